Source: an optimization exercise on an open RTL-to-GDS flow (aim: small area, a short achievable clock period and few clock cycles). Production flows keep margins and buffers that such runs may drop. Where RTL was checked, it was by simulation tests only, not by an equivalence proof against the original. Runs are listed by start time; runs that overlapped did not see each other's results, and the first one shown may already differ from the original design. Not every run is shown, and edits may drop behaviour that the tests do not exercise. The RTL of runs 1 and 2 was laid out without a check of its function.

## flow/config.mk

```make
export PLATFORM = sky130hd
export DESIGN_NAME = decaying_sine_click_generator_top
export DESIGN_NICKNAME = decaying_sine_click_generator_top
export VERILOG_FILES = /design/flow/design.v
export SDC_FILE = /design/flow/constraint.sdc
export NUM_CORES = 4
export LEC_CHECK = 0
export ABC_AREA = 1
export CAP_MARGIN = 20
export CORE_MARGIN = 2
export CORE_UTILIZATION = 40
export SLEW_MARGIN = 20
export SYNTH_MEMORY_MAX_BITS = 16384
```

## flow/constraint.sdc

```tcl
create_clock -name core_clock -period 11.0 [get_ports {clk}]
set_input_delay 2.2000 -clock core_clock [delete_from_list [all_inputs] [get_ports {clk}]]
set_output_delay 2.2000 -clock core_clock [all_outputs]
set_load 0.01 [all_outputs]
```

## flow/design.v

```verilog
package dscg_pkg;
	localparam int SINE_TABLE_BITS_DEF   = 10;
	localparam int MAX_CLICK_SAMPLES_DEF = 65535;
	localparam int CFG_INDEX_W = 2;
	localparam int CFG_DATA_W  = 24;
	localparam logic [CFG_INDEX_W-1:0] REG_PHASE_STEP    = 2'd0;
	localparam logic [CFG_INDEX_W-1:0] REG_CLICK_SAMPLES = 2'd1;
	localparam logic [CFG_INDEX_W-1:0] REG_VOLUME_GAIN   = 2'd2;
	localparam logic [CFG_INDEX_W-1:0] REG_DECAY_FACTOR  = 2'd3;
	localparam logic [22:0] PHASE_STEP_RST    = 23'd218870;
	localparam logic [15:0] CLICK_SAMPLES_RST = 16'd2205;
	localparam logic [15:0] VOLUME_GAIN_RST   = 16'd4096;
	localparam logic [23:0] DECAY_FACTOR_RST  = 24'd16762005;
	localparam logic [23:0] ENV_FULL   = 24'hFFFFFF;
	localparam logic [15:0] SIN_ONE    = 16'd32768;
	localparam logic [23:0] SCALE_MULT = 24'd875;
	localparam logic [60:0] PROD_LIMIT = 61'd1 << 51;
	localparam longint Q30_ONE = 64'sd1 << 30;
	localparam longint POLY_C1 = 64'sd1686629713;
	localparam longint POLY_C3 = -64'sd693598669;
	localparam longint POLY_C5 = 64'sd85569306;
	localparam longint POLY_C7 = -64'sd5026995;
	localparam longint POLY_C9 = 64'sd172272;
endpackage
module decaying_sine_click_generator_top #(
	parameter int SINE_TABLE_BITS   = dscg_pkg::SINE_TABLE_BITS_DEF,
	parameter int MAX_CLICK_SAMPLES = dscg_pkg::MAX_CLICK_SAMPLES_DEF
) (
	input  logic                             clk,
	input  logic                             arst_n,
	input  logic                             s_tvalid,
	output logic                             s_tready,
	input  logic [7:0]                       s_tdata,    
	output logic                             m_tvalid,
	input  logic                             m_tready,
	output logic [15:0]                      m_tdata,    
	output logic                             m_tuser,    
	output logic                             m_tlast,
	input  logic                             cfg_valid,
	output logic                             cfg_ready,
	input  logic [dscg_pkg::CFG_INDEX_W-1:0] cfg_index,
	input  logic [dscg_pkg::CFG_DATA_W-1:0]  cfg_data
);
	localparam int TBL_SIZE = 1 << SINE_TABLE_BITS;
	logic [15:0] SINE_ROM [TBL_SIZE];
	initial begin
		$readmemh("dscg_sine_rom.hex", SINE_ROM);
	end
	logic [22:0] phase_step_q;
	logic [15:0] click_samples_q;
	logic [15:0] volume_gain_q;
	logic [23:0] decay_factor_q;
	logic [17:0] volume_x3_q;      
	logic [25:0] decay_x3_q;       
	logic q0_v, q0_s, q1_v, q1_s;
	logic s_tready_q;
	logic [23:0] phase_q;
	logic [SINE_TABLE_BITS-1:0] addr_q;    
	logic        one_q;                    
	logic [23:0] env_q;
	logic [15:0] cnt_q;
	logic        active_q;
	logic        vb_q, vc_q;
	logic        actb_q, actc_q;
	logic        lastb_q, lastc_q;
	logic        negb_q, negc_q;
	logic [15:0] magb_q;
	logic [39:0] evb_q;
	logic [50:0] yc_q;
	logic        ovfc_q;
	logic        m_tvalid_q;
	logic [15:0] m_tdata_q;
	logic        m_tuser_q;
	logic        m_tlast_q;
	logic        adv, push, pop, cfg_ok;
	logic        start, act_cur, last_cur;
	logic [23:0] phase_cur, phase_nxt, env_dp, env_mul;
	logic [23:0] dec_m1;
	logic [15:0] cnt_cur;
	logic [SINE_TABLE_BITS-1:0] idx_nxt, addr_cur;
	logic [15:0] mag;
	logic [39:0] ev;
	logic [54:0] y;
	logic [14:0] z;
	logic [14:0] scaled;
	assign adv       = !m_tvalid_q || m_tready;
	assign push      = s_tvalid && s_tready_q;
	assign pop       = q0_v && adv;
	assign s_tready  = s_tready_q;
	assign cfg_ready = 1'b1;
	assign m_tvalid  = m_tvalid_q;
	assign m_tuser   = m_tuser_q;
	assign m_tlast   = m_tlast_q;
	assign m_tdata   = m_tdata_q;
	always_ff @(posedge clk or negedge arst_n) begin
		if (!arst_n) begin
			phase_step_q    <= dscg_pkg::PHASE_STEP_RST;
			click_samples_q <= dscg_pkg::CLICK_SAMPLES_RST;
			volume_gain_q   <= dscg_pkg::VOLUME_GAIN_RST;
			decay_factor_q  <= dscg_pkg::DECAY_FACTOR_RST;
		end else if (cfg_valid) begin
			unique case (cfg_index)
				dscg_pkg::REG_PHASE_STEP:    phase_step_q    <= cfg_data[22:0];
				dscg_pkg::REG_CLICK_SAMPLES: click_samples_q <= cfg_data[15:0];
				dscg_pkg::REG_VOLUME_GAIN:   volume_gain_q   <= cfg_data[15:0];
				dscg_pkg::REG_DECAY_FACTOR:  decay_factor_q  <= cfg_data[23:0];
			endcase
		end
	end
	always_ff @(posedge clk) begin
		volume_x3_q <= 18'(volume_gain_q) + {1'b0, volume_gain_q, 1'b0};
		decay_x3_q  <= 26'(decay_factor_q) + {1'b0, decay_factor_q, 1'b0};
	end
	assign cfg_ok = (phase_step_q != '0) && (click_samples_q != '0);
	always_ff @(posedge clk or negedge arst_n) begin
		if (!arst_n) begin
			q0_v       <= 1'b0;
			q1_v       <= 1'b0;
			s_tready_q <= 1'b0;
		end else begin
			if (pop) begin
				q0_v <= q1_v || push;
				q1_v <= 1'b0;
			end else if (push) begin
				q0_v <= 1'b1;
				q1_v <= q0_v;
			end
			s_tready_q <= !(!pop && (q1_v || (q0_v && push)));
		end
	end
	always_ff @(posedge clk) begin
		if (pop) begin
			q0_s <= q1_v ? q1_s : (s_tdata[0] && cfg_ok);
		end else if (push && !q0_v) begin
			q0_s <= s_tdata[0] && cfg_ok;
		end
		if (push) begin
			q1_s <= s_tdata[0] && cfg_ok;
		end
	end
	assign start     = q0_s;
	assign act_cur   = start || active_q;
	assign phase_cur = start ? '0 : phase_q;
	assign cnt_cur   = start ? click_samples_q : cnt_q;
	assign last_cur  = act_cur && (cnt_cur == 16'd1);
	assign phase_nxt = phase_cur + {1'b0, phase_step_q};
	assign idx_nxt   = phase_nxt[21 -: SINE_TABLE_BITS];
	assign dec_m1    = (decay_factor_q != '0) ? (decay_factor_q - 24'd1) : '0;
	mul_env u_env (
		.a  (env_q),
		.m  (decay_factor_q),
		.m3 (decay_x3_q),
		.p  (env_mul)
	);
	always_ff @(posedge clk or negedge arst_n) begin
		if (!arst_n) begin
			phase_q  <= '0;
			addr_q   <= '0;
			one_q    <= 1'b0;
			env_q    <= '0;
			cnt_q    <= '0;
			active_q <= 1'b0;
		end else if (pop) begin
			phase_q  <= phase_nxt;
			addr_q   <= phase_nxt[22] ? (~idx_nxt + SINE_TABLE_BITS'(1)) : idx_nxt;
			one_q    <= phase_nxt[22] && (idx_nxt == '0);
			env_q    <= start ? dec_m1 : env_mul;
			cnt_q    <= cnt_cur - 16'd1;
			active_q <= act_cur && !last_cur;
		end
	end
	assign addr_cur = (start || !active_q) ? '0 : addr_q;
	assign mag      = SINE_ROM[addr_cur] | {(one_q && !start && active_q), 15'd0};
	assign env_dp   = start ? 24'hFFFFFF : env_q;
	mul_ev u_ev (
		.a  (env_dp),
		.m  (volume_gain_q),
		.m3 (volume_x3_q),
		.p  (ev)
	);
	mul_y u_y (
		.a (evb_q),
		.b (magb_q),
		.p (y)
	);
	mul_875 u_875 (
		.x (yc_q),
		.p (z)
	);
	assign scaled = ovfc_q ? 15'd28000 : z;
	always_ff @(posedge clk or negedge arst_n) begin
		if (!arst_n) begin
			vb_q       <= 1'b0;
			vc_q       <= 1'b0;
			m_tvalid_q <= 1'b0;
		end else if (adv) begin
			vb_q       <= q0_v;
			vc_q       <= vb_q;
			m_tvalid_q <= vc_q;
		end
	end
	always_ff @(posedge clk) begin
		if (adv) begin
			actb_q    <= act_cur;
			lastb_q   <= last_cur;
			negb_q    <= phase_cur[23];
			magb_q    <= mag;
			evb_q     <= ev;
			actc_q    <= actb_q;
			lastc_q   <= lastb_q;
			negc_q    <= negb_q;
			yc_q      <= y[50:0];
			ovfc_q    <= y[54:51] != '0;
			m_tuser_q <= actc_q;
			m_tlast_q <= lastc_q;
			m_tdata_q <= negc_q ? (16'd0 - {1'b0, scaled}) : {1'b0, scaled};
		end
	end
endmodule
module mul_env (
	input  logic [23:0] a,
	input  logic [23:0] m,
	input  logic [25:0] m3,
	output logic [23:0] p
);
	logic s1_0, s2_0, s3_0;
	assign s1_0 = a[0] & ~a[1];
	assign s2_0 = ~a[0] & a[1];
	assign s3_0 = a[0] & a[1];
	logic r0_0;
	assign r0_0 = (s1_0 & m[0]) | (s3_0 & m3[0]);
	logic r0_1;
	assign r0_1 = (s1_0 & m[1]) | (s2_0 & m[0]) | (s3_0 & m3[1]);
	logic r0_2;
	assign r0_2 = (s1_0 & m[2]) | (s2_0 & m[1]) | (s3_0 & m3[2]);
	logic r0_3;
	assign r0_3 = (s1_0 & m[3]) | (s2_0 & m[2]) | (s3_0 & m3[3]);
	logic r0_4;
	assign r0_4 = (s1_0 & m[4]) | (s2_0 & m[3]) | (s3_0 & m3[4]);
	logic r0_5;
	assign r0_5 = (s1_0 & m[5]) | (s2_0 & m[4]) | (s3_0 & m3[5]);
	logic r0_6;
	assign r0_6 = (s1_0 & m[6]) | (s2_0 & m[5]) | (s3_0 & m3[6]);
	logic r0_7;
	assign r0_7 = (s1_0 & m[7]) | (s2_0 & m[6]) | (s3_0 & m3[7]);
	logic r0_8;
	assign r0_8 = (s1_0 & m[8]) | (s2_0 & m[7]) | (s3_0 & m3[8]);
	logic r0_9;
	assign r0_9 = (s1_0 & m[9]) | (s2_0 & m[8]) | (s3_0 & m3[9]);
	logic r0_10;
	assign r0_10 = (s1_0 & m[10]) | (s2_0 & m[9]) | (s3_0 & m3[10]);
	logic r0_11;
	assign r0_11 = (s1_0 & m[11]) | (s2_0 & m[10]) | (s3_0 & m3[11]);
	logic r0_12;
	assign r0_12 = (s1_0 & m[12]) | (s2_0 & m[11]) | (s3_0 & m3[12]);
	logic r0_13;
	assign r0_13 = (s1_0 & m[13]) | (s2_0 & m[12]) | (s3_0 & m3[13]);
	logic r0_14;
	assign r0_14 = (s1_0 & m[14]) | (s2_0 & m[13]) | (s3_0 & m3[14]);
	logic r0_15;
	assign r0_15 = (s1_0 & m[15]) | (s2_0 & m[14]) | (s3_0 & m3[15]);
	logic r0_16;
	assign r0_16 = (s1_0 & m[16]) | (s2_0 & m[15]) | (s3_0 & m3[16]);
	logic r0_17;
	assign r0_17 = (s1_0 & m[17]) | (s2_0 & m[16]) | (s3_0 & m3[17]);
	logic r0_18;
	assign r0_18 = (s1_0 & m[18]) | (s2_0 & m[17]) | (s3_0 & m3[18]);
	logic r0_19;
	assign r0_19 = (s1_0 & m[19]) | (s2_0 & m[18]) | (s3_0 & m3[19]);
	logic r0_20;
	assign r0_20 = (s1_0 & m[20]) | (s2_0 & m[19]) | (s3_0 & m3[20]);
	logic r0_21;
	assign r0_21 = (s1_0 & m[21]) | (s2_0 & m[20]) | (s3_0 & m3[21]);
	logic r0_22;
	assign r0_22 = (s1_0 & m[22]) | (s2_0 & m[21]) | (s3_0 & m3[22]);
	logic r0_23;
	assign r0_23 = (s1_0 & m[23]) | (s2_0 & m[22]) | (s3_0 & m3[23]);
	logic r0_24;
	assign r0_24 = (s2_0 & m[23]) | (s3_0 & m3[24]);
	logic r0_25;
	assign r0_25 = (s3_0 & m3[25]);
	logic s1_1, s2_1, s3_1;
	assign s1_1 = a[2] & ~a[3];
	assign s2_1 = ~a[2] & a[3];
	assign s3_1 = a[2] & a[3];
	logic r1_0;
	assign r1_0 = (s1_1 & m[0]) | (s3_1 & m3[0]);
	logic r1_1;
	assign r1_1 = (s1_1 & m[1]) | (s2_1 & m[0]) | (s3_1 & m3[1]);
	logic r1_2;
	assign r1_2 = (s1_1 & m[2]) | (s2_1 & m[1]) | (s3_1 & m3[2]);
	logic r1_3;
	assign r1_3 = (s1_1 & m[3]) | (s2_1 & m[2]) | (s3_1 & m3[3]);
	logic r1_4;
	assign r1_4 = (s1_1 & m[4]) | (s2_1 & m[3]) | (s3_1 & m3[4]);
	logic r1_5;
	assign r1_5 = (s1_1 & m[5]) | (s2_1 & m[4]) | (s3_1 & m3[5]);
	logic r1_6;
	assign r1_6 = (s1_1 & m[6]) | (s2_1 & m[5]) | (s3_1 & m3[6]);
	logic r1_7;
	assign r1_7 = (s1_1 & m[7]) | (s2_1 & m[6]) | (s3_1 & m3[7]);
	logic r1_8;
	assign r1_8 = (s1_1 & m[8]) | (s2_1 & m[7]) | (s3_1 & m3[8]);
	logic r1_9;
	assign r1_9 = (s1_1 & m[9]) | (s2_1 & m[8]) | (s3_1 & m3[9]);
	logic r1_10;
	assign r1_10 = (s1_1 & m[10]) | (s2_1 & m[9]) | (s3_1 & m3[10]);
	logic r1_11;
	assign r1_11 = (s1_1 & m[11]) | (s2_1 & m[10]) | (s3_1 & m3[11]);
	logic r1_12;
	assign r1_12 = (s1_1 & m[12]) | (s2_1 & m[11]) | (s3_1 & m3[12]);
	logic r1_13;
	assign r1_13 = (s1_1 & m[13]) | (s2_1 & m[12]) | (s3_1 & m3[13]);
	logic r1_14;
	assign r1_14 = (s1_1 & m[14]) | (s2_1 & m[13]) | (s3_1 & m3[14]);
	logic r1_15;
	assign r1_15 = (s1_1 & m[15]) | (s2_1 & m[14]) | (s3_1 & m3[15]);
	logic r1_16;
	assign r1_16 = (s1_1 & m[16]) | (s2_1 & m[15]) | (s3_1 & m3[16]);
	logic r1_17;
	assign r1_17 = (s1_1 & m[17]) | (s2_1 & m[16]) | (s3_1 & m3[17]);
	logic r1_18;
	assign r1_18 = (s1_1 & m[18]) | (s2_1 & m[17]) | (s3_1 & m3[18]);
	logic r1_19;
	assign r1_19 = (s1_1 & m[19]) | (s2_1 & m[18]) | (s3_1 & m3[19]);
	logic r1_20;
	assign r1_20 = (s1_1 & m[20]) | (s2_1 & m[19]) | (s3_1 & m3[20]);
	logic r1_21;
	assign r1_21 = (s1_1 & m[21]) | (s2_1 & m[20]) | (s3_1 & m3[21]);
	logic r1_22;
	assign r1_22 = (s1_1 & m[22]) | (s2_1 & m[21]) | (s3_1 & m3[22]);
	logic r1_23;
	assign r1_23 = (s1_1 & m[23]) | (s2_1 & m[22]) | (s3_1 & m3[23]);
	logic r1_24;
	assign r1_24 = (s2_1 & m[23]) | (s3_1 & m3[24]);
	logic r1_25;
	assign r1_25 = (s3_1 & m3[25]);
	logic s1_2, s2_2, s3_2;
	assign s1_2 = a[4] & ~a[5];
	assign s2_2 = ~a[4] & a[5];
	assign s3_2 = a[4] & a[5];
	logic r2_0;
	assign r2_0 = (s1_2 & m[0]) | (s3_2 & m3[0]);
	logic r2_1;
	assign r2_1 = (s1_2 & m[1]) | (s2_2 & m[0]) | (s3_2 & m3[1]);
	logic r2_2;
	assign r2_2 = (s1_2 & m[2]) | (s2_2 & m[1]) | (s3_2 & m3[2]);
	logic r2_3;
	assign r2_3 = (s1_2 & m[3]) | (s2_2 & m[2]) | (s3_2 & m3[3]);
	logic r2_4;
	assign r2_4 = (s1_2 & m[4]) | (s2_2 & m[3]) | (s3_2 & m3[4]);
	logic r2_5;
	assign r2_5 = (s1_2 & m[5]) | (s2_2 & m[4]) | (s3_2 & m3[5]);
	logic r2_6;
	assign r2_6 = (s1_2 & m[6]) | (s2_2 & m[5]) | (s3_2 & m3[6]);
	logic r2_7;
	assign r2_7 = (s1_2 & m[7]) | (s2_2 & m[6]) | (s3_2 & m3[7]);
	logic r2_8;
	assign r2_8 = (s1_2 & m[8]) | (s2_2 & m[7]) | (s3_2 & m3[8]);
	logic r2_9;
	assign r2_9 = (s1_2 & m[9]) | (s2_2 & m[8]) | (s3_2 & m3[9]);
	logic r2_10;
	assign r2_10 = (s1_2 & m[10]) | (s2_2 & m[9]) | (s3_2 & m3[10]);
	logic r2_11;
	assign r2_11 = (s1_2 & m[11]) | (s2_2 & m[10]) | (s3_2 & m3[11]);
	logic r2_12;
	assign r2_12 = (s1_2 & m[12]) | (s2_2 & m[11]) | (s3_2 & m3[12]);
	logic r2_13;
	assign r2_13 = (s1_2 & m[13]) | (s2_2 & m[12]) | (s3_2 & m3[13]);
	logic r2_14;
	assign r2_14 = (s1_2 & m[14]) | (s2_2 & m[13]) | (s3_2 & m3[14]);
	logic r2_15;
	assign r2_15 = (s1_2 & m[15]) | (s2_2 & m[14]) | (s3_2 & m3[15]);
	logic r2_16;
	assign r2_16 = (s1_2 & m[16]) | (s2_2 & m[15]) | (s3_2 & m3[16]);
	logic r2_17;
	assign r2_17 = (s1_2 & m[17]) | (s2_2 & m[16]) | (s3_2 & m3[17]);
	logic r2_18;
	assign r2_18 = (s1_2 & m[18]) | (s2_2 & m[17]) | (s3_2 & m3[18]);
	logic r2_19;
	assign r2_19 = (s1_2 & m[19]) | (s2_2 & m[18]) | (s3_2 & m3[19]);
	logic r2_20;
	assign r2_20 = (s1_2 & m[20]) | (s2_2 & m[19]) | (s3_2 & m3[20]);
	logic r2_21;
	assign r2_21 = (s1_2 & m[21]) | (s2_2 & m[20]) | (s3_2 & m3[21]);
	logic r2_22;
	assign r2_22 = (s1_2 & m[22]) | (s2_2 & m[21]) | (s3_2 & m3[22]);
	logic r2_23;
	assign r2_23 = (s1_2 & m[23]) | (s2_2 & m[22]) | (s3_2 & m3[23]);
	logic r2_24;
	assign r2_24 = (s2_2 & m[23]) | (s3_2 & m3[24]);
	logic r2_25;
	assign r2_25 = (s3_2 & m3[25]);
	logic s1_3, s2_3, s3_3;
	assign s1_3 = a[6] & ~a[7];
	assign s2_3 = ~a[6] & a[7];
	assign s3_3 = a[6] & a[7];
	logic r3_0;
	assign r3_0 = (s1_3 & m[0]) | (s3_3 & m3[0]);
	logic r3_1;
	assign r3_1 = (s1_3 & m[1]) | (s2_3 & m[0]) | (s3_3 & m3[1]);
	logic r3_2;
	assign r3_2 = (s1_3 & m[2]) | (s2_3 & m[1]) | (s3_3 & m3[2]);
	logic r3_3;
	assign r3_3 = (s1_3 & m[3]) | (s2_3 & m[2]) | (s3_3 & m3[3]);
	logic r3_4;
	assign r3_4 = (s1_3 & m[4]) | (s2_3 & m[3]) | (s3_3 & m3[4]);
	logic r3_5;
	assign r3_5 = (s1_3 & m[5]) | (s2_3 & m[4]) | (s3_3 & m3[5]);
	logic r3_6;
	assign r3_6 = (s1_3 & m[6]) | (s2_3 & m[5]) | (s3_3 & m3[6]);
	logic r3_7;
	assign r3_7 = (s1_3 & m[7]) | (s2_3 & m[6]) | (s3_3 & m3[7]);
	logic r3_8;
	assign r3_8 = (s1_3 & m[8]) | (s2_3 & m[7]) | (s3_3 & m3[8]);
	logic r3_9;
	assign r3_9 = (s1_3 & m[9]) | (s2_3 & m[8]) | (s3_3 & m3[9]);
	logic r3_10;
	assign r3_10 = (s1_3 & m[10]) | (s2_3 & m[9]) | (s3_3 & m3[10]);
	logic r3_11;
	assign r3_11 = (s1_3 & m[11]) | (s2_3 & m[10]) | (s3_3 & m3[11]);
	logic r3_12;
	assign r3_12 = (s1_3 & m[12]) | (s2_3 & m[11]) | (s3_3 & m3[12]);
	logic r3_13;
	assign r3_13 = (s1_3 & m[13]) | (s2_3 & m[12]) | (s3_3 & m3[13]);
	logic r3_14;
	assign r3_14 = (s1_3 & m[14]) | (s2_3 & m[13]) | (s3_3 & m3[14]);
	logic r3_15;
	assign r3_15 = (s1_3 & m[15]) | (s2_3 & m[14]) | (s3_3 & m3[15]);
	logic r3_16;
	assign r3_16 = (s1_3 & m[16]) | (s2_3 & m[15]) | (s3_3 & m3[16]);
	logic r3_17;
	assign r3_17 = (s1_3 & m[17]) | (s2_3 & m[16]) | (s3_3 & m3[17]);
	logic r3_18;
	assign r3_18 = (s1_3 & m[18]) | (s2_3 & m[17]) | (s3_3 & m3[18]);
	logic r3_19;
	assign r3_19 = (s1_3 & m[19]) | (s2_3 & m[18]) | (s3_3 & m3[19]);
	logic r3_20;
	assign r3_20 = (s1_3 & m[20]) | (s2_3 & m[19]) | (s3_3 & m3[20]);
	logic r3_21;
	assign r3_21 = (s1_3 & m[21]) | (s2_3 & m[20]) | (s3_3 & m3[21]);
	logic r3_22;
	assign r3_22 = (s1_3 & m[22]) | (s2_3 & m[21]) | (s3_3 & m3[22]);
	logic r3_23;
	assign r3_23 = (s1_3 & m[23]) | (s2_3 & m[22]) | (s3_3 & m3[23]);
	logic r3_24;
	assign r3_24 = (s2_3 & m[23]) | (s3_3 & m3[24]);
	logic r3_25;
	assign r3_25 = (s3_3 & m3[25]);
	logic s1_4, s2_4, s3_4;
	assign s1_4 = a[8] & ~a[9];
	assign s2_4 = ~a[8] & a[9];
	assign s3_4 = a[8] & a[9];
	logic r4_0;
	assign r4_0 = (s1_4 & m[0]) | (s3_4 & m3[0]);
	logic r4_1;
	assign r4_1 = (s1_4 & m[1]) | (s2_4 & m[0]) | (s3_4 & m3[1]);
	logic r4_2;
	assign r4_2 = (s1_4 & m[2]) | (s2_4 & m[1]) | (s3_4 & m3[2]);
	logic r4_3;
	assign r4_3 = (s1_4 & m[3]) | (s2_4 & m[2]) | (s3_4 & m3[3]);
	logic r4_4;
	assign r4_4 = (s1_4 & m[4]) | (s2_4 & m[3]) | (s3_4 & m3[4]);
	logic r4_5;
	assign r4_5 = (s1_4 & m[5]) | (s2_4 & m[4]) | (s3_4 & m3[5]);
	logic r4_6;
	assign r4_6 = (s1_4 & m[6]) | (s2_4 & m[5]) | (s3_4 & m3[6]);
	logic r4_7;
	assign r4_7 = (s1_4 & m[7]) | (s2_4 & m[6]) | (s3_4 & m3[7]);
	logic r4_8;
	assign r4_8 = (s1_4 & m[8]) | (s2_4 & m[7]) | (s3_4 & m3[8]);
	logic r4_9;
	assign r4_9 = (s1_4 & m[9]) | (s2_4 & m[8]) | (s3_4 & m3[9]);
	logic r4_10;
	assign r4_10 = (s1_4 & m[10]) | (s2_4 & m[9]) | (s3_4 & m3[10]);
	logic r4_11;
	assign r4_11 = (s1_4 & m[11]) | (s2_4 & m[10]) | (s3_4 & m3[11]);
	logic r4_12;
	assign r4_12 = (s1_4 & m[12]) | (s2_4 & m[11]) | (s3_4 & m3[12]);
	logic r4_13;
	assign r4_13 = (s1_4 & m[13]) | (s2_4 & m[12]) | (s3_4 & m3[13]);
	logic r4_14;
	assign r4_14 = (s1_4 & m[14]) | (s2_4 & m[13]) | (s3_4 & m3[14]);
	logic r4_15;
	assign r4_15 = (s1_4 & m[15]) | (s2_4 & m[14]) | (s3_4 & m3[15]);
	logic r4_16;
	assign r4_16 = (s1_4 & m[16]) | (s2_4 & m[15]) | (s3_4 & m3[16]);
	logic r4_17;
	assign r4_17 = (s1_4 & m[17]) | (s2_4 & m[16]) | (s3_4 & m3[17]);
	logic r4_18;
	assign r4_18 = (s1_4 & m[18]) | (s2_4 & m[17]) | (s3_4 & m3[18]);
	logic r4_19;
	assign r4_19 = (s1_4 & m[19]) | (s2_4 & m[18]) | (s3_4 & m3[19]);
	logic r4_20;
	assign r4_20 = (s1_4 & m[20]) | (s2_4 & m[19]) | (s3_4 & m3[20]);
	logic r4_21;
	assign r4_21 = (s1_4 & m[21]) | (s2_4 & m[20]) | (s3_4 & m3[21]);
	logic r4_22;
	assign r4_22 = (s1_4 & m[22]) | (s2_4 & m[21]) | (s3_4 & m3[22]);
	logic r4_23;
	assign r4_23 = (s1_4 & m[23]) | (s2_4 & m[22]) | (s3_4 & m3[23]);
	logic r4_24;
	assign r4_24 = (s2_4 & m[23]) | (s3_4 & m3[24]);
	logic r4_25;
	assign r4_25 = (s3_4 & m3[25]);
	logic s1_5, s2_5, s3_5;
	assign s1_5 = a[10] & ~a[11];
	assign s2_5 = ~a[10] & a[11];
	assign s3_5 = a[10] & a[11];
	logic r5_0;
	assign r5_0 = (s1_5 & m[0]) | (s3_5 & m3[0]);
	logic r5_1;
	assign r5_1 = (s1_5 & m[1]) | (s2_5 & m[0]) | (s3_5 & m3[1]);
	logic r5_2;
	assign r5_2 = (s1_5 & m[2]) | (s2_5 & m[1]) | (s3_5 & m3[2]);
	logic r5_3;
	assign r5_3 = (s1_5 & m[3]) | (s2_5 & m[2]) | (s3_5 & m3[3]);
	logic r5_4;
	assign r5_4 = (s1_5 & m[4]) | (s2_5 & m[3]) | (s3_5 & m3[4]);
	logic r5_5;
	assign r5_5 = (s1_5 & m[5]) | (s2_5 & m[4]) | (s3_5 & m3[5]);
	logic r5_6;
	assign r5_6 = (s1_5 & m[6]) | (s2_5 & m[5]) | (s3_5 & m3[6]);
	logic r5_7;
	assign r5_7 = (s1_5 & m[7]) | (s2_5 & m[6]) | (s3_5 & m3[7]);
	logic r5_8;
	assign r5_8 = (s1_5 & m[8]) | (s2_5 & m[7]) | (s3_5 & m3[8]);
	logic r5_9;
	assign r5_9 = (s1_5 & m[9]) | (s2_5 & m[8]) | (s3_5 & m3[9]);
	logic r5_10;
	assign r5_10 = (s1_5 & m[10]) | (s2_5 & m[9]) | (s3_5 & m3[10]);
	logic r5_11;
	assign r5_11 = (s1_5 & m[11]) | (s2_5 & m[10]) | (s3_5 & m3[11]);
	logic r5_12;
	assign r5_12 = (s1_5 & m[12]) | (s2_5 & m[11]) | (s3_5 & m3[12]);
	logic r5_13;
	assign r5_13 = (s1_5 & m[13]) | (s2_5 & m[12]) | (s3_5 & m3[13]);
	logic r5_14;
	assign r5_14 = (s1_5 & m[14]) | (s2_5 & m[13]) | (s3_5 & m3[14]);
	logic r5_15;
	assign r5_15 = (s1_5 & m[15]) | (s2_5 & m[14]) | (s3_5 & m3[15]);
	logic r5_16;
	assign r5_16 = (s1_5 & m[16]) | (s2_5 & m[15]) | (s3_5 & m3[16]);
	logic r5_17;
	assign r5_17 = (s1_5 & m[17]) | (s2_5 & m[16]) | (s3_5 & m3[17]);
	logic r5_18;
	assign r5_18 = (s1_5 & m[18]) | (s2_5 & m[17]) | (s3_5 & m3[18]);
	logic r5_19;
	assign r5_19 = (s1_5 & m[19]) | (s2_5 & m[18]) | (s3_5 & m3[19]);
	logic r5_20;
	assign r5_20 = (s1_5 & m[20]) | (s2_5 & m[19]) | (s3_5 & m3[20]);
	logic r5_21;
	assign r5_21 = (s1_5 & m[21]) | (s2_5 & m[20]) | (s3_5 & m3[21]);
	logic r5_22;
	assign r5_22 = (s1_5 & m[22]) | (s2_5 & m[21]) | (s3_5 & m3[22]);
	logic r5_23;
	assign r5_23 = (s1_5 & m[23]) | (s2_5 & m[22]) | (s3_5 & m3[23]);
	logic r5_24;
	assign r5_24 = (s2_5 & m[23]) | (s3_5 & m3[24]);
	logic r5_25;
	assign r5_25 = (s3_5 & m3[25]);
	logic s1_6, s2_6, s3_6;
	assign s1_6 = a[12] & ~a[13];
	assign s2_6 = ~a[12] & a[13];
	assign s3_6 = a[12] & a[13];
	logic r6_0;
	assign r6_0 = (s1_6 & m[0]) | (s3_6 & m3[0]);
	logic r6_1;
	assign r6_1 = (s1_6 & m[1]) | (s2_6 & m[0]) | (s3_6 & m3[1]);
	logic r6_2;
	assign r6_2 = (s1_6 & m[2]) | (s2_6 & m[1]) | (s3_6 & m3[2]);
	logic r6_3;
	assign r6_3 = (s1_6 & m[3]) | (s2_6 & m[2]) | (s3_6 & m3[3]);
	logic r6_4;
	assign r6_4 = (s1_6 & m[4]) | (s2_6 & m[3]) | (s3_6 & m3[4]);
	logic r6_5;
	assign r6_5 = (s1_6 & m[5]) | (s2_6 & m[4]) | (s3_6 & m3[5]);
	logic r6_6;
	assign r6_6 = (s1_6 & m[6]) | (s2_6 & m[5]) | (s3_6 & m3[6]);
	logic r6_7;
	assign r6_7 = (s1_6 & m[7]) | (s2_6 & m[6]) | (s3_6 & m3[7]);
	logic r6_8;
	assign r6_8 = (s1_6 & m[8]) | (s2_6 & m[7]) | (s3_6 & m3[8]);
	logic r6_9;
	assign r6_9 = (s1_6 & m[9]) | (s2_6 & m[8]) | (s3_6 & m3[9]);
	logic r6_10;
	assign r6_10 = (s1_6 & m[10]) | (s2_6 & m[9]) | (s3_6 & m3[10]);
	logic r6_11;
	assign r6_11 = (s1_6 & m[11]) | (s2_6 & m[10]) | (s3_6 & m3[11]);
	logic r6_12;
	assign r6_12 = (s1_6 & m[12]) | (s2_6 & m[11]) | (s3_6 & m3[12]);
	logic r6_13;
	assign r6_13 = (s1_6 & m[13]) | (s2_6 & m[12]) | (s3_6 & m3[13]);
	logic r6_14;
	assign r6_14 = (s1_6 & m[14]) | (s2_6 & m[13]) | (s3_6 & m3[14]);
	logic r6_15;
	assign r6_15 = (s1_6 & m[15]) | (s2_6 & m[14]) | (s3_6 & m3[15]);
	logic r6_16;
	assign r6_16 = (s1_6 & m[16]) | (s2_6 & m[15]) | (s3_6 & m3[16]);
	logic r6_17;
	assign r6_17 = (s1_6 & m[17]) | (s2_6 & m[16]) | (s3_6 & m3[17]);
	logic r6_18;
	assign r6_18 = (s1_6 & m[18]) | (s2_6 & m[17]) | (s3_6 & m3[18]);
	logic r6_19;
	assign r6_19 = (s1_6 & m[19]) | (s2_6 & m[18]) | (s3_6 & m3[19]);
	logic r6_20;
	assign r6_20 = (s1_6 & m[20]) | (s2_6 & m[19]) | (s3_6 & m3[20]);
	logic r6_21;
	assign r6_21 = (s1_6 & m[21]) | (s2_6 & m[20]) | (s3_6 & m3[21]);
	logic r6_22;
	assign r6_22 = (s1_6 & m[22]) | (s2_6 & m[21]) | (s3_6 & m3[22]);
	logic r6_23;
	assign r6_23 = (s1_6 & m[23]) | (s2_6 & m[22]) | (s3_6 & m3[23]);
	logic r6_24;
	assign r6_24 = (s2_6 & m[23]) | (s3_6 & m3[24]);
	logic r6_25;
	assign r6_25 = (s3_6 & m3[25]);
	logic s1_7, s2_7, s3_7;
	assign s1_7 = a[14] & ~a[15];
	assign s2_7 = ~a[14] & a[15];
	assign s3_7 = a[14] & a[15];
	logic r7_0;
	assign r7_0 = (s1_7 & m[0]) | (s3_7 & m3[0]);
	logic r7_1;
	assign r7_1 = (s1_7 & m[1]) | (s2_7 & m[0]) | (s3_7 & m3[1]);
	logic r7_2;
	assign r7_2 = (s1_7 & m[2]) | (s2_7 & m[1]) | (s3_7 & m3[2]);
	logic r7_3;
	assign r7_3 = (s1_7 & m[3]) | (s2_7 & m[2]) | (s3_7 & m3[3]);
	logic r7_4;
	assign r7_4 = (s1_7 & m[4]) | (s2_7 & m[3]) | (s3_7 & m3[4]);
	logic r7_5;
	assign r7_5 = (s1_7 & m[5]) | (s2_7 & m[4]) | (s3_7 & m3[5]);
	logic r7_6;
	assign r7_6 = (s1_7 & m[6]) | (s2_7 & m[5]) | (s3_7 & m3[6]);
	logic r7_7;
	assign r7_7 = (s1_7 & m[7]) | (s2_7 & m[6]) | (s3_7 & m3[7]);
	logic r7_8;
	assign r7_8 = (s1_7 & m[8]) | (s2_7 & m[7]) | (s3_7 & m3[8]);
	logic r7_9;
	assign r7_9 = (s1_7 & m[9]) | (s2_7 & m[8]) | (s3_7 & m3[9]);
	logic r7_10;
	assign r7_10 = (s1_7 & m[10]) | (s2_7 & m[9]) | (s3_7 & m3[10]);
	logic r7_11;
	assign r7_11 = (s1_7 & m[11]) | (s2_7 & m[10]) | (s3_7 & m3[11]);
	logic r7_12;
	assign r7_12 = (s1_7 & m[12]) | (s2_7 & m[11]) | (s3_7 & m3[12]);
	logic r7_13;
	assign r7_13 = (s1_7 & m[13]) | (s2_7 & m[12]) | (s3_7 & m3[13]);
	logic r7_14;
	assign r7_14 = (s1_7 & m[14]) | (s2_7 & m[13]) | (s3_7 & m3[14]);
	logic r7_15;
	assign r7_15 = (s1_7 & m[15]) | (s2_7 & m[14]) | (s3_7 & m3[15]);
	logic r7_16;
	assign r7_16 = (s1_7 & m[16]) | (s2_7 & m[15]) | (s3_7 & m3[16]);
	logic r7_17;
	assign r7_17 = (s1_7 & m[17]) | (s2_7 & m[16]) | (s3_7 & m3[17]);
	logic r7_18;
	assign r7_18 = (s1_7 & m[18]) | (s2_7 & m[17]) | (s3_7 & m3[18]);
	logic r7_19;
	assign r7_19 = (s1_7 & m[19]) | (s2_7 & m[18]) | (s3_7 & m3[19]);
	logic r7_20;
	assign r7_20 = (s1_7 & m[20]) | (s2_7 & m[19]) | (s3_7 & m3[20]);
	logic r7_21;
	assign r7_21 = (s1_7 & m[21]) | (s2_7 & m[20]) | (s3_7 & m3[21]);
	logic r7_22;
	assign r7_22 = (s1_7 & m[22]) | (s2_7 & m[21]) | (s3_7 & m3[22]);
	logic r7_23;
	assign r7_23 = (s1_7 & m[23]) | (s2_7 & m[22]) | (s3_7 & m3[23]);
	logic r7_24;
	assign r7_24 = (s2_7 & m[23]) | (s3_7 & m3[24]);
	logic r7_25;
	assign r7_25 = (s3_7 & m3[25]);
	logic s1_8, s2_8, s3_8;
	assign s1_8 = a[16] & ~a[17];
	assign s2_8 = ~a[16] & a[17];
	assign s3_8 = a[16] & a[17];
	logic r8_0;
	assign r8_0 = (s1_8 & m[0]) | (s3_8 & m3[0]);
	logic r8_1;
	assign r8_1 = (s1_8 & m[1]) | (s2_8 & m[0]) | (s3_8 & m3[1]);
	logic r8_2;
	assign r8_2 = (s1_8 & m[2]) | (s2_8 & m[1]) | (s3_8 & m3[2]);
	logic r8_3;
	assign r8_3 = (s1_8 & m[3]) | (s2_8 & m[2]) | (s3_8 & m3[3]);
	logic r8_4;
	assign r8_4 = (s1_8 & m[4]) | (s2_8 & m[3]) | (s3_8 & m3[4]);
	logic r8_5;
	assign r8_5 = (s1_8 & m[5]) | (s2_8 & m[4]) | (s3_8 & m3[5]);
	logic r8_6;
	assign r8_6 = (s1_8 & m[6]) | (s2_8 & m[5]) | (s3_8 & m3[6]);
	logic r8_7;
	assign r8_7 = (s1_8 & m[7]) | (s2_8 & m[6]) | (s3_8 & m3[7]);
	logic r8_8;
	assign r8_8 = (s1_8 & m[8]) | (s2_8 & m[7]) | (s3_8 & m3[8]);
	logic r8_9;
	assign r8_9 = (s1_8 & m[9]) | (s2_8 & m[8]) | (s3_8 & m3[9]);
	logic r8_10;
	assign r8_10 = (s1_8 & m[10]) | (s2_8 & m[9]) | (s3_8 & m3[10]);
	logic r8_11;
	assign r8_11 = (s1_8 & m[11]) | (s2_8 & m[10]) | (s3_8 & m3[11]);
	logic r8_12;
	assign r8_12 = (s1_8 & m[12]) | (s2_8 & m[11]) | (s3_8 & m3[12]);
	logic r8_13;
	assign r8_13 = (s1_8 & m[13]) | (s2_8 & m[12]) | (s3_8 & m3[13]);
	logic r8_14;
	assign r8_14 = (s1_8 & m[14]) | (s2_8 & m[13]) | (s3_8 & m3[14]);
	logic r8_15;
	assign r8_15 = (s1_8 & m[15]) | (s2_8 & m[14]) | (s3_8 & m3[15]);
	logic r8_16;
	assign r8_16 = (s1_8 & m[16]) | (s2_8 & m[15]) | (s3_8 & m3[16]);
	logic r8_17;
	assign r8_17 = (s1_8 & m[17]) | (s2_8 & m[16]) | (s3_8 & m3[17]);
	logic r8_18;
	assign r8_18 = (s1_8 & m[18]) | (s2_8 & m[17]) | (s3_8 & m3[18]);
	logic r8_19;
	assign r8_19 = (s1_8 & m[19]) | (s2_8 & m[18]) | (s3_8 & m3[19]);
	logic r8_20;
	assign r8_20 = (s1_8 & m[20]) | (s2_8 & m[19]) | (s3_8 & m3[20]);
	logic r8_21;
	assign r8_21 = (s1_8 & m[21]) | (s2_8 & m[20]) | (s3_8 & m3[21]);
	logic r8_22;
	assign r8_22 = (s1_8 & m[22]) | (s2_8 & m[21]) | (s3_8 & m3[22]);
	logic r8_23;
	assign r8_23 = (s1_8 & m[23]) | (s2_8 & m[22]) | (s3_8 & m3[23]);
	logic r8_24;
	assign r8_24 = (s2_8 & m[23]) | (s3_8 & m3[24]);
	logic r8_25;
	assign r8_25 = (s3_8 & m3[25]);
	logic s1_9, s2_9, s3_9;
	assign s1_9 = a[18] & ~a[19];
	assign s2_9 = ~a[18] & a[19];
	assign s3_9 = a[18] & a[19];
	logic r9_0;
	assign r9_0 = (s1_9 & m[0]) | (s3_9 & m3[0]);
	logic r9_1;
	assign r9_1 = (s1_9 & m[1]) | (s2_9 & m[0]) | (s3_9 & m3[1]);
	logic r9_2;
	assign r9_2 = (s1_9 & m[2]) | (s2_9 & m[1]) | (s3_9 & m3[2]);
	logic r9_3;
	assign r9_3 = (s1_9 & m[3]) | (s2_9 & m[2]) | (s3_9 & m3[3]);
	logic r9_4;
	assign r9_4 = (s1_9 & m[4]) | (s2_9 & m[3]) | (s3_9 & m3[4]);
	logic r9_5;
	assign r9_5 = (s1_9 & m[5]) | (s2_9 & m[4]) | (s3_9 & m3[5]);
	logic r9_6;
	assign r9_6 = (s1_9 & m[6]) | (s2_9 & m[5]) | (s3_9 & m3[6]);
	logic r9_7;
	assign r9_7 = (s1_9 & m[7]) | (s2_9 & m[6]) | (s3_9 & m3[7]);
	logic r9_8;
	assign r9_8 = (s1_9 & m[8]) | (s2_9 & m[7]) | (s3_9 & m3[8]);
	logic r9_9;
	assign r9_9 = (s1_9 & m[9]) | (s2_9 & m[8]) | (s3_9 & m3[9]);
	logic r9_10;
	assign r9_10 = (s1_9 & m[10]) | (s2_9 & m[9]) | (s3_9 & m3[10]);
	logic r9_11;
	assign r9_11 = (s1_9 & m[11]) | (s2_9 & m[10]) | (s3_9 & m3[11]);
	logic r9_12;
	assign r9_12 = (s1_9 & m[12]) | (s2_9 & m[11]) | (s3_9 & m3[12]);
	logic r9_13;
	assign r9_13 = (s1_9 & m[13]) | (s2_9 & m[12]) | (s3_9 & m3[13]);
	logic r9_14;
	assign r9_14 = (s1_9 & m[14]) | (s2_9 & m[13]) | (s3_9 & m3[14]);
	logic r9_15;
	assign r9_15 = (s1_9 & m[15]) | (s2_9 & m[14]) | (s3_9 & m3[15]);
	logic r9_16;
	assign r9_16 = (s1_9 & m[16]) | (s2_9 & m[15]) | (s3_9 & m3[16]);
	logic r9_17;
	assign r9_17 = (s1_9 & m[17]) | (s2_9 & m[16]) | (s3_9 & m3[17]);
	logic r9_18;
	assign r9_18 = (s1_9 & m[18]) | (s2_9 & m[17]) | (s3_9 & m3[18]);
	logic r9_19;
	assign r9_19 = (s1_9 & m[19]) | (s2_9 & m[18]) | (s3_9 & m3[19]);
	logic r9_20;
	assign r9_20 = (s1_9 & m[20]) | (s2_9 & m[19]) | (s3_9 & m3[20]);
	logic r9_21;
	assign r9_21 = (s1_9 & m[21]) | (s2_9 & m[20]) | (s3_9 & m3[21]);
	logic r9_22;
	assign r9_22 = (s1_9 & m[22]) | (s2_9 & m[21]) | (s3_9 & m3[22]);
	logic r9_23;
	assign r9_23 = (s1_9 & m[23]) | (s2_9 & m[22]) | (s3_9 & m3[23]);
	logic r9_24;
	assign r9_24 = (s2_9 & m[23]) | (s3_9 & m3[24]);
	logic r9_25;
	assign r9_25 = (s3_9 & m3[25]);
	logic s1_10, s2_10, s3_10;
	assign s1_10 = a[20] & ~a[21];
	assign s2_10 = ~a[20] & a[21];
	assign s3_10 = a[20] & a[21];
	logic r10_0;
	assign r10_0 = (s1_10 & m[0]) | (s3_10 & m3[0]);
	logic r10_1;
	assign r10_1 = (s1_10 & m[1]) | (s2_10 & m[0]) | (s3_10 & m3[1]);
	logic r10_2;
	assign r10_2 = (s1_10 & m[2]) | (s2_10 & m[1]) | (s3_10 & m3[2]);
	logic r10_3;
	assign r10_3 = (s1_10 & m[3]) | (s2_10 & m[2]) | (s3_10 & m3[3]);
	logic r10_4;
	assign r10_4 = (s1_10 & m[4]) | (s2_10 & m[3]) | (s3_10 & m3[4]);
	logic r10_5;
	assign r10_5 = (s1_10 & m[5]) | (s2_10 & m[4]) | (s3_10 & m3[5]);
	logic r10_6;
	assign r10_6 = (s1_10 & m[6]) | (s2_10 & m[5]) | (s3_10 & m3[6]);
	logic r10_7;
	assign r10_7 = (s1_10 & m[7]) | (s2_10 & m[6]) | (s3_10 & m3[7]);
	logic r10_8;
	assign r10_8 = (s1_10 & m[8]) | (s2_10 & m[7]) | (s3_10 & m3[8]);
	logic r10_9;
	assign r10_9 = (s1_10 & m[9]) | (s2_10 & m[8]) | (s3_10 & m3[9]);
	logic r10_10;
	assign r10_10 = (s1_10 & m[10]) | (s2_10 & m[9]) | (s3_10 & m3[10]);
	logic r10_11;
	assign r10_11 = (s1_10 & m[11]) | (s2_10 & m[10]) | (s3_10 & m3[11]);
	logic r10_12;
	assign r10_12 = (s1_10 & m[12]) | (s2_10 & m[11]) | (s3_10 & m3[12]);
	logic r10_13;
	assign r10_13 = (s1_10 & m[13]) | (s2_10 & m[12]) | (s3_10 & m3[13]);
	logic r10_14;
	assign r10_14 = (s1_10 & m[14]) | (s2_10 & m[13]) | (s3_10 & m3[14]);
	logic r10_15;
	assign r10_15 = (s1_10 & m[15]) | (s2_10 & m[14]) | (s3_10 & m3[15]);
	logic r10_16;
	assign r10_16 = (s1_10 & m[16]) | (s2_10 & m[15]) | (s3_10 & m3[16]);
	logic r10_17;
	assign r10_17 = (s1_10 & m[17]) | (s2_10 & m[16]) | (s3_10 & m3[17]);
	logic r10_18;
	assign r10_18 = (s1_10 & m[18]) | (s2_10 & m[17]) | (s3_10 & m3[18]);
	logic r10_19;
	assign r10_19 = (s1_10 & m[19]) | (s2_10 & m[18]) | (s3_10 & m3[19]);
	logic r10_20;
	assign r10_20 = (s1_10 & m[20]) | (s2_10 & m[19]) | (s3_10 & m3[20]);
	logic r10_21;
	assign r10_21 = (s1_10 & m[21]) | (s2_10 & m[20]) | (s3_10 & m3[21]);
	logic r10_22;
	assign r10_22 = (s1_10 & m[22]) | (s2_10 & m[21]) | (s3_10 & m3[22]);
	logic r10_23;
	assign r10_23 = (s1_10 & m[23]) | (s2_10 & m[22]) | (s3_10 & m3[23]);
	logic r10_24;
	assign r10_24 = (s2_10 & m[23]) | (s3_10 & m3[24]);
	logic r10_25;
	assign r10_25 = (s3_10 & m3[25]);
	logic s1_11, s2_11, s3_11;
	assign s1_11 = a[22] & ~a[23];
	assign s2_11 = ~a[22] & a[23];
	assign s3_11 = a[22] & a[23];
	logic r11_0;
	assign r11_0 = (s1_11 & m[0]) | (s3_11 & m3[0]);
	logic r11_1;
	assign r11_1 = (s1_11 & m[1]) | (s2_11 & m[0]) | (s3_11 & m3[1]);
	logic r11_2;
	assign r11_2 = (s1_11 & m[2]) | (s2_11 & m[1]) | (s3_11 & m3[2]);
	logic r11_3;
	assign r11_3 = (s1_11 & m[3]) | (s2_11 & m[2]) | (s3_11 & m3[3]);
	logic r11_4;
	assign r11_4 = (s1_11 & m[4]) | (s2_11 & m[3]) | (s3_11 & m3[4]);
	logic r11_5;
	assign r11_5 = (s1_11 & m[5]) | (s2_11 & m[4]) | (s3_11 & m3[5]);
	logic r11_6;
	assign r11_6 = (s1_11 & m[6]) | (s2_11 & m[5]) | (s3_11 & m3[6]);
	logic r11_7;
	assign r11_7 = (s1_11 & m[7]) | (s2_11 & m[6]) | (s3_11 & m3[7]);
	logic r11_8;
	assign r11_8 = (s1_11 & m[8]) | (s2_11 & m[7]) | (s3_11 & m3[8]);
	logic r11_9;
	assign r11_9 = (s1_11 & m[9]) | (s2_11 & m[8]) | (s3_11 & m3[9]);
	logic r11_10;
	assign r11_10 = (s1_11 & m[10]) | (s2_11 & m[9]) | (s3_11 & m3[10]);
	logic r11_11;
	assign r11_11 = (s1_11 & m[11]) | (s2_11 & m[10]) | (s3_11 & m3[11]);
	logic r11_12;
	assign r11_12 = (s1_11 & m[12]) | (s2_11 & m[11]) | (s3_11 & m3[12]);
	logic r11_13;
	assign r11_13 = (s1_11 & m[13]) | (s2_11 & m[12]) | (s3_11 & m3[13]);
	logic r11_14;
	assign r11_14 = (s1_11 & m[14]) | (s2_11 & m[13]) | (s3_11 & m3[14]);
	logic r11_15;
	assign r11_15 = (s1_11 & m[15]) | (s2_11 & m[14]) | (s3_11 & m3[15]);
	logic r11_16;
	assign r11_16 = (s1_11 & m[16]) | (s2_11 & m[15]) | (s3_11 & m3[16]);
	logic r11_17;
	assign r11_17 = (s1_11 & m[17]) | (s2_11 & m[16]) | (s3_11 & m3[17]);
	logic r11_18;
	assign r11_18 = (s1_11 & m[18]) | (s2_11 & m[17]) | (s3_11 & m3[18]);
	logic r11_19;
	assign r11_19 = (s1_11 & m[19]) | (s2_11 & m[18]) | (s3_11 & m3[19]);
	logic r11_20;
	assign r11_20 = (s1_11 & m[20]) | (s2_11 & m[19]) | (s3_11 & m3[20]);
	logic r11_21;
	assign r11_21 = (s1_11 & m[21]) | (s2_11 & m[20]) | (s3_11 & m3[21]);
	logic r11_22;
	assign r11_22 = (s1_11 & m[22]) | (s2_11 & m[21]) | (s3_11 & m3[22]);
	logic r11_23;
	assign r11_23 = (s1_11 & m[23]) | (s2_11 & m[22]) | (s3_11 & m3[23]);
	logic r11_24;
	assign r11_24 = (s2_11 & m[23]) | (s3_11 & m3[24]);
	logic r11_25;
	assign r11_25 = (s3_11 & m3[25]);
	logic [49:0] full;
	logic c2;
	logic c4;
	logic c6;
	logic c8;
	logic c10;
	logic c12;
	logic c14;
	logic c16;
	logic c18;
	logic c20;
	logic c22;
	logic c24;
	logic c26;
	logic c28;
	logic c30;
	logic c32;
	logic c34;
	logic c36;
	logic c38;
	logic c40;
	logic c42;
	logic c44;
	logic c46;
	logic c48;
	logic c50;
	logic c52;
	logic c54;
	logic c56;
	logic c58;
	logic c60;
	logic c62;
	logic c64;
	logic c66;
	logic c68;
	logic c70;
	logic c72;
	logic c74;
	logic c76;
	logic c78;
	logic c80;
	logic c82;
	logic c84;
	logic c86;
	logic c88;
	logic c90;
	logic c92;
	logic c94;
	logic c96;
	logic c98;
	logic c100;
	logic c102;
	logic c104;
	logic c106;
	logic c108;
	logic c110;
	logic c112;
	logic c114;
	logic c116;
	logic c118;
	logic c120;
	logic c122;
	logic c124;
	logic c126;
	logic c128;
	logic c130;
	logic c132;
	logic c134;
	logic c136;
	logic c138;
	logic c140;
	logic c142;
	logic c144;
	logic c146;
	logic c148;
	logic c150;
	logic c152;
	logic c154;
	logic c156;
	logic c158;
	logic c160;
	logic c162;
	logic c164;
	logic c166;
	logic c168;
	logic c170;
	logic c172;
	logic c174;
	logic c176;
	logic c178;
	logic c180;
	logic c182;
	logic c184;
	logic c186;
	logic c188;
	logic c190;
	logic c192;
	logic c194;
	logic c196;
	logic c198;
	logic c200;
	logic c202;
	logic c204;
	logic c206;
	logic c208;
	logic c210;
	logic c212;
	logic c214;
	logic c216;
	logic c218;
	logic c220;
	logic c222;
	logic c224;
	logic c226;
	logic c228;
	logic c230;
	logic c232;
	logic c234;
	logic c236;
	logic c238;
	logic c240;
	logic c242;
	logic c244;
	logic c246;
	logic c248;
	logic c250;
	logic c252;
	logic c254;
	logic c256;
	logic c258;
	logic c260;
	logic c262;
	logic c264;
	logic c266;
	logic c268;
	logic c270;
	logic c272;
	logic c274;
	logic c276;
	logic c278;
	logic c280;
	logic c282;
	logic c284;
	logic c286;
	logic c288;
	logic c290;
	logic c292;
	logic c294;
	logic c296;
	logic c298;
	logic c300;
	logic c302;
	logic c304;
	logic c306;
	logic c308;
	logic c310;
	logic c312;
	logic c314;
	logic c316;
	logic c318;
	logic c320;
	logic c322;
	logic c324;
	logic c326;
	logic c328;
	logic c330;
	logic c332;
	logic c334;
	logic c336;
	logic c338;
	logic c340;
	logic c342;
	logic c344;
	logic c346;
	logic c348;
	logic c350;
	logic c352;
	logic c354;
	logic c356;
	logic c358;
	logic c360;
	logic c362;
	logic c364;
	logic c366;
	logic c368;
	logic c370;
	logic c372;
	logic c374;
	logic c376;
	logic c378;
	logic c380;
	logic c382;
	logic c384;
	logic c386;
	logic c388;
	logic c390;
	logic c392;
	logic c394;
	logic c396;
	logic c398;
	logic c400;
	logic c402;
	logic c404;
	logic c406;
	logic c408;
	logic c410;
	logic c412;
	logic c414;
	logic c416;
	logic c418;
	logic c420;
	logic c422;
	logic c424;
	logic c426;
	logic c428;
	logic c430;
	logic c432;
	logic c434;
	logic c436;
	logic c438;
	logic c440;
	logic c442;
	logic c444;
	logic c446;
	logic c448;
	logic c450;
	logic c452;
	logic c454;
	logic c456;
	logic c458;
	logic c460;
	logic c462;
	logic c464;
	logic c466;
	logic c468;
	logic c470;
	logic c472;
	logic c474;
	logic c476;
	logic c478;
	logic c480;
	logic s1;
	logic s3;
	logic s5;
	logic s7;
	logic s9;
	logic s11;
	logic s13;
	logic s15;
	logic s17;
	logic s19;
	logic s21;
	logic s23;
	logic s25;
	logic s27;
	logic s29;
	logic s31;
	logic s33;
	logic s35;
	logic s37;
	logic s39;
	logic s41;
	logic s43;
	logic s45;
	logic s47;
	logic s49;
	logic s51;
	logic s53;
	logic s55;
	logic s57;
	logic s59;
	logic s61;
	logic s63;
	logic s65;
	logic s67;
	logic s69;
	logic s71;
	logic s73;
	logic s75;
	logic s77;
	logic s79;
	logic s81;
	logic s83;
	logic s85;
	logic s87;
	logic s89;
	logic s91;
	logic s93;
	logic s95;
	logic s97;
	logic s99;
	logic s101;
	logic s103;
	logic s105;
	logic s107;
	logic s109;
	logic s111;
	logic s113;
	logic s115;
	logic s117;
	logic s119;
	logic s121;
	logic s123;
	logic s125;
	logic s127;
	logic s129;
	logic s131;
	logic s133;
	logic s135;
	logic s137;
	logic s139;
	logic s141;
	logic s143;
	logic s145;
	logic s147;
	logic s149;
	logic s151;
	logic s153;
	logic s155;
	logic s157;
	logic s159;
	logic s161;
	logic s163;
	logic s165;
	logic s167;
	logic s169;
	logic s171;
	logic s173;
	logic s175;
	logic s177;
	logic s179;
	logic s181;
	logic s183;
	logic s185;
	logic s187;
	logic s189;
	logic s191;
	logic s193;
	logic s195;
	logic s197;
	logic s199;
	logic s201;
	logic s203;
	logic s205;
	logic s207;
	logic s209;
	logic s211;
	logic s213;
	logic s215;
	logic s217;
	logic s219;
	logic s221;
	logic s223;
	logic s225;
	logic s227;
	logic s229;
	logic s231;
	logic s233;
	logic s235;
	logic s237;
	logic s239;
	logic s241;
	logic s243;
	logic s245;
	logic s247;
	logic s249;
	logic s251;
	logic s253;
	logic s255;
	logic s257;
	logic s259;
	logic s261;
	logic s263;
	logic s265;
	logic s267;
	logic s269;
	logic s271;
	logic s273;
	logic s275;
	logic s277;
	logic s279;
	logic s281;
	logic s283;
	logic s285;
	logic s287;
	logic s289;
	logic s291;
	logic s293;
	logic s295;
	logic s297;
	logic s299;
	logic s301;
	logic s303;
	logic s305;
	logic s307;
	logic s309;
	logic s311;
	logic s313;
	logic s315;
	logic s317;
	logic s319;
	logic s321;
	logic s323;
	logic s325;
	logic s327;
	logic s329;
	logic s331;
	logic s333;
	logic s335;
	logic s337;
	logic s339;
	logic s341;
	logic s343;
	logic s345;
	logic s347;
	logic s349;
	logic s351;
	logic s353;
	logic s355;
	logic s357;
	logic s359;
	logic s361;
	logic s363;
	logic s365;
	logic s367;
	logic s369;
	logic s371;
	logic s373;
	logic s375;
	logic s377;
	logic s379;
	logic s381;
	logic s383;
	logic s385;
	logic s387;
	logic s389;
	logic s391;
	logic s393;
	logic s395;
	logic s397;
	logic s399;
	logic s401;
	logic s403;
	logic s405;
	logic s407;
	logic s409;
	logic s411;
	logic s413;
	logic s415;
	logic s417;
	logic s419;
	logic s421;
	logic s423;
	logic s425;
	logic s427;
	logic s429;
	logic s431;
	logic s433;
	logic s435;
	logic s437;
	logic s439;
	logic s441;
	logic s443;
	logic s445;
	logic s447;
	logic s449;
	logic s451;
	logic s453;
	logic s455;
	logic s457;
	logic s459;
	logic s461;
	logic s463;
	logic s465;
	logic s467;
	logic s469;
	logic s471;
	logic s473;
	logic s475;
	logic s477;
	logic s479;
	assign s1 = r0_4 ^ r1_2;
	assign c2 = r0_4 & r1_2;
	assign s3 = r0_5 ^ r1_3 ^ r2_1;
	assign c4 = (r0_5 & r1_3) | (r2_1 & (r0_5 ^ r1_3));
	assign s5 = r0_6 ^ r1_4 ^ r2_2;
	assign c6 = (r0_6 & r1_4) | (r2_2 & (r0_6 ^ r1_4));
	assign s7 = r3_0 ^ c4;
	assign c8 = r3_0 & c4;
	assign s9 = r0_7 ^ r1_5 ^ r2_3;
	assign c10 = (r0_7 & r1_5) | (r2_3 & (r0_7 ^ r1_5));
	assign s11 = r3_1 ^ c6 ^ s9;
	assign c12 = (r3_1 & c6) | (s9 & (r3_1 ^ c6));
	assign s13 = r0_8 ^ r1_6 ^ r2_4;
	assign c14 = (r0_8 & r1_6) | (r2_4 & (r0_8 ^ r1_6));
	assign s15 = r3_2 ^ r4_0 ^ c10;
	assign c16 = (r3_2 & r4_0) | (c10 & (r3_2 ^ r4_0));
	assign s17 = s13 ^ c12;
	assign c18 = s13 & c12;
	assign s19 = r0_9 ^ r1_7 ^ r2_5;
	assign c20 = (r0_9 & r1_7) | (r2_5 & (r0_9 ^ r1_7));
	assign s21 = r3_3 ^ r4_1 ^ c14;
	assign c22 = (r3_3 & r4_1) | (c14 & (r3_3 ^ r4_1));
	assign s23 = s19 ^ c16 ^ s21;
	assign c24 = (s19 & c16) | (s21 & (s19 ^ c16));
	assign s25 = r0_10 ^ r1_8 ^ r2_6;
	assign c26 = (r0_10 & r1_8) | (r2_6 & (r0_10 ^ r1_8));
	assign s27 = r3_4 ^ r4_2 ^ r5_0;
	assign c28 = (r3_4 & r4_2) | (r5_0 & (r3_4 ^ r4_2));
	assign s29 = c20 ^ s25 ^ s27;
	assign c30 = (c20 & s25) | (s27 & (c20 ^ s25));
	assign s31 = c22 ^ s29;
	assign c32 = c22 & s29;
	assign s33 = r0_11 ^ r1_9 ^ r2_7;
	assign c34 = (r0_11 & r1_9) | (r2_7 & (r0_11 ^ r1_9));
	assign s35 = r3_5 ^ r4_3 ^ r5_1;
	assign c36 = (r3_5 & r4_3) | (r5_1 & (r3_5 ^ r4_3));
	assign s37 = c26 ^ c28 ^ s33;
	assign c38 = (c26 & c28) | (s33 & (c26 ^ c28));
	assign s39 = s35 ^ c30 ^ s37;
	assign c40 = (s35 & c30) | (s37 & (s35 ^ c30));
	assign s41 = r0_12 ^ r1_10 ^ r2_8;
	assign c42 = (r0_12 & r1_10) | (r2_8 & (r0_12 ^ r1_10));
	assign s43 = r3_6 ^ r4_4 ^ r5_2;
	assign c44 = (r3_6 & r4_4) | (r5_2 & (r3_6 ^ r4_4));
	assign s45 = r6_0 ^ c34 ^ c36;
	assign c46 = (r6_0 & c34) | (c36 & (r6_0 ^ c34));
	assign s47 = s41 ^ s43 ^ c38;
	assign c48 = (s41 & s43) | (c38 & (s41 ^ s43));
	assign s49 = s45 ^ c40;
	assign c50 = s45 & c40;
	assign s51 = r0_13 ^ r1_11 ^ r2_9;
	assign c52 = (r0_13 & r1_11) | (r2_9 & (r0_13 ^ r1_11));
	assign s53 = r3_7 ^ r4_5 ^ r5_3;
	assign c54 = (r3_7 & r4_5) | (r5_3 & (r3_7 ^ r4_5));
	assign s55 = r6_1 ^ c42 ^ c44;
	assign c56 = (r6_1 & c42) | (c44 & (r6_1 ^ c42));
	assign s57 = s51 ^ s53 ^ c46;
	assign c58 = (s51 & s53) | (c46 & (s51 ^ s53));
	assign s59 = s55 ^ c48 ^ s57;
	assign c60 = (s55 & c48) | (s57 & (s55 ^ c48));
	assign s61 = r0_14 ^ r1_12 ^ r2_10;
	assign c62 = (r0_14 & r1_12) | (r2_10 & (r0_14 ^ r1_12));
	assign s63 = r3_8 ^ r4_6 ^ r5_4;
	assign c64 = (r3_8 & r4_6) | (r5_4 & (r3_8 ^ r4_6));
	assign s65 = r6_2 ^ r7_0 ^ c52;
	assign c66 = (r6_2 & r7_0) | (c52 & (r6_2 ^ r7_0));
	assign s67 = c54 ^ s61 ^ s63;
	assign c68 = (c54 & s61) | (s63 & (c54 ^ s61));
	assign s69 = c56 ^ s65 ^ s67;
	assign c70 = (c56 & s65) | (s67 & (c56 ^ s65));
	assign s71 = c58 ^ s69;
	assign c72 = c58 & s69;
	assign s73 = r0_15 ^ r1_13 ^ r2_11;
	assign c74 = (r0_15 & r1_13) | (r2_11 & (r0_15 ^ r1_13));
	assign s75 = r3_9 ^ r4_7 ^ r5_5;
	assign c76 = (r3_9 & r4_7) | (r5_5 & (r3_9 ^ r4_7));
	assign s77 = r6_3 ^ r7_1 ^ c62;
	assign c78 = (r6_3 & r7_1) | (c62 & (r6_3 ^ r7_1));
	assign s79 = c64 ^ s73 ^ s75;
	assign c80 = (c64 & s73) | (s75 & (c64 ^ s73));
	assign s81 = c66 ^ c68 ^ s77;
	assign c82 = (c66 & c68) | (s77 & (c66 ^ c68));
	assign s83 = s79 ^ c70 ^ s81;
	assign c84 = (s79 & c70) | (s81 & (s79 ^ c70));
	assign s85 = r0_16 ^ r1_14 ^ r2_12;
	assign c86 = (r0_16 & r1_14) | (r2_12 & (r0_16 ^ r1_14));
	assign s87 = r3_10 ^ r4_8 ^ r5_6;
	assign c88 = (r3_10 & r4_8) | (r5_6 & (r3_10 ^ r4_8));
	assign s89 = r6_4 ^ r7_2 ^ r8_0;
	assign c90 = (r6_4 & r7_2) | (r8_0 & (r6_4 ^ r7_2));
	assign s91 = c74 ^ c76 ^ s85;
	assign c92 = (c74 & c76) | (s85 & (c74 ^ c76));
	assign s93 = s87 ^ s89 ^ c78;
	assign c94 = (s87 & s89) | (c78 & (s87 ^ s89));
	assign s95 = c80 ^ s91 ^ c82;
	assign c96 = (c80 & s91) | (c82 & (c80 ^ s91));
	assign s97 = s93 ^ c84;
	assign c98 = s93 & c84;
	assign s99 = r0_17 ^ r1_15 ^ r2_13;
	assign c100 = (r0_17 & r1_15) | (r2_13 & (r0_17 ^ r1_15));
	assign s101 = r3_11 ^ r4_9 ^ r5_7;
	assign c102 = (r3_11 & r4_9) | (r5_7 & (r3_11 ^ r4_9));
	assign s103 = r6_5 ^ r7_3 ^ r8_1;
	assign c104 = (r6_5 & r7_3) | (r8_1 & (r6_5 ^ r7_3));
	assign s105 = c86 ^ c88 ^ c90;
	assign c106 = (c86 & c88) | (c90 & (c86 ^ c88));
	assign s107 = s101 ^ s103 ^ s99;
	assign c108 = (s101 & s103) | (s99 & (s101 ^ s103));
	assign s109 = c92 ^ s105 ^ s107;
	assign c110 = (c92 & s105) | (s107 & (c92 ^ s105));
	assign s111 = c94 ^ s109 ^ c96;
	assign c112 = (c94 & s109) | (c96 & (c94 ^ s109));
	assign s113 = r0_18 ^ r1_16 ^ r2_14;
	assign c114 = (r0_18 & r1_16) | (r2_14 & (r0_18 ^ r1_16));
	assign s115 = r3_12 ^ r4_10 ^ r5_8;
	assign c116 = (r3_12 & r4_10) | (r5_8 & (r3_12 ^ r4_10));
	assign s117 = r6_6 ^ r7_4 ^ r8_2;
	assign c118 = (r6_6 & r7_4) | (r8_2 & (r6_6 ^ r7_4));
	assign s119 = r9_0 ^ c100 ^ c102;
	assign c120 = (r9_0 & c100) | (c102 & (r9_0 ^ c100));
	assign s121 = c104 ^ s113 ^ s115;
	assign c122 = (c104 & s113) | (s115 & (c104 ^ s113));
	assign s123 = s117 ^ c106 ^ c108;
	assign c124 = (s117 & c106) | (c108 & (s117 ^ c106));
	assign s125 = s119 ^ s121 ^ c110;
	assign c126 = (s119 & s121) | (c110 & (s119 ^ s121));
	assign s127 = s123 ^ s125;
	assign c128 = s123 & s125;
	assign s129 = r0_19 ^ r1_17 ^ r2_15;
	assign c130 = (r0_19 & r1_17) | (r2_15 & (r0_19 ^ r1_17));
	assign s131 = r3_13 ^ r4_11 ^ r5_9;
	assign c132 = (r3_13 & r4_11) | (r5_9 & (r3_13 ^ r4_11));
	assign s133 = r6_7 ^ r7_5 ^ r8_3;
	assign c134 = (r6_7 & r7_5) | (r8_3 & (r6_7 ^ r7_5));
	assign s135 = r9_1 ^ c114 ^ c116;
	assign c136 = (r9_1 & c114) | (c116 & (r9_1 ^ c114));
	assign s137 = c118 ^ s129 ^ s131;
	assign c138 = (c118 & s129) | (s131 & (c118 ^ s129));
	assign s139 = s133 ^ c120 ^ c122;
	assign c140 = (s133 & c120) | (c122 & (s133 ^ c120));
	assign s141 = s135 ^ s137 ^ c124;
	assign c142 = (s135 & s137) | (c124 & (s135 ^ s137));
	assign s143 = s139 ^ c126 ^ s141;
	assign c144 = (s139 & c126) | (s141 & (s139 ^ c126));
	assign s145 = r0_20 ^ r10_0 ^ r1_18;
	assign c146 = (r0_20 & r10_0) | (r1_18 & (r0_20 ^ r10_0));
	assign s147 = r2_16 ^ r3_14 ^ r4_12;
	assign c148 = (r2_16 & r3_14) | (r4_12 & (r2_16 ^ r3_14));
	assign s149 = r5_10 ^ r6_8 ^ r7_6;
	assign c150 = (r5_10 & r6_8) | (r7_6 & (r5_10 ^ r6_8));
	assign s151 = r8_4 ^ r9_2 ^ c130;
	assign c152 = (r8_4 & r9_2) | (c130 & (r8_4 ^ r9_2));
	assign s153 = c132 ^ c134 ^ s145;
	assign c154 = (c132 & c134) | (s145 & (c132 ^ c134));
	assign s155 = s147 ^ s149 ^ c136;
	assign c156 = (s147 & s149) | (c136 & (s147 ^ s149));
	assign s157 = c138 ^ s151 ^ s153;
	assign c158 = (c138 & s151) | (s153 & (c138 ^ s151));
	assign s159 = c140 ^ s155 ^ s157;
	assign c160 = (c140 & s155) | (s157 & (c140 ^ s155));
	assign s161 = c142 ^ s159;
	assign c162 = c142 & s159;
	assign s163 = r0_21 ^ r10_1 ^ r1_19;
	assign c164 = (r0_21 & r10_1) | (r1_19 & (r0_21 ^ r10_1));
	assign s165 = r2_17 ^ r3_15 ^ r4_13;
	assign c166 = (r2_17 & r3_15) | (r4_13 & (r2_17 ^ r3_15));
	assign s167 = r5_11 ^ r6_9 ^ r7_7;
	assign c168 = (r5_11 & r6_9) | (r7_7 & (r5_11 ^ r6_9));
	assign s169 = r8_5 ^ r9_3 ^ c146;
	assign c170 = (r8_5 & r9_3) | (c146 & (r8_5 ^ r9_3));
	assign s171 = c148 ^ c150 ^ s163;
	assign c172 = (c148 & c150) | (s163 & (c148 ^ c150));
	assign s173 = s165 ^ s167 ^ c152;
	assign c174 = (s165 & s167) | (c152 & (s165 ^ s167));
	assign s175 = c154 ^ s169 ^ s171;
	assign c176 = (c154 & s169) | (s171 & (c154 ^ s169));
	assign s177 = c156 ^ s173 ^ c158;
	assign c178 = (c156 & s173) | (c158 & (c156 ^ s173));
	assign s179 = s175 ^ c160 ^ s177;
	assign c180 = (s175 & c160) | (s177 & (s175 ^ c160));
	assign s181 = r0_22 ^ r10_2 ^ r11_0;
	assign c182 = (r0_22 & r10_2) | (r11_0 & (r0_22 ^ r10_2));
	assign s183 = r1_20 ^ r2_18 ^ r3_16;
	assign c184 = (r1_20 & r2_18) | (r3_16 & (r1_20 ^ r2_18));
	assign s185 = r4_14 ^ r5_12 ^ r6_10;
	assign c186 = (r4_14 & r5_12) | (r6_10 & (r4_14 ^ r5_12));
	assign s187 = r7_8 ^ r8_6 ^ r9_4;
	assign c188 = (r7_8 & r8_6) | (r9_4 & (r7_8 ^ r8_6));
	assign s189 = c164 ^ c166 ^ c168;
	assign c190 = (c164 & c166) | (c168 & (c164 ^ c166));
	assign s191 = s181 ^ s183 ^ s185;
	assign c192 = (s181 & s183) | (s185 & (s181 ^ s183));
	assign s193 = s187 ^ c170 ^ c172;
	assign c194 = (s187 & c170) | (c172 & (s187 ^ c170));
	assign s195 = s189 ^ s191 ^ c174;
	assign c196 = (s189 & s191) | (c174 & (s189 ^ s191));
	assign s197 = c176 ^ s193 ^ s195;
	assign c198 = (c176 & s193) | (s195 & (c176 ^ s193));
	assign s199 = c178 ^ s197;
	assign c200 = c178 & s197;
	assign s201 = r0_23 ^ r10_3 ^ r11_1;
	assign c202 = (r0_23 & r10_3) | (r11_1 & (r0_23 ^ r10_3));
	assign s203 = r1_21 ^ r2_19 ^ r3_17;
	assign c204 = (r1_21 & r2_19) | (r3_17 & (r1_21 ^ r2_19));
	assign s205 = r4_15 ^ r5_13 ^ r6_11;
	assign c206 = (r4_15 & r5_13) | (r6_11 & (r4_15 ^ r5_13));
	assign s207 = r7_9 ^ r8_7 ^ r9_5;
	assign c208 = (r7_9 & r8_7) | (r9_5 & (r7_9 ^ r8_7));
	assign s209 = c182 ^ c184 ^ c186;
	assign c210 = (c182 & c184) | (c186 & (c182 ^ c184));
	assign s211 = c188 ^ s201 ^ s203;
	assign c212 = (c188 & s201) | (s203 & (c188 ^ s201));
	assign s213 = s205 ^ s207 ^ c190;
	assign c214 = (s205 & s207) | (c190 & (s205 ^ s207));
	assign s215 = c192 ^ s209 ^ s211;
	assign c216 = (c192 & s209) | (s211 & (c192 ^ s209));
	assign s217 = c194 ^ s213 ^ s215;
	assign c218 = (c194 & s213) | (s215 & (c194 ^ s213));
	assign s219 = c196 ^ s217 ^ c198;
	assign c220 = (c196 & s217) | (c198 & (c196 ^ s217));
	assign s221 = r0_24 ^ r10_4 ^ r11_2;
	assign c222 = (r0_24 & r10_4) | (r11_2 & (r0_24 ^ r10_4));
	assign s223 = r1_22 ^ r2_20 ^ r3_18;
	assign c224 = (r1_22 & r2_20) | (r3_18 & (r1_22 ^ r2_20));
	assign s225 = r4_16 ^ r5_14 ^ r6_12;
	assign c226 = (r4_16 & r5_14) | (r6_12 & (r4_16 ^ r5_14));
	assign s227 = r7_10 ^ r8_8 ^ r9_6;
	assign c228 = (r7_10 & r8_8) | (r9_6 & (r7_10 ^ r8_8));
	assign s229 = c202 ^ c204 ^ c206;
	assign c230 = (c202 & c204) | (c206 & (c202 ^ c204));
	assign s231 = c208 ^ s221 ^ s223;
	assign c232 = (c208 & s221) | (s223 & (c208 ^ s221));
	assign s233 = s225 ^ s227 ^ c210;
	assign c234 = (s225 & s227) | (c210 & (s225 ^ s227));
	assign s235 = c212 ^ s229 ^ s231;
	assign c236 = (c212 & s229) | (s231 & (c212 ^ s229));
	assign s237 = c214 ^ s233 ^ c216;
	assign c238 = (c214 & s233) | (c216 & (c214 ^ s233));
	assign s239 = s235 ^ c218 ^ s237;
	assign c240 = (s235 & c218) | (s237 & (s235 ^ c218));
	assign s241 = r0_25 ^ r10_5 ^ r11_3;
	assign c242 = (r0_25 & r10_5) | (r11_3 & (r0_25 ^ r10_5));
	assign s243 = r1_23 ^ r2_21 ^ r3_19;
	assign c244 = (r1_23 & r2_21) | (r3_19 & (r1_23 ^ r2_21));
	assign s245 = r4_17 ^ r5_15 ^ r6_13;
	assign c246 = (r4_17 & r5_15) | (r6_13 & (r4_17 ^ r5_15));
	assign s247 = r7_11 ^ r8_9 ^ r9_7;
	assign c248 = (r7_11 & r8_9) | (r9_7 & (r7_11 ^ r8_9));
	assign s249 = c222 ^ c224 ^ c226;
	assign c250 = (c222 & c224) | (c226 & (c222 ^ c224));
	assign s251 = c228 ^ s241 ^ s243;
	assign c252 = (c228 & s241) | (s243 & (c228 ^ s241));
	assign s253 = s245 ^ s247 ^ c230;
	assign c254 = (s245 & s247) | (c230 & (s245 ^ s247));
	assign s255 = c232 ^ s249 ^ s251;
	assign c256 = (c232 & s249) | (s251 & (c232 ^ s249));
	assign s257 = c234 ^ s253 ^ c236;
	assign c258 = (c234 & s253) | (c236 & (c234 ^ s253));
	assign s259 = s255 ^ c238 ^ s257;
	assign c260 = (s255 & c238) | (s257 & (s255 ^ c238));
	assign s261 = r10_6 ^ r11_4 ^ r1_24;
	assign c262 = (r10_6 & r11_4) | (r1_24 & (r10_6 ^ r11_4));
	assign s263 = r2_22 ^ r3_20 ^ r4_18;
	assign c264 = (r2_22 & r3_20) | (r4_18 & (r2_22 ^ r3_20));
	assign s265 = r5_16 ^ r6_14 ^ r7_12;
	assign c266 = (r5_16 & r6_14) | (r7_12 & (r5_16 ^ r6_14));
	assign s267 = r8_10 ^ r9_8 ^ c242;
	assign c268 = (r8_10 & r9_8) | (c242 & (r8_10 ^ r9_8));
	assign s269 = c244 ^ c246 ^ c248;
	assign c270 = (c244 & c246) | (c248 & (c244 ^ c246));
	assign s271 = s261 ^ s263 ^ s265;
	assign c272 = (s261 & s263) | (s265 & (s261 ^ s263));
	assign s273 = c250 ^ c252 ^ s267;
	assign c274 = (c250 & c252) | (s267 & (c250 ^ c252));
	assign s275 = s269 ^ s271 ^ c254;
	assign c276 = (s269 & s271) | (c254 & (s269 ^ s271));
	assign s277 = c256 ^ s273 ^ s275;
	assign c278 = (c256 & s273) | (s275 & (c256 ^ s273));
	assign s279 = c258 ^ s277;
	assign c280 = c258 & s277;
	assign s281 = r10_7 ^ r11_5 ^ r1_25;
	assign c282 = (r10_7 & r11_5) | (r1_25 & (r10_7 ^ r11_5));
	assign s283 = r2_23 ^ r3_21 ^ r4_19;
	assign c284 = (r2_23 & r3_21) | (r4_19 & (r2_23 ^ r3_21));
	assign s285 = r5_17 ^ r6_15 ^ r7_13;
	assign c286 = (r5_17 & r6_15) | (r7_13 & (r5_17 ^ r6_15));
	assign s287 = r8_11 ^ r9_9 ^ c262;
	assign c288 = (r8_11 & r9_9) | (c262 & (r8_11 ^ r9_9));
	assign s289 = c264 ^ c266 ^ s281;
	assign c290 = (c264 & c266) | (s281 & (c264 ^ c266));
	assign s291 = s283 ^ s285 ^ c268;
	assign c292 = (s283 & s285) | (c268 & (s283 ^ s285));
	assign s293 = c270 ^ c272 ^ s287;
	assign c294 = (c270 & c272) | (s287 & (c270 ^ c272));
	assign s295 = s289 ^ c274 ^ s291;
	assign c296 = (s289 & c274) | (s291 & (s289 ^ c274));
	assign s297 = s293 ^ c276 ^ s295;
	assign c298 = (s293 & c276) | (s295 & (s293 ^ c276));
	assign s299 = c278 ^ s297;
	assign c300 = c278 & s297;
	assign s301 = r10_8 ^ r11_6 ^ r2_24;
	assign c302 = (r10_8 & r11_6) | (r2_24 & (r10_8 ^ r11_6));
	assign s303 = r3_22 ^ r4_20 ^ r5_18;
	assign c304 = (r3_22 & r4_20) | (r5_18 & (r3_22 ^ r4_20));
	assign s305 = r6_16 ^ r7_14 ^ r8_12;
	assign c306 = (r6_16 & r7_14) | (r8_12 & (r6_16 ^ r7_14));
	assign s307 = r9_10 ^ c282 ^ c284;
	assign c308 = (r9_10 & c282) | (c284 & (r9_10 ^ c282));
	assign s309 = c286 ^ s301 ^ s303;
	assign c310 = (c286 & s301) | (s303 & (c286 ^ s301));
	assign s311 = s305 ^ c288 ^ c290;
	assign c312 = (s305 & c288) | (c290 & (s305 ^ c288));
	assign s313 = s307 ^ s309 ^ c292;
	assign c314 = (s307 & s309) | (c292 & (s307 ^ s309));
	assign s315 = c294 ^ s311 ^ c296;
	assign c316 = (c294 & s311) | (c296 & (c294 ^ s311));
	assign s317 = s313 ^ c298 ^ s315;
	assign c318 = (s313 & c298) | (s315 & (s313 ^ c298));
	assign s319 = r10_9 ^ r11_7 ^ r2_25;
	assign c320 = (r10_9 & r11_7) | (r2_25 & (r10_9 ^ r11_7));
	assign s321 = r3_23 ^ r4_21 ^ r5_19;
	assign c322 = (r3_23 & r4_21) | (r5_19 & (r3_23 ^ r4_21));
	assign s323 = r6_17 ^ r7_15 ^ r8_13;
	assign c324 = (r6_17 & r7_15) | (r8_13 & (r6_17 ^ r7_15));
	assign s325 = r9_11 ^ c302 ^ c304;
	assign c326 = (r9_11 & c302) | (c304 & (r9_11 ^ c302));
	assign s327 = c306 ^ s319 ^ s321;
	assign c328 = (c306 & s319) | (s321 & (c306 ^ s319));
	assign s329 = s323 ^ c308 ^ c310;
	assign c330 = (s323 & c308) | (c310 & (s323 ^ c308));
	assign s331 = s325 ^ s327 ^ c312;
	assign c332 = (s325 & s327) | (c312 & (s325 ^ s327));
	assign s333 = s329 ^ c314 ^ s331;
	assign c334 = (s329 & c314) | (s331 & (s329 ^ c314));
	assign s335 = c316 ^ s333;
	assign c336 = c316 & s333;
	assign s337 = r10_10 ^ r11_8 ^ r3_24;
	assign c338 = (r10_10 & r11_8) | (r3_24 & (r10_10 ^ r11_8));
	assign s339 = r4_22 ^ r5_20 ^ r6_18;
	assign c340 = (r4_22 & r5_20) | (r6_18 & (r4_22 ^ r5_20));
	assign s341 = r7_16 ^ r8_14 ^ r9_12;
	assign c342 = (r7_16 & r8_14) | (r9_12 & (r7_16 ^ r8_14));
	assign s343 = c320 ^ c322 ^ c324;
	assign c344 = (c320 & c322) | (c324 & (c320 ^ c322));
	assign s345 = s337 ^ s339 ^ s341;
	assign c346 = (s337 & s339) | (s341 & (s337 ^ s339));
	assign s347 = c326 ^ c328 ^ s343;
	assign c348 = (c326 & c328) | (s343 & (c326 ^ c328));
	assign s349 = s345 ^ c330 ^ s347;
	assign c350 = (s345 & c330) | (s347 & (s345 ^ c330));
	assign s351 = c332 ^ s349 ^ c334;
	assign c352 = (c332 & s349) | (c334 & (c332 ^ s349));
	assign s353 = r10_11 ^ r11_9 ^ r3_25;
	assign c354 = (r10_11 & r11_9) | (r3_25 & (r10_11 ^ r11_9));
	assign s355 = r4_23 ^ r5_21 ^ r6_19;
	assign c356 = (r4_23 & r5_21) | (r6_19 & (r4_23 ^ r5_21));
	assign s357 = r7_17 ^ r8_15 ^ r9_13;
	assign c358 = (r7_17 & r8_15) | (r9_13 & (r7_17 ^ r8_15));
	assign s359 = c338 ^ c340 ^ c342;
	assign c360 = (c338 & c340) | (c342 & (c338 ^ c340));
	assign s361 = s353 ^ s355 ^ s357;
	assign c362 = (s353 & s355) | (s357 & (s353 ^ s355));
	assign s363 = c344 ^ c346 ^ s359;
	assign c364 = (c344 & c346) | (s359 & (c344 ^ c346));
	assign s365 = s361 ^ c348 ^ s363;
	assign c366 = (s361 & c348) | (s363 & (s361 ^ c348));
	assign s367 = c350 ^ s365;
	assign c368 = c350 & s365;
	assign s369 = r10_12 ^ r11_10 ^ r4_24;
	assign c370 = (r10_12 & r11_10) | (r4_24 & (r10_12 ^ r11_10));
	assign s371 = r5_22 ^ r6_20 ^ r7_18;
	assign c372 = (r5_22 & r6_20) | (r7_18 & (r5_22 ^ r6_20));
	assign s373 = r8_16 ^ r9_14 ^ c354;
	assign c374 = (r8_16 & r9_14) | (c354 & (r8_16 ^ r9_14));
	assign s375 = c356 ^ c358 ^ s369;
	assign c376 = (c356 & c358) | (s369 & (c356 ^ c358));
	assign s377 = s371 ^ c360 ^ c362;
	assign c378 = (s371 & c360) | (c362 & (s371 ^ c360));
	assign s379 = s373 ^ s375 ^ c364;
	assign c380 = (s373 & s375) | (c364 & (s373 ^ s375));
	assign s381 = s377 ^ c366 ^ s379;
	assign c382 = (s377 & c366) | (s379 & (s377 ^ c366));
	assign s383 = r10_13 ^ r11_11 ^ r4_25;
	assign c384 = (r10_13 & r11_11) | (r4_25 & (r10_13 ^ r11_11));
	assign s385 = r5_23 ^ r6_21 ^ r7_19;
	assign c386 = (r5_23 & r6_21) | (r7_19 & (r5_23 ^ r6_21));
	assign s387 = r8_17 ^ r9_15 ^ c370;
	assign c388 = (r8_17 & r9_15) | (c370 & (r8_17 ^ r9_15));
	assign s389 = c372 ^ s383 ^ s385;
	assign c390 = (c372 & s383) | (s385 & (c372 ^ s383));
	assign s391 = c374 ^ c376 ^ s387;
	assign c392 = (c374 & c376) | (s387 & (c374 ^ c376));
	assign s393 = s389 ^ c378 ^ s391;
	assign c394 = (s389 & c378) | (s391 & (s389 ^ c378));
	assign s395 = c380 ^ s393;
	assign c396 = c380 & s393;
	assign s397 = r10_14 ^ r11_12 ^ r5_24;
	assign c398 = (r10_14 & r11_12) | (r5_24 & (r10_14 ^ r11_12));
	assign s399 = r6_22 ^ r7_20 ^ r8_18;
	assign c400 = (r6_22 & r7_20) | (r8_18 & (r6_22 ^ r7_20));
	assign s401 = r9_16 ^ c384 ^ c386;
	assign c402 = (r9_16 & c384) | (c386 & (r9_16 ^ c384));
	assign s403 = s397 ^ s399 ^ c388;
	assign c404 = (s397 & s399) | (c388 & (s397 ^ s399));
	assign s405 = c390 ^ s401 ^ c392;
	assign c406 = (c390 & s401) | (c392 & (c390 ^ s401));
	assign s407 = s403 ^ c394 ^ s405;
	assign c408 = (s403 & c394) | (s405 & (s403 ^ c394));
	assign s409 = r10_15 ^ r11_13 ^ r5_25;
	assign c410 = (r10_15 & r11_13) | (r5_25 & (r10_15 ^ r11_13));
	assign s411 = r6_23 ^ r7_21 ^ r8_19;
	assign c412 = (r6_23 & r7_21) | (r8_19 & (r6_23 ^ r7_21));
	assign s413 = r9_17 ^ c398 ^ c400;
	assign c414 = (r9_17 & c398) | (c400 & (r9_17 ^ c398));
	assign s415 = s409 ^ s411 ^ c402;
	assign c416 = (s409 & s411) | (c402 & (s409 ^ s411));
	assign s417 = s413 ^ c404 ^ s415;
	assign c418 = (s413 & c404) | (s415 & (s413 ^ c404));
	assign s419 = c406 ^ s417;
	assign c420 = c406 & s417;
	assign s421 = r10_16 ^ r11_14 ^ r6_24;
	assign c422 = (r10_16 & r11_14) | (r6_24 & (r10_16 ^ r11_14));
	assign s423 = r7_22 ^ r8_20 ^ r9_18;
	assign c424 = (r7_22 & r8_20) | (r9_18 & (r7_22 ^ r8_20));
	assign s425 = c410 ^ c412 ^ s421;
	assign c426 = (c410 & c412) | (s421 & (c410 ^ c412));
	assign s427 = s423 ^ c414 ^ s425;
	assign c428 = (s423 & c414) | (s425 & (s423 ^ c414));
	assign s429 = c416 ^ s427 ^ c418;
	assign c430 = (c416 & s427) | (c418 & (c416 ^ s427));
	assign s431 = r10_17 ^ r11_15 ^ r6_25;
	assign c432 = (r10_17 & r11_15) | (r6_25 & (r10_17 ^ r11_15));
	assign s433 = r7_23 ^ r8_21 ^ r9_19;
	assign c434 = (r7_23 & r8_21) | (r9_19 & (r7_23 ^ r8_21));
	assign s435 = c422 ^ c424 ^ s431;
	assign c436 = (c422 & c424) | (s431 & (c422 ^ c424));
	assign s437 = s433 ^ c426 ^ s435;
	assign c438 = (s433 & c426) | (s435 & (s433 ^ c426));
	assign s439 = c428 ^ s437;
	assign c440 = c428 & s437;
	assign s441 = r10_18 ^ r11_16 ^ r7_24;
	assign c442 = (r10_18 & r11_16) | (r7_24 & (r10_18 ^ r11_16));
	assign s443 = r8_22 ^ r9_20 ^ c432;
	assign c444 = (r8_22 & r9_20) | (c432 & (r8_22 ^ r9_20));
	assign s445 = c434 ^ s441 ^ c436;
	assign c446 = (c434 & s441) | (c436 & (c434 ^ s441));
	assign s447 = s443 ^ c438 ^ s445;
	assign c448 = (s443 & c438) | (s445 & (s443 ^ c438));
	assign s449 = r10_19 ^ r11_17 ^ r7_25;
	assign c450 = (r10_19 & r11_17) | (r7_25 & (r10_19 ^ r11_17));
	assign s451 = r8_23 ^ r9_21 ^ c442;
	assign c452 = (r8_23 & r9_21) | (c442 & (r8_23 ^ r9_21));
	assign s453 = s449 ^ c444 ^ s451;
	assign c454 = (s449 & c444) | (s451 & (s449 ^ c444));
	assign s455 = c446 ^ s453;
	assign c456 = c446 & s453;
	assign s457 = r10_20 ^ r11_18 ^ r8_24;
	assign c458 = (r10_20 & r11_18) | (r8_24 & (r10_20 ^ r11_18));
	assign s459 = r9_22 ^ c450 ^ s457;
	assign c460 = (r9_22 & c450) | (s457 & (r9_22 ^ c450));
	assign s461 = c452 ^ s459 ^ c454;
	assign c462 = (c452 & s459) | (c454 & (c452 ^ s459));
	assign s463 = r10_21 ^ r11_19 ^ r8_25;
	assign c464 = (r10_21 & r11_19) | (r8_25 & (r10_21 ^ r11_19));
	assign s465 = r9_23 ^ c458 ^ s463;
	assign c466 = (r9_23 & c458) | (s463 & (r9_23 ^ c458));
	assign s467 = c460 ^ s465;
	assign c468 = c460 & s465;
	assign s469 = r10_22 ^ r11_20 ^ r9_24;
	assign c470 = (r10_22 & r11_20) | (r9_24 & (r10_22 ^ r11_20));
	assign s471 = c464 ^ s469 ^ c466;
	assign c472 = (c464 & s469) | (c466 & (c464 ^ s469));
	assign s473 = r10_23 ^ r11_21 ^ r9_25;
	assign c474 = (r10_23 & r11_21) | (r9_25 & (r10_23 ^ r11_21));
	assign s475 = c470 ^ s473;
	assign c476 = c470 & s473;
	assign s477 = r10_24 ^ r11_22 ^ c474;
	assign c478 = (r10_24 & r11_22) | (c474 & (r10_24 ^ r11_22));
	assign s479 = r10_25 ^ r11_23;
	assign c480 = r10_25 & r11_23;
	logic [49:0] ra, rb;
	assign ra = {1'b0, 1'b0, r11_25, r11_24, s479, c476, s475, c468, s467, c456, s455, c440, s439, c420, s419, c396, s395, c368, s367, c336, s335, c300, c280, c260, c240, s239, c200, c180, c162, c144, c128, c112, c98, s95, c72, c60, c50, s47, c32, s31, c18, s15, c8, s5, c2, r2_0, r0_3, r0_2, r0_1, r0_0};
	assign rb = {1'b0, 1'b0, 1'b0, c480, c478, s477, c472, s471, c462, s461, c448, s447, c430, s429, c408, s407, c382, s381, c352, s351, c318, s317, s299, s279, s259, c220, s219, s199, s179, s161, s143, s127, s111, s97, s83, s71, s59, s49, s39, c24, s23, s17, s11, s7, s3, s1, r1_1, r1_0, 1'b0, 1'b0};
	assign full = ra + rb;
	assign p = full[47:24];
endmodule
module mul_ev (
	input  logic [23:0] a,
	input  logic [15:0] m,
	input  logic [17:0] m3,
	output logic [39:0] p
);
	logic s1_0, s2_0, s3_0;
	assign s1_0 = a[0] & ~a[1];
	assign s2_0 = ~a[0] & a[1];
	assign s3_0 = a[0] & a[1];
	logic r0_0;
	assign r0_0 = (s1_0 & m[0]) | (s3_0 & m3[0]);
	logic r0_1;
	assign r0_1 = (s1_0 & m[1]) | (s2_0 & m[0]) | (s3_0 & m3[1]);
	logic r0_2;
	assign r0_2 = (s1_0 & m[2]) | (s2_0 & m[1]) | (s3_0 & m3[2]);
	logic r0_3;
	assign r0_3 = (s1_0 & m[3]) | (s2_0 & m[2]) | (s3_0 & m3[3]);
	logic r0_4;
	assign r0_4 = (s1_0 & m[4]) | (s2_0 & m[3]) | (s3_0 & m3[4]);
	logic r0_5;
	assign r0_5 = (s1_0 & m[5]) | (s2_0 & m[4]) | (s3_0 & m3[5]);
	logic r0_6;
	assign r0_6 = (s1_0 & m[6]) | (s2_0 & m[5]) | (s3_0 & m3[6]);
	logic r0_7;
	assign r0_7 = (s1_0 & m[7]) | (s2_0 & m[6]) | (s3_0 & m3[7]);
	logic r0_8;
	assign r0_8 = (s1_0 & m[8]) | (s2_0 & m[7]) | (s3_0 & m3[8]);
	logic r0_9;
	assign r0_9 = (s1_0 & m[9]) | (s2_0 & m[8]) | (s3_0 & m3[9]);
	logic r0_10;
	assign r0_10 = (s1_0 & m[10]) | (s2_0 & m[9]) | (s3_0 & m3[10]);
	logic r0_11;
	assign r0_11 = (s1_0 & m[11]) | (s2_0 & m[10]) | (s3_0 & m3[11]);
	logic r0_12;
	assign r0_12 = (s1_0 & m[12]) | (s2_0 & m[11]) | (s3_0 & m3[12]);
	logic r0_13;
	assign r0_13 = (s1_0 & m[13]) | (s2_0 & m[12]) | (s3_0 & m3[13]);
	logic r0_14;
	assign r0_14 = (s1_0 & m[14]) | (s2_0 & m[13]) | (s3_0 & m3[14]);
	logic r0_15;
	assign r0_15 = (s1_0 & m[15]) | (s2_0 & m[14]) | (s3_0 & m3[15]);
	logic r0_16;
	assign r0_16 = (s2_0 & m[15]) | (s3_0 & m3[16]);
	logic r0_17;
	assign r0_17 = (s3_0 & m3[17]);
	logic s1_1, s2_1, s3_1;
	assign s1_1 = a[2] & ~a[3];
	assign s2_1 = ~a[2] & a[3];
	assign s3_1 = a[2] & a[3];
	logic r1_0;
	assign r1_0 = (s1_1 & m[0]) | (s3_1 & m3[0]);
	logic r1_1;
	assign r1_1 = (s1_1 & m[1]) | (s2_1 & m[0]) | (s3_1 & m3[1]);
	logic r1_2;
	assign r1_2 = (s1_1 & m[2]) | (s2_1 & m[1]) | (s3_1 & m3[2]);
	logic r1_3;
	assign r1_3 = (s1_1 & m[3]) | (s2_1 & m[2]) | (s3_1 & m3[3]);
	logic r1_4;
	assign r1_4 = (s1_1 & m[4]) | (s2_1 & m[3]) | (s3_1 & m3[4]);
	logic r1_5;
	assign r1_5 = (s1_1 & m[5]) | (s2_1 & m[4]) | (s3_1 & m3[5]);
	logic r1_6;
	assign r1_6 = (s1_1 & m[6]) | (s2_1 & m[5]) | (s3_1 & m3[6]);
	logic r1_7;
	assign r1_7 = (s1_1 & m[7]) | (s2_1 & m[6]) | (s3_1 & m3[7]);
	logic r1_8;
	assign r1_8 = (s1_1 & m[8]) | (s2_1 & m[7]) | (s3_1 & m3[8]);
	logic r1_9;
	assign r1_9 = (s1_1 & m[9]) | (s2_1 & m[8]) | (s3_1 & m3[9]);
	logic r1_10;
	assign r1_10 = (s1_1 & m[10]) | (s2_1 & m[9]) | (s3_1 & m3[10]);
	logic r1_11;
	assign r1_11 = (s1_1 & m[11]) | (s2_1 & m[10]) | (s3_1 & m3[11]);
	logic r1_12;
	assign r1_12 = (s1_1 & m[12]) | (s2_1 & m[11]) | (s3_1 & m3[12]);
	logic r1_13;
	assign r1_13 = (s1_1 & m[13]) | (s2_1 & m[12]) | (s3_1 & m3[13]);
	logic r1_14;
	assign r1_14 = (s1_1 & m[14]) | (s2_1 & m[13]) | (s3_1 & m3[14]);
	logic r1_15;
	assign r1_15 = (s1_1 & m[15]) | (s2_1 & m[14]) | (s3_1 & m3[15]);
	logic r1_16;
	assign r1_16 = (s2_1 & m[15]) | (s3_1 & m3[16]);
	logic r1_17;
	assign r1_17 = (s3_1 & m3[17]);
	logic s1_2, s2_2, s3_2;
	assign s1_2 = a[4] & ~a[5];
	assign s2_2 = ~a[4] & a[5];
	assign s3_2 = a[4] & a[5];
	logic r2_0;
	assign r2_0 = (s1_2 & m[0]) | (s3_2 & m3[0]);
	logic r2_1;
	assign r2_1 = (s1_2 & m[1]) | (s2_2 & m[0]) | (s3_2 & m3[1]);
	logic r2_2;
	assign r2_2 = (s1_2 & m[2]) | (s2_2 & m[1]) | (s3_2 & m3[2]);
	logic r2_3;
	assign r2_3 = (s1_2 & m[3]) | (s2_2 & m[2]) | (s3_2 & m3[3]);
	logic r2_4;
	assign r2_4 = (s1_2 & m[4]) | (s2_2 & m[3]) | (s3_2 & m3[4]);
	logic r2_5;
	assign r2_5 = (s1_2 & m[5]) | (s2_2 & m[4]) | (s3_2 & m3[5]);
	logic r2_6;
	assign r2_6 = (s1_2 & m[6]) | (s2_2 & m[5]) | (s3_2 & m3[6]);
	logic r2_7;
	assign r2_7 = (s1_2 & m[7]) | (s2_2 & m[6]) | (s3_2 & m3[7]);
	logic r2_8;
	assign r2_8 = (s1_2 & m[8]) | (s2_2 & m[7]) | (s3_2 & m3[8]);
	logic r2_9;
	assign r2_9 = (s1_2 & m[9]) | (s2_2 & m[8]) | (s3_2 & m3[9]);
	logic r2_10;
	assign r2_10 = (s1_2 & m[10]) | (s2_2 & m[9]) | (s3_2 & m3[10]);
	logic r2_11;
	assign r2_11 = (s1_2 & m[11]) | (s2_2 & m[10]) | (s3_2 & m3[11]);
	logic r2_12;
	assign r2_12 = (s1_2 & m[12]) | (s2_2 & m[11]) | (s3_2 & m3[12]);
	logic r2_13;
	assign r2_13 = (s1_2 & m[13]) | (s2_2 & m[12]) | (s3_2 & m3[13]);
	logic r2_14;
	assign r2_14 = (s1_2 & m[14]) | (s2_2 & m[13]) | (s3_2 & m3[14]);
	logic r2_15;
	assign r2_15 = (s1_2 & m[15]) | (s2_2 & m[14]) | (s3_2 & m3[15]);
	logic r2_16;
	assign r2_16 = (s2_2 & m[15]) | (s3_2 & m3[16]);
	logic r2_17;
	assign r2_17 = (s3_2 & m3[17]);
	logic s1_3, s2_3, s3_3;
	assign s1_3 = a[6] & ~a[7];
	assign s2_3 = ~a[6] & a[7];
	assign s3_3 = a[6] & a[7];
	logic r3_0;
	assign r3_0 = (s1_3 & m[0]) | (s3_3 & m3[0]);
	logic r3_1;
	assign r3_1 = (s1_3 & m[1]) | (s2_3 & m[0]) | (s3_3 & m3[1]);
	logic r3_2;
	assign r3_2 = (s1_3 & m[2]) | (s2_3 & m[1]) | (s3_3 & m3[2]);
	logic r3_3;
	assign r3_3 = (s1_3 & m[3]) | (s2_3 & m[2]) | (s3_3 & m3[3]);
	logic r3_4;
	assign r3_4 = (s1_3 & m[4]) | (s2_3 & m[3]) | (s3_3 & m3[4]);
	logic r3_5;
	assign r3_5 = (s1_3 & m[5]) | (s2_3 & m[4]) | (s3_3 & m3[5]);
	logic r3_6;
	assign r3_6 = (s1_3 & m[6]) | (s2_3 & m[5]) | (s3_3 & m3[6]);
	logic r3_7;
	assign r3_7 = (s1_3 & m[7]) | (s2_3 & m[6]) | (s3_3 & m3[7]);
	logic r3_8;
	assign r3_8 = (s1_3 & m[8]) | (s2_3 & m[7]) | (s3_3 & m3[8]);
	logic r3_9;
	assign r3_9 = (s1_3 & m[9]) | (s2_3 & m[8]) | (s3_3 & m3[9]);
	logic r3_10;
	assign r3_10 = (s1_3 & m[10]) | (s2_3 & m[9]) | (s3_3 & m3[10]);
	logic r3_11;
	assign r3_11 = (s1_3 & m[11]) | (s2_3 & m[10]) | (s3_3 & m3[11]);
	logic r3_12;
	assign r3_12 = (s1_3 & m[12]) | (s2_3 & m[11]) | (s3_3 & m3[12]);
	logic r3_13;
	assign r3_13 = (s1_3 & m[13]) | (s2_3 & m[12]) | (s3_3 & m3[13]);
	logic r3_14;
	assign r3_14 = (s1_3 & m[14]) | (s2_3 & m[13]) | (s3_3 & m3[14]);
	logic r3_15;
	assign r3_15 = (s1_3 & m[15]) | (s2_3 & m[14]) | (s3_3 & m3[15]);
	logic r3_16;
	assign r3_16 = (s2_3 & m[15]) | (s3_3 & m3[16]);
	logic r3_17;
	assign r3_17 = (s3_3 & m3[17]);
	logic s1_4, s2_4, s3_4;
	assign s1_4 = a[8] & ~a[9];
	assign s2_4 = ~a[8] & a[9];
	assign s3_4 = a[8] & a[9];
	logic r4_0;
	assign r4_0 = (s1_4 & m[0]) | (s3_4 & m3[0]);
	logic r4_1;
	assign r4_1 = (s1_4 & m[1]) | (s2_4 & m[0]) | (s3_4 & m3[1]);
	logic r4_2;
	assign r4_2 = (s1_4 & m[2]) | (s2_4 & m[1]) | (s3_4 & m3[2]);
	logic r4_3;
	assign r4_3 = (s1_4 & m[3]) | (s2_4 & m[2]) | (s3_4 & m3[3]);
	logic r4_4;
	assign r4_4 = (s1_4 & m[4]) | (s2_4 & m[3]) | (s3_4 & m3[4]);
	logic r4_5;
	assign r4_5 = (s1_4 & m[5]) | (s2_4 & m[4]) | (s3_4 & m3[5]);
	logic r4_6;
	assign r4_6 = (s1_4 & m[6]) | (s2_4 & m[5]) | (s3_4 & m3[6]);
	logic r4_7;
	assign r4_7 = (s1_4 & m[7]) | (s2_4 & m[6]) | (s3_4 & m3[7]);
	logic r4_8;
	assign r4_8 = (s1_4 & m[8]) | (s2_4 & m[7]) | (s3_4 & m3[8]);
	logic r4_9;
	assign r4_9 = (s1_4 & m[9]) | (s2_4 & m[8]) | (s3_4 & m3[9]);
	logic r4_10;
	assign r4_10 = (s1_4 & m[10]) | (s2_4 & m[9]) | (s3_4 & m3[10]);
	logic r4_11;
	assign r4_11 = (s1_4 & m[11]) | (s2_4 & m[10]) | (s3_4 & m3[11]);
	logic r4_12;
	assign r4_12 = (s1_4 & m[12]) | (s2_4 & m[11]) | (s3_4 & m3[12]);
	logic r4_13;
	assign r4_13 = (s1_4 & m[13]) | (s2_4 & m[12]) | (s3_4 & m3[13]);
	logic r4_14;
	assign r4_14 = (s1_4 & m[14]) | (s2_4 & m[13]) | (s3_4 & m3[14]);
	logic r4_15;
	assign r4_15 = (s1_4 & m[15]) | (s2_4 & m[14]) | (s3_4 & m3[15]);
	logic r4_16;
	assign r4_16 = (s2_4 & m[15]) | (s3_4 & m3[16]);
	logic r4_17;
	assign r4_17 = (s3_4 & m3[17]);
	logic s1_5, s2_5, s3_5;
	assign s1_5 = a[10] & ~a[11];
	assign s2_5 = ~a[10] & a[11];
	assign s3_5 = a[10] & a[11];
	logic r5_0;
	assign r5_0 = (s1_5 & m[0]) | (s3_5 & m3[0]);
	logic r5_1;
	assign r5_1 = (s1_5 & m[1]) | (s2_5 & m[0]) | (s3_5 & m3[1]);
	logic r5_2;
	assign r5_2 = (s1_5 & m[2]) | (s2_5 & m[1]) | (s3_5 & m3[2]);
	logic r5_3;
	assign r5_3 = (s1_5 & m[3]) | (s2_5 & m[2]) | (s3_5 & m3[3]);
	logic r5_4;
	assign r5_4 = (s1_5 & m[4]) | (s2_5 & m[3]) | (s3_5 & m3[4]);
	logic r5_5;
	assign r5_5 = (s1_5 & m[5]) | (s2_5 & m[4]) | (s3_5 & m3[5]);
	logic r5_6;
	assign r5_6 = (s1_5 & m[6]) | (s2_5 & m[5]) | (s3_5 & m3[6]);
	logic r5_7;
	assign r5_7 = (s1_5 & m[7]) | (s2_5 & m[6]) | (s3_5 & m3[7]);
	logic r5_8;
	assign r5_8 = (s1_5 & m[8]) | (s2_5 & m[7]) | (s3_5 & m3[8]);
	logic r5_9;
	assign r5_9 = (s1_5 & m[9]) | (s2_5 & m[8]) | (s3_5 & m3[9]);
	logic r5_10;
	assign r5_10 = (s1_5 & m[10]) | (s2_5 & m[9]) | (s3_5 & m3[10]);
	logic r5_11;
	assign r5_11 = (s1_5 & m[11]) | (s2_5 & m[10]) | (s3_5 & m3[11]);
	logic r5_12;
	assign r5_12 = (s1_5 & m[12]) | (s2_5 & m[11]) | (s3_5 & m3[12]);
	logic r5_13;
	assign r5_13 = (s1_5 & m[13]) | (s2_5 & m[12]) | (s3_5 & m3[13]);
	logic r5_14;
	assign r5_14 = (s1_5 & m[14]) | (s2_5 & m[13]) | (s3_5 & m3[14]);
	logic r5_15;
	assign r5_15 = (s1_5 & m[15]) | (s2_5 & m[14]) | (s3_5 & m3[15]);
	logic r5_16;
	assign r5_16 = (s2_5 & m[15]) | (s3_5 & m3[16]);
	logic r5_17;
	assign r5_17 = (s3_5 & m3[17]);
	logic s1_6, s2_6, s3_6;
	assign s1_6 = a[12] & ~a[13];
	assign s2_6 = ~a[12] & a[13];
	assign s3_6 = a[12] & a[13];
	logic r6_0;
	assign r6_0 = (s1_6 & m[0]) | (s3_6 & m3[0]);
	logic r6_1;
	assign r6_1 = (s1_6 & m[1]) | (s2_6 & m[0]) | (s3_6 & m3[1]);
	logic r6_2;
	assign r6_2 = (s1_6 & m[2]) | (s2_6 & m[1]) | (s3_6 & m3[2]);
	logic r6_3;
	assign r6_3 = (s1_6 & m[3]) | (s2_6 & m[2]) | (s3_6 & m3[3]);
	logic r6_4;
	assign r6_4 = (s1_6 & m[4]) | (s2_6 & m[3]) | (s3_6 & m3[4]);
	logic r6_5;
	assign r6_5 = (s1_6 & m[5]) | (s2_6 & m[4]) | (s3_6 & m3[5]);
	logic r6_6;
	assign r6_6 = (s1_6 & m[6]) | (s2_6 & m[5]) | (s3_6 & m3[6]);
	logic r6_7;
	assign r6_7 = (s1_6 & m[7]) | (s2_6 & m[6]) | (s3_6 & m3[7]);
	logic r6_8;
	assign r6_8 = (s1_6 & m[8]) | (s2_6 & m[7]) | (s3_6 & m3[8]);
	logic r6_9;
	assign r6_9 = (s1_6 & m[9]) | (s2_6 & m[8]) | (s3_6 & m3[9]);
	logic r6_10;
	assign r6_10 = (s1_6 & m[10]) | (s2_6 & m[9]) | (s3_6 & m3[10]);
	logic r6_11;
	assign r6_11 = (s1_6 & m[11]) | (s2_6 & m[10]) | (s3_6 & m3[11]);
	logic r6_12;
	assign r6_12 = (s1_6 & m[12]) | (s2_6 & m[11]) | (s3_6 & m3[12]);
	logic r6_13;
	assign r6_13 = (s1_6 & m[13]) | (s2_6 & m[12]) | (s3_6 & m3[13]);
	logic r6_14;
	assign r6_14 = (s1_6 & m[14]) | (s2_6 & m[13]) | (s3_6 & m3[14]);
	logic r6_15;
	assign r6_15 = (s1_6 & m[15]) | (s2_6 & m[14]) | (s3_6 & m3[15]);
	logic r6_16;
	assign r6_16 = (s2_6 & m[15]) | (s3_6 & m3[16]);
	logic r6_17;
	assign r6_17 = (s3_6 & m3[17]);
	logic s1_7, s2_7, s3_7;
	assign s1_7 = a[14] & ~a[15];
	assign s2_7 = ~a[14] & a[15];
	assign s3_7 = a[14] & a[15];
	logic r7_0;
	assign r7_0 = (s1_7 & m[0]) | (s3_7 & m3[0]);
	logic r7_1;
	assign r7_1 = (s1_7 & m[1]) | (s2_7 & m[0]) | (s3_7 & m3[1]);
	logic r7_2;
	assign r7_2 = (s1_7 & m[2]) | (s2_7 & m[1]) | (s3_7 & m3[2]);
	logic r7_3;
	assign r7_3 = (s1_7 & m[3]) | (s2_7 & m[2]) | (s3_7 & m3[3]);
	logic r7_4;
	assign r7_4 = (s1_7 & m[4]) | (s2_7 & m[3]) | (s3_7 & m3[4]);
	logic r7_5;
	assign r7_5 = (s1_7 & m[5]) | (s2_7 & m[4]) | (s3_7 & m3[5]);
	logic r7_6;
	assign r7_6 = (s1_7 & m[6]) | (s2_7 & m[5]) | (s3_7 & m3[6]);
	logic r7_7;
	assign r7_7 = (s1_7 & m[7]) | (s2_7 & m[6]) | (s3_7 & m3[7]);
	logic r7_8;
	assign r7_8 = (s1_7 & m[8]) | (s2_7 & m[7]) | (s3_7 & m3[8]);
	logic r7_9;
	assign r7_9 = (s1_7 & m[9]) | (s2_7 & m[8]) | (s3_7 & m3[9]);
	logic r7_10;
	assign r7_10 = (s1_7 & m[10]) | (s2_7 & m[9]) | (s3_7 & m3[10]);
	logic r7_11;
	assign r7_11 = (s1_7 & m[11]) | (s2_7 & m[10]) | (s3_7 & m3[11]);
	logic r7_12;
	assign r7_12 = (s1_7 & m[12]) | (s2_7 & m[11]) | (s3_7 & m3[12]);
	logic r7_13;
	assign r7_13 = (s1_7 & m[13]) | (s2_7 & m[12]) | (s3_7 & m3[13]);
	logic r7_14;
	assign r7_14 = (s1_7 & m[14]) | (s2_7 & m[13]) | (s3_7 & m3[14]);
	logic r7_15;
	assign r7_15 = (s1_7 & m[15]) | (s2_7 & m[14]) | (s3_7 & m3[15]);
	logic r7_16;
	assign r7_16 = (s2_7 & m[15]) | (s3_7 & m3[16]);
	logic r7_17;
	assign r7_17 = (s3_7 & m3[17]);
	logic s1_8, s2_8, s3_8;
	assign s1_8 = a[16] & ~a[17];
	assign s2_8 = ~a[16] & a[17];
	assign s3_8 = a[16] & a[17];
	logic r8_0;
	assign r8_0 = (s1_8 & m[0]) | (s3_8 & m3[0]);
	logic r8_1;
	assign r8_1 = (s1_8 & m[1]) | (s2_8 & m[0]) | (s3_8 & m3[1]);
	logic r8_2;
	assign r8_2 = (s1_8 & m[2]) | (s2_8 & m[1]) | (s3_8 & m3[2]);
	logic r8_3;
	assign r8_3 = (s1_8 & m[3]) | (s2_8 & m[2]) | (s3_8 & m3[3]);
	logic r8_4;
	assign r8_4 = (s1_8 & m[4]) | (s2_8 & m[3]) | (s3_8 & m3[4]);
	logic r8_5;
	assign r8_5 = (s1_8 & m[5]) | (s2_8 & m[4]) | (s3_8 & m3[5]);
	logic r8_6;
	assign r8_6 = (s1_8 & m[6]) | (s2_8 & m[5]) | (s3_8 & m3[6]);
	logic r8_7;
	assign r8_7 = (s1_8 & m[7]) | (s2_8 & m[6]) | (s3_8 & m3[7]);
	logic r8_8;
	assign r8_8 = (s1_8 & m[8]) | (s2_8 & m[7]) | (s3_8 & m3[8]);
	logic r8_9;
	assign r8_9 = (s1_8 & m[9]) | (s2_8 & m[8]) | (s3_8 & m3[9]);
	logic r8_10;
	assign r8_10 = (s1_8 & m[10]) | (s2_8 & m[9]) | (s3_8 & m3[10]);
	logic r8_11;
	assign r8_11 = (s1_8 & m[11]) | (s2_8 & m[10]) | (s3_8 & m3[11]);
	logic r8_12;
	assign r8_12 = (s1_8 & m[12]) | (s2_8 & m[11]) | (s3_8 & m3[12]);
	logic r8_13;
	assign r8_13 = (s1_8 & m[13]) | (s2_8 & m[12]) | (s3_8 & m3[13]);
	logic r8_14;
	assign r8_14 = (s1_8 & m[14]) | (s2_8 & m[13]) | (s3_8 & m3[14]);
	logic r8_15;
	assign r8_15 = (s1_8 & m[15]) | (s2_8 & m[14]) | (s3_8 & m3[15]);
	logic r8_16;
	assign r8_16 = (s2_8 & m[15]) | (s3_8 & m3[16]);
	logic r8_17;
	assign r8_17 = (s3_8 & m3[17]);
	logic s1_9, s2_9, s3_9;
	assign s1_9 = a[18] & ~a[19];
	assign s2_9 = ~a[18] & a[19];
	assign s3_9 = a[18] & a[19];
	logic r9_0;
	assign r9_0 = (s1_9 & m[0]) | (s3_9 & m3[0]);
	logic r9_1;
	assign r9_1 = (s1_9 & m[1]) | (s2_9 & m[0]) | (s3_9 & m3[1]);
	logic r9_2;
	assign r9_2 = (s1_9 & m[2]) | (s2_9 & m[1]) | (s3_9 & m3[2]);
	logic r9_3;
	assign r9_3 = (s1_9 & m[3]) | (s2_9 & m[2]) | (s3_9 & m3[3]);
	logic r9_4;
	assign r9_4 = (s1_9 & m[4]) | (s2_9 & m[3]) | (s3_9 & m3[4]);
	logic r9_5;
	assign r9_5 = (s1_9 & m[5]) | (s2_9 & m[4]) | (s3_9 & m3[5]);
	logic r9_6;
	assign r9_6 = (s1_9 & m[6]) | (s2_9 & m[5]) | (s3_9 & m3[6]);
	logic r9_7;
	assign r9_7 = (s1_9 & m[7]) | (s2_9 & m[6]) | (s3_9 & m3[7]);
	logic r9_8;
	assign r9_8 = (s1_9 & m[8]) | (s2_9 & m[7]) | (s3_9 & m3[8]);
	logic r9_9;
	assign r9_9 = (s1_9 & m[9]) | (s2_9 & m[8]) | (s3_9 & m3[9]);
	logic r9_10;
	assign r9_10 = (s1_9 & m[10]) | (s2_9 & m[9]) | (s3_9 & m3[10]);
	logic r9_11;
	assign r9_11 = (s1_9 & m[11]) | (s2_9 & m[10]) | (s3_9 & m3[11]);
	logic r9_12;
	assign r9_12 = (s1_9 & m[12]) | (s2_9 & m[11]) | (s3_9 & m3[12]);
	logic r9_13;
	assign r9_13 = (s1_9 & m[13]) | (s2_9 & m[12]) | (s3_9 & m3[13]);
	logic r9_14;
	assign r9_14 = (s1_9 & m[14]) | (s2_9 & m[13]) | (s3_9 & m3[14]);
	logic r9_15;
	assign r9_15 = (s1_9 & m[15]) | (s2_9 & m[14]) | (s3_9 & m3[15]);
	logic r9_16;
	assign r9_16 = (s2_9 & m[15]) | (s3_9 & m3[16]);
	logic r9_17;
	assign r9_17 = (s3_9 & m3[17]);
	logic s1_10, s2_10, s3_10;
	assign s1_10 = a[20] & ~a[21];
	assign s2_10 = ~a[20] & a[21];
	assign s3_10 = a[20] & a[21];
	logic r10_0;
	assign r10_0 = (s1_10 & m[0]) | (s3_10 & m3[0]);
	logic r10_1;
	assign r10_1 = (s1_10 & m[1]) | (s2_10 & m[0]) | (s3_10 & m3[1]);
	logic r10_2;
	assign r10_2 = (s1_10 & m[2]) | (s2_10 & m[1]) | (s3_10 & m3[2]);
	logic r10_3;
	assign r10_3 = (s1_10 & m[3]) | (s2_10 & m[2]) | (s3_10 & m3[3]);
	logic r10_4;
	assign r10_4 = (s1_10 & m[4]) | (s2_10 & m[3]) | (s3_10 & m3[4]);
	logic r10_5;
	assign r10_5 = (s1_10 & m[5]) | (s2_10 & m[4]) | (s3_10 & m3[5]);
	logic r10_6;
	assign r10_6 = (s1_10 & m[6]) | (s2_10 & m[5]) | (s3_10 & m3[6]);
	logic r10_7;
	assign r10_7 = (s1_10 & m[7]) | (s2_10 & m[6]) | (s3_10 & m3[7]);
	logic r10_8;
	assign r10_8 = (s1_10 & m[8]) | (s2_10 & m[7]) | (s3_10 & m3[8]);
	logic r10_9;
	assign r10_9 = (s1_10 & m[9]) | (s2_10 & m[8]) | (s3_10 & m3[9]);
	logic r10_10;
	assign r10_10 = (s1_10 & m[10]) | (s2_10 & m[9]) | (s3_10 & m3[10]);
	logic r10_11;
	assign r10_11 = (s1_10 & m[11]) | (s2_10 & m[10]) | (s3_10 & m3[11]);
	logic r10_12;
	assign r10_12 = (s1_10 & m[12]) | (s2_10 & m[11]) | (s3_10 & m3[12]);
	logic r10_13;
	assign r10_13 = (s1_10 & m[13]) | (s2_10 & m[12]) | (s3_10 & m3[13]);
	logic r10_14;
	assign r10_14 = (s1_10 & m[14]) | (s2_10 & m[13]) | (s3_10 & m3[14]);
	logic r10_15;
	assign r10_15 = (s1_10 & m[15]) | (s2_10 & m[14]) | (s3_10 & m3[15]);
	logic r10_16;
	assign r10_16 = (s2_10 & m[15]) | (s3_10 & m3[16]);
	logic r10_17;
	assign r10_17 = (s3_10 & m3[17]);
	logic s1_11, s2_11, s3_11;
	assign s1_11 = a[22] & ~a[23];
	assign s2_11 = ~a[22] & a[23];
	assign s3_11 = a[22] & a[23];
	logic r11_0;
	assign r11_0 = (s1_11 & m[0]) | (s3_11 & m3[0]);
	logic r11_1;
	assign r11_1 = (s1_11 & m[1]) | (s2_11 & m[0]) | (s3_11 & m3[1]);
	logic r11_2;
	assign r11_2 = (s1_11 & m[2]) | (s2_11 & m[1]) | (s3_11 & m3[2]);
	logic r11_3;
	assign r11_3 = (s1_11 & m[3]) | (s2_11 & m[2]) | (s3_11 & m3[3]);
	logic r11_4;
	assign r11_4 = (s1_11 & m[4]) | (s2_11 & m[3]) | (s3_11 & m3[4]);
	logic r11_5;
	assign r11_5 = (s1_11 & m[5]) | (s2_11 & m[4]) | (s3_11 & m3[5]);
	logic r11_6;
	assign r11_6 = (s1_11 & m[6]) | (s2_11 & m[5]) | (s3_11 & m3[6]);
	logic r11_7;
	assign r11_7 = (s1_11 & m[7]) | (s2_11 & m[6]) | (s3_11 & m3[7]);
	logic r11_8;
	assign r11_8 = (s1_11 & m[8]) | (s2_11 & m[7]) | (s3_11 & m3[8]);
	logic r11_9;
	assign r11_9 = (s1_11 & m[9]) | (s2_11 & m[8]) | (s3_11 & m3[9]);
	logic r11_10;
	assign r11_10 = (s1_11 & m[10]) | (s2_11 & m[9]) | (s3_11 & m3[10]);
	logic r11_11;
	assign r11_11 = (s1_11 & m[11]) | (s2_11 & m[10]) | (s3_11 & m3[11]);
	logic r11_12;
	assign r11_12 = (s1_11 & m[12]) | (s2_11 & m[11]) | (s3_11 & m3[12]);
	logic r11_13;
	assign r11_13 = (s1_11 & m[13]) | (s2_11 & m[12]) | (s3_11 & m3[13]);
	logic r11_14;
	assign r11_14 = (s1_11 & m[14]) | (s2_11 & m[13]) | (s3_11 & m3[14]);
	logic r11_15;
	assign r11_15 = (s1_11 & m[15]) | (s2_11 & m[14]) | (s3_11 & m3[15]);
	logic r11_16;
	assign r11_16 = (s2_11 & m[15]) | (s3_11 & m3[16]);
	logic r11_17;
	assign r11_17 = (s3_11 & m3[17]);
	logic [41:0] full;
	logic c2;
	logic c4;
	logic c6;
	logic c8;
	logic c10;
	logic c12;
	logic c14;
	logic c16;
	logic c18;
	logic c20;
	logic c22;
	logic c24;
	logic c26;
	logic c28;
	logic c30;
	logic c32;
	logic c34;
	logic c36;
	logic c38;
	logic c40;
	logic c42;
	logic c44;
	logic c46;
	logic c48;
	logic c50;
	logic c52;
	logic c54;
	logic c56;
	logic c58;
	logic c60;
	logic c62;
	logic c64;
	logic c66;
	logic c68;
	logic c70;
	logic c72;
	logic c74;
	logic c76;
	logic c78;
	logic c80;
	logic c82;
	logic c84;
	logic c86;
	logic c88;
	logic c90;
	logic c92;
	logic c94;
	logic c96;
	logic c98;
	logic c100;
	logic c102;
	logic c104;
	logic c106;
	logic c108;
	logic c110;
	logic c112;
	logic c114;
	logic c116;
	logic c118;
	logic c120;
	logic c122;
	logic c124;
	logic c126;
	logic c128;
	logic c130;
	logic c132;
	logic c134;
	logic c136;
	logic c138;
	logic c140;
	logic c142;
	logic c144;
	logic c146;
	logic c148;
	logic c150;
	logic c152;
	logic c154;
	logic c156;
	logic c158;
	logic c160;
	logic c162;
	logic c164;
	logic c166;
	logic c168;
	logic c170;
	logic c172;
	logic c174;
	logic c176;
	logic c178;
	logic c180;
	logic c182;
	logic c184;
	logic c186;
	logic c188;
	logic c190;
	logic c192;
	logic c194;
	logic c196;
	logic c198;
	logic c200;
	logic c202;
	logic c204;
	logic c206;
	logic c208;
	logic c210;
	logic c212;
	logic c214;
	logic c216;
	logic c218;
	logic c220;
	logic c222;
	logic c224;
	logic c226;
	logic c228;
	logic c230;
	logic c232;
	logic c234;
	logic c236;
	logic c238;
	logic c240;
	logic c242;
	logic c244;
	logic c246;
	logic c248;
	logic c250;
	logic c252;
	logic c254;
	logic c256;
	logic c258;
	logic c260;
	logic c262;
	logic c264;
	logic c266;
	logic c268;
	logic c270;
	logic c272;
	logic c274;
	logic c276;
	logic c278;
	logic c280;
	logic c282;
	logic c284;
	logic c286;
	logic c288;
	logic c290;
	logic c292;
	logic c294;
	logic c296;
	logic c298;
	logic c300;
	logic c302;
	logic c304;
	logic c306;
	logic c308;
	logic s1;
	logic s3;
	logic s5;
	logic s7;
	logic s9;
	logic s11;
	logic s13;
	logic s15;
	logic s17;
	logic s19;
	logic s21;
	logic s23;
	logic s25;
	logic s27;
	logic s29;
	logic s31;
	logic s33;
	logic s35;
	logic s37;
	logic s39;
	logic s41;
	logic s43;
	logic s45;
	logic s47;
	logic s49;
	logic s51;
	logic s53;
	logic s55;
	logic s57;
	logic s59;
	logic s61;
	logic s63;
	logic s65;
	logic s67;
	logic s69;
	logic s71;
	logic s73;
	logic s75;
	logic s77;
	logic s79;
	logic s81;
	logic s83;
	logic s85;
	logic s87;
	logic s89;
	logic s91;
	logic s93;
	logic s95;
	logic s97;
	logic s99;
	logic s101;
	logic s103;
	logic s105;
	logic s107;
	logic s109;
	logic s111;
	logic s113;
	logic s115;
	logic s117;
	logic s119;
	logic s121;
	logic s123;
	logic s125;
	logic s127;
	logic s129;
	logic s131;
	logic s133;
	logic s135;
	logic s137;
	logic s139;
	logic s141;
	logic s143;
	logic s145;
	logic s147;
	logic s149;
	logic s151;
	logic s153;
	logic s155;
	logic s157;
	logic s159;
	logic s161;
	logic s163;
	logic s165;
	logic s167;
	logic s169;
	logic s171;
	logic s173;
	logic s175;
	logic s177;
	logic s179;
	logic s181;
	logic s183;
	logic s185;
	logic s187;
	logic s189;
	logic s191;
	logic s193;
	logic s195;
	logic s197;
	logic s199;
	logic s201;
	logic s203;
	logic s205;
	logic s207;
	logic s209;
	logic s211;
	logic s213;
	logic s215;
	logic s217;
	logic s219;
	logic s221;
	logic s223;
	logic s225;
	logic s227;
	logic s229;
	logic s231;
	logic s233;
	logic s235;
	logic s237;
	logic s239;
	logic s241;
	logic s243;
	logic s245;
	logic s247;
	logic s249;
	logic s251;
	logic s253;
	logic s255;
	logic s257;
	logic s259;
	logic s261;
	logic s263;
	logic s265;
	logic s267;
	logic s269;
	logic s271;
	logic s273;
	logic s275;
	logic s277;
	logic s279;
	logic s281;
	logic s283;
	logic s285;
	logic s287;
	logic s289;
	logic s291;
	logic s293;
	logic s295;
	logic s297;
	logic s299;
	logic s301;
	logic s303;
	logic s305;
	logic s307;
	assign s1 = r0_4 ^ r1_2;
	assign c2 = r0_4 & r1_2;
	assign s3 = r0_5 ^ r1_3 ^ r2_1;
	assign c4 = (r0_5 & r1_3) | (r2_1 & (r0_5 ^ r1_3));
	assign s5 = r0_6 ^ r1_4 ^ r2_2;
	assign c6 = (r0_6 & r1_4) | (r2_2 & (r0_6 ^ r1_4));
	assign s7 = r3_0 ^ c4;
	assign c8 = r3_0 & c4;
	assign s9 = r0_7 ^ r1_5 ^ r2_3;
	assign c10 = (r0_7 & r1_5) | (r2_3 & (r0_7 ^ r1_5));
	assign s11 = r3_1 ^ c6 ^ s9;
	assign c12 = (r3_1 & c6) | (s9 & (r3_1 ^ c6));
	assign s13 = r0_8 ^ r1_6 ^ r2_4;
	assign c14 = (r0_8 & r1_6) | (r2_4 & (r0_8 ^ r1_6));
	assign s15 = r3_2 ^ r4_0 ^ c10;
	assign c16 = (r3_2 & r4_0) | (c10 & (r3_2 ^ r4_0));
	assign s17 = s13 ^ c12;
	assign c18 = s13 & c12;
	assign s19 = r0_9 ^ r1_7 ^ r2_5;
	assign c20 = (r0_9 & r1_7) | (r2_5 & (r0_9 ^ r1_7));
	assign s21 = r3_3 ^ r4_1 ^ c14;
	assign c22 = (r3_3 & r4_1) | (c14 & (r3_3 ^ r4_1));
	assign s23 = s19 ^ c16 ^ s21;
	assign c24 = (s19 & c16) | (s21 & (s19 ^ c16));
	assign s25 = r0_10 ^ r1_8 ^ r2_6;
	assign c26 = (r0_10 & r1_8) | (r2_6 & (r0_10 ^ r1_8));
	assign s27 = r3_4 ^ r4_2 ^ r5_0;
	assign c28 = (r3_4 & r4_2) | (r5_0 & (r3_4 ^ r4_2));
	assign s29 = c20 ^ s25 ^ s27;
	assign c30 = (c20 & s25) | (s27 & (c20 ^ s25));
	assign s31 = c22 ^ s29;
	assign c32 = c22 & s29;
	assign s33 = r0_11 ^ r1_9 ^ r2_7;
	assign c34 = (r0_11 & r1_9) | (r2_7 & (r0_11 ^ r1_9));
	assign s35 = r3_5 ^ r4_3 ^ r5_1;
	assign c36 = (r3_5 & r4_3) | (r5_1 & (r3_5 ^ r4_3));
	assign s37 = c26 ^ c28 ^ s33;
	assign c38 = (c26 & c28) | (s33 & (c26 ^ c28));
	assign s39 = s35 ^ c30 ^ s37;
	assign c40 = (s35 & c30) | (s37 & (s35 ^ c30));
	assign s41 = r0_12 ^ r1_10 ^ r2_8;
	assign c42 = (r0_12 & r1_10) | (r2_8 & (r0_12 ^ r1_10));
	assign s43 = r3_6 ^ r4_4 ^ r5_2;
	assign c44 = (r3_6 & r4_4) | (r5_2 & (r3_6 ^ r4_4));
	assign s45 = r6_0 ^ c34 ^ c36;
	assign c46 = (r6_0 & c34) | (c36 & (r6_0 ^ c34));
	assign s47 = s41 ^ s43 ^ c38;
	assign c48 = (s41 & s43) | (c38 & (s41 ^ s43));
	assign s49 = s45 ^ c40;
	assign c50 = s45 & c40;
	assign s51 = r0_13 ^ r1_11 ^ r2_9;
	assign c52 = (r0_13 & r1_11) | (r2_9 & (r0_13 ^ r1_11));
	assign s53 = r3_7 ^ r4_5 ^ r5_3;
	assign c54 = (r3_7 & r4_5) | (r5_3 & (r3_7 ^ r4_5));
	assign s55 = r6_1 ^ c42 ^ c44;
	assign c56 = (r6_1 & c42) | (c44 & (r6_1 ^ c42));
	assign s57 = s51 ^ s53 ^ c46;
	assign c58 = (s51 & s53) | (c46 & (s51 ^ s53));
	assign s59 = s55 ^ c48 ^ s57;
	assign c60 = (s55 & c48) | (s57 & (s55 ^ c48));
	assign s61 = r0_14 ^ r1_12 ^ r2_10;
	assign c62 = (r0_14 & r1_12) | (r2_10 & (r0_14 ^ r1_12));
	assign s63 = r3_8 ^ r4_6 ^ r5_4;
	assign c64 = (r3_8 & r4_6) | (r5_4 & (r3_8 ^ r4_6));
	assign s65 = r6_2 ^ r7_0 ^ c52;
	assign c66 = (r6_2 & r7_0) | (c52 & (r6_2 ^ r7_0));
	assign s67 = c54 ^ s61 ^ s63;
	assign c68 = (c54 & s61) | (s63 & (c54 ^ s61));
	assign s69 = c56 ^ s65 ^ s67;
	assign c70 = (c56 & s65) | (s67 & (c56 ^ s65));
	assign s71 = c58 ^ s69;
	assign c72 = c58 & s69;
	assign s73 = r0_15 ^ r1_13 ^ r2_11;
	assign c74 = (r0_15 & r1_13) | (r2_11 & (r0_15 ^ r1_13));
	assign s75 = r3_9 ^ r4_7 ^ r5_5;
	assign c76 = (r3_9 & r4_7) | (r5_5 & (r3_9 ^ r4_7));
	assign s77 = r6_3 ^ r7_1 ^ c62;
	assign c78 = (r6_3 & r7_1) | (c62 & (r6_3 ^ r7_1));
	assign s79 = c64 ^ s73 ^ s75;
	assign c80 = (c64 & s73) | (s75 & (c64 ^ s73));
	assign s81 = c66 ^ c68 ^ s77;
	assign c82 = (c66 & c68) | (s77 & (c66 ^ c68));
	assign s83 = s79 ^ c70 ^ s81;
	assign c84 = (s79 & c70) | (s81 & (s79 ^ c70));
	assign s85 = r0_16 ^ r1_14 ^ r2_12;
	assign c86 = (r0_16 & r1_14) | (r2_12 & (r0_16 ^ r1_14));
	assign s87 = r3_10 ^ r4_8 ^ r5_6;
	assign c88 = (r3_10 & r4_8) | (r5_6 & (r3_10 ^ r4_8));
	assign s89 = r6_4 ^ r7_2 ^ r8_0;
	assign c90 = (r6_4 & r7_2) | (r8_0 & (r6_4 ^ r7_2));
	assign s91 = c74 ^ c76 ^ s85;
	assign c92 = (c74 & c76) | (s85 & (c74 ^ c76));
	assign s93 = s87 ^ s89 ^ c78;
	assign c94 = (s87 & s89) | (c78 & (s87 ^ s89));
	assign s95 = c80 ^ s91 ^ c82;
	assign c96 = (c80 & s91) | (c82 & (c80 ^ s91));
	assign s97 = s93 ^ c84;
	assign c98 = s93 & c84;
	assign s99 = r0_17 ^ r1_15 ^ r2_13;
	assign c100 = (r0_17 & r1_15) | (r2_13 & (r0_17 ^ r1_15));
	assign s101 = r3_11 ^ r4_9 ^ r5_7;
	assign c102 = (r3_11 & r4_9) | (r5_7 & (r3_11 ^ r4_9));
	assign s103 = r6_5 ^ r7_3 ^ r8_1;
	assign c104 = (r6_5 & r7_3) | (r8_1 & (r6_5 ^ r7_3));
	assign s105 = c86 ^ c88 ^ c90;
	assign c106 = (c86 & c88) | (c90 & (c86 ^ c88));
	assign s107 = s101 ^ s103 ^ s99;
	assign c108 = (s101 & s103) | (s99 & (s101 ^ s103));
	assign s109 = c92 ^ s105 ^ s107;
	assign c110 = (c92 & s105) | (s107 & (c92 ^ s105));
	assign s111 = c94 ^ s109 ^ c96;
	assign c112 = (c94 & s109) | (c96 & (c94 ^ s109));
	assign s113 = r1_16 ^ r2_14 ^ r3_12;
	assign c114 = (r1_16 & r2_14) | (r3_12 & (r1_16 ^ r2_14));
	assign s115 = r4_10 ^ r5_8 ^ r6_6;
	assign c116 = (r4_10 & r5_8) | (r6_6 & (r4_10 ^ r5_8));
	assign s117 = r7_4 ^ r8_2 ^ r9_0;
	assign c118 = (r7_4 & r8_2) | (r9_0 & (r7_4 ^ r8_2));
	assign s119 = c100 ^ c102 ^ c104;
	assign c120 = (c100 & c102) | (c104 & (c100 ^ c102));
	assign s121 = s113 ^ s115 ^ s117;
	assign c122 = (s113 & s115) | (s117 & (s113 ^ s115));
	assign s123 = c106 ^ c108 ^ s119;
	assign c124 = (c106 & c108) | (s119 & (c106 ^ c108));
	assign s125 = s121 ^ c110 ^ s123;
	assign c126 = (s121 & c110) | (s123 & (s121 ^ c110));
	assign s127 = r1_17 ^ r2_15 ^ r3_13;
	assign c128 = (r1_17 & r2_15) | (r3_13 & (r1_17 ^ r2_15));
	assign s129 = r4_11 ^ r5_9 ^ r6_7;
	assign c130 = (r4_11 & r5_9) | (r6_7 & (r4_11 ^ r5_9));
	assign s131 = r7_5 ^ r8_3 ^ r9_1;
	assign c132 = (r7_5 & r8_3) | (r9_1 & (r7_5 ^ r8_3));
	assign s133 = c114 ^ c116 ^ c118;
	assign c134 = (c114 & c116) | (c118 & (c114 ^ c116));
	assign s135 = s127 ^ s129 ^ s131;
	assign c136 = (s127 & s129) | (s131 & (s127 ^ s129));
	assign s137 = c120 ^ c122 ^ s133;
	assign c138 = (c120 & c122) | (s133 & (c120 ^ c122));
	assign s139 = s135 ^ c124 ^ s137;
	assign c140 = (s135 & c124) | (s137 & (s135 ^ c124));
	assign s141 = r10_0 ^ r2_16 ^ r3_14;
	assign c142 = (r10_0 & r2_16) | (r3_14 & (r10_0 ^ r2_16));
	assign s143 = r4_12 ^ r5_10 ^ r6_8;
	assign c144 = (r4_12 & r5_10) | (r6_8 & (r4_12 ^ r5_10));
	assign s145 = r7_6 ^ r8_4 ^ r9_2;
	assign c146 = (r7_6 & r8_4) | (r9_2 & (r7_6 ^ r8_4));
	assign s147 = c128 ^ c130 ^ c132;
	assign c148 = (c128 & c130) | (c132 & (c128 ^ c130));
	assign s149 = s141 ^ s143 ^ s145;
	assign c150 = (s141 & s143) | (s145 & (s141 ^ s143));
	assign s151 = c134 ^ c136 ^ s147;
	assign c152 = (c134 & c136) | (s147 & (c134 ^ c136));
	assign s153 = s149 ^ c138 ^ s151;
	assign c154 = (s149 & c138) | (s151 & (s149 ^ c138));
	assign s155 = r10_1 ^ r2_17 ^ r3_15;
	assign c156 = (r10_1 & r2_17) | (r3_15 & (r10_1 ^ r2_17));
	assign s157 = r4_13 ^ r5_11 ^ r6_9;
	assign c158 = (r4_13 & r5_11) | (r6_9 & (r4_13 ^ r5_11));
	assign s159 = r7_7 ^ r8_5 ^ r9_3;
	assign c160 = (r7_7 & r8_5) | (r9_3 & (r7_7 ^ r8_5));
	assign s161 = c142 ^ c144 ^ c146;
	assign c162 = (c142 & c144) | (c146 & (c142 ^ c144));
	assign s163 = s155 ^ s157 ^ s159;
	assign c164 = (s155 & s157) | (s159 & (s155 ^ s157));
	assign s165 = c148 ^ c150 ^ s161;
	assign c166 = (c148 & c150) | (s161 & (c148 ^ c150));
	assign s167 = s163 ^ c152 ^ s165;
	assign c168 = (s163 & c152) | (s165 & (s163 ^ c152));
	assign s169 = r10_2 ^ r11_0 ^ r3_16;
	assign c170 = (r10_2 & r11_0) | (r3_16 & (r10_2 ^ r11_0));
	assign s171 = r4_14 ^ r5_12 ^ r6_10;
	assign c172 = (r4_14 & r5_12) | (r6_10 & (r4_14 ^ r5_12));
	assign s173 = r7_8 ^ r8_6 ^ r9_4;
	assign c174 = (r7_8 & r8_6) | (r9_4 & (r7_8 ^ r8_6));
	assign s175 = c156 ^ c158 ^ c160;
	assign c176 = (c156 & c158) | (c160 & (c156 ^ c158));
	assign s177 = s169 ^ s171 ^ s173;
	assign c178 = (s169 & s171) | (s173 & (s169 ^ s171));
	assign s179 = c162 ^ c164 ^ s175;
	assign c180 = (c162 & c164) | (s175 & (c162 ^ c164));
	assign s181 = s177 ^ c166 ^ s179;
	assign c182 = (s177 & c166) | (s179 & (s177 ^ c166));
	assign s183 = r10_3 ^ r11_1 ^ r3_17;
	assign c184 = (r10_3 & r11_1) | (r3_17 & (r10_3 ^ r11_1));
	assign s185 = r4_15 ^ r5_13 ^ r6_11;
	assign c186 = (r4_15 & r5_13) | (r6_11 & (r4_15 ^ r5_13));
	assign s187 = r7_9 ^ r8_7 ^ r9_5;
	assign c188 = (r7_9 & r8_7) | (r9_5 & (r7_9 ^ r8_7));
	assign s189 = c170 ^ c172 ^ c174;
	assign c190 = (c170 & c172) | (c174 & (c170 ^ c172));
	assign s191 = s183 ^ s185 ^ s187;
	assign c192 = (s183 & s185) | (s187 & (s183 ^ s185));
	assign s193 = c176 ^ c178 ^ s189;
	assign c194 = (c176 & c178) | (s189 & (c176 ^ c178));
	assign s195 = s191 ^ c180 ^ s193;
	assign c196 = (s191 & c180) | (s193 & (s191 ^ c180));
	assign s197 = r10_4 ^ r11_2 ^ r4_16;
	assign c198 = (r10_4 & r11_2) | (r4_16 & (r10_4 ^ r11_2));
	assign s199 = r5_14 ^ r6_12 ^ r7_10;
	assign c200 = (r5_14 & r6_12) | (r7_10 & (r5_14 ^ r6_12));
	assign s201 = r8_8 ^ r9_6 ^ c184;
	assign c202 = (r8_8 & r9_6) | (c184 & (r8_8 ^ r9_6));
	assign s203 = c186 ^ c188 ^ s197;
	assign c204 = (c186 & c188) | (s197 & (c186 ^ c188));
	assign s205 = s199 ^ c190 ^ c192;
	assign c206 = (s199 & c190) | (c192 & (s199 ^ c190));
	assign s207 = s201 ^ s203 ^ c194;
	assign c208 = (s201 & s203) | (c194 & (s201 ^ s203));
	assign s209 = s205 ^ c196;
	assign c210 = s205 & c196;
	assign s211 = r10_5 ^ r11_3 ^ r4_17;
	assign c212 = (r10_5 & r11_3) | (r4_17 & (r10_5 ^ r11_3));
	assign s213 = r5_15 ^ r6_13 ^ r7_11;
	assign c214 = (r5_15 & r6_13) | (r7_11 & (r5_15 ^ r6_13));
	assign s215 = r8_9 ^ r9_7 ^ c198;
	assign c216 = (r8_9 & r9_7) | (c198 & (r8_9 ^ r9_7));
	assign s217 = c200 ^ s211 ^ s213;
	assign c218 = (c200 & s211) | (s213 & (c200 ^ s211));
	assign s219 = c202 ^ c204 ^ s215;
	assign c220 = (c202 & c204) | (s215 & (c202 ^ c204));
	assign s221 = s217 ^ c206 ^ s219;
	assign c222 = (s217 & c206) | (s219 & (s217 ^ c206));
	assign s223 = c208 ^ s221;
	assign c224 = c208 & s221;
	assign s225 = r10_6 ^ r11_4 ^ r5_16;
	assign c226 = (r10_6 & r11_4) | (r5_16 & (r10_6 ^ r11_4));
	assign s227 = r6_14 ^ r7_12 ^ r8_10;
	assign c228 = (r6_14 & r7_12) | (r8_10 & (r6_14 ^ r7_12));
	assign s229 = r9_8 ^ c212 ^ c214;
	assign c230 = (r9_8 & c212) | (c214 & (r9_8 ^ c212));
	assign s231 = s225 ^ s227 ^ c216;
	assign c232 = (s225 & s227) | (c216 & (s225 ^ s227));
	assign s233 = c218 ^ s229 ^ c220;
	assign c234 = (c218 & s229) | (c220 & (c218 ^ s229));
	assign s235 = s231 ^ c222 ^ s233;
	assign c236 = (s231 & c222) | (s233 & (s231 ^ c222));
	assign s237 = r10_7 ^ r11_5 ^ r5_17;
	assign c238 = (r10_7 & r11_5) | (r5_17 & (r10_7 ^ r11_5));
	assign s239 = r6_15 ^ r7_13 ^ r8_11;
	assign c240 = (r6_15 & r7_13) | (r8_11 & (r6_15 ^ r7_13));
	assign s241 = r9_9 ^ c226 ^ c228;
	assign c242 = (r9_9 & c226) | (c228 & (r9_9 ^ c226));
	assign s243 = s237 ^ s239 ^ c230;
	assign c244 = (s237 & s239) | (c230 & (s237 ^ s239));
	assign s245 = s241 ^ c232 ^ s243;
	assign c246 = (s241 & c232) | (s243 & (s241 ^ c232));
	assign s247 = c234 ^ s245;
	assign c248 = c234 & s245;
	assign s249 = r10_8 ^ r11_6 ^ r6_16;
	assign c250 = (r10_8 & r11_6) | (r6_16 & (r10_8 ^ r11_6));
	assign s251 = r7_14 ^ r8_12 ^ r9_10;
	assign c252 = (r7_14 & r8_12) | (r9_10 & (r7_14 ^ r8_12));
	assign s253 = c238 ^ c240 ^ s249;
	assign c254 = (c238 & c240) | (s249 & (c238 ^ c240));
	assign s255 = s251 ^ c242 ^ s253;
	assign c256 = (s251 & c242) | (s253 & (s251 ^ c242));
	assign s257 = c244 ^ s255 ^ c246;
	assign c258 = (c244 & s255) | (c246 & (c244 ^ s255));
	assign s259 = r10_9 ^ r11_7 ^ r6_17;
	assign c260 = (r10_9 & r11_7) | (r6_17 & (r10_9 ^ r11_7));
	assign s261 = r7_15 ^ r8_13 ^ r9_11;
	assign c262 = (r7_15 & r8_13) | (r9_11 & (r7_15 ^ r8_13));
	assign s263 = c250 ^ c252 ^ s259;
	assign c264 = (c250 & c252) | (s259 & (c250 ^ c252));
	assign s265 = s261 ^ c254 ^ s263;
	assign c266 = (s261 & c254) | (s263 & (s261 ^ c254));
	assign s267 = c256 ^ s265;
	assign c268 = c256 & s265;
	assign s269 = r10_10 ^ r11_8 ^ r7_16;
	assign c270 = (r10_10 & r11_8) | (r7_16 & (r10_10 ^ r11_8));
	assign s271 = r8_14 ^ r9_12 ^ c260;
	assign c272 = (r8_14 & r9_12) | (c260 & (r8_14 ^ r9_12));
	assign s273 = c262 ^ s269 ^ c264;
	assign c274 = (c262 & s269) | (c264 & (c262 ^ s269));
	assign s275 = s271 ^ c266 ^ s273;
	assign c276 = (s271 & c266) | (s273 & (s271 ^ c266));
	assign s277 = r10_11 ^ r11_9 ^ r7_17;
	assign c278 = (r10_11 & r11_9) | (r7_17 & (r10_11 ^ r11_9));
	assign s279 = r8_15 ^ r9_13 ^ c270;
	assign c280 = (r8_15 & r9_13) | (c270 & (r8_15 ^ r9_13));
	assign s281 = s277 ^ c272 ^ s279;
	assign c282 = (s277 & c272) | (s279 & (s277 ^ c272));
	assign s283 = c274 ^ s281;
	assign c284 = c274 & s281;
	assign s285 = r10_12 ^ r11_10 ^ r8_16;
	assign c286 = (r10_12 & r11_10) | (r8_16 & (r10_12 ^ r11_10));
	assign s287 = r9_14 ^ c278 ^ s285;
	assign c288 = (r9_14 & c278) | (s285 & (r9_14 ^ c278));
	assign s289 = c280 ^ s287 ^ c282;
	assign c290 = (c280 & s287) | (c282 & (c280 ^ s287));
	assign s291 = r10_13 ^ r11_11 ^ r8_17;
	assign c292 = (r10_13 & r11_11) | (r8_17 & (r10_13 ^ r11_11));
	assign s293 = r9_15 ^ c286 ^ s291;
	assign c294 = (r9_15 & c286) | (s291 & (r9_15 ^ c286));
	assign s295 = c288 ^ s293;
	assign c296 = c288 & s293;
	assign s297 = r10_14 ^ r11_12 ^ r9_16;
	assign c298 = (r10_14 & r11_12) | (r9_16 & (r10_14 ^ r11_12));
	assign s299 = c292 ^ s297 ^ c294;
	assign c300 = (c292 & s297) | (c294 & (c292 ^ s297));
	assign s301 = r10_15 ^ r11_13 ^ r9_17;
	assign c302 = (r10_15 & r11_13) | (r9_17 & (r10_15 ^ r11_13));
	assign s303 = c298 ^ s301;
	assign c304 = c298 & s301;
	assign s305 = r10_16 ^ r11_14 ^ c302;
	assign c306 = (r10_16 & r11_14) | (c302 & (r10_16 ^ r11_14));
	assign s307 = r10_17 ^ r11_15;
	assign c308 = r10_17 & r11_15;
	logic [41:0] ra, rb;
	assign ra = {1'b0, 1'b0, r11_17, r11_16, s307, c304, s303, c296, s295, c284, s283, c268, s267, c248, s247, c224, c210, s207, c182, c168, c154, c140, c126, s125, c98, s95, c72, c60, c50, s47, c32, s31, c18, s15, c8, s5, c2, r2_0, r0_3, r0_2, r0_1, r0_0};
	assign rb = {1'b0, 1'b0, 1'b0, c308, c306, s305, c300, s299, c290, s289, c276, s275, c258, s257, c236, s235, s223, s209, s195, s181, s167, s153, s139, c112, s111, s97, s83, s71, s59, s49, s39, c24, s23, s17, s11, s7, s3, s1, r1_1, r1_0, 1'b0, 1'b0};
	assign full = ra + rb;
	assign p = full[39:0];
endmodule
module mul_y (
	input  logic [39:0] a,
	input  logic [15:0] b,
	output logic [54:0] p
);
	logic one0, two0, neg0;
	assign one0 = b[0] ^ 1'b0;
	assign two0 = (b[1] & ~b[0] & ~1'b0) | (~b[1] & b[0] & 1'b0);
	assign neg0 = b[1];
	logic p0_0;
	assign p0_0 = ((one0 & a[0])) ^ neg0;
	logic p0_1;
	assign p0_1 = ((one0 & a[1]) | (two0 & a[0])) ^ neg0;
	logic p0_2;
	assign p0_2 = ((one0 & a[2]) | (two0 & a[1])) ^ neg0;
	logic p0_3;
	assign p0_3 = ((one0 & a[3]) | (two0 & a[2])) ^ neg0;
	logic p0_4;
	assign p0_4 = ((one0 & a[4]) | (two0 & a[3])) ^ neg0;
	logic p0_5;
	assign p0_5 = ((one0 & a[5]) | (two0 & a[4])) ^ neg0;
	logic p0_6;
	assign p0_6 = ((one0 & a[6]) | (two0 & a[5])) ^ neg0;
	logic p0_7;
	assign p0_7 = ((one0 & a[7]) | (two0 & a[6])) ^ neg0;
	logic p0_8;
	assign p0_8 = ((one0 & a[8]) | (two0 & a[7])) ^ neg0;
	logic p0_9;
	assign p0_9 = ((one0 & a[9]) | (two0 & a[8])) ^ neg0;
	logic p0_10;
	assign p0_10 = ((one0 & a[10]) | (two0 & a[9])) ^ neg0;
	logic p0_11;
	assign p0_11 = ((one0 & a[11]) | (two0 & a[10])) ^ neg0;
	logic p0_12;
	assign p0_12 = ((one0 & a[12]) | (two0 & a[11])) ^ neg0;
	logic p0_13;
	assign p0_13 = ((one0 & a[13]) | (two0 & a[12])) ^ neg0;
	logic p0_14;
	assign p0_14 = ((one0 & a[14]) | (two0 & a[13])) ^ neg0;
	logic p0_15;
	assign p0_15 = ((one0 & a[15]) | (two0 & a[14])) ^ neg0;
	logic p0_16;
	assign p0_16 = ((one0 & a[16]) | (two0 & a[15])) ^ neg0;
	logic p0_17;
	assign p0_17 = ((one0 & a[17]) | (two0 & a[16])) ^ neg0;
	logic p0_18;
	assign p0_18 = ((one0 & a[18]) | (two0 & a[17])) ^ neg0;
	logic p0_19;
	assign p0_19 = ((one0 & a[19]) | (two0 & a[18])) ^ neg0;
	logic p0_20;
	assign p0_20 = ((one0 & a[20]) | (two0 & a[19])) ^ neg0;
	logic p0_21;
	assign p0_21 = ((one0 & a[21]) | (two0 & a[20])) ^ neg0;
	logic p0_22;
	assign p0_22 = ((one0 & a[22]) | (two0 & a[21])) ^ neg0;
	logic p0_23;
	assign p0_23 = ((one0 & a[23]) | (two0 & a[22])) ^ neg0;
	logic p0_24;
	assign p0_24 = ((one0 & a[24]) | (two0 & a[23])) ^ neg0;
	logic p0_25;
	assign p0_25 = ((one0 & a[25]) | (two0 & a[24])) ^ neg0;
	logic p0_26;
	assign p0_26 = ((one0 & a[26]) | (two0 & a[25])) ^ neg0;
	logic p0_27;
	assign p0_27 = ((one0 & a[27]) | (two0 & a[26])) ^ neg0;
	logic p0_28;
	assign p0_28 = ((one0 & a[28]) | (two0 & a[27])) ^ neg0;
	logic p0_29;
	assign p0_29 = ((one0 & a[29]) | (two0 & a[28])) ^ neg0;
	logic p0_30;
	assign p0_30 = ((one0 & a[30]) | (two0 & a[29])) ^ neg0;
	logic p0_31;
	assign p0_31 = ((one0 & a[31]) | (two0 & a[30])) ^ neg0;
	logic p0_32;
	assign p0_32 = ((one0 & a[32]) | (two0 & a[31])) ^ neg0;
	logic p0_33;
	assign p0_33 = ((one0 & a[33]) | (two0 & a[32])) ^ neg0;
	logic p0_34;
	assign p0_34 = ((one0 & a[34]) | (two0 & a[33])) ^ neg0;
	logic p0_35;
	assign p0_35 = ((one0 & a[35]) | (two0 & a[34])) ^ neg0;
	logic p0_36;
	assign p0_36 = ((one0 & a[36]) | (two0 & a[35])) ^ neg0;
	logic p0_37;
	assign p0_37 = ((one0 & a[37]) | (two0 & a[36])) ^ neg0;
	logic p0_38;
	assign p0_38 = ((one0 & a[38]) | (two0 & a[37])) ^ neg0;
	logic p0_39;
	assign p0_39 = ((one0 & a[39]) | (two0 & a[38])) ^ neg0;
	logic p0_40;
	assign p0_40 = ((two0 & a[39])) ^ neg0;
	logic nn0;
	assign nn0 = ~neg0;
	logic one1, two1, neg1;
	assign one1 = b[2] ^ b[1];
	assign two1 = (b[3] & ~b[2] & ~b[1]) | (~b[3] & b[2] & b[1]);
	assign neg1 = b[3];
	logic p1_0;
	assign p1_0 = ((one1 & a[0])) ^ neg1;
	logic p1_1;
	assign p1_1 = ((one1 & a[1]) | (two1 & a[0])) ^ neg1;
	logic p1_2;
	assign p1_2 = ((one1 & a[2]) | (two1 & a[1])) ^ neg1;
	logic p1_3;
	assign p1_3 = ((one1 & a[3]) | (two1 & a[2])) ^ neg1;
	logic p1_4;
	assign p1_4 = ((one1 & a[4]) | (two1 & a[3])) ^ neg1;
	logic p1_5;
	assign p1_5 = ((one1 & a[5]) | (two1 & a[4])) ^ neg1;
	logic p1_6;
	assign p1_6 = ((one1 & a[6]) | (two1 & a[5])) ^ neg1;
	logic p1_7;
	assign p1_7 = ((one1 & a[7]) | (two1 & a[6])) ^ neg1;
	logic p1_8;
	assign p1_8 = ((one1 & a[8]) | (two1 & a[7])) ^ neg1;
	logic p1_9;
	assign p1_9 = ((one1 & a[9]) | (two1 & a[8])) ^ neg1;
	logic p1_10;
	assign p1_10 = ((one1 & a[10]) | (two1 & a[9])) ^ neg1;
	logic p1_11;
	assign p1_11 = ((one1 & a[11]) | (two1 & a[10])) ^ neg1;
	logic p1_12;
	assign p1_12 = ((one1 & a[12]) | (two1 & a[11])) ^ neg1;
	logic p1_13;
	assign p1_13 = ((one1 & a[13]) | (two1 & a[12])) ^ neg1;
	logic p1_14;
	assign p1_14 = ((one1 & a[14]) | (two1 & a[13])) ^ neg1;
	logic p1_15;
	assign p1_15 = ((one1 & a[15]) | (two1 & a[14])) ^ neg1;
	logic p1_16;
	assign p1_16 = ((one1 & a[16]) | (two1 & a[15])) ^ neg1;
	logic p1_17;
	assign p1_17 = ((one1 & a[17]) | (two1 & a[16])) ^ neg1;
	logic p1_18;
	assign p1_18 = ((one1 & a[18]) | (two1 & a[17])) ^ neg1;
	logic p1_19;
	assign p1_19 = ((one1 & a[19]) | (two1 & a[18])) ^ neg1;
	logic p1_20;
	assign p1_20 = ((one1 & a[20]) | (two1 & a[19])) ^ neg1;
	logic p1_21;
	assign p1_21 = ((one1 & a[21]) | (two1 & a[20])) ^ neg1;
	logic p1_22;
	assign p1_22 = ((one1 & a[22]) | (two1 & a[21])) ^ neg1;
	logic p1_23;
	assign p1_23 = ((one1 & a[23]) | (two1 & a[22])) ^ neg1;
	logic p1_24;
	assign p1_24 = ((one1 & a[24]) | (two1 & a[23])) ^ neg1;
	logic p1_25;
	assign p1_25 = ((one1 & a[25]) | (two1 & a[24])) ^ neg1;
	logic p1_26;
	assign p1_26 = ((one1 & a[26]) | (two1 & a[25])) ^ neg1;
	logic p1_27;
	assign p1_27 = ((one1 & a[27]) | (two1 & a[26])) ^ neg1;
	logic p1_28;
	assign p1_28 = ((one1 & a[28]) | (two1 & a[27])) ^ neg1;
	logic p1_29;
	assign p1_29 = ((one1 & a[29]) | (two1 & a[28])) ^ neg1;
	logic p1_30;
	assign p1_30 = ((one1 & a[30]) | (two1 & a[29])) ^ neg1;
	logic p1_31;
	assign p1_31 = ((one1 & a[31]) | (two1 & a[30])) ^ neg1;
	logic p1_32;
	assign p1_32 = ((one1 & a[32]) | (two1 & a[31])) ^ neg1;
	logic p1_33;
	assign p1_33 = ((one1 & a[33]) | (two1 & a[32])) ^ neg1;
	logic p1_34;
	assign p1_34 = ((one1 & a[34]) | (two1 & a[33])) ^ neg1;
	logic p1_35;
	assign p1_35 = ((one1 & a[35]) | (two1 & a[34])) ^ neg1;
	logic p1_36;
	assign p1_36 = ((one1 & a[36]) | (two1 & a[35])) ^ neg1;
	logic p1_37;
	assign p1_37 = ((one1 & a[37]) | (two1 & a[36])) ^ neg1;
	logic p1_38;
	assign p1_38 = ((one1 & a[38]) | (two1 & a[37])) ^ neg1;
	logic p1_39;
	assign p1_39 = ((one1 & a[39]) | (two1 & a[38])) ^ neg1;
	logic p1_40;
	assign p1_40 = ((two1 & a[39])) ^ neg1;
	logic nn1;
	assign nn1 = ~neg1;
	logic one2, two2, neg2;
	assign one2 = b[4] ^ b[3];
	assign two2 = (b[5] & ~b[4] & ~b[3]) | (~b[5] & b[4] & b[3]);
	assign neg2 = b[5];
	logic p2_0;
	assign p2_0 = ((one2 & a[0])) ^ neg2;
	logic p2_1;
	assign p2_1 = ((one2 & a[1]) | (two2 & a[0])) ^ neg2;
	logic p2_2;
	assign p2_2 = ((one2 & a[2]) | (two2 & a[1])) ^ neg2;
	logic p2_3;
	assign p2_3 = ((one2 & a[3]) | (two2 & a[2])) ^ neg2;
	logic p2_4;
	assign p2_4 = ((one2 & a[4]) | (two2 & a[3])) ^ neg2;
	logic p2_5;
	assign p2_5 = ((one2 & a[5]) | (two2 & a[4])) ^ neg2;
	logic p2_6;
	assign p2_6 = ((one2 & a[6]) | (two2 & a[5])) ^ neg2;
	logic p2_7;
	assign p2_7 = ((one2 & a[7]) | (two2 & a[6])) ^ neg2;
	logic p2_8;
	assign p2_8 = ((one2 & a[8]) | (two2 & a[7])) ^ neg2;
	logic p2_9;
	assign p2_9 = ((one2 & a[9]) | (two2 & a[8])) ^ neg2;
	logic p2_10;
	assign p2_10 = ((one2 & a[10]) | (two2 & a[9])) ^ neg2;
	logic p2_11;
	assign p2_11 = ((one2 & a[11]) | (two2 & a[10])) ^ neg2;
	logic p2_12;
	assign p2_12 = ((one2 & a[12]) | (two2 & a[11])) ^ neg2;
	logic p2_13;
	assign p2_13 = ((one2 & a[13]) | (two2 & a[12])) ^ neg2;
	logic p2_14;
	assign p2_14 = ((one2 & a[14]) | (two2 & a[13])) ^ neg2;
	logic p2_15;
	assign p2_15 = ((one2 & a[15]) | (two2 & a[14])) ^ neg2;
	logic p2_16;
	assign p2_16 = ((one2 & a[16]) | (two2 & a[15])) ^ neg2;
	logic p2_17;
	assign p2_17 = ((one2 & a[17]) | (two2 & a[16])) ^ neg2;
	logic p2_18;
	assign p2_18 = ((one2 & a[18]) | (two2 & a[17])) ^ neg2;
	logic p2_19;
	assign p2_19 = ((one2 & a[19]) | (two2 & a[18])) ^ neg2;
	logic p2_20;
	assign p2_20 = ((one2 & a[20]) | (two2 & a[19])) ^ neg2;
	logic p2_21;
	assign p2_21 = ((one2 & a[21]) | (two2 & a[20])) ^ neg2;
	logic p2_22;
	assign p2_22 = ((one2 & a[22]) | (two2 & a[21])) ^ neg2;
	logic p2_23;
	assign p2_23 = ((one2 & a[23]) | (two2 & a[22])) ^ neg2;
	logic p2_24;
	assign p2_24 = ((one2 & a[24]) | (two2 & a[23])) ^ neg2;
	logic p2_25;
	assign p2_25 = ((one2 & a[25]) | (two2 & a[24])) ^ neg2;
	logic p2_26;
	assign p2_26 = ((one2 & a[26]) | (two2 & a[25])) ^ neg2;
	logic p2_27;
	assign p2_27 = ((one2 & a[27]) | (two2 & a[26])) ^ neg2;
	logic p2_28;
	assign p2_28 = ((one2 & a[28]) | (two2 & a[27])) ^ neg2;
	logic p2_29;
	assign p2_29 = ((one2 & a[29]) | (two2 & a[28])) ^ neg2;
	logic p2_30;
	assign p2_30 = ((one2 & a[30]) | (two2 & a[29])) ^ neg2;
	logic p2_31;
	assign p2_31 = ((one2 & a[31]) | (two2 & a[30])) ^ neg2;
	logic p2_32;
	assign p2_32 = ((one2 & a[32]) | (two2 & a[31])) ^ neg2;
	logic p2_33;
	assign p2_33 = ((one2 & a[33]) | (two2 & a[32])) ^ neg2;
	logic p2_34;
	assign p2_34 = ((one2 & a[34]) | (two2 & a[33])) ^ neg2;
	logic p2_35;
	assign p2_35 = ((one2 & a[35]) | (two2 & a[34])) ^ neg2;
	logic p2_36;
	assign p2_36 = ((one2 & a[36]) | (two2 & a[35])) ^ neg2;
	logic p2_37;
	assign p2_37 = ((one2 & a[37]) | (two2 & a[36])) ^ neg2;
	logic p2_38;
	assign p2_38 = ((one2 & a[38]) | (two2 & a[37])) ^ neg2;
	logic p2_39;
	assign p2_39 = ((one2 & a[39]) | (two2 & a[38])) ^ neg2;
	logic p2_40;
	assign p2_40 = ((two2 & a[39])) ^ neg2;
	logic nn2;
	assign nn2 = ~neg2;
	logic one3, two3, neg3;
	assign one3 = b[6] ^ b[5];
	assign two3 = (b[7] & ~b[6] & ~b[5]) | (~b[7] & b[6] & b[5]);
	assign neg3 = b[7];
	logic p3_0;
	assign p3_0 = ((one3 & a[0])) ^ neg3;
	logic p3_1;
	assign p3_1 = ((one3 & a[1]) | (two3 & a[0])) ^ neg3;
	logic p3_2;
	assign p3_2 = ((one3 & a[2]) | (two3 & a[1])) ^ neg3;
	logic p3_3;
	assign p3_3 = ((one3 & a[3]) | (two3 & a[2])) ^ neg3;
	logic p3_4;
	assign p3_4 = ((one3 & a[4]) | (two3 & a[3])) ^ neg3;
	logic p3_5;
	assign p3_5 = ((one3 & a[5]) | (two3 & a[4])) ^ neg3;
	logic p3_6;
	assign p3_6 = ((one3 & a[6]) | (two3 & a[5])) ^ neg3;
	logic p3_7;
	assign p3_7 = ((one3 & a[7]) | (two3 & a[6])) ^ neg3;
	logic p3_8;
	assign p3_8 = ((one3 & a[8]) | (two3 & a[7])) ^ neg3;
	logic p3_9;
	assign p3_9 = ((one3 & a[9]) | (two3 & a[8])) ^ neg3;
	logic p3_10;
	assign p3_10 = ((one3 & a[10]) | (two3 & a[9])) ^ neg3;
	logic p3_11;
	assign p3_11 = ((one3 & a[11]) | (two3 & a[10])) ^ neg3;
	logic p3_12;
	assign p3_12 = ((one3 & a[12]) | (two3 & a[11])) ^ neg3;
	logic p3_13;
	assign p3_13 = ((one3 & a[13]) | (two3 & a[12])) ^ neg3;
	logic p3_14;
	assign p3_14 = ((one3 & a[14]) | (two3 & a[13])) ^ neg3;
	logic p3_15;
	assign p3_15 = ((one3 & a[15]) | (two3 & a[14])) ^ neg3;
	logic p3_16;
	assign p3_16 = ((one3 & a[16]) | (two3 & a[15])) ^ neg3;
	logic p3_17;
	assign p3_17 = ((one3 & a[17]) | (two3 & a[16])) ^ neg3;
	logic p3_18;
	assign p3_18 = ((one3 & a[18]) | (two3 & a[17])) ^ neg3;
	logic p3_19;
	assign p3_19 = ((one3 & a[19]) | (two3 & a[18])) ^ neg3;
	logic p3_20;
	assign p3_20 = ((one3 & a[20]) | (two3 & a[19])) ^ neg3;
	logic p3_21;
	assign p3_21 = ((one3 & a[21]) | (two3 & a[20])) ^ neg3;
	logic p3_22;
	assign p3_22 = ((one3 & a[22]) | (two3 & a[21])) ^ neg3;
	logic p3_23;
	assign p3_23 = ((one3 & a[23]) | (two3 & a[22])) ^ neg3;
	logic p3_24;
	assign p3_24 = ((one3 & a[24]) | (two3 & a[23])) ^ neg3;
	logic p3_25;
	assign p3_25 = ((one3 & a[25]) | (two3 & a[24])) ^ neg3;
	logic p3_26;
	assign p3_26 = ((one3 & a[26]) | (two3 & a[25])) ^ neg3;
	logic p3_27;
	assign p3_27 = ((one3 & a[27]) | (two3 & a[26])) ^ neg3;
	logic p3_28;
	assign p3_28 = ((one3 & a[28]) | (two3 & a[27])) ^ neg3;
	logic p3_29;
	assign p3_29 = ((one3 & a[29]) | (two3 & a[28])) ^ neg3;
	logic p3_30;
	assign p3_30 = ((one3 & a[30]) | (two3 & a[29])) ^ neg3;
	logic p3_31;
	assign p3_31 = ((one3 & a[31]) | (two3 & a[30])) ^ neg3;
	logic p3_32;
	assign p3_32 = ((one3 & a[32]) | (two3 & a[31])) ^ neg3;
	logic p3_33;
	assign p3_33 = ((one3 & a[33]) | (two3 & a[32])) ^ neg3;
	logic p3_34;
	assign p3_34 = ((one3 & a[34]) | (two3 & a[33])) ^ neg3;
	logic p3_35;
	assign p3_35 = ((one3 & a[35]) | (two3 & a[34])) ^ neg3;
	logic p3_36;
	assign p3_36 = ((one3 & a[36]) | (two3 & a[35])) ^ neg3;
	logic p3_37;
	assign p3_37 = ((one3 & a[37]) | (two3 & a[36])) ^ neg3;
	logic p3_38;
	assign p3_38 = ((one3 & a[38]) | (two3 & a[37])) ^ neg3;
	logic p3_39;
	assign p3_39 = ((one3 & a[39]) | (two3 & a[38])) ^ neg3;
	logic p3_40;
	assign p3_40 = ((two3 & a[39])) ^ neg3;
	logic nn3;
	assign nn3 = ~neg3;
	logic one4, two4, neg4;
	assign one4 = b[8] ^ b[7];
	assign two4 = (b[9] & ~b[8] & ~b[7]) | (~b[9] & b[8] & b[7]);
	assign neg4 = b[9];
	logic p4_0;
	assign p4_0 = ((one4 & a[0])) ^ neg4;
	logic p4_1;
	assign p4_1 = ((one4 & a[1]) | (two4 & a[0])) ^ neg4;
	logic p4_2;
	assign p4_2 = ((one4 & a[2]) | (two4 & a[1])) ^ neg4;
	logic p4_3;
	assign p4_3 = ((one4 & a[3]) | (two4 & a[2])) ^ neg4;
	logic p4_4;
	assign p4_4 = ((one4 & a[4]) | (two4 & a[3])) ^ neg4;
	logic p4_5;
	assign p4_5 = ((one4 & a[5]) | (two4 & a[4])) ^ neg4;
	logic p4_6;
	assign p4_6 = ((one4 & a[6]) | (two4 & a[5])) ^ neg4;
	logic p4_7;
	assign p4_7 = ((one4 & a[7]) | (two4 & a[6])) ^ neg4;
	logic p4_8;
	assign p4_8 = ((one4 & a[8]) | (two4 & a[7])) ^ neg4;
	logic p4_9;
	assign p4_9 = ((one4 & a[9]) | (two4 & a[8])) ^ neg4;
	logic p4_10;
	assign p4_10 = ((one4 & a[10]) | (two4 & a[9])) ^ neg4;
	logic p4_11;
	assign p4_11 = ((one4 & a[11]) | (two4 & a[10])) ^ neg4;
	logic p4_12;
	assign p4_12 = ((one4 & a[12]) | (two4 & a[11])) ^ neg4;
	logic p4_13;
	assign p4_13 = ((one4 & a[13]) | (two4 & a[12])) ^ neg4;
	logic p4_14;
	assign p4_14 = ((one4 & a[14]) | (two4 & a[13])) ^ neg4;
	logic p4_15;
	assign p4_15 = ((one4 & a[15]) | (two4 & a[14])) ^ neg4;
	logic p4_16;
	assign p4_16 = ((one4 & a[16]) | (two4 & a[15])) ^ neg4;
	logic p4_17;
	assign p4_17 = ((one4 & a[17]) | (two4 & a[16])) ^ neg4;
	logic p4_18;
	assign p4_18 = ((one4 & a[18]) | (two4 & a[17])) ^ neg4;
	logic p4_19;
	assign p4_19 = ((one4 & a[19]) | (two4 & a[18])) ^ neg4;
	logic p4_20;
	assign p4_20 = ((one4 & a[20]) | (two4 & a[19])) ^ neg4;
	logic p4_21;
	assign p4_21 = ((one4 & a[21]) | (two4 & a[20])) ^ neg4;
	logic p4_22;
	assign p4_22 = ((one4 & a[22]) | (two4 & a[21])) ^ neg4;
	logic p4_23;
	assign p4_23 = ((one4 & a[23]) | (two4 & a[22])) ^ neg4;
	logic p4_24;
	assign p4_24 = ((one4 & a[24]) | (two4 & a[23])) ^ neg4;
	logic p4_25;
	assign p4_25 = ((one4 & a[25]) | (two4 & a[24])) ^ neg4;
	logic p4_26;
	assign p4_26 = ((one4 & a[26]) | (two4 & a[25])) ^ neg4;
	logic p4_27;
	assign p4_27 = ((one4 & a[27]) | (two4 & a[26])) ^ neg4;
	logic p4_28;
	assign p4_28 = ((one4 & a[28]) | (two4 & a[27])) ^ neg4;
	logic p4_29;
	assign p4_29 = ((one4 & a[29]) | (two4 & a[28])) ^ neg4;
	logic p4_30;
	assign p4_30 = ((one4 & a[30]) | (two4 & a[29])) ^ neg4;
	logic p4_31;
	assign p4_31 = ((one4 & a[31]) | (two4 & a[30])) ^ neg4;
	logic p4_32;
	assign p4_32 = ((one4 & a[32]) | (two4 & a[31])) ^ neg4;
	logic p4_33;
	assign p4_33 = ((one4 & a[33]) | (two4 & a[32])) ^ neg4;
	logic p4_34;
	assign p4_34 = ((one4 & a[34]) | (two4 & a[33])) ^ neg4;
	logic p4_35;
	assign p4_35 = ((one4 & a[35]) | (two4 & a[34])) ^ neg4;
	logic p4_36;
	assign p4_36 = ((one4 & a[36]) | (two4 & a[35])) ^ neg4;
	logic p4_37;
	assign p4_37 = ((one4 & a[37]) | (two4 & a[36])) ^ neg4;
	logic p4_38;
	assign p4_38 = ((one4 & a[38]) | (two4 & a[37])) ^ neg4;
	logic p4_39;
	assign p4_39 = ((one4 & a[39]) | (two4 & a[38])) ^ neg4;
	logic p4_40;
	assign p4_40 = ((two4 & a[39])) ^ neg4;
	logic nn4;
	assign nn4 = ~neg4;
	logic one5, two5, neg5;
	assign one5 = b[10] ^ b[9];
	assign two5 = (b[11] & ~b[10] & ~b[9]) | (~b[11] & b[10] & b[9]);
	assign neg5 = b[11];
	logic p5_0;
	assign p5_0 = ((one5 & a[0])) ^ neg5;
	logic p5_1;
	assign p5_1 = ((one5 & a[1]) | (two5 & a[0])) ^ neg5;
	logic p5_2;
	assign p5_2 = ((one5 & a[2]) | (two5 & a[1])) ^ neg5;
	logic p5_3;
	assign p5_3 = ((one5 & a[3]) | (two5 & a[2])) ^ neg5;
	logic p5_4;
	assign p5_4 = ((one5 & a[4]) | (two5 & a[3])) ^ neg5;
	logic p5_5;
	assign p5_5 = ((one5 & a[5]) | (two5 & a[4])) ^ neg5;
	logic p5_6;
	assign p5_6 = ((one5 & a[6]) | (two5 & a[5])) ^ neg5;
	logic p5_7;
	assign p5_7 = ((one5 & a[7]) | (two5 & a[6])) ^ neg5;
	logic p5_8;
	assign p5_8 = ((one5 & a[8]) | (two5 & a[7])) ^ neg5;
	logic p5_9;
	assign p5_9 = ((one5 & a[9]) | (two5 & a[8])) ^ neg5;
	logic p5_10;
	assign p5_10 = ((one5 & a[10]) | (two5 & a[9])) ^ neg5;
	logic p5_11;
	assign p5_11 = ((one5 & a[11]) | (two5 & a[10])) ^ neg5;
	logic p5_12;
	assign p5_12 = ((one5 & a[12]) | (two5 & a[11])) ^ neg5;
	logic p5_13;
	assign p5_13 = ((one5 & a[13]) | (two5 & a[12])) ^ neg5;
	logic p5_14;
	assign p5_14 = ((one5 & a[14]) | (two5 & a[13])) ^ neg5;
	logic p5_15;
	assign p5_15 = ((one5 & a[15]) | (two5 & a[14])) ^ neg5;
	logic p5_16;
	assign p5_16 = ((one5 & a[16]) | (two5 & a[15])) ^ neg5;
	logic p5_17;
	assign p5_17 = ((one5 & a[17]) | (two5 & a[16])) ^ neg5;
	logic p5_18;
	assign p5_18 = ((one5 & a[18]) | (two5 & a[17])) ^ neg5;
	logic p5_19;
	assign p5_19 = ((one5 & a[19]) | (two5 & a[18])) ^ neg5;
	logic p5_20;
	assign p5_20 = ((one5 & a[20]) | (two5 & a[19])) ^ neg5;
	logic p5_21;
	assign p5_21 = ((one5 & a[21]) | (two5 & a[20])) ^ neg5;
	logic p5_22;
	assign p5_22 = ((one5 & a[22]) | (two5 & a[21])) ^ neg5;
	logic p5_23;
	assign p5_23 = ((one5 & a[23]) | (two5 & a[22])) ^ neg5;
	logic p5_24;
	assign p5_24 = ((one5 & a[24]) | (two5 & a[23])) ^ neg5;
	logic p5_25;
	assign p5_25 = ((one5 & a[25]) | (two5 & a[24])) ^ neg5;
	logic p5_26;
	assign p5_26 = ((one5 & a[26]) | (two5 & a[25])) ^ neg5;
	logic p5_27;
	assign p5_27 = ((one5 & a[27]) | (two5 & a[26])) ^ neg5;
	logic p5_28;
	assign p5_28 = ((one5 & a[28]) | (two5 & a[27])) ^ neg5;
	logic p5_29;
	assign p5_29 = ((one5 & a[29]) | (two5 & a[28])) ^ neg5;
	logic p5_30;
	assign p5_30 = ((one5 & a[30]) | (two5 & a[29])) ^ neg5;
	logic p5_31;
	assign p5_31 = ((one5 & a[31]) | (two5 & a[30])) ^ neg5;
	logic p5_32;
	assign p5_32 = ((one5 & a[32]) | (two5 & a[31])) ^ neg5;
	logic p5_33;
	assign p5_33 = ((one5 & a[33]) | (two5 & a[32])) ^ neg5;
	logic p5_34;
	assign p5_34 = ((one5 & a[34]) | (two5 & a[33])) ^ neg5;
	logic p5_35;
	assign p5_35 = ((one5 & a[35]) | (two5 & a[34])) ^ neg5;
	logic p5_36;
	assign p5_36 = ((one5 & a[36]) | (two5 & a[35])) ^ neg5;
	logic p5_37;
	assign p5_37 = ((one5 & a[37]) | (two5 & a[36])) ^ neg5;
	logic p5_38;
	assign p5_38 = ((one5 & a[38]) | (two5 & a[37])) ^ neg5;
	logic p5_39;
	assign p5_39 = ((one5 & a[39]) | (two5 & a[38])) ^ neg5;
	logic p5_40;
	assign p5_40 = ((two5 & a[39])) ^ neg5;
	logic nn5;
	assign nn5 = ~neg5;
	logic one6, two6, neg6;
	assign one6 = b[12] ^ b[11];
	assign two6 = (b[13] & ~b[12] & ~b[11]) | (~b[13] & b[12] & b[11]);
	assign neg6 = b[13];
	logic p6_0;
	assign p6_0 = ((one6 & a[0])) ^ neg6;
	logic p6_1;
	assign p6_1 = ((one6 & a[1]) | (two6 & a[0])) ^ neg6;
	logic p6_2;
	assign p6_2 = ((one6 & a[2]) | (two6 & a[1])) ^ neg6;
	logic p6_3;
	assign p6_3 = ((one6 & a[3]) | (two6 & a[2])) ^ neg6;
	logic p6_4;
	assign p6_4 = ((one6 & a[4]) | (two6 & a[3])) ^ neg6;
	logic p6_5;
	assign p6_5 = ((one6 & a[5]) | (two6 & a[4])) ^ neg6;
	logic p6_6;
	assign p6_6 = ((one6 & a[6]) | (two6 & a[5])) ^ neg6;
	logic p6_7;
	assign p6_7 = ((one6 & a[7]) | (two6 & a[6])) ^ neg6;
	logic p6_8;
	assign p6_8 = ((one6 & a[8]) | (two6 & a[7])) ^ neg6;
	logic p6_9;
	assign p6_9 = ((one6 & a[9]) | (two6 & a[8])) ^ neg6;
	logic p6_10;
	assign p6_10 = ((one6 & a[10]) | (two6 & a[9])) ^ neg6;
	logic p6_11;
	assign p6_11 = ((one6 & a[11]) | (two6 & a[10])) ^ neg6;
	logic p6_12;
	assign p6_12 = ((one6 & a[12]) | (two6 & a[11])) ^ neg6;
	logic p6_13;
	assign p6_13 = ((one6 & a[13]) | (two6 & a[12])) ^ neg6;
	logic p6_14;
	assign p6_14 = ((one6 & a[14]) | (two6 & a[13])) ^ neg6;
	logic p6_15;
	assign p6_15 = ((one6 & a[15]) | (two6 & a[14])) ^ neg6;
	logic p6_16;
	assign p6_16 = ((one6 & a[16]) | (two6 & a[15])) ^ neg6;
	logic p6_17;
	assign p6_17 = ((one6 & a[17]) | (two6 & a[16])) ^ neg6;
	logic p6_18;
	assign p6_18 = ((one6 & a[18]) | (two6 & a[17])) ^ neg6;
	logic p6_19;
	assign p6_19 = ((one6 & a[19]) | (two6 & a[18])) ^ neg6;
	logic p6_20;
	assign p6_20 = ((one6 & a[20]) | (two6 & a[19])) ^ neg6;
	logic p6_21;
	assign p6_21 = ((one6 & a[21]) | (two6 & a[20])) ^ neg6;
	logic p6_22;
	assign p6_22 = ((one6 & a[22]) | (two6 & a[21])) ^ neg6;
	logic p6_23;
	assign p6_23 = ((one6 & a[23]) | (two6 & a[22])) ^ neg6;
	logic p6_24;
	assign p6_24 = ((one6 & a[24]) | (two6 & a[23])) ^ neg6;
	logic p6_25;
	assign p6_25 = ((one6 & a[25]) | (two6 & a[24])) ^ neg6;
	logic p6_26;
	assign p6_26 = ((one6 & a[26]) | (two6 & a[25])) ^ neg6;
	logic p6_27;
	assign p6_27 = ((one6 & a[27]) | (two6 & a[26])) ^ neg6;
	logic p6_28;
	assign p6_28 = ((one6 & a[28]) | (two6 & a[27])) ^ neg6;
	logic p6_29;
	assign p6_29 = ((one6 & a[29]) | (two6 & a[28])) ^ neg6;
	logic p6_30;
	assign p6_30 = ((one6 & a[30]) | (two6 & a[29])) ^ neg6;
	logic p6_31;
	assign p6_31 = ((one6 & a[31]) | (two6 & a[30])) ^ neg6;
	logic p6_32;
	assign p6_32 = ((one6 & a[32]) | (two6 & a[31])) ^ neg6;
	logic p6_33;
	assign p6_33 = ((one6 & a[33]) | (two6 & a[32])) ^ neg6;
	logic p6_34;
	assign p6_34 = ((one6 & a[34]) | (two6 & a[33])) ^ neg6;
	logic p6_35;
	assign p6_35 = ((one6 & a[35]) | (two6 & a[34])) ^ neg6;
	logic p6_36;
	assign p6_36 = ((one6 & a[36]) | (two6 & a[35])) ^ neg6;
	logic p6_37;
	assign p6_37 = ((one6 & a[37]) | (two6 & a[36])) ^ neg6;
	logic p6_38;
	assign p6_38 = ((one6 & a[38]) | (two6 & a[37])) ^ neg6;
	logic p6_39;
	assign p6_39 = ((one6 & a[39]) | (two6 & a[38])) ^ neg6;
	logic p6_40;
	assign p6_40 = ((two6 & a[39])) ^ neg6;
	logic nn6;
	assign nn6 = ~neg6;
	logic one7, two7, neg7;
	assign one7 = b[14] ^ b[13];
	assign two7 = (b[15] & ~b[14] & ~b[13]) | (~b[15] & b[14] & b[13]);
	assign neg7 = b[15];
	logic p7_0;
	assign p7_0 = ((one7 & a[0])) ^ neg7;
	logic p7_1;
	assign p7_1 = ((one7 & a[1]) | (two7 & a[0])) ^ neg7;
	logic p7_2;
	assign p7_2 = ((one7 & a[2]) | (two7 & a[1])) ^ neg7;
	logic p7_3;
	assign p7_3 = ((one7 & a[3]) | (two7 & a[2])) ^ neg7;
	logic p7_4;
	assign p7_4 = ((one7 & a[4]) | (two7 & a[3])) ^ neg7;
	logic p7_5;
	assign p7_5 = ((one7 & a[5]) | (two7 & a[4])) ^ neg7;
	logic p7_6;
	assign p7_6 = ((one7 & a[6]) | (two7 & a[5])) ^ neg7;
	logic p7_7;
	assign p7_7 = ((one7 & a[7]) | (two7 & a[6])) ^ neg7;
	logic p7_8;
	assign p7_8 = ((one7 & a[8]) | (two7 & a[7])) ^ neg7;
	logic p7_9;
	assign p7_9 = ((one7 & a[9]) | (two7 & a[8])) ^ neg7;
	logic p7_10;
	assign p7_10 = ((one7 & a[10]) | (two7 & a[9])) ^ neg7;
	logic p7_11;
	assign p7_11 = ((one7 & a[11]) | (two7 & a[10])) ^ neg7;
	logic p7_12;
	assign p7_12 = ((one7 & a[12]) | (two7 & a[11])) ^ neg7;
	logic p7_13;
	assign p7_13 = ((one7 & a[13]) | (two7 & a[12])) ^ neg7;
	logic p7_14;
	assign p7_14 = ((one7 & a[14]) | (two7 & a[13])) ^ neg7;
	logic p7_15;
	assign p7_15 = ((one7 & a[15]) | (two7 & a[14])) ^ neg7;
	logic p7_16;
	assign p7_16 = ((one7 & a[16]) | (two7 & a[15])) ^ neg7;
	logic p7_17;
	assign p7_17 = ((one7 & a[17]) | (two7 & a[16])) ^ neg7;
	logic p7_18;
	assign p7_18 = ((one7 & a[18]) | (two7 & a[17])) ^ neg7;
	logic p7_19;
	assign p7_19 = ((one7 & a[19]) | (two7 & a[18])) ^ neg7;
	logic p7_20;
	assign p7_20 = ((one7 & a[20]) | (two7 & a[19])) ^ neg7;
	logic p7_21;
	assign p7_21 = ((one7 & a[21]) | (two7 & a[20])) ^ neg7;
	logic p7_22;
	assign p7_22 = ((one7 & a[22]) | (two7 & a[21])) ^ neg7;
	logic p7_23;
	assign p7_23 = ((one7 & a[23]) | (two7 & a[22])) ^ neg7;
	logic p7_24;
	assign p7_24 = ((one7 & a[24]) | (two7 & a[23])) ^ neg7;
	logic p7_25;
	assign p7_25 = ((one7 & a[25]) | (two7 & a[24])) ^ neg7;
	logic p7_26;
	assign p7_26 = ((one7 & a[26]) | (two7 & a[25])) ^ neg7;
	logic p7_27;
	assign p7_27 = ((one7 & a[27]) | (two7 & a[26])) ^ neg7;
	logic p7_28;
	assign p7_28 = ((one7 & a[28]) | (two7 & a[27])) ^ neg7;
	logic p7_29;
	assign p7_29 = ((one7 & a[29]) | (two7 & a[28])) ^ neg7;
	logic p7_30;
	assign p7_30 = ((one7 & a[30]) | (two7 & a[29])) ^ neg7;
	logic p7_31;
	assign p7_31 = ((one7 & a[31]) | (two7 & a[30])) ^ neg7;
	logic p7_32;
	assign p7_32 = ((one7 & a[32]) | (two7 & a[31])) ^ neg7;
	logic p7_33;
	assign p7_33 = ((one7 & a[33]) | (two7 & a[32])) ^ neg7;
	logic p7_34;
	assign p7_34 = ((one7 & a[34]) | (two7 & a[33])) ^ neg7;
	logic p7_35;
	assign p7_35 = ((one7 & a[35]) | (two7 & a[34])) ^ neg7;
	logic p7_36;
	assign p7_36 = ((one7 & a[36]) | (two7 & a[35])) ^ neg7;
	logic p7_37;
	assign p7_37 = ((one7 & a[37]) | (two7 & a[36])) ^ neg7;
	logic p7_38;
	assign p7_38 = ((one7 & a[38]) | (two7 & a[37])) ^ neg7;
	logic p7_39;
	assign p7_39 = ((one7 & a[39]) | (two7 & a[38])) ^ neg7;
	logic p7_40;
	assign p7_40 = ((two7 & a[39])) ^ neg7;
	logic nn7;
	assign nn7 = ~neg7;
	logic one8, two8, neg8;
	assign one8 = 1'b0 ^ b[15];
	assign two8 = (1'b0 & ~1'b0 & ~b[15]) | (~1'b0 & 1'b0 & b[15]);
	assign neg8 = 1'b0;
	logic p8_0;
	assign p8_0 = (one8 & a[0]);
	logic p8_1;
	assign p8_1 = (one8 & a[1]) | (two8 & a[0]);
	logic p8_2;
	assign p8_2 = (one8 & a[2]) | (two8 & a[1]);
	logic p8_3;
	assign p8_3 = (one8 & a[3]) | (two8 & a[2]);
	logic p8_4;
	assign p8_4 = (one8 & a[4]) | (two8 & a[3]);
	logic p8_5;
	assign p8_5 = (one8 & a[5]) | (two8 & a[4]);
	logic p8_6;
	assign p8_6 = (one8 & a[6]) | (two8 & a[5]);
	logic p8_7;
	assign p8_7 = (one8 & a[7]) | (two8 & a[6]);
	logic p8_8;
	assign p8_8 = (one8 & a[8]) | (two8 & a[7]);
	logic p8_9;
	assign p8_9 = (one8 & a[9]) | (two8 & a[8]);
	logic p8_10;
	assign p8_10 = (one8 & a[10]) | (two8 & a[9]);
	logic p8_11;
	assign p8_11 = (one8 & a[11]) | (two8 & a[10]);
	logic p8_12;
	assign p8_12 = (one8 & a[12]) | (two8 & a[11]);
	logic p8_13;
	assign p8_13 = (one8 & a[13]) | (two8 & a[12]);
	logic p8_14;
	assign p8_14 = (one8 & a[14]) | (two8 & a[13]);
	logic p8_15;
	assign p8_15 = (one8 & a[15]) | (two8 & a[14]);
	logic p8_16;
	assign p8_16 = (one8 & a[16]) | (two8 & a[15]);
	logic p8_17;
	assign p8_17 = (one8 & a[17]) | (two8 & a[16]);
	logic p8_18;
	assign p8_18 = (one8 & a[18]) | (two8 & a[17]);
	logic p8_19;
	assign p8_19 = (one8 & a[19]) | (two8 & a[18]);
	logic p8_20;
	assign p8_20 = (one8 & a[20]) | (two8 & a[19]);
	logic p8_21;
	assign p8_21 = (one8 & a[21]) | (two8 & a[20]);
	logic p8_22;
	assign p8_22 = (one8 & a[22]) | (two8 & a[21]);
	logic p8_23;
	assign p8_23 = (one8 & a[23]) | (two8 & a[22]);
	logic p8_24;
	assign p8_24 = (one8 & a[24]) | (two8 & a[23]);
	logic p8_25;
	assign p8_25 = (one8 & a[25]) | (two8 & a[24]);
	logic p8_26;
	assign p8_26 = (one8 & a[26]) | (two8 & a[25]);
	logic p8_27;
	assign p8_27 = (one8 & a[27]) | (two8 & a[26]);
	logic p8_28;
	assign p8_28 = (one8 & a[28]) | (two8 & a[27]);
	logic p8_29;
	assign p8_29 = (one8 & a[29]) | (two8 & a[28]);
	logic p8_30;
	assign p8_30 = (one8 & a[30]) | (two8 & a[29]);
	logic p8_31;
	assign p8_31 = (one8 & a[31]) | (two8 & a[30]);
	logic p8_32;
	assign p8_32 = (one8 & a[32]) | (two8 & a[31]);
	logic p8_33;
	assign p8_33 = (one8 & a[33]) | (two8 & a[32]);
	logic p8_34;
	assign p8_34 = (one8 & a[34]) | (two8 & a[33]);
	logic p8_35;
	assign p8_35 = (one8 & a[35]) | (two8 & a[34]);
	logic p8_36;
	assign p8_36 = (one8 & a[36]) | (two8 & a[35]);
	logic p8_37;
	assign p8_37 = (one8 & a[37]) | (two8 & a[36]);
	logic p8_38;
	assign p8_38 = (one8 & a[38]) | (two8 & a[37]);
	logic p8_39;
	assign p8_39 = (one8 & a[39]) | (two8 & a[38]);
	logic p8_40;
	assign p8_40 = (two8 & a[39]);
	logic [57:0] full;
	logic c2;
	logic c4;
	logic c6;
	logic c8;
	logic c10;
	logic c12;
	logic c14;
	logic c16;
	logic c18;
	logic c20;
	logic c22;
	logic c24;
	logic c26;
	logic c28;
	logic c30;
	logic c32;
	logic c34;
	logic c36;
	logic c38;
	logic c40;
	logic c42;
	logic c44;
	logic c46;
	logic c48;
	logic c50;
	logic c52;
	logic c54;
	logic c56;
	logic c58;
	logic c60;
	logic c62;
	logic c64;
	logic c66;
	logic c68;
	logic c70;
	logic c72;
	logic c74;
	logic c76;
	logic c78;
	logic c80;
	logic c82;
	logic c84;
	logic c86;
	logic c88;
	logic c90;
	logic c92;
	logic c94;
	logic c96;
	logic c98;
	logic c100;
	logic c102;
	logic c104;
	logic c106;
	logic c108;
	logic c110;
	logic c112;
	logic c114;
	logic c116;
	logic c118;
	logic c120;
	logic c122;
	logic c124;
	logic c126;
	logic c128;
	logic c130;
	logic c132;
	logic c134;
	logic c136;
	logic c138;
	logic c140;
	logic c142;
	logic c144;
	logic c146;
	logic c148;
	logic c150;
	logic c152;
	logic c154;
	logic c156;
	logic c158;
	logic c160;
	logic c162;
	logic c164;
	logic c166;
	logic c168;
	logic c170;
	logic c172;
	logic c174;
	logic c176;
	logic c178;
	logic c180;
	logic c182;
	logic c184;
	logic c186;
	logic c188;
	logic c190;
	logic c192;
	logic c194;
	logic c196;
	logic c198;
	logic c200;
	logic c202;
	logic c204;
	logic c206;
	logic c208;
	logic c210;
	logic c212;
	logic c214;
	logic c216;
	logic c218;
	logic c220;
	logic c222;
	logic c224;
	logic c226;
	logic c228;
	logic c230;
	logic c232;
	logic c234;
	logic c236;
	logic c238;
	logic c240;
	logic c242;
	logic c244;
	logic c246;
	logic c248;
	logic c250;
	logic c252;
	logic c254;
	logic c256;
	logic c258;
	logic c260;
	logic c262;
	logic c264;
	logic c266;
	logic c268;
	logic c270;
	logic c272;
	logic c274;
	logic c276;
	logic c278;
	logic c280;
	logic c282;
	logic c284;
	logic c286;
	logic c288;
	logic c290;
	logic c292;
	logic c294;
	logic c296;
	logic c298;
	logic c300;
	logic c302;
	logic c304;
	logic c306;
	logic c308;
	logic c310;
	logic c312;
	logic c314;
	logic c316;
	logic c318;
	logic c320;
	logic c322;
	logic c324;
	logic c326;
	logic c328;
	logic c330;
	logic c332;
	logic c334;
	logic c336;
	logic c338;
	logic c340;
	logic c342;
	logic c344;
	logic c346;
	logic c348;
	logic c350;
	logic c352;
	logic c354;
	logic c356;
	logic c358;
	logic c360;
	logic c362;
	logic c364;
	logic c366;
	logic c368;
	logic c370;
	logic c372;
	logic c374;
	logic c376;
	logic c378;
	logic c380;
	logic c382;
	logic c384;
	logic c386;
	logic c388;
	logic c390;
	logic c392;
	logic c394;
	logic c396;
	logic c398;
	logic c400;
	logic c402;
	logic c404;
	logic c406;
	logic c408;
	logic c410;
	logic c412;
	logic c414;
	logic c416;
	logic c418;
	logic c420;
	logic c422;
	logic c424;
	logic c426;
	logic c428;
	logic c430;
	logic c432;
	logic c434;
	logic c436;
	logic c438;
	logic c440;
	logic c442;
	logic c444;
	logic c446;
	logic c448;
	logic c450;
	logic c452;
	logic c454;
	logic c456;
	logic c458;
	logic c460;
	logic c462;
	logic c464;
	logic c466;
	logic c468;
	logic c470;
	logic c472;
	logic c474;
	logic c476;
	logic c478;
	logic c480;
	logic c482;
	logic c484;
	logic c486;
	logic c488;
	logic c490;
	logic c492;
	logic c494;
	logic c496;
	logic c498;
	logic c500;
	logic c502;
	logic c504;
	logic c506;
	logic c508;
	logic c510;
	logic c512;
	logic c514;
	logic c516;
	logic c518;
	logic c520;
	logic c522;
	logic c524;
	logic c526;
	logic c528;
	logic c530;
	logic c532;
	logic c534;
	logic c536;
	logic c538;
	logic c540;
	logic c542;
	logic c544;
	logic c546;
	logic c548;
	logic c550;
	logic c552;
	logic c554;
	logic c556;
	logic c558;
	logic c560;
	logic c562;
	logic c564;
	logic c566;
	logic c568;
	logic c570;
	logic c572;
	logic c574;
	logic c576;
	logic c578;
	logic c580;
	logic c582;
	logic c584;
	logic c586;
	logic c588;
	logic c590;
	logic c592;
	logic c594;
	logic c596;
	logic c598;
	logic c600;
	logic c602;
	logic c604;
	logic c606;
	logic s1;
	logic s3;
	logic s5;
	logic s7;
	logic s9;
	logic s11;
	logic s13;
	logic s15;
	logic s17;
	logic s19;
	logic s21;
	logic s23;
	logic s25;
	logic s27;
	logic s29;
	logic s31;
	logic s33;
	logic s35;
	logic s37;
	logic s39;
	logic s41;
	logic s43;
	logic s45;
	logic s47;
	logic s49;
	logic s51;
	logic s53;
	logic s55;
	logic s57;
	logic s59;
	logic s61;
	logic s63;
	logic s65;
	logic s67;
	logic s69;
	logic s71;
	logic s73;
	logic s75;
	logic s77;
	logic s79;
	logic s81;
	logic s83;
	logic s85;
	logic s87;
	logic s89;
	logic s91;
	logic s93;
	logic s95;
	logic s97;
	logic s99;
	logic s101;
	logic s103;
	logic s105;
	logic s107;
	logic s109;
	logic s111;
	logic s113;
	logic s115;
	logic s117;
	logic s119;
	logic s121;
	logic s123;
	logic s125;
	logic s127;
	logic s129;
	logic s131;
	logic s133;
	logic s135;
	logic s137;
	logic s139;
	logic s141;
	logic s143;
	logic s145;
	logic s147;
	logic s149;
	logic s151;
	logic s153;
	logic s155;
	logic s157;
	logic s159;
	logic s161;
	logic s163;
	logic s165;
	logic s167;
	logic s169;
	logic s171;
	logic s173;
	logic s175;
	logic s177;
	logic s179;
	logic s181;
	logic s183;
	logic s185;
	logic s187;
	logic s189;
	logic s191;
	logic s193;
	logic s195;
	logic s197;
	logic s199;
	logic s201;
	logic s203;
	logic s205;
	logic s207;
	logic s209;
	logic s211;
	logic s213;
	logic s215;
	logic s217;
	logic s219;
	logic s221;
	logic s223;
	logic s225;
	logic s227;
	logic s229;
	logic s231;
	logic s233;
	logic s235;
	logic s237;
	logic s239;
	logic s241;
	logic s243;
	logic s245;
	logic s247;
	logic s249;
	logic s251;
	logic s253;
	logic s255;
	logic s257;
	logic s259;
	logic s261;
	logic s263;
	logic s265;
	logic s267;
	logic s269;
	logic s271;
	logic s273;
	logic s275;
	logic s277;
	logic s279;
	logic s281;
	logic s283;
	logic s285;
	logic s287;
	logic s289;
	logic s291;
	logic s293;
	logic s295;
	logic s297;
	logic s299;
	logic s301;
	logic s303;
	logic s305;
	logic s307;
	logic s309;
	logic s311;
	logic s313;
	logic s315;
	logic s317;
	logic s319;
	logic s321;
	logic s323;
	logic s325;
	logic s327;
	logic s329;
	logic s331;
	logic s333;
	logic s335;
	logic s337;
	logic s339;
	logic s341;
	logic s343;
	logic s345;
	logic s347;
	logic s349;
	logic s351;
	logic s353;
	logic s355;
	logic s357;
	logic s359;
	logic s361;
	logic s363;
	logic s365;
	logic s367;
	logic s369;
	logic s371;
	logic s373;
	logic s375;
	logic s377;
	logic s379;
	logic s381;
	logic s383;
	logic s385;
	logic s387;
	logic s389;
	logic s391;
	logic s393;
	logic s395;
	logic s397;
	logic s399;
	logic s401;
	logic s403;
	logic s405;
	logic s407;
	logic s409;
	logic s411;
	logic s413;
	logic s415;
	logic s417;
	logic s419;
	logic s421;
	logic s423;
	logic s425;
	logic s427;
	logic s429;
	logic s431;
	logic s433;
	logic s435;
	logic s437;
	logic s439;
	logic s441;
	logic s443;
	logic s445;
	logic s447;
	logic s449;
	logic s451;
	logic s453;
	logic s455;
	logic s457;
	logic s459;
	logic s461;
	logic s463;
	logic s465;
	logic s467;
	logic s469;
	logic s471;
	logic s473;
	logic s475;
	logic s477;
	logic s479;
	logic s481;
	logic s483;
	logic s485;
	logic s487;
	logic s489;
	logic s491;
	logic s493;
	logic s495;
	logic s497;
	logic s499;
	logic s501;
	logic s503;
	logic s505;
	logic s507;
	logic s509;
	logic s511;
	logic s513;
	logic s515;
	logic s517;
	logic s519;
	logic s521;
	logic s523;
	logic s525;
	logic s527;
	logic s529;
	logic s531;
	logic s533;
	logic s535;
	logic s537;
	logic s539;
	logic s541;
	logic s543;
	logic s545;
	logic s547;
	logic s549;
	logic s551;
	logic s553;
	logic s555;
	logic s557;
	logic s559;
	logic s561;
	logic s563;
	logic s565;
	logic s567;
	logic s569;
	logic s571;
	logic s573;
	logic s575;
	logic s577;
	logic s579;
	logic s581;
	logic s583;
	logic s585;
	logic s587;
	logic s589;
	logic s591;
	logic s593;
	logic s595;
	logic s597;
	logic s599;
	logic s601;
	logic s603;
	logic s605;
	assign s1 = neg1 ^ p0_2;
	assign c2 = neg1 & p0_2;
	assign s3 = p0_3 ^ p1_1;
	assign c4 = p0_3 & p1_1;
	assign s5 = neg2 ^ p0_4 ^ p1_2;
	assign c6 = (neg2 & p0_4) | (p1_2 & (neg2 ^ p0_4));
	assign s7 = p2_0 ^ c4;
	assign c8 = p2_0 & c4;
	assign s9 = p0_5 ^ p1_3 ^ p2_1;
	assign c10 = (p0_5 & p1_3) | (p2_1 & (p0_5 ^ p1_3));
	assign s11 = c6 ^ c8;
	assign c12 = c6 & c8;
	assign s13 = neg3 ^ p0_6 ^ p1_4;
	assign c14 = (neg3 & p0_6) | (p1_4 & (neg3 ^ p0_6));
	assign s15 = p2_2 ^ p3_0 ^ c10;
	assign c16 = (p2_2 & p3_0) | (c10 & (p2_2 ^ p3_0));
	assign s17 = s13 ^ c12;
	assign c18 = s13 & c12;
	assign s19 = p0_7 ^ p1_5 ^ p2_3;
	assign c20 = (p0_7 & p1_5) | (p2_3 & (p0_7 ^ p1_5));
	assign s21 = p3_1 ^ c14 ^ s19;
	assign c22 = (p3_1 & c14) | (s19 & (p3_1 ^ c14));
	assign s23 = c16 ^ c18;
	assign c24 = c16 & c18;
	assign s25 = neg4 ^ p0_8 ^ p1_6;
	assign c26 = (neg4 & p0_8) | (p1_6 & (neg4 ^ p0_8));
	assign s27 = p2_4 ^ p3_2 ^ p4_0;
	assign c28 = (p2_4 & p3_2) | (p4_0 & (p2_4 ^ p3_2));
	assign s29 = c20 ^ s25 ^ s27;
	assign c30 = (c20 & s25) | (s27 & (c20 ^ s25));
	assign s31 = c22 ^ s29;
	assign c32 = c22 & s29;
	assign s33 = p0_9 ^ p1_7 ^ p2_5;
	assign c34 = (p0_9 & p1_7) | (p2_5 & (p0_9 ^ p1_7));
	assign s35 = p3_3 ^ p4_1 ^ c26;
	assign c36 = (p3_3 & p4_1) | (c26 & (p3_3 ^ p4_1));
	assign s37 = c28 ^ s33 ^ c30;
	assign c38 = (c28 & s33) | (c30 & (c28 ^ s33));
	assign s39 = s35 ^ c32;
	assign c40 = s35 & c32;
	assign s41 = neg5 ^ p0_10 ^ p1_8;
	assign c42 = (neg5 & p0_10) | (p1_8 & (neg5 ^ p0_10));
	assign s43 = p2_6 ^ p3_4 ^ p4_2;
	assign c44 = (p2_6 & p3_4) | (p4_2 & (p2_6 ^ p3_4));
	assign s45 = p5_0 ^ c34 ^ s41;
	assign c46 = (p5_0 & c34) | (s41 & (p5_0 ^ c34));
	assign s47 = s43 ^ c36 ^ s45;
	assign c48 = (s43 & c36) | (s45 & (s43 ^ c36));
	assign s49 = c38 ^ c40;
	assign c50 = c38 & c40;
	assign s51 = p0_11 ^ p1_9 ^ p2_7;
	assign c52 = (p0_11 & p1_9) | (p2_7 & (p0_11 ^ p1_9));
	assign s53 = p3_5 ^ p4_3 ^ p5_1;
	assign c54 = (p3_5 & p4_3) | (p5_1 & (p3_5 ^ p4_3));
	assign s55 = c42 ^ c44 ^ s51;
	assign c56 = (c42 & c44) | (s51 & (c42 ^ c44));
	assign s57 = s53 ^ c46 ^ s55;
	assign c58 = (s53 & c46) | (s55 & (s53 ^ c46));
	assign s59 = c48 ^ s57;
	assign c60 = c48 & s57;
	assign s61 = neg6 ^ p0_12 ^ p1_10;
	assign c62 = (neg6 & p0_12) | (p1_10 & (neg6 ^ p0_12));
	assign s63 = p2_8 ^ p3_6 ^ p4_4;
	assign c64 = (p2_8 & p3_6) | (p4_4 & (p2_8 ^ p3_6));
	assign s65 = p5_2 ^ p6_0 ^ c52;
	assign c66 = (p5_2 & p6_0) | (c52 & (p5_2 ^ p6_0));
	assign s67 = c54 ^ s61 ^ s63;
	assign c68 = (c54 & s61) | (s63 & (c54 ^ s61));
	assign s69 = c56 ^ s65 ^ s67;
	assign c70 = (c56 & s65) | (s67 & (c56 ^ s65));
	assign s71 = c58 ^ s69;
	assign c72 = c58 & s69;
	assign s73 = p0_13 ^ p1_11 ^ p2_9;
	assign c74 = (p0_13 & p1_11) | (p2_9 & (p0_13 ^ p1_11));
	assign s75 = p3_7 ^ p4_5 ^ p5_3;
	assign c76 = (p3_7 & p4_5) | (p5_3 & (p3_7 ^ p4_5));
	assign s77 = p6_1 ^ c62 ^ c64;
	assign c78 = (p6_1 & c62) | (c64 & (p6_1 ^ c62));
	assign s79 = s73 ^ s75 ^ c66;
	assign c80 = (s73 & s75) | (c66 & (s73 ^ s75));
	assign s81 = c68 ^ s77 ^ s79;
	assign c82 = (c68 & s77) | (s79 & (c68 ^ s77));
	assign s83 = c70 ^ c72;
	assign c84 = c70 & c72;
	assign s85 = neg7 ^ p0_14 ^ p1_12;
	assign c86 = (neg7 & p0_14) | (p1_12 & (neg7 ^ p0_14));
	assign s87 = p2_10 ^ p3_8 ^ p4_6;
	assign c88 = (p2_10 & p3_8) | (p4_6 & (p2_10 ^ p3_8));
	assign s89 = p5_4 ^ p6_2 ^ p7_0;
	assign c90 = (p5_4 & p6_2) | (p7_0 & (p5_4 ^ p6_2));
	assign s91 = c74 ^ c76 ^ s85;
	assign c92 = (c74 & c76) | (s85 & (c74 ^ c76));
	assign s93 = s87 ^ s89 ^ c78;
	assign c94 = (s87 & s89) | (c78 & (s87 ^ s89));
	assign s95 = s91 ^ c80 ^ s93;
	assign c96 = (s91 & c80) | (s93 & (s91 ^ c80));
	assign s97 = c82 ^ s95;
	assign c98 = c82 & s95;
	assign s99 = p0_15 ^ p1_13 ^ p2_11;
	assign c100 = (p0_15 & p1_13) | (p2_11 & (p0_15 ^ p1_13));
	assign s101 = p3_9 ^ p4_7 ^ p5_5;
	assign c102 = (p3_9 & p4_7) | (p5_5 & (p3_9 ^ p4_7));
	assign s103 = p6_3 ^ p7_1 ^ c86;
	assign c104 = (p6_3 & p7_1) | (c86 & (p6_3 ^ p7_1));
	assign s105 = c88 ^ c90 ^ s101;
	assign c106 = (c88 & c90) | (s101 & (c88 ^ c90));
	assign s107 = s99 ^ c92 ^ s103;
	assign c108 = (s99 & c92) | (s103 & (s99 ^ c92));
	assign s109 = s105 ^ c94 ^ s107;
	assign c110 = (s105 & c94) | (s107 & (s105 ^ c94));
	assign s111 = c96 ^ s109;
	assign c112 = c96 & s109;
	assign s113 = p0_16 ^ p1_14 ^ p2_12;
	assign c114 = (p0_16 & p1_14) | (p2_12 & (p0_16 ^ p1_14));
	assign s115 = p3_10 ^ p4_8 ^ p5_6;
	assign c116 = (p3_10 & p4_8) | (p5_6 & (p3_10 ^ p4_8));
	assign s117 = p6_4 ^ p7_2 ^ p8_0;
	assign c118 = (p6_4 & p7_2) | (p8_0 & (p6_4 ^ p7_2));
	assign s119 = c100 ^ c102 ^ s113;
	assign c120 = (c100 & c102) | (s113 & (c100 ^ c102));
	assign s121 = s115 ^ s117 ^ c104;
	assign c122 = (s115 & s117) | (c104 & (s115 ^ s117));
	assign s123 = c106 ^ s119 ^ s121;
	assign c124 = (c106 & s119) | (s121 & (c106 ^ s119));
	assign s125 = c108 ^ c110 ^ s123;
	assign c126 = (c108 & c110) | (s123 & (c108 ^ c110));
	assign s127 = p0_17 ^ p1_15 ^ p2_13;
	assign c128 = (p0_17 & p1_15) | (p2_13 & (p0_17 ^ p1_15));
	assign s129 = p3_11 ^ p4_9 ^ p5_7;
	assign c130 = (p3_11 & p4_9) | (p5_7 & (p3_11 ^ p4_9));
	assign s131 = p6_5 ^ p7_3 ^ p8_1;
	assign c132 = (p6_5 & p7_3) | (p8_1 & (p6_5 ^ p7_3));
	assign s133 = c114 ^ c116 ^ c118;
	assign c134 = (c114 & c116) | (c118 & (c114 ^ c116));
	assign s135 = s127 ^ s129 ^ s131;
	assign c136 = (s127 & s129) | (s131 & (s127 ^ s129));
	assign s137 = c120 ^ s133 ^ s135;
	assign c138 = (c120 & s133) | (s135 & (c120 ^ s133));
	assign s139 = c122 ^ s137 ^ c124;
	assign c140 = (c122 & s137) | (c124 & (c122 ^ s137));
	assign s141 = p0_18 ^ p1_16 ^ p2_14;
	assign c142 = (p0_18 & p1_16) | (p2_14 & (p0_18 ^ p1_16));
	assign s143 = p3_12 ^ p4_10 ^ p5_8;
	assign c144 = (p3_12 & p4_10) | (p5_8 & (p3_12 ^ p4_10));
	assign s145 = p6_6 ^ p7_4 ^ p8_2;
	assign c146 = (p6_6 & p7_4) | (p8_2 & (p6_6 ^ p7_4));
	assign s147 = c128 ^ c130 ^ c132;
	assign c148 = (c128 & c130) | (c132 & (c128 ^ c130));
	assign s149 = s141 ^ s143 ^ s145;
	assign c150 = (s141 & s143) | (s145 & (s141 ^ s143));
	assign s151 = c134 ^ c136 ^ s147;
	assign c152 = (c134 & c136) | (s147 & (c134 ^ c136));
	assign s153 = s149 ^ c138 ^ s151;
	assign c154 = (s149 & c138) | (s151 & (s149 ^ c138));
	assign s155 = p0_19 ^ p1_17 ^ p2_15;
	assign c156 = (p0_19 & p1_17) | (p2_15 & (p0_19 ^ p1_17));
	assign s157 = p3_13 ^ p4_11 ^ p5_9;
	assign c158 = (p3_13 & p4_11) | (p5_9 & (p3_13 ^ p4_11));
	assign s159 = p6_7 ^ p7_5 ^ p8_3;
	assign c160 = (p6_7 & p7_5) | (p8_3 & (p6_7 ^ p7_5));
	assign s161 = c142 ^ c144 ^ c146;
	assign c162 = (c142 & c144) | (c146 & (c142 ^ c144));
	assign s163 = s155 ^ s157 ^ s159;
	assign c164 = (s155 & s157) | (s159 & (s155 ^ s157));
	assign s165 = c148 ^ c150 ^ s161;
	assign c166 = (c148 & c150) | (s161 & (c148 ^ c150));
	assign s167 = s163 ^ c152 ^ s165;
	assign c168 = (s163 & c152) | (s165 & (s163 ^ c152));
	assign s169 = p0_20 ^ p1_18 ^ p2_16;
	assign c170 = (p0_20 & p1_18) | (p2_16 & (p0_20 ^ p1_18));
	assign s171 = p3_14 ^ p4_12 ^ p5_10;
	assign c172 = (p3_14 & p4_12) | (p5_10 & (p3_14 ^ p4_12));
	assign s173 = p6_8 ^ p7_6 ^ p8_4;
	assign c174 = (p6_8 & p7_6) | (p8_4 & (p6_8 ^ p7_6));
	assign s175 = c156 ^ c158 ^ c160;
	assign c176 = (c156 & c158) | (c160 & (c156 ^ c158));
	assign s177 = s169 ^ s171 ^ s173;
	assign c178 = (s169 & s171) | (s173 & (s169 ^ s171));
	assign s179 = c162 ^ c164 ^ s175;
	assign c180 = (c162 & c164) | (s175 & (c162 ^ c164));
	assign s181 = s177 ^ c166 ^ s179;
	assign c182 = (s177 & c166) | (s179 & (s177 ^ c166));
	assign s183 = p0_21 ^ p1_19 ^ p2_17;
	assign c184 = (p0_21 & p1_19) | (p2_17 & (p0_21 ^ p1_19));
	assign s185 = p3_15 ^ p4_13 ^ p5_11;
	assign c186 = (p3_15 & p4_13) | (p5_11 & (p3_15 ^ p4_13));
	assign s187 = p6_9 ^ p7_7 ^ p8_5;
	assign c188 = (p6_9 & p7_7) | (p8_5 & (p6_9 ^ p7_7));
	assign s189 = c170 ^ c172 ^ c174;
	assign c190 = (c170 & c172) | (c174 & (c170 ^ c172));
	assign s191 = s183 ^ s185 ^ s187;
	assign c192 = (s183 & s185) | (s187 & (s183 ^ s185));
	assign s193 = c176 ^ c178 ^ s189;
	assign c194 = (c176 & c178) | (s189 & (c176 ^ c178));
	assign s195 = s191 ^ c180 ^ s193;
	assign c196 = (s191 & c180) | (s193 & (s191 ^ c180));
	assign s197 = p0_22 ^ p1_20 ^ p2_18;
	assign c198 = (p0_22 & p1_20) | (p2_18 & (p0_22 ^ p1_20));
	assign s199 = p3_16 ^ p4_14 ^ p5_12;
	assign c200 = (p3_16 & p4_14) | (p5_12 & (p3_16 ^ p4_14));
	assign s201 = p6_10 ^ p7_8 ^ p8_6;
	assign c202 = (p6_10 & p7_8) | (p8_6 & (p6_10 ^ p7_8));
	assign s203 = c184 ^ c186 ^ c188;
	assign c204 = (c184 & c186) | (c188 & (c184 ^ c186));
	assign s205 = s197 ^ s199 ^ s201;
	assign c206 = (s197 & s199) | (s201 & (s197 ^ s199));
	assign s207 = c190 ^ c192 ^ s203;
	assign c208 = (c190 & c192) | (s203 & (c190 ^ c192));
	assign s209 = s205 ^ c194 ^ s207;
	assign c210 = (s205 & c194) | (s207 & (s205 ^ c194));
	assign s211 = p0_23 ^ p1_21 ^ p2_19;
	assign c212 = (p0_23 & p1_21) | (p2_19 & (p0_23 ^ p1_21));
	assign s213 = p3_17 ^ p4_15 ^ p5_13;
	assign c214 = (p3_17 & p4_15) | (p5_13 & (p3_17 ^ p4_15));
	assign s215 = p6_11 ^ p7_9 ^ p8_7;
	assign c216 = (p6_11 & p7_9) | (p8_7 & (p6_11 ^ p7_9));
	assign s217 = c198 ^ c200 ^ c202;
	assign c218 = (c198 & c200) | (c202 & (c198 ^ c200));
	assign s219 = s211 ^ s213 ^ s215;
	assign c220 = (s211 & s213) | (s215 & (s211 ^ s213));
	assign s221 = c204 ^ c206 ^ s217;
	assign c222 = (c204 & c206) | (s217 & (c204 ^ c206));
	assign s223 = s219 ^ c208 ^ s221;
	assign c224 = (s219 & c208) | (s221 & (s219 ^ c208));
	assign s225 = p0_24 ^ p1_22 ^ p2_20;
	assign c226 = (p0_24 & p1_22) | (p2_20 & (p0_24 ^ p1_22));
	assign s227 = p3_18 ^ p4_16 ^ p5_14;
	assign c228 = (p3_18 & p4_16) | (p5_14 & (p3_18 ^ p4_16));
	assign s229 = p6_12 ^ p7_10 ^ p8_8;
	assign c230 = (p6_12 & p7_10) | (p8_8 & (p6_12 ^ p7_10));
	assign s231 = c212 ^ c214 ^ c216;
	assign c232 = (c212 & c214) | (c216 & (c212 ^ c214));
	assign s233 = s225 ^ s227 ^ s229;
	assign c234 = (s225 & s227) | (s229 & (s225 ^ s227));
	assign s235 = c218 ^ c220 ^ s231;
	assign c236 = (c218 & c220) | (s231 & (c218 ^ c220));
	assign s237 = s233 ^ c222 ^ s235;
	assign c238 = (s233 & c222) | (s235 & (s233 ^ c222));
	assign s239 = p0_25 ^ p1_23 ^ p2_21;
	assign c240 = (p0_25 & p1_23) | (p2_21 & (p0_25 ^ p1_23));
	assign s241 = p3_19 ^ p4_17 ^ p5_15;
	assign c242 = (p3_19 & p4_17) | (p5_15 & (p3_19 ^ p4_17));
	assign s243 = p6_13 ^ p7_11 ^ p8_9;
	assign c244 = (p6_13 & p7_11) | (p8_9 & (p6_13 ^ p7_11));
	assign s245 = c226 ^ c228 ^ c230;
	assign c246 = (c226 & c228) | (c230 & (c226 ^ c228));
	assign s247 = s239 ^ s241 ^ s243;
	assign c248 = (s239 & s241) | (s243 & (s239 ^ s241));
	assign s249 = c232 ^ c234 ^ s245;
	assign c250 = (c232 & c234) | (s245 & (c232 ^ c234));
	assign s251 = s247 ^ c236 ^ s249;
	assign c252 = (s247 & c236) | (s249 & (s247 ^ c236));
	assign s253 = p0_26 ^ p1_24 ^ p2_22;
	assign c254 = (p0_26 & p1_24) | (p2_22 & (p0_26 ^ p1_24));
	assign s255 = p3_20 ^ p4_18 ^ p5_16;
	assign c256 = (p3_20 & p4_18) | (p5_16 & (p3_20 ^ p4_18));
	assign s257 = p6_14 ^ p7_12 ^ p8_10;
	assign c258 = (p6_14 & p7_12) | (p8_10 & (p6_14 ^ p7_12));
	assign s259 = c240 ^ c242 ^ c244;
	assign c260 = (c240 & c242) | (c244 & (c240 ^ c242));
	assign s261 = s253 ^ s255 ^ s257;
	assign c262 = (s253 & s255) | (s257 & (s253 ^ s255));
	assign s263 = c246 ^ c248 ^ s259;
	assign c264 = (c246 & c248) | (s259 & (c246 ^ c248));
	assign s265 = s261 ^ c250 ^ s263;
	assign c266 = (s261 & c250) | (s263 & (s261 ^ c250));
	assign s267 = p0_27 ^ p1_25 ^ p2_23;
	assign c268 = (p0_27 & p1_25) | (p2_23 & (p0_27 ^ p1_25));
	assign s269 = p3_21 ^ p4_19 ^ p5_17;
	assign c270 = (p3_21 & p4_19) | (p5_17 & (p3_21 ^ p4_19));
	assign s271 = p6_15 ^ p7_13 ^ p8_11;
	assign c272 = (p6_15 & p7_13) | (p8_11 & (p6_15 ^ p7_13));
	assign s273 = c254 ^ c256 ^ c258;
	assign c274 = (c254 & c256) | (c258 & (c254 ^ c256));
	assign s275 = s267 ^ s269 ^ s271;
	assign c276 = (s267 & s269) | (s271 & (s267 ^ s269));
	assign s277 = c260 ^ c262 ^ s273;
	assign c278 = (c260 & c262) | (s273 & (c260 ^ c262));
	assign s279 = s275 ^ c264 ^ s277;
	assign c280 = (s275 & c264) | (s277 & (s275 ^ c264));
	assign s281 = p0_28 ^ p1_26 ^ p2_24;
	assign c282 = (p0_28 & p1_26) | (p2_24 & (p0_28 ^ p1_26));
	assign s283 = p3_22 ^ p4_20 ^ p5_18;
	assign c284 = (p3_22 & p4_20) | (p5_18 & (p3_22 ^ p4_20));
	assign s285 = p6_16 ^ p7_14 ^ p8_12;
	assign c286 = (p6_16 & p7_14) | (p8_12 & (p6_16 ^ p7_14));
	assign s287 = c268 ^ c270 ^ c272;
	assign c288 = (c268 & c270) | (c272 & (c268 ^ c270));
	assign s289 = s281 ^ s283 ^ s285;
	assign c290 = (s281 & s283) | (s285 & (s281 ^ s283));
	assign s291 = c274 ^ c276 ^ s287;
	assign c292 = (c274 & c276) | (s287 & (c274 ^ c276));
	assign s293 = s289 ^ c278 ^ s291;
	assign c294 = (s289 & c278) | (s291 & (s289 ^ c278));
	assign s295 = p0_29 ^ p1_27 ^ p2_25;
	assign c296 = (p0_29 & p1_27) | (p2_25 & (p0_29 ^ p1_27));
	assign s297 = p3_23 ^ p4_21 ^ p5_19;
	assign c298 = (p3_23 & p4_21) | (p5_19 & (p3_23 ^ p4_21));
	assign s299 = p6_17 ^ p7_15 ^ p8_13;
	assign c300 = (p6_17 & p7_15) | (p8_13 & (p6_17 ^ p7_15));
	assign s301 = c282 ^ c284 ^ c286;
	assign c302 = (c282 & c284) | (c286 & (c282 ^ c284));
	assign s303 = s295 ^ s297 ^ s299;
	assign c304 = (s295 & s297) | (s299 & (s295 ^ s297));
	assign s305 = c288 ^ c290 ^ s301;
	assign c306 = (c288 & c290) | (s301 & (c288 ^ c290));
	assign s307 = s303 ^ c292 ^ s305;
	assign c308 = (s303 & c292) | (s305 & (s303 ^ c292));
	assign s309 = p0_30 ^ p1_28 ^ p2_26;
	assign c310 = (p0_30 & p1_28) | (p2_26 & (p0_30 ^ p1_28));
	assign s311 = p3_24 ^ p4_22 ^ p5_20;
	assign c312 = (p3_24 & p4_22) | (p5_20 & (p3_24 ^ p4_22));
	assign s313 = p6_18 ^ p7_16 ^ p8_14;
	assign c314 = (p6_18 & p7_16) | (p8_14 & (p6_18 ^ p7_16));
	assign s315 = c296 ^ c298 ^ c300;
	assign c316 = (c296 & c298) | (c300 & (c296 ^ c298));
	assign s317 = s309 ^ s311 ^ s313;
	assign c318 = (s309 & s311) | (s313 & (s309 ^ s311));
	assign s319 = c302 ^ c304 ^ s315;
	assign c320 = (c302 & c304) | (s315 & (c302 ^ c304));
	assign s321 = s317 ^ c306 ^ s319;
	assign c322 = (s317 & c306) | (s319 & (s317 ^ c306));
	assign s323 = p0_31 ^ p1_29 ^ p2_27;
	assign c324 = (p0_31 & p1_29) | (p2_27 & (p0_31 ^ p1_29));
	assign s325 = p3_25 ^ p4_23 ^ p5_21;
	assign c326 = (p3_25 & p4_23) | (p5_21 & (p3_25 ^ p4_23));
	assign s327 = p6_19 ^ p7_17 ^ p8_15;
	assign c328 = (p6_19 & p7_17) | (p8_15 & (p6_19 ^ p7_17));
	assign s329 = c310 ^ c312 ^ c314;
	assign c330 = (c310 & c312) | (c314 & (c310 ^ c312));
	assign s331 = s323 ^ s325 ^ s327;
	assign c332 = (s323 & s325) | (s327 & (s323 ^ s325));
	assign s333 = c316 ^ c318 ^ s329;
	assign c334 = (c316 & c318) | (s329 & (c316 ^ c318));
	assign s335 = s331 ^ c320 ^ s333;
	assign c336 = (s331 & c320) | (s333 & (s331 ^ c320));
	assign s337 = p0_32 ^ p1_30 ^ p2_28;
	assign c338 = (p0_32 & p1_30) | (p2_28 & (p0_32 ^ p1_30));
	assign s339 = p3_26 ^ p4_24 ^ p5_22;
	assign c340 = (p3_26 & p4_24) | (p5_22 & (p3_26 ^ p4_24));
	assign s341 = p6_20 ^ p7_18 ^ p8_16;
	assign c342 = (p6_20 & p7_18) | (p8_16 & (p6_20 ^ p7_18));
	assign s343 = c324 ^ c326 ^ c328;
	assign c344 = (c324 & c326) | (c328 & (c324 ^ c326));
	assign s345 = s337 ^ s339 ^ s341;
	assign c346 = (s337 & s339) | (s341 & (s337 ^ s339));
	assign s347 = c330 ^ c332 ^ s343;
	assign c348 = (c330 & c332) | (s343 & (c330 ^ c332));
	assign s349 = s345 ^ c334 ^ s347;
	assign c350 = (s345 & c334) | (s347 & (s345 ^ c334));
	assign s351 = p0_33 ^ p1_31 ^ p2_29;
	assign c352 = (p0_33 & p1_31) | (p2_29 & (p0_33 ^ p1_31));
	assign s353 = p3_27 ^ p4_25 ^ p5_23;
	assign c354 = (p3_27 & p4_25) | (p5_23 & (p3_27 ^ p4_25));
	assign s355 = p6_21 ^ p7_19 ^ p8_17;
	assign c356 = (p6_21 & p7_19) | (p8_17 & (p6_21 ^ p7_19));
	assign s357 = c338 ^ c340 ^ c342;
	assign c358 = (c338 & c340) | (c342 & (c338 ^ c340));
	assign s359 = s351 ^ s353 ^ s355;
	assign c360 = (s351 & s353) | (s355 & (s351 ^ s353));
	assign s361 = c344 ^ c346 ^ s357;
	assign c362 = (c344 & c346) | (s357 & (c344 ^ c346));
	assign s363 = s359 ^ c348 ^ s361;
	assign c364 = (s359 & c348) | (s361 & (s359 ^ c348));
	assign s365 = p0_34 ^ p1_32 ^ p2_30;
	assign c366 = (p0_34 & p1_32) | (p2_30 & (p0_34 ^ p1_32));
	assign s367 = p3_28 ^ p4_26 ^ p5_24;
	assign c368 = (p3_28 & p4_26) | (p5_24 & (p3_28 ^ p4_26));
	assign s369 = p6_22 ^ p7_20 ^ p8_18;
	assign c370 = (p6_22 & p7_20) | (p8_18 & (p6_22 ^ p7_20));
	assign s371 = c352 ^ c354 ^ c356;
	assign c372 = (c352 & c354) | (c356 & (c352 ^ c354));
	assign s373 = s365 ^ s367 ^ s369;
	assign c374 = (s365 & s367) | (s369 & (s365 ^ s367));
	assign s375 = c358 ^ c360 ^ s371;
	assign c376 = (c358 & c360) | (s371 & (c358 ^ c360));
	assign s377 = s373 ^ c362 ^ s375;
	assign c378 = (s373 & c362) | (s375 & (s373 ^ c362));
	assign s379 = p0_35 ^ p1_33 ^ p2_31;
	assign c380 = (p0_35 & p1_33) | (p2_31 & (p0_35 ^ p1_33));
	assign s381 = p3_29 ^ p4_27 ^ p5_25;
	assign c382 = (p3_29 & p4_27) | (p5_25 & (p3_29 ^ p4_27));
	assign s383 = p6_23 ^ p7_21 ^ p8_19;
	assign c384 = (p6_23 & p7_21) | (p8_19 & (p6_23 ^ p7_21));
	assign s385 = c366 ^ c368 ^ c370;
	assign c386 = (c366 & c368) | (c370 & (c366 ^ c368));
	assign s387 = s379 ^ s381 ^ s383;
	assign c388 = (s379 & s381) | (s383 & (s379 ^ s381));
	assign s389 = c372 ^ c374 ^ s385;
	assign c390 = (c372 & c374) | (s385 & (c372 ^ c374));
	assign s391 = s387 ^ c376 ^ s389;
	assign c392 = (s387 & c376) | (s389 & (s387 ^ c376));
	assign s393 = p0_36 ^ p1_34 ^ p2_32;
	assign c394 = (p0_36 & p1_34) | (p2_32 & (p0_36 ^ p1_34));
	assign s395 = p3_30 ^ p4_28 ^ p5_26;
	assign c396 = (p3_30 & p4_28) | (p5_26 & (p3_30 ^ p4_28));
	assign s397 = p6_24 ^ p7_22 ^ p8_20;
	assign c398 = (p6_24 & p7_22) | (p8_20 & (p6_24 ^ p7_22));
	assign s399 = c380 ^ c382 ^ c384;
	assign c400 = (c380 & c382) | (c384 & (c380 ^ c382));
	assign s401 = s393 ^ s395 ^ s397;
	assign c402 = (s393 & s395) | (s397 & (s393 ^ s395));
	assign s403 = c386 ^ c388 ^ s399;
	assign c404 = (c386 & c388) | (s399 & (c386 ^ c388));
	assign s405 = s401 ^ c390 ^ s403;
	assign c406 = (s401 & c390) | (s403 & (s401 ^ c390));
	assign s407 = p0_37 ^ p1_35 ^ p2_33;
	assign c408 = (p0_37 & p1_35) | (p2_33 & (p0_37 ^ p1_35));
	assign s409 = p3_31 ^ p4_29 ^ p5_27;
	assign c410 = (p3_31 & p4_29) | (p5_27 & (p3_31 ^ p4_29));
	assign s411 = p6_25 ^ p7_23 ^ p8_21;
	assign c412 = (p6_25 & p7_23) | (p8_21 & (p6_25 ^ p7_23));
	assign s413 = c394 ^ c396 ^ c398;
	assign c414 = (c394 & c396) | (c398 & (c394 ^ c396));
	assign s415 = s407 ^ s409 ^ s411;
	assign c416 = (s407 & s409) | (s411 & (s407 ^ s409));
	assign s417 = c400 ^ c402 ^ s413;
	assign c418 = (c400 & c402) | (s413 & (c400 ^ c402));
	assign s419 = s415 ^ c404 ^ s417;
	assign c420 = (s415 & c404) | (s417 & (s415 ^ c404));
	assign s421 = p0_38 ^ p1_36 ^ p2_34;
	assign c422 = (p0_38 & p1_36) | (p2_34 & (p0_38 ^ p1_36));
	assign s423 = p3_32 ^ p4_30 ^ p5_28;
	assign c424 = (p3_32 & p4_30) | (p5_28 & (p3_32 ^ p4_30));
	assign s425 = p6_26 ^ p7_24 ^ p8_22;
	assign c426 = (p6_26 & p7_24) | (p8_22 & (p6_26 ^ p7_24));
	assign s427 = c408 ^ c410 ^ c412;
	assign c428 = (c408 & c410) | (c412 & (c408 ^ c410));
	assign s429 = s421 ^ s423 ^ s425;
	assign c430 = (s421 & s423) | (s425 & (s421 ^ s423));
	assign s431 = c414 ^ c416 ^ s427;
	assign c432 = (c414 & c416) | (s427 & (c414 ^ c416));
	assign s433 = s429 ^ c418 ^ s431;
	assign c434 = (s429 & c418) | (s431 & (s429 ^ c418));
	assign s435 = p0_39 ^ p1_37 ^ p2_35;
	assign c436 = (p0_39 & p1_37) | (p2_35 & (p0_39 ^ p1_37));
	assign s437 = p3_33 ^ p4_31 ^ p5_29;
	assign c438 = (p3_33 & p4_31) | (p5_29 & (p3_33 ^ p4_31));
	assign s439 = p6_27 ^ p7_25 ^ p8_23;
	assign c440 = (p6_27 & p7_25) | (p8_23 & (p6_27 ^ p7_25));
	assign s441 = c422 ^ c424 ^ c426;
	assign c442 = (c422 & c424) | (c426 & (c422 ^ c424));
	assign s443 = s435 ^ s437 ^ s439;
	assign c444 = (s435 & s437) | (s439 & (s435 ^ s437));
	assign s445 = c428 ^ c430 ^ s441;
	assign c446 = (c428 & c430) | (s441 & (c428 ^ c430));
	assign s447 = s443 ^ c432 ^ s445;
	assign c448 = (s443 & c432) | (s445 & (s443 ^ c432));
	assign s449 = p0_40 ^ p1_38 ^ p2_36;
	assign c450 = (p0_40 & p1_38) | (p2_36 & (p0_40 ^ p1_38));
	assign s451 = p3_34 ^ p4_32 ^ p5_30;
	assign c452 = (p3_34 & p4_32) | (p5_30 & (p3_34 ^ p4_32));
	assign s453 = p6_28 ^ p7_26 ^ p8_24;
	assign c454 = (p6_28 & p7_26) | (p8_24 & (p6_28 ^ p7_26));
	assign s455 = c436 ^ c438 ^ c440;
	assign c456 = (c436 & c438) | (c440 & (c436 ^ c438));
	assign s457 = s449 ^ s451 ^ s453;
	assign c458 = (s449 & s451) | (s453 & (s449 ^ s451));
	assign s459 = c442 ^ c444 ^ s455;
	assign c460 = (c442 & c444) | (s455 & (c442 ^ c444));
	assign s461 = s457 ^ c446 ^ s459;
	assign c462 = (s457 & c446) | (s459 & (s457 ^ c446));
	assign s463 = 1'b1 ^ nn0 ^ p1_39;
	assign c464 = (1'b1 & nn0) | (p1_39 & (1'b1 ^ nn0));
	assign s465 = p2_37 ^ p3_35 ^ p4_33;
	assign c466 = (p2_37 & p3_35) | (p4_33 & (p2_37 ^ p3_35));
	assign s467 = p5_31 ^ p6_29 ^ p7_27;
	assign c468 = (p5_31 & p6_29) | (p7_27 & (p5_31 ^ p6_29));
	assign s469 = p8_25 ^ c450 ^ c452;
	assign c470 = (p8_25 & c450) | (c452 & (p8_25 ^ c450));
	assign s471 = c454 ^ s463 ^ s465;
	assign c472 = (c454 & s463) | (s465 & (c454 ^ s463));
	assign s473 = s467 ^ c456 ^ c458;
	assign c474 = (s467 & c456) | (c458 & (s467 ^ c456));
	assign s475 = s469 ^ s471 ^ c460;
	assign c476 = (s469 & s471) | (c460 & (s469 ^ s471));
	assign s477 = s473 ^ c462;
	assign c478 = s473 & c462;
	assign s479 = 1'b1 ^ p1_40 ^ p2_38;
	assign c480 = (1'b1 & p1_40) | (p2_38 & (1'b1 ^ p1_40));
	assign s481 = p3_36 ^ p4_34 ^ p5_32;
	assign c482 = (p3_36 & p4_34) | (p5_32 & (p3_36 ^ p4_34));
	assign s483 = p6_30 ^ p7_28 ^ p8_26;
	assign c484 = (p6_30 & p7_28) | (p8_26 & (p6_30 ^ p7_28));
	assign s485 = c464 ^ c466 ^ c468;
	assign c486 = (c464 & c466) | (c468 & (c464 ^ c466));
	assign s487 = s479 ^ s481 ^ s483;
	assign c488 = (s479 & s481) | (s483 & (s479 ^ s481));
	assign s489 = c470 ^ c472 ^ s485;
	assign c490 = (c470 & c472) | (s485 & (c470 ^ c472));
	assign s491 = s487 ^ c474 ^ s489;
	assign c492 = (s487 & c474) | (s489 & (s487 ^ c474));
	assign s493 = c476 ^ s491;
	assign c494 = c476 & s491;
	assign s495 = nn1 ^ p2_39 ^ p3_37;
	assign c496 = (nn1 & p2_39) | (p3_37 & (nn1 ^ p2_39));
	assign s497 = p4_35 ^ p5_33 ^ p6_31;
	assign c498 = (p4_35 & p5_33) | (p6_31 & (p4_35 ^ p5_33));
	assign s499 = p7_29 ^ p8_27 ^ c480;
	assign c500 = (p7_29 & p8_27) | (c480 & (p7_29 ^ p8_27));
	assign s501 = c482 ^ c484 ^ s495;
	assign c502 = (c482 & c484) | (s495 & (c482 ^ c484));
	assign s503 = s497 ^ c486 ^ c488;
	assign c504 = (s497 & c486) | (c488 & (s497 ^ c486));
	assign s505 = s499 ^ s501 ^ c490;
	assign c506 = (s499 & s501) | (c490 & (s499 ^ s501));
	assign s507 = s503 ^ c492 ^ s505;
	assign c508 = (s503 & c492) | (s505 & (s503 ^ c492));
	assign s509 = 1'b1 ^ p2_40 ^ p3_38;
	assign c510 = (1'b1 & p2_40) | (p3_38 & (1'b1 ^ p2_40));
	assign s511 = p4_36 ^ p5_34 ^ p6_32;
	assign c512 = (p4_36 & p5_34) | (p6_32 & (p4_36 ^ p5_34));
	assign s513 = p7_30 ^ p8_28 ^ c496;
	assign c514 = (p7_30 & p8_28) | (c496 & (p7_30 ^ p8_28));
	assign s515 = c498 ^ s509 ^ s511;
	assign c516 = (c498 & s509) | (s511 & (c498 ^ s509));
	assign s517 = c500 ^ c502 ^ s513;
	assign c518 = (c500 & c502) | (s513 & (c500 ^ c502));
	assign s519 = s515 ^ c504 ^ s517;
	assign c520 = (s515 & c504) | (s517 & (s515 ^ c504));
	assign s521 = c506 ^ s519;
	assign c522 = c506 & s519;
	assign s523 = nn2 ^ p3_39 ^ p4_37;
	assign c524 = (nn2 & p3_39) | (p4_37 & (nn2 ^ p3_39));
	assign s525 = p5_35 ^ p6_33 ^ p7_31;
	assign c526 = (p5_35 & p6_33) | (p7_31 & (p5_35 ^ p6_33));
	assign s527 = p8_29 ^ c510 ^ c512;
	assign c528 = (p8_29 & c510) | (c512 & (p8_29 ^ c510));
	assign s529 = s523 ^ s525 ^ c514;
	assign c530 = (s523 & s525) | (c514 & (s523 ^ s525));
	assign s531 = c516 ^ s527 ^ s529;
	assign c532 = (c516 & s527) | (s529 & (c516 ^ s527));
	assign s533 = c518 ^ c520 ^ s531;
	assign c534 = (c518 & c520) | (s531 & (c518 ^ c520));
	assign s535 = 1'b1 ^ p3_40 ^ p4_38;
	assign c536 = (1'b1 & p3_40) | (p4_38 & (1'b1 ^ p3_40));
	assign s537 = p5_36 ^ p6_34 ^ p7_32;
	assign c538 = (p5_36 & p6_34) | (p7_32 & (p5_36 ^ p6_34));
	assign s539 = p8_30 ^ c524 ^ c526;
	assign c540 = (p8_30 & c524) | (c526 & (p8_30 ^ c524));
	assign s541 = s535 ^ s537 ^ c528;
	assign c542 = (s535 & s537) | (c528 & (s535 ^ s537));
	assign s543 = s539 ^ c530 ^ s541;
	assign c544 = (s539 & c530) | (s541 & (s539 ^ c530));
	assign s545 = c532 ^ s543;
	assign c546 = c532 & s543;
	assign s547 = nn3 ^ p4_39 ^ p5_37;
	assign c548 = (nn3 & p4_39) | (p5_37 & (nn3 ^ p4_39));
	assign s549 = p6_35 ^ p7_33 ^ p8_31;
	assign c550 = (p6_35 & p7_33) | (p8_31 & (p6_35 ^ p7_33));
	assign s551 = c536 ^ c538 ^ s547;
	assign c552 = (c536 & c538) | (s547 & (c536 ^ c538));
	assign s553 = s549 ^ c540 ^ s551;
	assign c554 = (s549 & c540) | (s551 & (s549 ^ c540));
	assign s555 = c542 ^ s553 ^ c544;
	assign c556 = (c542 & s553) | (c544 & (c542 ^ s553));
	assign s557 = 1'b1 ^ p4_40 ^ p5_38;
	assign c558 = (1'b1 & p4_40) | (p5_38 & (1'b1 ^ p4_40));
	assign s559 = p6_36 ^ p7_34 ^ p8_32;
	assign c560 = (p6_36 & p7_34) | (p8_32 & (p6_36 ^ p7_34));
	assign s561 = c548 ^ c550 ^ s557;
	assign c562 = (c548 & c550) | (s557 & (c548 ^ c550));
	assign s563 = s559 ^ c552 ^ s561;
	assign c564 = (s559 & c552) | (s561 & (s559 ^ c552));
	assign s565 = c554 ^ s563;
	assign c566 = c554 & s563;
	assign s567 = nn4 ^ p5_39 ^ p6_37;
	assign c568 = (nn4 & p5_39) | (p6_37 & (nn4 ^ p5_39));
	assign s569 = p7_35 ^ p8_33 ^ c558;
	assign c570 = (p7_35 & p8_33) | (c558 & (p7_35 ^ p8_33));
	assign s571 = c560 ^ s567 ^ c562;
	assign c572 = (c560 & s567) | (c562 & (c560 ^ s567));
	assign s573 = s569 ^ s571 ^ c564;
	assign c574 = (s569 & s571) | (c564 & (s569 ^ s571));
	assign s575 = 1'b1 ^ p5_40 ^ p6_38;
	assign c576 = (1'b1 & p5_40) | (p6_38 & (1'b1 ^ p5_40));
	assign s577 = p7_36 ^ p8_34 ^ c568;
	assign c578 = (p7_36 & p8_34) | (c568 & (p7_36 ^ p8_34));
	assign s579 = s575 ^ c570 ^ s577;
	assign c580 = (s575 & c570) | (s577 & (s575 ^ c570));
	assign s581 = c572 ^ s579;
	assign c582 = c572 & s579;
	assign s583 = nn5 ^ p6_39 ^ p7_37;
	assign c584 = (nn5 & p6_39) | (p7_37 & (nn5 ^ p6_39));
	assign s585 = p8_35 ^ c576 ^ s583;
	assign c586 = (p8_35 & c576) | (s583 & (p8_35 ^ c576));
	assign s587 = c578 ^ s585 ^ c580;
	assign c588 = (c578 & s585) | (c580 & (c578 ^ s585));
	assign s589 = 1'b1 ^ p6_40 ^ p7_38;
	assign c590 = (1'b1 & p6_40) | (p7_38 & (1'b1 ^ p6_40));
	assign s591 = p8_36 ^ c584 ^ s589;
	assign c592 = (p8_36 & c584) | (s589 & (p8_36 ^ c584));
	assign s593 = c586 ^ s591;
	assign c594 = c586 & s591;
	assign s595 = nn6 ^ p7_39 ^ p8_37;
	assign c596 = (nn6 & p7_39) | (p8_37 & (nn6 ^ p7_39));
	assign s597 = c590 ^ s595 ^ c592;
	assign c598 = (c590 & s595) | (c592 & (c590 ^ s595));
	assign s599 = 1'b1 ^ p7_40 ^ p8_38;
	assign c600 = (1'b1 & p7_40) | (p8_38 & (1'b1 ^ p7_40));
	assign s601 = c596 ^ s599;
	assign c602 = c596 & s599;
	assign s603 = nn7 ^ p8_39 ^ c600;
	assign c604 = (nn7 & p8_39) | (c600 & (nn7 ^ p8_39));
	assign s605 = ~p8_40;
	assign c606 = p8_40;
	logic [57:0] ra, rb;
	assign ra = {1'b1, s605, c602, s601, c594, s593, c582, s581, c566, s565, c546, s545, c522, s521, c494, c478, s475, c448, c434, c420, c406, c392, c378, c364, c350, c336, c322, c308, c294, c280, c266, c252, c238, c224, c210, c196, c182, c168, c154, s153, c126, c112, c98, c84, s81, c60, c50, s47, s37, c24, s21, s15, s9, s5, c2, p1_0, p0_1, neg0};
	assign rb = {c606, c604, s603, c598, s597, c588, s587, c574, s573, c556, s555, c534, s533, c508, s507, s493, s477, s461, s447, s433, s419, s405, s391, s377, s363, s349, s335, s321, s307, s293, s279, s265, s251, s237, s223, s209, s195, s181, s167, c140, s139, s125, s111, s97, s83, s71, s59, s49, s39, s31, s23, s17, s11, s7, s3, s1, 1'b0, p0_0};
	assign full = ra + rb;
	assign p = full[54:0];
endmodule
module mul_875 (
	input  logic [50:0] x,
	output logic [14:0] p
);
	logic [50:0] xn;
	assign xn = ~x;
	logic [60:0] full;
	logic c2;
	logic c4;
	logic c6;
	logic c8;
	logic c10;
	logic c12;
	logic c14;
	logic c16;
	logic c18;
	logic c20;
	logic c22;
	logic c24;
	logic c26;
	logic c28;
	logic c30;
	logic c32;
	logic c34;
	logic c36;
	logic c38;
	logic c40;
	logic c42;
	logic c44;
	logic c46;
	logic c48;
	logic c50;
	logic c52;
	logic c54;
	logic c56;
	logic c58;
	logic c60;
	logic c62;
	logic c64;
	logic c66;
	logic c68;
	logic c70;
	logic c72;
	logic c74;
	logic c76;
	logic c78;
	logic c80;
	logic c82;
	logic c84;
	logic c86;
	logic c88;
	logic c90;
	logic c92;
	logic c94;
	logic c96;
	logic c98;
	logic c100;
	logic c102;
	logic c104;
	logic c106;
	logic c108;
	logic c110;
	logic c112;
	logic c114;
	logic c116;
	logic c118;
	logic c120;
	logic c122;
	logic c124;
	logic c126;
	logic c128;
	logic c130;
	logic c132;
	logic c134;
	logic c136;
	logic c138;
	logic c140;
	logic c142;
	logic c144;
	logic c146;
	logic c148;
	logic c150;
	logic c152;
	logic c154;
	logic c156;
	logic c158;
	logic c160;
	logic c162;
	logic c164;
	logic c166;
	logic c168;
	logic c170;
	logic c172;
	logic c174;
	logic c176;
	logic c178;
	logic c180;
	logic c182;
	logic c184;
	logic c186;
	logic c188;
	logic c190;
	logic c192;
	logic c194;
	logic c196;
	logic c198;
	logic c200;
	logic c202;
	logic c204;
	logic c206;
	logic c208;
	logic c210;
	logic c212;
	logic c214;
	logic c216;
	logic c218;
	logic c220;
	logic c222;
	logic c224;
	logic c226;
	logic c228;
	logic c230;
	logic c232;
	logic c234;
	logic c236;
	logic c238;
	logic c240;
	logic c242;
	logic c244;
	logic c246;
	logic c248;
	logic c250;
	logic c252;
	logic c254;
	logic c256;
	logic c258;
	logic c260;
	logic c262;
	logic c264;
	logic c266;
	logic c268;
	logic c270;
	logic c272;
	logic c274;
	logic c276;
	logic c278;
	logic c280;
	logic c282;
	logic c284;
	logic c286;
	logic c288;
	logic c290;
	logic c292;
	logic c294;
	logic c296;
	logic c298;
	logic c300;
	logic c302;
	logic c304;
	logic c306;
	logic s1;
	logic s3;
	logic s5;
	logic s7;
	logic s9;
	logic s11;
	logic s13;
	logic s15;
	logic s17;
	logic s19;
	logic s21;
	logic s23;
	logic s25;
	logic s27;
	logic s29;
	logic s31;
	logic s33;
	logic s35;
	logic s37;
	logic s39;
	logic s41;
	logic s43;
	logic s45;
	logic s47;
	logic s49;
	logic s51;
	logic s53;
	logic s55;
	logic s57;
	logic s59;
	logic s61;
	logic s63;
	logic s65;
	logic s67;
	logic s69;
	logic s71;
	logic s73;
	logic s75;
	logic s77;
	logic s79;
	logic s81;
	logic s83;
	logic s85;
	logic s87;
	logic s89;
	logic s91;
	logic s93;
	logic s95;
	logic s97;
	logic s99;
	logic s101;
	logic s103;
	logic s105;
	logic s107;
	logic s109;
	logic s111;
	logic s113;
	logic s115;
	logic s117;
	logic s119;
	logic s121;
	logic s123;
	logic s125;
	logic s127;
	logic s129;
	logic s131;
	logic s133;
	logic s135;
	logic s137;
	logic s139;
	logic s141;
	logic s143;
	logic s145;
	logic s147;
	logic s149;
	logic s151;
	logic s153;
	logic s155;
	logic s157;
	logic s159;
	logic s161;
	logic s163;
	logic s165;
	logic s167;
	logic s169;
	logic s171;
	logic s173;
	logic s175;
	logic s177;
	logic s179;
	logic s181;
	logic s183;
	logic s185;
	logic s187;
	logic s189;
	logic s191;
	logic s193;
	logic s195;
	logic s197;
	logic s199;
	logic s201;
	logic s203;
	logic s205;
	logic s207;
	logic s209;
	logic s211;
	logic s213;
	logic s215;
	logic s217;
	logic s219;
	logic s221;
	logic s223;
	logic s225;
	logic s227;
	logic s229;
	logic s231;
	logic s233;
	logic s235;
	logic s237;
	logic s239;
	logic s241;
	logic s243;
	logic s245;
	logic s247;
	logic s249;
	logic s251;
	logic s253;
	logic s255;
	logic s257;
	logic s259;
	logic s261;
	logic s263;
	logic s265;
	logic s267;
	logic s269;
	logic s271;
	logic s273;
	logic s275;
	logic s277;
	logic s279;
	logic s281;
	logic s283;
	logic s285;
	logic s287;
	logic s289;
	logic s291;
	logic s293;
	logic s295;
	logic s297;
	logic s299;
	logic s301;
	logic s303;
	logic s305;
	assign s1 = ~xn[0];
	assign c2 = xn[0];
	assign s3 = xn[1] ^ xn[3];
	assign c4 = xn[1] & xn[3];
	assign s5 = 1'b1 ^ xn[0] ^ xn[2];
	assign c6 = (1'b1 & xn[0]) | (xn[2] & (1'b1 ^ xn[0]));
	assign s7 = xn[4] ^ c4;
	assign c8 = xn[4] & c4;
	assign s9 = xn[1] ^ xn[3] ^ xn[5];
	assign c10 = (xn[1] & xn[3]) | (xn[5] & (xn[1] ^ xn[3]));
	assign s11 = c6 ^ c8;
	assign c12 = c6 & c8;
	assign s13 = xn[2] ^ xn[4] ^ xn[6];
	assign c14 = (xn[2] & xn[4]) | (xn[6] & (xn[2] ^ xn[4]));
	assign s15 = c10 ^ s13;
	assign c16 = c10 & s13;
	assign s17 = 1'b1 ^ xn[0] ^ xn[3];
	assign c18 = (1'b1 & xn[0]) | (xn[3] & (1'b1 ^ xn[0]));
	assign s19 = xn[5] ^ xn[7] ^ c14;
	assign c20 = (xn[5] & xn[7]) | (c14 & (xn[5] ^ xn[7]));
	assign s21 = s17 ^ c16;
	assign c22 = s17 & c16;
	assign s23 = xn[1] ^ xn[4] ^ xn[6];
	assign c24 = (xn[1] & xn[4]) | (xn[6] & (xn[1] ^ xn[4]));
	assign s25 = xn[8] ^ c18 ^ s23;
	assign c26 = (xn[8] & c18) | (s23 & (xn[8] ^ c18));
	assign s27 = c20 ^ c22;
	assign c28 = c20 & c22;
	assign s29 = xn[2] ^ xn[5] ^ xn[7];
	assign c30 = (xn[2] & xn[5]) | (xn[7] & (xn[2] ^ xn[5]));
	assign s31 = xn[9] ^ c24 ^ s29;
	assign c32 = (xn[9] & c24) | (s29 & (xn[9] ^ c24));
	assign s33 = c26 ^ s31;
	assign c34 = c26 & s31;
	assign s35 = x[0] ^ xn[10] ^ xn[3];
	assign c36 = (x[0] & xn[10]) | (xn[3] & (x[0] ^ xn[10]));
	assign s37 = xn[6] ^ xn[8] ^ c30;
	assign c38 = (xn[6] & xn[8]) | (c30 & (xn[6] ^ xn[8]));
	assign s39 = s35 ^ c32 ^ s37;
	assign c40 = (s35 & c32) | (s37 & (s35 ^ c32));
	assign s41 = x[1] ^ xn[11] ^ xn[4];
	assign c42 = (x[1] & xn[11]) | (xn[4] & (x[1] ^ xn[11]));
	assign s43 = xn[7] ^ xn[9] ^ c36;
	assign c44 = (xn[7] & xn[9]) | (c36 & (xn[7] ^ xn[9]));
	assign s45 = s41 ^ c38 ^ s43;
	assign c46 = (s41 & c38) | (s43 & (s41 ^ c38));
	assign s47 = x[2] ^ xn[10] ^ xn[12];
	assign c48 = (x[2] & xn[10]) | (xn[12] & (x[2] ^ xn[10]));
	assign s49 = xn[5] ^ xn[8] ^ c42;
	assign c50 = (xn[5] & xn[8]) | (c42 & (xn[5] ^ xn[8]));
	assign s51 = s47 ^ c44 ^ s49;
	assign c52 = (s47 & c44) | (s49 & (s47 ^ c44));
	assign s53 = x[3] ^ xn[11] ^ xn[13];
	assign c54 = (x[3] & xn[11]) | (xn[13] & (x[3] ^ xn[11]));
	assign s55 = xn[6] ^ xn[9] ^ c48;
	assign c56 = (xn[6] & xn[9]) | (c48 & (xn[6] ^ xn[9]));
	assign s57 = s53 ^ c50 ^ s55;
	assign c58 = (s53 & c50) | (s55 & (s53 ^ c50));
	assign s59 = x[4] ^ xn[10] ^ xn[12];
	assign c60 = (x[4] & xn[10]) | (xn[12] & (x[4] ^ xn[10]));
	assign s61 = xn[14] ^ xn[7] ^ c54;
	assign c62 = (xn[14] & xn[7]) | (c54 & (xn[14] ^ xn[7]));
	assign s63 = s59 ^ c56 ^ s61;
	assign c64 = (s59 & c56) | (s61 & (s59 ^ c56));
	assign s65 = x[5] ^ xn[11] ^ xn[13];
	assign c66 = (x[5] & xn[11]) | (xn[13] & (x[5] ^ xn[11]));
	assign s67 = xn[15] ^ xn[8] ^ c60;
	assign c68 = (xn[15] & xn[8]) | (c60 & (xn[15] ^ xn[8]));
	assign s69 = s65 ^ c62 ^ s67;
	assign c70 = (s65 & c62) | (s67 & (s65 ^ c62));
	assign s71 = x[6] ^ xn[12] ^ xn[14];
	assign c72 = (x[6] & xn[12]) | (xn[14] & (x[6] ^ xn[12]));
	assign s73 = xn[16] ^ xn[9] ^ c66;
	assign c74 = (xn[16] & xn[9]) | (c66 & (xn[16] ^ xn[9]));
	assign s75 = s71 ^ c68 ^ s73;
	assign c76 = (s71 & c68) | (s73 & (s71 ^ c68));
	assign s77 = x[7] ^ xn[10] ^ xn[13];
	assign c78 = (x[7] & xn[10]) | (xn[13] & (x[7] ^ xn[10]));
	assign s79 = xn[15] ^ xn[17] ^ c72;
	assign c80 = (xn[15] & xn[17]) | (c72 & (xn[15] ^ xn[17]));
	assign s81 = s77 ^ c74 ^ s79;
	assign c82 = (s77 & c74) | (s79 & (s77 ^ c74));
	assign s83 = x[8] ^ xn[11] ^ xn[14];
	assign c84 = (x[8] & xn[11]) | (xn[14] & (x[8] ^ xn[11]));
	assign s85 = xn[16] ^ xn[18] ^ c78;
	assign c86 = (xn[16] & xn[18]) | (c78 & (xn[16] ^ xn[18]));
	assign s87 = s83 ^ c80 ^ s85;
	assign c88 = (s83 & c80) | (s85 & (s83 ^ c80));
	assign s89 = x[9] ^ xn[12] ^ xn[15];
	assign c90 = (x[9] & xn[12]) | (xn[15] & (x[9] ^ xn[12]));
	assign s91 = xn[17] ^ xn[19] ^ c84;
	assign c92 = (xn[17] & xn[19]) | (c84 & (xn[17] ^ xn[19]));
	assign s93 = s89 ^ c86 ^ s91;
	assign c94 = (s89 & c86) | (s91 & (s89 ^ c86));
	assign s95 = x[10] ^ xn[13] ^ xn[16];
	assign c96 = (x[10] & xn[13]) | (xn[16] & (x[10] ^ xn[13]));
	assign s97 = xn[18] ^ xn[20] ^ c90;
	assign c98 = (xn[18] & xn[20]) | (c90 & (xn[18] ^ xn[20]));
	assign s99 = s95 ^ c92 ^ s97;
	assign c100 = (s95 & c92) | (s97 & (s95 ^ c92));
	assign s101 = x[11] ^ xn[14] ^ xn[17];
	assign c102 = (x[11] & xn[14]) | (xn[17] & (x[11] ^ xn[14]));
	assign s103 = xn[19] ^ xn[21] ^ c96;
	assign c104 = (xn[19] & xn[21]) | (c96 & (xn[19] ^ xn[21]));
	assign s105 = s101 ^ c98 ^ s103;
	assign c106 = (s101 & c98) | (s103 & (s101 ^ c98));
	assign s107 = x[12] ^ xn[15] ^ xn[18];
	assign c108 = (x[12] & xn[15]) | (xn[18] & (x[12] ^ xn[15]));
	assign s109 = xn[20] ^ xn[22] ^ c102;
	assign c110 = (xn[20] & xn[22]) | (c102 & (xn[20] ^ xn[22]));
	assign s111 = s107 ^ c104 ^ s109;
	assign c112 = (s107 & c104) | (s109 & (s107 ^ c104));
	assign s113 = x[13] ^ xn[16] ^ xn[19];
	assign c114 = (x[13] & xn[16]) | (xn[19] & (x[13] ^ xn[16]));
	assign s115 = xn[21] ^ xn[23] ^ c108;
	assign c116 = (xn[21] & xn[23]) | (c108 & (xn[21] ^ xn[23]));
	assign s117 = s113 ^ c110 ^ s115;
	assign c118 = (s113 & c110) | (s115 & (s113 ^ c110));
	assign s119 = x[14] ^ xn[17] ^ xn[20];
	assign c120 = (x[14] & xn[17]) | (xn[20] & (x[14] ^ xn[17]));
	assign s121 = xn[22] ^ xn[24] ^ c114;
	assign c122 = (xn[22] & xn[24]) | (c114 & (xn[22] ^ xn[24]));
	assign s123 = s119 ^ c116 ^ s121;
	assign c124 = (s119 & c116) | (s121 & (s119 ^ c116));
	assign s125 = x[15] ^ xn[18] ^ xn[21];
	assign c126 = (x[15] & xn[18]) | (xn[21] & (x[15] ^ xn[18]));
	assign s127 = xn[23] ^ xn[25] ^ c120;
	assign c128 = (xn[23] & xn[25]) | (c120 & (xn[23] ^ xn[25]));
	assign s129 = s125 ^ c122 ^ s127;
	assign c130 = (s125 & c122) | (s127 & (s125 ^ c122));
	assign s131 = x[16] ^ xn[19] ^ xn[22];
	assign c132 = (x[16] & xn[19]) | (xn[22] & (x[16] ^ xn[19]));
	assign s133 = xn[24] ^ xn[26] ^ c126;
	assign c134 = (xn[24] & xn[26]) | (c126 & (xn[24] ^ xn[26]));
	assign s135 = s131 ^ c128 ^ s133;
	assign c136 = (s131 & c128) | (s133 & (s131 ^ c128));
	assign s137 = x[17] ^ xn[20] ^ xn[23];
	assign c138 = (x[17] & xn[20]) | (xn[23] & (x[17] ^ xn[20]));
	assign s139 = xn[25] ^ xn[27] ^ c132;
	assign c140 = (xn[25] & xn[27]) | (c132 & (xn[25] ^ xn[27]));
	assign s141 = s137 ^ c134 ^ s139;
	assign c142 = (s137 & c134) | (s139 & (s137 ^ c134));
	assign s143 = x[18] ^ xn[21] ^ xn[24];
	assign c144 = (x[18] & xn[21]) | (xn[24] & (x[18] ^ xn[21]));
	assign s145 = xn[26] ^ xn[28] ^ c138;
	assign c146 = (xn[26] & xn[28]) | (c138 & (xn[26] ^ xn[28]));
	assign s147 = s143 ^ c140 ^ s145;
	assign c148 = (s143 & c140) | (s145 & (s143 ^ c140));
	assign s149 = x[19] ^ xn[22] ^ xn[25];
	assign c150 = (x[19] & xn[22]) | (xn[25] & (x[19] ^ xn[22]));
	assign s151 = xn[27] ^ xn[29] ^ c144;
	assign c152 = (xn[27] & xn[29]) | (c144 & (xn[27] ^ xn[29]));
	assign s153 = s149 ^ c146 ^ s151;
	assign c154 = (s149 & c146) | (s151 & (s149 ^ c146));
	assign s155 = x[20] ^ xn[23] ^ xn[26];
	assign c156 = (x[20] & xn[23]) | (xn[26] & (x[20] ^ xn[23]));
	assign s157 = xn[28] ^ xn[30] ^ c150;
	assign c158 = (xn[28] & xn[30]) | (c150 & (xn[28] ^ xn[30]));
	assign s159 = s155 ^ c152 ^ s157;
	assign c160 = (s155 & c152) | (s157 & (s155 ^ c152));
	assign s161 = x[21] ^ xn[24] ^ xn[27];
	assign c162 = (x[21] & xn[24]) | (xn[27] & (x[21] ^ xn[24]));
	assign s163 = xn[29] ^ xn[31] ^ c156;
	assign c164 = (xn[29] & xn[31]) | (c156 & (xn[29] ^ xn[31]));
	assign s165 = s161 ^ c158 ^ s163;
	assign c166 = (s161 & c158) | (s163 & (s161 ^ c158));
	assign s167 = x[22] ^ xn[25] ^ xn[28];
	assign c168 = (x[22] & xn[25]) | (xn[28] & (x[22] ^ xn[25]));
	assign s169 = xn[30] ^ xn[32] ^ c162;
	assign c170 = (xn[30] & xn[32]) | (c162 & (xn[30] ^ xn[32]));
	assign s171 = s167 ^ c164 ^ s169;
	assign c172 = (s167 & c164) | (s169 & (s167 ^ c164));
	assign s173 = x[23] ^ xn[26] ^ xn[29];
	assign c174 = (x[23] & xn[26]) | (xn[29] & (x[23] ^ xn[26]));
	assign s175 = xn[31] ^ xn[33] ^ c168;
	assign c176 = (xn[31] & xn[33]) | (c168 & (xn[31] ^ xn[33]));
	assign s177 = s173 ^ c170 ^ s175;
	assign c178 = (s173 & c170) | (s175 & (s173 ^ c170));
	assign s179 = x[24] ^ xn[27] ^ xn[30];
	assign c180 = (x[24] & xn[27]) | (xn[30] & (x[24] ^ xn[27]));
	assign s181 = xn[32] ^ xn[34] ^ c174;
	assign c182 = (xn[32] & xn[34]) | (c174 & (xn[32] ^ xn[34]));
	assign s183 = s179 ^ c176 ^ s181;
	assign c184 = (s179 & c176) | (s181 & (s179 ^ c176));
	assign s185 = x[25] ^ xn[28] ^ xn[31];
	assign c186 = (x[25] & xn[28]) | (xn[31] & (x[25] ^ xn[28]));
	assign s187 = xn[33] ^ xn[35] ^ c180;
	assign c188 = (xn[33] & xn[35]) | (c180 & (xn[33] ^ xn[35]));
	assign s189 = s185 ^ c182 ^ s187;
	assign c190 = (s185 & c182) | (s187 & (s185 ^ c182));
	assign s191 = x[26] ^ xn[29] ^ xn[32];
	assign c192 = (x[26] & xn[29]) | (xn[32] & (x[26] ^ xn[29]));
	assign s193 = xn[34] ^ xn[36] ^ c186;
	assign c194 = (xn[34] & xn[36]) | (c186 & (xn[34] ^ xn[36]));
	assign s195 = s191 ^ c188 ^ s193;
	assign c196 = (s191 & c188) | (s193 & (s191 ^ c188));
	assign s197 = x[27] ^ xn[30] ^ xn[33];
	assign c198 = (x[27] & xn[30]) | (xn[33] & (x[27] ^ xn[30]));
	assign s199 = xn[35] ^ xn[37] ^ c192;
	assign c200 = (xn[35] & xn[37]) | (c192 & (xn[35] ^ xn[37]));
	assign s201 = s197 ^ c194 ^ s199;
	assign c202 = (s197 & c194) | (s199 & (s197 ^ c194));
	assign s203 = x[28] ^ xn[31] ^ xn[34];
	assign c204 = (x[28] & xn[31]) | (xn[34] & (x[28] ^ xn[31]));
	assign s205 = xn[36] ^ xn[38] ^ c198;
	assign c206 = (xn[36] & xn[38]) | (c198 & (xn[36] ^ xn[38]));
	assign s207 = s203 ^ c200 ^ s205;
	assign c208 = (s203 & c200) | (s205 & (s203 ^ c200));
	assign s209 = x[29] ^ xn[32] ^ xn[35];
	assign c210 = (x[29] & xn[32]) | (xn[35] & (x[29] ^ xn[32]));
	assign s211 = xn[37] ^ xn[39] ^ c204;
	assign c212 = (xn[37] & xn[39]) | (c204 & (xn[37] ^ xn[39]));
	assign s213 = s209 ^ c206 ^ s211;
	assign c214 = (s209 & c206) | (s211 & (s209 ^ c206));
	assign s215 = x[30] ^ xn[33] ^ xn[36];
	assign c216 = (x[30] & xn[33]) | (xn[36] & (x[30] ^ xn[33]));
	assign s217 = xn[38] ^ xn[40] ^ c210;
	assign c218 = (xn[38] & xn[40]) | (c210 & (xn[38] ^ xn[40]));
	assign s219 = s215 ^ c212 ^ s217;
	assign c220 = (s215 & c212) | (s217 & (s215 ^ c212));
	assign s221 = x[31] ^ xn[34] ^ xn[37];
	assign c222 = (x[31] & xn[34]) | (xn[37] & (x[31] ^ xn[34]));
	assign s223 = xn[39] ^ xn[41] ^ c216;
	assign c224 = (xn[39] & xn[41]) | (c216 & (xn[39] ^ xn[41]));
	assign s225 = s221 ^ c218 ^ s223;
	assign c226 = (s221 & c218) | (s223 & (s221 ^ c218));
	assign s227 = x[32] ^ xn[35] ^ xn[38];
	assign c228 = (x[32] & xn[35]) | (xn[38] & (x[32] ^ xn[35]));
	assign s229 = xn[40] ^ xn[42] ^ c222;
	assign c230 = (xn[40] & xn[42]) | (c222 & (xn[40] ^ xn[42]));
	assign s231 = s227 ^ c224 ^ s229;
	assign c232 = (s227 & c224) | (s229 & (s227 ^ c224));
	assign s233 = x[33] ^ xn[36] ^ xn[39];
	assign c234 = (x[33] & xn[36]) | (xn[39] & (x[33] ^ xn[36]));
	assign s235 = xn[41] ^ xn[43] ^ c228;
	assign c236 = (xn[41] & xn[43]) | (c228 & (xn[41] ^ xn[43]));
	assign s237 = s233 ^ c230 ^ s235;
	assign c238 = (s233 & c230) | (s235 & (s233 ^ c230));
	assign s239 = x[34] ^ xn[37] ^ xn[40];
	assign c240 = (x[34] & xn[37]) | (xn[40] & (x[34] ^ xn[37]));
	assign s241 = xn[42] ^ xn[44] ^ c234;
	assign c242 = (xn[42] & xn[44]) | (c234 & (xn[42] ^ xn[44]));
	assign s243 = s239 ^ c236 ^ s241;
	assign c244 = (s239 & c236) | (s241 & (s239 ^ c236));
	assign s245 = x[35] ^ xn[38] ^ xn[41];
	assign c246 = (x[35] & xn[38]) | (xn[41] & (x[35] ^ xn[38]));
	assign s247 = xn[43] ^ xn[45] ^ c240;
	assign c248 = (xn[43] & xn[45]) | (c240 & (xn[43] ^ xn[45]));
	assign s249 = s245 ^ c242 ^ s247;
	assign c250 = (s245 & c242) | (s247 & (s245 ^ c242));
	assign s251 = x[36] ^ xn[39] ^ xn[42];
	assign c252 = (x[36] & xn[39]) | (xn[42] & (x[36] ^ xn[39]));
	assign s253 = xn[44] ^ xn[46] ^ c246;
	assign c254 = (xn[44] & xn[46]) | (c246 & (xn[44] ^ xn[46]));
	assign s255 = s251 ^ c248 ^ s253;
	assign c256 = (s251 & c248) | (s253 & (s251 ^ c248));
	assign s257 = x[37] ^ xn[40] ^ xn[43];
	assign c258 = (x[37] & xn[40]) | (xn[43] & (x[37] ^ xn[40]));
	assign s259 = xn[45] ^ xn[47] ^ c252;
	assign c260 = (xn[45] & xn[47]) | (c252 & (xn[45] ^ xn[47]));
	assign s261 = s257 ^ c254 ^ s259;
	assign c262 = (s257 & c254) | (s259 & (s257 ^ c254));
	assign s263 = x[38] ^ xn[41] ^ xn[44];
	assign c264 = (x[38] & xn[41]) | (xn[44] & (x[38] ^ xn[41]));
	assign s265 = xn[46] ^ xn[48] ^ c258;
	assign c266 = (xn[46] & xn[48]) | (c258 & (xn[46] ^ xn[48]));
	assign s267 = s263 ^ c260 ^ s265;
	assign c268 = (s263 & c260) | (s265 & (s263 ^ c260));
	assign s269 = x[39] ^ xn[42] ^ xn[45];
	assign c270 = (x[39] & xn[42]) | (xn[45] & (x[39] ^ xn[42]));
	assign s271 = xn[47] ^ xn[49] ^ c264;
	assign c272 = (xn[47] & xn[49]) | (c264 & (xn[47] ^ xn[49]));
	assign s273 = s269 ^ c266 ^ s271;
	assign c274 = (s269 & c266) | (s271 & (s269 ^ c266));
	assign s275 = x[40] ^ xn[43] ^ xn[46];
	assign c276 = (x[40] & xn[43]) | (xn[46] & (x[40] ^ xn[43]));
	assign s277 = xn[48] ^ xn[50] ^ c270;
	assign c278 = (xn[48] & xn[50]) | (c270 & (xn[48] ^ xn[50]));
	assign s279 = s275 ^ c272 ^ s277;
	assign c280 = (s275 & c272) | (s277 & (s275 ^ c272));
	assign s281 = 1'b1 ^ x[41] ^ xn[44];
	assign c282 = (1'b1 & x[41]) | (xn[44] & (1'b1 ^ x[41]));
	assign s283 = xn[47] ^ xn[49] ^ c276;
	assign c284 = (xn[47] & xn[49]) | (c276 & (xn[47] ^ xn[49]));
	assign s285 = s281 ^ c278 ^ s283;
	assign c286 = (s281 & c278) | (s283 & (s281 ^ c278));
	assign s287 = 1'b1 ^ x[42] ^ xn[45];
	assign c288 = (1'b1 & x[42]) | (xn[45] & (1'b1 ^ x[42]));
	assign s289 = xn[48] ^ xn[50] ^ c282;
	assign c290 = (xn[48] & xn[50]) | (c282 & (xn[48] ^ xn[50]));
	assign s291 = s287 ^ c284 ^ s289;
	assign c292 = (s287 & c284) | (s289 & (s287 ^ c284));
	assign s293 = x[43] ^ xn[46] ^ xn[49];
	assign c294 = (x[43] & xn[46]) | (xn[49] & (x[43] ^ xn[46]));
	assign s295 = c288 ^ s293 ^ c290;
	assign c296 = (c288 & s293) | (c290 & (c288 ^ s293));
	assign s297 = 1'b1 ^ x[44] ^ xn[47];
	assign c298 = (1'b1 & x[44]) | (xn[47] & (1'b1 ^ x[44]));
	assign s299 = xn[50] ^ c294 ^ s297;
	assign c300 = (xn[50] & c294) | (s297 & (xn[50] ^ c294));
	assign s301 = x[45] ^ xn[48] ^ c298;
	assign c302 = (x[45] & xn[48]) | (c298 & (x[45] ^ xn[48]));
	assign s303 = 1'b1 ^ x[46] ^ xn[49];
	assign c304 = (1'b1 & x[46]) | (xn[49] & (1'b1 ^ x[46]));
	assign s305 = 1'b1 ^ x[47] ^ xn[50];
	assign c306 = (1'b1 & x[47]) | (xn[50] & (1'b1 ^ x[47]));
	logic [60:0] ra, rb;
	assign ra = {1'b1, 1'b1, x[48], c304, s303, c300, s299, c292, c286, c280, c274, c268, c262, c256, c250, c244, c238, c232, c226, c220, c214, c208, c202, c196, c190, c184, c178, c172, c166, c160, c154, c148, c142, c136, c130, c124, c118, c112, c106, c100, c94, c88, c82, c76, c70, c64, c58, c52, c46, c40, c34, c28, s25, s19, c12, s9, s5, c2, xn[2], xn[1], 1'b1};
	assign rb = {x[50], x[49], c306, s305, c302, s301, c296, s295, s291, s285, s279, s273, s267, s261, s255, s249, s243, s237, s231, s225, s219, s213, s207, s201, s195, s189, s183, s177, s171, s165, s159, s153, s147, s141, s135, s129, s123, s117, s111, s105, s99, s93, s87, s81, s75, s69, s63, s57, s51, s45, s39, s33, s27, s21, s15, s11, s7, s3, s1, 1'b0, xn[0]};
	assign full = ra + rb;
	assign p = full[60:46];
endmodule
```

## flow/dscg_sine_rom.hex

```
0000
0032
0065
0097
00c9
00fb
012e
0160
0192
01c4
01f7
0229
025b
028d
02c0
02f2
0324
0356
0389
03bb
03ed
041f
0452
0484
04b6
04e8
051b
054d
057f
05b1
05e3
0616
0648
067a
06ac
06de
0711
0743
0775
07a7
07d9
080c
083e
0870
08a2
08d4
0906
0938
096b
099d
09cf
0a01
0a33
0a65
0a97
0ac9
0afb
0b2d
0b60
0b92
0bc4
0bf6
0c28
0c5a
0c8c
0cbe
0cf0
0d22
0d54
0d86
0db8
0dea
0e1c
0e4e
0e80
0eb2
0ee4
0f15
0f47
0f79
0fab
0fdd
100f
1041
1073
10a4
10d6
1108
113a
116c
119e
11cf
1201
1233
1265
1296
12c8
12fa
132b
135d
138f
13c1
13f2
1424
1455
1487
14b9
14ea
151c
154d
157f
15b1
15e2
1614
1645
1677
16a8
16da
170b
173c
176e
179f
17d1
1802
1833
1865
1896
18c7
18f9
192a
195b
198d
19be
19ef
1a20
1a51
1a83
1ab4
1ae5
1b16
1b47
1b78
1ba9
1bda
1c0c
1c3d
1c6e
1c9f
1cd0
1d01
1d31
1d62
1d93
1dc4
1df5
1e26
1e57
1e88
1eb8
1ee9
1f1a
1f4b
1f7b
1fac
1fdd
200e
203e
206f
209f
20d0
2101
2131
2162
2192
21c3
21f3
2224
2254
2284
22b5
22e5
2316
2346
2376
23a7
23d7
2407
2437
2467
2498
24c8
24f8
2528
2558
2588
25b8
25e8
2618
2648
2678
26a8
26d8
2708
2738
2768
2797
27c7
27f7
2827
2856
2886
28b6
28e5
2915
2945
2974
29a4
29d3
2a03
2a32
2a62
2a91
2ac1
2af0
2b1f
2b4f
2b7e
2bad
2bdc
2c0c
2c3b
2c6a
2c99
2cc8
2cf7
2d26
2d55
2d84
2db3
2de2
2e11
2e40
2e6f
2e9e
2ecc
2efb
2f2a
2f59
2f87
2fb6
2fe5
3013
3042
3070
309f
30cd
30fc
312a
3159
3187
31b5
31e4
3212
3240
326e
329d
32cb
32f9
3327
3355
3383
33b1
33df
340d
343b
3469
3497
34c4
34f2
3520
354e
357b
35a9
35d7
3604
3632
365f
368d
36ba
36e8
3715
3742
3770
379d
37ca
37f7
3825
3852
387f
38ac
38d9
3906
3933
3960
398d
39ba
39e7
3a13
3a40
3a6d
3a9a
3ac6
3af3
3b20
3b4c
3b79
3ba5
3bd2
3bfe
3c2a
3c57
3c83
3caf
3cdc
3d08
3d34
3d60
3d8c
3db8
3de4
3e10
3e3c
3e68
3e94
3ec0
3eec
3f17
3f43
3f6f
3f9a
3fc6
3ff1
401d
4048
4074
409f
40cb
40f6
4121
414d
4178
41a3
41ce
41f9
4224
424f
427a
42a5
42d0
42fb
4326
4351
437b
43a6
43d1
43fb
4426
4450
447b
44a5
44d0
44fa
4524
454f
4579
45a3
45cd
45f7
4621
464b
4675
469f
46c9
46f3
471d
4747
4770
479a
47c4
47ed
4817
4840
486a
4893
48bd
48e6
490f
4939
4962
498b
49b4
49dd
4a06
4a2f
4a58
4a81
4aaa
4ad3
4afb
4b24
4b4d
4b75
4b9e
4bc7
4bef
4c17
4c40
4c68
4c91
4cb9
4ce1
4d09
4d31
4d59
4d81
4da9
4dd1
4df9
4e21
4e49
4e71
4e98
4ec0
4ee8
4f0f
4f37
4f5e
4f85
4fad
4fd4
4ffb
5023
504a
5071
5098
50bf
50e6
510d
5134
515b
5181
51a8
51cf
51f5
521c
5243
5269
5290
52b6
52dc
5303
5329
534f
5375
539b
53c1
53e7
540d
5433
5459
547f
54a4
54ca
54f0
5515
553b
5560
5586
55ab
55d0
55f6
561b
5640
5665
568a
56af
56d4
56f9
571e
5743
5767
578c
57b1
57d5
57fa
581e
5843
5867
588c
58b0
58d4
58f8
591c
5940
5964
5988
59ac
59d0
59f4
5a18
5a3b
5a5f
5a82
5aa6
5ac9
5aed
5b10
5b34
5b57
5b7a
5b9d
5bc0
5be3
5c06
5c29
5c4c
5c6f
5c91
5cb4
5cd7
5cf9
5d1c
5d3e
5d61
5d83
5da5
5dc8
5dea
5e0c
5e2e
5e50
5e72
5e94
5eb6
5ed7
5ef9
5f1b
5f3c
5f5e
5f80
5fa1
5fc2
5fe4
6005
6026
6047
6068
6089
60aa
60cb
60ec
610d
612e
614e
616f
6190
61b0
61d1
61f1
6211
6232
6252
6272
6292
62b2
62d2
62f2
6312
6332
6351
6371
6391
63b0
63d0
63ef
640f
642e
644d
646c
648b
64ab
64ca
64e9
6507
6526
6545
6564
6582
65a1
65c0
65de
65fc
661b
6639
6657
6675
6693
66b2
66d0
66ed
670b
6729
6747
6764
6782
67a0
67bd
67da
67f8
6815
6832
6850
686d
688a
68a7
68c4
68e0
68fd
691a
6937
6953
6970
698c
69a9
69c5
69e1
69fd
6a1a
6a36
6a52
6a6e
6a89
6aa5
6ac1
6add
6af8
6b14
6b30
6b4b
6b66
6b82
6b9d
6bb8
6bd3
6bee
6c09
6c24
6c3f
6c5a
6c75
6c8f
6caa
6cc4
6cdf
6cf9
6d14
6d2e
6d48
6d62
6d7c
6d96
6db0
6dca
6de4
6dfe
6e17
6e31
6e4a
6e64
6e7d
6e97
6eb0
6ec9
6ee2
6efb
6f14
6f2d
6f46
6f5f
6f78
6f90
6fa9
6fc2
6fda
6ff2
700b
7023
703b
7053
706b
7083
709b
70b3
70cb
70e3
70fa
7112
712a
7141
7158
7170
7187
719e
71b5
71cc
71e3
71fa
7211
7228
723f
7255
726c
7282
7299
72af
72c5
72dc
72f2
7308
731e
7334
734a
735f
7375
738b
73a0
73b6
73cb
73e1
73f6
740b
7421
7436
744b
7460
7475
7489
749e
74b3
74c7
74dc
74f0
7505
7519
752d
7542
7556
756a
757e
7592
75a6
75b9
75cd
75e1
75f4
7608
761b
762e
7642
7655
7668
767b
768e
76a1
76b4
76c7
76d9
76ec
76fe
7711
7723
7736
7748
775a
776c
777e
7790
77a2
77b4
77c6
77d8
77e9
77fb
780c
781e
782f
7840
7851
7863
7874
7885
7895
78a6
78b7
78c8
78d8
78e9
78f9
790a
791a
792a
793a
794a
795b
796a
797a
798a
799a
79aa
79b9
79c9
79d8
79e7
79f7
7a06
7a15
7a24
7a33
7a42
7a51
7a60
7a6e
7a7d
7a8c
7a9a
7aa8
7ab7
7ac5
7ad3
7ae1
7aef
7afd
7b0b
7b19
7b27
7b34
7b42
7b50
7b5d
7b6a
7b78
7b85
7b92
7b9f
7bac
7bb9
7bc6
7bd3
7bdf
7bec
7bf9
7c05
7c11
7c1e
7c2a
7c36
7c42
7c4e
7c5a
7c66
7c72
7c7e
7c89
7c95
7ca0
7cac
7cb7
7cc2
7cce
7cd9
7ce4
7cef
7cfa
7d05
7d0f
7d1a
7d25
7d2f
7d3a
7d44
7d4e
7d58
7d63
7d6d
7d77
7d81
7d8a
7d94
7d9e
7da7
7db1
7dba
7dc4
7dcd
7dd6
7de0
7de9
7df2
7dfb
7e03
7e0c
7e15
7e1e
7e26
7e2f
7e37
7e3f
7e48
7e50
7e58
7e60
7e68
7e70
7e78
7e7f
7e87
7e8e
7e96
7e9d
7ea5
7eac
7eb3
7eba
7ec1
7ec8
7ecf
7ed6
7edd
7ee3
7eea
7ef0
7ef7
7efd
7f03
7f0a
7f10
7f16
7f1c
7f22
7f27
7f2d
7f33
7f38
7f3e
7f43
7f49
7f4e
7f53
7f58
7f5d
7f62
7f67
7f6c
7f71
7f75
7f7a
7f7e
7f83
7f87
7f8c
7f90
7f94
7f98
7f9c
7fa0
7fa4
7fa7
7fab
7faf
7fb2
7fb5
7fb9
7fbc
7fbf
7fc2
7fc5
7fc8
7fcb
7fce
7fd1
7fd4
7fd6
7fd9
7fdb
7fdd
7fe0
7fe2
7fe4
7fe6
7fe8
7fea
7fec
7fed
7fef
7ff1
7ff2
7ff4
7ff5
7ff6
7ff7
7ff9
7ffa
7ffb
7ffb
7ffc
7ffd
7ffe
7ffe
7fff
7fff
7fff
8000
8000
8000
```

## flow/run.sh

```bash
#!/bin/bash
# synth_recipe.tcl (not shown) runs the flow's synth.tcl, then flattens the netlist and writes it again
# the make line also repeats each setting of config.mk as NAME=value (left out here)
make -C /OpenROAD-flow-scripts/flow DESIGN_CONFIG=/design/flow/config.mk WORK_HOME=/design/flow/orfs CLKGATE_MAP_FILE= SYNTH_SCRIPT=/design/flow/synth_recipe.tcl finish
```

==> results of run 1 <==
state kept, by name, indices dropped and copies added (netlist names), 9 cells and up:
signal / flops
yc_q: 51
phase_step_q: 23
click_samples_q: 16
volume_gain_q: 16
cnt_q: 16
decay_factor_q: 24
addr_q: 9
magb_q: 16
volume_x3_q: 18
decay_x3_q: 26
m_tdata_q: 16
env_q: 24
evb_q: 40
phase_q: 24
layout make-up:
| class | count | area share (%) |
|---|---|---|
| diodes | 5 | 0.0172 |
| clock inverters | 33 | 0.401 |
| multi-input cells | 7165 | 71.3 |
| well taps | 2218 | 3.82 |
| repair buffers | 207 | 2.35 |
| flip-flops and latches | 338 | 12.3 |
| clock buffers | 57 | 1.76 |
| inverters | 1561 | 8.07 |
worst min-delay path by stage:
stage | startpoint | cells past startpoint | end
2_1_floorplan | volume_gain_q[0] | 0 | volume_x3_q[0]
3_3_place_gp | actb_q | 0 | actc_q
3_5_place_dp | lastb_q | 0 | lastc_q
4_1_cts | lastc_q | 0 | m_tlast_q
5_1_grt | lastb_q | 0 | lastc_q
6_report | lastb_q | 0 | lastc_q
routing by layer:
layer | part of all wire [%] | GRT usage (%) | vias to the layer above
li1 | - | - | 31200
met1 | 38 | 44.3 | 34300
met2 | 43 | 54.4 | 5257
met3 | 12 | 9.18 | 1428
met4 | 7.4 | 21.1 | 8
met5 | 0.018 | 0 | -
metrics by stage:
stage	instance area [um2]	utilization [%]	worst slack [ns]	hold WS [ns]
3_3_place_gp	71100	41.9	3.75	0.401
5_1_grt	72700	42.8	3.37	0.420
6_report	72700	42.8	3.53	0.417
2_1_floorplan	68600	-	4.95	0.372
4_1_cts	72700	42.8	3.81	0.415
3_5_place_dp	71100	41.9	3.84	0.405
cell usage after synthesis (all sizes together) (8+ instances only):
| master | number |
|---|---|
| a211oi | 13 |
| a21boi | 14 |
| a21o | 16 |
| a21oi | 713 |
| a22oi | 14 |
| a31oi | 65 |
| and3 | 8 |
| buf | 133 |
| clkbuf | 397 |
| clkinv | 20 |
| dfrtp | 126 |
| dfstp | 34 |
| dfxtp | 44 |
| edfxtp | 134 |
| fa | 771 |
| ha | 380 |
| inv | 1541 |
| nand2 | 2069 |
| nand3 | 313 |
| nand3b | 15 |
| nand4 | 59 |
| nor2 | 648 |
| nor3 | 60 |
| nor4 | 23 |
| o2111ai | 19 |
| o211ai | 61 |
| o21a | 18 |
| o21ai | 467 |
| o21bai | 21 |
| o221ai | 307 |
| o22ai | 527 |
| o31ai | 17 |
| or2 | 9 |
| xnor2 | 68 |
| xor2 | 432 |
logic make-up (layout without fill, tap and decap cells):
logic type                 Yosys count  count (layout)  share of synthesized area (%)
DFF                                338             338                           13.0
buffers and inverters             2091            1858                           11.6
adders and majority gates         1151            1151                           29.4
muxes                                3               3                         0.0456
AOI/OAI and AO/OA                 2300            2300                           20.5
xor gates and xnor gates           500             500                           6.38
and+or+nand+nor                   3210            3210                           19.0
other                                1               6                        0.00547
layout by cell type, fill, tap and decap left out, types with 311 or more instances in the layout:
cell and count:
sky130_fd_sc_hd__xor2_1 432, sky130_fd_sc_hd__o21ai_0 425, sky130_fd_sc_hd__ha_1 380, sky130_fd_sc_hd__inv_1 1508
sky130_fd_sc_hd__nand3_1 311, sky130_fd_sc_hd__nand2_1 2039, sky130_fd_sc_hd__o22ai_1 527, sky130_fd_sc_hd__fa_1 771
sky130_fd_sc_hd__nor2_1 625, sky130_fd_sc_hd__a21oi_1 707
==> results.txt, run 1 <==
* Launching instance or port of the critical path: env_q[13]
- Summed over all layers, the routed wires come to 315 mm.
- H-tree lvl count: 2
* Count of max-cap constraint violations: 0
- Crit. path cell count: 27
* Period utilisation layout: 67.9%
* Accumulated negative setup slack: 0 ns
- Residual overflow from global routing: 0
* Final hold viol count: 0
- Path type of the worst min-delay path: reg2reg
- Pin count of the biggest net entering global routing: 98
- For the worst flop-to-flop path, the logic depth is 27.
- In the global route stage, overall resource usage came out at 35.3%.
- The endpoint identified for the worst register-to-register timing path is evb_q[34].
- The number of buffers and inverters on the critical path is 7.
* Post-synthesis sequential area ratio: between 10% and 20%
* Core region area: approximately 0.17 mm2
- Actual transition at the worst max-transition pin: 1.24 ns
- Cell count after placement: around 11000
* Synth area leaders: sky130_fd_sc_hd__fa_1 (22%), sky130_fd_sc_hd__nand2_1 (11%), sky130_fd_sc_hd__inv_1 (8.3%), sky130_fd_sc_hd__ha_1 (6.9%), sky130_fd_sc_hd__edfxtp_1 (5.9%)
- The floorplan step defined a die boundary enclosing 0.175 mm2.
- The startpoint identified for the worst register-to-register timing path is env_q[13].
* Minimum clock period after layout: 7.47 ns
- Number of filler cells placed in the layout: 17600
* Ys flop type: sky130_fd_sc_hd__edfxtp_1
- In the routed layout, each cell is associated on average with a via count of 6.23.
- Hold repair after CTS inserted 0 buffers.
- Async S/R FF share, synth: a little under half
- The detailed router finished its first iteration with 9762 violations.
- Die W: around 420 um
* Layout net count: 10500
- Area of the multi-input gates: 0.0518 mm2
* Buffer cell driving the clock tree root: sky130_fd_sc_hd__clkbuf_16
- Post-cts repair resize count: 0
* Setup fix buffers added after clock tree synthesis: 0
* Ports placed on the boundary: 60
- The count of pins over their slew limit was 0.
- Antenna violations before repair: 9
- At the later pin of the worst-skew pair, clock insertion delay measures 0.71 ns.
- Starting density of the core: 40.4%
- After technology mapping, the gate count stands at 9594.
* Global-route wire length before repair: 466 mm
- STA classifies the critical path startpoint as a flip-flop.
* Capturing element of the worst setup path: evb_q[34]
- DRC violation count after routing: 0
* Area occupied by registers: 0.00895 mm2
- Clock transition at the registers of the reported paths: 0.06 ns
- Setup violations remaining at the end of the flow were counted as 0.
- The worst setup path is of the reg2reg kind.
- Vias after detailed routing: 72100
- Clock tree from TritonCTS: built
- In this run, synthesis produced a sequential element count of 338.
- For flop-to-flop paths, the worst setup slack is 3.53 ns.
- The longest clock path from root to sink contains 3 buffers.
* Skew final: 0.0731 ns
* Achievable frequency: 134 MHz
- Max FO, Critical Path: 14
- Cells with a size suffix above 1 make up 4.02% of the layout.
- Vias in the first global route: 71600
- DP Wirelength: 228 mm
- Warnings, synthesis: 1
* Clk sink count: approximately 340
- Slowest CP cell: sky130_fd_sc_hd__nor2_1
- Post-Syn Area: 0.0686 mm2
* CP Capture Type: flip-flop
- The congestion estimate from routability-driven global placement came to roughly 1.1.
- Worst path required time: 11.52 ns
- Summed over its instances, the top area cell type makes up 22.5% of the synthesized netlist area.
- Highest cell delay on the worst timing path: 0.85 ns
* Drt pass-1 iters: 10
- The cell that appears most often on the critical path is sky130_fd_sc_hd__nand2_1.
- In this run the tool buffered the top-level ports with 51 buffer cells.
* Area Growth Syn to Fin: 5.93%
* Result of the run: complete, no violations
- Tightest slew margin relative to the limit: 17.1%
* Net count after synthesis: 10800
- Once detail routing completed, the nets flagged for antenna violations numbered 0.
* Routed wire length per instance: 27.2 um
- STA puts the critical path data arrival time at about 8 ns.
- Setup repair after global routing left no endpoint under its margin.
* Biggest area consumer among synthesized cells: sky130_fd_sc_hd__fa_1
* EDFF count, synth: 134
* Post-Syn Area per Cell: 7.15 um2
- Cell Count, Final, Fillers Out: 11600
- The netlist uses a little under 70 different library cells.
- Cell type group with the largest total delay on the critical path: adder cells
- Die boundary height: 418 um
- After floorplanning, the core was divided into 151 placement rows.
- The number of clock buffers added by TritonCTS is 48.
Power of run 1 is not shown: default switching activity piles up to over one toggle a cycle in this logic, so the estimate is an artifact.
## Run 2: large edit since run 1, in outline
flow/design.v: 5612 -> 7986 lines; modules unchanged: 1
  decaying_sine_click_generator_top: edited, 195 -> 231 lines
  sine_lookup: new, 1302 lines, not shown
  mul_ev: edited, 1109 -> 1501 lines
  mul_y: edited, 2014 -> 2082 lines, shown in part
  mul_875: edited, 625 -> 1201 lines, not shown
==> module decaying_sine_click_generator_top as of run 2 <==
module decaying_sine_click_generator_top #(
	parameter int SINE_TABLE_BITS   = dscg_pkg::SINE_TABLE_BITS_DEF,
	parameter int MAX_CLICK_SAMPLES = dscg_pkg::MAX_CLICK_SAMPLES_DEF
) (
	input  logic                             clk,
	input  logic                             arst_n,
	input  logic                             s_tvalid,
	output logic                             s_tready,
	input  logic [7:0]                       s_tdata,    
	output logic                             m_tvalid,
	input  logic                             m_tready,
	output logic [15:0]                      m_tdata,    
	output logic                             m_tuser,    
	output logic                             m_tlast,
	input  logic                             cfg_valid,
	output logic                             cfg_ready,
	input  logic [dscg_pkg::CFG_INDEX_W-1:0] cfg_index,
	input  logic [dscg_pkg::CFG_DATA_W-1:0]  cfg_data
);
	logic [22:0] phase_step_q;
	logic [15:0] click_samples_q;
	logic [15:0] volume_gain_q;
	logic [23:0] decay_factor_q;
	logic [17:0] volume_x3_q;      
	logic [25:0] decay_x3_q;       
	logic q0_v, q1_v, q1_s;
	logic s_tready_q;
	logic [23:0] phase_q;
	logic [15:0] tb_q;                     
	logic [7:0]  ts_q;                     
	logic [2:0]  tj_q;                     
	logic [1:0]  tc_q;
	logic        one_q;                    
	logic [23:0] env_q;
	logic [15:0] cnt_q;
	logic        active_q;
	logic        vb_q, vc_q;
	logic        actb_q, actc_q;
	logic        lastb_q, lastc_q;
	logic        negb_q, negc_q;
	logic [8:0]  oneb_q;
	logic [7:0]  twob_q, ngb_q;
	logic [39:0] evb_q;
	logic [50:0] yc_q;
	logic        ovfc_q;
	logic        m_tvalid_q;
	logic [15:0] m_tdata_q;
	logic        m_tuser_q;
	logic        m_tlast_q;
	logic        adv, push, pop, cfg_ok, in_s, nh_start, load_start, step_state;
	logic        last_cur, run_nxt, one_nxt;
	logic [23:0] phase_nxt, env_nxt;
	logic [SINE_TABLE_BITS-1:0] idx_nxt, addr_nxt;
	logic [15:0] tbl, mag, lb;
	logic [7:0]  ls;
	logic [1:0]  lc;
	logic [10:0] tsj;
	logic [17:0] magx;
	logic [8:0]  bone;
	logic [7:0]  btwo, bneg;
	logic [39:0] ev;
	logic [54:0] y;
	logic [14:0] z;
	logic [14:0] scaled;
	assign adv       = !m_tvalid_q || m_tready;
	assign push      = s_tvalid && s_tready_q;
	assign pop       = q0_v && adv;
	assign s_tready  = s_tready_q;
	assign cfg_ready = 1'b1;
	assign m_tvalid  = m_tvalid_q;
	assign m_tuser   = m_tuser_q;
	assign m_tlast   = m_tlast_q;
	assign m_tdata   = m_tdata_q;
	always_ff @(posedge clk or negedge arst_n) begin
		if (!arst_n) begin
			phase_step_q    <= dscg_pkg::PHASE_STEP_RST;
			click_samples_q <= dscg_pkg::CLICK_SAMPLES_RST;
			volume_gain_q   <= dscg_pkg::VOLUME_GAIN_RST;
			decay_factor_q  <= dscg_pkg::DECAY_FACTOR_RST;
		end else if (cfg_valid) begin
			unique case (cfg_index)
				dscg_pkg::REG_PHASE_STEP:    phase_step_q    <= cfg_data[22:0];
				dscg_pkg::REG_CLICK_SAMPLES: click_samples_q <= cfg_data[15:0];
				dscg_pkg::REG_VOLUME_GAIN:   volume_gain_q   <= cfg_data[15:0];
				dscg_pkg::REG_DECAY_FACTOR:  decay_factor_q  <= cfg_data[23:0];
			endcase
		end
	end
	always_ff @(posedge clk) begin
		volume_x3_q <= 18'(volume_gain_q) + {1'b0, volume_gain_q, 1'b0};
		decay_x3_q  <= 26'(decay_factor_q) + {1'b0, decay_factor_q, 1'b0};
	end
	assign cfg_ok = (phase_step_q != '0) && (click_samples_q != '0);
	assign in_s   = s_tdata[0] && cfg_ok;
	always_ff @(posedge clk or negedge arst_n) begin
		if (!arst_n) begin
			q0_v       <= 1'b0;
			q1_v       <= 1'b0;
			s_tready_q <= 1'b0;
		end else begin
			if (pop) begin
				q0_v <= q1_v || push;
				q1_v <= 1'b0;
			end else if (push) begin
				q0_v <= 1'b1;
				q1_v <= q0_v;
			end
			s_tready_q <= !(!pop && (q1_v || (q0_v && push)));
		end
	end
	always_ff @(posedge clk) begin
		if (push) begin
			q1_s <= in_s;
		end
	end
	assign nh_start   = pop ? (q1_v ? q1_s : (push && in_s)) : (push && !q0_v && in_s);
	assign step_state = pop;
	assign load_start = nh_start;
	assign last_cur  = active_q && (cnt_q == 16'd1);
	assign run_nxt   = active_q && !last_cur;
	assign phase_nxt = phase_q + {1'b0, phase_step_q};
	assign idx_nxt   = phase_nxt[21 -: SINE_TABLE_BITS];
	assign addr_nxt  = phase_nxt[22] ? (~idx_nxt + SINE_TABLE_BITS'(1)) : idx_nxt;
	assign one_nxt   = phase_nxt[22] && (idx_nxt == '0);
	sine_lookup u_tbl (
		.i (addr_nxt),
		.b (lb),
		.s (ls),
		.c (lc)
	);
	mul_env u_env (
		.a  (env_q),
		.m  (decay_factor_q),
		.m3 (decay_x3_q),
		.p  (env_nxt)
	);
	always_ff @(posedge clk or negedge arst_n) begin
		if (!arst_n) begin
			phase_q  <= '0;
			tb_q     <= '0;
			ts_q     <= '0;
			tj_q     <= '0;
			tc_q     <= '0;
			one_q    <= 1'b0;
			env_q    <= '0;
			cnt_q    <= '0;
			active_q <= 1'b0;
		end else if (load_start) begin
			phase_q  <= '0;
			tb_q     <= '0;
			ts_q     <= '0;
			tj_q     <= '0;
			tc_q     <= '0;
			one_q    <= 1'b0;
			env_q    <= dscg_pkg::ENV_FULL;
			cnt_q    <= click_samples_q;
			active_q <= 1'b1;
		end else if (step_state) begin
			phase_q  <= phase_nxt;
			tb_q     <= run_nxt ? lb : '0;
			ts_q     <= run_nxt ? ls : '0;
			tj_q     <= run_nxt ? addr_nxt[2:0] : '0;
			tc_q     <= run_nxt ? lc : '0;
			one_q    <= run_nxt && one_nxt;
			env_q    <= env_nxt;
			cnt_q    <= cnt_q - 16'd1;
			active_q <= run_nxt;
		end
	end
	assign tsj  = 11'(ts_q) * 11'(tj_q);
	assign tbl  = tb_q + 16'(tsj[10:2]) + 16'(tc_q);
	assign mag  = tbl | {one_q, 15'd0};
	assign magx = {1'b0, mag, 1'b0};
	always_comb begin
		for (int j = 0; j < 8; j++) begin
			bone[j] = magx[2*j+1] ^ magx[2*j];
			btwo[j] = (magx[2*j+2] && !magx[2*j+1] && !magx[2*j]) ||
				(!magx[2*j+2] && magx[2*j+1] && magx[2*j]);
			bneg[j] = magx[2*j+2];
		end
		bone[8] = magx[16];
	end
	mul_ev u_ev (
		.a  (env_q),
		.m  (volume_gain_q),
		.m3 (volume_x3_q),
		.p  (ev)
	);
	mul_y u_y (
		.a   (evb_q),
		.one (oneb_q),
		.two ({1'b0, twob_q}),
		.neg ({1'b0, ngb_q}),
		.p   (y)
	);
	mul_875 u_875 (
		.x (yc_q),
		.p (z)
	);
	assign scaled = ovfc_q ? 15'd28000 : z;
	always_ff @(posedge clk or negedge arst_n) begin
		if (!arst_n) begin
			vb_q       <= 1'b0;
			vc_q       <= 1'b0;
			m_tvalid_q <= 1'b0;
		end else if (adv) begin
			vb_q       <= q0_v;
			vc_q       <= vb_q;
			m_tvalid_q <= vc_q;
		end
	end
	always_ff @(posedge clk) begin
		if (adv) begin
			actb_q    <= active_q;
			lastb_q   <= last_cur;
			negb_q    <= phase_q[23];
			oneb_q    <= bone;
			twob_q    <= btwo;
			ngb_q     <= bneg;
			evb_q     <= ev;
			actc_q    <= actb_q;
			lastc_q   <= lastb_q;
			negc_q    <= negb_q;
			yc_q      <= y[50:0];
			ovfc_q    <= y[54:51] != '0;
			m_tuser_q <= actc_q;
			m_tlast_q <= lastc_q;
			m_tdata_q <= negc_q ? (16'd0 - {1'b0, scaled}) : {1'b0, scaled};
		end
	end
endmodule
==> module mul_ev, changes in run 2 <==
@@ -1104,6 +1104,398 @@
 	logic [41:0] ra, rb;
 	assign ra = {1'b0, 1'b0, r11_17, r11_16, s307, c304, s303, c296, s295, c284, s283, c268, s267, c248, s247, c224, c210, s207, c182, c168, c154, c140, c126, s125, c98, s95, c72, c60, c50, s47, c32, s31, c18, s15, c8, s5, c2, r2_0, r0_3, r0_2, r0_1, r0_0};
 	assign rb = {1'b0, 1'b0, 1'b0, c308, c306, s305, c300, s299, c290, s289, c276, s275, c258, s257, c236, s235, s223, s209, s195, s181, s167, s153, s139, c112, s111, s97, s83, s71, s59, s49, s39, c24, s23, s17, s11, s7, s3, s1, r1_1, r1_0, 1'b0, 1'b0};
-	assign full = ra + rb;
+	logic kg0, kp0;
+	assign kg0 = ra[0] & rb[0];
+	assign kp0 = ra[0] ^ rb[0];
+	logic kg1, kp1;
+	assign kg1 = ra[1] & rb[1];
+	assign kp1 = ra[1] ^ rb[1];
+	logic kg2, kp2;
+	assign kg2 = ra[2] & rb[2];
+	assign kp2 = ra[2] ^ rb[2];
+	logic kg3, kp3;
+	assign kg3 = ra[3] & rb[3];
+	assign kp3 = ra[3] ^ rb[3];
+	logic kg4, kp4;
+	assign kg4 = ra[4] & rb[4];
+	assign kp4 = ra[4] ^ rb[4];
+	logic kg5, kp5;
+	assign kg5 = ra[5] & rb[5];
+	assign kp5 = ra[5] ^ rb[5];
+	logic kg6, kp6;
+	assign kg6 = ra[6] & rb[6];
+	assign kp6 = ra[6] ^ rb[6];
+	logic kg7, kp7;
+	assign kg7 = ra[7] & rb[7];
+	assign kp7 = ra[7] ^ rb[7];
+	logic kg8, kp8;
+	assign kg8 = ra[8] & rb[8];
+	assign kp8 = ra[8] ^ rb[8];
+	logic kg9, kp9;
+	assign kg9 = ra[9] & rb[9];
+	assign kp9 = ra[9] ^ rb[9];
+	logic kg10, kp10;
+	assign kg10 = ra[10] & rb[10];
+	assign kp10 = ra[10] ^ rb[10];
+	logic kg11, kp11;
+	assign kg11 = ra[11] & rb[11];
+	assign kp11 = ra[11] ^ rb[11];
+	logic kg12, kp12;
+	assign kg12 = ra[12] & rb[12];
+	assign kp12 = ra[12] ^ rb[12];
+	logic kg13, kp13;
+	assign kg13 = ra[13] & rb[13];
+	assign kp13 = ra[13] ^ rb[13];
+	logic kg14, kp14;
+	assign kg14 = ra[14] & rb[14];
+	assign kp14 = ra[14] ^ rb[14];
+	logic kg15, kp15;
+	assign kg15 = ra[15] & rb[15];
+	assign kp15 = ra[15] ^ rb[15];
+	logic kg16, kp16;
+	assign kg16 = ra[16] & rb[16];
+	assign kp16 = ra[16] ^ rb[16];
+	logic kg17, kp17;
+	assign kg17 = ra[17] & rb[17];
+	assign kp17 = ra[17] ^ rb[17];
+	logic kg18, kp18;
+	assign kg18 = ra[18] & rb[18];
+	assign kp18 = ra[18] ^ rb[18];
+	logic kg19, kp19;
+	assign kg19 = ra[19] & rb[19];
+	assign kp19 = ra[19] ^ rb[19];
+	logic kg20, kp20;
+	assign kg20 = ra[20] & rb[20];
+	assign kp20 = ra[20] ^ rb[20];
+	logic kg21, kp21;
+	assign kg21 = ra[21] & rb[21];
+	assign kp21 = ra[21] ^ rb[21];
+	logic kg22, kp22;
+	assign kg22 = ra[22] & rb[22];
+	assign kp22 = ra[22] ^ rb[22];
+	logic kg23, kp23;
+	assign kg23 = ra[23] & rb[23];
+	assign kp23 = ra[23] ^ rb[23];
+	logic kg24, kp24;
+	assign kg24 = ra[24] & rb[24];
+	assign kp24 = ra[24] ^ rb[24];
+	logic kg25, kp25;
+	assign kg25 = ra[25] & rb[25];
+	assign kp25 = ra[25] ^ rb[25];
+	logic kg26, kp26;
+	assign kg26 = ra[26] & rb[26];
+	assign kp26 = ra[26] ^ rb[26];
+	logic kg27, kp27;
+	assign kg27 = ra[27] & rb[27];
+	assign kp27 = ra[27] ^ rb[27];
+	logic kg28, kp28;
+	assign kg28 = ra[28] & rb[28];
+	assign kp28 = ra[28] ^ rb[28];
+	logic kg29, kp29;
+	assign kg29 = ra[29] & rb[29];
+	assign kp29 = ra[29] ^ rb[29];
+	logic kg30, kp30;
+	assign kg30 = ra[30] & rb[30];
+	assign kp30 = ra[30] ^ rb[30];
+	logic kg31, kp31;
+	assign kg31 = ra[31] & rb[31];
+	assign kp31 = ra[31] ^ rb[31];
+	logic kg32, kp32;
+	assign kg32 = ra[32] & rb[32];
+	assign kp32 = ra[32] ^ rb[32];
+	logic kg33, kp33;
+	assign kg33 = ra[33] & rb[33];
+	assign kp33 = ra[33] ^ rb[33];
+	logic kg34, kp34;
+	assign kg34 = ra[34] & rb[34];
+	assign kp34 = ra[34] ^ rb[34];
+	logic kg35, kp35;
+	assign kg35 = ra[35] & rb[35];
+	assign kp35 = ra[35] ^ rb[35];
+	logic kg36, kp36;
+	assign kg36 = ra[36] & rb[36];
+	assign kp36 = ra[36] ^ rb[36];
+	logic kg37, kp37;
+	assign kg37 = ra[37] & rb[37];
+	assign kp37 = ra[37] ^ rb[37];
+	logic kg38, kp38;
+	assign kg38 = ra[38] & rb[38];
+	assign kp38 = ra[38] ^ rb[38];
+	logic kg39, kp39;
+	assign kg39 = ra[39] & rb[39];
+	assign kp39 = ra[39] ^ rb[39];
+	logic kg40, kp40;
+	assign kg40 = ra[40] & rb[40];
+	assign kp40 = ra[40] ^ rb[40];
+	logic kg41, kp41;
+	assign kg41 = ra[41] & rb[41];
+	assign kp41 = ra[41] ^ rb[41];
+	logic kG1, kP1;
+	assign kG1 = kg1 | (kp1 & kg0);
+	assign kP1 = kp1 & kp0;
+	logic kG2, kP2;
+	assign kG2 = kg3 | (kp3 & kg2);
+	assign kP2 = kp3 & kp2;
+	logic kG3, kP3;
+	assign kG3 = kg5 | (kp5 & kg4);
+	assign kP3 = kp5 & kp4;
+	logic kG4, kP4;
+	assign kG4 = kg7 | (kp7 & kg6);
+	assign kP4 = kp7 & kp6;
+	logic kG5, kP5;
+	assign kG5 = kg9 | (kp9 & kg8);
+	assign kP5 = kp9 & kp8;
+	logic kG6, kP6;
+	assign kG6 = kg11 | (kp11 & kg10);
+	assign kP6 = kp11 & kp10;
+	logic kG7, kP7;
+	assign kG7 = kg13 | (kp13 & kg12);
+	assign kP7 = kp13 & kp12;
+	logic kG8, kP8;
+	assign kG8 = kg15 | (kp15 & kg14);
+	assign kP8 = kp15 & kp14;
+	logic kG9, kP9;
+	assign kG9 = kg17 | (kp17 & kg16);
+	assign kP9 = kp17 & kp16;
+	logic kG10, kP10;
+	assign kG10 = kg19 | (kp19 & kg18);
+	assign kP10 = kp19 & kp18;
+	logic kG11, kP11;
+	assign kG11 = kg21 | (kp21 & kg20);
+	assign kP11 = kp21 & kp20;
+	logic kG12, kP12;
+	assign kG12 = kg23 | (kp23 & kg22);
+	assign kP12 = kp23 & kp22;
+	logic kG13, kP13;
+	assign kG13 = kg25 | (kp25 & kg24);
+	assign kP13 = kp25 & kp24;
+	logic kG14, kP14;
+	assign kG14 = kg27 | (kp27 & kg26);
+	assign kP14 = kp27 & kp26;
+	logic kG15, kP15;
+	assign kG15 = kg29 | (kp29 & kg28);
+	assign kP15 = kp29 & kp28;
+	logic kG16, kP16;
+	assign kG16 = kg31 | (kp31 & kg30);
+	assign kP16 = kp31 & kp30;
+	logic kG17, kP17;
+	assign kG17 = kg33 | (kp33 & kg32);
+	assign kP17 = kp33 & kp32;
+	logic kG18, kP18;
+	assign kG18 = kg35 | (kp35 & kg34);
+	assign kP18 = kp35 & kp34;
+	logic kG19, kP19;
+	assign kG19 = kg37 | (kp37 & kg36);
+	assign kP19 = kp37 & kp36;
+	logic kG20, kP20;
+	assign kG20 = kg39 | (kp39 & kg38);
+	assign kP20 = kp39 & kp38;
+	logic kG21, kP21;
+	assign kG21 = kg41 | (kp41 & kg40);
+	assign kP21 = kp41 & kp40;
+	logic kG22, kP22;
+	assign kG22 = kG2 | (kP2 & kG1);
+	assign kP22 = kP2 & kP1;
+	logic kG23, kP23;
+	assign kG23 = kG4 | (kP4 & kG3);
+	assign kP23 = kP4 & kP3;
+	logic kG24, kP24;
+	assign kG24 = kG6 | (kP6 & kG5);
+	assign kP24 = kP6 & kP5;
+	logic kG25, kP25;
+	assign kG25 = kG8 | (kP8 & kG7);
+	assign kP25 = kP8 & kP7;
+	logic kG26, kP26;
+	assign kG26 = kG10 | (kP10 & kG9);
+	assign kP26 = kP10 & kP9;
+	logic kG27, kP27;
+	assign kG27 = kG12 | (kP12 & kG11);
+	assign kP27 = kP12 & kP11;
+	logic kG28, kP28;
+	assign kG28 = kG14 | (kP14 & kG13);
+	assign kP28 = kP14 & kP13;
+	logic kG29, kP29;
+	assign kG29 = kG16 | (kP16 & kG15);
+	assign kP29 = kP16 & kP15;
+	logic kG30, kP30;
+	assign kG30 = kG18 | (kP18 & kG17);
+	assign kP30 = kP18 & kP17;
+	logic kG31, kP31;
+	assign kG31 = kG20 | (kP20 & kG19);
+	assign kP31 = kP20 & kP19;
+	logic kG32, kP32;
+	assign kG32 = kG23 | (kP23 & kG22);
+	assign kP32 = kP23 & kP22;
+	logic kG33, kP33;
+	assign kG33 = kG25 | (kP25 & kG24);
+	assign kP33 = kP25 & kP24;
+	logic kG34, kP34;
+	assign kG34 = kG27 | (kP27 & kG26);
+	assign kP34 = kP27 & kP26;
+	logic kG35, kP35;
+	assign kG35 = kG29 | (kP29 & kG28);
+	assign kP35 = kP29 & kP28;
+	logic kG36, kP36;
+	assign kG36 = kG31 | (kP31 & kG30);
+	assign kP36 = kP31 & kP30;
+	logic kG37, kP37;
+	assign kG37 = kG33 | (kP33 & kG32);
+	assign kP37 = kP33 & kP32;
+	logic kG38, kP38;
+	assign kG38 = kG35 | (kP35 & kG34);
+	assign kP38 = kP35 & kP34;
+	logic kG39, kP39;
+	assign kG39 = kG38 | (kP38 & kG37);
+	assign kP39 = kP38 & kP37;
+	logic kG40, kP40;
+	assign kG40 = kG34 | (kP34 & kG37);
+	assign kP40 = kP34 & kP37;
+	logic kG41, kP41;
+	assign kG41 = kG36 | (kP36 & kG39);
+	assign kP41 = kP36 & kP39;
+	logic kG42, kP42;
+	assign kG42 = kG24 | (kP24 & kG32);
+	assign kP42 = kP24 & kP32;
+	logic kG43, kP43;
+	assign kG43 = kG26 | (kP26 & kG37);
+	assign kP43 = kP26 & kP37;
+	logic kG44, kP44;
+	assign kG44 = kG28 | (kP28 & kG40);
+	assign kP44 = kP28 & kP40;
+	logic kG45, kP45;
+	assign kG45 = kG30 | (kP30 & kG39);
+	assign kP45 = kP30 & kP39;
+	logic kG46, kP46;
+	assign kG46 = kG3 | (kP3 & kG22);
+	assign kP46 = kP3 & kP22;
+	logic kG47, kP47;
+	assign kG47 = kG5 | (kP5 & kG32);
+	assign kP47 = kP5 & kP32;
+	logic kG48, kP48;
+	assign kG48 = kG7 | (kP7 & kG42);
+	assign kP48 = kP7 & kP42;
+	logic kG49, kP49;
+	assign kG49 = kG9 | (kP9 & kG37);
+	assign kP49 = kP9 & kP37;
+	logic kG50, kP50;
+	assign kG50 = kG11 | (kP11 & kG43);
+	assign kP50 = kP11 & kP43;
+	logic kG51, kP51;
+	assign kG51 = kG13 | (kP13 & kG40);
+	assign kP51 = kP13 & kP40;
+	logic kG52, kP52;
+	assign kG52 = kG15 | (kP15 & kG44);
+	assign kP52 = kP15 & kP44;
+	logic kG53, kP53;
+	assign kG53 = kG17 | (kP17 & kG39);
+	assign kP53 = kP17 & kP39;
+	logic kG54, kP54;
+	assign kG54 = kG19 | (kP19 & kG45);
+	assign kP54 = kP19 & kP45;
+	logic kG55, kP55;
+	assign kG55 = kG21 | (kP21 & kG41);
+	assign kP55 = kP21 & kP41;
+	logic kG56, kP56;
+	assign kG56 = kg2 | (kp2 & kG1);
+	assign kP56 = kp2 & kP1;
+	logic kG57, kP57;
+	assign kG57 = kg4 | (kp4 & kG22);
+	assign kP57 = kp4 & kP22;
+	logic kG58, kP58;
+	assign kG58 = kg6 | (kp6 & kG46);
+	assign kP58 = kp6 & kP46;
+	logic kG59, kP59;
+	assign kG59 = kg8 | (kp8 & kG32);
+	assign kP59 = kp8 & kP32;
+	logic kG60, kP60;
+	assign kG60 = kg10 | (kp10 & kG47);
+	assign kP60 = kp10 & kP47;
+	logic kG61, kP61;
+	assign kG61 = kg12 | (kp12 & kG42);
+	assign kP61 = kp12 & kP42;
+	logic kG62, kP62;
+	assign kG62 = kg14 | (kp14 & kG48);
+	assign kP62 = kp14 & kP48;
+	logic kG63, kP63;
+	assign kG63 = kg16 | (kp16 & kG37);
+	assign kP63 = kp16 & kP37;
+	logic kG64, kP64;
+	assign kG64 = kg18 | (kp18 & kG49);
+	assign kP64 = kp18 & kP49;
+	logic kG65, kP65;
+	assign kG65 = kg20 | (kp20 & kG43);
+	assign kP65 = kp20 & kP43;
+	logic kG66, kP66;
+	assign kG66 = kg22 | (kp22 & kG50);
+	assign kP66 = kp22 & kP50;
+	logic kG67, kP67;
+	assign kG67 = kg24 | (kp24 & kG40);
+	assign kP67 = kp24 & kP40;
+	logic kG68, kP68;
+	assign kG68 = kg26 | (kp26 & kG51);
+	assign kP68 = kp26 & kP51;
+	logic kG69, kP69;
+	assign kG69 = kg28 | (kp28 & kG44);
+	assign kP69 = kp28 & kP44;
+	logic kG70, kP70;
+	assign kG70 = kg30 | (kp30 & kG52);
+	assign kP70 = kp30 & kP52;
+	logic kG71, kP71;
+	assign kG71 = kg32 | (kp32 & kG39);
+	assign kP71 = kp32 & kP39;
+	logic kG72, kP72;
+	assign kG72 = kg34 | (kp34 & kG53);
+	assign kP72 = kp34 & kP53;
+	logic kG73, kP73;
+	assign kG73 = kg36 | (kp36 & kG45);
+	assign kP73 = kp36 & kP45;
+	logic kG74, kP74;
+	assign kG74 = kg38 | (kp38 & kG54);
+	assign kP74 = kp38 & kP54;
+	logic kG75, kP75;
+	assign kG75 = kg40 | (kp40 & kG41);
+	assign kP75 = kp40 & kP41;
+	assign full[0] = kp0;
+	assign full[1] = kp1 ^ kg0;
+	assign full[2] = kp2 ^ kG1;
+	assign full[3] = kp3 ^ kG56;
+	assign full[4] = kp4 ^ kG22;
+	assign full[5] = kp5 ^ kG57;
+	assign full[6] = kp6 ^ kG46;
+	assign full[7] = kp7 ^ kG58;
+	assign full[8] = kp8 ^ kG32;
+	assign full[9] = kp9 ^ kG59;
+	assign full[10] = kp10 ^ kG47;
+	assign full[11] = kp11 ^ kG60;
+	assign full[12] = kp12 ^ kG42;
+	assign full[13] = kp13 ^ kG61;
+	assign full[14] = kp14 ^ kG48;
+	assign full[15] = kp15 ^ kG62;
+	assign full[16] = kp16 ^ kG37;
+	assign full[17] = kp17 ^ kG63;
+	assign full[18] = kp18 ^ kG49;
+	assign full[19] = kp19 ^ kG64;
+	assign full[20] = kp20 ^ kG43;
+	assign full[21] = kp21 ^ kG65;
+	assign full[22] = kp22 ^ kG50;
+	assign full[23] = kp23 ^ kG66;
+	assign full[24] = kp24 ^ kG40;
+	assign full[25] = kp25 ^ kG67;
+	assign full[26] = kp26 ^ kG51;
+	assign full[27] = kp27 ^ kG68;
+	assign full[28] = kp28 ^ kG44;
+	assign full[29] = kp29 ^ kG69;
+	assign full[30] = kp30 ^ kG52;
+	assign full[31] = kp31 ^ kG70;
+	assign full[32] = kp32 ^ kG39;
+	assign full[33] = kp33 ^ kG71;
+	assign full[34] = kp34 ^ kG53;
+	assign full[35] = kp35 ^ kG72;
+	assign full[36] = kp36 ^ kG45;
+	assign full[37] = kp37 ^ kG73;
+	assign full[38] = kp38 ^ kG54;
+	assign full[39] = kp39 ^ kG74;
+	assign full[40] = kp40 ^ kG41;
+	assign full[41] = kp41 ^ kG75;
 	assign p = full[39:0];
 endmodule
==> module mul_y, changes in run 2, first 47 of 2388 lines <==
@@ -1,799 +1,767 @@
 module mul_y (
 	input  logic [39:0] a,
-	input  logic [15:0] b,
+	input  logic [8:0] one,
+	input  logic [8:0] two,
+	input  logic [8:0] neg,
 	output logic [54:0] p
 );
-	logic one0, two0, neg0;
-	assign one0 = b[0] ^ 1'b0;
-	assign two0 = (b[1] & ~b[0] & ~1'b0) | (~b[1] & b[0] & 1'b0);
-	assign neg0 = b[1];
 	logic p0_0;
-	assign p0_0 = ((one0 & a[0])) ^ neg0;
+	assign p0_0 = ((one[0] & a[0])) ^ neg[0];
 	logic p0_1;
-	assign p0_1 = ((one0 & a[1]) | (two0 & a[0])) ^ neg0;
+	assign p0_1 = ((one[0] & a[1]) | (two[0] & a[0])) ^ neg[0];
 	logic p0_2;
-	assign p0_2 = ((one0 & a[2]) | (two0 & a[1])) ^ neg0;
+	assign p0_2 = ((one[0] & a[2]) | (two[0] & a[1])) ^ neg[0];
 	logic p0_3;
-	assign p0_3 = ((one0 & a[3]) | (two0 & a[2])) ^ neg0;
+	assign p0_3 = ((one[0] & a[3]) | (two[0] & a[2])) ^ neg[0];
 	logic p0_4;
-	assign p0_4 = ((one0 & a[4]) | (two0 & a[3])) ^ neg0;
+	assign p0_4 = ((one[0] & a[4]) | (two[0] & a[3])) ^ neg[0];
 	logic p0_5;
-	assign p0_5 = ((one0 & a[5]) | (two0 & a[4])) ^ neg0;
+	assign p0_5 = ((one[0] & a[5]) | (two[0] & a[4])) ^ neg[0];
 	logic p0_6;
-	assign p0_6 = ((one0 & a[6]) | (two0 & a[5])) ^ neg0;
+	assign p0_6 = ((one[0] & a[6]) | (two[0] & a[5])) ^ neg[0];
 	logic p0_7;
-	assign p0_7 = ((one0 & a[7]) | (two0 & a[6])) ^ neg0;
+	assign p0_7 = ((one[0] & a[7]) | (two[0] & a[6])) ^ neg[0];
 	logic p0_8;
-	assign p0_8 = ((one0 & a[8]) | (two0 & a[7])) ^ neg0;
+	assign p0_8 = ((one[0] & a[8]) | (two[0] & a[7])) ^ neg[0];
 	logic p0_9;
-	assign p0_9 = ((one0 & a[9]) | (two0 & a[8])) ^ neg0;
+	assign p0_9 = ((one[0] & a[9]) | (two[0] & a[8])) ^ neg[0];
 	logic p0_10;
-	assign p0_10 = ((one0 & a[10]) | (two0 & a[9])) ^ neg0;
+	assign p0_10 = ((one[0] & a[10]) | (two[0] & a[9])) ^ neg[0];
 	logic p0_11;
removed: flow/dscg_sine_rom.hex
==> run 2 against run 1 <==
Global-route usage fell by 6.6 points. Utilization is 0.093 points lower. Register-to-register slack improved by 0.02 ns. Clock-buffer cell count is 3 higher. Worst hold slack improved by 0.0041 ns. Still clean. First-iteration DRC count fell by 24%. Flip-flop and latch count up 26. Area after synthesis decreased by 9.2%.
==> results.txt, run 2 <==
- The flow ran to the end and the layout has no timing, DRC or antenna violations.
* Kind of critical path: reg2reg
- Cell area reported after detailed placement: 0.0643 mm2 (-9.6%)
- Startpoint Class: flip-flop
- Layout net count: 8835 (-16%)
- The post-synthesis cell area was 0.0623 mm2 (-9.2%).
- Biggest regs: yc_q (51), evb_q (40), decay_x3_q (26)
- The clock-pin slew reported for the worst setup and hold paths after clock tree synthesis is 0.06 ns (about the same).
* Antenna violations before repair: 6 (-3)
- DRC violation count after routing: 0 (unchanged)
- The post-synth net total came to 9105 (-16%).
- Setup fix buffers added after clock tree synthesis: 0 (unchanged)
- Depth of the most critical reg-to-reg path: 24 (-11%)
- Skew final: 0.0406 ns (-0.0325 ns)
- Final count of negative-setup-slack endpoints: 0 (unchanged)
- R2R Path Start: env_q[13]
- The HPWL after detailed placement is 161 mm (-29%).
- The total number of vias is 58200 (-19%).
- Data arrival time of the worst path: 7.85 ns (-0.14 ns)
- The top-area cell type share of the netlist area is 25.9% (+3.4 points).
- Number of nets with antenna violations after routing: 0 (unchanged)
- Final estimated routing congestion in global placement: 0.980 (-9.4%)
* Share of cells above drive strength 1: 4.27% (+0.25 points)
* Number of filler cells placed in the layout: 15600 (-12%)
- The slack of the worst reg-to-reg path came to 3.55 ns (+0.02 ns).
* Buffer cell driving the clock tree root: sky130_fd_sc_hd__clkbuf_16
- In this run the worst setup path begins at env_q[13].
- Most frequent cell after synthesis: sky130_fd_sc_hd__inv_1
- Drt pass-1 iters: 9 (-1)
- The register area share after synthesis came to 15.5% (+2.4 points).
- Post-route cell area: 0.0659 mm2 (-9.3%)
* Achievable frequency: 134 MHz (+0.31%)
* Netlist cell types: 69 (unchanged)
- The post-synthesis average cell area came to 7.94 um2 (+11%).
- Among all flip-flop cells after synthesis, the most frequent one is sky130_fd_sc_hd__dfrtp_1.
- The number of gates resized after CTS was 0 (unchanged).
- Worst path required time: 11.40 ns (-0.12 ns)
- Die boundary height: 399 um (-4.7%)
* Die footprint: 0.159 mm2 (-9.1%)
* Post-synthesis sequential element count: 364 (+7.7%)
- The pin count of the biggest net entering global routing came to 89 (-9.2%).
- Global-route wire length before repair: 352 mm (-24%)
- The final-layout setup total negative slack came to 0 ns (unchanged).
- Endpoint of the worst-slack reg-to-reg timing path: evb_q[39]
- Number of stages on the worst hold path: 0 (unchanged)
* Residual overflow from global routing: 0 (unchanged)
- Max reg flops: 51 (unchanged)
* Actual transition at the worst max-transition pin: 1.23 ns (-0.0118 ns)
* Vias in the first global route: 58400 (-18%)
- Routed wire length per instance: 23.9 um (-12%)
- Leading cell types by count after synthesis: sky130_fd_sc_hd__inv_1 (1412), sky130_fd_sc_hd__nand2_1 (1247), sky130_fd_sc_hd__fa_1 (806)
- The area overhead of the layout relative to synthesis is 5.83% (about the same).
* Tightest slew margin relative to the limit: 18.0% (+0.89 points)
* Warnings, synthesis: 2 (+1)
- Core region area: 0.154 mm2 (-9.1%)
- The startpoint identified for the worst hold timing path is lastc_q.
- The number of DRC markers after the initial detailed-route iteration was 7431 (-24%).
- Via/cell ratio: 6.02 (-3.3%)
* Clk sink count: 364 (+7.7%)
- Ports placed on the boundary: 60 (unchanged)
* Period utilisation layout: 67.7% (-0.21 points)
- The clock latency at the later pin of the worst-skew pair came to 0.66 ns (-0.05 ns).
* Combined global-route utilization of all metal layers: 28.6% (-6.6 points)
* CP Capture Type: flip-flop
- Most common cell after layout, fill and taps aside: sky130_fd_sc_hd__inv_1
- Clock tree from TritonCTS: built
- Number of buffers created by CTS: 47 (-2.1%)
- Total Wirelength: 231 mm (-27%)
- Biggest area consumer among synthesized cells: sky130_fd_sc_hd__fa_1
- H-tree lvl count: 2 (unchanged)
* Count of max-cap constraint violations: 0 (unchanged)
- The gate count of the mapped netlist came to 7848 (-18%).
- The count of pins over their slew limit was 0 (unchanged).
- The placement row count was 144 (-4.6%).
* Starting density of the core: 40.3% (-0.050 points)
- Worst Hold Path EP: m_tlast_q
* EDFF count, synth: 141 (+5.2%)
* Final hold viol count: 0 (unchanged)
- Max FO, Critical Path: 22 (+8)
- The die width was 399 um (-4.7%).
- In the layout the commonest cells are sky130_fd_sc_hd__inv_1 (1410), sky130_fd_sc_hd__nand2_1 (1246), sky130_fd_sc_hd__fa_1 (806).
- In this run the worst hold path is classified as reg2reg.
- Counting flops per register, the top entry is yc_q.
* Async S/R FF share, synth: 49.2% (+1.8 points)
- The port buffer count came to 51 (unchanged).
- Minimum clock period after layout: 7.45 ns (-0.0228 ns)
- The quantity of hold-fixing buffers added after cts was 0 (unchanged).
- Setup repair after global routing left no endpoint under its margin.
- Sorting the synthesized cells by area gives the leading types as sky130_fd_sc_hd__fa_1 (26%), sky130_fd_sc_hd__inv_1 (8.5%), sky130_fd_sc_hd__ha_1 (8.3%), sky130_fd_sc_hd__nand2_1 (7.5%), sky130_fd_sc_hd__edfxtp_1 (6.8%).
* Buffer levels on the longest clock path: 3 (unchanged)
[run 2: cell types whose count changed in the layout (fill, tap and decap cells not counted), sizes merged, moves of 80 or more]
cell and change:
a21oi -159, inv -101, nand2 -798, nor2 -336, o21ai -137, o22ai +80
[run 2: metal layers]
| metal | routed length, um | GRT usage [%] |
|---|---|---|
| met1 | 90200 | 37.1 |
| met4 | 14000 | 13.9 |
| met5 | 22 | 0 |
| met3 | 26900 | 7.68 |
| met2 | 99700 | 44.1 |
[run 2: per-stage QoR]
stage	utilization [%]	instances	worst slack, ns	hold WS [ns]
6_report	42.7	9664	3.55	0.421
5_1_grt	42.7	9661	3.30	0.429
4_1_cts	42.7	9661	3.79	0.423
3_5_place_dp	41.6	9573	3.80	0.406
3_3_place_gp	41.6	9573	3.83	0.407
2_1_floorplan	-	7848	4.28	0.400
[run 2: worst max-delay path by stage]
stage,endpoint,slack [ns],cells past startpoint
floorplan,tb_q[8],4.28,11
global placement,env_q[23],3.83,27
detailed placement,evb_q[39],3.80,22
CTS,env_q[19],3.79,26
global route,env_q[23],3.30,28
finish,evb_q[39],3.55,24
[run 2: cell families (layout without fill, tap and decap cells)]
group,after synthesis,count (layout),synth area share [%]
flops,364,364,15.5
mux,1,1,0.0161
compound gates,1897,1897,18.6
buf+inv,1930,1699,11.9
fa+ha+maj,1218,1218,34.2
other cells,1,4,0.00602
simple gates,1945,1945,12.9
xor+xnor,492,492,6.95
[run 2: critical path, cell delays in order (launching register included)]
cell and delay [ns]:
sky130_fd_sc_hd__dfrtp_1 0.39, sky130_fd_sc_hd__inv_1 0.09, sky130_fd_sc_hd__nor2_2 0.07, sky130_fd_sc_hd__buf_4 0.45, sky130_fd_sc_hd__clkinv_1 0.74, sky130_fd_sc_hd__buf_4 0.44
sky130_fd_sc_hd__o22ai_1 0.13, sky130_fd_sc_hd__a21oi_1 0.08, sky130_fd_sc_hd__fa_1 0.53, sky130_fd_sc_hd__fa_1 0.55, sky130_fd_sc_hd__fa_1 0.46, sky130_fd_sc_hd__fa_1 0.52
sky130_fd_sc_hd__inv_1 0.05, sky130_fd_sc_hd__ha_1 0.32, sky130_fd_sc_hd__inv_1 0.08, sky130_fd_sc_hd__nor4_1 0.27, sky130_fd_sc_hd__inv_1 0.06, sky130_fd_sc_hd__nor2_1 0.20
sky130_fd_sc_hd__o21ai_0 0.26, sky130_fd_sc_hd__o21bai_1 0.40, sky130_fd_sc_hd__nand2_1 0.10, sky130_fd_sc_hd__nand2_1 0.11, sky130_fd_sc_hd__a31oi_1 0.11, sky130_fd_sc_hd__fa_1 0.40
sky130_fd_sc_hd__xnor2_1 0.38
[run 2: cell type report]
type                            instances  area, um2  area share, %
Timing Repair Buffer                  162       1350           2.04
Inverter                             1449       5450           8.26
Clock inverter                         28        280          0.425
Tap cell                             2044       2560           3.88
Multi-Input combinational cell       5554      45300           68.7
Antenna cell                            3       7.51         0.0114
Clock buffer                           60       1360           2.07
Sequential cell                       364       9640           14.6
Power of run 2 is not shown: the default activity estimate is doubtful for this run.
==> run 3: changes to the inputs <==
--- a/flow/design.v
+++ b/flow/design.v
@@ -62,8 +62,8 @@
 	logic        actb_q, actc_q;
 	logic        lastb_q, lastc_q;
 	logic        negb_q, negc_q;
-	logic [8:0]  oneb_q;
-	logic [7:0]  twob_q, ngb_q;
+	logic [7:0]  oneb_q, twob_q;
+	logic [6:0]  ngb_q;
 	logic [39:0] evb_q;
 	logic [50:0] yc_q;
 	logic        ovfc_q;
@@ -80,8 +80,8 @@
 	logic [1:0]  lc;
 	logic [10:0] tsj;
 	logic [17:0] magx;
-	logic [8:0]  bone;
-	logic [7:0]  btwo, bneg;
+	logic [7:0]  bone, btwo;
+	logic [6:0]  bneg;
 	logic [39:0] ev;
 	logic [54:0] y;
 	logic [14:0] z;
@@ -196,13 +196,14 @@
 	assign mag  = tbl | {one_q, 15'd0};
 	assign magx = {1'b0, mag, 1'b0};
 	always_comb begin
-		for (int j = 0; j < 8; j++) begin
+		for (int j = 0; j < 7; j++) begin
 			bone[j] = magx[2*j+1] ^ magx[2*j];
 			btwo[j] = (magx[2*j+2] && !magx[2*j+1] && !magx[2*j]) ||
 				(!magx[2*j+2] && magx[2*j+1] && magx[2*j]);
 			bneg[j] = magx[2*j+2];
 		end
-		bone[8] = magx[16];
+		bone[7] = magx[15] ^ magx[14];
+		btwo[7] = magx[16] || (magx[15] && magx[14]);
 	end
 	mul_ev u_ev (
 		.a  (env_q),
@@ -213,8 +214,8 @@
 	mul_y u_y (
 		.a   (evb_q),
 		.one (oneb_q),
-		.two ({1'b0, twob_q}),
-		.neg ({1'b0, ngb_q}),
+		.two (twob_q),
+		.neg (ngb_q),
 		.p   (y)
 	);
 	mul_875 u_875 (
@@ -4703,9 +4704,9 @@
 endmodule
 module mul_y (
 	input  logic [39:0] a,
-	input  logic [8:0] one,
-	input  logic [8:0] two,
-	input  logic [8:0] neg,
+	input  logic [7:0] one,
+	input  logic [7:0] two,
+	input  logic [6:0] neg,
 	output logic [54:0] p
 );
 	logic p0_0;
@@ -5297,174 +5298,88 @@
 	logic nn6;
 	assign nn6 = ~neg[6];
 	logic p7_0;
-	assign p7_0 = ((one[7] & a[0])) ^ neg[7];
+	assign p7_0 = (one[7] & a[0]);
 	logic p7_1;
-	assign p7_1 = ((one[7] & a[1]) | (two[7] & a[0])) ^ neg[7];
+	assign p7_1 = (one[7] & a[1]) | (two[7] & a[0]);
 	logic p7_2;
-	assign p7_2 = ((one[7] & a[2]) | (two[7] & a[1])) ^ neg[7];
+	assign p7_2 = (one[7] & a[2]) | (two[7] & a[1]);
 	logic p7_3;
-	assign p7_3 = ((one[7] & a[3]) | (two[7] & a[2])) ^ neg[7];
+	assign p7_3 = (one[7] & a[3]) | (two[7] & a[2]);
 	logic p7_4;
-	assign p7_4 = ((one[7] & a[4]) | (two[7] & a[3])) ^ neg[7];
+	assign p7_4 = (one[7] & a[4]) | (two[7] & a[3]);
 	logic p7_5;
-	assign p7_5 = ((one[7] & a[5]) | (two[7] & a[4])) ^ neg[7];
+	assign p7_5 = (one[7] & a[5]) | (two[7] & a[4]);
 	logic p7_6;
-	assign p7_6 = ((one[7] & a[6]) | (two[7] & a[5])) ^ neg[7];
+	assign p7_6 = (one[7] & a[6]) | (two[7] & a[5]);
 	logic p7_7;
-	assign p7_7 = ((one[7] & a[7]) | (two[7] & a[6])) ^ neg[7];
+	assign p7_7 = (one[7] & a[7]) | (two[7] & a[6]);
 	logic p7_8;
-	assign p7_8 = ((one[7] & a[8]) | (two[7] & a[7])) ^ neg[7];
+	assign p7_8 = (one[7] & a[8]) | (two[7] & a[7]);
 	logic p7_9;
-	assign p7_9 = ((one[7] & a[9]) | (two[7] & a[8])) ^ neg[7];
+	assign p7_9 = (one[7] & a[9]) | (two[7] & a[8]);
 	logic p7_10;
-	assign p7_10 = ((one[7] & a[10]) | (two[7] & a[9])) ^ neg[7];
+	assign p7_10 = (one[7] & a[10]) | (two[7] & a[9]);
 	logic p7_11;
-	assign p7_11 = ((one[7] & a[11]) | (two[7] & a[10])) ^ neg[7];
+	assign p7_11 = (one[7] & a[11]) | (two[7] & a[10]);
 	logic p7_12;
-	assign p7_12 = ((one[7] & a[12]) | (two[7] & a[11])) ^ neg[7];
+	assign p7_12 = (one[7] & a[12]) | (two[7] & a[11]);
 	logic p7_13;
-	assign p7_13 = ((one[7] & a[13]) | (two[7] & a[12])) ^ neg[7];
+	assign p7_13 = (one[7] & a[13]) | (two[7] & a[12]);
 	logic p7_14;
-	assign p7_14 = ((one[7] & a[14]) | (two[7] & a[13])) ^ neg[7];
+	assign p7_14 = (one[7] & a[14]) | (two[7] & a[13]);
 	logic p7_15;
-	assign p7_15 = ((one[7] & a[15]) | (two[7] & a[14])) ^ neg[7];
+	assign p7_15 = (one[7] & a[15]) | (two[7] & a[14]);
 	logic p7_16;
-	assign p7_16 = ((one[7] & a[16]) | (two[7] & a[15])) ^ neg[7];
+	assign p7_16 = (one[7] & a[16]) | (two[7] & a[15]);
 	logic p7_17;
-	assign p7_17 = ((one[7] & a[17]) | (two[7] & a[16])) ^ neg[7];
+	assign p7_17 = (one[7] & a[17]) | (two[7] & a[16]);
 	logic p7_18;
-	assign p7_18 = ((one[7] & a[18]) | (two[7] & a[17])) ^ neg[7];
+	assign p7_18 = (one[7] & a[18]) | (two[7] & a[17]);
 	logic p7_19;
-	assign p7_19 = ((one[7] & a[19]) | (two[7] & a[18])) ^ neg[7];
+	assign p7_19 = (one[7] & a[19]) | (two[7] & a[18]);
 	logic p7_20;
-	assign p7_20 = ((one[7] & a[20]) | (two[7] & a[19])) ^ neg[7];
+	assign p7_20 = (one[7] & a[20]) | (two[7] & a[19]);
 	logic p7_21;
-	assign p7_21 = ((one[7] & a[21]) | (two[7] & a[20])) ^ neg[7];
+	assign p7_21 = (one[7] & a[21]) | (two[7] & a[20]);
 	logic p7_22;
-	assign p7_22 = ((one[7] & a[22]) | (two[7] & a[21])) ^ neg[7];
+	assign p7_22 = (one[7] & a[22]) | (two[7] & a[21]);
 	logic p7_23;
-	assign p7_23 = ((one[7] & a[23]) | (two[7] & a[22])) ^ neg[7];
+	assign p7_23 = (one[7] & a[23]) | (two[7] & a[22]);
 	logic p7_24;
-	assign p7_24 = ((one[7] & a[24]) | (two[7] & a[23])) ^ neg[7];
+	assign p7_24 = (one[7] & a[24]) | (two[7] & a[23]);
 	logic p7_25;
-	assign p7_25 = ((one[7] & a[25]) | (two[7] & a[24])) ^ neg[7];
+	assign p7_25 = (one[7] & a[25]) | (two[7] & a[24]);
 	logic p7_26;
-	assign p7_26 = ((one[7] & a[26]) | (two[7] & a[25])) ^ neg[7];
+	assign p7_26 = (one[7] & a[26]) | (two[7] & a[25]);
 	logic p7_27;
-	assign p7_27 = ((one[7] & a[27]) | (two[7] & a[26])) ^ neg[7];
+	assign p7_27 = (one[7] & a[27]) | (two[7] & a[26]);
 	logic p7_28;
-	assign p7_28 = ((one[7] & a[28]) | (two[7] & a[27])) ^ neg[7];
+	assign p7_28 = (one[7] & a[28]) | (two[7] & a[27]);
 	logic p7_29;
-	assign p7_29 = ((one[7] & a[29]) | (two[7] & a[28])) ^ neg[7];
+	assign p7_29 = (one[7] & a[29]) | (two[7] & a[28]);
 	logic p7_30;
-	assign p7_30 = ((one[7] & a[30]) | (two[7] & a[29])) ^ neg[7];
+	assign p7_30 = (one[7] & a[30]) | (two[7] & a[29]);
 	logic p7_31;
-	assign p7_31 = ((one[7] & a[31]) | (two[7] & a[30])) ^ neg[7];
+	assign p7_31 = (one[7] & a[31]) | (two[7] & a[30]);
 	logic p7_32;
-	assign p7_32 = ((one[7] & a[32]) | (two[7] & a[31])) ^ neg[7];
+	assign p7_32 = (one[7] & a[32]) | (two[7] & a[31]);
 	logic p7_33;
-	assign p7_33 = ((one[7] & a[33]) | (two[7] & a[32])) ^ neg[7];
+	assign p7_33 = (one[7] & a[33]) | (two[7] & a[32]);
 	logic p7_34;
-	assign p7_34 = ((one[7] & a[34]) | (two[7] & a[33])) ^ neg[7];
+	assign p7_34 = (one[7] & a[34]) | (two[7] & a[33]);
 	logic p7_35;
-	assign p7_35 = ((one[7] & a[35]) | (two[7] & a[34])) ^ neg[7];
+	assign p7_35 = (one[7] & a[35]) | (two[7] & a[34]);
 	logic p7_36;
-	assign p7_36 = ((one[7] & a[36]) | (two[7] & a[35])) ^ neg[7];
+	assign p7_36 = (one[7] & a[36]) | (two[7] & a[35]);
 	logic p7_37;
-	assign p7_37 = ((one[7] & a[37]) | (two[7] & a[36])) ^ neg[7];
+	assign p7_37 = (one[7] & a[37]) | (two[7] & a[36]);
 	logic p7_38;
-	assign p7_38 = ((one[7] & a[38]) | (two[7] & a[37])) ^ neg[7];
+	assign p7_38 = (one[7] & a[38]) | (two[7] & a[37]);
 	logic p7_39;
-	assign p7_39 = ((one[7] & a[39]) | (two[7] & a[38])) ^ neg[7];
+	assign p7_39 = (one[7] & a[39]) | (two[7] & a[38]);
 	logic p7_40;
-	assign p7_40 = ((two[7] & a[39])) ^ neg[7];
-	logic nn7;
-	assign nn7 = ~neg[7];
-	logic p8_0;
-	assign p8_0 = ((one[8] & a[0])) ^ neg[8];
-	logic p8_1;
-	assign p8_1 = ((one[8] & a[1]) | (two[8] & a[0])) ^ neg[8];
-	logic p8_2;
-	assign p8_2 = ((one[8] & a[2]) | (two[8] & a[1])) ^ neg[8];
-	logic p8_3;
-	assign p8_3 = ((one[8] & a[3]) | (two[8] & a[2])) ^ neg[8];
-	logic p8_4;
-	assign p8_4 = ((one[8] & a[4]) | (two[8] & a[3])) ^ neg[8];
-	logic p8_5;
-	assign p8_5 = ((one[8] & a[5]) | (two[8] & a[4])) ^ neg[8];
-	logic p8_6;
-	assign p8_6 = ((one[8] & a[6]) | (two[8] & a[5])) ^ neg[8];
-	logic p8_7;
-	assign p8_7 = ((one[8] & a[7]) | (two[8] & a[6])) ^ neg[8];
-	logic p8_8;
-	assign p8_8 = ((one[8] & a[8]) | (two[8] & a[7])) ^ neg[8];
-	logic p8_9;
-	assign p8_9 = ((one[8] & a[9]) | (two[8] & a[8])) ^ neg[8];
-	logic p8_10;
-	assign p8_10 = ((one[8] & a[10]) | (two[8] & a[9])) ^ neg[8];
-	logic p8_11;
-	assign p8_11 = ((one[8] & a[11]) | (two[8] & a[10])) ^ neg[8];
-	logic p8_12;
-	assign p8_12 = ((one[8] & a[12]) | (two[8] & a[11])) ^ neg[8];
-	logic p8_13;
-	assign p8_13 = ((one[8] & a[13]) | (two[8] & a[12])) ^ neg[8];
-	logic p8_14;
-	assign p8_14 = ((one[8] & a[14]) | (two[8] & a[13])) ^ neg[8];
-	logic p8_15;
-	assign p8_15 = ((one[8] & a[15]) | (two[8] & a[14])) ^ neg[8];
-	logic p8_16;
-	assign p8_16 = ((one[8] & a[16]) | (two[8] & a[15])) ^ neg[8];
-	logic p8_17;
-	assign p8_17 = ((one[8] & a[17]) | (two[8] & a[16])) ^ neg[8];
-	logic p8_18;
-	assign p8_18 = ((one[8] & a[18]) | (two[8] & a[17])) ^ neg[8];
-	logic p8_19;
-	assign p8_19 = ((one[8] & a[19]) | (two[8] & a[18])) ^ neg[8];
-	logic p8_20;
-	assign p8_20 = ((one[8] & a[20]) | (two[8] & a[19])) ^ neg[8];
-	logic p8_21;
-	assign p8_21 = ((one[8] & a[21]) | (two[8] & a[20])) ^ neg[8];
-	logic p8_22;
-	assign p8_22 = ((one[8] & a[22]) | (two[8] & a[21])) ^ neg[8];
-	logic p8_23;
-	assign p8_23 = ((one[8] & a[23]) | (two[8] & a[22])) ^ neg[8];
-	logic p8_24;
-	assign p8_24 = ((one[8] & a[24]) | (two[8] & a[23])) ^ neg[8];
-	logic p8_25;
-	assign p8_25 = ((one[8] & a[25]) | (two[8] & a[24])) ^ neg[8];
-	logic p8_26;
-	assign p8_26 = ((one[8] & a[26]) | (two[8] & a[25])) ^ neg[8];
-	logic p8_27;
-	assign p8_27 = ((one[8] & a[27]) | (two[8] & a[26])) ^ neg[8];
-	logic p8_28;
-	assign p8_28 = ((one[8] & a[28]) | (two[8] & a[27])) ^ neg[8];
-	logic p8_29;
-	assign p8_29 = ((one[8] & a[29]) | (two[8] & a[28])) ^ neg[8];
-	logic p8_30;
-	assign p8_30 = ((one[8] & a[30]) | (two[8] & a[29])) ^ neg[8];
-	logic p8_31;
-	assign p8_31 = ((one[8] & a[31]) | (two[8] & a[30])) ^ neg[8];
-	logic p8_32;
-	assign p8_32 = ((one[8] & a[32]) | (two[8] & a[31])) ^ neg[8];
-	logic p8_33;
-	assign p8_33 = ((one[8] & a[33]) | (two[8] & a[32])) ^ neg[8];
-	logic p8_34;
-	assign p8_34 = ((one[8] & a[34]) | (two[8] & a[33])) ^ neg[8];
-	logic p8_35;
-	assign p8_35 = ((one[8] & a[35]) | (two[8] & a[34])) ^ neg[8];
-	logic p8_36;
-	assign p8_36 = ((one[8] & a[36]) | (two[8] & a[35])) ^ neg[8];
-	logic p8_37;
-	assign p8_37 = ((one[8] & a[37]) | (two[8] & a[36])) ^ neg[8];
-	logic p8_38;
-	assign p8_38 = ((one[8] & a[38]) | (two[8] & a[37])) ^ neg[8];
-	logic p8_39;
-	assign p8_39 = ((one[8] & a[39]) | (two[8] & a[38])) ^ neg[8];
-	logic p8_40;
-	assign p8_40 = ((two[8] & a[39])) ^ neg[8];
-	logic nn8;
-	assign nn8 = ~neg[8];
-	logic [59:0] full;
+	assign p7_40 = (two[7] & a[39]);
+	logic [57:0] full;
 	logic c2;
 	logic c4;
 	logic c6;
@@ -5725,74 +5640,6 @@
 	logic c516;
 	logic c518;
 	logic c520;
-	logic c522;
-	logic c524;
-	logic c526;
-	logic c528;
-	logic c530;
-	logic c532;
-	logic c534;
-	logic c536;
-	logic c538;
-	logic c540;
-	logic c542;
-	logic c544;
-	logic c546;
-	logic c548;
-	logic c550;
-	logic c552;
-	logic c554;
-	logic c556;
-	logic c558;
-	logic c560;
-	logic c562;
-	logic c564;
-	logic c566;
-	logic c568;
-	logic c570;
-	logic c572;
-	logic c574;
-	logic c576;
-	logic c578;
-	logic c580;
-	logic c582;
-	logic c584;
-	logic c586;
-	logic c588;
-	logic c590;
-	logic c592;
-	logic c594;
-	logic c596;
-	logic c598;
-	logic c600;
-	logic c602;
-	logic c604;
-	logic c606;
-	logic c608;
-	logic c610;
-	logic c612;
-	logic c614;
-	logic c616;
-	logic c618;
-	logic c620;
-	logic c622;
-	logic c624;
-	logic c626;
-	logic c628;
-	logic c630;
-	logic c632;
-	logic c634;
-	logic c636;
-	logic c638;
-	logic c640;
-	logic c642;
-	logic c644;
-	logic c646;
-	logic c648;
-	logic c650;
-	logic c652;
-	logic c654;
-	logic c656;
 	logic s1;
 	logic s3;
 	logic s5;
@@ -6053,74 +5900,6 @@
 	logic s515;
 	logic s517;
 	logic s519;
-	logic s521;
-	logic s523;
-	logic s525;
-	logic s527;
-	logic s529;
-	logic s531;
-	logic s533;
-	logic s535;
-	logic s537;
-	logic s539;
-	logic s541;
-	logic s543;
-	logic s545;
-	logic s547;
-	logic s549;
-	logic s551;
-	logic s553;
-	logic s555;
-	logic s557;
-	logic s559;
-	logic s561;
-	logic s563;
-	logic s565;
-	logic s567;
-	logic s569;
-	logic s571;
-	logic s573;
-	logic s575;
-	logic s577;
-	logic s579;
-	logic s581;
-	logic s583;
-	logic s585;
-	logic s587;
-	logic s589;
-	logic s591;
-	logic s593;
-	logic s595;
-	logic s597;
-	logic s599;
-	logic s601;
-	logic s603;
-	logic s605;
-	logic s607;
-	logic s609;
-	logic s611;
-	logic s613;
-	logic s615;
-	logic s617;
-	logic s619;
-	logic s621;
-	logic s623;
-	logic s625;
-	logic s627;
-	logic s629;
-	logic s631;
-	logic s633;
-	logic s635;
-	logic s637;
-	logic s639;
-	logic s641;
-	logic s643;
-	logic s645;
-	logic s647;
-	logic s649;
-	logic s651;
-	logic s653;
-	logic s655;
 	assign s1 = neg[1] ^ p0_2;
 	assign c2 = neg[1] & p0_2;
 	assign s3 = p0_3 ^ p1_1;
@@ -6205,581 +5984,445 @@
 	assign c82 = (s77 & c68) | (s79 & (s77 ^ c68));
 	assign s83 = c70 ^ c72;
 	assign c84 = c70 & c72;
-	assign s85 = neg[7] ^ p0_14 ^ p1_12;
-	assign c86 = (neg[7] & p0_14) | (p1_12 & (neg[7] ^ p0_14));
-	assign s87 = p2_10 ^ p3_8 ^ p4_6;
-	assign c88 = (p2_10 & p3_8) | (p4_6 & (p2_10 ^ p3_8));
-	assign s89 = p5_4 ^ p6_2 ^ p7_0;
-	assign c90 = (p5_4 & p6_2) | (p7_0 & (p5_4 ^ p6_2));
-	assign s91 = c74 ^ c76 ^ s85;
-	assign c92 = (c74 & c76) | (s85 & (c74 ^ c76));
-	assign s93 = s87 ^ s89 ^ c78;
-	assign c94 = (s87 & s89) | (c78 & (s87 ^ s89));
-	assign s95 = s91 ^ c80 ^ s93;
-	assign c96 = (s91 & c80) | (s93 & (s91 ^ c80));
-	assign s97 = c82 ^ s95;
-	assign c98 = c82 & s95;
-	assign s99 = p0_15 ^ p1_13 ^ p2_11;
-	assign c100 = (p0_15 & p1_13) | (p2_11 & (p0_15 ^ p1_13));
-	assign s101 = p3_9 ^ p4_7 ^ p5_5;
-	assign c102 = (p3_9 & p4_7) | (p5_5 & (p3_9 ^ p4_7));
-	assign s103 = p6_3 ^ p7_1 ^ c86;
-	assign c104 = (p6_3 & p7_1) | (c86 & (p6_3 ^ p7_1));
-	assign s105 = c88 ^ c90 ^ s101;
-	assign c106 = (c88 & c90) | (s101 & (c88 ^ c90));
-	assign s107 = s99 ^ s103 ^ c92;
-	assign c108 = (s99 & s103) | (c92 & (s99 ^ s103));
-	assign s109 = s105 ^ c94 ^ s107;
-	assign c110 = (s105 & c94) | (s107 & (s105 ^ c94));
-	assign s111 = c96 ^ s109;
-	assign c112 = c96 & s109;
-	assign s113 = neg[8] ^ p0_16 ^ p1_14;
-	assign c114 = (neg[8] & p0_16) | (p1_14 & (neg[8] ^ p0_16));
-	assign s115 = p2_12 ^ p3_10 ^ p4_8;
-	assign c116 = (p2_12 & p3_10) | (p4_8 & (p2_12 ^ p3_10));
-	assign s117 = p5_6 ^ p6_4 ^ p7_2;
-	assign c118 = (p5_6 & p6_4) | (p7_2 & (p5_6 ^ p6_4));
-	assign s119 = p8_0 ^ c100 ^ c102;
-	assign c120 = (p8_0 & c100) | (c102 & (p8_0 ^ c100));
-	assign s121 = s113 ^ s115 ^ s117;
-	assign c122 = (s113 & s115) | (s117 & (s113 ^ s115));
-	assign s123 = c104 ^ s119 ^ c106;
-	assign c124 = (c104 & s119) | (c106 & (c104 ^ s119));
-	assign s125 = s121 ^ c108 ^ s123;
-	assign c126 = (s121 & c108) | (s123 & (s121 ^ c108));
-	assign s127 = c110 ^ s125;
-	assign c128 = c110 & s125;
-	assign s129 = p0_17 ^ p1_15 ^ p2_13;
-	assign c130 = (p0_17 & p1_15) | (p2_13 & (p0_17 ^ p1_15));
-	assign s131 = p3_11 ^ p4_9 ^ p5_7;
-	assign c132 = (p3_11 & p4_9) | (p5_7 & (p3_11 ^ p4_9));
-	assign s133 = p6_5 ^ p7_3 ^ p8_1;
-	assign c134 = (p6_5 & p7_3) | (p8_1 & (p6_5 ^ p7_3));
-	assign s135 = c114 ^ c116 ^ c118;
-	assign c136 = (c114 & c116) | (c118 & (c114 ^ c116));
-	assign s137 = s129 ^ s131 ^ s133;
-	assign c138 = (s129 & s131) | (s133 & (s129 ^ s131));
-	assign s139 = c120 ^ s135 ^ c122;
-	assign c140 = (c120 & s135) | (c122 & (c120 ^ s135));
-	assign s141 = s137 ^ c124 ^ s139;
-	assign c142 = (s137 & c124) | (s139 & (s137 ^ c124));
-	assign s143 = c126 ^ s141;
-	assign c144 = c126 & s141;
-	assign s145 = p0_18 ^ p1_16 ^ p2_14;
-	assign c146 = (p0_18 & p1_16) | (p2_14 & (p0_18 ^ p1_16));
-	assign s147 = p3_12 ^ p4_10 ^ p5_8;
-	assign c148 = (p3_12 & p4_10) | (p5_8 & (p3_12 ^ p4_10));
-	assign s149 = p6_6 ^ p7_4 ^ p8_2;
-	assign c150 = (p6_6 & p7_4) | (p8_2 & (p6_6 ^ p7_4));
-	assign s151 = c130 ^ c132 ^ c134;
-	assign c152 = (c130 & c132) | (c134 & (c130 ^ c132));
-	assign s153 = s145 ^ s147 ^ s149;
-	assign c154 = (s145 & s147) | (s149 & (s145 ^ s147));
-	assign s155 = c136 ^ s151 ^ c138;
-	assign c156 = (c136 & s151) | (c138 & (c136 ^ s151));
-	assign s157 = s153 ^ c140 ^ s155;
-	assign c158 = (s153 & c140) | (s155 & (s153 ^ c140));
-	assign s159 = c142 ^ s157;
-	assign c160 = c142 & s157;
-	assign s161 = p0_19 ^ p1_17 ^ p2_15;
-	assign c162 = (p0_19 & p1_17) | (p2_15 & (p0_19 ^ p1_17));
-	assign s163 = p3_13 ^ p4_11 ^ p5_9;
-	assign c164 = (p3_13 & p4_11) | (p5_9 & (p3_13 ^ p4_11));
-	assign s165 = p6_7 ^ p7_5 ^ p8_3;
-	assign c166 = (p6_7 & p7_5) | (p8_3 & (p6_7 ^ p7_5));
-	assign s167 = c146 ^ c148 ^ c150;
-	assign c168 = (c146 & c148) | (c150 & (c146 ^ c148));
-	assign s169 = s161 ^ s163 ^ s165;
-	assign c170 = (s161 & s163) | (s165 & (s161 ^ s163));
-	assign s171 = c152 ^ s167 ^ c154;
-	assign c172 = (c152 & s167) | (c154 & (c152 ^ s167));
-	assign s173 = s169 ^ c156 ^ s171;
-	assign c174 = (s169 & c156) | (s171 & (s169 ^ c156));
-	assign s175 = c158 ^ s173;
-	assign c176 = c158 & s173;
-	assign s177 = p0_20 ^ p1_18 ^ p2_16;
-	assign c178 = (p0_20 & p1_18) | (p2_16 & (p0_20 ^ p1_18));
-	assign s179 = p3_14 ^ p4_12 ^ p5_10;
-	assign c180 = (p3_14 & p4_12) | (p5_10 & (p3_14 ^ p4_12));
-	assign s181 = p6_8 ^ p7_6 ^ p8_4;
-	assign c182 = (p6_8 & p7_6) | (p8_4 & (p6_8 ^ p7_6));
-	assign s183 = c162 ^ c164 ^ c166;
-	assign c184 = (c162 & c164) | (c166 & (c162 ^ c164));
-	assign s185 = s177 ^ s179 ^ s181;
-	assign c186 = (s177 & s179) | (s181 & (s177 ^ s179));
-	assign s187 = c168 ^ s183 ^ c170;
-	assign c188 = (c168 & s183) | (c170 & (c168 ^ s183));
-	assign s189 = s185 ^ c172 ^ s187;
-	assign c190 = (s185 & c172) | (s187 & (s185 ^ c172));
-	assign s191 = c174 ^ s189;
-	assign c192 = c174 & s189;
-	assign s193 = p0_21 ^ p1_19 ^ p2_17;
-	assign c194 = (p0_21 & p1_19) | (p2_17 & (p0_21 ^ p1_19));
-	assign s195 = p3_15 ^ p4_13 ^ p5_11;
-	assign c196 = (p3_15 & p4_13) | (p5_11 & (p3_15 ^ p4_13));
-	assign s197 = p6_9 ^ p7_7 ^ p8_5;
-	assign c198 = (p6_9 & p7_7) | (p8_5 & (p6_9 ^ p7_7));
-	assign s199 = c178 ^ c180 ^ c182;
-	assign c200 = (c178 & c180) | (c182 & (c178 ^ c180));
-	assign s201 = s193 ^ s195 ^ s197;
-	assign c202 = (s193 & s195) | (s197 & (s193 ^ s195));
-	assign s203 = c184 ^ s199 ^ c186;
-	assign c204 = (c184 & s199) | (c186 & (c184 ^ s199));
-	assign s205 = s201 ^ c188 ^ s203;
-	assign c206 = (s201 & c188) | (s203 & (s201 ^ c188));
-	assign s207 = c190 ^ s205;
-	assign c208 = c190 & s205;
-	assign s209 = p0_22 ^ p1_20 ^ p2_18;
-	assign c210 = (p0_22 & p1_20) | (p2_18 & (p0_22 ^ p1_20));
-	assign s211 = p3_16 ^ p4_14 ^ p5_12;
-	assign c212 = (p3_16 & p4_14) | (p5_12 & (p3_16 ^ p4_14));
-	assign s213 = p6_10 ^ p7_8 ^ p8_6;
-	assign c214 = (p6_10 & p7_8) | (p8_6 & (p6_10 ^ p7_8));
-	assign s215 = c194 ^ c196 ^ c198;
-	assign c216 = (c194 & c196) | (c198 & (c194 ^ c196));
-	assign s217 = s209 ^ s211 ^ s213;
-	assign c218 = (s209 & s211) | (s213 & (s209 ^ s211));
-	assign s219 = c200 ^ s215 ^ c202;
-	assign c220 = (c200 & s215) | (c202 & (c200 ^ s215));
-	assign s221 = s217 ^ c204 ^ s219;
-	assign c222 = (s217 & c204) | (s219 & (s217 ^ c204));
-	assign s223 = c206 ^ s221;
-	assign c224 = c206 & s221;
-	assign s225 = p0_23 ^ p1_21 ^ p2_19;
-	assign c226 = (p0_23 & p1_21) | (p2_19 & (p0_23 ^ p1_21));
-	assign s227 = p3_17 ^ p4_15 ^ p5_13;
-	assign c228 = (p3_17 & p4_15) | (p5_13 & (p3_17 ^ p4_15));
-	assign s229 = p6_11 ^ p7_9 ^ p8_7;
-	assign c230 = (p6_11 & p7_9) | (p8_7 & (p6_11 ^ p7_9));
-	assign s231 = c210 ^ c212 ^ c214;
-	assign c232 = (c210 & c212) | (c214 & (c210 ^ c212));
-	assign s233 = s225 ^ s227 ^ s229;
-	assign c234 = (s225 & s227) | (s229 & (s225 ^ s227));
-	assign s235 = c216 ^ s231 ^ c218;
-	assign c236 = (c216 & s231) | (c218 & (c216 ^ s231));
-	assign s237 = s233 ^ c220 ^ s235;
-	assign c238 = (s233 & c220) | (s235 & (s233 ^ c220));
-	assign s239 = c222 ^ s237;
-	assign c240 = c222 & s237;
-	assign s241 = p0_24 ^ p1_22 ^ p2_20;
-	assign c242 = (p0_24 & p1_22) | (p2_20 & (p0_24 ^ p1_22));
-	assign s243 = p3_18 ^ p4_16 ^ p5_14;
-	assign c244 = (p3_18 & p4_16) | (p5_14 & (p3_18 ^ p4_16));
-	assign s245 = p6_12 ^ p7_10 ^ p8_8;
-	assign c246 = (p6_12 & p7_10) | (p8_8 & (p6_12 ^ p7_10));
-	assign s247 = c226 ^ c228 ^ c230;
-	assign c248 = (c226 & c228) | (c230 & (c226 ^ c228));
-	assign s249 = s241 ^ s243 ^ s245;
-	assign c250 = (s241 & s243) | (s245 & (s241 ^ s243));
-	assign s251 = c232 ^ s247 ^ c234;
-	assign c252 = (c232 & s247) | (c234 & (c232 ^ s247));
-	assign s253 = s249 ^ c236 ^ s251;
-	assign c254 = (s249 & c236) | (s251 & (s249 ^ c236));
-	assign s255 = c238 ^ s253;
-	assign c256 = c238 & s253;
-	assign s257 = p0_25 ^ p1_23 ^ p2_21;
-	assign c258 = (p0_25 & p1_23) | (p2_21 & (p0_25 ^ p1_23));
-	assign s259 = p3_19 ^ p4_17 ^ p5_15;
-	assign c260 = (p3_19 & p4_17) | (p5_15 & (p3_19 ^ p4_17));
-	assign s261 = p6_13 ^ p7_11 ^ p8_9;
-	assign c262 = (p6_13 & p7_11) | (p8_9 & (p6_13 ^ p7_11));
-	assign s263 = c242 ^ c244 ^ c246;
-	assign c264 = (c242 & c244) | (c246 & (c242 ^ c244));
-	assign s265 = s257 ^ s259 ^ s261;
-	assign c266 = (s257 & s259) | (s261 & (s257 ^ s259));
-	assign s267 = c248 ^ s263 ^ c250;
-	assign c268 = (c248 & s263) | (c250 & (c248 ^ s263));
-	assign s269 = s265 ^ c252 ^ s267;
-	assign c270 = (s265 & c252) | (s267 & (s265 ^ c252));
-	assign s271 = c254 ^ s269;
-	assign c272 = c254 & s269;
-	assign s273 = p0_26 ^ p1_24 ^ p2_22;
-	assign c274 = (p0_26 & p1_24) | (p2_22 & (p0_26 ^ p1_24));
-	assign s275 = p3_20 ^ p4_18 ^ p5_16;
-	assign c276 = (p3_20 & p4_18) | (p5_16 & (p3_20 ^ p4_18));
-	assign s277 = p6_14 ^ p7_12 ^ p8_10;
-	assign c278 = (p6_14 & p7_12) | (p8_10 & (p6_14 ^ p7_12));
-	assign s279 = c258 ^ c260 ^ c262;
-	assign c280 = (c258 & c260) | (c262 & (c258 ^ c260));
-	assign s281 = s273 ^ s275 ^ s277;
-	assign c282 = (s273 & s275) | (s277 & (s273 ^ s275));
-	assign s283 = c264 ^ s279 ^ c266;
-	assign c284 = (c264 & s279) | (c266 & (c264 ^ s279));
-	assign s285 = s281 ^ c268 ^ s283;
-	assign c286 = (s281 & c268) | (s283 & (s281 ^ c268));
-	assign s287 = c270 ^ s285;
-	assign c288 = c270 & s285;
-	assign s289 = p0_27 ^ p1_25 ^ p2_23;
-	assign c290 = (p0_27 & p1_25) | (p2_23 & (p0_27 ^ p1_25));
-	assign s291 = p3_21 ^ p4_19 ^ p5_17;
-	assign c292 = (p3_21 & p4_19) | (p5_17 & (p3_21 ^ p4_19));
-	assign s293 = p6_15 ^ p7_13 ^ p8_11;
-	assign c294 = (p6_15 & p7_13) | (p8_11 & (p6_15 ^ p7_13));
-	assign s295 = c274 ^ c276 ^ c278;
-	assign c296 = (c274 & c276) | (c278 & (c274 ^ c276));
-	assign s297 = s289 ^ s291 ^ s293;
-	assign c298 = (s289 & s291) | (s293 & (s289 ^ s291));
-	assign s299 = c280 ^ s295 ^ c282;
-	assign c300 = (c280 & s295) | (c282 & (c280 ^ s295));
-	assign s301 = s297 ^ c284 ^ s299;
-	assign c302 = (s297 & c284) | (s299 & (s297 ^ c284));
-	assign s303 = c286 ^ s301;
-	assign c304 = c286 & s301;
-	assign s305 = p0_28 ^ p1_26 ^ p2_24;
-	assign c306 = (p0_28 & p1_26) | (p2_24 & (p0_28 ^ p1_26));
-	assign s307 = p3_22 ^ p4_20 ^ p5_18;
-	assign c308 = (p3_22 & p4_20) | (p5_18 & (p3_22 ^ p4_20));
-	assign s309 = p6_16 ^ p7_14 ^ p8_12;
-	assign c310 = (p6_16 & p7_14) | (p8_12 & (p6_16 ^ p7_14));
-	assign s311 = c290 ^ c292 ^ c294;
-	assign c312 = (c290 & c292) | (c294 & (c290 ^ c292));
-	assign s313 = s305 ^ s307 ^ s309;
-	assign c314 = (s305 & s307) | (s309 & (s305 ^ s307));
-	assign s315 = c296 ^ s311 ^ c298;
-	assign c316 = (c296 & s311) | (c298 & (c296 ^ s311));
-	assign s317 = s313 ^ c300 ^ s315;
-	assign c318 = (s313 & c300) | (s315 & (s313 ^ c300));
-	assign s319 = c302 ^ s317;
-	assign c320 = c302 & s317;
-	assign s321 = p0_29 ^ p1_27 ^ p2_25;
-	assign c322 = (p0_29 & p1_27) | (p2_25 & (p0_29 ^ p1_27));
-	assign s323 = p3_23 ^ p4_21 ^ p5_19;
-	assign c324 = (p3_23 & p4_21) | (p5_19 & (p3_23 ^ p4_21));
-	assign s325 = p6_17 ^ p7_15 ^ p8_13;
-	assign c326 = (p6_17 & p7_15) | (p8_13 & (p6_17 ^ p7_15));
-	assign s327 = c306 ^ c308 ^ c310;
-	assign c328 = (c306 & c308) | (c310 & (c306 ^ c308));
-	assign s329 = s321 ^ s323 ^ s325;
-	assign c330 = (s321 & s323) | (s325 & (s321 ^ s323));
-	assign s331 = c312 ^ s327 ^ c314;
-	assign c332 = (c312 & s327) | (c314 & (c312 ^ s327));
-	assign s333 = s329 ^ c316 ^ s331;
-	assign c334 = (s329 & c316) | (s331 & (s329 ^ c316));
-	assign s335 = c318 ^ s333;
-	assign c336 = c318 & s333;
-	assign s337 = p0_30 ^ p1_28 ^ p2_26;
-	assign c338 = (p0_30 & p1_28) | (p2_26 & (p0_30 ^ p1_28));
-	assign s339 = p3_24 ^ p4_22 ^ p5_20;
-	assign c340 = (p3_24 & p4_22) | (p5_20 & (p3_24 ^ p4_22));
-	assign s341 = p6_18 ^ p7_16 ^ p8_14;
-	assign c342 = (p6_18 & p7_16) | (p8_14 & (p6_18 ^ p7_16));
-	assign s343 = c322 ^ c324 ^ c326;
-	assign c344 = (c322 & c324) | (c326 & (c322 ^ c324));
-	assign s345 = s337 ^ s339 ^ s341;
-	assign c346 = (s337 & s339) | (s341 & (s337 ^ s339));
-	assign s347 = c328 ^ s343 ^ c330;
-	assign c348 = (c328 & s343) | (c330 & (c328 ^ s343));
-	assign s349 = s345 ^ c332 ^ s347;
-	assign c350 = (s345 & c332) | (s347 & (s345 ^ c332));
-	assign s351 = c334 ^ s349;
-	assign c352 = c334 & s349;
-	assign s353 = p0_31 ^ p1_29 ^ p2_27;
-	assign c354 = (p0_31 & p1_29) | (p2_27 & (p0_31 ^ p1_29));
-	assign s355 = p3_25 ^ p4_23 ^ p5_21;
-	assign c356 = (p3_25 & p4_23) | (p5_21 & (p3_25 ^ p4_23));
-	assign s357 = p6_19 ^ p7_17 ^ p8_15;
-	assign c358 = (p6_19 & p7_17) | (p8_15 & (p6_19 ^ p7_17));
-	assign s359 = c338 ^ c340 ^ c342;
-	assign c360 = (c338 & c340) | (c342 & (c338 ^ c340));
-	assign s361 = s353 ^ s355 ^ s357;
-	assign c362 = (s353 & s355) | (s357 & (s353 ^ s355));
-	assign s363 = c344 ^ s359 ^ c346;
-	assign c364 = (c344 & s359) | (c346 & (c344 ^ s359));
-	assign s365 = s361 ^ c348 ^ s363;
-	assign c366 = (s361 & c348) | (s363 & (s361 ^ c348));
-	assign s367 = c350 ^ s365;
-	assign c368 = c350 & s365;
-	assign s369 = p0_32 ^ p1_30 ^ p2_28;
-	assign c370 = (p0_32 & p1_30) | (p2_28 & (p0_32 ^ p1_30));
-	assign s371 = p3_26 ^ p4_24 ^ p5_22;
-	assign c372 = (p3_26 & p4_24) | (p5_22 & (p3_26 ^ p4_24));
-	assign s373 = p6_20 ^ p7_18 ^ p8_16;
-	assign c374 = (p6_20 & p7_18) | (p8_16 & (p6_20 ^ p7_18));
-	assign s375 = c354 ^ c356 ^ c358;
-	assign c376 = (c354 & c356) | (c358 & (c354 ^ c356));
-	assign s377 = s369 ^ s371 ^ s373;
-	assign c378 = (s369 & s371) | (s373 & (s369 ^ s371));
-	assign s379 = c360 ^ s375 ^ c362;
-	assign c380 = (c360 & s375) | (c362 & (c360 ^ s375));
-	assign s381 = s377 ^ c364 ^ s379;
-	assign c382 = (s377 & c364) | (s379 & (s377 ^ c364));
-	assign s383 = c366 ^ s381;
-	assign c384 = c366 & s381;
-	assign s385 = p0_33 ^ p1_31 ^ p2_29;
-	assign c386 = (p0_33 & p1_31) | (p2_29 & (p0_33 ^ p1_31));
-	assign s387 = p3_27 ^ p4_25 ^ p5_23;
-	assign c388 = (p3_27 & p4_25) | (p5_23 & (p3_27 ^ p4_25));
-	assign s389 = p6_21 ^ p7_19 ^ p8_17;
-	assign c390 = (p6_21 & p7_19) | (p8_17 & (p6_21 ^ p7_19));
-	assign s391 = c370 ^ c372 ^ c374;
-	assign c392 = (c370 & c372) | (c374 & (c370 ^ c372));
-	assign s393 = s385 ^ s387 ^ s389;
-	assign c394 = (s385 & s387) | (s389 & (s385 ^ s387));
-	assign s395 = c376 ^ s391 ^ c378;
-	assign c396 = (c376 & s391) | (c378 & (c376 ^ s391));
-	assign s397 = s393 ^ c380 ^ s395;
-	assign c398 = (s393 & c380) | (s395 & (s393 ^ c380));
-	assign s399 = c382 ^ s397;
-	assign c400 = c382 & s397;
-	assign s401 = p0_34 ^ p1_32 ^ p2_30;
-	assign c402 = (p0_34 & p1_32) | (p2_30 & (p0_34 ^ p1_32));
-	assign s403 = p3_28 ^ p4_26 ^ p5_24;
-	assign c404 = (p3_28 & p4_26) | (p5_24 & (p3_28 ^ p4_26));
-	assign s405 = p6_22 ^ p7_20 ^ p8_18;
-	assign c406 = (p6_22 & p7_20) | (p8_18 & (p6_22 ^ p7_20));
-	assign s407 = c386 ^ c388 ^ c390;
-	assign c408 = (c386 & c388) | (c390 & (c386 ^ c388));
-	assign s409 = s401 ^ s403 ^ s405;
-	assign c410 = (s401 & s403) | (s405 & (s401 ^ s403));
-	assign s411 = c392 ^ s407 ^ c394;
-	assign c412 = (c392 & s407) | (c394 & (c392 ^ s407));
-	assign s413 = s409 ^ c396 ^ s411;
-	assign c414 = (s409 & c396) | (s411 & (s409 ^ c396));
-	assign s415 = c398 ^ s413;
-	assign c416 = c398 & s413;
-	assign s417 = p0_35 ^ p1_33 ^ p2_31;
-	assign c418 = (p0_35 & p1_33) | (p2_31 & (p0_35 ^ p1_33));
-	assign s419 = p3_29 ^ p4_27 ^ p5_25;
-	assign c420 = (p3_29 & p4_27) | (p5_25 & (p3_29 ^ p4_27));
-	assign s421 = p6_23 ^ p7_21 ^ p8_19;
-	assign c422 = (p6_23 & p7_21) | (p8_19 & (p6_23 ^ p7_21));
-	assign s423 = c402 ^ c404 ^ c406;
-	assign c424 = (c402 & c404) | (c406 & (c402 ^ c404));
-	assign s425 = s417 ^ s419 ^ s421;
-	assign c426 = (s417 & s419) | (s421 & (s417 ^ s419));
-	assign s427 = c408 ^ s423 ^ c410;
-	assign c428 = (c408 & s423) | (c410 & (c408 ^ s423));
-	assign s429 = s425 ^ c412 ^ s427;
-	assign c430 = (s425 & c412) | (s427 & (s425 ^ c412));
-	assign s431 = c414 ^ s429;
-	assign c432 = c414 & s429;
-	assign s433 = p0_36 ^ p1_34 ^ p2_32;
-	assign c434 = (p0_36 & p1_34) | (p2_32 & (p0_36 ^ p1_34));
-	assign s435 = p3_30 ^ p4_28 ^ p5_26;
-	assign c436 = (p3_30 & p4_28) | (p5_26 & (p3_30 ^ p4_28));
-	assign s437 = p6_24 ^ p7_22 ^ p8_20;
-	assign c438 = (p6_24 & p7_22) | (p8_20 & (p6_24 ^ p7_22));
-	assign s439 = c418 ^ c420 ^ c422;
-	assign c440 = (c418 & c420) | (c422 & (c418 ^ c420));
-	assign s441 = s433 ^ s435 ^ s437;
-	assign c442 = (s433 & s435) | (s437 & (s433 ^ s435));
-	assign s443 = c424 ^ s439 ^ c426;
-	assign c444 = (c424 & s439) | (c426 & (c424 ^ s439));
-	assign s445 = s441 ^ c428 ^ s443;
-	assign c446 = (s441 & c428) | (s443 & (s441 ^ c428));
-	assign s447 = c430 ^ s445;
-	assign c448 = c430 & s445;
-	assign s449 = p0_37 ^ p1_35 ^ p2_33;
-	assign c450 = (p0_37 & p1_35) | (p2_33 & (p0_37 ^ p1_35));
-	assign s451 = p3_31 ^ p4_29 ^ p5_27;
-	assign c452 = (p3_31 & p4_29) | (p5_27 & (p3_31 ^ p4_29));
-	assign s453 = p6_25 ^ p7_23 ^ p8_21;
-	assign c454 = (p6_25 & p7_23) | (p8_21 & (p6_25 ^ p7_23));
-	assign s455 = c434 ^ c436 ^ c438;
-	assign c456 = (c434 & c436) | (c438 & (c434 ^ c436));
-	assign s457 = s449 ^ s451 ^ s453;
-	assign c458 = (s449 & s451) | (s453 & (s449 ^ s451));
-	assign s459 = c440 ^ s455 ^ c442;
-	assign c460 = (c440 & s455) | (c442 & (c440 ^ s455));
-	assign s461 = s457 ^ c444 ^ s459;
-	assign c462 = (s457 & c444) | (s459 & (s457 ^ c444));
-	assign s463 = c446 ^ s461;
-	assign c464 = c446 & s461;
-	assign s465 = p0_38 ^ p1_36 ^ p2_34;
-	assign c466 = (p0_38 & p1_36) | (p2_34 & (p0_38 ^ p1_36));
-	assign s467 = p3_32 ^ p4_30 ^ p5_28;
-	assign c468 = (p3_32 & p4_30) | (p5_28 & (p3_32 ^ p4_30));
-	assign s469 = p6_26 ^ p7_24 ^ p8_22;
-	assign c470 = (p6_26 & p7_24) | (p8_22 & (p6_26 ^ p7_24));
-	assign s471 = c450 ^ c452 ^ c454;
-	assign c472 = (c450 & c452) | (c454 & (c450 ^ c452));
-	assign s473 = s465 ^ s467 ^ s469;
-	assign c474 = (s465 & s467) | (s469 & (s465 ^ s467));
-	assign s475 = c456 ^ s471 ^ c458;
-	assign c476 = (c456 & s471) | (c458 & (c456 ^ s471));
-	assign s477 = s473 ^ c460 ^ s475;
-	assign c478 = (s473 & c460) | (s475 & (s473 ^ c460));
-	assign s479 = c462 ^ s477;
-	assign c480 = c462 & s477;
-	assign s481 = p0_39 ^ p1_37 ^ p2_35;
-	assign c482 = (p0_39 & p1_37) | (p2_35 & (p0_39 ^ p1_37));
-	assign s483 = p3_33 ^ p4_31 ^ p5_29;
-	assign c484 = (p3_33 & p4_31) | (p5_29 & (p3_33 ^ p4_31));
-	assign s485 = p6_27 ^ p7_25 ^ p8_23;
-	assign c486 = (p6_27 & p7_25) | (p8_23 & (p6_27 ^ p7_25));
-	assign s487 = c466 ^ c468 ^ c470;
-	assign c488 = (c466 & c468) | (c470 & (c466 ^ c468));
-	assign s489 = s481 ^ s483 ^ s485;
-	assign c490 = (s481 & s483) | (s485 & (s481 ^ s483));
-	assign s491 = c472 ^ s487 ^ c474;
-	assign c492 = (c472 & s487) | (c474 & (c472 ^ s487));
-	assign s493 = s489 ^ c476 ^ s491;
-	assign c494 = (s489 & c476) | (s491 & (s489 ^ c476));
-	assign s495 = c478 ^ s493;
-	assign c496 = c478 & s493;
-	assign s497 = p0_40 ^ p1_38 ^ p2_36;
-	assign c498 = (p0_40 & p1_38) | (p2_36 & (p0_40 ^ p1_38));
-	assign s499 = p3_34 ^ p4_32 ^ p5_30;
-	assign c500 = (p3_34 & p4_32) | (p5_30 & (p3_34 ^ p4_32));
-	assign s501 = p6_28 ^ p7_26 ^ p8_24;
-	assign c502 = (p6_28 & p7_26) | (p8_24 & (p6_28 ^ p7_26));
-	assign s503 = c482 ^ c484 ^ c486;
-	assign c504 = (c482 & c484) | (c486 & (c482 ^ c484));
-	assign s505 = s497 ^ s499 ^ s501;
-	assign c506 = (s497 & s499) | (s501 & (s497 ^ s499));
-	assign s507 = c488 ^ s503 ^ c490;
-	assign c508 = (c488 & s503) | (c490 & (c488 ^ s503));
-	assign s509 = s505 ^ c492 ^ s507;
-	assign c510 = (s505 & c492) | (s507 & (s505 ^ c492));
-	assign s511 = c494 ^ s509;
-	assign c512 = c494 & s509;
-	assign s513 = 1'b1 ^ nn0 ^ p1_39;
-	assign c514 = (1'b1 & nn0) | (p1_39 & (1'b1 ^ nn0));
-	assign s515 = p2_37 ^ p3_35 ^ p4_33;
-	assign c516 = (p2_37 & p3_35) | (p4_33 & (p2_37 ^ p3_35));
-	assign s517 = p5_31 ^ p6_29 ^ p7_27;
-	assign c518 = (p5_31 & p6_29) | (p7_27 & (p5_31 ^ p6_29));
-	assign s519 = p8_25 ^ c498 ^ c500;
-	assign c520 = (p8_25 & c498) | (c500 & (p8_25 ^ c498));
-	assign s521 = c502 ^ s513 ^ s515;
-	assign c522 = (c502 & s513) | (s515 & (c502 ^ s513));
-	assign s523 = s517 ^ c504 ^ s519;
-	assign c524 = (s517 & c504) | (s519 & (s517 ^ c504));
-	assign s525 = c506 ^ s521 ^ c508;
-	assign c526 = (c506 & s521) | (c508 & (c506 ^ s521));
-	assign s527 = s523 ^ c510 ^ s525;
-	assign c528 = (s523 & c510) | (s525 & (s523 ^ c510));
-	assign s529 = 1'b1 ^ p1_40 ^ p2_38;
-	assign c530 = (1'b1 & p1_40) | (p2_38 & (1'b1 ^ p1_40));
-	assign s531 = p3_36 ^ p4_34 ^ p5_32;
-	assign c532 = (p3_36 & p4_34) | (p5_32 & (p3_36 ^ p4_34));
-	assign s533 = p6_30 ^ p7_28 ^ p8_26;
-	assign c534 = (p6_30 & p7_28) | (p8_26 & (p6_30 ^ p7_28));
-	assign s535 = c514 ^ c516 ^ c518;
-	assign c536 = (c514 & c516) | (c518 & (c514 ^ c516));
-	assign s537 = s529 ^ s531 ^ s533;
-	assign c538 = (s529 & s531) | (s533 & (s529 ^ s531));
-	assign s539 = c520 ^ s535 ^ c522;
-	assign c540 = (c520 & s535) | (c522 & (c520 ^ s535));
-	assign s541 = s537 ^ c524 ^ s539;
-	assign c542 = (s537 & c524) | (s539 & (s537 ^ c524));
-	assign s543 = c526 ^ s541;
-	assign c544 = c526 & s541;
-	assign s545 = nn1 ^ p2_39 ^ p3_37;
-	assign c546 = (nn1 & p2_39) | (p3_37 & (nn1 ^ p2_39));
-	assign s547 = p4_35 ^ p5_33 ^ p6_31;
-	assign c548 = (p4_35 & p5_33) | (p6_31 & (p4_35 ^ p5_33));
-	assign s549 = p7_29 ^ p8_27 ^ c530;
-	assign c550 = (p7_29 & p8_27) | (c530 & (p7_29 ^ p8_27));
-	assign s551 = c532 ^ c534 ^ s545;
-	assign c552 = (c532 & c534) | (s545 & (c532 ^ c534));
-	assign s553 = s547 ^ c536 ^ s549;
-	assign c554 = (s547 & c536) | (s549 & (s547 ^ c536));
-	assign s555 = c538 ^ s551 ^ c540;
-	assign c556 = (c538 & s551) | (c540 & (c538 ^ s551));
-	assign s557 = s553 ^ c542 ^ s555;
-	assign c558 = (s553 & c542) | (s555 & (s553 ^ c542));
-	assign s559 = 1'b1 ^ p2_40 ^ p3_38;
-	assign c560 = (1'b1 & p2_40) | (p3_38 & (1'b1 ^ p2_40));
-	assign s561 = p4_36 ^ p5_34 ^ p6_32;
-	assign c562 = (p4_36 & p5_34) | (p6_32 & (p4_36 ^ p5_34));
-	assign s563 = p7_30 ^ p8_28 ^ c546;
-	assign c564 = (p7_30 & p8_28) | (c546 & (p7_30 ^ p8_28));
-	assign s565 = c548 ^ s559 ^ s561;
-	assign c566 = (c548 & s559) | (s561 & (c548 ^ s559));
-	assign s567 = c550 ^ s563 ^ c552;
-	assign c568 = (c550 & s563) | (c552 & (c550 ^ s563));
-	assign s569 = s565 ^ c554 ^ s567;
-	assign c570 = (s565 & c554) | (s567 & (s565 ^ c554));
-	assign s571 = c556 ^ s569;
-	assign c572 = c556 & s569;
-	assign s573 = nn2 ^ p3_39 ^ p4_37;
-	assign c574 = (nn2 & p3_39) | (p4_37 & (nn2 ^ p3_39));
-	assign s575 = p5_35 ^ p6_33 ^ p7_31;
-	assign c576 = (p5_35 & p6_33) | (p7_31 & (p5_35 ^ p6_33));
-	assign s577 = p8_29 ^ c560 ^ c562;
-	assign c578 = (p8_29 & c560) | (c562 & (p8_29 ^ c560));
-	assign s579 = s573 ^ s575 ^ c564;
-	assign c580 = (s573 & s575) | (c564 & (s573 ^ s575));
-	assign s581 = s577 ^ c566 ^ s579;
-	assign c582 = (s577 & c566) | (s579 & (s577 ^ c566));
-	assign s583 = c568 ^ s581 ^ c570;
-	assign c584 = (c568 & s581) | (c570 & (c568 ^ s581));
-	assign s585 = 1'b1 ^ p3_40 ^ p4_38;
-	assign c586 = (1'b1 & p3_40) | (p4_38 & (1'b1 ^ p3_40));
-	assign s587 = p5_36 ^ p6_34 ^ p7_32;
-	assign c588 = (p5_36 & p6_34) | (p7_32 & (p5_36 ^ p6_34));
-	assign s589 = p8_30 ^ c574 ^ c576;
-	assign c590 = (p8_30 & c574) | (c576 & (p8_30 ^ c574));
-	assign s591 = s585 ^ s587 ^ c578;
-	assign c592 = (s585 & s587) | (c578 & (s585 ^ s587));
-	assign s593 = s589 ^ c580 ^ s591;
-	assign c594 = (s589 & c580) | (s591 & (s589 ^ c580));
-	assign s595 = c582 ^ s593;
-	assign c596 = c582 & s593;
-	assign s597 = nn3 ^ p4_39 ^ p5_37;
-	assign c598 = (nn3 & p4_39) | (p5_37 & (nn3 ^ p4_39));
-	assign s599 = p6_35 ^ p7_33 ^ p8_31;
-	assign c600 = (p6_35 & p7_33) | (p8_31 & (p6_35 ^ p7_33));
-	assign s601 = c586 ^ c588 ^ s597;
-	assign c602 = (c586 & c588) | (s597 & (c586 ^ c588));
-	assign s603 = s599 ^ c590 ^ s601;
-	assign c604 = (s599 & c590) | (s601 & (s599 ^ c590));
-	assign s605 = c592 ^ s603 ^ c594;
-	assign c606 = (c592 & s603) | (c594 & (c592 ^ s603));
-	assign s607 = 1'b1 ^ p4_40 ^ p5_38;
-	assign c608 = (1'b1 & p4_40) | (p5_38 & (1'b1 ^ p4_40));
-	assign s609 = p6_36 ^ p7_34 ^ p8_32;
-	assign c610 = (p6_36 & p7_34) | (p8_32 & (p6_36 ^ p7_34));
-	assign s611 = c598 ^ c600 ^ s607;
-	assign c612 = (c598 & c600) | (s607 & (c598 ^ c600));
-	assign s613 = s609 ^ c602 ^ s611;
-	assign c614 = (s609 & c602) | (s611 & (s609 ^ c602));
-	assign s615 = c604 ^ s613;
-	assign c616 = c604 & s613;
-	assign s617 = nn4 ^ p5_39 ^ p6_37;
-	assign c618 = (nn4 & p5_39) | (p6_37 & (nn4 ^ p5_39));
-	assign s619 = p7_35 ^ p8_33 ^ c608;
-	assign c620 = (p7_35 & p8_33) | (c608 & (p7_35 ^ p8_33));
-	assign s621 = c610 ^ s617 ^ s619;
-	assign c622 = (c610 & s617) | (s619 & (c610 ^ s617));
-	assign s623 = c612 ^ c614 ^ s621;
-	assign c624 = (c612 & c614) | (s621 & (c612 ^ c614));
-	assign s625 = 1'b1 ^ p5_40 ^ p6_38;
-	assign c626 = (1'b1 & p5_40) | (p6_38 & (1'b1 ^ p5_40));
-	assign s627 = p7_36 ^ p8_34 ^ c618;
-	assign c628 = (p7_36 & p8_34) | (c618 & (p7_36 ^ p8_34));
-	assign s629 = s625 ^ c620 ^ s627;
-	assign c630 = (s625 & c620) | (s627 & (s625 ^ c620));
-	assign s631 = c622 ^ s629;
-	assign c632 = c622 & s629;
-	assign s633 = nn5 ^ p6_39 ^ p7_37;
-	assign c634 = (nn5 & p6_39) | (p7_37 & (nn5 ^ p6_39));
-	assign s635 = p8_35 ^ c626 ^ s633;
-	assign c636 = (p8_35 & c626) | (s633 & (p8_35 ^ c626));
-	assign s637 = c628 ^ s635 ^ c630;
-	assign c638 = (c628 & s635) | (c630 & (c628 ^ s635));
-	assign s639 = 1'b1 ^ p6_40 ^ p7_38;
-	assign c640 = (1'b1 & p6_40) | (p7_38 & (1'b1 ^ p6_40));
-	assign s641 = p8_36 ^ c634 ^ s639;
-	assign c642 = (p8_36 & c634) | (s639 & (p8_36 ^ c634));
-	assign s643 = c636 ^ s641;
-	assign c644 = c636 & s641;
-	assign s645 = nn6 ^ p7_39 ^ p8_37;
-	assign c646 = (nn6 & p7_39) | (p8_37 & (nn6 ^ p7_39));
-	assign s647 = c640 ^ s645 ^ c642;
-	assign c648 = (c640 & s645) | (c642 & (c640 ^ s645));
-	assign s649 = 1'b1 ^ p7_40 ^ p8_38;
-	assign c650 = (1'b1 & p7_40) | (p8_38 & (1'b1 ^ p7_40));
-	assign s651 = c646 ^ s649;
-	assign c652 = c646 & s649;
-	assign s653 = nn7 ^ p8_39 ^ c650;
-	assign c654 = (nn7 & p8_39) | (c650 & (nn7 ^ p8_39));
-	assign s655 = ~p8_40;
-	assign c656 = p8_40;
-	logic [59:0] ra, rb;
-	assign ra = {1'b1, 1'b1, nn8, s655, c652, s651, c644, s643, c632, s631, c616, s615, c596, s595, c572, s571, c544, s543, c512, c496, c480, c464, c448, c432, c416, c400, c384, c368, c352, c336, c320, c304, c288, c272, c256, c240, c224, c208, c192, c176, c160, c144, c128, c112, c98, c84, s81, c60, c50, s47, s37, c24, s21, s15, s9, s5, c2, p1_0, p0_1, neg[0]};
-	assign rb = {1'b0, 1'b0, c656, c654, s653, c648, s647, c638, s637, c624, s623, c606, s605, c584, s583, c558, s557, c528, s527, s511, s495, s479, s463, s447, s431, s415, s399, s383, s367, s351, s335, s319, s303, s287, s271, s255, s239, s223, s207, s191, s175, s159, s143, s127, s111, s97, s83, s71, s59, s49, s39, s31, s23, s17, s11, s7, s3, s1, 1'b0, p0_0};
+	assign s85 = p0_14 ^ p1_12 ^ p2_10;
+	assign c86 = (p0_14 & p1_12) | (p2_10 & (p0_14 ^ p1_12));
+	assign s87 = p3_8 ^ p4_6 ^ p5_4;
+	assign c88 = (p3_8 & p4_6) | (p5_4 & (p3_8 ^ p4_6));
+	assign s89 = p6_2 ^ p7_0 ^ c74;
+	assign c90 = (p6_2 & p7_0) | (c74 & (p6_2 ^ p7_0));
+	assign s91 = c76 ^ s85 ^ s87;
+	assign c92 = (c76 & s85) | (s87 & (c76 ^ s85));
+	assign s93 = c78 ^ s89 ^ s91;
+	assign c94 = (c78 & s89) | (s91 & (c78 ^ s89));
+	assign s95 = c80 ^ s93 ^ c82;
+	assign c96 = (c80 & s93) | (c82 & (c80 ^ s93));
+	assign s97 = p0_15 ^ p1_13 ^ p2_11;
+	assign c98 = (p0_15 & p1_13) | (p2_11 & (p0_15 ^ p1_13));
+	assign s99 = p3_9 ^ p4_7 ^ p5_5;
+	assign c100 = (p3_9 & p4_7) | (p5_5 & (p3_9 ^ p4_7));
+	assign s101 = p6_3 ^ p7_1 ^ c86;
+	assign c102 = (p6_3 & p7_1) | (c86 & (p6_3 ^ p7_1));
+	assign s103 = c88 ^ s97 ^ s99;
+	assign c104 = (c88 & s97) | (s99 & (c88 ^ s97));
+	assign s105 = c90 ^ s101 ^ c92;
+	assign c106 = (c90 & s101) | (c92 & (c90 ^ s101));
+	assign s107 = s103 ^ c94 ^ s105;
+	assign c108 = (s103 & c94) | (s105 & (s103 ^ c94));
+	assign s109 = p0_16 ^ p1_14 ^ p2_12;
+	assign c110 = (p0_16 & p1_14) | (p2_12 & (p0_16 ^ p1_14));
+	assign s111 = p3_10 ^ p4_8 ^ p5_6;
+	assign c112 = (p3_10 & p4_8) | (p5_6 & (p3_10 ^ p4_8));
+	assign s113 = p6_4 ^ p7_2 ^ c100;
+	assign c114 = (p6_4 & p7_2) | (c100 & (p6_4 ^ p7_2));
+	assign s115 = c98 ^ s109 ^ s111;
+	assign c116 = (c98 & s109) | (s111 & (c98 ^ s109));
+	assign s117 = c102 ^ s113 ^ c104;
+	assign c118 = (c102 & s113) | (c104 & (c102 ^ s113));
+	assign s119 = s115 ^ c106 ^ s117;
+	assign c120 = (s115 & c106) | (s117 & (s115 ^ c106));
+	assign s121 = p0_17 ^ p1_15 ^ p2_13;
+	assign c122 = (p0_17 & p1_15) | (p2_13 & (p0_17 ^ p1_15));
+	assign s123 = p3_11 ^ p4_9 ^ p5_7;
+	assign c124 = (p3_11 & p4_9) | (p5_7 & (p3_11 ^ p4_9));
+	assign s125 = p6_5 ^ p7_3 ^ c110;
+	assign c126 = (p6_5 & p7_3) | (c110 & (p6_5 ^ p7_3));
+	assign s127 = c112 ^ s121 ^ s123;
+	assign c128 = (c112 & s121) | (s123 & (c112 ^ s121));
+	assign s129 = c114 ^ s125 ^ c116;
+	assign c130 = (c114 & s125) | (c116 & (c114 ^ s125));
+	assign s131 = s127 ^ c118 ^ s129;
+	assign c132 = (s127 & c118) | (s129 & (s127 ^ c118));
+	assign s133 = p0_18 ^ p1_16 ^ p2_14;
+	assign c134 = (p0_18 & p1_16) | (p2_14 & (p0_18 ^ p1_16));
+	assign s135 = p3_12 ^ p4_10 ^ p5_8;
+	assign c136 = (p3_12 & p4_10) | (p5_8 & (p3_12 ^ p4_10));
+	assign s137 = p6_6 ^ p7_4 ^ c122;
+	assign c138 = (p6_6 & p7_4) | (c122 & (p6_6 ^ p7_4));
+	assign s139 = c124 ^ s133 ^ s135;
+	assign c140 = (c124 & s133) | (s135 & (c124 ^ s133));
+	assign s141 = c126 ^ s137 ^ c128;
+	assign c142 = (c126 & s137) | (c128 & (c126 ^ s137));
+	assign s143 = s139 ^ c130 ^ s141;
+	assign c144 = (s139 & c130) | (s141 & (s139 ^ c130));
+	assign s145 = p0_19 ^ p1_17 ^ p2_15;
+	assign c146 = (p0_19 & p1_17) | (p2_15 & (p0_19 ^ p1_17));
+	assign s147 = p3_13 ^ p4_11 ^ p5_9;
+	assign c148 = (p3_13 & p4_11) | (p5_9 & (p3_13 ^ p4_11));
+	assign s149 = p6_7 ^ p7_5 ^ c134;
+	assign c150 = (p6_7 & p7_5) | (c134 & (p6_7 ^ p7_5));
+	assign s151 = c136 ^ s145 ^ s147;
+	assign c152 = (c136 & s145) | (s147 & (c136 ^ s145));
+	assign s153 = c138 ^ s149 ^ c140;
+	assign c154 = (c138 & s149) | (c140 & (c138 ^ s149));
+	assign s155 = s151 ^ c142 ^ s153;
+	assign c156 = (s151 & c142) | (s153 & (s151 ^ c142));
+	assign s157 = p0_20 ^ p1_18 ^ p2_16;
+	assign c158 = (p0_20 & p1_18) | (p2_16 & (p0_20 ^ p1_18));
+	assign s159 = p3_14 ^ p4_12 ^ p5_10;
+	assign c160 = (p3_14 & p4_12) | (p5_10 & (p3_14 ^ p4_12));
+	assign s161 = p6_8 ^ p7_6 ^ c146;
+	assign c162 = (p6_8 & p7_6) | (c146 & (p6_8 ^ p7_6));
+	assign s163 = c148 ^ s157 ^ s159;
+	assign c164 = (c148 & s157) | (s159 & (c148 ^ s157));
+	assign s165 = c150 ^ s161 ^ c152;
+	assign c166 = (c150 & s161) | (c152 & (c150 ^ s161));
+	assign s167 = s163 ^ c154 ^ s165;
+	assign c168 = (s163 & c154) | (s165 & (s163 ^ c154));
+	assign s169 = p0_21 ^ p1_19 ^ p2_17;
+	assign c170 = (p0_21 & p1_19) | (p2_17 & (p0_21 ^ p1_19));
+	assign s171 = p3_15 ^ p4_13 ^ p5_11;
+	assign c172 = (p3_15 & p4_13) | (p5_11 & (p3_15 ^ p4_13));
+	assign s173 = p6_9 ^ p7_7 ^ c158;
+	assign c174 = (p6_9 & p7_7) | (c158 & (p6_9 ^ p7_7));
+	assign s175 = c160 ^ s169 ^ s171;
+	assign c176 = (c160 & s169) | (s171 & (c160 ^ s169));
+	assign s177 = c162 ^ s173 ^ c164;
+	assign c178 = (c162 & s173) | (c164 & (c162 ^ s173));
+	assign s179 = s175 ^ c166 ^ s177;
+	assign c180 = (s175 & c166) | (s177 & (s175 ^ c166));
+	assign s181 = p0_22 ^ p1_20 ^ p2_18;
+	assign c182 = (p0_22 & p1_20) | (p2_18 & (p0_22 ^ p1_20));
+	assign s183 = p3_16 ^ p4_14 ^ p5_12;
+	assign c184 = (p3_16 & p4_14) | (p5_12 & (p3_16 ^ p4_14));
+	assign s185 = p6_10 ^ p7_8 ^ c170;
+	assign c186 = (p6_10 & p7_8) | (c170 & (p6_10 ^ p7_8));
+	assign s187 = c172 ^ s181 ^ s183;
+	assign c188 = (c172 & s181) | (s183 & (c172 ^ s181));
+	assign s189 = c174 ^ s185 ^ c176;
+	assign c190 = (c174 & s185) | (c176 & (c174 ^ s185));
+	assign s191 = s187 ^ c178 ^ s189;
+	assign c192 = (s187 & c178) | (s189 & (s187 ^ c178));
+	assign s193 = p0_23 ^ p1_21 ^ p2_19;
+	assign c194 = (p0_23 & p1_21) | (p2_19 & (p0_23 ^ p1_21));
+	assign s195 = p3_17 ^ p4_15 ^ p5_13;
+	assign c196 = (p3_17 & p4_15) | (p5_13 & (p3_17 ^ p4_15));
+	assign s197 = p6_11 ^ p7_9 ^ c182;
+	assign c198 = (p6_11 & p7_9) | (c182 & (p6_11 ^ p7_9));
+	assign s199 = c184 ^ s193 ^ s195;
+	assign c200 = (c184 & s193) | (s195 & (c184 ^ s193));
+	assign s201 = c186 ^ s197 ^ c188;
+	assign c202 = (c186 & s197) | (c188 & (c186 ^ s197));
+	assign s203 = s199 ^ c190 ^ s201;
+	assign c204 = (s199 & c190) | (s201 & (s199 ^ c190));
+	assign s205 = p0_24 ^ p1_22 ^ p2_20;
+	assign c206 = (p0_24 & p1_22) | (p2_20 & (p0_24 ^ p1_22));
+	assign s207 = p3_18 ^ p4_16 ^ p5_14;
+	assign c208 = (p3_18 & p4_16) | (p5_14 & (p3_18 ^ p4_16));
+	assign s209 = p6_12 ^ p7_10 ^ c194;
+	assign c210 = (p6_12 & p7_10) | (c194 & (p6_12 ^ p7_10));
+	assign s211 = c196 ^ s205 ^ s207;
+	assign c212 = (c196 & s205) | (s207 & (c196 ^ s205));
+	assign s213 = c198 ^ s209 ^ c200;
+	assign c214 = (c198 & s209) | (c200 & (c198 ^ s209));
+	assign s215 = s211 ^ c202 ^ s213;
+	assign c216 = (s211 & c202) | (s213 & (s211 ^ c202));
+	assign s217 = p0_25 ^ p1_23 ^ p2_21;
+	assign c218 = (p0_25 & p1_23) | (p2_21 & (p0_25 ^ p1_23));
+	assign s219 = p3_19 ^ p4_17 ^ p5_15;
+	assign c220 = (p3_19 & p4_17) | (p5_15 & (p3_19 ^ p4_17));
+	assign s221 = p6_13 ^ p7_11 ^ c206;
+	assign c222 = (p6_13 & p7_11) | (c206 & (p6_13 ^ p7_11));
+	assign s223 = c208 ^ s217 ^ s219;
+	assign c224 = (c208 & s217) | (s219 & (c208 ^ s217));
+	assign s225 = c210 ^ s221 ^ c212;
+	assign c226 = (c210 & s221) | (c212 & (c210 ^ s221));
+	assign s227 = s223 ^ c214 ^ s225;
+	assign c228 = (s223 & c214) | (s225 & (s223 ^ c214));
+	assign s229 = p0_26 ^ p1_24 ^ p2_22;
+	assign c230 = (p0_26 & p1_24) | (p2_22 & (p0_26 ^ p1_24));
+	assign s231 = p3_20 ^ p4_18 ^ p5_16;
+	assign c232 = (p3_20 & p4_18) | (p5_16 & (p3_20 ^ p4_18));
+	assign s233 = p6_14 ^ p7_12 ^ c218;
+	assign c234 = (p6_14 & p7_12) | (c218 & (p6_14 ^ p7_12));
+	assign s235 = c220 ^ s229 ^ s231;
+	assign c236 = (c220 & s229) | (s231 & (c220 ^ s229));
+	assign s237 = c222 ^ s233 ^ c224;
+	assign c238 = (c222 & s233) | (c224 & (c222 ^ s233));
+	assign s239 = s235 ^ c226 ^ s237;
+	assign c240 = (s235 & c226) | (s237 & (s235 ^ c226));
+	assign s241 = p0_27 ^ p1_25 ^ p2_23;
+	assign c242 = (p0_27 & p1_25) | (p2_23 & (p0_27 ^ p1_25));
+	assign s243 = p3_21 ^ p4_19 ^ p5_17;
+	assign c244 = (p3_21 & p4_19) | (p5_17 & (p3_21 ^ p4_19));
+	assign s245 = p6_15 ^ p7_13 ^ c230;
+	assign c246 = (p6_15 & p7_13) | (c230 & (p6_15 ^ p7_13));
+	assign s247 = c232 ^ s241 ^ s243;
+	assign c248 = (c232 & s241) | (s243 & (c232 ^ s241));
+	assign s249 = c234 ^ s245 ^ c236;
+	assign c250 = (c234 & s245) | (c236 & (c234 ^ s245));
+	assign s251 = s247 ^ c238 ^ s249;
+	assign c252 = (s247 & c238) | (s249 & (s247 ^ c238));
+	assign s253 = p0_28 ^ p1_26 ^ p2_24;
+	assign c254 = (p0_28 & p1_26) | (p2_24 & (p0_28 ^ p1_26));
+	assign s255 = p3_22 ^ p4_20 ^ p5_18;
+	assign c256 = (p3_22 & p4_20) | (p5_18 & (p3_22 ^ p4_20));
+	assign s257 = p6_16 ^ p7_14 ^ c242;
+	assign c258 = (p6_16 & p7_14) | (c242 & (p6_16 ^ p7_14));
+	assign s259 = c244 ^ s253 ^ s255;
+	assign c260 = (c244 & s253) | (s255 & (c244 ^ s253));
+	assign s261 = c246 ^ s257 ^ c248;
+	assign c262 = (c246 & s257) | (c248 & (c246 ^ s257));
+	assign s263 = s259 ^ c250 ^ s261;
+	assign c264 = (s259 & c250) | (s261 & (s259 ^ c250));
+	assign s265 = p0_29 ^ p1_27 ^ p2_25;
+	assign c266 = (p0_29 & p1_27) | (p2_25 & (p0_29 ^ p1_27));
+	assign s267 = p3_23 ^ p4_21 ^ p5_19;
+	assign c268 = (p3_23 & p4_21) | (p5_19 & (p3_23 ^ p4_21));
+	assign s269 = p6_17 ^ p7_15 ^ c254;
+	assign c270 = (p6_17 & p7_15) | (c254 & (p6_17 ^ p7_15));
+	assign s271 = c256 ^ s265 ^ s267;
+	assign c272 = (c256 & s265) | (s267 & (c256 ^ s265));
+	assign s273 = c258 ^ s269 ^ c260;
+	assign c274 = (c258 & s269) | (c260 & (c258 ^ s269));
+	assign s275 = s271 ^ c262 ^ s273;
+	assign c276 = (s271 & c262) | (s273 & (s271 ^ c262));
+	assign s277 = p0_30 ^ p1_28 ^ p2_26;
+	assign c278 = (p0_30 & p1_28) | (p2_26 & (p0_30 ^ p1_28));
+	assign s279 = p3_24 ^ p4_22 ^ p5_20;
+	assign c280 = (p3_24 & p4_22) | (p5_20 & (p3_24 ^ p4_22));
+	assign s281 = p6_18 ^ p7_16 ^ c266;
+	assign c282 = (p6_18 & p7_16) | (c266 & (p6_18 ^ p7_16));
+	assign s283 = c268 ^ s277 ^ s279;
+	assign c284 = (c268 & s277) | (s279 & (c268 ^ s277));
+	assign s285 = c270 ^ s281 ^ c272;
+	assign c286 = (c270 & s281) | (c272 & (c270 ^ s281));
+	assign s287 = s283 ^ c274 ^ s285;
+	assign c288 = (s283 & c274) | (s285 & (s283 ^ c274));
+	assign s289 = p0_31 ^ p1_29 ^ p2_27;
+	assign c290 = (p0_31 & p1_29) | (p2_27 & (p0_31 ^ p1_29));
+	assign s291 = p3_25 ^ p4_23 ^ p5_21;
+	assign c292 = (p3_25 & p4_23) | (p5_21 & (p3_25 ^ p4_23));
+	assign s293 = p6_19 ^ p7_17 ^ c278;
+	assign c294 = (p6_19 & p7_17) | (c278 & (p6_19 ^ p7_17));
+	assign s295 = c280 ^ s289 ^ s291;
+	assign c296 = (c280 & s289) | (s291 & (c280 ^ s289));
+	assign s297 = c282 ^ s293 ^ c284;
+	assign c298 = (c282 & s293) | (c284 & (c282 ^ s293));
+	assign s299 = s295 ^ c286 ^ s297;
+	assign c300 = (s295 & c286) | (s297 & (s295 ^ c286));
+	assign s301 = p0_32 ^ p1_30 ^ p2_28;
+	assign c302 = (p0_32 & p1_30) | (p2_28 & (p0_32 ^ p1_30));
+	assign s303 = p3_26 ^ p4_24 ^ p5_22;
+	assign c304 = (p3_26 & p4_24) | (p5_22 & (p3_26 ^ p4_24));
+	assign s305 = p6_20 ^ p7_18 ^ c290;
+	assign c306 = (p6_20 & p7_18) | (c290 & (p6_20 ^ p7_18));
+	assign s307 = c292 ^ s301 ^ s303;
+	assign c308 = (c292 & s301) | (s303 & (c292 ^ s301));
+	assign s309 = c294 ^ s305 ^ c296;
+	assign c310 = (c294 & s305) | (c296 & (c294 ^ s305));
+	assign s311 = s307 ^ c298 ^ s309;
+	assign c312 = (s307 & c298) | (s309 & (s307 ^ c298));
+	assign s313 = p0_33 ^ p1_31 ^ p2_29;
+	assign c314 = (p0_33 & p1_31) | (p2_29 & (p0_33 ^ p1_31));
+	assign s315 = p3_27 ^ p4_25 ^ p5_23;
+	assign c316 = (p3_27 & p4_25) | (p5_23 & (p3_27 ^ p4_25));
+	assign s317 = p6_21 ^ p7_19 ^ c302;
+	assign c318 = (p6_21 & p7_19) | (c302 & (p6_21 ^ p7_19));
+	assign s319 = c304 ^ s313 ^ s315;
+	assign c320 = (c304 & s313) | (s315 & (c304 ^ s313));
+	assign s321 = c306 ^ s317 ^ c308;
+	assign c322 = (c306 & s317) | (c308 & (c306 ^ s317));
+	assign s323 = s319 ^ c310 ^ s321;
+	assign c324 = (s319 & c310) | (s321 & (s319 ^ c310));
+	assign s325 = p0_34 ^ p1_32 ^ p2_30;
+	assign c326 = (p0_34 & p1_32) | (p2_30 & (p0_34 ^ p1_32));
+	assign s327 = p3_28 ^ p4_26 ^ p5_24;
+	assign c328 = (p3_28 & p4_26) | (p5_24 & (p3_28 ^ p4_26));
+	assign s329 = p6_22 ^ p7_20 ^ c314;
+	assign c330 = (p6_22 & p7_20) | (c314 & (p6_22 ^ p7_20));
+	assign s331 = c316 ^ s325 ^ s327;
+	assign c332 = (c316 & s325) | (s327 & (c316 ^ s325));
+	assign s333 = c318 ^ s329 ^ c320;
+	assign c334 = (c318 & s329) | (c320 & (c318 ^ s329));
+	assign s335 = s331 ^ c322 ^ s333;
+	assign c336 = (s331 & c322) | (s333 & (s331 ^ c322));
+	assign s337 = p0_35 ^ p1_33 ^ p2_31;
+	assign c338 = (p0_35 & p1_33) | (p2_31 & (p0_35 ^ p1_33));
+	assign s339 = p3_29 ^ p4_27 ^ p5_25;
+	assign c340 = (p3_29 & p4_27) | (p5_25 & (p3_29 ^ p4_27));
+	assign s341 = p6_23 ^ p7_21 ^ c326;
+	assign c342 = (p6_23 & p7_21) | (c326 & (p6_23 ^ p7_21));
+	assign s343 = c328 ^ s337 ^ s339;
+	assign c344 = (c328 & s337) | (s339 & (c328 ^ s337));
+	assign s345 = c330 ^ s341 ^ c332;
+	assign c346 = (c330 & s341) | (c332 & (c330 ^ s341));
+	assign s347 = s343 ^ c334 ^ s345;
+	assign c348 = (s343 & c334) | (s345 & (s343 ^ c334));
+	assign s349 = p0_36 ^ p1_34 ^ p2_32;
+	assign c350 = (p0_36 & p1_34) | (p2_32 & (p0_36 ^ p1_34));
+	assign s351 = p3_30 ^ p4_28 ^ p5_26;
+	assign c352 = (p3_30 & p4_28) | (p5_26 & (p3_30 ^ p4_28));
+	assign s353 = p6_24 ^ p7_22 ^ c338;
+	assign c354 = (p6_24 & p7_22) | (c338 & (p6_24 ^ p7_22));
+	assign s355 = c340 ^ s349 ^ s351;
+	assign c356 = (c340 & s349) | (s351 & (c340 ^ s349));
+	assign s357 = c342 ^ s353 ^ c344;
+	assign c358 = (c342 & s353) | (c344 & (c342 ^ s353));
+	assign s359 = s355 ^ c346 ^ s357;
+	assign c360 = (s355 & c346) | (s357 & (s355 ^ c346));
+	assign s361 = p0_37 ^ p1_35 ^ p2_33;
+	assign c362 = (p0_37 & p1_35) | (p2_33 & (p0_37 ^ p1_35));
+	assign s363 = p3_31 ^ p4_29 ^ p5_27;
+	assign c364 = (p3_31 & p4_29) | (p5_27 & (p3_31 ^ p4_29));
+	assign s365 = p6_25 ^ p7_23 ^ c350;
+	assign c366 = (p6_25 & p7_23) | (c350 & (p6_25 ^ p7_23));
+	assign s367 = c352 ^ s361 ^ s363;
+	assign c368 = (c352 & s361) | (s363 & (c352 ^ s361));
+	assign s369 = c354 ^ s365 ^ c356;
+	assign c370 = (c354 & s365) | (c356 & (c354 ^ s365));
+	assign s371 = s367 ^ c358 ^ s369;
+	assign c372 = (s367 & c358) | (s369 & (s367 ^ c358));
+	assign s373 = p0_38 ^ p1_36 ^ p2_34;
+	assign c374 = (p0_38 & p1_36) | (p2_34 & (p0_38 ^ p1_36));
+	assign s375 = p3_32 ^ p4_30 ^ p5_28;
+	assign c376 = (p3_32 & p4_30) | (p5_28 & (p3_32 ^ p4_30));
+	assign s377 = p6_26 ^ p7_24 ^ c362;
+	assign c378 = (p6_26 & p7_24) | (c362 & (p6_26 ^ p7_24));
+	assign s379 = c364 ^ s373 ^ s375;
+	assign c380 = (c364 & s373) | (s375 & (c364 ^ s373));
+	assign s381 = c366 ^ s377 ^ c368;
+	assign c382 = (c366 & s377) | (c368 & (c366 ^ s377));
+	assign s383 = s379 ^ c370 ^ s381;
+	assign c384 = (s379 & c370) | (s381 & (s379 ^ c370));
+	assign s385 = p0_39 ^ p1_37 ^ p2_35;
+	assign c386 = (p0_39 & p1_37) | (p2_35 & (p0_39 ^ p1_37));
+	assign s387 = p3_33 ^ p4_31 ^ p5_29;
+	assign c388 = (p3_33 & p4_31) | (p5_29 & (p3_33 ^ p4_31));
+	assign s389 = p6_27 ^ p7_25 ^ c374;
+	assign c390 = (p6_27 & p7_25) | (c374 & (p6_27 ^ p7_25));
+	assign s391 = c376 ^ s385 ^ s387;
+	assign c392 = (c376 & s385) | (s387 & (c376 ^ s385));
+	assign s393 = c378 ^ s389 ^ c380;
+	assign c394 = (c378 & s389) | (c380 & (c378 ^ s389));
+	assign s395 = s391 ^ c382 ^ s393;
+	assign c396 = (s391 & c382) | (s393 & (s391 ^ c382));
+	assign s397 = p0_40 ^ p1_38 ^ p2_36;
+	assign c398 = (p0_40 & p1_38) | (p2_36 & (p0_40 ^ p1_38));
+	assign s399 = p3_34 ^ p4_32 ^ p5_30;
+	assign c400 = (p3_34 & p4_32) | (p5_30 & (p3_34 ^ p4_32));
+	assign s401 = p6_28 ^ p7_26 ^ c386;
+	assign c402 = (p6_28 & p7_26) | (c386 & (p6_28 ^ p7_26));
+	assign s403 = c388 ^ s397 ^ s399;
+	assign c404 = (c388 & s397) | (s399 & (c388 ^ s397));
+	assign s405 = c390 ^ s401 ^ c392;
+	assign c406 = (c390 & s401) | (c392 & (c390 ^ s401));
+	assign s407 = s403 ^ c394 ^ s405;
+	assign c408 = (s403 & c394) | (s405 & (s403 ^ c394));
+	assign s409 = 1'b1 ^ nn0 ^ p1_39;
+	assign c410 = (1'b1 & nn0) | (p1_39 & (1'b1 ^ nn0));
+	assign s411 = p2_37 ^ p3_35 ^ p4_33;
+	assign c412 = (p2_37 & p3_35) | (p4_33 & (p2_37 ^ p3_35));
+	assign s413 = p5_31 ^ p6_29 ^ p7_27;
+	assign c414 = (p5_31 & p6_29) | (p7_27 & (p5_31 ^ p6_29));
+	assign s415 = c398 ^ c400 ^ s409;
+	assign c416 = (c398 & c400) | (s409 & (c398 ^ c400));
+	assign s417 = s411 ^ s413 ^ c402;
+	assign c418 = (s411 & s413) | (c402 & (s411 ^ s413));
+	assign s419 = c404 ^ s415 ^ s417;
+	assign c420 = (c404 & s415) | (s417 & (c404 ^ s415));
+	assign s421 = c406 ^ s419;
+	assign c422 = c406 & s419;
+	assign s423 = 1'b1 ^ p1_40 ^ p2_38;
+	assign c424 = (1'b1 & p1_40) | (p2_38 & (1'b1 ^ p1_40));
+	assign s425 = p3_36 ^ p4_34 ^ p5_32;
+	assign c426 = (p3_36 & p4_34) | (p5_32 & (p3_36 ^ p4_34));
+	assign s427 = p6_30 ^ p7_28 ^ c410;
+	assign c428 = (p6_30 & p7_28) | (c410 & (p6_30 ^ p7_28));
+	assign s429 = c412 ^ c414 ^ s423;
+	assign c430 = (c412 & c414) | (s423 & (c412 ^ c414));
+	assign s431 = s425 ^ s427 ^ c416;
+	assign c432 = (s425 & s427) | (c416 & (s425 ^ s427));
+	assign s433 = s429 ^ c418 ^ s431;
+	assign c434 = (s429 & c418) | (s431 & (s429 ^ c418));
+	assign s435 = c420 ^ s433;
+	assign c436 = c420 & s433;
+	assign s437 = nn1 ^ p2_39 ^ p3_37;
+	assign c438 = (nn1 & p2_39) | (p3_37 & (nn1 ^ p2_39));
+	assign s439 = p4_35 ^ p5_33 ^ p6_31;
+	assign c440 = (p4_35 & p5_33) | (p6_31 & (p4_35 ^ p5_33));
+	assign s441 = p7_29 ^ c424 ^ c426;
+	assign c442 = (p7_29 & c424) | (c426 & (p7_29 ^ c424));
+	assign s443 = s437 ^ s439 ^ c428;
+	assign c444 = (s437 & s439) | (c428 & (s437 ^ s439));
+	assign s445 = s441 ^ c430 ^ s443;
+	assign c446 = (s441 & c430) | (s443 & (s441 ^ c430));
+	assign s447 = c432 ^ s445 ^ c434;
+	assign c448 = (c432 & s445) | (c434 & (c432 ^ s445));
+	assign s449 = 1'b1 ^ p2_40 ^ p3_38;
+	assign c450 = (1'b1 & p2_40) | (p3_38 & (1'b1 ^ p2_40));
+	assign s451 = p4_36 ^ p5_34 ^ p6_32;
+	assign c452 = (p4_36 & p5_34) | (p6_32 & (p4_36 ^ p5_34));
+	assign s453 = p7_30 ^ c438 ^ c440;
+	assign c454 = (p7_30 & c438) | (c440 & (p7_30 ^ c438));
+	assign s455 = s449 ^ s451 ^ c442;
+	assign c456 = (s449 & s451) | (c442 & (s449 ^ s451));
+	assign s457 = s453 ^ c444 ^ s455;
+	assign c458 = (s453 & c444) | (s455 & (s453 ^ c444));
+	assign s459 = c446 ^ s457;
+	assign c460 = c446 & s457;
+	assign s461 = nn2 ^ p3_39 ^ p4_37;
+	assign c462 = (nn2 & p3_39) | (p4_37 & (nn2 ^ p3_39));
+	assign s463 = p5_35 ^ p6_33 ^ p7_31;
+	assign c464 = (p5_35 & p6_33) | (p7_31 & (p5_35 ^ p6_33));
+	assign s465 = c450 ^ c452 ^ s461;
+	assign c466 = (c450 & c452) | (s461 & (c450 ^ c452));
+	assign s467 = s463 ^ c454 ^ s465;
+	assign c468 = (s463 & c454) | (s465 & (s463 ^ c454));
+	assign s469 = c456 ^ s467 ^ c458;
+	assign c470 = (c456 & s467) | (c458 & (c456 ^ s467));
+	assign s471 = 1'b1 ^ p3_40 ^ p4_38;
+	assign c472 = (1'b1 & p3_40) | (p4_38 & (1'b1 ^ p3_40));
+	assign s473 = p5_36 ^ p6_34 ^ p7_32;
+	assign c474 = (p5_36 & p6_34) | (p7_32 & (p5_36 ^ p6_34));
+	assign s475 = c462 ^ c464 ^ s471;
+	assign c476 = (c462 & c464) | (s471 & (c462 ^ c464));
+	assign s477 = s473 ^ c466 ^ s475;
+	assign c478 = (s473 & c466) | (s475 & (s473 ^ c466));
+	assign s479 = c468 ^ s477;
+	assign c480 = c468 & s477;
+	assign s481 = nn3 ^ p4_39 ^ p5_37;
+	assign c482 = (nn3 & p4_39) | (p5_37 & (nn3 ^ p4_39));
+	assign s483 = p6_35 ^ p7_33 ^ c472;
+	assign c484 = (p6_35 & p7_33) | (c472 & (p6_35 ^ p7_33));
+	assign s485 = c474 ^ s481 ^ s483;
+	assign c486 = (c474 & s481) | (s483 & (c474 ^ s481));
+	assign s487 = c476 ^ c478 ^ s485;
+	assign c488 = (c476 & c478) | (s485 & (c476 ^ c478));
+	assign s489 = 1'b1 ^ p4_40 ^ p5_38;
+	assign c490 = (1'b1 & p4_40) | (p5_38 & (1'b1 ^ p4_40));
+	assign s491 = p6_36 ^ p7_34 ^ c482;
+	assign c492 = (p6_36 & p7_34) | (c482 & (p6_36 ^ p7_34));
+	assign s493 = s489 ^ c484 ^ s491;
+	assign c494 = (s489 & c484) | (s491 & (s489 ^ c484));
+	assign s495 = c486 ^ s493;
+	assign c496 = c486 & s493;
+	assign s497 = nn4 ^ p5_39 ^ p6_37;
+	assign c498 = (nn4 & p5_39) | (p6_37 & (nn4 ^ p5_39));
+	assign s499 = p7_35 ^ c490 ^ s497;
+	assign c500 = (p7_35 & c490) | (s497 & (p7_35 ^ c490));
+	assign s501 = c492 ^ s499 ^ c494;
+	assign c502 = (c492 & s499) | (c494 & (c492 ^ s499));
+	assign s503 = 1'b1 ^ p5_40 ^ p6_38;
+	assign c504 = (1'b1 & p5_40) | (p6_38 & (1'b1 ^ p5_40));
+	assign s505 = p7_36 ^ c498 ^ s503;
+	assign c506 = (p7_36 & c498) | (s503 & (p7_36 ^ c498));
+	assign s507 = c500 ^ s505;
+	assign c508 = c500 & s505;
+	assign s509 = nn5 ^ p6_39 ^ p7_37;
+	assign c510 = (nn5 & p6_39) | (p7_37 & (nn5 ^ p6_39));
+	assign s511 = c504 ^ s509 ^ c506;
+	assign c512 = (c504 & s509) | (c506 & (c504 ^ s509));
+	assign s513 = 1'b1 ^ p6_40 ^ p7_38;
+	assign c514 = (1'b1 & p6_40) | (p7_38 & (1'b1 ^ p6_40));
+	assign s515 = c510 ^ s513;
+	assign c516 = c510 & s513;
+	assign s517 = nn6 ^ p7_39 ^ c514;
+	assign c518 = (nn6 & p7_39) | (c514 & (nn6 ^ p7_39));
+	assign s519 = ~p7_40;
+	assign c520 = p7_40;
+	logic [57:0] ra, rb;
+	assign ra = {1'b1, 1'b1, 1'b1, s519, c516, s515, c508, s507, c496, s495, c480, s479, c460, s459, c436, c422, c408, c396, c384, c372, c360, c348, c336, c324, c312, c300, c288, c276, c264, c252, c240, c228, c216, c204, c192, c180, c168, c156, c144, c132, c120, c108, s107, c84, s81, c60, c50, s47, s37, c24, s21, s15, s9, s5, c2, p1_0, p0_1, neg[0]};
+	assign rb = {1'b0, 1'b0, c520, c518, s517, c512, s511, c502, s501, c488, s487, c470, s469, c448, s447, s435, s421, s407, s395, s383, s371, s359, s347, s335, s323, s311, s299, s287, s275, s263, s251, s239, s227, s215, s203, s191, s179, s167, s155, s143, s131, s119, c96, s95, s83, s71, s59, s49, s39, s31, s23, s17, s11, s7, s3, s1, 1'b0, p0_0};
 	assign full = ra + rb;
 	assign p = full[54:0];
 endmodule
==> flow/flow/run.sh (new file) <==
#!/bin/bash
# Own layout flow: the standard flow, with one netlist step between synthesis and
# floorplan:
#  - fixinv.py re-chooses the polarity of every full adder (a full adder of complemented
#    inputs gives complemented outputs) to drop the inverters that Yosys's adder
#    extraction leaves between adders;
#  - peep.py merges an inverter into the gate driving it when that gate has no other
#    load and the library has its complement (nand2 + inv -> and2, ...).
# Registers and their cell types are unchanged. Each tool's output goes to its own log.
set -euo pipefail
here=$(cd "$(dirname "$0")" && pwd)
res=orfs/results/${FLOW_PLATFORM}/decaying_sine_click_generator_top/base
bash standard.sh synth > synth.log 2>&1
cp $res/1_2_yosys.v $res/1_2_yosys.orig.v
python3 "$here/fixinv.py" $res/1_2_yosys.orig.v $res/1_2_yosys.fixinv.v > fixinv.log 2>&1
python3 "$here/peep.py" $res/1_2_yosys.fixinv.v $res/1_2_yosys.v > peep.log 2>&1
# the edited netlist is newer than 1_synth.odb, so make rebuilds it and goes on
bash standard.sh finish > layout.log 2>&1
==> flow/flow/fixinv.py (new file) <==
#!/usr/bin/env python3
"""Inverter cleanup around full adders in a Yosys gate netlist (sky130hd).

A full adder is self-dual: FA(~a, ~b, ~c) = (~sum, ~cout). Yosys's adder extraction
often leaves inverters between adders. This script chooses, for every fa_* cell,
whether it works on true or complemented signals so that as few inverters as
possible are needed, then rebuilds the inverters that feed or hang off adders.
Registers and all other cells are kept as they are.

usage: fixinv.py IN.v OUT.v
"""
import re
import sys

OUTPINS = {'X', 'Y', 'Q', 'Q_N', 'SUM', 'COUT', 'HI', 'LO'}
INV_RE = re.compile(r'sky130_fd_sc_hd__inv_\d+$')
FA_RE = re.compile(r'sky130_fd_sc_hd__fa_\d+$')
NET = r'(?:\\\S+ |[^()\s,]+)'
CELL_RE = re.compile(r'(sky130_fd_sc_hd__\w+)\s+(\\\S+ |\S+)\s*\((.*?)\);', re.S)
PIN_RE = re.compile(r'\.(\w+)\(\s*(' + NET + r')\s*\)')


def main(inp, outp):
    text = open(inp).read()
    m0 = re.search(r'\bmodule\s', text)
    ports_in, ports_out = set(), set()
    for kind, rng, names in re.findall(r'^\s*(input|output|inout)\s+(\[[^\]]*\]\s*)?([^;]+);', text, re.M):
        for n in names.split(','):
            n = n.strip()
            if rng:
                hi, lo = [int(x) for x in rng.strip()[1:-1].split(':')]
                bits = [f'{n}[{k}]' for k in range(min(hi, lo), max(hi, lo) + 1)]
            else:
                bits = [n]
            (ports_in if kind == 'input' else ports_out).update(bits)
            if not rng:
                pass
    cells = []
    for m in CELL_RE.finditer(text):
        typ, name, body = m.group(1), m.group(2), m.group(3)
        pins = {}
        for pm in PIN_RE.finditer(body):
            pins[pm.group(1)] = pm.group(2).strip() if not pm.group(2).startswith('\\') else pm.group(2)
        cells.append({'type': typ, 'name': name, 'pins': pins, 'span': m.span()})
    drv = {}
    loads = {}
    for ci, c in enumerate(cells):
        for p, n in c['pins'].items():
            if p in OUTPINS:
                drv[n] = (ci, p)
            else:
                loads.setdefault(n, []).append((ci, p))

    def norm(n):
        return n.strip()

    is_inv = [bool(INV_RE.match(c['type'])) for c in cells]
    is_fa = [bool(FA_RE.match(c['type'])) for c in cells]

    def root(n):
        par = 0
        seen = 0
        while n in drv and is_inv[drv[n][0]] and seen < 1000:
            n = cells[drv[n][0]]['pins']['A']
            par ^= 1
            seen += 1
        return n, par

    # roots touching full adders
    roots = set()
    for ci, c in enumerate(cells):
        if is_fa[ci]:
            for p in ('A', 'B', 'CIN'):
                roots.add(root(c['pins'][p])[0])
            for p in ('SUM', 'COUT'):
                roots.add(c['pins'][p])
    # each root's inverter tree and its non-inverter loads (cell, pin, parity)
    tree = {}
    skip = set()
    for r in roots:
        invs = []
        lds = []
        stack = [(r, 0)]
        while stack:
            n, par = stack.pop()
            if norm(n) in ports_out or norm(n) in ports_in and n != r:
                skip.add(r)
            for ci, p in loads.get(n, []):
                if is_inv[ci]:
                    invs.append(ci)
                    stack.append((cells[ci]['pins']['Y'], par ^ 1))
                else:
                    lds.append((ci, p, par))
        if norm(r) in ports_out:
            skip.add(r)
        if r in ports_in or norm(r) in ports_in:
            skip.add(r)
        if r.startswith("1'b") or r not in drv:
            skip.add(r)
        tree[r] = (invs, lds)
    roots = [r for r in roots if r not in skip]
    rootset = set(roots)
    fa_ids = [ci for ci in range(len(cells)) if is_fa[ci]]
    # a flipped adder must see all of its inputs through handled roots
    flippable = set()
    for ci in fa_ids:
        c = cells[ci]
        ok = all(root(c['pins'][p])[0] in rootset for p in ('A', 'B', 'CIN'))
        ok = ok and all(c['pins'][p] in rootset for p in ('SUM', 'COUT'))
        if ok:
            flippable.add(ci)
    pol = {ci: 0 for ci in fa_ids}
    root_of_fa_out = {}
    for ci in fa_ids:
        for p in ('SUM', 'COUT'):
            root_of_fa_out[cells[ci]['pins'][p]] = ci
    fa_roots = {}
    for r in roots:
        for ci, p, par in tree[r][1]:
            if is_fa[ci]:
                fa_roots.setdefault(ci, set()).add(r)
    for ci in fa_ids:
        for p in ('SUM', 'COUT'):
            fa_roots.setdefault(ci, set()).add(cells[ci]['pins'][p])

    def cost(r):
        d = pol[root_of_fa_out[r]] if r in root_of_fa_out else 0
        need = set()
        for ci, p, par in tree[r][1]:
            need.add(par ^ (pol[ci] if is_fa[ci] else 0))
        return 1 if (1 - d) in need else 0

    before = sum(len(tree[r][0]) for r in roots)
    total = sum(cost(r) for r in roots)
    improved = True
    it = 0
    while improved and it < 50:
        improved = False
        it += 1
        for ci in fa_ids:
            if ci not in flippable:
                continue
            rs = [r for r in fa_roots.get(ci, ()) if r in rootset]
            old = sum(cost(r) for r in rs)
            pol[ci] ^= 1
            new = sum(cost(r) for r in rs)
            if new < old:
                total += new - old
                improved = True
            else:
                pol[ci] ^= 1
    # annealing over adder polarities to leave local minima
    import random
    rng = random.Random(1)
    fl = sorted(flippable)
    best_total = total
    best_pol = dict(pol)
    T0 = 0.6
    steps = 40 * len(fl)
    for s_i in range(steps):
        if not fl:
            break
        ci = fl[rng.randrange(len(fl))]
        rs = [r for r in fa_roots.get(ci, ()) if r in rootset]
        old = sum(cost(r) for r in rs)
        pol[ci] ^= 1
        new = sum(cost(r) for r in rs)
        dlt = new - old
        T = T0 * (1 - s_i / steps) + 1e-3
        if dlt <= 0 or rng.random() < pow(2.718, -dlt / T):
            total += dlt
            if total < best_total:
                best_total = total
                best_pol = dict(pol)
        else:
            pol[ci] ^= 1
    pol = best_pol
    # rebuild
    newpins = {}
    remove = set()
    adds = []
    k = 0
    for r in roots:
        invs, lds = tree[r]
        remove.update(invs)
        d = pol[root_of_fa_out[r]] if r in root_of_fa_out else 0
        comp = None
        for ci, p, par in lds:
            phase = par ^ (pol[ci] if is_fa[ci] else 0)
            if phase == d:
                net = r
            else:
                if comp is None:
                    k += 1
                    comp = f'_pinv{k}_'
                    adds.append((f'_pinv_cell{k}_', r, comp))
                net = comp
            newpins.setdefault(ci, {})[p] = net
    out = []
    pos = 0
    first_cell = cells[0]['span'][0] if cells else len(text)
    for ci, c in enumerate(cells):
        s, e = c['span']
        out.append(text[pos:s])
        pos = e
        if ci in remove:
            continue
        if ci in newpins:
            pins = dict(c['pins'])
            pins.update(newpins[ci])
            body = ',\n'.join(f'    .{p}({n if n.endswith(" ") or not n.startswith(chr(92)) else n + " "})' for p, n in pins.items())
            out.append(f"{c['type']} {c['name']} (\n{body}\n  );")
        else:
            out.append(text[s:e])
    out.append(text[pos:])
    res = ''.join(out)
    decl = ''.join(f'  wire {w};\n' for _, _, w in adds)
    cellstxt = ''.join(f'  sky130_fd_sc_hd__inv_1 {n} (\n    .A({a}),\n    .Y({y})\n  );\n' for n, a, y in adds)
    idx = res.rfind('endmodule')
    res = res[:idx] + decl + cellstxt + res[idx:]
    open(outp, 'w').write(res)
    sys.stderr.write(f'fixinv: {len(fa_ids)} adders, {sum(pol.values())} flipped, '
                     f'{len(remove)} inverters removed, {len(adds)} added\n')


if __name__ == '__main__':
    main(sys.argv[1], sys.argv[2])
==> flow/flow/peep.py (new file) <==
#!/usr/bin/env python3
"""Merge an inverter into the gate that drives it, when the gate drives nothing else
and the library has the gate's complement (nand2 + inv -> and2, and so on).

usage: peep.py IN.v OUT.v
"""
import re
import sys

P = 'sky130_fd_sc_hd__'
PAIRS = [('nand2_1', 'and2_1'), ('nor2_1', 'or2_1'), ('xor2_1', 'xnor2_1'),
         ('a21oi_1', 'a21o_1'), ('o21ai_1', 'o21a_1'), ('a22oi_1', 'a22o_1'),
         ('o22ai_1', 'o22a_1'), ('o221ai_1', 'o221a_1'), ('a221oi_1', 'a221o_1'),
         ('nand3_1', 'and3_1'), ('nor3_1', 'or3_1'), ('a211oi_1', 'a211o_1'),
         ('o211ai_1', 'o211a_1'), ('a31oi_1', 'a31o_1'), ('o31ai_1', 'o31a_1'),
         ('a32oi_1', 'a32o_1'), ('nand4_1', 'and4_1'), ('nor4_1', 'or4_1'),
         ('a2bb2oi_1', 'a2bb2o_1'), ('o2bb2ai_1', 'o2bb2a_1'), ('a311oi_1', 'a311o_1'),
         ('o311ai_1', 'o311a_1'), ('a41oi_1', 'a41o_1'), ('o41ai_1', 'o41a_1'),
         ('a2111oi_1', 'a2111o_1'), ('o2111ai_1', 'o2111a_1'), ('o32ai_1', 'o32a_1')]
COMP = {}
for a, b in PAIRS:
    COMP[a] = b
    COMP[b] = a
COMP['o21ai_0'] = 'o21a_1'
COMP['and2_0'] = 'nand2_1'
COMP['or2_0'] = 'nor2_1'
COMP['o311ai_0'] = 'o311a_1'
OUTPINS = {'X', 'Y', 'Q', 'Q_N', 'SUM', 'COUT', 'HI', 'LO'}
NET = r'(?:\\\S+ |[^()\s,]+)'
CELL_RE = re.compile(r'(sky130_fd_sc_hd__\w+)\s+(\\\S+ |\S+)\s*\((.*?)\);', re.S)
PIN_RE = re.compile(r'\.(\w+)\(\s*(' + NET + r')\s*\)')
INV_RE = re.compile(r'sky130_fd_sc_hd__inv_\d+$')


def outpin(t):
    return 'X' if t in ('xor2_1',) else ('Y' if t.endswith('i_1') or t.endswith('i_0') or t.startswith('n') or t.startswith('xnor') else 'X')


def main(inp, outp):
    text = open(inp).read()
    ports = set()
    for kind, rng, names in re.findall(r'^\s*(input|output|inout)\s+(\[[^\]]*\]\s*)?([^;]+);', text, re.M):
        for n in names.split(','):
            n = n.strip()
            if rng:
                hi, lo = [int(x) for x in rng.strip()[1:-1].split(':')]
                ports.update(f'{n}[{k}]' for k in range(min(hi, lo), max(hi, lo) + 1))
            ports.add(n)
    cells = []
    for m in CELL_RE.finditer(text):
        pins = {}
        for pm in PIN_RE.finditer(m.group(3)):
            pins[pm.group(1)] = pm.group(2)
        cells.append({'type': m.group(1), 'name': m.group(2), 'pins': pins, 'span': m.span()})
    drv, nload = {}, {}
    for ci, c in enumerate(cells):
        for p, n in c['pins'].items():
            if p in OUTPINS:
                drv[n] = ci
            else:
                nload[n] = nload.get(n, 0) + 1
    remove = set()
    retype = {}
    for ci, c in enumerate(cells):
        if not INV_RE.match(c['type']):
            continue
        a = c['pins']['A']
        if a.strip() in ports or nload.get(a, 0) != 1 or a not in drv:
            continue
        gi = drv[a]
        if gi in remove or gi in retype:
            continue
        g = cells[gi]
        t = g['type'][len(P):]
        if t not in COMP:
            continue
        nt = COMP[t]
        op_old = [p for p in g['pins'] if p in OUTPINS]
        if len(op_old) != 1:
            continue
        remove.add(ci)
        retype[gi] = (nt, op_old[0], c['pins']['Y'])
    out = []
    pos = 0
    for ci, c in enumerate(cells):
        s, e = c['span']
        out.append(text[pos:s])
        pos = e
        if ci in remove:
            continue
        if ci in retype:
            nt, op, y = retype[ci]
            pins = {p: n for p, n in c['pins'].items() if p != op}
            pins[outpin(nt)] = y
            body = ',\n'.join(f'    .{p}({n})' for p, n in pins.items())
            out.append(f"{P}{nt} {c['name']} (\n{body}\n  );")
        else:
            out.append(text[s:e])
    out.append(text[pos:])
    open(outp, 'w').write(''.join(out))
    sys.stderr.write(f'peep: {len(remove)} inverters merged into their drivers\n')


if __name__ == '__main__':
    main(sys.argv[1], sys.argv[2])
==> flow/standard.sh (new file) <==
#!/bin/bash
# synth_recipe.tcl (not shown) runs the flow's synth.tcl, then flattens the netlist and writes it again
# the make line also repeats each setting of config.mk as NAME=value (left out here)
make -C /OpenROAD-flow-scripts/flow DESIGN_CONFIG=/design/flow/config.mk WORK_HOME=/design/flow/orfs CLKGATE_MAP_FILE= SYNTH_SCRIPT=/design/flow/synth_recipe.tcl "${@:-finish}"
--- a/flow/config.mk
+++ b/flow/config.mk
@@ -9,5 +9,6 @@
 export CAP_MARGIN = 20
 export CORE_MARGIN = 2
 export CORE_UTILIZATION = 40
+export SETUP_SLACK_MARGIN = 5
 export SLEW_MARGIN = 20
 export SYNTH_MEMORY_MAX_BITS = 16384
removed: flow/run.sh
==> run 3 against run 2 <==
Area after synthesis shrank 5.6%. Clock skew up 0.041 ns. Worst hold slack got worse by 0.0039 ns. Die area down 5.6%. Maximum frequency is 23% higher. Non-clock buffer count up 196. Highest routed layer unchanged. Critical endpoint is now env_q[11]. Synthesized cell count shrank 10%. Flip-flop and latch count decreased by 1. Via count decreased by 2.8%. Clock-buffer cell count rose by 1. First-iteration DRC count rose by 9.2%. Register-to-register slack better by 1.4 ns.
==> results.txt, run 3 <==
* Result of the run: complete, no violations
- Net count after synthesis: 8233 (-9.6%)
- Highest cell delay on the worst timing path: 0.55 ns (-0.19 ns)
* Max Transition Viols Final: 0 (unchanged)
- The flip-flop count of the largest register, all copies and words added is 51 (unchanged).
- Number of buffers added to fix hold violations after cts: 0 (unchanged)
- Path type of the worst min-delay path: reg2reg
- Startpoint Class: flip-flop
* Drt pass-1 iters: 13 (+4)
* Cell type group with the largest total delay on the critical path: adder cells
- Routed wire length per instance: 26.2 um (+9.9%)
* Clk sink count: 363 (-0.27%)
* CP Capture Type: flip-flop
* Crit path buf inv count: 3 (-4)
- The depth of the worst register-to-register path was 22 (-8.3%).
* Via/cell ratio: 6.34 (+5.2%)
- Buffer levels on the longest clock path: 3 (unchanged)
- Accumulated negative setup slack: 0 ns (unchanged)
* Combined global-route utilization of all metal layers: 29.6% (+0.96 points)
- Count of max-cap constraint violations: 0 (unchanged)
* DP Wirelength: 155 mm (-4.0%)
- The post-synthesis cell area was 0.0588 mm2 (-5.6%).
* Register-to-Register Setup Slack: 4.95 ns (+1.40 ns)
- Final count of negative-setup-slack endpoints: 0 (unchanged)
* Number of stages on the worst hold path: 0 (unchanged)
* Most frequent cells in the layout: sky130_fd_sc_hd__nand2_1 (1192), sky130_fd_sc_hd__fa_1 (737), sky130_fd_sc_hd__inv_1 (642)
- Total Wirelength: 234 mm (+1.6%)
- The root buffer cell chosen for the clock tree is sky130_fd_sc_hd__clkbuf_16.
- Skew final: 0.0812 ns (+0.0406 ns)
* Clock tree from TritonCTS: built
- Ports placed on the boundary: 60 (unchanged)
* H-tree lvl count: 2 (unchanged)
- Die boundary height: 387 um (-2.8%)
- Antenna violations before repair: 3 (-3)
* Most common cell after layout, fill and taps aside: sky130_fd_sc_hd__nand2_1
- The post-route minimum period came to 6.05 ns (-1.40 ns).
* Die footprint: 0.150 mm2 (-5.6%)
- The cell count along the critical path came to 22 (-8.3%).
- The startpoint identified for the worst hold timing path is actb_q.
- The total number of vias is 56600 (-2.8%).
- Critical path cell sequence: nand2_4, buf_12, inv_1, nand2_1, o221ai_2, fa_2, fa_1, fa_1, fa_1, fa_2, ha_4, nand2_1, nor2_2, inv_2, or2_1, nor4_2, nand2_1, nand2_2, a21oi_2, or2_2, nand3_1, and2_1
- Biggest regs: yc_q (51), evb_q (40), decay_x3_q (26)
* Data arrival time of the worst path: 6.68 ns (-1.17 ns)
- Layout net count: 8168 (-7.5%)
* Worst path required time: 11.63 ns (+0.23 ns)
* Share of cells above drive strength 1: 11.1% (+6.8 points)
- The share of the clock period used by the worst path came to 55.0% (-13 points).
- Actual transition at the worst max-transition pin: 1.00 ns (-0.223 ns)
- Vias in the first global route: 55600 (-4.9%)
- The port buffer count came to 51 (unchanged).
- DRC violation count after routing: 0 (unchanged)
- The number of DRC markers after the initial detailed-route iteration came to 8117 (+9.2%).
* Worst Hold Path EP: actc_q
- The gate count of the mapped netlist was 7040 (-10%).
- Pin count of the biggest net entering global routing: 66 (-26%)
- Total number of placement rows: 140 (-2.8%)
- Achievable frequency: 165 MHz (+23%)
- Area Growth Syn to Fin: 12.0%
- Die W: 387 um (-2.8%)
- Biggest register: yc_q
- The worst slew margin relative to its limit came to 32.9% (+15 points).
- The global-route wire length before repair came to 345 mm (-2.0%).
- Core region area: 0.146 mm2 (-5.6%)
- The endpoint identified for the worst register-to-register timing path is env_q[11].
* Residual overflow from global routing: 0 (unchanged)
- Slowest CP cell: sky130_fd_sc_hd__fa_1
- The number of synthesis warnings came to 2 (unchanged).
* Final estimated routing congestion in global placement: 0.977 (-0.36%)
- The post-synthesis average cell area is 8.35 um2 (+5.2%).
* Starting density of the core: 40.3% (about the same)
- Number of nets with antenna violations after routing: 0 (unchanged)
- Kind of critical path: reg2reg
- The startpoint identified for the worst register-to-register timing path is env_q[14].
- Final hold viol count: 0 (unchanged)
- Unrepaired setup endpoints after global routing: no
* Max FO, Critical Path: 22 (unchanged)
* Number of buffers created by CTS: 47 (unchanged)
- Clock transition at the registers of the reported paths: 0.06 ns (about the same)
- Clock latency of the later-clocked register in the worst-skew pair: 0.71 ns (+0.05 ns)
run 3: cell type report:
class	instances	area [um2]
fill	14300	79900
multi-input combinational	5450	45300
sequential	363	9690
timing repair buffer	358	3670
inverter	753	3110
tap	1917	2400
clock buffer	61	1300
clock inverter	27	359
timing repair inverter	2	10.0
antenna	4	10.0
run 3: what timing repair did:
item,in CTS,in global routing
setup buffers,75,110
endpoints found under the hold margin,0,0
gates resized for setup,175,301
pin swaps,2,49
setup endpoints to repair,58,41
gates cloned,5,16
run 3: worst register-to-register path: cells and delay by family, from the launching register on:
family / cells / cell delay (ns)
AOI/OAI and AO/OA: 2 / 0.28
and+or+nand+nor: 11 / 1.87
DFF: 1 / 0.45
adders and majority gates: 6 / 2.92
buffers and inverters: 3 / 0.46
run 3: routing by layer:
metal / up-vias / share of wire [%] / global-route usage (%) / routed length (um)
li1: 24100 / - / - / -
met1: 27200 / 38 / 38.4 / 88800
met2: 4142 / 42 / 44.6 / 98200
met3: 1177 / 13 / 9.46 / 31200
met4: 8 / 6.9 / 14.0 / 16100
met5: - / 0.055 / 0.287 / 128
run 3: how the worst max path moves through the flow:
stage	from	endpoint	slack, ns
final	env_q[14]	env_q[11]	4.95
after global routing	env_q[6]	env_q[11]	4.92
after CTS	decay_factor_q[16]	env_q[11]	5.00
after detailed placement	env_q[0]	env_q[17]	3.92
after global placement	env_q[0]	env_q[17]	3.97
after floorplan	m_tready	cnt_q[4]	5.08
run 3: metrics by stage:
step / util (%) / hold slack [ns] / instance area (um2) / setup WS [ns] / cells
after detailed placement: 41.5 / 0.405 / 60500 / 3.92 / 8637
after floorplan: - / 0.392 / 58800 / 5.08 / 7040
after CTS: 43.6 / 0.417 / 63500 / 5.00 / 8805
after global placement: 41.5 / 0.402 / 60500 / 3.97 / 8637
final: 45.2 / 0.418 / 65800 / 4.95 / 8935
after global routing: 45.2 / 0.427 / 65800 / 4.92 / 8931
Testbench counts for the RTL of run 3, summed over its fixed seeds: cycles 64,264.
Power of run 3 is left out: the tool's default activity adds up to more than one toggle a clock period on the data nets, which glitch-free logic cannot reach.
==> run 4: changes to the inputs <==
==> flow/run.sh (new file) <==
#!/bin/bash
# synth_recipe.tcl (not shown) runs the flow's synth.tcl, then flattens the netlist and writes it again
# the make line also repeats each setting of config.mk as NAME=value (left out here)
make -C /OpenROAD-flow-scripts/flow DESIGN_CONFIG=/design/flow/config.mk WORK_HOME=/design/flow/orfs CLKGATE_MAP_FILE= SYNTH_SCRIPT=/design/flow/synth_recipe.tcl finish
removed: flow/flow/run.sh
removed: flow/flow/fixinv.py
removed: flow/flow/peep.py
removed: flow/standard.sh
==> run 4 against run 3 <==
Still clean on timing, DRC and antenna. Worst hold slack better by 0.015 ns. Clock-buffer cell count increased by 5. Routed wire length about the same. Setup slack better by 0.11 ns. Non-clock buffer count decreased by 25. Synthesized cell count increased by 9.0%. First-iteration DRC count fell by 3.5%. Clock skew shrank 0.033 ns. Die area rose by 3.3%. Via count up 3.7%. Flip-flop and latch count unchanged. Critical path depth is 5 higher. Critical path type unchanged. Largest cell class unchanged. Highest routed layer unchanged.
==> results.txt, run 4 <==
- The run finished with no timing, DRC or antenna violations.
- The pin count of the biggest net entering global routing was 75 (+14%).
- Netlist cell types: 78
* Ys flop type: sky130_fd_sc_hd__dfrtp_1
* Met1 routing resource usage after global routing: 37.2% (-1.2 points)
- The post-synthesis average cell area came to 7.91 um2 (-5.2%).
- Biggest area consumer among synthesized cells: sky130_fd_sc_hd__fa_1
- Ports placed on the boundary: 60 (unchanged)
- Of the post-synthesis cell area, the part taken by muxes is 0%.
* Max reg flops: 51 (unchanged)
- The maximum buffer depth of the clock tree is 3 (unchanged).
- Most frequent cell after synthesis: sky130_fd_sc_hd__inv_1
* Depth of the most critical reg-to-reg path: 27 (+23%)
* Post-Syn Area: 0.0607 mm2 (+3.3%)
- Area share of and/or/nand/nor cells after synthesis: 13.2%
- Buffer cell driving the clock tree root: sky130_fd_sc_hd__clkbuf_16
- The count of TritonRoute iterations in the first routing pass is 11 (-2).
- The share of the clock period used by the worst path was 54.0% (-0.98 points).
- Clock latency of the later-clocked register in the worst-skew pair: 0.65 ns (-0.06 ns)
* Actual transition at the worst max-transition pin: 1.42 ns (+0.417 ns)
* Worst path required time: 11.58 ns (-0.05 ns)
* Port buffer count: 51 (unchanged)
- Vias after detailed routing: 58700 (+3.7%)
- The arrival time reported for the critical path endpoint was 6.53 ns (-0.15 ns).
- Yosys attributes the largest share of cell area to sky130_fd_sc_hd__fa_1 (25%), sky130_fd_sc_hd__inv_1 (8.3%), sky130_fd_sc_hd__ha_1 (8.0%), sky130_fd_sc_hd__nand2_1 (7.6%), sky130_fd_sc_hd__edfxtp_1 (6.9%).
* Async S/R FF share, synth: about 49%
* Startpoint Class: flip-flop
- The HPWL after detailed placement came to 157 mm (+1.4%).
- The number of buffers inserted during clock tree synthesis was 48 (+2.1%).
* Fraction of synthesized cell area taken by the top area cell type: 25.3%
- The starting utilization of the core area came to 40.1% (-0.20 points).
* Final hold viol count: 0 (unchanged)
- Final count of negative-setup-slack endpoints: 0 (unchanged)
- The maximum achievable frequency is 168 MHz (+1.8%).
- The worst slew margin relative to its limit was 4.29% (-29 points).
- Number of design-rule violations left by the first detailed-router iteration: 7829 (-3.5%)
* Compound-gate portion of the synthesized area: 19.4%
- TritonCTS built the clock tree.
* CP Capture Type: flip-flop
* Layout net count: 8780 (+7.5%)
- Total Wirelength: 234 mm (about the same)
- Met3 global-route usage: 8.69% (-0.77 points)
- Combined global-route utilization of all metal layers: 28.6% (-0.96 points)
- The average wire length per cell after detail routing was 24.3 um (-7.5%).
- Biggest register: yc_q
* Xor and xnor area share after synthesis: 6.47%
* Warnings, synthesis: 2 (unchanged)
* Number of nets with antenna violations after routing: 0 (unchanged)
* Clock transition at the registers of the reported paths: 0.06 ns (about the same)
- Net count after synthesis: 8868 (+7.7%)
* Via/cell ratio: 6.08 (-4.1%)
* EDFF count, synth: 140
* Residual overflow from global routing: 0 (unchanged)
- Die W: 394 um (+1.6%)
- The gate count of the mapped netlist came to 7675 (+9.0%).
- In the final layout, the registers with the most flip-flops are yc_q (51), evb_q (40), decay_x3_q (26).
- Unrepaired setup endpoints after global routing: yes
* Main combinational cell family by area after synthesis: adder cells
* Register-to-Register Setup Slack: 5.05 ns (+0.11 ns)
- The number of H-tree branching levels was 2 (unchanged).
* Antenna violations before repair: 2 (-1)
* Worst Hold Path EP: m_tuser_q
- In this run the most critical hold path is launched from actc_q.
* Count of max-cap constraint violations: 0 (unchanged)
- DRC violation count after routing: 0 (unchanged)
- Die boundary height: 394 um (+1.6%)
* Die footprint: 0.155 mm2 (+3.3%)
- Area Growth Syn to Fin: 11.7%
* Max Transition Viols Final: 0 (unchanged)
- Post-synthesis sequential element count: 363
- Adder-Cell Fraction of Synth Area: between 30% and 40%
* Post-synthesis sequential area ratio: 15.8%
- The worst register-to-register path begins at decay_factor_q[6].
* Endpoint of the worst-slack reg-to-reg timing path: env_q[16]
- The clock sink total is 363 (unchanged).
- Final estimated routing congestion in global placement: 1.00 (+2.7%)
- The global-route wire length before repair was 347 mm (+0.76%).
- The final-layout setup total negative slack came to 0 ns (unchanged).
* Path type of the worst min-delay path: reg2reg
* Leading cell types by count after synthesis: sky130_fd_sc_hd__inv_1 (1343), sky130_fd_sc_hd__nand2_1 (1233), sky130_fd_sc_hd__fa_1 (768)
- Skew final: 0.0481 ns (-0.0331 ns)
- Core region area: 0.151 mm2 (+3.9%)
- The worst setup path is of the reg2reg kind.
* Max FO, Critical Path: 17 (-23%)
- The layer flagged by global routing as most heavily used is met2.
* Met2 usage: 43.4% (-1.2 points)
- The post-route minimum period is 5.95 ns (-0.108 ns).
- Number of stages on the worst hold path: 0 (unchanged)
* Total number of placement rows: 143 (+2.1%)
- The share of post-route cells with drive strength above 1 is 9.95% (-1.1 points).
- Leaving out fill and tap cells, the most frequent cell in the layout is sky130_fd_sc_hd__inv_1.
* Most frequent cells in the layout: sky130_fd_sc_hd__inv_1 (1271), sky130_fd_sc_hd__nand2_1 (1217), sky130_fd_sc_hd__fa_1 (744)
* Vias in the first global route: 57000 (+2.5%)
==> run 4: per-layer routing <==
metal  up-vias  share of wire [%]  routed length [um]
met4         6                6.9               16200
met3      1194                 13               30100
li1      25300                  -                   -
met1     28100                 38               89000
met2      4116                 42               99100
met5         -              0.060                 141
==> run 4: metrics by stage <==
step	area, um2	utilization, %	setup slack (ns)	instances	hold slack (ns)
floorplan	60700	-	5.07	7675	0.392
global placement	62600	41.4	4.20	9386	0.422
detailed placement	62600	41.4	4.14	9386	0.408
CTS	65500	43.3	5.00	9541	0.436
global route	67900	44.8	4.94	9656	0.437
finish	67900	44.8	5.05	9657	0.432
==> run 4: how the worst max path moves through the flow <==
stage / slack, ns / end / startpoint / cells past startpoint
floorplan: 5.07 / cnt_q[4] / m_tready / 10
global placement: 4.20 / env_q[19] / env_q[23] / 21
detailed placement: 4.14 / env_q[19] / env_q[23] / 21
CTS: 5.00 / evb_q[39] / volume_gain_q[10] / 21
global route: 4.94 / env_q[22] / env_q[2] / 23
finish: 5.05 / env_q[16] / decay_factor_q[6] / 27
==> run 4: critical path, stage by stage, from the launching register on <==
cell and delay (ns):
sky130_fd_sc_hd__dfrtp_1 0.34, sky130_fd_sc_hd__buf_6 0.26, sky130_fd_sc_hd__clkinvlp_4 0.30, sky130_fd_sc_hd__buf_4 0.25
sky130_fd_sc_hd__o22ai_1 0.21, sky130_fd_sc_hd__a21oi_1 0.10, sky130_fd_sc_hd__fa_1 0.42, sky130_fd_sc_hd__inv_1 0.09
sky130_fd_sc_hd__fa_1 0.43, sky130_fd_sc_hd__fa_1 0.51, sky130_fd_sc_hd__inv_1 0.06, sky130_fd_sc_hd__fa_1 0.35
sky130_fd_sc_hd__inv_1 0.08, sky130_fd_sc_hd__fa_1 0.50, sky130_fd_sc_hd__ha_4 0.33, sky130_fd_sc_hd__nand2_1 0.10
sky130_fd_sc_hd__nor2_2 0.17, sky130_fd_sc_hd__inv_1 0.07, sky130_fd_sc_hd__nor4_1 0.23, sky130_fd_sc_hd__nand2_1 0.11
sky130_fd_sc_hd__nand2_2 0.15, sky130_fd_sc_hd__buf_4 0.13, sky130_fd_sc_hd__nand4_1 0.17, sky130_fd_sc_hd__a21oi_2 0.18
sky130_fd_sc_hd__nor2_1 0.05, sky130_fd_sc_hd__nand2_1 0.09, sky130_fd_sc_hd__o21ai_0 0.08, sky130_fd_sc_hd__inv_1 0.07
==> run 4: cell type report <==
| cell class | count | area (um2) |
|---|---|---|
| fillers | 15200 | 83500 |
| diodes | 1 | 2.50 |
| multi-input cells | 5450 | 44900 |
| repair inverters | 3 | 17.5 |
| clock inverters | 23 | 245 |
| well taps | 2030 | 2540 |
| clock buffers | 66 | 1330 |
| inverters | 1388 | 5480 |
| repair buffers | 333 | 3630 |
| flip-flops and latches | 363 | 9680 |
==> run 4: timing repair <==
item	in CTS	in global routing
setup buffers	59	99
cloned	7	16
pin swaps	11	49
gates resized for setup	178	324
hold endpoints to repair	0	0
endpoints found under the setup margin	54	48
hold buffers	0	0
==> run 4: cell families after synthesis <==
kind of cell               count (synthesis)
buffers and inverters                   1863
and+or+nand+nor                         1931
adders and majority gates               1154
AOI/OAI and AO/OA                       1916
xor gates and xnor gates                 447
other                                      1
DFF                                      363
Power of run 4 is left out for the same reason.
==> run 5: changes to the inputs <==
==> flow/flow/run.sh (new file) <==
#!/bin/bash
# Own layout flow: the standard flow, with one netlist step between synthesis and
# floorplan:
#  - fixinv.py re-chooses the polarity of every full adder (a full adder of complemented
#    inputs gives complemented outputs) to drop the inverters that Yosys's adder
#    extraction leaves between adders;
#  - peep.py merges an inverter into the gate driving it when that gate has no other
#    load and the library has its complement (nand2 + inv -> and2, ...).
# Registers and their cell types are unchanged. Each tool's output goes to its own log.
set -euo pipefail
here=$(cd "$(dirname "$0")" && pwd)
res=orfs/results/${FLOW_PLATFORM}/decaying_sine_click_generator_top/base
bash standard.sh synth > synth.log 2>&1
cp $res/1_2_yosys.v $res/1_2_yosys.orig.v
python3 "$here/fixinv.py" $res/1_2_yosys.orig.v $res/1_2_yosys.fixinv.v > fixinv.log 2>&1
python3 "$here/peep.py" $res/1_2_yosys.fixinv.v $res/1_2_yosys.v > peep.log 2>&1
# the edited netlist is newer than 1_synth.odb, so make rebuilds it and goes on
bash standard.sh finish > layout.log 2>&1
==> flow/flow/fixinv.py: back to that of run 3 <==
==> flow/flow/peep.py: back to that of run 3 <==
==> flow/standard.sh (new file) <==
#!/bin/bash
# synth_recipe.tcl (not shown) runs the flow's synth.tcl, then flattens the netlist and writes it again
# the make line also repeats each setting of config.mk as NAME=value (left out here)
make -C /OpenROAD-flow-scripts/flow DESIGN_CONFIG=/design/flow/config.mk WORK_HOME=/design/flow/orfs CLKGATE_MAP_FILE= SYNTH_SCRIPT=/design/flow/synth_recipe.tcl "${@:-finish}"
--- a/flow/config.mk
+++ b/flow/config.mk
@@ -8,7 +8,7 @@
 export ABC_AREA = 1
 export CAP_MARGIN = 20
 export CORE_MARGIN = 2
-export CORE_UTILIZATION = 40
+export CORE_UTILIZATION = 50
 export SETUP_SLACK_MARGIN = 5
 export SLEW_MARGIN = 20
 export SYNTH_MEMORY_MAX_BITS = 16384
removed: flow/run.sh
==> run 5 against run 4 <==
Final cell count down 12%. Highest routed layer unchanged. Register-to-register slack lost 0.06 ns. Worst hold slack worse by 0.010 ns. Still clean. Via count down 4.8%. Die area decreased by 22%.
==> results.txt, run 5 <==
* Max reg flops: 51 (unchanged)
- The tightest min-delay check is of the reg2reg type.
* Accumulated negative setup slack: 0 ns (unchanged)
- Actual transition at the worst max-transition pin: 1.01 ns (-0.409 ns)
- STA classifies the critical path endpoint as a flip-flop.
- Port buffer count: 51 (unchanged)
* Post-Syn Area per Cell: 8.35 um2 (+5.5%)
- The count of TritonRoute iterations in the first routing pass was 10 (-1).
* Kind of critical path: reg2reg
- The vias per cell came to 6.54 (+7.7%).
- The via count of the first global-routing pass came to 55500 (-2.6%).
- The slack of the worst reg-to-reg path is 5.00 ns (-0.06 ns).
* Startpoint Class: flip-flop
- The flow ran to the end and the layout has no timing, DRC or antenna violations.
- Residual overflow from global routing: 0 (unchanged)
- R2R Path Start: decay_factor_q[0]
* Die boundary height: 347 um (-12%)
* Most common cell after layout, fill and taps aside: sky130_fd_sc_hd__nand2_1
- Net count after synthesis: 8233 (-7.2%)
* Die footprint: 0.120 mm2 (-22%)
- DRC violation count after routing: 0 (unchanged)
- Routed wire length per instance: 26.9 um (+11%)
- The number of DRC markers after the initial detailed-route iteration is 6898 (-12%).
- Unrepaired setup endpoints after global routing: yes
- Clk sink count: 363 (unchanged)
- Count of max-cap constraint violations: 0 (unchanged)
* Total Wirelength: 230 mm (-1.9%)
- Mapped Cells: 7040 (-8.3%)
- DP Wirelength: 157 mm (-0.33%)
- The endpoint identified for the worst register-to-register timing path is env_q[11].
- The final cell utilization of the core was 56.2% (+11 points).
- The post-route minimum period came to 6.00 ns (+0.0592 ns).
* Final estimated routing congestion in global placement: 0.967 (-3.6%)
- The total setup violations reported at the end of the flow came to 0 (unchanged).
* Area Growth Syn to Fin: 11.2%
- Combined global-route utilization of all metal layers: 37.2% (+8.6 points)
- The worst slew margin relative to its limit is 32.6% (+28 points).
- Leaving out fill and tap cells, the most frequent cells in the layout are sky130_fd_sc_hd__nand2_1 (1191), sky130_fd_sc_hd__fa_1 (726), sky130_fd_sc_hd__inv_1 (638).
- Total number of placement rows: 125 (-13%)
- The share of post-route cells with drive strength above 1 is 11.4% (+1.5 points).
- The number of antenna-violating nets in the routed design is 0 (unchanged).
* Vias after detailed routing: 55900 (-4.8%)
- The tree is rooted in a sky130_fd_sc_hd__clkbuf_16.
- Ports placed on the boundary: 60 (unchanged)
- The number of nets at the end of the flow came to 8170 (-6.9%).
- Warnings, synthesis: 2 (unchanged)
* Max Transition Viols Final: 0 (unchanged)
* Clock latency of the later-clocked register in the worst-skew pair: 0.69 ns (+0.04 ns)
- Global-route wire length before repair: 344 mm (-0.89%)
* H-tree lvl count: 2 (unchanged)
* Number of buffers created by CTS: 46 (-4.2%)
- Depth of the most critical reg-to-reg path: 19 (-30%)
- The share of the clock period used by the worst path came to 54.6% (+0.54 points).
- The pin count of the biggest net entering global routing is 143 (+91%).
* Clock tree from TritonCTS: built
- In this run the most critical hold path is launched from lastc_q.
* Biggest regs: yc_q (51), evb_q (40), decay_x3_q (26)
- Number of buffers added to fix hold violations after cts: 0 (unchanged)
* Clock transition at the registers of the reported paths: 0.06 ns (about the same)
- The die width came to 347 um (-12%).
- Core region area: 0.116 mm2 (-23%)
- The most critical setup path has its startpoint at decay_factor_q[0].
- The largest clock skew in the final design is 0.0505 ns (+0.00239 ns).
- Worst path required time: 11.62 ns (+0.04 ns)
* Antenna violations before repair: 5 (+3)
- The final hold violation count came to 0 (unchanged).
* Worst Hold Path EP: m_tlast_q
- The arrival time reported for the critical path endpoint came to 6.63 ns (+0.10 ns).
- Biggest register: yc_q
* Achievable frequency: 167 MHz (-0.99%)
- Post-Syn Area: 0.0588 mm2 (-3.2%)
- The maximum buffer depth of the clock tree was 3 (unchanged).
* Starting density of the core: 50.5% (+10 points)
* Max FO, Critical Path: 12 (-5)
- Number of stages on the worst hold path: 0 (unchanged)
[run 5: area by class of cell]
cell class                      count  area, um2
Antenna cell                        3       7.51
Clock buffer                       55       1210
Clock inverter                     31        440
Fill cell                       10800      51000
Inverter                          753       3090
Multi-Input combinational cell   5449      45400
Sequential cell                   363       9670
Tap cell                         1524       1910
Timing Repair Buffer              360       3630
Timing Repair inverter              4       25.0
[run 5: routing by layer]
metal / wire [um] / share of wire [%] / GRT usage (%)
met2: 99600 / 43 / 57.3
met5: 13 / 0.0057 / 0.360
met1: 86400 / 38 / 47.2
met4: 16900 / 7.4 / 20.7
met3: 27100 / 12 / 10.5
[run 5: worst max-delay path, stage by stage (launching register included)]
cell	delay (ns)
sky130_fd_sc_hd__dfstp_2	0.78
sky130_fd_sc_hd__clkinvlp_4	0.39
sky130_fd_sc_hd__o22ai_1	0.31
sky130_fd_sc_hd__fa_2	0.49
sky130_fd_sc_hd__fa_1	0.46
sky130_fd_sc_hd__fa_1	0.52
sky130_fd_sc_hd__fa_1	0.52
sky130_fd_sc_hd__fa_2	0.52
sky130_fd_sc_hd__ha_4	0.34
sky130_fd_sc_hd__nand2_2	0.08
sky130_fd_sc_hd__nor2_4	0.12
sky130_fd_sc_hd__inv_1	0.10
sky130_fd_sc_hd__or2_4	0.28
sky130_fd_sc_hd__nor4_4	0.26
sky130_fd_sc_hd__nand2_1	0.10
sky130_fd_sc_hd__nand2_2	0.12
sky130_fd_sc_hd__a21oi_1	0.07
sky130_fd_sc_hd__or2_2	0.27
sky130_fd_sc_hd__nand3_1	0.06
sky130_fd_sc_hd__and2_1	0.12
[run 5: repair_timing]
item / 4_1_cts / 5_1_grt
pin swaps: 8 / 68
setup endpoints to repair: 65 / 43
gates resized for setup: 188 / 301
cloned: 9 / 9
setup buffers: 79 / 105
[run 5: how the worst max path moves through the flow]
stage                           end  slack (ns)  depth (start not counted)
after floorplan            cnt_q[4]        5.08                         10
after global placement       ovfc_q        3.88                         23
after detailed placement     ovfc_q        3.88                         23
after CTS                    ovfc_q        4.96                         23
after global routing      evb_q[39]        4.92                         25
final                     env_q[11]        5.00                         19
[run 5: per-stage QoR]
| stage | setup slack [ns] | instances | instance area (um2) | hold WS (ns) |
|---|---|---|---|---|
| final | 5.00 | 8542 | 65400 | 0.422 |
| after global placement | 3.88 | 8251 | 60100 | 0.401 |
| after floorplan | 5.08 | 7040 | 58800 | 0.392 |
| after global routing | 4.92 | 8539 | 65400 | 0.436 |
| after detailed placement | 3.88 | 8251 | 60100 | 0.411 |
| after CTS | 4.96 | 8425 | 63300 | 0.426 |
Power of run 5 is left out for the same reason.
==> run 6: changes to the inputs <==
--- a/flow/design.v
+++ b/flow/design.v
@@ -110,9 +110,13 @@
 			endcase
 		end
 	end
+	logic [17:0] volume_x3;
+	logic [25:0] decay_x3;
+	add_18 u_vx3 (.a(18'(volume_gain_q)), .b({1'b0, volume_gain_q, 1'b0}), .s(volume_x3));
+	add_26 u_dx3 (.a(26'(decay_factor_q)), .b({1'b0, decay_factor_q, 1'b0}), .s(decay_x3));
 	always_ff @(posedge clk) begin
-		volume_x3_q <= 18'(volume_gain_q) + {1'b0, volume_gain_q, 1'b0};
-		decay_x3_q  <= 26'(decay_factor_q) + {1'b0, decay_factor_q, 1'b0};
+		volume_x3_q <= volume_x3;
+		decay_x3_q  <= decay_x3;
 	end
 	assign cfg_ok = (phase_step_q != '0) && (click_samples_q != '0);
 	assign in_s   = s_tdata[0] && cfg_ok;
@@ -142,7 +146,7 @@
 	assign load_start = nh_start;
 	assign last_cur  = active_q && (cnt_q == 16'd1);
 	assign run_nxt   = active_q && !last_cur;
-	assign phase_nxt = phase_q + {1'b0, phase_step_q};
+	add_24 u_ph (.a(phase_q), .b({1'b0, phase_step_q}), .s(phase_nxt));
 	assign idx_nxt   = phase_nxt[21 -: SINE_TABLE_BITS];
 	assign addr_nxt  = phase_nxt[22] ? (~idx_nxt + SINE_TABLE_BITS'(1)) : idx_nxt;
 	assign one_nxt   = phase_nxt[22] && (idx_nxt == '0);
@@ -7627,3 +7631,635 @@
 	assign full[60] = kp60 ^ kG67;
 	assign p = full[60:46];
 endmodule
+module add_18 (
+	input  logic [17:0] a,
+	input  logic [17:0] b,
+	output logic [17:0] s
+);
+	logic kg0, kp0;
+	assign kg0 = a[0] & b[0];
+	assign kp0 = a[0] ^ b[0];
+	logic kg1, kp1;
+	assign kg1 = a[1] & b[1];
+	assign kp1 = a[1] ^ b[1];
+	logic kg2, kp2;
+	assign kg2 = a[2] & b[2];
+	assign kp2 = a[2] ^ b[2];
+	logic kg3, kp3;
+	assign kg3 = a[3] & b[3];
+	assign kp3 = a[3] ^ b[3];
+	logic kg4, kp4;
+	assign kg4 = a[4] & b[4];
+	assign kp4 = a[4] ^ b[4];
+	logic kg5, kp5;
+	assign kg5 = a[5] & b[5];
+	assign kp5 = a[5] ^ b[5];
+	logic kg6, kp6;
+	assign kg6 = a[6] & b[6];
+	assign kp6 = a[6] ^ b[6];
+	logic kg7, kp7;
+	assign kg7 = a[7] & b[7];
+	assign kp7 = a[7] ^ b[7];
+	logic kg8, kp8;
+	assign kg8 = a[8] & b[8];
+	assign kp8 = a[8] ^ b[8];
+	logic kg9, kp9;
+	assign kg9 = a[9] & b[9];
+	assign kp9 = a[9] ^ b[9];
+	logic kg10, kp10;
+	assign kg10 = a[10] & b[10];
+	assign kp10 = a[10] ^ b[10];
+	logic kg11, kp11;
+	assign kg11 = a[11] & b[11];
+	assign kp11 = a[11] ^ b[11];
+	logic kg12, kp12;
+	assign kg12 = a[12] & b[12];
+	assign kp12 = a[12] ^ b[12];
+	logic kg13, kp13;
+	assign kg13 = a[13] & b[13];
+	assign kp13 = a[13] ^ b[13];
+	logic kg14, kp14;
+	assign kg14 = a[14] & b[14];
+	assign kp14 = a[14] ^ b[14];
+	logic kg15, kp15;
+	assign kg15 = a[15] & b[15];
+	assign kp15 = a[15] ^ b[15];
+	logic kg16, kp16;
+	assign kg16 = a[16] & b[16];
+	assign kp16 = a[16] ^ b[16];
+	logic kg17, kp17;
+	assign kg17 = a[17] & b[17];
+	assign kp17 = a[17] ^ b[17];
+	logic kG1, kP1;
+	assign kG1 = kg1 | (kp1 & kg0);
+	assign kP1 = kp1 & kp0;
+	logic kG2, kP2;
+	assign kG2 = kg3 | (kp3 & kg2);
+	assign kP2 = kp3 & kp2;
+	logic kG3, kP3;
+	assign kG3 = kg5 | (kp5 & kg4);
+	assign kP3 = kp5 & kp4;
+	logic kG4, kP4;
+	assign kG4 = kg7 | (kp7 & kg6);
+	assign kP4 = kp7 & kp6;
+	logic kG5, kP5;
+	assign kG5 = kg9 | (kp9 & kg8);
+	assign kP5 = kp9 & kp8;
+	logic kG6, kP6;
+	assign kG6 = kg11 | (kp11 & kg10);
+	assign kP6 = kp11 & kp10;
+	logic kG7, kP7;
+	assign kG7 = kg13 | (kp13 & kg12);
+	assign kP7 = kp13 & kp12;
+	logic kG8, kP8;
+	assign kG8 = kg15 | (kp15 & kg14);
+	assign kP8 = kp15 & kp14;
+	logic kG9, kP9;
+	assign kG9 = kg17 | (kp17 & kg16);
+	assign kP9 = kp17 & kp16;
+	logic kG10, kP10;
+	assign kG10 = kG2 | (kP2 & kG1);
+	assign kP10 = kP2 & kP1;
+	logic kG11, kP11;
+	assign kG11 = kG4 | (kP4 & kG3);
+	assign kP11 = kP4 & kP3;
+	logic kG12, kP12;
+	assign kG12 = kG6 | (kP6 & kG5);
+	assign kP12 = kP6 & kP5;
+	logic kG13, kP13;
+	assign kG13 = kG8 | (kP8 & kG7);
+	assign kP13 = kP8 & kP7;
+	logic kG14, kP14;
+	assign kG14 = kG11 | (kP11 & kG10);
+	assign kP14 = kP11 & kP10;
+	logic kG15, kP15;
+	assign kG15 = kG13 | (kP13 & kG12);
+	assign kP15 = kP13 & kP12;
+	logic kG16, kP16;
+	assign kG16 = kG15 | (kP15 & kG14);
+	assign kP16 = kP15 & kP14;
+	logic kG17, kP17;
+	assign kG17 = kG12 | (kP12 & kG14);
+	assign kP17 = kP12 & kP14;
+	logic kG18, kP18;
+	assign kG18 = kG3 | (kP3 & kG10);
+	assign kP18 = kP3 & kP10;
+	logic kG19, kP19;
+	assign kG19 = kG5 | (kP5 & kG14);
+	assign kP19 = kP5 & kP14;
+	logic kG20, kP20;
+	assign kG20 = kG7 | (kP7 & kG17);
+	assign kP20 = kP7 & kP17;
+	logic kG21, kP21;
+	assign kG21 = kG9 | (kP9 & kG16);
+	assign kP21 = kP9 & kP16;
+	logic kG22, kP22;
+	assign kG22 = kg2 | (kp2 & kG1);
+	assign kP22 = kp2 & kP1;
+	logic kG23, kP23;
+	assign kG23 = kg4 | (kp4 & kG10);
+	assign kP23 = kp4 & kP10;
+	logic kG24, kP24;
+	assign kG24 = kg6 | (kp6 & kG18);
+	assign kP24 = kp6 & kP18;
+	logic kG25, kP25;
+	assign kG25 = kg8 | (kp8 & kG14);
+	assign kP25 = kp8 & kP14;
+	logic kG26, kP26;
+	assign kG26 = kg10 | (kp10 & kG19);
+	assign kP26 = kp10 & kP19;
+	logic kG27, kP27;
+	assign kG27 = kg12 | (kp12 & kG17);
+	assign kP27 = kp12 & kP17;
+	logic kG28, kP28;
+	assign kG28 = kg14 | (kp14 & kG20);
+	assign kP28 = kp14 & kP20;
+	logic kG29, kP29;
+	assign kG29 = kg16 | (kp16 & kG16);
+	assign kP29 = kp16 & kP16;
+	assign s[0] = kp0;
+	assign s[1] = kp1 ^ kg0;
+	assign s[2] = kp2 ^ kG1;
+	assign s[3] = kp3 ^ kG22;
+	assign s[4] = kp4 ^ kG10;
+	assign s[5] = kp5 ^ kG23;
+	assign s[6] = kp6 ^ kG18;
+	assign s[7] = kp7 ^ kG24;
+	assign s[8] = kp8 ^ kG14;
+	assign s[9] = kp9 ^ kG25;
+	assign s[10] = kp10 ^ kG19;
+	assign s[11] = kp11 ^ kG26;
+	assign s[12] = kp12 ^ kG17;
+	assign s[13] = kp13 ^ kG27;
+	assign s[14] = kp14 ^ kG20;
+	assign s[15] = kp15 ^ kG28;
+	assign s[16] = kp16 ^ kG16;
+	assign s[17] = kp17 ^ kG29;
+endmodule
+module add_24 (
+	input  logic [23:0] a,
+	input  logic [23:0] b,
+	output logic [23:0] s
+);
+	logic kg0, kp0;
+	assign kg0 = a[0] & b[0];
+	assign kp0 = a[0] ^ b[0];
+	logic kg1, kp1;
+	assign kg1 = a[1] & b[1];
+	assign kp1 = a[1] ^ b[1];
+	logic kg2, kp2;
+	assign kg2 = a[2] & b[2];
+	assign kp2 = a[2] ^ b[2];
+	logic kg3, kp3;
+	assign kg3 = a[3] & b[3];
+	assign kp3 = a[3] ^ b[3];
+	logic kg4, kp4;
+	assign kg4 = a[4] & b[4];
+	assign kp4 = a[4] ^ b[4];
+	logic kg5, kp5;
+	assign kg5 = a[5] & b[5];
+	assign kp5 = a[5] ^ b[5];
+	logic kg6, kp6;
+	assign kg6 = a[6] & b[6];
+	assign kp6 = a[6] ^ b[6];
+	logic kg7, kp7;
+	assign kg7 = a[7] & b[7];
+	assign kp7 = a[7] ^ b[7];
+	logic kg8, kp8;
+	assign kg8 = a[8] & b[8];
+	assign kp8 = a[8] ^ b[8];
+	logic kg9, kp9;
+	assign kg9 = a[9] & b[9];
+	assign kp9 = a[9] ^ b[9];
+	logic kg10, kp10;
+	assign kg10 = a[10] & b[10];
+	assign kp10 = a[10] ^ b[10];
+	logic kg11, kp11;
+	assign kg11 = a[11] & b[11];
+	assign kp11 = a[11] ^ b[11];
+	logic kg12, kp12;
+	assign kg12 = a[12] & b[12];
+	assign kp12 = a[12] ^ b[12];
+	logic kg13, kp13;
+	assign kg13 = a[13] & b[13];
+	assign kp13 = a[13] ^ b[13];
+	logic kg14, kp14;
+	assign kg14 = a[14] & b[14];
+	assign kp14 = a[14] ^ b[14];
+	logic kg15, kp15;
+	assign kg15 = a[15] & b[15];
+	assign kp15 = a[15] ^ b[15];
+	logic kg16, kp16;
+	assign kg16 = a[16] & b[16];
+	assign kp16 = a[16] ^ b[16];
+	logic kg17, kp17;
+	assign kg17 = a[17] & b[17];
+	assign kp17 = a[17] ^ b[17];
+	logic kg18, kp18;
+	assign kg18 = a[18] & b[18];
+	assign kp18 = a[18] ^ b[18];
+	logic kg19, kp19;
+	assign kg19 = a[19] & b[19];
+	assign kp19 = a[19] ^ b[19];
+	logic kg20, kp20;
+	assign kg20 = a[20] & b[20];
+	assign kp20 = a[20] ^ b[20];
+	logic kg21, kp21;
+	assign kg21 = a[21] & b[21];
+	assign kp21 = a[21] ^ b[21];
+	logic kg22, kp22;
+	assign kg22 = a[22] & b[22];
+	assign kp22 = a[22] ^ b[22];
+	logic kg23, kp23;
+	assign kg23 = a[23] & b[23];
+	assign kp23 = a[23] ^ b[23];
+	logic kG1, kP1;
+	assign kG1 = kg1 | (kp1 & kg0);
+	assign kP1 = kp1 & kp0;
+	logic kG2, kP2;
+	assign kG2 = kg3 | (kp3 & kg2);
+	assign kP2 = kp3 & kp2;
+	logic kG3, kP3;
+	assign kG3 = kg5 | (kp5 & kg4);
+	assign kP3 = kp5 & kp4;
+	logic kG4, kP4;
+	assign kG4 = kg7 | (kp7 & kg6);
+	assign kP4 = kp7 & kp6;
+	logic kG5, kP5;
+	assign kG5 = kg9 | (kp9 & kg8);
+	assign kP5 = kp9 & kp8;
+	logic kG6, kP6;
+	assign kG6 = kg11 | (kp11 & kg10);
+	assign kP6 = kp11 & kp10;
+	logic kG7, kP7;
+	assign kG7 = kg13 | (kp13 & kg12);
+	assign kP7 = kp13 & kp12;
+	logic kG8, kP8;
+	assign kG8 = kg15 | (kp15 & kg14);
+	assign kP8 = kp15 & kp14;
+	logic kG9, kP9;
+	assign kG9 = kg17 | (kp17 & kg16);
+	assign kP9 = kp17 & kp16;
+	logic kG10, kP10;
+	assign kG10 = kg19 | (kp19 & kg18);
+	assign kP10 = kp19 & kp18;
+	logic kG11, kP11;
+	assign kG11 = kg21 | (kp21 & kg20);
+	assign kP11 = kp21 & kp20;
+	logic kG12, kP12;
+	assign kG12 = kg23 | (kp23 & kg22);
+	assign kP12 = kp23 & kp22;
+	logic kG13, kP13;
+	assign kG13 = kG2 | (kP2 & kG1);
+	assign kP13 = kP2 & kP1;
+	logic kG14, kP14;
+	assign kG14 = kG4 | (kP4 & kG3);
+	assign kP14 = kP4 & kP3;
+	logic kG15, kP15;
+	assign kG15 = kG6 | (kP6 & kG5);
+	assign kP15 = kP6 & kP5;
+	logic kG16, kP16;
+	assign kG16 = kG8 | (kP8 & kG7);
+	assign kP16 = kP8 & kP7;
+	logic kG17, kP17;
+	assign kG17 = kG10 | (kP10 & kG9);
+	assign kP17 = kP10 & kP9;
+	logic kG18, kP18;
+	assign kG18 = kG12 | (kP12 & kG11);
+	assign kP18 = kP12 & kP11;
+	logic kG19, kP19;
+	assign kG19 = kG14 | (kP14 & kG13);
+	assign kP19 = kP14 & kP13;
+	logic kG20, kP20;
+	assign kG20 = kG16 | (kP16 & kG15);
+	assign kP20 = kP16 & kP15;
+	logic kG21, kP21;
+	assign kG21 = kG18 | (kP18 & kG17);
+	assign kP21 = kP18 & kP17;
+	logic kG22, kP22;
+	assign kG22 = kG20 | (kP20 & kG19);
+	assign kP22 = kP20 & kP19;
+	logic kG23, kP23;
+	assign kG23 = kG21 | (kP21 & kG22);
+	assign kP23 = kP21 & kP22;
+	logic kG24, kP24;
+	assign kG24 = kG15 | (kP15 & kG19);
+	assign kP24 = kP15 & kP19;
+	logic kG25, kP25;
+	assign kG25 = kG17 | (kP17 & kG22);
+	assign kP25 = kP17 & kP22;
+	logic kG26, kP26;
+	assign kG26 = kG3 | (kP3 & kG13);
+	assign kP26 = kP3 & kP13;
+	logic kG27, kP27;
+	assign kG27 = kG5 | (kP5 & kG19);
+	assign kP27 = kP5 & kP19;
+	logic kG28, kP28;
+	assign kG28 = kG7 | (kP7 & kG24);
+	assign kP28 = kP7 & kP24;
+	logic kG29, kP29;
+	assign kG29 = kG9 | (kP9 & kG22);
+	assign kP29 = kP9 & kP22;
+	logic kG30, kP30;
+	assign kG30 = kG11 | (kP11 & kG25);
+	assign kP30 = kP11 & kP25;
+	logic kG31, kP31;
+	assign kG31 = kg2 | (kp2 & kG1);
+	assign kP31 = kp2 & kP1;
+	logic kG32, kP32;
+	assign kG32 = kg4 | (kp4 & kG13);
+	assign kP32 = kp4 & kP13;
+	logic kG33, kP33;
+	assign kG33 = kg6 | (kp6 & kG26);
+	assign kP33 = kp6 & kP26;
+	logic kG34, kP34;
+	assign kG34 = kg8 | (kp8 & kG19);
+	assign kP34 = kp8 & kP19;
+	logic kG35, kP35;
+	assign kG35 = kg10 | (kp10 & kG27);
+	assign kP35 = kp10 & kP27;
+	logic kG36, kP36;
+	assign kG36 = kg12 | (kp12 & kG24);
+	assign kP36 = kp12 & kP24;
+	logic kG37, kP37;
+	assign kG37 = kg14 | (kp14 & kG28);
+	assign kP37 = kp14 & kP28;
+	logic kG38, kP38;
+	assign kG38 = kg16 | (kp16 & kG22);
+	assign kP38 = kp16 & kP22;
+	logic kG39, kP39;
+	assign kG39 = kg18 | (kp18 & kG29);
+	assign kP39 = kp18 & kP29;
+	logic kG40, kP40;
+	assign kG40 = kg20 | (kp20 & kG25);
+	assign kP40 = kp20 & kP25;
+	logic kG41, kP41;
+	assign kG41 = kg22 | (kp22 & kG30);
+	assign kP41 = kp22 & kP30;
+	assign s[0] = kp0;
+	assign s[1] = kp1 ^ kg0;
+	assign s[2] = kp2 ^ kG1;
+	assign s[3] = kp3 ^ kG31;
+	assign s[4] = kp4 ^ kG13;
+	assign s[5] = kp5 ^ kG32;
+	assign s[6] = kp6 ^ kG26;
+	assign s[7] = kp7 ^ kG33;
+	assign s[8] = kp8 ^ kG19;
+	assign s[9] = kp9 ^ kG34;
+	assign s[10] = kp10 ^ kG27;
+	assign s[11] = kp11 ^ kG35;
+	assign s[12] = kp12 ^ kG24;
+	assign s[13] = kp13 ^ kG36;
+	assign s[14] = kp14 ^ kG28;
+	assign s[15] = kp15 ^ kG37;
+	assign s[16] = kp16 ^ kG22;
+	assign s[17] = kp17 ^ kG38;
+	assign s[18] = kp18 ^ kG29;
+	assign s[19] = kp19 ^ kG39;
+	assign s[20] = kp20 ^ kG25;
+	assign s[21] = kp21 ^ kG40;
+	assign s[22] = kp22 ^ kG30;
+	assign s[23] = kp23 ^ kG41;
+endmodule
+module add_26 (
+	input  logic [25:0] a,
+	input  logic [25:0] b,
+	output logic [25:0] s
+);
+	logic kg0, kp0;
+	assign kg0 = a[0] & b[0];
+	assign kp0 = a[0] ^ b[0];
+	logic kg1, kp1;
+	assign kg1 = a[1] & b[1];
+	assign kp1 = a[1] ^ b[1];
+	logic kg2, kp2;
+	assign kg2 = a[2] & b[2];
+	assign kp2 = a[2] ^ b[2];
+	logic kg3, kp3;
+	assign kg3 = a[3] & b[3];
+	assign kp3 = a[3] ^ b[3];
+	logic kg4, kp4;
+	assign kg4 = a[4] & b[4];
+	assign kp4 = a[4] ^ b[4];
+	logic kg5, kp5;
+	assign kg5 = a[5] & b[5];
+	assign kp5 = a[5] ^ b[5];
+	logic kg6, kp6;
+	assign kg6 = a[6] & b[6];
+	assign kp6 = a[6] ^ b[6];
+	logic kg7, kp7;
+	assign kg7 = a[7] & b[7];
+	assign kp7 = a[7] ^ b[7];
+	logic kg8, kp8;
+	assign kg8 = a[8] & b[8];
+	assign kp8 = a[8] ^ b[8];
+	logic kg9, kp9;
+	assign kg9 = a[9] & b[9];
+	assign kp9 = a[9] ^ b[9];
+	logic kg10, kp10;
+	assign kg10 = a[10] & b[10];
+	assign kp10 = a[10] ^ b[10];
+	logic kg11, kp11;
+	assign kg11 = a[11] & b[11];
+	assign kp11 = a[11] ^ b[11];
+	logic kg12, kp12;
+	assign kg12 = a[12] & b[12];
+	assign kp12 = a[12] ^ b[12];
+	logic kg13, kp13;
+	assign kg13 = a[13] & b[13];
+	assign kp13 = a[13] ^ b[13];
+	logic kg14, kp14;
+	assign kg14 = a[14] & b[14];
+	assign kp14 = a[14] ^ b[14];
+	logic kg15, kp15;
+	assign kg15 = a[15] & b[15];
+	assign kp15 = a[15] ^ b[15];
+	logic kg16, kp16;
+	assign kg16 = a[16] & b[16];
+	assign kp16 = a[16] ^ b[16];
+	logic kg17, kp17;
+	assign kg17 = a[17] & b[17];
+	assign kp17 = a[17] ^ b[17];
+	logic kg18, kp18;
+	assign kg18 = a[18] & b[18];
+	assign kp18 = a[18] ^ b[18];
+	logic kg19, kp19;
+	assign kg19 = a[19] & b[19];
+	assign kp19 = a[19] ^ b[19];
+	logic kg20, kp20;
+	assign kg20 = a[20] & b[20];
+	assign kp20 = a[20] ^ b[20];
+	logic kg21, kp21;
+	assign kg21 = a[21] & b[21];
+	assign kp21 = a[21] ^ b[21];
+	logic kg22, kp22;
+	assign kg22 = a[22] & b[22];
+	assign kp22 = a[22] ^ b[22];
+	logic kg23, kp23;
+	assign kg23 = a[23] & b[23];
+	assign kp23 = a[23] ^ b[23];
+	logic kg24, kp24;
+	assign kg24 = a[24] & b[24];
+	assign kp24 = a[24] ^ b[24];
+	logic kg25, kp25;
+	assign kg25 = a[25] & b[25];
+	assign kp25 = a[25] ^ b[25];
+	logic kG1, kP1;
+	assign kG1 = kg1 | (kp1 & kg0);
+	assign kP1 = kp1 & kp0;
+	logic kG2, kP2;
+	assign kG2 = kg3 | (kp3 & kg2);
+	assign kP2 = kp3 & kp2;
+	logic kG3, kP3;
+	assign kG3 = kg5 | (kp5 & kg4);
+	assign kP3 = kp5 & kp4;
+	logic kG4, kP4;
+	assign kG4 = kg7 | (kp7 & kg6);
+	assign kP4 = kp7 & kp6;
+	logic kG5, kP5;
+	assign kG5 = kg9 | (kp9 & kg8);
+	assign kP5 = kp9 & kp8;
+	logic kG6, kP6;
+	assign kG6 = kg11 | (kp11 & kg10);
+	assign kP6 = kp11 & kp10;
+	logic kG7, kP7;
+	assign kG7 = kg13 | (kp13 & kg12);
+	assign kP7 = kp13 & kp12;
+	logic kG8, kP8;
+	assign kG8 = kg15 | (kp15 & kg14);
+	assign kP8 = kp15 & kp14;
+	logic kG9, kP9;
+	assign kG9 = kg17 | (kp17 & kg16);
+	assign kP9 = kp17 & kp16;
+	logic kG10, kP10;
+	assign kG10 = kg19 | (kp19 & kg18);
+	assign kP10 = kp19 & kp18;
+	logic kG11, kP11;
+	assign kG11 = kg21 | (kp21 & kg20);
+	assign kP11 = kp21 & kp20;
+	logic kG12, kP12;
+	assign kG12 = kg23 | (kp23 & kg22);
+	assign kP12 = kp23 & kp22;
+	logic kG13, kP13;
+	assign kG13 = kg25 | (kp25 & kg24);
+	assign kP13 = kp25 & kp24;
+	logic kG14, kP14;
+	assign kG14 = kG2 | (kP2 & kG1);
+	assign kP14 = kP2 & kP1;
+	logic kG15, kP15;
+	assign kG15 = kG4 | (kP4 & kG3);
+	assign kP15 = kP4 & kP3;
+	logic kG16, kP16;
+	assign kG16 = kG6 | (kP6 & kG5);
+	assign kP16 = kP6 & kP5;
+	logic kG17, kP17;
+	assign kG17 = kG8 | (kP8 & kG7);
+	assign kP17 = kP8 & kP7;
+	logic kG18, kP18;
+	assign kG18 = kG10 | (kP10 & kG9);
+	assign kP18 = kP10 & kP9;
+	logic kG19, kP19;
+	assign kG19 = kG12 | (kP12 & kG11);
+	assign kP19 = kP12 & kP11;
+	logic kG20, kP20;
+	assign kG20 = kG15 | (kP15 & kG14);
+	assign kP20 = kP15 & kP14;
+	logic kG21, kP21;
+	assign kG21 = kG17 | (kP17 & kG16);
+	assign kP21 = kP17 & kP16;
+	logic kG22, kP22;
+	assign kG22 = kG19 | (kP19 & kG18);
+	assign kP22 = kP19 & kP18;
+	logic kG23, kP23;
+	assign kG23 = kG21 | (kP21 & kG20);
+	assign kP23 = kP21 & kP20;
+	logic kG24, kP24;
+	assign kG24 = kG22 | (kP22 & kG23);
+	assign kP24 = kP22 & kP23;
+	logic kG25, kP25;
+	assign kG25 = kG16 | (kP16 & kG20);
+	assign kP25 = kP16 & kP20;
+	logic kG26, kP26;
+	assign kG26 = kG18 | (kP18 & kG23);
+	assign kP26 = kP18 & kP23;
+	logic kG27, kP27;
+	assign kG27 = kG3 | (kP3 & kG14);
+	assign kP27 = kP3 & kP14;
+	logic kG28, kP28;
+	assign kG28 = kG5 | (kP5 & kG20);
+	assign kP28 = kP5 & kP20;
+	logic kG29, kP29;
+	assign kG29 = kG7 | (kP7 & kG25);
+	assign kP29 = kP7 & kP25;
+	logic kG30, kP30;
+	assign kG30 = kG9 | (kP9 & kG23);
+	assign kP30 = kP9 & kP23;
+	logic kG31, kP31;
+	assign kG31 = kG11 | (kP11 & kG26);
+	assign kP31 = kP11 & kP26;
+	logic kG32, kP32;
+	assign kG32 = kG13 | (kP13 & kG24);
+	assign kP32 = kP13 & kP24;
+	logic kG33, kP33;
+	assign kG33 = kg2 | (kp2 & kG1);
+	assign kP33 = kp2 & kP1;
+	logic kG34, kP34;
+	assign kG34 = kg4 | (kp4 & kG14);
+	assign kP34 = kp4 & kP14;
+	logic kG35, kP35;
+	assign kG35 = kg6 | (kp6 & kG27);
+	assign kP35 = kp6 & kP27;
+	logic kG36, kP36;
+	assign kG36 = kg8 | (kp8 & kG20);
+	assign kP36 = kp8 & kP20;
+	logic kG37, kP37;
+	assign kG37 = kg10 | (kp10 & kG28);
+	assign kP37 = kp10 & kP28;
+	logic kG38, kP38;
+	assign kG38 = kg12 | (kp12 & kG25);
+	assign kP38 = kp12 & kP25;
+	logic kG39, kP39;
+	assign kG39 = kg14 | (kp14 & kG29);
+	assign kP39 = kp14 & kP29;
+	logic kG40, kP40;
+	assign kG40 = kg16 | (kp16 & kG23);
+	assign kP40 = kp16 & kP23;
+	logic kG41, kP41;
+	assign kG41 = kg18 | (kp18 & kG30);
+	assign kP41 = kp18 & kP30;
+	logic kG42, kP42;
+	assign kG42 = kg20 | (kp20 & kG26);
+	assign kP42 = kp20 & kP26;
+	logic kG43, kP43;
+	assign kG43 = kg22 | (kp22 & kG31);
+	assign kP43 = kp22 & kP31;
+	logic kG44, kP44;
+	assign kG44 = kg24 | (kp24 & kG24);
+	assign kP44 = kp24 & kP24;
+	assign s[0] = kp0;
+	assign s[1] = kp1 ^ kg0;
+	assign s[2] = kp2 ^ kG1;
+	assign s[3] = kp3 ^ kG33;
+	assign s[4] = kp4 ^ kG14;
+	assign s[5] = kp5 ^ kG34;
+	assign s[6] = kp6 ^ kG27;
+	assign s[7] = kp7 ^ kG35;
+	assign s[8] = kp8 ^ kG20;
+	assign s[9] = kp9 ^ kG36;
+	assign s[10] = kp10 ^ kG28;
+	assign s[11] = kp11 ^ kG37;
+	assign s[12] = kp12 ^ kG25;
+	assign s[13] = kp13 ^ kG38;
+	assign s[14] = kp14 ^ kG29;
+	assign s[15] = kp15 ^ kG39;
+	assign s[16] = kp16 ^ kG23;
+	assign s[17] = kp17 ^ kG40;
+	assign s[18] = kp18 ^ kG30;
+	assign s[19] = kp19 ^ kG41;
+	assign s[20] = kp20 ^ kG26;
+	assign s[21] = kp21 ^ kG42;
+	assign s[22] = kp22 ^ kG31;
+	assign s[23] = kp23 ^ kG43;
+	assign s[24] = kp24 ^ kG24;
+	assign s[25] = kp25 ^ kG44;
+endmodule
--- a/flow/config.mk
+++ b/flow/config.mk
@@ -8,7 +8,7 @@
 export ABC_AREA = 1
 export CAP_MARGIN = 20
 export CORE_MARGIN = 2
-export CORE_UTILIZATION = 50
+export CORE_UTILIZATION = 40
 export SETUP_SLACK_MARGIN = 5
 export SLEW_MARGIN = 20
 export SYNTH_MEMORY_MAX_BITS = 16384
==> run 6 against run 5 <==
Still clean. Final cell count is 4.1% higher. Critical path depth down 2. Setup slack improved by 0.11 ns. Cell area up 0.46%. Synthesized cell count decreased by 0.74%. Die area is 24% higher. Routed wire length decreased by 2.0%. Via count about the same. Critical path type unchanged.
==> results.txt, run 6 <==
* Result of the run: complete, no violations
- Biggest regs: yc_q (51), evb_q (40), decay_x3_q (26)
* R2R Path Start: decay_factor_q[7]
* Port buffer count: 51 (unchanged)
* Warnings, synthesis: 2 (unchanged)
* Most frequent cells in the layout: sky130_fd_sc_hd__nand2_1 (1136), sky130_fd_sc_hd__fa_1 (766), sky130_fd_sc_hd__inv_1 (647)
- The area enclosed by the die boundary is 0.150 mm2 (+24%).
* Minimum clock period after layout: 5.89 ns (-0.112 ns)
- Worst path required time: 11.59 ns (-0.03 ns)
- Actual transition at the worst max-transition pin: 1.00 ns (-0.00810 ns)
- Highest cell delay on the worst timing path: 0.80 ns (+0.02 ns)
- Core region area: 0.146 mm2 (+25%)
* Clock tree from TritonCTS: built
- The number of DRC markers after the initial detailed-route iteration is 7413 (+7.5%).
- The most critical setup path has its startpoint at decay_factor_q[7].
* Critical path cell sequence: inv_1, o221ai_1, fa_1, fa_1, fa_1, fa_1, fa_1, ha_4, nand2_1, or2_4, nor3_2, nand4_1, nand3_4, nand3_1, a21o_1, nand3_1, o21a_1
- DRC violation count after routing: 0 (unchanged)
- The aggregate global routing overflow was 0 (unchanged).
- Slowest CP cell: sky130_fd_sc_hd__dfstp_4
* Capturing element of the worst setup path: env_q[19]
* Register-to-Register Setup Slack: 5.11 ns (+0.11 ns)
- Startpoint of the worst hold path: actb_q
- Depth of the most critical reg-to-reg path: 17 (-2)
- The average wire length per cell after detail routing was 25.4 um (-5.8%).
* Via/cell ratio: 6.28 (-4.0%)
- Counting stages on the worst path, the most repeated cell is sky130_fd_sc_hd__fa_1.
- Combined global-route utilization of all metal layers: 28.7% (-8.6 points)
- The largest clock skew in the final design was 0.0453 ns (-0.00525 ns).
- The final hold violation count was 0 (unchanged).
- Pin count of the biggest net entering global routing: 114 (-20%)
- Share of cells above drive strength 1: 10.4% (-1.1 points)
- The count of maximum capacitance violations is 0 (unchanged).
- The global-route wire length before repair was 335 mm (-2.5%).
- Die W: 387 um (+11%)
- The total number of vias was 55900 (-0.048%).
- Final estimated routing congestion in global placement: 0.958 (-1.0%)
- The clock sink total is 363 (unchanged).
- Buffer levels on the longest clock path: 3 (unchanged)
- The worst-path maximum fanout came to 18 (+6).
* Most common cell after layout, fill and taps aside: sky130_fd_sc_hd__nand2_1
* Ports placed on the boundary: 60 (unchanged)
* Post-Syn Area: 0.0586 mm2 (-0.33%)
* Max reg flops: 51 (unchanged)
- The HPWL after detailed placement is 152 mm (-3.2%).
- Max Transition Viols Final: 0 (unchanged)
* Layout net count: 8151 (-0.23%)
- The clock latency at the later pin of the worst-skew pair is 0.65 ns (-0.04 ns).
- The buffering stage count on the worst path with inverters included came to 1 (-1).
- Tightest slew margin relative to the limit: 33.1% (+0.54 points)
* Endpoint of the worst-slack reg-to-reg timing path: env_q[19]
* Unrepaired setup endpoints after global routing: yes
* Achievable frequency: 170 MHz (+1.9%)
- The starting utilization of the core area is 40.2% (-10 points).
- The final-layout setup total negative slack is 0 ns (unchanged).
- The gate count of the mapped netlist is 6988 (-0.74%).
* Total Wirelength: 225 mm (-2.0%)
* Area Growth Syn to Fin: 12.1%
* Biggest register: yc_q
- The clock-pin slew reported for the worst setup and hold paths after clock tree synthesis came to 0.06 ns (about the same).
* Number of buffers created by CTS: 46 (unchanged)
- Final count of negative-setup-slack endpoints: 0 (unchanged)
* Period utilisation layout: 53.6% (-1.0 points)
* Net count after synthesis: 8204 (-0.35%)
* Data arrival time of the worst path: 6.48 ns (-0.15 ns)
- The number of filler instances in the final layout came to 14300 (+33%).
* Buffer cell driving the clock tree root: sky130_fd_sc_hd__clkbuf_16
- The number of antenna-violating nets in the routed design was 0 (unchanged).
- The critical path in this run is classified as reg2reg.
- Path type of the worst min-delay path: reg2reg
- The count of TritonRoute iterations in the first routing pass is 12 (+2).
- Die boundary height: 387 um (+11%)
* Total number of placement rows: 140 (+12%)
- H-tree lvl count: 2 (unchanged)
- The via count of the first global-routing pass came to 55400 (-0.23%).
- The cell count along the critical path was 17 (-2).
- STA classifies the critical path startpoint as a flip-flop.
- Cell type group with the largest total delay on the critical path: adder cells
- The worst setup path is captured at a flip-flop.
* Antenna violations before repair: 4 (-1)
- The post-synthesis average cell area was 8.38 um2 (+0.41%).
run 6: stage by stage:
step / instance area, um2 / std cells / util, % / hold WS [ns] / worst slack, ns
after CTS: 63200 / 8732 / 43.4 / 0.421 / 4.96
after floorplan: 58600 / 6988 / - / 0.400 / 5.23
after global placement: 60400 / 8576 / 41.5 / 0.406 / 4.08
after detailed placement: 60400 / 8576 / 41.5 / 0.405 / 4.08
final: 65700 / 8890 / 45.1 / 0.419 / 5.11
after global routing: 65700 / 8888 / 45.1 / 0.426 / 4.93
run 6: routing by layer:
metal,GRT usage [%],vias to the layer above,part of all wire (%)
met5,0,-,0.025
met4,13.4,6,6.3
met3,7.40,1061,12
met2,44.1,3910,43
met1,37.7,27000,38
li1,-,23900,-
run 6: cell type report:
type / count / area [um2] / share of cell area, %
multi-input combinational: 5415 / 45100 / 68.7
sequential: 363 / 9690 / 14.8
timing repair buffer: 371 / 3800 / 5.79
inverter: 733 / 3010 / 4.58
tap: 1917 / 2400 / 3.65
clock buffer: 64 / 1280 / 1.95
clock inverter: 20 / 357 / 0.543
timing repair inverter: 5 / 27.5 / 0.0419
antenna: 2 / 5.00 / 0.00762
run 6: how the worst min path moves through the flow:
stage | slack, ns | cells past startpoint | end
final | 0.42 | 0 | actc_q
after global routing | 0.43 | 0 | actc_q
after CTS | 0.42 | 0 | actc_q
after detailed placement | 0.41 | 0 | lastc_q
after global placement | 0.41 | 0 | actc_q
after floorplan | 0.40 | 0 | actc_q
run 6: repair_timing:
| action | 4_1_cts | 5_1_grt |
|---|---|---|
| cloned | 7 | 15 |
| endpoints found under the setup margin | 86 | 75 |
| setup buffers | 65 | 141 |
| gates resized for setup | 154 | 289 |
| pin swaps | 3 | 44 |
| hold buffers | 0 | 0 |
Testbench counts for the RTL of run 6, summed over its fixed seeds: cycles 64,264.
Power of run 6 is not shown: the default activity estimate is doubtful for this run.

[re-timing with driven ports]
The flow's constraints put no driver on any port. The routed layouts listed below were extracted and timed again, unchanged, in two steps. Step 1, drivers: a clkbuf_16 drives clk and a buf_2 each remaining input, both assumed. Step 2, shift: input delay + t, output delay - t, t = (earliest + latest rising clock arrival at the registers) / 2. This alone moves slack from input paths to output paths. a / b / c = ideal / step 1 / step 2; a / b = the first two.
| run | t (ns) | slack for setup (ns) | worst setup path at the end | worst register clock-pin slew, ns |
|---|---|---|---|---|
| run 1 | 0.762 | 3.527 / 3.527 / 3.527 | register to register | 0.08 / 0.08 |
| run 2 | 0.716 | 3.550 / 3.550 / 3.550 | register to register | 0.07 / 0.07 |
| run 3 | 0.744 | 4.947 / 4.947 / 4.785 | input to register | 0.07 / 0.07 |
| run 4 | 0.718 | 5.055 / 5.055 / 4.754 | input to register | 0.06 / 0.06 |
| run 5 | 0.748 | 4.995 / 4.995 / 4.995 | register to register | 0.07 / 0.07 |
| run 6 | 0.712 | 5.108 / 5.108 / 4.941 | input to register | 0.06 / 0.06 |
After both steps every run listed still meets setup and hold. For run 4, which loses most, drivers alone change the setup slack by 0.000 ns; drivers and shift together by -0.301 ns.
